This design comes from an exercise in tuning for small area, a short achievable clock period and few clock cycles per item on the open sky130 flow, not from production work. RTL that was checked went through simulation tests only; none was proved equivalent to the original. The runs stand in the order in which they began. Some may have run side by side, so a run need not build on the results above it, and the first need not be the original design. Not every run is shown, and edits may drop behaviour that the tests do not exercise. Only the layout flow was run in runs 2 to 4, 7 to 9, 21, 22, 24 and 25; the RTL was not checked for function there. Power figures rest on the tool's default switching activity, not on a simulated workload.

### config.mk
export PLATFORM = sky130hd
export DESIGN_NAME = cov_top
export DESIGN_NICKNAME = cov_top
export VERILOG_FILES = /design/flow/design.v
export SDC_FILE = /design/flow/constraint.sdc
export NUM_CORES = 4
export LEC_CHECK = 0
export CAP_MARGIN = 20
export CORE_MARGIN = 2
export CORE_UTILIZATION = 40
export SLEW_MARGIN = 20
### constraint.sdc
create_clock -name core_clock -period 8.0 [get_ports {clk}]
set_input_delay 1.6000 -clock core_clock [delete_from_list [all_inputs] [get_ports {clk}]]
set_output_delay 1.6000 -clock core_clock [all_outputs]
set_load 0.01 [all_outputs]
### design.v
`timescale 1ns/100ps
package cov_pkg;
    typedef enum logic [1:0] {
        OP_CLEAR  = 2'd0,    
        OP_MEAN   = 2'd1,    
        OP_SAMPLE = 2'd2,    
        OP_RSVD   = 2'd3     
    } cov_op_e;
    typedef struct packed {
        cov_op_e                        op;
        logic signed [16-1:0] x;    
        logic signed [16-1:0] y;    
    } cov_cmd_t;
    typedef struct packed {
        logic signed [16:0]   dx;       
        logic signed [16-1:0] y;
        logic                          clear;    
    } cov_operand_t;
    typedef enum logic [1:0] {
        DIV_IDLE = 2'd0,     
        DIV_RUN  = 2'd1,     
        DIV_HOLD = 2'd2      
    } cov_div_state_e;
    typedef struct packed {
        logic signed [48-1:0] cov;      
        logic [16-1:0]        count;    
    } cov_result_t;
endpackage
`timescale 1ns/100ps
module cov_decode
(
    input  logic         clk,
    input  logic         arst_n,
    input  cov_pkg::cov_cmd_t     in_cmd,
    input  logic         in_valid,
    output logic         in_ready,
    input  logic         busy,         
    output logic         op_valid,
    output cov_pkg::cov_operand_t op_data,
    output logic         bad_cmd
);
    localparam int DATA_W = 16;
    logic                     accept;     
    logic signed [DATA_W-1:0] mean_x;     
    logic signed [DATA_W:0]   x_ext;      
    logic signed [DATA_W:0]   mean_ext;   
    logic signed [DATA_W:0]   dx_next;    
    assign in_ready = ~busy;                   
    assign accept   = in_valid & in_ready;
    assign x_ext    = {in_cmd.x[DATA_W-1], in_cmd.x};
    assign mean_ext = {mean_x[DATA_W-1], mean_x};
    assign dx_next  = x_ext - mean_ext;        
    always_ff @(posedge clk or negedge arst_n) begin
        if (!arst_n) begin
            mean_x   <= '0;
            op_valid <= 1'b0;
            bad_cmd  <= 1'b0;
        end else begin
            op_valid <= 1'b0;                  
            bad_cmd  <= 1'b0;
            if (accept) begin
                unique case (in_cmd.op)
                    cov_pkg::OP_CLEAR:  op_valid <= 1'b1;         
                    cov_pkg::OP_MEAN:   mean_x   <= in_cmd.x;     
                    cov_pkg::OP_SAMPLE: op_valid <= 1'b1;
                    cov_pkg::OP_RSVD:   bad_cmd  <= 1'b1;         
                    default:   bad_cmd  <= 1'b1;
                endcase
            end
        end
    end
    always_ff @(posedge clk) begin
        if (accept) begin
            op_data.dx    <= dx_next;
            op_data.y     <= in_cmd.y;
            op_data.clear <= (in_cmd.op == cov_pkg::OP_CLEAR);
        end
    end
endmodule
`timescale 1ns/100ps
module cov_execute
#(
    parameter int NUM_SAMPLES = 8
) (
    input  logic                         clk,
    input  logic                         arst_n,
    input  logic                         op_valid,    
    input  cov_pkg::cov_operand_t                 op_data,
    output logic                         sum_valid,
    output logic signed [48-1:0] sum,
    output logic [16-1:0]        count
);
    localparam int PROD_W = (2*16+1);
    localparam int ACC_W  = 48;
    localparam int CNT_W  = 16;
    localparam logic [CNT_W-1:0] LAST = CNT_W'(NUM_SAMPLES - 1);    
    logic signed [PROD_W-1:0] prod;          
    logic                     prod_valid;
    logic                     prod_clear;    
    logic signed [ACC_W-1:0]  acc;           
    logic signed [ACC_W-1:0]  acc_next;
    logic [CNT_W-1:0]         cnt;           
    logic                     last_add;      
    assign acc_next = acc + ACC_W'(prod);    
    assign last_add = prod_valid & ~prod_clear & (cnt == LAST);
    always_ff @(posedge clk or negedge arst_n) begin
        if (!arst_n) begin
            prod_valid <= 1'b0;
        end else begin
            prod_valid <= op_valid;
        end
    end
    always_ff @(posedge clk) begin
        if (op_valid) begin
            prod       <= $signed(op_data.dx) * $signed(op_data.y);    
            prod_clear <= op_data.clear;
        end
    end
    always_ff @(posedge clk or negedge arst_n) begin
        if (!arst_n) begin
            acc       <= '0;
            cnt       <= '0;
            sum_valid <= 1'b0;
        end else begin
            sum_valid <= last_add;              
            if (prod_valid) begin
                if (prod_clear || last_add) begin
                    acc <= '0;                  
                    cnt <= '0;
                end else begin
                    acc <= acc_next;
                    cnt <= cnt + 1'b1;
                end
            end
        end
    end
    always_ff @(posedge clk) begin
        if (last_add) begin
            sum   <= acc_next;
            count <= cnt + 1'b1;                
        end
    end
endmodule
`timescale 1ns/100ps
module cov_result
#(
    parameter int NUM_SAMPLES = 8
) (
    input  logic                         clk,
    input  logic                         arst_n,
    input  logic                         sum_valid,
    input  logic signed [48-1:0] sum,
    input  logic [16-1:0]        count,
    output logic                         busy,
    output cov_pkg::cov_result_t                  out_res,
    output logic                         out_valid,
    input  logic                         out_ready
);
    localparam int ACC_W  = 48;
    localparam int STEP_W = $clog2(ACC_W + 1);
    localparam logic [STEP_W-1:0] LAST_STEP = STEP_W'(ACC_W);         
    localparam logic [ACC_W-1:0]  DIVISOR   = ACC_W'(NUM_SAMPLES - 1);
    cov_pkg::cov_div_state_e    state;
    logic [STEP_W-1:0] step;        
    logic [ACC_W-1:0]  quo;         
    logic [ACC_W-1:0]  rem;         
    logic [ACC_W:0]    rem_sh;      
    logic [ACC_W:0]    rem_diff;    
    logic              neg;         
    assign busy     = sum_valid | (state != cov_pkg::DIV_IDLE);
    assign rem_sh   = {rem, quo[ACC_W-1]};
    assign rem_diff = rem_sh - {1'b0, DIVISOR};    
    always_ff @(posedge clk or negedge arst_n) begin
        if (!arst_n) begin
            state     <= cov_pkg::DIV_IDLE;
            step      <= '0;
            out_valid <= 1'b0;
        end else begin
            unique case (state)
                cov_pkg::DIV_IDLE: begin
                    if (sum_valid) begin
                        state <= cov_pkg::DIV_RUN;
                        step  <= '0;
                    end
                end
                cov_pkg::DIV_RUN: begin
                    if (step == LAST_STEP) begin
                        state     <= cov_pkg::DIV_HOLD;    
                        out_valid <= 1'b1;
                    end else begin
                        step <= step + 1'b1;
                    end
                end
                cov_pkg::DIV_HOLD: begin
                    if (out_ready) begin
                        state     <= cov_pkg::DIV_IDLE;    
                        out_valid <= 1'b0;
                    end
                end
                default: state <= cov_pkg::DIV_IDLE;
            endcase
        end
    end
    always_ff @(posedge clk) begin
        if (state == cov_pkg::DIV_IDLE && sum_valid) begin
            quo           <= sum[ACC_W-1] ? $unsigned(-sum) : $unsigned(sum);
            rem           <= '0;
            neg           <= sum[ACC_W-1];
            out_res.count <= count;               
        end else if (state == cov_pkg::DIV_RUN) begin
            if (step == LAST_STEP) begin
                out_res.cov <= neg ? -$signed(quo) : $signed(quo);
            end else if (!rem_diff[ACC_W]) begin
                rem <= rem_diff[ACC_W-1:0];       
                quo <= {quo[ACC_W-2:0], 1'b1};
            end else begin
                rem <= rem_sh[ACC_W-1:0];         
                quo <= {quo[ACC_W-2:0], 1'b0};
            end
        end
    end
endmodule
`timescale 1ns/100ps
module cov_top
#(
    parameter int NUM_SAMPLES = 8
) (
    input  logic        clk,
    input  logic        arst_n,
    input  logic [33:0] in_cmd,      
    input  logic        in_valid,
    output logic        in_ready,
    output logic [63:0] out_res,     
    output logic        out_valid,
    input  logic        out_ready,
    output logic        bad_cmd      
);
    logic                         op_valid;     
    cov_pkg::cov_operand_t                 op_data;
    logic                         sum_valid;    
    logic signed [48-1:0] sum;
    logic [16-1:0]        count;
    logic                         busy;         
    cov_pkg::cov_cmd_t                     cmd_s;        
    cov_pkg::cov_result_t                  res_s;        
    assign cmd_s   = cov_pkg::cov_cmd_t'(in_cmd);
    assign out_res = res_s;
    cov_decode i_decode (
        .clk      (clk),
        .arst_n   (arst_n),
        .in_cmd   (cmd_s),
        .in_valid (in_valid),
        .in_ready (in_ready),
        .busy     (busy),
        .op_valid (op_valid),
        .op_data  (op_data),
        .bad_cmd  (bad_cmd)
    );
    cov_execute #(.NUM_SAMPLES(NUM_SAMPLES)) i_execute (
        .clk       (clk),
        .arst_n    (arst_n),
        .op_valid  (op_valid),
        .op_data   (op_data),
        .sum_valid (sum_valid),
        .sum       (sum),
        .count     (count)
    );
    cov_result #(.NUM_SAMPLES(NUM_SAMPLES)) i_result (
        .clk       (clk),
        .arst_n    (arst_n),
        .sum_valid (sum_valid),
        .sum       (sum),
        .count     (count),
        .busy      (busy),
        .out_res   (res_s),
        .out_valid (out_valid),
        .out_ready (out_ready)
    );
endmodule
### run.sh
#!/bin/bash
# synth_recipe.tcl (not shown) runs the flow's synth.tcl, then flattens the netlist and writes it again
# the make line also repeats each setting of config.mk as NAME=value (left out here)
make -C /OpenROAD-flow-scripts/flow DESIGN_CONFIG=/design/flow/config.mk WORK_HOME=/design/flow/orfs CLKGATE_MAP_FILE= SYNTH_SCRIPT=/design/flow/synth_recipe.tcl finish
==> metrics.csv, run 1 <==
metric,value,unit
yosysWarnings,3,
min_period,6960,ps
placeableCoreArea,0.0741,mm^2
cts-root-buf,clkbuf_16,
rsz0062_at_grt,no,
drive_above_1_share,0.0442,
num_rows,100,
ys_ff_latch,386,
fmax,144,MHz
routabilityCongestion,0.873,
grt_overflow,0,
hold_viol_final,0,
cts.clk_slew.worst_paths,60,ps
grt_pass1_vias,21405,
place_area,0.0318,mm^2
die_x,277,um
ys.flop_type,edfxtp_1,
worstReg2RegStart,i_decode.op_data[6]$_DFFE_PP_,
post_cts_buffers,0,
antenna_found_initial,0,
wl_per_cell,16.1,um
final_area,0.0333,mm^2
critical_path.max_fanout,17,
place.detailed.hpwl,49900,um
holdPathEnd,i_result.out_res[5]$_DFFE_PP_,
syn_inst,2933,
antenna_cells,0,
ioPinCount,105,
firstDrtPassIters,6,
port_buffers,104,
ant_nets,0,
n_fill_cell,6935,
rr_endpoint,i_execute.prod[32]$_DFFE_PP_,
synth-edff-count,245,
r2r_slack,1040,ps
numCtsBuffers,46,
seq_area_frac_synth,0.358,
path_class,reg -> reg,
synth.cell_area,0.0298,mm^2
ctsHoldBuffers,0,
grt_pass1_wl,109000,um
crit_arrival,7260,ps
finalWorstSetupSlack,1040,ps
h-tree-depth,2,
syn_to_final_growth,11.8,%
clkLatencyLatePin,580,ps
via_per_inst,5.13,
fin_skew,18.3,ps
worstSetupStartpointType,flop,
clock-sinks,386,
min_delay_path_depth,0,
synth_cell_types,73,
drt-initial-drc-count,1272,
crit_path_end_kind,flop,
drc_errors,0,
clockBufferDepth,3,
num_vias,20531,
final_nets,3466,
cts_resized,0,
totalWireLength,64600,um
grt_use_total,0.172,
setup_viol_count_final,0,
timing.slew.headroom,0.312,
hold_path_class,reg -> reg,
async_flop_share,0.241,
die_y,277,um
grt_max_degree,113,
min_from,i_execute.count[5]$_DFFE_PP_,
finalSetupTns,0,ps
drv_cap,0,
start_util,0.402,
period_share,0.870,
tightest_slew,1030,ps
cts_tree,done,
critPathRequiredTime,8300,ps
worst-r2r-cell-count,18,
avgSynthCellArea,10.1,um^2
drv_slew,0,
place_worst_setup_slack,1070,ps
status,"complete, no violations",
die_area,0.0766,mm^2
-- per-stage QoR --
step	util	hold slack, ps	std cells
floorplan	-	400	2933
global placement	0.429	405	3918
detailed placement	0.429	405	3918
CTS	0.449	416	4003
global route	0.449	423	4003
finish	0.449	413	4003
-- state kept, by name, indices dropped and copies added (netlist names) --
name	count
i_result.out_res	64
i_execute.acc	48
i_execute.sum	48
i_result.quo	48
i_result.rem	48
i_decode.op_data	34
i_execute.prod	33
i_decode.mean_x	16
i_execute.cnt	16
i_execute.count	16
i_result.step	6
i_result.state	2
i_decode.bad_cmd	1
i_decode.op_valid	1
i_execute.prod_clear	1
i_execute.prod_valid	1
i_execute.sum_valid	1
i_result.neg	1
i_result.out_valid	1
-- synthesized netlist by cell type (19+ instances only) --
master | number | area (um^2)
inv_1 | 398 | 1490
nand2_1 | 318 | 1190
fa_1 | 278 | 5570
edfxtp_1 | 245 | 7360
o21ai_0 | 187 | 936
ha_1 | 153 | 1910
xnor2_1 | 141 | 1230
and2_1 | 136 | 851
nor2_1 | 114 | 428
clkbuf_1 | 95 | 357
dfrtp_1 | 93 | 2330
xor2_1 | 93 | 815
a21oi_1 | 85 | 425
nand3_1 | 53 | 265
a22o_1 | 48 | 420
dfxtp_1 | 48 | 961
nor3_1 | 47 | 235
o31ai_1 | 35 | 263
a21o_1 | 34 | 255
or3_1 | 26 | 163
nor4_1 | 25 | 156
nand2b_1 | 23 | 144
and3_1 | 19 | 119
-- metal layers --
layer / global-route usage / up-vias / part of all wire
li1: - / 9999 / -
met1: 0.233 / 10039 / 0.46
met2: 0.289 / 406 / 0.47
met3: 0.0232 / 87 / 0.040
met4: 0.0485 / 0 / 0.023
met5: 0 / - / 0
-- cells in the final DEF (no fill, tap or decap), types with 17 or more instances in the layout --
master	instances
edfxtp_1	245
or4_1	18
nand3_1	53
nor3_1	46
dfxtp_1	48
nor4_1	25
o21ai_0	187
ha_1	153
and2_1	136
or3_1	26
inv_1	397
a22o_1	48
xnor2_1	141
a21o_1	34
a211oi_1	17
xor2_1	93
clkdlybuf4s50_1	103
nand4_1	18
nor2_1	111
and3_1	19
nand2b_1	23
fa_1	278
nand2_1	317
clkbuf_16	47
a21oi_1	85
dfrtp_1	93
o31ai_1	35
-- worst max-delay path: stages, from the launching register on --
cell      delay (ps)
edfxtp_1         660
nand2_1          230
fa_1             600
inv_1             70
fa_1             990
fa_1             540
fa_1             480
fa_1             550
inv_1             60
fa_1             530
inv_1             40
ha_1             390
and3_1           260
a221o_1          330
a21oi_1          200
a31oi_1          180
a211o_1          290
a21oi_1          170
xnor2_1          100
-- worst max-delay path by stage --
stage / slack [ps] / from / to
floorplan: 1360 / i_execute.cnt[0]$_DFFE_PN0P_ / i_execute.acc[10]$_DFFE_PN0P_
global placement: 1260 / i_decode.op_data[6]$_DFFE_PP_ / i_execute.prod[32]$_DFFE_PP_
detailed placement: 1070 / i_decode.op_data[6]$_DFFE_PP_ / i_execute.prod[32]$_DFFE_PP_
CTS: 1040 / i_decode.op_data[6]$_DFFE_PP_ / i_execute.prod[32]$_DFFE_PP_
global route: 690 / i_decode.op_data[6]$_DFFE_PP_ / i_execute.prod[32]$_DFFE_PP_
finish: 1040 / i_decode.op_data[6]$_DFFE_PP_ / i_execute.prod[32]$_DFFE_PP_
-- cell families (layout without fill, tap and decap cells) --
| group | count (synthesis) | after routing | synth area share |
|---|---|---|---|
| simple gates | 839 | 839 | 0.139 |
| xor+xnor | 234 | 234 | 0.0688 |
| compound gates | 521 | 521 | 0.113 |
| buf+inv | 503 | 604 | 0.0637 |
| flops | 386 | 386 | 0.358 |
| mux | 19 | 19 | 0.00702 |
| fa+ha+maj | 431 | 431 | 0.251 |
-- final cells by class --
type	count	area, um^2	area share
Tap cell	969	1210	0.0364
Timing Repair Buffer	119	1150	0.0346
Inverter	400	1500	0.0451
Clock buffer	55	1240	0.0372
Clock inverter	30	260	0.00782
Sequential cell	386	10600	0.320
Multi-Input combinational cell	2044	17300	0.519
Testbench counts, summed over its fixed seeds: cycles 19,044, results 320.
Power of run 1 is not shown: default switching activity piles up to over one toggle a cycle in this logic, so the estimate is an artifact.
==> inputs of run 2 (changes only) <==
==> design.v (replaced) <==
`timescale 1ns/100ps
package cov_pkg;
    typedef enum logic [1:0] {
        OP_CLEAR  = 2'd0,    
        OP_MEAN   = 2'd1,    
        OP_SAMPLE = 2'd2,    
        OP_RSVD   = 2'd3     
    } cov_op_e;
endpackage
`timescale 1ns/100ps
module cov_add
#(
    parameter int W = 8
) (
    input  logic [W-1:0] a,
    input  logic [W-1:0] b,
    input  logic         cin,
    output logic [W-1:0] s
);
    localparam int L = $clog2(W);
    logic [W-1:0] g [L+1];
    logic [W-1:0] p [L+1];
    always_comb begin
        g[0] = a & b;
        p[0] = a ^ b;
        g[0][0] = (a[0] & b[0]) | (p[0][0] & cin);
        for (int l = 0; l < L; l++) begin
            for (int i = 0; i < W; i++) begin
                if (((i >> l) & 1) == 1) begin
                    g[l+1][i] = g[l][i] | (p[l][i] & g[l][((i >> l) << l) - 1]);
                    p[l+1][i] = p[l][i] & p[l][((i >> l) << l) - 1];
                end else begin
                    g[l+1][i] = g[l][i];
                    p[l+1][i] = p[l][i];
                end
            end
        end
        s = p[0] ^ {g[L][W-2:0], cin};
    end
endmodule
module cov_decode
(
    input  logic                  clk,
    input  logic                  arst_n,
    input  logic [33:0]           in_cmd,
    input  logic                  accept,
    output logic                  bad_cmd,
    output logic                  s_valid,    
    output logic                  s_first,    
    output logic                  s_last,     
    output logic signed [16:0]    s_dx,       
    output logic [7:0]            s_neg,      
    output logic [7:0]            s_one,
    output logic [7:0]            s_two,
    output logic                  last_take   
);
    logic [1:0]         op;
    logic [15:0]        x, y;
    logic [15:0]        mean_x;
    logic [2:0]         cnt;        
    logic               take;
    logic [16:0]        dx;
    logic [16:0]        yb;         
    assign op   = in_cmd[33:32];
    assign x    = in_cmd[31:16];
    assign y    = in_cmd[15:0];
    assign take = accept & (op == cov_pkg::OP_SAMPLE);
    assign last_take = take & (cnt == 3'd7);
    assign yb   = {y, 1'b0};
    cov_add #(.W(17)) i_sub (
        .a   ({x[15], x}),
        .b   (~{mean_x[15], mean_x}),
        .cin (1'b1),
        .s   (dx)
    );
    always_ff @(posedge clk or negedge arst_n) begin
        if (!arst_n) begin
            mean_x  <= '0;
            cnt     <= '0;
            bad_cmd <= 1'b0;
            s_valid <= 1'b0;
        end else begin
            bad_cmd <= accept & (op == cov_pkg::OP_RSVD);
            s_valid <= take;
            if (accept & (op == cov_pkg::OP_MEAN)) mean_x <= x;
            if (accept & (op == cov_pkg::OP_CLEAR)) cnt <= '0;
            else if (take) cnt <= cnt + 3'd1;      
        end
    end
    always_ff @(posedge clk) begin
        s_first <= (cnt == 3'd0);
        s_last  <= (cnt == 3'd7);
        s_dx    <= dx;
        for (int j = 0; j < 8; j++) begin
            s_neg[j] <= take & yb[2*j+2];
            s_one[j] <= take & (yb[2*j+1] ^ yb[2*j]);
            s_two[j] <= take & ((yb[2*j+2] & ~yb[2*j+1] & ~yb[2*j]) | (~yb[2*j+2] & yb[2*j+1] & yb[2*j]));
        end
    end
endmodule
`timescale 1ns/100ps
module cov_execute
(
    input  logic                  clk,
    input  logic                  arst_n,
    input  logic                  s_valid,
    input  logic                  s_first,
    input  logic                  s_last,
    input  logic signed [16:0]    s_dx,
    input  logic [7:0]            s_neg,
    input  logic [7:0]            s_one,
    input  logic [7:0]            s_two,
    output logic [34:0]           acc_s,     
    output logic [34:0]           acc_c,
    output logic                  done       
);
    localparam logic [34:0] K8 = 35'h2aab00000;
    logic        start;
    logic [34:0] base_s, base_c, rs, rc;
    assign start  = s_valid & s_first;
    assign base_s = start ? K8 : acc_s;
    assign base_c = start ? 35'd0 : acc_c;
    cov_mac i_mac (
        .b_neg (s_neg),
        .b_one (s_one),
        .b_two (s_two),
        .dx    (s_dx),
        .v     (s_valid),
        .a0    (base_s),
        .a1    (base_c),
        .rs    (rs),
        .rc    (rc)
    );
    always_ff @(posedge clk) begin
        acc_s <= rs;
        acc_c <= rc;
    end
    always_ff @(posedge clk or negedge arst_n) begin
        if (!arst_n) done <= 1'b0;
        else         done <= s_valid & s_last;
    end
endmodule
`timescale 1ns/100ps
module cov_mac (
    input  logic [7:0] b_neg, b_one, b_two,
    input  logic [16:0] dx,
    input  logic v,
    input  logic [34:0] a0,
    input  logic [34:0] a1,
    output logic [34:0] rs,
    output logic [34:0] rc
);
    wire pp1 = (b_one[0] & dx[0]) ^ b_neg[0];
    wire pp2 = ((b_one[0] & dx[1]) | (b_two[0] & dx[0])) ^ b_neg[0];
    wire pp3 = ((b_one[0] & dx[2]) | (b_two[0] & dx[1])) ^ b_neg[0];
    wire pp4 = ((b_one[0] & dx[3]) | (b_two[0] & dx[2])) ^ b_neg[0];
    wire pp5 = ((b_one[0] & dx[4]) | (b_two[0] & dx[3])) ^ b_neg[0];
    wire pp6 = ((b_one[0] & dx[5]) | (b_two[0] & dx[4])) ^ b_neg[0];
    wire pp7 = ((b_one[0] & dx[6]) | (b_two[0] & dx[5])) ^ b_neg[0];
    wire pp8 = ((b_one[0] & dx[7]) | (b_two[0] & dx[6])) ^ b_neg[0];
    wire pp9 = ((b_one[0] & dx[8]) | (b_two[0] & dx[7])) ^ b_neg[0];
    wire pp10 = ((b_one[0] & dx[9]) | (b_two[0] & dx[8])) ^ b_neg[0];
    wire pp11 = ((b_one[0] & dx[10]) | (b_two[0] & dx[9])) ^ b_neg[0];
    wire pp12 = ((b_one[0] & dx[11]) | (b_two[0] & dx[10])) ^ b_neg[0];
    wire pp13 = ((b_one[0] & dx[12]) | (b_two[0] & dx[11])) ^ b_neg[0];
    wire pp14 = ((b_one[0] & dx[13]) | (b_two[0] & dx[12])) ^ b_neg[0];
    wire pp15 = ((b_one[0] & dx[14]) | (b_two[0] & dx[13])) ^ b_neg[0];
    wire pp16 = ((b_one[0] & dx[15]) | (b_two[0] & dx[14])) ^ b_neg[0];
    wire pp17 = ((b_one[0] & dx[16]) | (b_two[0] & dx[15])) ^ b_neg[0];
    wire pp18 = ((b_one[0] & dx[16]) | (b_two[0] & dx[16])) ^ b_neg[0];
    wire ps19 = ~pp18 & v;
    wire pp20 = (b_one[1] & dx[0]) ^ b_neg[1];
    wire pp21 = ((b_one[1] & dx[1]) | (b_two[1] & dx[0])) ^ b_neg[1];
    wire pp22 = ((b_one[1] & dx[2]) | (b_two[1] & dx[1])) ^ b_neg[1];
    wire pp23 = ((b_one[1] & dx[3]) | (b_two[1] & dx[2])) ^ b_neg[1];
    wire pp24 = ((b_one[1] & dx[4]) | (b_two[1] & dx[3])) ^ b_neg[1];
    wire pp25 = ((b_one[1] & dx[5]) | (b_two[1] & dx[4])) ^ b_neg[1];
    wire pp26 = ((b_one[1] & dx[6]) | (b_two[1] & dx[5])) ^ b_neg[1];
    wire pp27 = ((b_one[1] & dx[7]) | (b_two[1] & dx[6])) ^ b_neg[1];
    wire pp28 = ((b_one[1] & dx[8]) | (b_two[1] & dx[7])) ^ b_neg[1];
    wire pp29 = ((b_one[1] & dx[9]) | (b_two[1] & dx[8])) ^ b_neg[1];
    wire pp30 = ((b_one[1] & dx[10]) | (b_two[1] & dx[9])) ^ b_neg[1];
    wire pp31 = ((b_one[1] & dx[11]) | (b_two[1] & dx[10])) ^ b_neg[1];
    wire pp32 = ((b_one[1] & dx[12]) | (b_two[1] & dx[11])) ^ b_neg[1];
    wire pp33 = ((b_one[1] & dx[13]) | (b_two[1] & dx[12])) ^ b_neg[1];
    wire pp34 = ((b_one[1] & dx[14]) | (b_two[1] & dx[13])) ^ b_neg[1];
    wire pp35 = ((b_one[1] & dx[15]) | (b_two[1] & dx[14])) ^ b_neg[1];
    wire pp36 = ((b_one[1] & dx[16]) | (b_two[1] & dx[15])) ^ b_neg[1];
    wire pp37 = ((b_one[1] & dx[16]) | (b_two[1] & dx[16])) ^ b_neg[1];
    wire ps38 = ~pp37 & v;
    wire pp39 = (b_one[2] & dx[0]) ^ b_neg[2];
    wire pp40 = ((b_one[2] & dx[1]) | (b_two[2] & dx[0])) ^ b_neg[2];
    wire pp41 = ((b_one[2] & dx[2]) | (b_two[2] & dx[1])) ^ b_neg[2];
    wire pp42 = ((b_one[2] & dx[3]) | (b_two[2] & dx[2])) ^ b_neg[2];
    wire pp43 = ((b_one[2] & dx[4]) | (b_two[2] & dx[3])) ^ b_neg[2];
    wire pp44 = ((b_one[2] & dx[5]) | (b_two[2] & dx[4])) ^ b_neg[2];
    wire pp45 = ((b_one[2] & dx[6]) | (b_two[2] & dx[5])) ^ b_neg[2];
    wire pp46 = ((b_one[2] & dx[7]) | (b_two[2] & dx[6])) ^ b_neg[2];
    wire pp47 = ((b_one[2] & dx[8]) | (b_two[2] & dx[7])) ^ b_neg[2];
    wire pp48 = ((b_one[2] & dx[9]) | (b_two[2] & dx[8])) ^ b_neg[2];
    wire pp49 = ((b_one[2] & dx[10]) | (b_two[2] & dx[9])) ^ b_neg[2];
    wire pp50 = ((b_one[2] & dx[11]) | (b_two[2] & dx[10])) ^ b_neg[2];
    wire pp51 = ((b_one[2] & dx[12]) | (b_two[2] & dx[11])) ^ b_neg[2];
    wire pp52 = ((b_one[2] & dx[13]) | (b_two[2] & dx[12])) ^ b_neg[2];
    wire pp53 = ((b_one[2] & dx[14]) | (b_two[2] & dx[13])) ^ b_neg[2];
    wire pp54 = ((b_one[2] & dx[15]) | (b_two[2] & dx[14])) ^ b_neg[2];
    wire pp55 = ((b_one[2] & dx[16]) | (b_two[2] & dx[15])) ^ b_neg[2];
    wire pp56 = ((b_one[2] & dx[16]) | (b_two[2] & dx[16])) ^ b_neg[2];
    wire ps57 = ~pp56 & v;
    wire pp58 = (b_one[3] & dx[0]) ^ b_neg[3];
    wire pp59 = ((b_one[3] & dx[1]) | (b_two[3] & dx[0])) ^ b_neg[3];
    wire pp60 = ((b_one[3] & dx[2]) | (b_two[3] & dx[1])) ^ b_neg[3];
    wire pp61 = ((b_one[3] & dx[3]) | (b_two[3] & dx[2])) ^ b_neg[3];
    wire pp62 = ((b_one[3] & dx[4]) | (b_two[3] & dx[3])) ^ b_neg[3];
    wire pp63 = ((b_one[3] & dx[5]) | (b_two[3] & dx[4])) ^ b_neg[3];
    wire pp64 = ((b_one[3] & dx[6]) | (b_two[3] & dx[5])) ^ b_neg[3];
    wire pp65 = ((b_one[3] & dx[7]) | (b_two[3] & dx[6])) ^ b_neg[3];
    wire pp66 = ((b_one[3] & dx[8]) | (b_two[3] & dx[7])) ^ b_neg[3];
    wire pp67 = ((b_one[3] & dx[9]) | (b_two[3] & dx[8])) ^ b_neg[3];
    wire pp68 = ((b_one[3] & dx[10]) | (b_two[3] & dx[9])) ^ b_neg[3];
    wire pp69 = ((b_one[3] & dx[11]) | (b_two[3] & dx[10])) ^ b_neg[3];
    wire pp70 = ((b_one[3] & dx[12]) | (b_two[3] & dx[11])) ^ b_neg[3];
    wire pp71 = ((b_one[3] & dx[13]) | (b_two[3] & dx[12])) ^ b_neg[3];
    wire pp72 = ((b_one[3] & dx[14]) | (b_two[3] & dx[13])) ^ b_neg[3];
    wire pp73 = ((b_one[3] & dx[15]) | (b_two[3] & dx[14])) ^ b_neg[3];
    wire pp74 = ((b_one[3] & dx[16]) | (b_two[3] & dx[15])) ^ b_neg[3];
    wire pp75 = ((b_one[3] & dx[16]) | (b_two[3] & dx[16])) ^ b_neg[3];
    wire ps76 = ~pp75 & v;
    wire pp77 = (b_one[4] & dx[0]) ^ b_neg[4];
    wire pp78 = ((b_one[4] & dx[1]) | (b_two[4] & dx[0])) ^ b_neg[4];
    wire pp79 = ((b_one[4] & dx[2]) | (b_two[4] & dx[1])) ^ b_neg[4];
    wire pp80 = ((b_one[4] & dx[3]) | (b_two[4] & dx[2])) ^ b_neg[4];
    wire pp81 = ((b_one[4] & dx[4]) | (b_two[4] & dx[3])) ^ b_neg[4];
    wire pp82 = ((b_one[4] & dx[5]) | (b_two[4] & dx[4])) ^ b_neg[4];
    wire pp83 = ((b_one[4] & dx[6]) | (b_two[4] & dx[5])) ^ b_neg[4];
    wire pp84 = ((b_one[4] & dx[7]) | (b_two[4] & dx[6])) ^ b_neg[4];
    wire pp85 = ((b_one[4] & dx[8]) | (b_two[4] & dx[7])) ^ b_neg[4];
    wire pp86 = ((b_one[4] & dx[9]) | (b_two[4] & dx[8])) ^ b_neg[4];
    wire pp87 = ((b_one[4] & dx[10]) | (b_two[4] & dx[9])) ^ b_neg[4];
    wire pp88 = ((b_one[4] & dx[11]) | (b_two[4] & dx[10])) ^ b_neg[4];
    wire pp89 = ((b_one[4] & dx[12]) | (b_two[4] & dx[11])) ^ b_neg[4];
    wire pp90 = ((b_one[4] & dx[13]) | (b_two[4] & dx[12])) ^ b_neg[4];
    wire pp91 = ((b_one[4] & dx[14]) | (b_two[4] & dx[13])) ^ b_neg[4];
    wire pp92 = ((b_one[4] & dx[15]) | (b_two[4] & dx[14])) ^ b_neg[4];
    wire pp93 = ((b_one[4] & dx[16]) | (b_two[4] & dx[15])) ^ b_neg[4];
    wire pp94 = ((b_one[4] & dx[16]) | (b_two[4] & dx[16])) ^ b_neg[4];
    wire ps95 = ~pp94 & v;
    wire pp96 = (b_one[5] & dx[0]) ^ b_neg[5];
    wire pp97 = ((b_one[5] & dx[1]) | (b_two[5] & dx[0])) ^ b_neg[5];
    wire pp98 = ((b_one[5] & dx[2]) | (b_two[5] & dx[1])) ^ b_neg[5];
    wire pp99 = ((b_one[5] & dx[3]) | (b_two[5] & dx[2])) ^ b_neg[5];
    wire pp100 = ((b_one[5] & dx[4]) | (b_two[5] & dx[3])) ^ b_neg[5];
    wire pp101 = ((b_one[5] & dx[5]) | (b_two[5] & dx[4])) ^ b_neg[5];
    wire pp102 = ((b_one[5] & dx[6]) | (b_two[5] & dx[5])) ^ b_neg[5];
    wire pp103 = ((b_one[5] & dx[7]) | (b_two[5] & dx[6])) ^ b_neg[5];
    wire pp104 = ((b_one[5] & dx[8]) | (b_two[5] & dx[7])) ^ b_neg[5];
    wire pp105 = ((b_one[5] & dx[9]) | (b_two[5] & dx[8])) ^ b_neg[5];
    wire pp106 = ((b_one[5] & dx[10]) | (b_two[5] & dx[9])) ^ b_neg[5];
    wire pp107 = ((b_one[5] & dx[11]) | (b_two[5] & dx[10])) ^ b_neg[5];
    wire pp108 = ((b_one[5] & dx[12]) | (b_two[5] & dx[11])) ^ b_neg[5];
    wire pp109 = ((b_one[5] & dx[13]) | (b_two[5] & dx[12])) ^ b_neg[5];
    wire pp110 = ((b_one[5] & dx[14]) | (b_two[5] & dx[13])) ^ b_neg[5];
    wire pp111 = ((b_one[5] & dx[15]) | (b_two[5] & dx[14])) ^ b_neg[5];
    wire pp112 = ((b_one[5] & dx[16]) | (b_two[5] & dx[15])) ^ b_neg[5];
    wire pp113 = ((b_one[5] & dx[16]) | (b_two[5] & dx[16])) ^ b_neg[5];
    wire ps114 = ~pp113 & v;
    wire pp115 = (b_one[6] & dx[0]) ^ b_neg[6];
    wire pp116 = ((b_one[6] & dx[1]) | (b_two[6] & dx[0])) ^ b_neg[6];
    wire pp117 = ((b_one[6] & dx[2]) | (b_two[6] & dx[1])) ^ b_neg[6];
    wire pp118 = ((b_one[6] & dx[3]) | (b_two[6] & dx[2])) ^ b_neg[6];
    wire pp119 = ((b_one[6] & dx[4]) | (b_two[6] & dx[3])) ^ b_neg[6];
    wire pp120 = ((b_one[6] & dx[5]) | (b_two[6] & dx[4])) ^ b_neg[6];
    wire pp121 = ((b_one[6] & dx[6]) | (b_two[6] & dx[5])) ^ b_neg[6];
    wire pp122 = ((b_one[6] & dx[7]) | (b_two[6] & dx[6])) ^ b_neg[6];
    wire pp123 = ((b_one[6] & dx[8]) | (b_two[6] & dx[7])) ^ b_neg[6];
    wire pp124 = ((b_one[6] & dx[9]) | (b_two[6] & dx[8])) ^ b_neg[6];
    wire pp125 = ((b_one[6] & dx[10]) | (b_two[6] & dx[9])) ^ b_neg[6];
    wire pp126 = ((b_one[6] & dx[11]) | (b_two[6] & dx[10])) ^ b_neg[6];
    wire pp127 = ((b_one[6] & dx[12]) | (b_two[6] & dx[11])) ^ b_neg[6];
    wire pp128 = ((b_one[6] & dx[13]) | (b_two[6] & dx[12])) ^ b_neg[6];
    wire pp129 = ((b_one[6] & dx[14]) | (b_two[6] & dx[13])) ^ b_neg[6];
    wire pp130 = ((b_one[6] & dx[15]) | (b_two[6] & dx[14])) ^ b_neg[6];
    wire pp131 = ((b_one[6] & dx[16]) | (b_two[6] & dx[15])) ^ b_neg[6];
    wire pp132 = ((b_one[6] & dx[16]) | (b_two[6] & dx[16])) ^ b_neg[6];
    wire ps133 = ~pp132 & v;
    wire pp134 = (b_one[7] & dx[0]) ^ b_neg[7];
    wire pp135 = ((b_one[7] & dx[1]) | (b_two[7] & dx[0])) ^ b_neg[7];
    wire pp136 = ((b_one[7] & dx[2]) | (b_two[7] & dx[1])) ^ b_neg[7];
    wire pp137 = ((b_one[7] & dx[3]) | (b_two[7] & dx[2])) ^ b_neg[7];
    wire pp138 = ((b_one[7] & dx[4]) | (b_two[7] & dx[3])) ^ b_neg[7];
    wire pp139 = ((b_one[7] & dx[5]) | (b_two[7] & dx[4])) ^ b_neg[7];
    wire pp140 = ((b_one[7] & dx[6]) | (b_two[7] & dx[5])) ^ b_neg[7];
    wire pp141 = ((b_one[7] & dx[7]) | (b_two[7] & dx[6])) ^ b_neg[7];
    wire pp142 = ((b_one[7] & dx[8]) | (b_two[7] & dx[7])) ^ b_neg[7];
    wire pp143 = ((b_one[7] & dx[9]) | (b_two[7] & dx[8])) ^ b_neg[7];
    wire pp144 = ((b_one[7] & dx[10]) | (b_two[7] & dx[9])) ^ b_neg[7];
    wire pp145 = ((b_one[7] & dx[11]) | (b_two[7] & dx[10])) ^ b_neg[7];
    wire pp146 = ((b_one[7] & dx[12]) | (b_two[7] & dx[11])) ^ b_neg[7];
    wire pp147 = ((b_one[7] & dx[13]) | (b_two[7] & dx[12])) ^ b_neg[7];
    wire pp148 = ((b_one[7] & dx[14]) | (b_two[7] & dx[13])) ^ b_neg[7];
    wire pp149 = ((b_one[7] & dx[15]) | (b_two[7] & dx[14])) ^ b_neg[7];
    wire pp150 = ((b_one[7] & dx[16]) | (b_two[7] & dx[15])) ^ b_neg[7];
    wire pp151 = ((b_one[7] & dx[16]) | (b_two[7] & dx[16])) ^ b_neg[7];
    wire ps152 = ~pp151 & v;
    wire s153, c154;
    cov_ha u_s153 (.a(a0[12]), .b(a1[12]), .s(s153), .co(c154));
    wire s155, c156;
    cov_ha u_s155 (.a(a0[13]), .b(a1[13]), .s(s155), .co(c156));
    wire s157, c158;
    cov_fa u_s157 (.a(a0[14]), .b(a1[14]), .c(b_neg[7]), .s(s157), .co(c158));
    wire s159, c160;
    cov_ha u_s159 (.a(pp15), .b(pp32), .s(s159), .co(c160));
    wire s161, c162;
    cov_fa u_s161 (.a(a0[15]), .b(a1[15]), .c(pp16), .s(s161), .co(c162));
    wire s163, c164;
    cov_ha u_s163 (.a(pp33), .b(pp50), .s(s163), .co(c164));
    wire s165, c166;
    cov_fa u_s165 (.a(a0[16]), .b(a1[16]), .c(pp17), .s(s165), .co(c166));
    wire s167, c168;
    cov_ha u_s167 (.a(pp34), .b(pp51), .s(s167), .co(c168));
    wire s169, c170;
    cov_fa u_s169 (.a(a0[17]), .b(a1[17]), .c(pp35), .s(s169), .co(c170));
    wire s171, c172;
    cov_ha u_s171 (.a(pp52), .b(pp69), .s(s171), .co(c172));
    wire s173, c174;
    cov_fa u_s173 (.a(a0[18]), .b(a1[18]), .c(pp36), .s(s173), .co(c174));
    wire s175, c176;
    cov_ha u_s175 (.a(a0[19]), .b(a1[19]), .s(s175), .co(c176));
    wire s177, c178;
    cov_ha u_s177 (.a(a0[6]), .b(a1[6]), .s(s177), .co(c178));
    wire s179, c180;
    cov_ha u_s179 (.a(a0[7]), .b(a1[7]), .s(s179), .co(c180));
    wire s181, c182;
    cov_fa u_s181 (.a(a0[8]), .b(a1[8]), .c(b_neg[4]), .s(s181), .co(c182));
    wire s183, c184;
    cov_ha u_s183 (.a(pp9), .b(pp26), .s(s183), .co(c184));
    wire s185, c186;
    cov_fa u_s185 (.a(a0[9]), .b(a1[9]), .c(pp10), .s(s185), .co(c186));
    wire s187, c188;
    cov_ha u_s187 (.a(pp27), .b(pp44), .s(s187), .co(c188));
    wire s189, c190;
    cov_fa u_s189 (.a(a0[10]), .b(a1[10]), .c(b_neg[5]), .s(s189), .co(c190));
    wire s191, c192;
    cov_fa u_s191 (.a(pp11), .b(pp28), .c(pp45), .s(s191), .co(c192));
    wire s193, c194;
    cov_ha u_s193 (.a(pp62), .b(pp79), .s(s193), .co(c194));
    wire s195, c196;
    cov_fa u_s195 (.a(a0[11]), .b(a1[11]), .c(pp12), .s(s195), .co(c196));
    wire s197, c198;
    cov_fa u_s197 (.a(pp29), .b(pp46), .c(pp63), .s(s197), .co(c198));
    wire s199, c200;
    cov_ha u_s199 (.a(pp80), .b(pp97), .s(s199), .co(c200));
    wire s201, c202;
    cov_fa u_s201 (.a(b_neg[6]), .b(s153), .c(pp13), .s(s201), .co(c202));
    wire s203, c204;
    cov_fa u_s203 (.a(pp30), .b(pp47), .c(pp64), .s(s203), .co(c204));
    wire s205, c206;
    cov_fa u_s205 (.a(pp81), .b(pp98), .c(pp115), .s(s205), .co(c206));
    wire s207, c208;
    cov_fa u_s207 (.a(c154), .b(s155), .c(pp14), .s(s207), .co(c208));
    wire s209, c210;
    cov_fa u_s209 (.a(pp31), .b(pp48), .c(pp65), .s(s209), .co(c210));
    wire s211, c212;
    cov_fa u_s211 (.a(pp82), .b(pp99), .c(pp116), .s(s211), .co(c212));
    wire s213, c214;
    cov_fa u_s213 (.a(c156), .b(pp49), .c(pp66), .s(s213), .co(c214));
    wire s215, c216;
    cov_fa u_s215 (.a(pp83), .b(pp100), .c(pp117), .s(s215), .co(c216));
    wire s217, c218;
    cov_fa u_s217 (.a(pp134), .b(s157), .c(s159), .s(s217), .co(c218));
    wire s219, c220;
    cov_fa u_s219 (.a(pp67), .b(pp84), .c(pp101), .s(s219), .co(c220));
    wire s221, c222;
    cov_fa u_s221 (.a(pp118), .b(pp135), .c(c158), .s(s221), .co(c222));
    wire s223, c224;
    cov_fa u_s223 (.a(c160), .b(s163), .c(s161), .s(s223), .co(c224));
    wire s225, c226;
    cov_fa u_s225 (.a(pp68), .b(pp85), .c(pp102), .s(s225), .co(c226));
    wire s227, c228;
    cov_fa u_s227 (.a(pp119), .b(pp136), .c(c164), .s(s227), .co(c228));
    wire s229, c230;
    cov_fa u_s229 (.a(s167), .b(c162), .c(s165), .s(s229), .co(c230));
    wire s231, c232;
    cov_fa u_s231 (.a(pp86), .b(pp103), .c(pp120), .s(s231), .co(c232));
    wire s233, c234;
    cov_fa u_s233 (.a(pp137), .b(ps19), .c(c168), .s(s233), .co(c234));
    wire s235, c236;
    cov_fa u_s235 (.a(s171), .b(c166), .c(s169), .s(s235), .co(c236));
    wire s237, c238;
    cov_fa u_s237 (.a(pp53), .b(pp70), .c(pp87), .s(s237), .co(c238));
    wire s239, c240;
    cov_fa u_s239 (.a(pp104), .b(pp121), .c(pp138), .s(s239), .co(c240));
    wire s241, c242;
    cov_fa u_s241 (.a(c172), .b(c170), .c(s173), .s(s241), .co(c242));
    wire s243, c244;
    cov_fa u_s243 (.a(s175), .b(pp54), .c(pp71), .s(s243), .co(c244));
    wire s245, c246;
    cov_fa u_s245 (.a(pp88), .b(pp105), .c(pp122), .s(s245), .co(c246));
    wire s247, c248;
    cov_fa u_s247 (.a(pp139), .b(ps38), .c(c174), .s(s247), .co(c248));
    wire s249, c250;
    cov_fa u_s249 (.a(a0[20]), .b(a1[20]), .c(c176), .s(s249), .co(c250));
    wire s251, c252;
    cov_fa u_s251 (.a(pp55), .b(pp72), .c(pp89), .s(s251), .co(c252));
    wire s253, c254;
    cov_fa u_s253 (.a(pp106), .b(pp123), .c(pp140), .s(s253), .co(c254));
    wire s255, c256;
    cov_fa u_s255 (.a(a0[21]), .b(a1[21]), .c(pp73), .s(s255), .co(c256));
    wire s257, c258;
    cov_fa u_s257 (.a(pp90), .b(pp107), .c(pp124), .s(s257), .co(c258));
    wire s259, c260;
    cov_ha u_s259 (.a(pp141), .b(ps57), .s(s259), .co(c260));
    wire s261, c262;
    cov_fa u_s261 (.a(a0[22]), .b(a1[22]), .c(pp74), .s(s261), .co(c262));
    wire s263, c264;
    cov_fa u_s263 (.a(pp91), .b(pp108), .c(pp125), .s(s263), .co(c264));
    wire s265, c266;
    cov_fa u_s265 (.a(a0[23]), .b(a1[23]), .c(pp92), .s(s265), .co(c266));
    wire s267, c268;
    cov_ha u_s267 (.a(pp109), .b(pp126), .s(s267), .co(c268));
    wire s269, c270;
    cov_fa u_s269 (.a(a0[24]), .b(a1[24]), .c(pp93), .s(s269), .co(c270));
    wire s271, c272;
    cov_ha u_s271 (.a(a0[25]), .b(a1[25]), .s(s271), .co(c272));
    wire s273, c274;
    cov_ha u_s273 (.a(a0[2]), .b(a1[2]), .s(s273), .co(c274));
    wire s275, c276;
    cov_ha u_s275 (.a(a0[3]), .b(a1[3]), .s(s275), .co(c276));
    wire s277, c278;
    cov_fa u_s277 (.a(a0[4]), .b(a1[4]), .c(b_neg[2]), .s(s277), .co(c278));
    wire s279, c280;
    cov_ha u_s279 (.a(pp5), .b(pp22), .s(s279), .co(c280));
    wire s281, c282;
    cov_fa u_s281 (.a(a0[5]), .b(a1[5]), .c(pp6), .s(s281), .co(c282));
    wire s283, c284;
    cov_ha u_s283 (.a(pp23), .b(pp40), .s(s283), .co(c284));
    wire s285, c286;
    cov_fa u_s285 (.a(b_neg[3]), .b(s177), .c(pp7), .s(s285), .co(c286));
    wire s287, c288;
    cov_fa u_s287 (.a(pp24), .b(pp41), .c(pp58), .s(s287), .co(c288));
    wire s289, c290;
    cov_fa u_s289 (.a(c178), .b(s179), .c(pp8), .s(s289), .co(c290));
    wire s291, c292;
    cov_fa u_s291 (.a(pp25), .b(pp42), .c(pp59), .s(s291), .co(c292));
    wire s293, c294;
    cov_fa u_s293 (.a(c180), .b(pp43), .c(pp60), .s(s293), .co(c294));
    wire s295, c296;
    cov_fa u_s295 (.a(pp77), .b(s181), .c(s183), .s(s295), .co(c296));
    wire s297, c298;
    cov_fa u_s297 (.a(pp61), .b(pp78), .c(c182), .s(s297), .co(c298));
    wire s299, c300;
    cov_fa u_s299 (.a(c184), .b(s187), .c(s185), .s(s299), .co(c300));
    wire s301, c302;
    cov_fa u_s301 (.a(pp96), .b(s189), .c(c188), .s(s301), .co(c302));
    wire s303, c304;
    cov_fa u_s303 (.a(s193), .b(c186), .c(s191), .s(s303), .co(c304));
    wire s305, c306;
    cov_fa u_s305 (.a(c190), .b(c194), .c(s199), .s(s305), .co(c306));
    wire s307, c308;
    cov_fa u_s307 (.a(c192), .b(s195), .c(s197), .s(s307), .co(c308));
    wire s309, c310;
    cov_fa u_s309 (.a(c200), .b(c196), .c(c198), .s(s309), .co(c310));
    wire s311, c312;
    cov_fa u_s311 (.a(s201), .b(s203), .c(s205), .s(s311), .co(c312));
    wire s313, c314;
    cov_fa u_s313 (.a(c202), .b(c204), .c(c206), .s(s313), .co(c314));
    wire s315, c316;
    cov_fa u_s315 (.a(s207), .b(s209), .c(s211), .s(s315), .co(c316));
    wire s317, c318;
    cov_fa u_s317 (.a(c208), .b(c210), .c(c212), .s(s317), .co(c318));
    wire s319, c320;
    cov_fa u_s319 (.a(s213), .b(s215), .c(s217), .s(s319), .co(c320));
    wire s321, c322;
    cov_fa u_s321 (.a(c214), .b(c216), .c(s219), .s(s321), .co(c322));
    wire s323, c324;
    cov_fa u_s323 (.a(s221), .b(c218), .c(s223), .s(s323), .co(c324));
    wire s325, c326;
    cov_fa u_s325 (.a(c220), .b(c222), .c(s225), .s(s325), .co(c326));
    wire s327, c328;
    cov_fa u_s327 (.a(s227), .b(c224), .c(s229), .s(s327), .co(c328));
    wire s329, c330;
    cov_fa u_s329 (.a(c226), .b(s231), .c(c228), .s(s329), .co(c330));
    wire s331, c332;
    cov_fa u_s331 (.a(s233), .b(c230), .c(s235), .s(s331), .co(c332));
    wire s333, c334;
    cov_fa u_s333 (.a(c232), .b(s237), .c(s239), .s(s333), .co(c334));
    wire s335, c336;
    cov_fa u_s335 (.a(c234), .b(c236), .c(s241), .s(s335), .co(c336));
    wire s337, c338;
    cov_fa u_s337 (.a(c238), .b(c240), .c(s243), .s(s337), .co(c338));
    wire s339, c340;
    cov_fa u_s339 (.a(s245), .b(s247), .c(c242), .s(s339), .co(c340));
    wire s341, c342;
    cov_fa u_s341 (.a(s249), .b(c244), .c(c246), .s(s341), .co(c342));
    wire s343, c344;
    cov_fa u_s343 (.a(s251), .b(s253), .c(c248), .s(s343), .co(c344));
    wire s345, c346;
    cov_fa u_s345 (.a(c250), .b(s259), .c(c252), .s(s345), .co(c346));
    wire s347, c348;
    cov_fa u_s347 (.a(c254), .b(s255), .c(s257), .s(s347), .co(c348));
    wire s349, c350;
    cov_fa u_s349 (.a(pp142), .b(c260), .c(c256), .s(s349), .co(c350));
    wire s351, c352;
    cov_fa u_s351 (.a(c258), .b(s261), .c(s263), .s(s351), .co(c352));
    wire s353, c354;
    cov_fa u_s353 (.a(pp143), .b(ps76), .c(s267), .s(s353), .co(c354));
    wire s355, c356;
    cov_fa u_s355 (.a(c262), .b(c264), .c(s265), .s(s355), .co(c356));
    wire s357, c358;
    cov_fa u_s357 (.a(pp110), .b(pp127), .c(pp144), .s(s357), .co(c358));
    wire s359, c360;
    cov_fa u_s359 (.a(c268), .b(c266), .c(s269), .s(s359), .co(c360));
    wire s361, c362;
    cov_fa u_s361 (.a(s271), .b(pp111), .c(pp128), .s(s361), .co(c362));
    wire s363, c364;
    cov_fa u_s363 (.a(pp145), .b(ps95), .c(c270), .s(s363), .co(c364));
    wire s365, c366;
    cov_fa u_s365 (.a(a0[26]), .b(a1[26]), .c(c272), .s(s365), .co(c366));
    wire s367, c368;
    cov_fa u_s367 (.a(pp112), .b(pp129), .c(pp146), .s(s367), .co(c368));
    wire s369, c370;
    cov_fa u_s369 (.a(a0[27]), .b(a1[27]), .c(pp130), .s(s369), .co(c370));
    wire s371, c372;
    cov_ha u_s371 (.a(pp147), .b(ps114), .s(s371), .co(c372));
    wire s373, c374;
    cov_fa u_s373 (.a(a0[28]), .b(a1[28]), .c(pp131), .s(s373), .co(c374));
    wire s375, c376;
    cov_ha u_s375 (.a(a0[29]), .b(a1[29]), .s(s375), .co(c376));
    wire s377, c378;
    cov_ha u_s377 (.a(a0[0]), .b(a1[0]), .s(s377), .co(c378));
    wire s379, c380;
    cov_ha u_s379 (.a(a0[1]), .b(a1[1]), .s(s379), .co(c380));
    wire s381, c382;
    cov_fa u_s381 (.a(b_neg[1]), .b(s273), .c(pp3), .s(s381), .co(c382));
    wire s383, c384;
    cov_fa u_s383 (.a(c274), .b(s275), .c(pp4), .s(s383), .co(c384));
    wire s385, c386;
    cov_fa u_s385 (.a(c276), .b(pp39), .c(s277), .s(s385), .co(c386));
    wire s387, c388;
    cov_fa u_s387 (.a(c278), .b(c280), .c(s283), .s(s387), .co(c388));
    wire s389, c390;
    cov_fa u_s389 (.a(c284), .b(c282), .c(s285), .s(s389), .co(c390));
    wire s391, c392;
    cov_fa u_s391 (.a(c286), .b(c288), .c(s289), .s(s391), .co(c392));
    wire s393, c394;
    cov_fa u_s393 (.a(c290), .b(c292), .c(s293), .s(s393), .co(c394));
    wire s395, c396;
    cov_fa u_s395 (.a(c294), .b(s297), .c(c296), .s(s395), .co(c396));
    wire s397, c398;
    cov_fa u_s397 (.a(c298), .b(s301), .c(c300), .s(s397), .co(c398));
    wire s399, c400;
    cov_fa u_s399 (.a(c302), .b(s305), .c(c304), .s(s399), .co(c400));
    wire s401, c402;
    cov_fa u_s401 (.a(c306), .b(s309), .c(c308), .s(s401), .co(c402));
    wire s403, c404;
    cov_fa u_s403 (.a(c310), .b(s313), .c(c312), .s(s403), .co(c404));
    wire s405, c406;
    cov_fa u_s405 (.a(c314), .b(s317), .c(c316), .s(s405), .co(c406));
    wire s407, c408;
    cov_fa u_s407 (.a(c318), .b(s321), .c(c320), .s(s407), .co(c408));
    wire s409, c410;
    cov_fa u_s409 (.a(c322), .b(s325), .c(c324), .s(s409), .co(c410));
    wire s411, c412;
    cov_fa u_s411 (.a(c326), .b(s329), .c(c328), .s(s411), .co(c412));
    wire s413, c414;
    cov_fa u_s413 (.a(c330), .b(s333), .c(c332), .s(s413), .co(c414));
    wire s415, c416;
    cov_fa u_s415 (.a(c334), .b(s337), .c(s339), .s(s415), .co(c416));
    wire s417, c418;
    cov_fa u_s417 (.a(s341), .b(c338), .c(s343), .s(s417), .co(c418));
    wire s419, c420;
    cov_fa u_s419 (.a(c342), .b(s345), .c(s347), .s(s419), .co(c420));
    wire s421, c422;
    cov_fa u_s421 (.a(c346), .b(s349), .c(c348), .s(s421), .co(c422));
    wire s423, c424;
    cov_fa u_s423 (.a(s353), .b(c350), .c(c352), .s(s423), .co(c424));
    wire s425, c426;
    cov_fa u_s425 (.a(s357), .b(c354), .c(c356), .s(s425), .co(c426));
    wire s427, c428;
    cov_fa u_s427 (.a(c358), .b(s361), .c(s363), .s(s427), .co(c428));
    wire s429, c430;
    cov_fa u_s429 (.a(s365), .b(c362), .c(s367), .s(s429), .co(c430));
    wire s431, c432;
    cov_fa u_s431 (.a(c366), .b(s371), .c(c368), .s(s431), .co(c432));
    wire s433, c434;
    cov_fa u_s433 (.a(pp148), .b(c372), .c(c370), .s(s433), .co(c434));
    wire s435, c436;
    cov_fa u_s435 (.a(s375), .b(pp149), .c(ps133), .s(s435), .co(c436));
    wire s437, c438;
    cov_fa u_s437 (.a(a0[30]), .b(a1[30]), .c(c376), .s(s437), .co(c438));
    wire s439, c440;
    cov_ha u_s439 (.a(a0[31]), .b(a1[31]), .s(s439), .co(c440));
    wire s441, c442;
    cov_ha u_s441 (.a(b_neg[0]), .b(s377), .s(s441), .co(c442));
    wire s443, c444;
    cov_fa u_s443 (.a(c378), .b(s379), .c(pp2), .s(s443), .co(c444));
    wire s445, c446;
    cov_fa u_s445 (.a(c380), .b(pp20), .c(s381), .s(s445), .co(c446));
    wire s447, c448;
    cov_fa u_s447 (.a(pp21), .b(c382), .c(s383), .s(s447), .co(c448));
    wire s449, c450;
    cov_fa u_s449 (.a(s279), .b(c384), .c(s385), .s(s449), .co(c450));
    wire s451, c452;
    cov_fa u_s451 (.a(s281), .b(c386), .c(s387), .s(s451), .co(c452));
    wire s453, c454;
    cov_fa u_s453 (.a(s287), .b(c388), .c(s389), .s(s453), .co(c454));
    wire s455, c456;
    cov_fa u_s455 (.a(s291), .b(c390), .c(s391), .s(s455), .co(c456));
    wire s457, c458;
    cov_fa u_s457 (.a(s295), .b(c392), .c(s393), .s(s457), .co(c458));
    wire s459, c460;
    cov_fa u_s459 (.a(c394), .b(s299), .c(s395), .s(s459), .co(c460));
    wire s461, c462;
    cov_fa u_s461 (.a(s303), .b(c396), .c(s397), .s(s461), .co(c462));
    wire s463, c464;
    cov_fa u_s463 (.a(s307), .b(c398), .c(s399), .s(s463), .co(c464));
    wire s465, c466;
    cov_fa u_s465 (.a(s311), .b(c400), .c(s401), .s(s465), .co(c466));
    wire s467, c468;
    cov_fa u_s467 (.a(s315), .b(c402), .c(s403), .s(s467), .co(c468));
    wire s469, c470;
    cov_fa u_s469 (.a(s319), .b(c404), .c(s405), .s(s469), .co(c470));
    wire s471, c472;
    cov_fa u_s471 (.a(c406), .b(s323), .c(s407), .s(s471), .co(c472));
    wire s473, c474;
    cov_fa u_s473 (.a(s327), .b(c408), .c(s409), .s(s473), .co(c474));
    wire s475, c476;
    cov_fa u_s475 (.a(s331), .b(c410), .c(s411), .s(s475), .co(c476));
    wire s477, c478;
    cov_fa u_s477 (.a(s335), .b(c412), .c(s413), .s(s477), .co(c478));
    wire s479, c480;
    cov_fa u_s479 (.a(c336), .b(c414), .c(s415), .s(s479), .co(c480));
    wire s481, c482;
    cov_fa u_s481 (.a(c340), .b(s417), .c(c416), .s(s481), .co(c482));
    wire s483, c484;
    cov_fa u_s483 (.a(c344), .b(s419), .c(c418), .s(s483), .co(c484));
    wire s485, c486;
    cov_fa u_s485 (.a(s351), .b(s421), .c(c420), .s(s485), .co(c486));
    wire s487, c488;
    cov_fa u_s487 (.a(s355), .b(c422), .c(s423), .s(s487), .co(c488));
    wire s489, c490;
    cov_fa u_s489 (.a(s359), .b(c424), .c(s425), .s(s489), .co(c490));
    wire s491, c492;
    cov_fa u_s491 (.a(c360), .b(c426), .c(s427), .s(s491), .co(c492));
    wire s493, c494;
    cov_fa u_s493 (.a(c364), .b(s429), .c(c428), .s(s493), .co(c494));
    wire s495, c496;
    cov_fa u_s495 (.a(s369), .b(s431), .c(c430), .s(s495), .co(c496));
    wire s497, c498;
    cov_fa u_s497 (.a(s373), .b(c432), .c(s433), .s(s497), .co(c498));
    wire s499, c500;
    cov_fa u_s499 (.a(c374), .b(s435), .c(c434), .s(s499), .co(c500));
    wire s501, c502;
    cov_fa u_s501 (.a(pp150), .b(s437), .c(c436), .s(s501), .co(c502));
    wire s503, c504;
    cov_fa u_s503 (.a(s439), .b(c438), .c(ps152), .s(s503), .co(c504));
    wire s505, c506;
    cov_fa u_s505 (.a(a0[32]), .b(a1[32]), .c(c440), .s(s505), .co(c506));
    wire s507, c508;
    cov_ha u_s507 (.a(a0[33]), .b(a1[33]), .s(s507), .co(c508));
    wire s509, c510;
    cov_ha u_s509 (.a(a0[34]), .b(a1[34]), .s(s509), .co(c510));
    assign rs = {s509, s507, s505, s503, s501, s499, s497, s495, s493, s491, s489, s487, s485, s483, s481, s479, s477, s475, s473, s471, s469, s467, s465, s463, s461, s459, s457, s455, s453, s451, s449, s447, s445, s443, pp1};
    assign rc = {c508, c506, c504, c502, c500, c498, c496, c494, c492, c490, c488, c486, c484, c482, c480, c478, c476, c474, c472, c470, c468, c466, c464, c462, c460, c458, c456, c454, c452, c450, c448, c446, c444, c442, s441};
endmodule
module cov_fa (input logic a, input logic b, input logic c, output logic s, output logic co);
    assign s  = a ^ b ^ c;
    assign co = (a & b) | (a & c) | (b & c);
endmodule
module cov_ha (input logic a, input logic b, output logic s, output logic co);
    assign s  = a ^ b;
    assign co = a & b;
endmodule
`timescale 1ns/100ps
module cov_result
(
    input  logic                  clk,
    input  logic                  arst_n,
    input  logic [34:0]           acc_s,     
    input  logic [34:0]           acc_c,
    input  logic                  done,      
    input  logic                  fill,      
    output logic [32:0]           cov,
    output logic                  out_valid,
    input  logic                  out_ready,
    output logic                  hold       
);
    localparam int KD    = 3;               
    localparam int STEPS = 12 / KD;
    typedef enum logic [1:0] {
        S_IDLE = 2'd0,
        S_DIV  = 2'd1,
        S_INC  = 2'd2,
        S_OUT  = 2'd3
    } div_state_e;
    function automatic logic [2:0] m7(input logic [2:0] a, input logic [2:0] b);
        logic [2:0] g, p;
        logic       c0, c1, c2;
        g  = a & b;
        p  = a ^ b;
        c0 = g[2] | (p[2] & g[1]) | (p[2] & p[1] & g[0]);
        c1 = g[0] | (p[0] & c0);
        c2 = g[1] | (p[1] & g[0]) | (p[1] & p[0] & c0);
        m7 = p ^ {c2, c1, c0};
    endfunction
    function automatic logic [2:0] qdig(input logic [2:0] r, input logic [2:0] d);
        logic [2:0] rn;
        logic [3:0] t;
        rn   = (r == 3'd7) ? 3'd0 : r;
        t    = {1'b0, rn} + {1'b0, d};
        qdig = rn + {2'b00, (t >= 4'd7)};
    endfunction
    div_state_e       state, state_next;
    logic [1:0]       step;
    logic [35:0]      w;          
    logic [2:0]       r;          
    logic             neg;        
    logic [3*KD-1:0]  qd;         
    logic [2:0]       rq;         
    logic [34:0]      sum;
    logic [32:0]      w_inc;
    logic             pend;       
    logic             busy;       
    logic             load;
    logic             pend_next;
    logic             up;         
    cov_add #(.W(35)) i_cpa (.a(acc_s), .b(acc_c), .cin(1'b0), .s(sum));
    always_comb begin
        logic [2:0] rr;
        rr = r;
        for (int j = 0; j < KD; j++) begin
            qd[3*KD-1-3*j -: 3] = qdig(rr, w[35-3*j -: 3]);
            rr = m7(rr, w[35-3*j -: 3]);
        end
        rq = rr;
    end
    always_comb begin
        logic [8:0] ga;       
        logic       pre;      
        logic       in;       
        for (int g = 0; g < 9; g++) ga[g] = &w[4*g +: 4];
        for (int i = 0; i < 33; i++) begin
            pre = 1'b1;
            for (int g = 0; g < i / 4; g++) pre = pre & ga[g];
            in = 1'b1;
            for (int k = 4 * (i / 4); k < i; k++) in = in & w[k];
            w_inc[i] = w[i] ^ (pre & in);
        end
    end
    assign up        = neg & (rq != 3'd0) & (rq != 3'd7);
    assign busy      = (state != S_IDLE) & ~((state == S_OUT) & out_ready);
    assign load      = (pend | done) & ~busy;
    assign pend_next = (pend | done) & ~load;
    always_comb begin
        state_next = state;
        unique case (state)
            S_DIV:   if (step == 2'(STEPS - 1)) state_next = up ? S_INC : S_OUT;
            S_INC:   state_next = S_OUT;
            S_OUT:   if (out_ready) state_next = S_IDLE;
            default: state_next = S_IDLE;
        endcase
        if (load) state_next = S_DIV;
    end
    always_ff @(posedge clk or negedge arst_n) begin
        if (!arst_n) begin
            state     <= S_IDLE;
            step      <= '0;
            pend      <= 1'b0;
            out_valid <= 1'b0;
            hold      <= 1'b0;
        end else begin
            state     <= state_next;
            step      <= (state == S_DIV) ? step + 2'd1 : 2'd0;
            pend      <= pend_next;
            out_valid <= (state_next == S_OUT);
            hold      <= (state_next != S_IDLE) & (pend_next | fill);
        end
    end
    always_ff @(posedge clk) begin
        if (load) begin
            w   <= {sum[34], sum};
            r   <= sum[34] ? 3'd6 : 3'd0;
            neg <= sum[34];
        end else if (state == S_DIV) begin
            w   <= {w[35-3*KD:0], qd};
            r   <= rq;
        end else if (state == S_INC) begin
            w[32:0] <= w_inc;
        end
    end
    assign cov = w[32:0];
endmodule
`timescale 1ns/100ps
module cov_top
#(
    parameter int NUM_SAMPLES = 8
) (
    input  logic        clk,
    input  logic        arst_n,
    input  logic [33:0] in_cmd,      
    input  logic        in_valid,
    output logic        in_ready,
    output logic [63:0] out_res,     
    output logic        out_valid,
    input  logic        out_ready,
    output logic        bad_cmd      
);
    logic               accept;
    logic               hold;
    logic               s_valid, s_first, s_last;
    logic signed [16:0] s_dx;
    logic [7:0]         s_neg, s_one, s_two;
    logic               last_take;
    logic [34:0]        acc_s, acc_c;
    logic               done;
    logic [32:0]        cov;
    logic               fill;
    assign in_ready = ~hold;
    assign accept   = in_valid & ~hold;
    assign fill     = last_take | (s_valid & s_last);
    cov_decode i_decode (
        .clk       (clk),
        .arst_n    (arst_n),
        .in_cmd    (in_cmd),
        .accept    (accept),
        .bad_cmd   (bad_cmd),
        .s_valid   (s_valid),
        .s_first   (s_first),
        .s_last    (s_last),
        .s_dx      (s_dx),
        .s_neg     (s_neg),
        .s_one     (s_one),
        .s_two     (s_two),
        .last_take (last_take)
    );
    cov_execute i_execute (
        .clk     (clk),
        .arst_n  (arst_n),
        .s_valid (s_valid),
        .s_first (s_first),
        .s_last  (s_last),
        .s_dx    (s_dx),
        .s_neg   (s_neg),
        .s_one   (s_one),
        .s_two   (s_two),
        .acc_s   (acc_s),
        .acc_c   (acc_c),
        .done    (done)
    );
    cov_result i_result (
        .clk       (clk),
        .arst_n    (arst_n),
        .acc_s     (acc_s),
        .acc_c     (acc_c),
        .done      (done),
        .fill      (fill),
        .cov       (cov),
        .out_valid (out_valid),
        .out_ready (out_ready),
        .hold      (hold)
    );
    assign out_res = {{15{cov[32]}}, cov, 16'(NUM_SAMPLES)};
endmodule
--- a/config.mk
+++ b/config.mk
@@ -11 +11,2 @@
 export SLEW_MARGIN = 20
+export SYNTH_HIERARCHICAL = 1
==> run 2 against run 1 <==
Effect of this change: design area is 45% lower; synthesized cell count is 44% lower; setup slack better by 1800 ps.
==> metrics.csv, run 2 <==
metric,value,unit,change
status,"complete, no violations",,unchanged
via_per_inst,5.33,,was 5.13
rsz0062_at_grt,no,,unchanged
synth-edff-count,40,,was 245
routabilityCongestion,0.842,,was 0.873
cts-root-buf,clkbuf_16,,unchanged
timing.slew.headroom,0.225,,was 0.312
num_rows,77,,was 100
async_flop_share,0.159,,was 0.241
ys.flop_type,dfxtp_1,,was edfxtp_1
layout_commonest_cell,xnor2_1,,was inv_1
crit_path_end_kind,flop,,unchanged
critPathRequiredTime,8180,ps,was 8300 ps
clock-sinks,182,,was 386
ant_nets,0,,unchanged
grt_pass1_wl,67900,um,was 109000 um
drive_above_1_share,0.140,,was 0.0442
cts_tree,done,,unchanged
holdWs,453,ps,was 413 ps
worstSetupStartpointType,flop,,unchanged
yosysWarnings,15,,was 3
yosysTopAreaCell,fa_1,,was edfxtp_1
clockBufferDepth,2,,was 3
ctsHoldBuffers,0,,unchanged
setup_viol_count_final,0,,unchanged
finalSetupTns,0,ps,unchanged
cts_resized,0,,unchanged
drt-initial-drc-count,803,,was 1272
hold_viol_final,0,,unchanged
synth.cell_area,0.0180,mm^2,was 0.0298 mm^2
wl_per_cell,19.4,um,was 16.1 um
antenna_cells,0,,unchanged
final_nets,1844,,was 3466
fin_skew,19.2,ps,was 18.3 ps
port_buffers,88,,was 104
regMostFlops,i_result.w,,was i_result.out_res
path_class,reg -> reg,,unchanged
drv_slew,0,,unchanged
final_cell_mix,"180 x xnor2_1, 169 x fa_1, 111 x ha_1, 111 x dfxtp_1, 87 x clkdlybuf4s50_1",,"was 397 x inv_1, 317 x nand2_1, 278 x fa_1"
final_util,0.413,,was 0.449
drc_errors,0,,unchanged
final_area,0.0183,mm^2,was 0.0333 mm^2
syn_inst,1630,,was 2933
numCtsBuffers,17,,was 46
largest_register_ffs,36,,was 64
h-tree-depth,4,,was 2
critical_path.max_fanout,4,,was 17
synth_cell_types,86,,was 73
seq_area_frac_synth,0.233,,was 0.358
grt_max_degree,71,,was 113
cts.clk_slew.worst_paths,70,ps,was 60 ps
synth_top_area_frac,0.188,,was 0.247
period_share,0.651,,was 0.870
fmax,192,MHz,was 144 MHz
ys_ff_latch,182,,was 386
antenna_found_initial,0,,unchanged
crit_arrival,5380,ps,was 7260 ps
placeableCoreArea,0.0443,mm^2,was 0.0741 mm^2
die_area,0.0467,mm^2,was 0.0766 mm^2
syn_to_final_growth,1.76,%,was 11.8%
start_util,0.406,,was 0.402
synth_area_leaders,"fa_1 19%, dfxtp_1 13%, xnor2_1 8.8%, ha_1 7.7%, buf_4 6.7%",,"was edfxtp_1 25%, fa_1 19%, dfrtp_1 7.8%, ha_1 6.4%, inv_1 5.0%"
place.detailed.hpwl,30000,um,was 49900 um
grt_pass1_vias,12051,,was 21405
drv_cap,0,,unchanged
grt_use_total,0.184,,was 0.172
totalWireLength,41400,um,was 64600 um
die_x,216,um,was 277 um
min_period,5210,ps,was 6960 ps
num_vias,11349,,was 20531
tightest_slew,1160,ps,was 1030 ps
place_area,0.0177,mm^2,was 0.0318 mm^2
ioPinCount,105,,unchanged
synth_most_common_cell,xnor2_1,,was inv_1
clkLatencyLatePin,470,ps,was 580 ps
die_y,216,um,was 277 um
reg_top3,"i_result.w: 36 flops, i_execute.acc_c: 35 flops, i_execute.acc_s: 35 flops",,
firstDrtPassIters,7,,was 6
grt_overflow,0,,unchanged
post_cts_buffers,0,,unchanged
hold_path_class,reg -> reg,,unchanged
synth_top_cells_by_count,"180 x xnor2_1, 169 x fa_1, 161 x buf_4",,"was 398 x inv_1, 318 x nand2_1, 278 x fa_1"
avgSynthCellArea,11.0,um^2,was 10.1 um^2
[run 2: through the flow]
step,cells,setup WS (ps)
floorplan,1644,3210
global route,2131,2470
CTS,2131,2760
finish,2131,2790
global placement,2099,2950
detailed placement,2099,2790
[run 2: Yosys stat by module, one instance, submodules excluded, excerpt]
module       flops+latches  cells inside  times used
cov_mac                  0           456           1
cov_result              47           389           1
cov_decode              64           164           1
cov_execute             71           157           1
cov_top                  0            36           1
cov_fa                   0             1         151
cov_ha                   0             1          28
[run 2: cell type report]
class / count / area (um^2)
Sequential cell: 182 / 4190
Clock inverter: 14 / 156
Multi-Input combinational cell: 1157 / 11500
Clock buffer: 18 / 450
Fill cell: 4271 / 26000
Tap cell: 592 / 741
Timing Repair Buffer: 110 / 1040
Inverter: 58 / 223
[run 2: kinds of logic (layout without fill, tap and decap cells)]
logic type / Yosys count / after routing / share of synthesized area
flops: 182 / 182 / 0.233
mux: 28 / 28 / 0.0188
other cells: 4 / 18 / 0.000834
fa+ha+maj: 280 / 280 / 0.265
simple gates: 239 / 239 / 0.0728
compound gates: 383 / 383 / 0.177
xor+xnor: 209 / 209 / 0.102
buf+inv: 305 / 200 / 0.131
[run 2: critical path: stages (launching register included)]
cell and delay, ps:
edfxtp_1 450, ha_1 380, a21o_1 170, a21o_1 180, fa_1 380, xor2_1 270, ha_1 330, a21oi_1 150
o21bai_1 100, fa_1 410, xor2_1 290, a21boi_0 220, ha_1 260, fa_1 410, xor2_1 170, nand3_1 80
nand2_1 60, ha_1 190, ha_1 200, xnor2_1 150, o21ai_0 80
[run 2: path summary, 6_finish.rpt]
check                                            from                         end  slack (ps)  depth (start not counted)
max                          i_result.w[34]$_DFFE_PP_     i_result.w[2]$_DFFE_PP_        2790                         20
min                        i_result.step[0]$_DFF_PN0_  i_result.step[0]$_DFF_PN0_         450                          1
max reg2reg                  i_result.w[34]$_DFFE_PP_     i_result.w[2]$_DFFE_PP_        2790                         20
min reg2reg                i_result.step[0]$_DFF_PN0_  i_result.step[0]$_DFF_PN0_         450                          1
max in group asynchronous                      arst_n  i_decode.s_valid$_DFF_PN0_        6270                          1
min in group asynchronous                      arst_n  i_decode.bad_cmd$_DFF_PN0_        1210                          1
[run 2: per-layer routing]
| metal | vias to the layer above | GRT usage | share of wire |
|---|---|---|---|
| met2 | 375 | 0.283 | 0.45 |
| met4 | 0 | 0.0594 | 0.023 |
| met1 | 5662 | 0.263 | 0.47 |
| met5 | - | 0 | 0 |
| met3 | 61 | 0.0324 | 0.060 |
| li1 | 5251 | - | - |
Power of run 2 is not shown: the default activity estimate is doubtful for this run.
==> inputs of run 3 (changes only) <==
--- a/config.mk
+++ b/config.mk
@@ -10,2 +10,3 @@
 export CORE_UTILIZATION = 40
+export SETUP_SLACK_MARGIN = 4.5
 export SLEW_MARGIN = 20
==> run 3 against run 2 <==
Effect of this change: die area unchanged; still clean; largest cell class unchanged; first-iteration DRC count decreased by 2.2%; sequential share of layout area decreased by 0.65 points; clock skew decreased by 4.8 ps; utilization increased by 1.7 points; synthesized cell count unchanged.
==> metrics.csv, run 3 <==
metric,value,unit,change
yosysWarnings,15,,unchanged
num_rows,77,,unchanged
placeableCoreArea,0.0443,mm^2,unchanged
setup_viol_count_final,0,,unchanged
min_delay_path_depth,1,,unchanged
final_nets,1876,,was 1844
path_class,reg -> reg,,unchanged
avgSynthCellArea,11.0,um^2,unchanged
numCtsBuffers,17,,unchanged
num_vias,11522,,was 11349
drt-initial-drc-count,785,,was 803
largest_register_ffs,36,,unchanged
ys_ff_latch,182,,unchanged
n_fill_cell,4220,,was 4271
drive_above_1_share,0.209,,was 0.140
regMostFlops,i_result.w,,unchanged
via_per_inst,5.33,,about the same
wl_per_cell,19.7,um,was 19.4 um
crit_top_cell,a21o_1,,was ha_1
final_cell_mix,"179 x xnor2_1, 160 x fa_1, 99 x ha_1",,"was 180 x xnor2_1, 169 x fa_1, 111 x ha_1, 111 x dfxtp_1, 87 x clkdlybuf4s50_1"
crit_buf_inv,0,,unchanged
firstDrtPassIters,5,,was 7
crit_arrival,4900,ps,was 5380 ps
slowest_stage,edfxtp_1,,unchanged
dpl.cell_count,2097,,was 2099
min_period,4540,ps,was 5210 ps
synth_top_cells_by_count,"180 x xnor2_1, 169 x fa_1, 161 x buf_4",,unchanged
clock-sinks,182,,unchanged
grt_overflow,0,,unchanged
crit_path_end_kind,flop,,unchanged
synth_cell_types,86,,unchanged
tightest_slew,790,ps,was 1160 ps
worst-r2r-cell-count,18,,was 20
syn_to_final_growth,5.83,%,was 1.76%
cts-root-buf,clkbuf_16,,unchanged
reg_top3,"i_result.w: 36 flops, i_execute.acc_c: 35 flops, i_execute.acc_s: 35 flops",,unchanged
drc_errors,0,,unchanged
synth_fa_ha_area_frac,0.265,,unchanged
drv_slew,0,,unchanged
wl_met2,19700,um,was 18500 um
met3_length,2380,um,was 2490 um
timing.slew.headroom,0.472,,was 0.225
start_util,0.406,,unchanged
synth_comb_area_leader,adder cells,,unchanged
finalSetupTns,0,ps,unchanged
totalWireLength,42600,um,was 41400 um
synth_mux_area_frac,0.0188,,unchanged
worstSetupStartpointType,flop,,unchanged
critPathTopFamily,adder cells,,unchanged
die_x,216,um,unchanged
ys.flop_type,dfxtp_1,,unchanged
wl_met1,19500,um,about the same
ant_nets,0,,unchanged
antenna_found_initial,0,,unchanged
synth-xor-area-share,0.102,,unchanged
place.detailed.hpwl,30300,um,was 30000 um
rsz0062_at_grt,yes,,was no
grt_max_degree,71,,unchanged
async_flop_share,0.159,,unchanged
synthSimpleGateAreaFrac,0.0728,,unchanged
ioPinCount,105,,unchanged
cp.depth,18,,was 20
die_area,0.0467,mm^2,unchanged
cts.clk_slew.worst_paths,80,ps,was 70 ps
seq_area_frac_synth,0.233,,unchanged
hold_viol_final,0,,unchanged
grt_pass1_vias,12225,,was 12051
fin_skew,14.5,ps,was 19.2 ps
fmax,220,MHz,was 192 MHz
layout_commonest_cell,xnor2_1,,unchanged
yosysTopAreaCell,fa_1,,unchanged
critPathRequiredTime,8350,ps,was 8180 ps
port_buffers,88,,unchanged
h-tree-depth,4,,unchanged
worstPathCellList,ha_4 > a21o_1 > a21o_1 > fa_2 > xor2_4 > ha_4 > a21oi_2 > o21bai_1 > fa_2 > xor2_4 > ha_4 > a21o_1 > a21o_1 > fa_2 > xor2_2 > and2_4 > mux2i_4 > a311oi_2,,was ha_1 > a21o_1 > a21o_1 > fa_1 > xor2_1 > ha_1 > a21oi_1 > o21bai_1 > fa_1 > xor2_1 > a21boi_0 > ha_1 > fa_1 > xor2_1 > nand3_1 > nand2_1 > ha_1 > ha_1 > xnor2_1 > o21ai_0
synth_top_area_frac,0.188,,unchanged
grt_use_total,0.185,,was 0.184
critical_path.max_fanout,4,,unchanged
synth.cell_area,0.0180,mm^2,unchanged
final_cells,2163,,was 2131
syn_inst,1630,,unchanged
grt_pass1_wl,67900,um,about the same
hold_path_class,reg -> reg,,unchanged
status,"complete, no violations",,unchanged
period_share,0.568,,was 0.651
drv_cap,0,,unchanged
synth-compound-area-share,0.177,,unchanged
synth_most_common_cell,xnor2_1,,unchanged
antenna_cells,0,,unchanged
clkLatencyLatePin,460,ps,was 470 ps
slowest_delay,470,ps,was 450 ps
die_y,216,um,unchanged
routabilityCongestion,0.824,,was 0.842
synth-edff-count,40,,unchanged
cts_tree,done,,unchanged
clockBufferDepth,2,,unchanged
dr.max_layer_used,met4,,unchanged
synth_area_leaders,"fa_1 19%, dfxtp_1 13%, xnor2_1 8.8%, ha_1 7.7%, buf_4 6.7%",,unchanged
[run 3: cell counts after synthesis]
No cell type changed its count.
[run 3: stage by stage]
step / instance area, um^2 / util / worst slack (ps) / hold slack [ps]
final: 19000 / 0.430 / 3460 / 436
after detailed placement: 17800 / 0.401 / 3290 / 432
after global placement: 17800 / 0.401 / 3440 / 421
after floorplan: 18100 / - / 3630 / 410
after CTS: 18800 / 0.424 / 3390 / 440
after global routing: 19000 / 0.430 / 3280 / 457
[run 3: layout make-up]
class	instances	area [um^2]	area share
Multi-Input combinational cell	1157	11900	0.623
Sequential cell	182	4240	0.222
Timing Repair Buffer	142	1340	0.0703
Tap cell	592	741	0.0389
Clock buffer	22	507	0.0266
Inverter	58	225	0.0118
Clock inverter	10	129	0.00677
[run 3: final timing paths]
check	slack, ps	end	startpoint
worst max-delay path	3460	i_result.out_valid$_DFF_PN0_	i_result.r[1]$_DFFE_PP_
worst min-delay path	440	i_result.step[0]$_DFF_PN0_	i_result.step[0]$_DFF_PN0_
worst max register to register	3460	i_result.out_valid$_DFF_PN0_	i_result.r[1]$_DFFE_PP_
worst min register to register	440	i_result.step[0]$_DFF_PN0_	i_result.step[0]$_DFF_PN0_
max in group asynchronous	6250	i_decode.s_valid$_DFF_PN0_	arst_n
min in group asynchronous	1210	i_decode.mean_x[15]$_DFFE_PN0P_	arst_n
[run 3: logic make-up (layout without fill, tap and decap cells)]
kind of cell | after synthesis | count (layout)
adder cells (fa/ha/maj) | 280 | 280
buffers and inverters | 305 | 232
XOR/XNOR | 209 | 209
AO/OA/AOI/OAI | 383 | 383
flip-flops | 182 | 182
multiplexers | 28 | 28
other | 4 | 18
AND/OR/NAND/NOR | 239 | 239
[run 3: modules after synthesis, one instance, submodules excluded, a selection]
module / cell area, um^2 / cells inside / times used / flops+latches
cov_result: 3770 / 389 / 1 / 47
cov_execute: 2090 / 157 / 1 / 71
cov_mac: 4290 / 456 / 1 / 0
cov_fa: 20.0 / 1 / 151 / 0
cov_ha: 12.5 / 1 / 28 / 0
cov_decode: 2140 / 164 / 1 / 64
cov_top: 258 / 36 / 1 / 0
[run 3: timing repair]
| action | 4_1_cts | 5_1_grt |
|---|---|---|
| setup buffers | 22 | 11 |
| cloned | 0 | 1 |
| endpoints found under the setup margin | 68 | 30 |
| pin swaps | 37 | 29 |
| hold buffers | 0 | 0 |
| resized for setup | 67 | 45 |
[run 3: routing by layer]
layer	up-vias	track usage
li1	5316	-
met2	365	0.301
met3	70	0.0347
met4	0	0.0578
met1	5771	0.249
met5	-	0
Power of run 3 is not shown: the default activity estimate is doubtful for this run.
==> inputs of run 4 (changes only) <==
--- a/config.mk
+++ b/config.mk
@@ -10,3 +10,3 @@
 export CORE_UTILIZATION = 40
-export SETUP_SLACK_MARGIN = 4.5
+export SETUP_SLACK_MARGIN = 3.5
 export SLEW_MARGIN = 20
==> run 4 against run 3 <==
Effect of this change: design area down 2.1%; sequential cell count did not move; first-iteration DRC count increased by 1.8%; sequential share of layout area increased by 0.23 points; cell count down 0.69%.
==> metrics.csv, run 4 <==
metric,value,unit,change
yosysWarnings,15,,unchanged
drv_slew,0,,unchanged
r2r_slack,3570,ps,was 3460 ps
place.detailed.hpwl,30200,um,was 30300 um
num_vias,11527,,was 11522
grt_pass1_wl,68000,um,was 67900 um
synth_top_cells_by_count,"180 x xnor2_1, 169 x fa_1, 161 x buf_4",,unchanged
place_area,0.0177,mm^2,was 0.0178 mm^2
start_util,0.406,,unchanged
yosysTopAreaCell,fa_1,,unchanged
via_per_inst,5.37,,was 5.33
worstSetupStartpointType,flop,,unchanged
synth_most_common_cell,xnor2_1,,unchanged
crit_path_end_kind,flop,,unchanged
tightest_slew,1160,ps,was 790 ps
final_nets,1861,,was 1876
worstPathCellList,ha_4 > a21o_1 > a21o_1 > fa_2 > xor2_4 > ha_4 > a21oi_4 > o21bai_4 > fa_2 > xor2_4 > ha_4 > a21o_1 > a21o_1 > fa_2 > xor2_2 > and2_4 > mux2i_2 > a311oi_1,,was ha_4 > a21o_1 > a21o_1 > fa_2 > xor2_4 > ha_4 > a21oi_2 > o21bai_1 > fa_2 > xor2_4 > ha_4 > a21o_1 > a21o_1 > fa_2 > xor2_2 > and2_4 > mux2i_4 > a311oi_2
placeableCoreArea,0.0443,mm^2,unchanged
grt_overflow,0,,unchanged
crit_start,i_result.r[1]$_DFFE_PP_,,unchanged
synth_cell_types,86,,unchanged
ant_nets,0,,unchanged
wl_per_cell,19.6,um,was 19.7 um
register_area,0.00419,mm^2,was 0.00424 mm^2
fmax,226,MHz,was 220 MHz
die_y,216,um,unchanged
final_cell_mix,"179 x xnor2_1, 165 x fa_1, 112 x dfxtp_1",,"was 179 x xnor2_1, 160 x fa_1, 99 x ha_1"
die_x,216,um,unchanged
avgSynthCellArea,11.0,um^2,unchanged
critical_path.max_fanout,4,,unchanged
path_class,reg -> reg,,unchanged
ys.flop_type,dfxtp_1,,unchanged
die_area,0.0467,mm^2,unchanged
timing.slew.headroom,0.226,,was 0.472
multiInputGateArea,0.0117,mm^2,was 0.0119 mm^2
period_share,0.554,,was 0.568
slowest_delay,440,ps,was 470 ps
regMostFlops,i_result.w,,unchanged
antenna_cells,0,,unchanged
syn_to_final_growth,3.65,%,was 5.83%
drc_errors,0,,unchanged
worstReg2RegStart,i_result.r[1]$_DFFE_PP_,,unchanged
fin_skew,16.9,ps,was 14.5 ps
critPathRequiredTime,8320,ps,was 8350 ps
clockBufferDepth,2,,unchanged
clock-sinks,182,,unchanged
cts.clk_slew.worst_paths,70,ps,was 80 ps
synth_top_area_frac,0.188,,unchanged
drt-initial-drc-count,799,,was 785
totalWireLength,42200,um,was 42600 um
final_area,0.0186,mm^2,was 0.0190 mm^2
grt_max_degree,71,,unchanged
status,"complete, no violations",,unchanged
routabilityCongestion,0.822,,was 0.824
ctsHoldBuffers,0,,unchanged
layout_commonest_cell,xnor2_1,,unchanged
slowest_stage,edfxtp_1,,unchanged
numCtsBuffers,17,,unchanged
rsz0062_at_grt,yes,,unchanged
finalSetupTns,0,ps,unchanged
drv_cap,0,,unchanged
crit_arrival,4750,ps,was 4900 ps
seq_area_frac_synth,0.233,,unchanged
finalWorstSetupSlack,3570,ps,was 3460 ps
hold_viol_final,0,,unchanged
setup_viol_count_final,0,,unchanged
num_rows,77,,unchanged
hold_path_class,reg -> reg,,unchanged
h-tree-depth,4,,unchanged
synth_area_leaders,"fa_1 19%, dfxtp_1 13%, xnor2_1 8.8%, ha_1 7.7%, buf_4 6.7%",,unchanged
synth.cell_area,0.0180,mm^2,unchanged
port_buffers,88,,unchanged
syn_inst,1630,,unchanged
cts-root-buf,clkbuf_16,,unchanged
grt_pass1_vias,11927,,was 12225
antenna_found_initial,0,,unchanged
min_from,i_result.step[0]$_DFF_PN0_,,unchanged
ys_ff_latch,182,,unchanged
crit_top_cell,a21o_1,,unchanged
firstDrtPassIters,5,,unchanged
reg_top3,"i_result.w: 36 flops, i_execute.acc_c: 35 flops, i_execute.acc_s: 35 flops",,unchanged
cts_tree,done,,unchanged
n_fill_cell,4203,,was 4220
ioPinCount,105,,unchanged
min_period,4430,ps,was 4540 ps
grt_use_total,0.185,,about the same
async_flop_share,0.159,,unchanged
place_worst_setup_slack,3250,ps,was 3290 ps
clkLatencyLatePin,460,ps,about the same
drive_above_1_share,0.166,,was 0.209
synth-edff-count,40,,unchanged
largest_register_ffs,36,,unchanged
run 4: cell families (layout without fill, tap and decap cells):
family / after synthesis / in the layout / synth area share
other: 4 / 18 / 0.000834
adders and majority gates: 280 / 280 / 0.265
xor gates and xnor gates: 209 / 209 / 0.102
buffers and inverters: 305 / 217 / 0.131
and+or+nand+nor: 239 / 239 / 0.0728
DFF: 182 / 182 / 0.233
AOI/OAI and AO/OA: 383 / 383 / 0.177
muxes: 28 / 28 / 0.0188
run 4: repair_timing:
action | 4_1_cts | 5_1_grt
gates resized for setup | 18 | 14
endpoints found under the setup margin | 5 | 6
pin swaps | 22 | 15
setup buffers | 14 | 6
run 4: worst max-delay path, delay by kind of cell (launching register included):
kind	cells	cell delay [ps]
AOI/OAI and AO/OA	7	1010
adders and majority gates	6	1880
muxes	1	220
DFF	1	440
and+or+nand+nor	1	140
xor gates and xnor gates	3	620
run 4: stage by stage:
stage          cells  hold slack [ps]  utilization
4_1_cts         2142              437        0.418
2_1_floorplan   1644              410            -
5_1_grt         2148              484        0.421
6_report        2148              440        0.421
3_5_place_dp    2096              428        0.400
3_3_place_gp    2096              422        0.400
run 4: final cells by class:
cell class                 count  share of cell area
timing repair buffer         127              0.0629
multi-input combinational   1157               0.629
clock inverter                13             0.00758
tap                          592              0.0397
inverter                      58              0.0119
sequential                   182               0.225
clock buffer                  19              0.0243
run 4: modules after synthesis (local to each module, per instance), a selection:
module,cells,area (um^2),copies in the design
cov_top,36,258,1
cov_mac,456,4290,1
cov_decode,164,2140,1
cov_execute,157,2090,1
cov_fa,1,20.0,151
cov_ha,1,12.5,28
cov_result,389,3770,1
run 4: worst paths after layout:
kind                                                   end  depth (start not counted)
max                           i_result.out_valid$_DFF_PN0_                         18
min                             i_result.step[0]$_DFF_PN0_                          1
max reg2reg                   i_result.out_valid$_DFF_PN0_                         18
min reg2reg                     i_result.step[0]$_DFF_PN0_                          1
max in group asynchronous       i_decode.s_valid$_DFF_PN0_                          1
min in group asynchronous  i_decode.mean_x[15]$_DFFE_PN0P_                          1
run 4: per-layer routing:
metal | GRT usage | wire, um | vias up
met5 | 0 | 0 | -
met4 | 0.0489 | 618 | 0
met3 | 0.0313 | 2820 | 47
met2 | 0.293 | 19400 | 382
met1 | 0.261 | 19400 | 5814
li1 | - | - | 5284
Power of run 4 is not shown: the default activity estimate is doubtful for this run.
==> inputs of run 5 (changes only) <==
--- a/design.v
+++ b/design.v
@@ -695,18 +695,11 @@
     } div_state_e;
-    function automatic logic [2:0] m7(input logic [2:0] a, input logic [2:0] b);
-        logic [2:0] g, p;
-        logic       c0, c1, c2;
-        g  = a & b;
-        p  = a ^ b;
-        c0 = g[2] | (p[2] & g[1]) | (p[2] & p[1] & g[0]);
-        c1 = g[0] | (p[0] & c0);
-        c2 = g[1] | (p[1] & g[0]) | (p[1] & p[0] & c0);
-        m7 = p ^ {c2, c1, c0};
-    endfunction
-    function automatic logic [2:0] qdig(input logic [2:0] r, input logic [2:0] d);
-        logic [2:0] rn;
-        logic [3:0] t;
-        rn   = (r == 3'd7) ? 3'd0 : r;
-        t    = {1'b0, rn} + {1'b0, d};
-        qdig = rn + {2'b00, (t >= 4'd7)};
+    function automatic logic [5:0] dstep(input logic [2:0] r, input logic [2:0] d);
+        logic [2:0] q, n;
+        q[2] = (r[2]) | (r[1] & r[0] & d[2]);
+        q[1] = (r[1] & ~r[0]) | (r[1] & ~d[2]) | (r[2] & r[0] & d[1]) | (r[2] & r[0] & d[2]) | (~r[1] & r[0] & d[2] & d[1]);
+        q[0] = (~r[2] & r[0] & ~d[2]) | (r[2] & ~r[0] & d[2]) | (r[0] & ~d[2] & ~d[1]) | (r[2] & r[1] & d[1]) | (r[1] & ~r[0] & d[2] & d[1]) | (~r[2] & ~r[1] & r[0] & ~d[1]) | (r[2] & r[1] & d[0]) | (r[2] & ~r[0] & d[1] & d[0]) | (~r[0] & d[2] & d[1] & d[0]) | (r[1] & ~r[0] & d[2] & d[0]);
+        n[2] = (~r[2] & ~r[1] & d[2] & ~d[1]) | (~r[2] & r[1] & ~d[2] & d[1]) | (r[2] & ~r[1] & ~d[2] & ~d[1]) | (r[2] & d[2] & d[1] & d[0]) | (r[2] & r[0] & d[2] & d[1]) | (r[2] & ~d[2] & ~d[1] & ~d[0]) | (r[2] & r[1] & d[2] & d[1]) | (r[2] & r[1] & d[2] & d[0]) | (r[1] & r[0] & ~d[2] & d[0]) | (~r[2] & ~r[0] & d[2] & ~d[1] & ~d[0]) | (~r[2] & r[0] & ~d[2] & d[1] & d[0]) | (~r[2] & ~r[1] & ~r[0] & d[2] & ~d[0]) | (r[2] & ~r[1] & ~r[0] & ~d[2] & ~d[0]);
+        n[1] = (r[1] & ~r[0] & ~d[1] & ~d[0]) | (~r[1] & ~r[0] & d[1] & ~d[0]) | (~r[1] & r[0] & ~d[1] & d[0]) | (r[1] & d[2] & d[1] & d[0]) | (r[2] & r[0] & d[2] & ~d[1]) | (r[2] & r[1] & d[1] & d[0]) | (r[1] & r[0] & d[2] & d[1]) | (r[1] & ~d[2] & ~d[1] & ~d[0]) | (r[1] & r[0] & d[1] & d[0]) | (~r[2] & ~r[1] & ~r[0] & ~d[2] & d[1]) | (~r[2] & r[1] & ~r[0] & ~d[2] & ~d[1]) | (r[2] & ~r[1] & d[2] & ~d[1] & d[0]) | (~r[2] & ~r[1] & ~d[2] & d[1] & ~d[0]);
+        n[0] = (~r[2] & ~r[0] & ~d[2] & d[0]) | (~r[2] & r[0] & ~d[2] & ~d[0]) | (r[2] & ~r[0] & d[2] & ~d[0]) | (r[0] & d[2] & d[1] & d[0]) | (r[2] & r[0] & d[1] & d[0]) | (r[0] & ~d[2] & ~d[1] & ~d[0]) | (r[2] & r[1] & d[1] & ~d[0]) | (r[2] & r[0] & d[2] & d[0]) | (r[1] & r[0] & d[2] & d[0]) | (~r[2] & ~r[1] & r[0] & ~d[1] & ~d[0]) | (~r[2] & ~r[1] & ~r[0] & ~d[1] & d[0]) | (r[1] & ~r[0] & d[2] & d[1] & ~d[0]) | (~r[1] & ~r[0] & ~d[2] & ~d[1] & d[0]);
+        dstep = {q, n};
     endfunction
@@ -731,4 +724,3 @@
         for (int j = 0; j < KD; j++) begin
-            qd[3*KD-1-3*j -: 3] = qdig(rr, w[35-3*j -: 3]);
-            rr = m7(rr, w[35-3*j -: 3]);
+            {qd[3*KD-1-3*j -: 3], rr} = dstep(rr, w[35-3*j -: 3]);
         end
@@ -749,3 +741,3 @@
     end
-    assign up        = neg & (rq != 3'd0) & (rq != 3'd7);
+    assign up        = neg & (rq != 3'd0);
     assign busy      = (state != S_IDLE) & ~((state == S_OUT) & out_ready);
--- a/config.mk
+++ b/config.mk
@@ -10,3 +10,3 @@
 export CORE_UTILIZATION = 40
-export SETUP_SLACK_MARGIN = 3.5
+export SETUP_SLACK_MARGIN = 5.0
 export SLEW_MARGIN = 20
==> run 5 against run 4 <==
Effect of this change: clock-buffer cell count is 1 lower; largest cell class unchanged; register-to-register slack better by 1000 ps; setup slack better by 1000 ps.
==> metrics.csv, run 5 <==
metric,value,unit,change
syn_to_final_growth,16.7,%,was 3.65%
largest_register_ffs,36,,unchanged
die_y,219,um,was 216 um
die_x,219,um,was 216 um
grt_pass1_wl,75400,um,was 68000 um
seq_area_frac_synth,0.226,,was 0.233
totalWireLength,47800,um,was 42200 um
synth_top_area_frac,0.176,,was 0.188
synth_most_common_cell,xnor2_1,,unchanged
grt_max_degree,59,,was 71
via_per_inst,5.42,,was 5.37
synth_mux_area_frac,0.0183,,was 0.0188
ys.flop_type,dfxtp_1,,unchanged
numCtsBuffers,17,,unchanged
die_area,0.0480,mm^2,was 0.0467 mm^2
antenna_found_initial,0,,unchanged
layout_commonest_cell,xnor2_1,,unchanged
h-tree-depth,4,,unchanged
num_vias,13025,,was 11527
power,8.82,mW,
slowest_stage,edfxtp_1,,unchanged
avgSynthCellArea,10.5,um^2,was 11.0 um^2
synth-xor-area-share,0.0942,,was 0.102
ys_ff_latch,182,,unchanged
drv_cap,0,,unchanged
start_util,0.407,,was 0.406
final_cell_mix,"173 x xnor2_1, 128 x buf_4, 97 x nand2_1, 97 x fa_1, 87 x a22oi_2",,"was 179 x xnor2_1, 165 x fa_1, 112 x dfxtp_1"
synth_comb_area_leader,adder cells,,unchanged
synth_cell_types,105,,was 86
place.detailed.hpwl,30700,um,was 30200 um
p_per_area,408,mW/mm^2,
crit_top_cell,buf_4,,was a21o_1
hold_path_class,reg -> reg,,unchanged
synth-edff-count,40,,unchanged
cts_tree,done,,unchanged
critical_path.max_fanout,7,,was 4
yosysWarnings,15,,unchanged
clkLatencyLatePin,470,ps,was 460 ps
drt-initial-drc-count,1114,,was 799
regMostFlops,i_result.w,,unchanged
ant_nets,0,,unchanged
drv_slew,0,,unchanged
clockBufferDepth,2,,unchanged
async_flop_share,0.159,,unchanged
rsz0062_at_grt,yes,,unchanged
status,"complete, no violations",,unchanged
routabilityCongestion,0.818,,was 0.822
setup_viol_count_final,0,,unchanged
synthSimpleGateAreaFrac,0.0866,,was 0.0728
synth-compound-area-share,0.201,,was 0.177
finalSetupTns,0,ps,unchanged
num_rows,78,,was 77
min_period,3400,ps,was 4430 ps
crit_arrival,3610,ps,was 4750 ps
syn_inst,1764,,was 1630
reg_top3,"i_result.w: 36 flops, i_execute.acc_c: 35 flops, i_execute.acc_s: 35 flops",,unchanged
slowest_delay,390,ps,was 440 ps
firstDrtPassIters,5,,unchanged
ir_worst_vdd,0.263,mV,
ioPinCount,105,,unchanged
tightest_slew,888,ps,was 1160 ps
final_nets,2079,,was 1861
worstSetupStartpointType,flop,,unchanged
crit_path_end_kind,flop,,unchanged
drc_errors,0,,unchanged
cts-root-buf,clkbuf_16,,unchanged
path_class,reg -> reg,,unchanged
grt_use_total,0.202,,was 0.185
grt_pass1_vias,13455,,was 11927
synth_area_leaders,"fa_1 18%, dfxtp_1 12%, xnor2_1 8.4%, buf_4 6.6%, edfxtp_1 6.5%",,"was fa_1 19%, dfxtp_1 13%, xnor2_1 8.8%, ha_1 7.7%, buf_4 6.7%"
hold_viol_final,0,,unchanged
yosysTopAreaCell,fa_1,,unchanged
worstPathCellList,buf_4 > and2_1 > nand4b_1 > a31o_4 > buf_4 > a41o_4 > a2111oi_4 > buf_4 > a21oi_4 > buf_4 > a32oi_2 > o211ai_1 > o21ai_1 > o21ai_0,,was ha_4 > a21o_1 > a21o_1 > fa_2 > xor2_4 > ha_4 > a21oi_4 > o21bai_4 > fa_2 > xor2_4 > ha_4 > a21o_1 > a21o_1 > fa_2 > xor2_2 > and2_4 > mux2i_2 > a311oi_1
wl_per_cell,19.9,um,was 19.6 um
synth_fa_ha_area_frac,0.238,,was 0.265
period_share,0.425,,was 0.554
p_leak,8.59,nW,
cts.clk_slew.worst_paths,90,ps,was 70 ps
timing.slew.headroom,0.408,,was 0.226
synth_top_cells_by_count,"177 x xnor2_1, 163 x buf_4, 163 x fa_1",,"was 180 x xnor2_1, 169 x fa_1, 161 x buf_4"
synth.cell_area,0.0185,mm^2,was 0.0180 mm^2
fmax,294,MHz,was 226 MHz
antenna_cells,0,,unchanged
clock-sinks,182,,unchanged
drive_above_1_share,0.334,,was 0.166
critPathRequiredTime,8210,ps,was 8320 ps
placeableCoreArea,0.0455,mm^2,was 0.0443 mm^2
fin_skew,20.6,ps,was 16.9 ps
ctsHoldBuffers,0,,unchanged
grt_overflow,0,,unchanged
port_buffers,88,,unchanged
## run 5: cell count changes after synthesis, moves of 14 or more
cell | before | now
nand2_1 | 74 | 102
o21ai_0 | 22 | 54
ha_1 | 111 | 87
a21oi_1 | 49 | 65
nand3_1 | 13 | 27
nor2_1 | 50 | 76
## run 5: layer usage
metal  wire, um  track usage
met2      22500        0.334
met1      21100        0.271
met3       2970       0.0338
met5          0            0
met4       1230       0.0610
## run 5: critical path: cells and delay by family (launching register included)
| kind | cells | cell delay (ps) |
|---|---|---|
| AND/OR/NAND/NOR | 2 | 400 |
| buffers and inverters | 4 | 640 |
| AO/OA/AOI/OAI | 8 | 1710 |
| flip-flops | 1 | 390 |
## run 5: what timing repair did
action,in CTS,in global routing
setup buffers,105,41
cloned,12,2
hold endpoints to repair,0,0
gates resized for setup,299,113
pin swaps,73,82
endpoints found under the setup margin,194,126
## run 5: Yosys stat by module (local to each module, per instance), a selection
module | flops+latches | copies in the design
cov_mac | 0 | 1
cov_result | 47 | 1
cov_decode | 64 | 1
cov_ha | 0 | 28
cov_top | 0 | 1
cov_execute | 71 | 1
cov_fa | 0 | 151
## run 5: kinds of logic (layout without fill, tap and decap cells)
family | count (synthesis) | count (layout)
adder cells (fa/ha/maj) | 254 | 254
AO/OA/AOI/OAI | 448 | 450
AND/OR/NAND/NOR | 315 | 317
multiplexers | 28 | 28
buffers and inverters | 334 | 356
other | 4 | 18
XOR/XNOR | 199 | 199
flip-flops | 182 | 182
## run 5: stage by stage
| step | hold WS [ps] | util | instance area [um^2] | std cells | setup WS, ps |
|---|---|---|---|---|---|
| global route | 466 | 0.475 | 21600 | 2404 | 4470 |
| global placement | 421 | 0.401 | 18200 | 2212 | 3810 |
| floorplan | 410 | - | 18800 | 1778 | 4530 |
| CTS | 444 | 0.456 | 20800 | 2361 | 4650 |
| detailed placement | 433 | 0.401 | 18200 | 2212 | 3790 |
| finish | 446 | 0.475 | 21600 | 2404 | 4600 |
## run 5: final timing paths
kind,depth (start not counted),slack (ps),from,end
hold / removal,1,450,i_result.step[0]$_DFF_PN0_,i_result.step[0]$_DFF_PN0_
min in group asynchronous,1,1200,arst_n,i_result.step[1]$_DFF_PN0_
hold reg to reg,1,450,i_result.step[0]$_DFF_PN0_,i_result.step[0]$_DFF_PN0_
max in group asynchronous,1,6230,arst_n,i_decode.s_valid$_DFF_PN0_
setup reg to reg,14,4600,i_result.r[0]$_SDFFCE_PP0P_,i_result.w[1]$_DFFE_PP_
setup / recovery,14,4600,i_result.r[0]$_SDFFCE_PP0P_,i_result.w[1]$_DFFE_PP_
## run 5: power breakdown
| part | total, mW | leakage (nW) | internal, mW | switching, mW |
|---|---|---|---|---|
| Clock | 0.905 | 0.308 | 0.469 | 0.436 |
| Sequential | 2.00 | 1.70 | 1.44 | 0.558 |
| Combinational | 5.91 | 6.58 | 2.74 | 3.17 |
| Total | 8.82 | 8.59 | 4.66 | 4.16 |
## run 5: cell type report
| class | instances | area (um^2) |
|---|---|---|
| inverter | 62 | 250 |
| clock buffer | 18 | 450 |
| fill | 4173 | 23900 |
| sequential | 182 | 4290 |
| multi-input combinational | 1266 | 13100 |
| timing repair buffer | 262 | 2580 |
| tap | 600 | 751 |
| clock inverter | 14 | 179 |
Testbench counts for the RTL of run 5, summed over its fixed seeds: cycles 2,767, results 320.
==> inputs of run 6 (changes only) <==
--- a/config.mk
+++ b/config.mk
@@ -10,3 +10,3 @@
 export CORE_UTILIZATION = 40
-export SETUP_SLACK_MARGIN = 5.0
+export SETUP_SLACK_MARGIN = 4.5
 export SLEW_MARGIN = 20
==> run 6 against run 5 <==
Effect of this change: clock-buffer cell count unchanged; clock power down 8.2%; synthesized area unchanged; non-clock buffer count down 94; largest cell class unchanged; maximum frequency down 2.8%; critical endpoint is now i_result.r[2]$_DFFE_PP_; still clean; sequential power up 5%; global-route usage down 1.6 points.
==> metrics.csv, run 6 <==
metric,value,unit,change
critPathRequiredTime,8200,ps,was 8210 ps
synth_area_leaders,"fa_1 18%, dfxtp_1 12%, xnor2_1 8.4%, buf_4 6.6%, edfxtp_1 6.5%",,unchanged
drv_cap,0,,unchanged
synth.cell_area,0.0185,mm^2,unchanged
final_nets,1984,,was 2079
antenna_found_initial,0,,unchanged
totalWireLength,43800,um,was 47800 um
ir_worst_vdd,0.326,mV,was 0.263 mV
die_x,219,um,unchanged
antenna_cells,0,,unchanged
ioPinCount,105,,unchanged
path_class,reg -> reg,,unchanged
cts_tree,done,,unchanged
crit_arrival,3700,ps,was 3610 ps
place.detailed.hpwl,31000,um,was 30700 um
ant_nets,0,,unchanged
status,"complete, no violations",,unchanged
num_vias,12384,,was 13025
hold_path_class,reg -> reg,,unchanged
slowest_stage,edfxtp_1,,unchanged
port_buffers,88,,unchanged
hold_viol_final,0,,unchanged
drt-initial-drc-count,910,,was 1114
async_flop_share,0.159,,unchanged
worstPathCellList,buf_6 > xnor2_4 > o32a_1 > o2111ai_4 > buf_6 > a31oi_1 > or3_4 > a31oi_4 > nand2_2 > a211o_1 > a21oi_2 > a31oi_2 > mux2_4,,was buf_4 > and2_1 > nand4b_1 > a31o_4 > buf_4 > a41o_4 > a2111oi_4 > buf_4 > a21oi_4 > buf_4 > a32oi_2 > o211ai_1 > o21ai_1 > o21ai_0
clock-sinks,182,,unchanged
min_period,3500,ps,was 3400 ps
rr_endpoint,i_result.r[2]$_DFFE_PP_,,was i_result.w[1]$_DFFE_PP_
period_share,0.437,,was 0.425
power,8.15,mW,was 8.82 mW
synth_top_area_frac,0.176,,unchanged
final_cell_mix,"176 x xnor2_1, 160 x fa_1, 97 x nand2_1",,"was 173 x xnor2_1, 128 x buf_4, 97 x nand2_1, 97 x fa_1, 87 x a22oi_2"
fin_skew,13.9,ps,was 20.6 ps
drc_errors,0,,unchanged
grt_use_total,0.186,,was 0.202
finalSetupTns,0,ps,unchanged
seq_area_frac_synth,0.226,,unchanged
tightest_slew,997,ps,was 888 ps
synth-edff-count,40,,unchanged
reg_top3,"i_result.w: 36 flops, i_execute.acc_c: 35 flops, i_execute.acc_s: 35 flops",,unchanged
p_leak,7.74,nW,was 8.59 nW
grt_pass1_wl,70200,um,was 75400 um
avgSynthCellArea,10.5,um^2,unchanged
routabilityCongestion,0.830,,was 0.818
p_per_area,417,mW/mm^2,was 408 mW/mm^2
syn_inst,1764,,unchanged
layout_commonest_cell,xnor2_1,,unchanged
yosysWarnings,15,,unchanged
grt_max_degree,71,,was 59
crit_path_end_kind,flop,,unchanged
crit_top_cell,buf_6,,was buf_4
wl_per_cell,19.0,um,was 19.9 um
syn_to_final_growth,5.62,%,was 16.7%
die_area,0.0480,mm^2,unchanged
start_util,0.407,,unchanged
firstDrtPassIters,5,,unchanged
yosysTopAreaCell,fa_1,,unchanged
numCtsBuffers,17,,unchanged
grt_pass1_vias,12665,,was 13455
num_rows,78,,unchanged
synth_most_common_cell,xnor2_1,,unchanged
grt_overflow,0,,unchanged
ctsHoldBuffers,0,,unchanged
placeableCoreArea,0.0455,mm^2,unchanged
fmax,286,MHz,was 294 MHz
cts.clk_slew.worst_paths,80,ps,was 90 ps
worstReg2RegStart,i_result.r[0]$_SDFFCE_PP0P_,,unchanged
r2r_slack,4500,ps,was 4600 ps
timing.slew.headroom,0.334,,was 0.408
via_per_inst,5.36,,was 5.42
h-tree-depth,4,,unchanged
rsz0062_at_grt,yes,,unchanged
crit_start,i_result.r[0]$_SDFFCE_PP0P_,,unchanged
critPathCapture,i_result.r[2]$_DFFE_PP_,,was i_result.w[1]$_DFFE_PP_
ys.flop_type,dfxtp_1,,unchanged
final_util,0.430,,was 0.475
slowest_delay,490,ps,was 390 ps
clockBufferDepth,2,,unchanged
drv_slew,0,,unchanged
setup_viol_count_final,0,,unchanged
regMostFlops,i_result.w,,unchanged
ys_ff_latch,182,,unchanged
critical_path.max_fanout,7,,unchanged
synth_cell_types,105,,unchanged
drive_above_1_share,0.208,,was 0.334
worst-r2r-cell-count,13,,was 14
synth_top_cells_by_count,"177 x xnor2_1, 163 x buf_4, 163 x fa_1",,unchanged
largest_register_ffs,36,,unchanged
clkLatencyLatePin,460,ps,was 470 ps
worstSetupStartpointType,flop,,unchanged
cts-root-buf,clkbuf_16,,unchanged
die_y,219,um,unchanged
holdWs,449,ps,was 446 ps
run 6: metal layers:
layer  global-route usage  up-vias  wire length [um]
met4               0.0414        0               551
met3               0.0317       54              2520
met5                    0        -                 0
met2                0.302      382             20400
met1                0.259     6142             20400
li1                     -     5806                 -
run 6: kinds of logic (layout without fill, tap and decap cells):
| group | after synthesis | after routing | share of synthesized area |
|---|---|---|---|
| compound gates | 448 | 449 | 0.201 |
| xor+xnor | 199 | 199 | 0.0942 |
| fa+ha+maj | 254 | 254 | 0.238 |
| buf+inv | 334 | 263 | 0.135 |
| flops | 182 | 182 | 0.226 |
| mux | 28 | 28 | 0.0183 |
| other cells | 4 | 18 | 0.000811 |
| simple gates | 315 | 316 | 0.0866 |
run 6: worst max-delay path: cells and delay by family (launching register included):
kind,cells,cell delay (ps)
simple gates,2,490
compound gates,7,1470
xor+xnor,1,140
buf+inv,2,350
mux,1,310
flops,1,490
run 6: per-stage QoR:
step	area, um^2	instances	worst slack (ps)
6_report	19500	2309	4500
5_1_grt	19500	2309	4360
4_1_cts	19000	2281	4510
3_5_place_dp	18100	2210	3710
3_3_place_gp	18100	2210	3770
2_1_floorplan	18600	1778	4500
run 6: repair_timing:
action / CTS / global route
pin swaps: 10 / 32
cloned: 1 / 2
hold endpoints to repair: 0 / 0
setup buffers: 38 / 26
gates resized for setup: 37 / 76
setup endpoints to repair: 115 / 30
run 6: worst min path at each step:
stage	endpoint	start	slack [ps]	cells after the start
after global placement	i_result.step[0]$_DFF_PN0_	i_result.step[0]$_DFF_PN0_	420	1
final	i_result.step[0]$_DFF_PN0_	i_result.step[0]$_DFF_PN0_	450	1
after detailed placement	i_result.step[0]$_DFF_PN0_	i_result.step[0]$_DFF_PN0_	440	1
after floorplan	i_result.step[0]$_DFF_PN0_	i_result.step[0]$_DFF_PN0_	410	1
after global routing	i_result.step[0]$_DFF_PN0_	i_result.step[0]$_DFF_PN0_	480	1
after CTS	i_result.step[0]$_DFF_PN0_	i_result.step[0]$_DFF_PN0_	450	1
run 6: cell type report:
| type | count | area (um^2) |
|---|---|---|
| multi-input cells | 1264 | 12200 |
| repair inverters | 1 | 7.51 |
| repair buffers | 168 | 1520 |
| clock buffers | 18 | 429 |
| fillers | 4349 | 25900 |
| well taps | 600 | 751 |
| flip-flops and latches | 182 | 4230 |
| clock inverters | 14 | 136 |
| inverters | 62 | 239 |
run 6: Yosys stat by module, one instance, submodules excluded, a selection:
module	cells	copies in the design	flip-flops and latches	area, um^2
cov_decode	164	1	64	2140
cov_execute	157	1	71	2090
cov_fa	1	151	0	20.0
cov_ha	1	28	0	12.5
cov_mac	456	1	0	4290
cov_result	501	1	47	4180
cov_top	36	1	0	258
run 6: report_power, final:
| part | leakage (nW) | total (mW) | switching (mW) | internal (mW) |
|---|---|---|---|---|
| Sequential | 1.69 | 2.10 | 0.669 | 1.43 |
| Clock | 0.274 | 0.831 | 0.417 | 0.414 |
| Combinational | 5.77 | 5.21 | 2.79 | 2.42 |
==> inputs of run 7 (changes only) <==
--- a/design.v
+++ b/design.v
@@ -48,3 +48,3 @@
     output logic                  s_valid,    
-    output logic                  s_first,    
+    output logic                  s_start,    
     output logic                  s_last,     
@@ -81,2 +81,3 @@
             s_valid <= 1'b0;
+            s_start <= 1'b0;
         end else begin
@@ -84,2 +85,3 @@
             s_valid <= take;
+            s_start <= take & (cnt == 3'd0);
             if (accept & (op == cov_pkg::OP_MEAN)) mean_x <= x;
@@ -90,3 +92,2 @@
     always_ff @(posedge clk) begin
-        s_first <= (cnt == 3'd0);
         s_last  <= (cnt == 3'd7);
@@ -106,3 +107,3 @@
     input  logic                  s_valid,
-    input  logic                  s_first,
+    input  logic                  s_start,
     input  logic                  s_last,
@@ -117,7 +118,5 @@
     localparam logic [34:0] K8 = 35'h2aab00000;
-    logic        start;
     logic [34:0] base_s, base_c, rs, rc;
-    assign start  = s_valid & s_first;
-    assign base_s = start ? K8 : acc_s;
-    assign base_c = start ? 35'd0 : acc_c;
+    assign base_s = s_start ? K8 : acc_s;
+    assign base_c = s_start ? 35'd0 : acc_c;
     cov_mac i_mac (
@@ -305,3 +304,3 @@
     wire s153, c154;
-    cov_ha u_s153 (.a(a0[12]), .b(a1[12]), .s(s153), .co(c154));
+    cov_ha u_s153 (.a(b_neg[6]), .b(a0[12]), .s(s153), .co(c154));
     wire s155, c156;
@@ -309,3 +308,3 @@
     wire s157, c158;
-    cov_fa u_s157 (.a(a0[14]), .b(a1[14]), .c(b_neg[7]), .s(s157), .co(c158));
+    cov_fa u_s157 (.a(b_neg[7]), .b(a0[14]), .c(a1[14]), .s(s157), .co(c158));
     wire s159, c160;
@@ -329,3 +328,3 @@
     wire s177, c178;
-    cov_ha u_s177 (.a(a0[6]), .b(a1[6]), .s(s177), .co(c178));
+    cov_ha u_s177 (.a(b_neg[3]), .b(a0[6]), .s(s177), .co(c178));
     wire s179, c180;
@@ -333,3 +332,3 @@
     wire s181, c182;
-    cov_fa u_s181 (.a(a0[8]), .b(a1[8]), .c(b_neg[4]), .s(s181), .co(c182));
+    cov_fa u_s181 (.a(b_neg[4]), .b(a0[8]), .c(a1[8]), .s(s181), .co(c182));
     wire s183, c184;
@@ -341,3 +340,3 @@
     wire s189, c190;
-    cov_fa u_s189 (.a(a0[10]), .b(a1[10]), .c(b_neg[5]), .s(s189), .co(c190));
+    cov_fa u_s189 (.a(b_neg[5]), .b(a0[10]), .c(a1[10]), .s(s189), .co(c190));
     wire s191, c192;
@@ -353,13 +352,13 @@
     wire s201, c202;
-    cov_fa u_s201 (.a(b_neg[6]), .b(s153), .c(pp13), .s(s201), .co(c202));
+    cov_fa u_s201 (.a(a1[12]), .b(pp13), .c(pp30), .s(s201), .co(c202));
     wire s203, c204;
-    cov_fa u_s203 (.a(pp30), .b(pp47), .c(pp64), .s(s203), .co(c204));
+    cov_fa u_s203 (.a(pp47), .b(pp64), .c(pp81), .s(s203), .co(c204));
     wire s205, c206;
-    cov_fa u_s205 (.a(pp81), .b(pp98), .c(pp115), .s(s205), .co(c206));
+    cov_fa u_s205 (.a(pp98), .b(pp115), .c(s153), .s(s205), .co(c206));
     wire s207, c208;
-    cov_fa u_s207 (.a(c154), .b(s155), .c(pp14), .s(s207), .co(c208));
+    cov_fa u_s207 (.a(c154), .b(pp14), .c(pp31), .s(s207), .co(c208));
     wire s209, c210;
-    cov_fa u_s209 (.a(pp31), .b(pp48), .c(pp65), .s(s209), .co(c210));
+    cov_fa u_s209 (.a(pp48), .b(pp65), .c(pp82), .s(s209), .co(c210));
     wire s211, c212;
-    cov_fa u_s211 (.a(pp82), .b(pp99), .c(pp116), .s(s211), .co(c212));
+    cov_fa u_s211 (.a(pp99), .b(pp116), .c(s155), .s(s211), .co(c212));
     wire s213, c214;
@@ -395,7 +394,7 @@
     wire s243, c244;
-    cov_fa u_s243 (.a(s175), .b(pp54), .c(pp71), .s(s243), .co(c244));
+    cov_fa u_s243 (.a(pp54), .b(pp71), .c(pp88), .s(s243), .co(c244));
     wire s245, c246;
-    cov_fa u_s245 (.a(pp88), .b(pp105), .c(pp122), .s(s245), .co(c246));
+    cov_fa u_s245 (.a(pp105), .b(pp122), .c(pp139), .s(s245), .co(c246));
     wire s247, c248;
-    cov_fa u_s247 (.a(pp139), .b(ps38), .c(c174), .s(s247), .co(c248));
+    cov_fa u_s247 (.a(s175), .b(ps38), .c(c174), .s(s247), .co(c248));
     wire s249, c250;
@@ -425,3 +424,3 @@
     wire s273, c274;
-    cov_ha u_s273 (.a(a0[2]), .b(a1[2]), .s(s273), .co(c274));
+    cov_ha u_s273 (.a(b_neg[1]), .b(a0[2]), .s(s273), .co(c274));
     wire s275, c276;
@@ -429,3 +428,3 @@
     wire s277, c278;
-    cov_fa u_s277 (.a(a0[4]), .b(a1[4]), .c(b_neg[2]), .s(s277), .co(c278));
+    cov_fa u_s277 (.a(b_neg[2]), .b(a0[4]), .c(a1[4]), .s(s277), .co(c278));
     wire s279, c280;
@@ -437,9 +436,9 @@
     wire s285, c286;
-    cov_fa u_s285 (.a(b_neg[3]), .b(s177), .c(pp7), .s(s285), .co(c286));
+    cov_fa u_s285 (.a(a1[6]), .b(pp7), .c(pp24), .s(s285), .co(c286));
     wire s287, c288;
-    cov_fa u_s287 (.a(pp24), .b(pp41), .c(pp58), .s(s287), .co(c288));
+    cov_fa u_s287 (.a(pp41), .b(pp58), .c(s177), .s(s287), .co(c288));
     wire s289, c290;
-    cov_fa u_s289 (.a(c178), .b(s179), .c(pp8), .s(s289), .co(c290));
+    cov_fa u_s289 (.a(c178), .b(pp8), .c(pp25), .s(s289), .co(c290));
     wire s291, c292;
-    cov_fa u_s291 (.a(pp25), .b(pp42), .c(pp59), .s(s291), .co(c292));
+    cov_fa u_s291 (.a(pp42), .b(pp59), .c(s179), .s(s291), .co(c292));
     wire s293, c294;
@@ -453,3 +452,3 @@
     wire s301, c302;
-    cov_fa u_s301 (.a(pp96), .b(s189), .c(c188), .s(s301), .co(c302));
+    cov_fa u_s301 (.a(pp96), .b(c188), .c(s189), .s(s301), .co(c302));
     wire s303, c304;
@@ -477,3 +476,3 @@
     wire s325, c326;
-    cov_fa u_s325 (.a(c220), .b(c222), .c(s225), .s(s325), .co(c326));
+    cov_fa u_s325 (.a(c220), .b(s225), .c(c222), .s(s325), .co(c326));
     wire s327, c328;
@@ -493,3 +492,3 @@
     wire s341, c342;
-    cov_fa u_s341 (.a(s249), .b(c244), .c(c246), .s(s341), .co(c342));
+    cov_fa u_s341 (.a(c244), .b(c246), .c(s249), .s(s341), .co(c342));
     wire s343, c344;
@@ -513,5 +512,5 @@
     wire s361, c362;
-    cov_fa u_s361 (.a(s271), .b(pp111), .c(pp128), .s(s361), .co(c362));
+    cov_fa u_s361 (.a(pp111), .b(pp128), .c(pp145), .s(s361), .co(c362));
     wire s363, c364;
-    cov_fa u_s363 (.a(pp145), .b(ps95), .c(c270), .s(s363), .co(c364));
+    cov_fa u_s363 (.a(s271), .b(ps95), .c(c270), .s(s363), .co(c364));
     wire s365, c366;
@@ -529,3 +528,3 @@
     wire s377, c378;
-    cov_ha u_s377 (.a(a0[0]), .b(a1[0]), .s(s377), .co(c378));
+    cov_ha u_s377 (.a(b_neg[0]), .b(a0[0]), .s(s377), .co(c378));
     wire s379, c380;
@@ -533,5 +532,5 @@
     wire s381, c382;
-    cov_fa u_s381 (.a(b_neg[1]), .b(s273), .c(pp3), .s(s381), .co(c382));
+    cov_fa u_s381 (.a(a1[2]), .b(pp3), .c(pp20), .s(s381), .co(c382));
     wire s383, c384;
-    cov_fa u_s383 (.a(c274), .b(s275), .c(pp4), .s(s383), .co(c384));
+    cov_fa u_s383 (.a(c274), .b(pp4), .c(pp21), .s(s383), .co(c384));
     wire s385, c386;
@@ -569,3 +568,3 @@
     wire s417, c418;
-    cov_fa u_s417 (.a(s341), .b(c338), .c(s343), .s(s417), .co(c418));
+    cov_fa u_s417 (.a(c338), .b(s341), .c(s343), .s(s417), .co(c418));
     wire s419, c420;
@@ -581,3 +580,3 @@
     wire s429, c430;
-    cov_fa u_s429 (.a(s365), .b(c362), .c(s367), .s(s429), .co(c430));
+    cov_fa u_s429 (.a(c362), .b(s365), .c(s367), .s(s429), .co(c430));
     wire s431, c432;
@@ -587,3 +586,3 @@
     wire s435, c436;
-    cov_fa u_s435 (.a(s375), .b(pp149), .c(ps133), .s(s435), .co(c436));
+    cov_fa u_s435 (.a(pp149), .b(s375), .c(ps133), .s(s435), .co(c436));
     wire s437, c438;
@@ -593,9 +592,9 @@
     wire s441, c442;
-    cov_ha u_s441 (.a(b_neg[0]), .b(s377), .s(s441), .co(c442));
+    cov_ha u_s441 (.a(a1[0]), .b(pp1), .s(s441), .co(c442));
     wire s443, c444;
-    cov_fa u_s443 (.a(c378), .b(s379), .c(pp2), .s(s443), .co(c444));
+    cov_fa u_s443 (.a(c378), .b(pp2), .c(s379), .s(s443), .co(c444));
     wire s445, c446;
-    cov_fa u_s445 (.a(c380), .b(pp20), .c(s381), .s(s445), .co(c446));
+    cov_fa u_s445 (.a(c380), .b(s273), .c(s381), .s(s445), .co(c446));
     wire s447, c448;
-    cov_fa u_s447 (.a(pp21), .b(c382), .c(s383), .s(s447), .co(c448));
+    cov_fa u_s447 (.a(s275), .b(c382), .c(s383), .s(s447), .co(c448));
     wire s449, c450;
@@ -655,3 +654,3 @@
     wire s503, c504;
-    cov_fa u_s503 (.a(s439), .b(c438), .c(ps152), .s(s503), .co(c504));
+    cov_fa u_s503 (.a(s439), .b(ps152), .c(c438), .s(s503), .co(c504));
     wire s505, c506;
@@ -662,3 +661,3 @@
     cov_ha u_s509 (.a(a0[34]), .b(a1[34]), .s(s509), .co(c510));
-    assign rs = {s509, s507, s505, s503, s501, s499, s497, s495, s493, s491, s489, s487, s485, s483, s481, s479, s477, s475, s473, s471, s469, s467, s465, s463, s461, s459, s457, s455, s453, s451, s449, s447, s445, s443, pp1};
+    assign rs = {s509, s507, s505, s503, s501, s499, s497, s495, s493, s491, s489, s487, s485, s483, s481, s479, s477, s475, s473, s471, s469, s467, s465, s463, s461, s459, s457, s455, s453, s451, s449, s447, s445, s443, s377};
     assign rc = {c508, c506, c504, c502, c500, c498, c496, c494, c492, c490, c488, c486, c484, c482, c480, c478, c476, c474, c472, c470, c468, c466, c464, c462, c460, c458, c456, c454, c452, c450, c448, c446, c444, c442, s441};
@@ -715,3 +714,2 @@
     logic             pend;       
-    logic             busy;       
     logic             load;
@@ -742,4 +740,3 @@
     assign up        = neg & (rq != 3'd0);
-    assign busy      = (state != S_IDLE) & ~((state == S_OUT) & out_ready);
-    assign load      = (pend | done) & ~busy;
+    assign load      = (pend | done) & (state == S_IDLE);
     assign pend_next = (pend | done) & ~load;
@@ -771,12 +768,15 @@
     always_ff @(posedge clk) begin
-        if (load) begin
-            w   <= {sum[34], sum};
-            r   <= sum[34] ? 3'd6 : 3'd0;
-            neg <= sum[34];
-        end else if (state == S_DIV) begin
-            w   <= {w[35-3*KD:0], qd};
-            r   <= rq;
-        end else if (state == S_INC) begin
-            w[32:0] <= w_inc;
-        end
+        unique case (state)
+            S_IDLE: begin
+                w   <= {sum[34], sum};
+                r   <= sum[34] ? 3'd6 : 3'd0;
+                neg <= sum[34];
+            end
+            S_DIV: begin
+                w   <= {w[35-3*KD:0], qd};
+                r   <= rq;
+            end
+            S_INC:   w[32:0] <= w_inc;
+            default: ;
+        endcase
     end
@@ -801,3 +801,3 @@
     logic               hold;
-    logic               s_valid, s_first, s_last;
+    logic               s_valid, s_start, s_last;
     logic signed [16:0] s_dx;
@@ -819,3 +819,3 @@
         .s_valid   (s_valid),
-        .s_first   (s_first),
+        .s_start   (s_start),
         .s_last    (s_last),
@@ -831,3 +831,3 @@
         .s_valid (s_valid),
-        .s_first (s_first),
+        .s_start (s_start),
         .s_last  (s_last),
==> run 7 against run 6 <==
Effect of this change: routed wire length is 1.5% lower; hold slack worse by 19 ps; total power is 17% lower; highest routed layer unchanged; combinational power is 24% lower; register-to-register slack worse by 120 ps; critical endpoint is now i_result.state[0]$_DFF_PN0_; largest power group unchanged.
==> metrics.csv, run 7 <==
metric,value,unit,change
status,"complete, no violations",,unchanged
num_vias,12145,,was 12384
regMostFlops,i_result.w,,unchanged
ys_ff_latch,182,,unchanged
synth_comb_area_leader,adder cells,,unchanged
totalWireLength,43200,um,was 43800 um
p_leak,7.73,nW,was 7.74 nW
die_area,0.0473,mm^2,was 0.0480 mm^2
rsz0062_at_grt,yes,,unchanged
largest_register_ffs,36,,unchanged
holdPathEnd,i_result.step[0]$_DFF_PN0_,,unchanged
via_per_inst,5.35,,was 5.36
place.detailed.hpwl,30900,um,was 31000 um
synth_mux_area_frac,0.0198,,was 0.0183
met3_usage,0.0266,,was 0.0317
synth_cell_types,100,,was 105
drt-initial-drc-count,827,,was 910
fin_skew,13.9,ps,about the same
tightest_slew,889,ps,was 997 ps
period_share,0.452,,was 0.437
top_usage_layer,met2,,unchanged
yosysWarnings,15,,unchanged
holdWs,430,ps,was 449 ps
layout_commonest_cell,xnor2_1,,unchanged
synth-edff-count,40,,unchanged
synth-xor-area-share,0.0967,,was 0.0942
ant_nets,0,,unchanged
timing.slew.headroom,0.406,,was 0.334
hold_path_class,reg -> reg,,unchanged
yosysTopAreaCell,fa_1,,unchanged
finalSetupTns,0,ps,unchanged
critical_path.max_fanout,5,,was 7
grt_use_total,0.186,,about the same
syn_inst,1727,,was 1764
worstSetupStartpointType,flop,,unchanged
start_util,0.403,,was 0.407
synth_top_cells_by_count,"174 x xnor2_1, 163 x fa_1, 158 x buf_4",,"was 177 x xnor2_1, 163 x buf_4, 163 x fa_1"
avgSynthCellArea,10.5,um^2,about the same
cts_tree,done,,unchanged
drive_above_1_share,0.195,,was 0.208
clockBufferDepth,2,,unchanged
synth_most_common_cell,xnor2_1,,unchanged
cts-root-buf,clkbuf_16,,unchanged
critPathRequiredTime,8330,ps,was 8200 ps
ys.flop_type,dfxtp_1,,unchanged
met2_usage,0.299,,was 0.302
hold_viol_final,0,,unchanged
ctsHoldBuffers,0,,unchanged
clock-sinks,182,,unchanged
reg_top3,"i_result.w: 36 flops, i_execute.acc_c: 35 flops, i_execute.acc_s: 35 flops",,unchanged
port_buffers,88,,unchanged
antenna_found_initial,0,,unchanged
wl_per_cell,19.0,um,about the same
min_period,3620,ps,was 3500 ps
die_x,217,um,was 219 um
h-tree-depth,4,,unchanged
setup_viol_count_final,0,,unchanged
die_y,217,um,was 219 um
numCtsBuffers,17,,unchanged
async_flop_share,0.165,,was 0.159
ir_worst_vdd,0.219,mV,was 0.326 mV
crit_arrival,3950,ps,was 3700 ps
synth_area_leaders,"fa_1 18%, dfxtp_1 12%, xnor2_1 8.4%, edfxtp_1 6.6%, buf_4 6.5%",,"was fa_1 18%, dfxtp_1 12%, xnor2_1 8.4%, buf_4 6.6%, edfxtp_1 6.5%"
grt_overflow,0,,unchanged
grt_pass1_wl,69100,um,was 70200 um
min_from,i_result.step[0]$_DFF_PN0_,,unchanged
r2r_slack,4390,ps,was 4500 ps
worst-r2r-cell-count,13,,unchanged
grt_pass1_vias,12357,,was 12665
drv_slew,0,,unchanged
synth_top_area_frac,0.179,,was 0.176
seq_area_frac_synth,0.230,,was 0.226
antenna_cells,0,,unchanged
placeableCoreArea,0.0452,mm^2,was 0.0455 mm^2
final_nets,1950,,was 1984
routabilityCongestion,0.860,,was 0.830
syn_to_final_growth,5.69,%,was 5.62%
final_cell_mix,"173 x xnor2_1, 158 x fa_1, 92 x ha_1",,"was 176 x xnor2_1, 160 x fa_1, 97 x nand2_1"
grt_use_met1,0.259,,about the same
num_rows,78,,unchanged
synthSimpleGateAreaFrac,0.104,,was 0.0866
worstReg2RegStart,i_result.w[35]$_DFFE_PP_,,was i_result.r[0]$_SDFFCE_PP0P_
min_delay_path_depth,1,,unchanged
fmax,277,MHz,was 286 MHz
firstDrtPassIters,5,,unchanged
rr_endpoint,i_result.state[0]$_DFF_PN0_,,was i_result.r[2]$_DFFE_PP_
synth.cell_area,0.0182,mm^2,was 0.0185 mm^2
cts.clk_slew.worst_paths,70,ps,was 80 ps
ioPinCount,105,,unchanged
clkLatencyLatePin,450,ps,was 460 ps
synth_fa_ha_area_frac,0.245,,was 0.238
drc_errors,0,,unchanged
grt_max_degree,71,,unchanged
crit_path_end_kind,flop,,unchanged
p_per_area,353,mW/mm^2,was 417 mW/mm^2
path_class,reg -> reg,,unchanged
synth-compound-area-share,0.173,,was 0.201
drv_cap,0,,unchanged
-- run 7: routing by layer --
layer,vias to the layer above,routed length [um]
met1,6018,19800
li1,5643,-
met2,415,19900
met5,-,0
met4,0,971
met3,69,2400
-- run 7: report_power, final --
part,internal [mW],total (mW),switching [mW]
logic,1.89,3.98,2.09
registers,1.38,2.01,0.629
clock network,0.421,0.815,0.394
-- run 7: kinds of logic (layout without fill, tap and decap cells) --
| kind of cell | after synthesis | in the layout |
|---|---|---|
| muxes | 30 | 30 |
| AOI/OAI and AO/OA | 378 | 378 |
| other | 4 | 18 |
| buffers and inverters | 321 | 249 |
| adders and majority gates | 259 | 259 |
| DFF | 182 | 182 |
| xor gates and xnor gates | 201 | 201 |
| and+or+nand+nor | 352 | 352 |
-- run 7: worst max-delay path, stage by stage, from the launching register on --
cell and delay (ps):
edfxtp_1 430, buf_4 180, o21a_1 190, nand3b_1 350, a31o_2 370, nand3_1 120, maj3_2 250, o211ai_4 120
buf_4 190, a2bb2o_4 220, a221o_1 390, o211ai_1 200, a221oi_4 120, a311o_1 360
-- run 7: Yosys stat by module (local to each module, per instance), a selection --
| module | cell area, um^2 | cells inside |
|---|---|---|
| cov_mac | 4290 | 456 |
| cov_result | 4170 | 479 |
| cov_decode | 2150 | 164 |
| cov_execute | 1910 | 149 |
| cov_top | 258 | 36 |
| cov_fa | 20.0 | 1 |
| cov_ha | 12.5 | 1 |
-- run 7: worst max path at each step --
stage                               start                          end  slack, ps
2_1_floorplan                  in_cmd[16]     i_decode.s_dx[9]$_DFF_P_       4500
3_3_place_gp                   in_cmd[16]     i_decode.s_dx[8]$_DFF_P_       3780
3_5_place_dp                   in_cmd[16]     i_decode.s_dx[8]$_DFF_P_       3760
4_1_cts        i_execute.acc_s[0]$_DFF_P_     i_result.w[33]$_DFFE_PP_       4420
5_1_grt           i_result.r[2]$_DFFE_PP_  i_result.state[0]$_DFF_PN0_       4290
6_report         i_result.w[35]$_DFFE_PP_  i_result.state[0]$_DFF_PN0_       4390
-- run 7: final cells by class --
cell class,instances,area (um^2)
sequential,182,4240
fill,4271,25900
timing repair buffer,156,1400
multi-input combinational,1238,12100
clock buffer,21,460
inverter,61,233
clock inverter,11,91.3
tap,600,751
-- run 7: stage by stage --
stage	instances	instance area [um^2]	total power, mW	utilization	setup WS, ps
floorplan	1741	18300	5.40	-	4500
global placement	2186	17900	5.49	0.396	3780
detailed placement	2186	17900	5.58	0.396	3760
CTS	2255	18800	6.56	0.416	4420
global route	2269	19200	7.41	0.426	4290
finish	2269	19200	6.80	0.426	4390
-- run 7: repair_timing --
| item | in CTS | in global routing |
|---|---|---|
| resized for setup | 39 | 74 |
| setup endpoints to repair | 52 | 36 |
| pin swaps | 20 | 35 |
| setup buffers | 37 | 14 |
| gates cloned | 0 | 0 |
==> inputs of run 8 (changes only) <==
--- a/config.mk
+++ b/config.mk
@@ -9,3 +9,3 @@
 export CORE_MARGIN = 2
-export CORE_UTILIZATION = 40
+export CORE_UTILIZATION = 60
 export SETUP_SLACK_MARGIN = 4.5
==> run 8 against run 7 <==
Effect of this change: still clean; register-to-register slack improved by 60 ps; global-route usage grew 8.1 points; die area down 33%; setup slack improved by 56 ps; non-clock buffer count fell by 4; clock-buffer cell count shrank 2; hold slack worse by 1.9 ps; via count decreased by 0.47%; clock power up 8.7%; design area shrank 1.4%; highest routed layer unchanged.
==> metrics.csv, run 8 <==
metric,value,unit,change
antenna_found_initial,0,,unchanged
totalWireLength,41000,um,was 43200 um
reg_top3,"i_result.w: 36 flops, i_execute.acc_c: 35 flops, i_execute.acc_s: 35 flops",,unchanged
hold_path_class,reg -> reg,,unchanged
yosysWarnings,15,,unchanged
ir_worst_vdd,0.196,mV,was 0.219 mV
ctsHoldBuffers,0,,unchanged
final_nets,1946,,was 1950
cts_tree,done,,unchanged
grt_pass1_wl,65700,um,was 69100 um
ant_nets,0,,unchanged
synth-edff-count,40,,unchanged
drv_slew,0,,unchanged
seq_area_frac_synth,0.230,,unchanged
timing.slew.headroom,0.401,,was 0.406
power,6.84,mW,was 6.80 mW
clockBufferDepth,2,,unchanged
clkLatencyLatePin,450,ps,about the same
hold_viol_final,0,,unchanged
crit_arrival,3940,ps,was 3950 ps
layout_commonest_cell,xnor2_1,,unchanged
clock-sinks,182,,unchanged
regMostFlops,i_result.w,,unchanged
drive_above_1_share,0.189,,was 0.195
place_worst_setup_slack,3700,ps,was 3760 ps
port_buffers,88,,unchanged
grt_pass1_vias,12261,,was 12357
antenna_cells,0,,unchanged
firstDrtPassIters,5,,unchanged
cts-root-buf,clkbuf_16,,unchanged
ys_ff_latch,182,,unchanged
start_util,0.611,,was 0.403
holdWs,428,ps,was 430 ps
ioPinCount,105,,unchanged
yosysTopAreaCell,fa_1,,unchanged
drt-initial-drc-count,865,,was 827
finalSetupTns,0,ps,unchanged
placeableCoreArea,0.0298,mm^2,was 0.0452 mm^2
finalWorstSetupSlack,4440,ps,was 4390 ps
critPathRequiredTime,8380,ps,was 8330 ps
routabilityCongestion,0.842,,was 0.860
min_period,3560,ps,was 3620 ps
wl_per_cell,19.9,um,was 19.0 um
crit_path_end_kind,flop,,unchanged
async_flop_share,0.165,,unchanged
avgSynthCellArea,10.5,um^2,unchanged
final_cell_mix,"174 x xnor2_1, 159 x fa_1, 92 x ha_1",,"was 173 x xnor2_1, 158 x fa_1, 92 x ha_1"
num_rows,63,,was 78
critical_path.max_fanout,7,,was 5
cts.clk_slew.worst_paths,70,ps,about the same
synth.cell_area,0.0182,mm^2,unchanged
drc_errors,0,,unchanged
synth_most_common_cell,xnor2_1,,unchanged
synth_top_cells_by_count,"174 x xnor2_1, 163 x fa_1, 158 x buf_4",,unchanged
die_y,178,um,was 217 um
register_area,0.00424,mm^2,about the same
setup_viol_count_final,0,,unchanged
synth_top_area_frac,0.179,,unchanged
h-tree-depth,4,,unchanged
die_x,178,um,was 217 um
num_vias,12088,,was 12145
path_class,reg -> reg,,unchanged
via_per_inst,5.88,,was 5.35
grt_use_total,0.266,,was 0.186
grt_max_degree,71,,unchanged
period_share,0.445,,was 0.452
numCtsBuffers,17,,unchanged
largest_register_ffs,36,,unchanged
worstSetupStartpointType,flop,,unchanged
place.detailed.hpwl,29700,um,was 30900 um
syn_inst,1727,,unchanged
fin_skew,12.5,ps,was 13.9 ps
rsz0062_at_grt,yes,,unchanged
n_fill_cell,2512,,was 4271
p_leak,7.75,nW,was 7.73 nW
synth_area_leaders,"fa_1 18%, dfxtp_1 12%, xnor2_1 8.4%, edfxtp_1 6.6%, buf_4 6.5%",,unchanged
syn_to_final_growth,4.23,%,was 5.69%
status,"complete, no violations",,unchanged
ys.flop_type,dfxtp_1,,unchanged
tightest_slew,897,ps,was 889 ps
fmax,281,MHz,was 277 MHz
synth_cell_types,100,,unchanged
drv_cap,0,,unchanged
p_per_area,360,mW/mm^2,was 353 mW/mm^2
die_area,0.0318,mm^2,was 0.0473 mm^2
multiInputGateArea,0.0120,mm^2,was 0.0121 mm^2
grt_overflow,0,,unchanged
-- run 8: metal layers --
layer,GRT usage,vias up,share of wire
met5,0,-,0
met4,0.0810,0,0.023
met3,0.0390,64,0.050
met2,0.438,387,0.47
met1,0.365,6008,0.46
li1,-,5629,-
-- run 8: kinds of logic after synthesis --
kind of cell,after synthesis,share of synthesized area
AOI/OAI and AO/OA,378,0.173
and+or+nand+nor,352,0.104
buffers and inverters,321,0.130
adders and majority gates,259,0.245
xor gates and xnor gates,201,0.0967
DFF,182,0.230
muxes,30,0.0198
other,4,0.000824
-- run 8: power breakdown --
group | switching [mW] | leakage (nW) | internal (mW)
Clock | 0.397 | 0.301 | 0.490
Sequential | 0.600 | 1.75 | 1.38
Combinational | 2.07 | 5.70 | 1.91
-- run 8: layout make-up --
cell class,count,share of cell area
clock inverter,13,0.00837
sequential,182,0.223
tap,390,0.0257
inverter,61,0.0123
clock buffer,19,0.0239
timing repair buffer,152,0.0741
multi-input combinational,1238,0.633
-- run 8: worst max-delay path: stages (launching register included) --
cell and delay (ps):
edfxtp_1 500, buf_6 170, o21a_1 170, nand3b_1 270, a31oi_4 350, o41ai_4 130
and3b_1 220, a41o_4 280, buf_6 120, nor2_4 140, nor2_1 60, or4_4 540
a221oi_4 320, a41o_1 210
-- run 8: final timing paths --
| check | from | endpoint | slack (ps) | depth (start not counted) |
|---|---|---|---|---|
| setup reg to reg | i_result.r[2]$_DFFE_PP_ | i_result.out_valid$_DFF_PN0_ | 4440 | 13 |
| max in group asynchronous | arst_n | i_decode.s_start$_DFF_PN0_ | 6200 | 1 |
| hold / removal | i_result.step[0]$_DFF_PN0_ | i_result.step[0]$_DFF_PN0_ | 430 | 1 |
| min in group asynchronous | arst_n | i_decode.mean_x[0]$_DFFE_PN0P_ | 1230 | 1 |
| setup / recovery | i_result.r[2]$_DFFE_PP_ | i_result.out_valid$_DFF_PN0_ | 4440 | 13 |
| hold reg to reg | i_result.step[0]$_DFF_PN0_ | i_result.step[0]$_DFF_PN0_ | 430 | 1 |
-- run 8: stage by stage --
step	instances	util	area, um^2
4_1_cts	2044	0.625	18600
5_1_grt	2055	0.637	19000
3_5_place_dp	1977	0.592	17600
2_1_floorplan	1741	-	18300
6_report	2055	0.637	19000
3_3_place_gp	1977	0.592	17600
-- run 8: modules after synthesis (local to each module, per instance), a selection --
module       area (um^2)  copies in the design  cells inside  flip-flops and latches
cov_mac             4290                     1           456                       0
cov_result          4170                     1           479                      47
cov_decode          2150                     1           164                      64
cov_execute         1910                     1           149                      71
cov_top              258                     1            36                       0
cov_fa              20.0                   151             1                       0
cov_ha              12.5                    28             1                       0
-- run 8: timing repair --
action,CTS,global route
setup endpoints to repair,52,30
resized for setup,42,66
pin swaps,17,28
setup buffers,35,11
==> inputs of run 9 (changes only) <==
--- a/config.mk
+++ b/config.mk
@@ -7,5 +7,6 @@
 export LEC_CHECK = 0
+export ABC_AREA = 1
 export CAP_MARGIN = 20
 export CORE_MARGIN = 2
-export CORE_UTILIZATION = 60
+export CORE_UTILIZATION = 40
 export SETUP_SLACK_MARGIN = 4.5
==> run 9 against run 8 <==
Effect of this change: still clean on timing, DRC and antenna; critical path depth is 5 lower; setup slack improved by 170 ps; global-route usage fell by 7.6 points; clock power about the same; clock skew is 0.86 ps higher; sequential cell count stayed put; non-clock buffer count down 38; register-to-register slack better by 170 ps; critical path type unchanged; critical endpoint is now i_execute.acc_s[16]$_DFF_P_; largest cell class unchanged.
==> metrics.csv, run 9 <==
metric,value,unit,change
holdPathEnd,i_result.step[0]$_DFF_PN0_,,unchanged
yosysTopAreaCell,fa_1,,unchanged
ys.flop_type,dfxtp_1,,unchanged
clockBufferDepth,2,,unchanged
synth-edff-count,40,,unchanged
status,"complete, no violations",,unchanged
ctsHoldBuffers,0,,unchanged
routabilityCongestion,0.851,,was 0.842
drive_above_1_share,0.0802,,was 0.189
slowest_stage,dfxtp_2,,was or4_4
layout_commonest_cell,nand2_1,,was xnor2_1
syn_inst,2492,,was 1727
power,7.07,mW,was 6.84 mW
ys_ff_latch,182,,unchanged
critPathRequiredTime,8330,ps,was 8380 ps
num_rows,80,,was 63
top_usage_layer,met2,,unchanged
synth_most_common_cell,nand2_1,,was xnor2_1
final_area,0.0197,mm^2,was 0.0190 mm^2
met3_usage,0.0319,,was 0.0390
cts_tree,done,,unchanged
worstSetupStartpointType,flop,,unchanged
finalWorstSetupSlack,4620,ps,was 4440 ps
synth_top_area_frac,0.170,,was 0.179
rsz0062_at_grt,yes,,unchanged
avgSynthCellArea,7.72,um^2,was 10.5 um^2
largest_register_ffs,36,,unchanged
die_area,0.0498,mm^2,was 0.0318 mm^2
fin_skew,13.4,ps,was 12.5 ps
wl_per_cell,15.3,um,was 19.9 um
seq_power_share,0.269,,was 0.290
grt_overflow,0,,unchanged
cts-root-buf,clkbuf_16,,unchanged
min_from,i_result.step[0]$_DFF_PN0_,,unchanged
start_util,0.404,,was 0.611
async_flop_share,0.165,,unchanged
clock-sinks,182,,unchanged
rr_endpoint,i_execute.acc_s[16]$_DFF_P_,,was i_result.out_valid$_DFF_PN0_
final_cells,3010,,was 2055
crit_path_end_kind,flop,,unchanged
path_class,reg -> reg,,unchanged
critical_path.max_fanout,17,,was 7
crit_top_cell,fa_1,,was buf_6
ir_worst_vdd,0.167,mV,was 0.196 mV
synth_top_cells_by_count,"761 x nand2_1, 278 x inv_1, 193 x nor2_1",,"was 174 x xnor2_1, 163 x fa_1, 158 x buf_4"
reg_top3,"i_result.w: 36 flops, i_execute.acc_c: 35 flops, i_execute.acc_s: 35 flops",,unchanged
die_y,223,um,was 178 um
numCtsBuffers,17,,unchanged
final_nets,2676,,was 1946
place.detailed.hpwl,34400,um,was 29700 um
die_x,223,um,was 178 um
place_area,0.0190,mm^2,was 0.0176 mm^2
p_int,3.55,mW,was 3.78 mW
synth_area_leaders,"fa_1 17%, nand2_1 15%, dfxtp_1 12%, buf_4 7.0%, xor2_1 6.6%",,"was fa_1 18%, dfxtp_1 12%, xnor2_1 8.4%, edfxtp_1 6.6%, buf_4 6.5%"
worstPathCellList,nand2_1 > nand2_1 > xor2_1 > fa_1 > fa_1 > fa_1 > fa_1 > fa_1,,was buf_6 > o21a_1 > nand3b_1 > a31oi_4 > o41ai_4 > and3b_1 > a41o_4 > buf_6 > nor2_4 > nor2_1 > or4_4 > a221oi_4 > a41o_1
hold_path_class,reg -> reg,,unchanged
drv_slew,0,,unchanged
cts.clk_slew.worst_paths,70,ps,about the same
grt_pass1_wl,75700,um,was 65700 um
dpl.cell_count,2964,,was 1977
placeableCoreArea,0.0476,mm^2,was 0.0298 mm^2
timing.slew.headroom,0.316,,was 0.401
r2r_slack,4620,ps,was 4440 ps
fmax,295,MHz,was 281 MHz
period_share,0.423,,was 0.445
worstReg2RegStart,i_decode.s_one[0]$_DFF_P_,,was i_result.r[2]$_DFFE_PP_
final_util,0.414,,was 0.637
met2_usage,0.308,,was 0.438
min_period,3380,ps,was 3560 ps
drt-initial-drc-count,1037,,was 865
ant_nets,0,,unchanged
clkPwrFrac,0.125,,was 0.130
grt_max_degree,64,,was 71
ioPinCount,105,,unchanged
finalSetupTns,0,ps,unchanged
holdWs,447,ps,was 428 ps
grt_pass1_vias,14504,,was 12261
worst-r2r-cell-count,8,,was 13
totalWireLength,46000,um,was 41000 um
port_buffers,88,,unchanged
crit_buf_inv,0,,was 2
switchingPower,3.51,mW,was 3.06 mW
synth_cell_types,51,,was 100
firstDrtPassIters,5,,unchanged
grt_use_met1,0.260,,was 0.365
drv_cap,0,,unchanged
setup_viol_count_final,0,,unchanged
drc_errors,0,,unchanged
place_worst_setup_slack,4030,ps,was 3700 ps
antenna_found_initial,1,,was 0
h-tree-depth,4,,unchanged
critPathTopFamily,adder cells,,was compound AO/OA/AOI/OAI gates
via_per_inst,4.82,,was 5.88
tightest_slew,1030,ps,was 897 ps
crit_arrival,3720,ps,was 3940 ps
clkLatencyLatePin,460,ps,was 450 ps
yosysWarnings,15,,unchanged
antenna_cells,0,,unchanged
num_vias,14507,,was 12088
regMostFlops,i_result.w,,unchanged
grt_use_total,0.190,,was 0.266
final_cell_mix,"761 x nand2_1, 278 x inv_1, 192 x nor2_1",,"was 174 x xnor2_1, 159 x fa_1, 92 x ha_1"
slowest_delay,610,ps,was 540 ps
swShare,0.497,,was 0.448
seq_area_frac_synth,0.218,,was 0.230
p_per_area,358,mW/mm^2,was 360 mW/mm^2
hold_viol_final,0,,unchanged
min_delay_path_depth,1,,unchanged
p_leak,10.9,nW,was 7.75 nW
combPwrFrac,0.607,,was 0.581
syn_to_final_growth,2.56,%,was 4.23%
synth.cell_area,0.0192,mm^2,was 0.0182 mm^2
==> run 9: cell types whose count changed in the layout (fill, tap and decap cells not counted), sizes merged, moves of 86 or more <==
cell / before / now
nand3: 13 / 99
xor2: 27 / 146
nand2: 58 / 788
nor2: 93 / 228
a22oi: 156 / 2
inv: 66 / 302
xnor2: 174 / 24
==> run 9: cell families (layout without fill, tap and decap cells) <==
kind of cell,count (synthesis),after routing,share of synthesized area
other,4,18,0.000781
AOI/OAI and AO/OA,185,185,0.0558
adders and majority gates,256,256,0.230
DFF,182,182,0.218
buffers and inverters,554,443,0.166
and+or+nand+nor,1141,1141,0.252
xor gates and xnor gates,170,170,0.0774
==> run 9: worst max path at each step <==
stage                                        endpoint  cells past startpoint  slack (ps)                      start
after floorplan              i_decode.s_dx[9]$_DFF_P_                     11        4700                 in_cmd[16]
after global placement       i_decode.s_dx[8]$_DFF_P_                     12        4020                 in_cmd[16]
after detailed placement     i_decode.s_dx[9]$_DFF_P_                     12        4030                 in_cmd[16]
after CTS                 i_execute.acc_s[18]$_DFF_P_                      8        4500  i_decode.s_two[3]$_DFF_P_
after global routing          i_result.hold$_DFF_PN0_                     26        4490   i_result.w[34]$_DFFE_PP_
final                     i_execute.acc_s[16]$_DFF_P_                      8        4620  i_decode.s_one[0]$_DFF_P_
==> run 9: layout make-up <==
type	count	area (um^2)
fillers	4811	27900
multi-input cells	1770	11900
flip-flops and latches	182	4220
inverters	297	1110
repair buffers	114	1080
well taps	615	769
clock buffers	20	478
clock inverters	12	129
==> run 9: layer usage <==
metal,part of all wire,vias up
met3,0.060,63
met5,0,-
met1,0.46,6773
met2,0.45,471
li1,-,7200
met4,0.024,0
==> run 9: power groups by stage <==
stage	clock network, mW	registers, mW	logic (mW)
6_report	0.883	1.90	4.29
5_1_grt	0.945	1.94	4.92
4_1_cts	0.904	1.89	4.22
3_5_place_dp	0	1.93	4.16
3_3_place_gp	0	1.93	4.07
2_1_floorplan	0	1.56	4.12
==> run 9: Yosys stat by module, one instance, submodules excluded, excerpt <==
module,cells,area (um^2)
cov_top,39,265
cov_fa,1,20.0
cov_decode,241,2330
cov_mac,721,4140
cov_ha,1,12.5
cov_result,667,4580
cov_execute,221,2040
==> run 9: timing repair <==
| action | in CTS | in global routing |
|---|---|---|
| resized for setup | 9 | 17 |
| setup buffers | 2 | 12 |
| pin swaps | 0 | 3 |
| endpoints found under the setup margin | 29 | 21 |
==> inputs of run 10 (changes only) <==
--- a/design.v
+++ b/design.v
@@ -739,3 +739,3 @@
     end
-    assign up        = neg & (rq != 3'd0);
+    assign up        = r != 3'd0;       
     assign load      = (pend | done) & (state == S_IDLE);
@@ -745,3 +745,3 @@
         unique case (state)
-            S_DIV:   if (step == 2'(STEPS - 1)) state_next = up ? S_INC : S_OUT;
+            S_DIV:   if (step == 2'(STEPS - 1)) state_next = neg ? S_INC : S_OUT;
             S_INC:   state_next = S_OUT;
@@ -778,3 +778,3 @@
             end
-            S_INC:   w[32:0] <= w_inc;
+            S_INC:   if (up) w[32:0] <= w_inc;
             default: ;
--- a/config.mk
+++ b/config.mk
@@ -10,3 +10,3 @@
 export CORE_MARGIN = 2
-export CORE_UTILIZATION = 40
+export CORE_UTILIZATION = 60
 export SETUP_SLACK_MARGIN = 4.5
==> run 10 against run 9 <==
Effect of this change: non-clock buffer count is 9 lower; clock power down 3.2%; sequential cell count unchanged; critical path depth is 4 higher; synthesized cell count decreased by 1.4%; sequential share of layout area rose by 0.71 points; sequential power barely moved; design area fell by 3.2%; maximum frequency hardly changed; synthesized area is 1.6% lower; first-iteration DRC count up 5.0%; routed wire length is 4.6% lower; largest cell class unchanged; largest power group unchanged.
==> metrics.csv, run 10 <==
metric,value,unit,change
regMostFlops,i_result.w,,unchanged
ctsHoldBuffers,0,,unchanged
h-tree-depth,4,,unchanged
antenna_cells,0,,unchanged
synth.cell_area,0.0189,mm^2,was 0.0192 mm^2
path_class,in -> reg,,was reg -> reg
numCtsBuffers,17,,unchanged
start_util,0.604,,was 0.404
ioPinCount,105,,unchanged
p_leak,10.6,nW,was 10.9 nW
firstDrtPassIters,5,,unchanged
min_period,3380,ps,about the same
clockBufferDepth,2,,unchanged
p_per_area,354,mW/mm^2,was 358 mW/mm^2
hold_path_class,reg -> reg,,unchanged
drc_errors,0,,unchanged
antenna_found_initial,0,,was 1
die_area,0.0330,mm^2,was 0.0498 mm^2
grt_pass1_wl,72000,um,was 75700 um
slowest_delay,480,ps,was 610 ps
cts_tree,done,,unchanged
seq_area_frac_synth,0.222,,was 0.218
reg_top3,"i_result.w: 36 flops, i_execute.acc_c: 35 flops, i_execute.acc_s: 35 flops",,unchanged
final_cell_mix,"754 x nand2_1, 272 x inv_1, 204 x nor2_1",,"was 761 x nand2_1, 278 x inv_1, 192 x nor2_1"
drv_slew,0,,unchanged
critical_path.max_fanout,3,,was 17
holdWs,422,ps,was 447 ps
tightest_slew,1060,ps,was 1030 ps
ys.flop_type,dfxtp_1,,unchanged
timing.slew.headroom,0.294,,was 0.316
grt_use_total,0.275,,was 0.190
ant_nets,0,,unchanged
dpl.cell_count,2719,,was 2964
status,"complete, no violations",,unchanged
wl_per_cell,15.9,um,was 15.3 um
layout_commonest_cell,nand2_1,,unchanged
final_nets,2634,,was 2676
grt_overflow,0,,unchanged
drv_cap,0,,unchanged
syn_to_final_growth,0.906,%,was 2.56%
num_rows,65,,was 80
syn_inst,2456,,was 2492
port_buffers,88,,unchanged
grt_max_degree,64,,unchanged
final_cells,2756,,was 3010
critPathRequiredTime,8340,ps,was 8330 ps
fin_skew,11.8,ps,was 13.4 ps
setup_viol_count_final,0,,unchanged
cts.clk_slew.worst_paths,70,ps,about the same
synth_top_cells_by_count,"754 x nand2_1, 272 x inv_1, 204 x nor2_1",,"was 761 x nand2_1, 278 x inv_1, 193 x nor2_1"
async_flop_share,0.165,,unchanged
period_share,0.423,,about the same
synth_area_leaders,"fa_1 17%, nand2_1 15%, dfxtp_1 12%, buf_4 7.0%, xor2_1 6.9%",,"was fa_1 17%, nand2_1 15%, dfxtp_1 12%, buf_4 7.0%, xor2_1 6.6%"
synth_cell_types,50,,was 51
totalWireLength,43900,um,was 46000 um
clkLatencyLatePin,440,ps,was 460 ps
grt_pass1_vias,13872,,was 14504
cts-root-buf,clkbuf_16,,unchanged
synth_top_area_frac,0.173,,was 0.170
die_x,182,um,was 223 um
slowest_stage,clkdlybuf4s50_1,,was dfxtp_2
yosysWarnings,15,,unchanged
die_y,182,um,was 223 um
place_worst_setup_slack,4040,ps,was 4030 ps
yosysTopAreaCell,fa_1,,unchanged
placeableCoreArea,0.0313,mm^2,was 0.0476 mm^2
num_vias,14389,,was 14507
hold_viol_final,0,,unchanged
ir_worst_vdd,0.160,mV,was 0.167 mV
synth-edff-count,40,,unchanged
drt-initial-drc-count,1089,,was 1037
routabilityCongestion,0.938,,was 0.851
via_per_inst,5.22,,was 4.82
clock-sinks,182,,unchanged
avgSynthCellArea,7.70,um^2,was 7.72 um^2
finalSetupTns,0,ps,unchanged
crit_path_end_kind,flop,,unchanged
largest_register_ffs,36,,unchanged
ys_ff_latch,182,,unchanged
crit_arrival,3730,ps,was 3720 ps
worstSetupStartpointType,primary input,,was flop
rsz0062_at_grt,no,,was yes
worstPathCellList,clkdlybuf4s50_1 > inv_1 > fa_1 > inv_1 > fa_1 > nand2_1 > nand2_1 > nand3_2 > nand2_4 > inv_1 > fa_1 > inv_1,,was nand2_1 > nand2_1 > xor2_1 > fa_1 > fa_1 > fa_1 > fa_1 > fa_1
fmax,295,MHz,about the same
finalWorstSetupSlack,4620,ps,about the same
drive_above_1_share,0.0603,,was 0.0802
synth_most_common_cell,nand2_1,,unchanged
crit_top_cell,inv_1,,was fa_1
place.detailed.hpwl,33200,um,was 34400 um
run 10: cell types whose count changed in the layout (fill, tap and decap cells not counted), sizes merged, moves of 3 or more:
cell and delta:
inv -21, nand2 -14, nand3 -10, buf -8, nand4 +8, nor3 +7, nor2 -5, o211ai -3
run 10: layout make-up:
cell class | count | area, um^2
Multi-Input combinational cell | 1755 | 11700
Sequential cell | 182 | 4220
Tap cell | 402 | 503
Clock buffer | 19 | 433
Timing Repair Buffer | 105 | 1010
Inverter | 280 | 1050
Fill cell | 2848 | 12200
Clock inverter | 13 | 150
run 10: logic make-up after synthesis:
group / after synthesis / synth area share
and+or+nand+nor: 1126 / 0.247
buffers and inverters: 533 / 0.163
adders and majority gates: 255 / 0.233
AOI/OAI and AO/OA: 184 / 0.0548
DFF: 182 / 0.222
xor gates and xnor gates: 172 / 0.0796
other: 4 / 0.000794
run 10: worst max-delay path, delay by kind of cell:
| family | cells | cell delay, ps |
|---|---|---|
| adders and majority gates | 3 | 1080 |
| buffers and inverters | 5 | 700 |
| and+or+nand+nor | 4 | 360 |
run 10: through the flow:
stage                     power, mW  area, um^2   util
final                          6.76       19100  0.610
after global routing           7.43       19100  0.610
after CTS                      6.75       19000  0.608
after detailed placement       5.87       18400  0.588
after global placement         5.77       18400  0.588
after floorplan                5.51       19000      -
run 10: power by group:
part	leakage, nW	switching (mW)	internal, mW	total, mW
Sequential	1.76	0.533	1.37	1.91
Clock	0.279	0.389	0.465	0.855
Combinational	8.61	2.40	1.60	4.00
Total	10.6	3.32	3.44	6.76
run 10: path summary, 6_finish.rpt:
path / startpoint / slack, ps / cells past startpoint / end
setup reg to reg: i_decode.s_start$_DFF_PN0_ / 4630 / 7 / i_execute.acc_s[15]$_DFF_P_
hold / removal: i_decode.s_last$_DFF_P_ / 420 / 2 / i_execute.done$_DFF_PN0_
min in group asynchronous: arst_n / 1200 / 1 / i_decode.mean_x[0]$_DFFE_PN0P_
setup / recovery: in_cmd[16] / 4620 / 12 / i_decode.s_dx[8]$_DFF_P_
max in group asynchronous: arst_n / 6280 / 1 / i_decode.s_start$_DFF_PN0_
hold reg to reg: i_decode.s_last$_DFF_P_ / 420 / 2 / i_execute.done$_DFF_PN0_
run 10: timing repair:
action / 4_1_cts / 5_1_grt
setup buffers: 1 / 4
hold endpoints to repair: 0 / 0
resized for setup: 8 / 15
endpoints found under the setup margin: 24 / 20
pin swaps: 0 / 1
run 10: Yosys stat by module (local to each module, per instance), a selection:
module       flip-flops and latches  area (um^2)  copies in the design  cells
cov_decode                       64         2330                     1    241
cov_execute                      71         2040                     1    221
cov_fa                            0         20.0                   151      1
cov_ha                            0         12.5                    28      1
cov_mac                           0         4140                     1    721
cov_result                       47         4250                     1    630
cov_top                           0          265                     1     39
run 10: metal layers:
layer	vias up	track usage	share of wire
li1	7121	-	-
met2	550	0.435	0.44
met4	0	0.0966	0.028
met1	6635	0.389	0.46
met5	-	0	0
met3	83	0.0389	0.064
Testbench counts for the RTL of run 10, summed over its fixed seeds: cycles 2,768, results 320.
==> inputs of run 11 (changes only) <==
--- a/config.mk
+++ b/config.mk
@@ -11,3 +11,3 @@
 export CORE_UTILIZATION = 60
-export SETUP_SLACK_MARGIN = 4.5
+export SETUP_SLACK_MARGIN = 4.8
 export SLEW_MARGIN = 20
==> run 11 against run 10 <==
Effect of this change: sequential cell count stayed put; first-iteration DRC count rose by 1.5%; utilization up 1.7 points; design area increased by 2.7%; synthesized area stayed put; maximum frequency increased by 6.4%; clock skew rose by 3.5 ps; total power increased by 1.9%; routed wire length grew 2.2%; via count up 1.3%; synthesized cell count is the same.
==> metrics.csv, run 11 <==
metric,value,unit,change
avgSynthCellArea,7.70,um^2,unchanged
totalWireLength,44800,um,was 43900 um
slowest_stage,clkdlybuf4s50_1,,unchanged
synth-compound-area-share,0.0548,,unchanged
reg_top3,"i_result.w: 36 flops, i_execute.acc_c: 35 flops, i_execute.acc_s: 35 flops",,unchanged
hold_path_class,reg -> reg,,unchanged
synth_area_leaders,"fa_1 17%, nand2_1 15%, dfxtp_1 12%, buf_4 7.0%, xor2_1 6.9%",,unchanged
multiInputGateArea,0.0118,mm^2,was 0.0117 mm^2
worstSetupStartpointType,flop,,was primary input
ioPinCount,105,,unchanged
final_cell_mix,"752 x nand2_1, 267 x inv_1, 196 x nor2_1",,"was 754 x nand2_1, 272 x inv_1, 204 x nor2_1"
die_x,182,um,unchanged
cts-root-buf,clkbuf_16,,unchanged
wl_per_cell,16.1,um,was 15.9 um
synthSimpleGateAreaFrac,0.247,,unchanged
async_flop_share,0.165,,unchanged
min_period,3180,ps,was 3380 ps
cts_tree,done,,unchanged
yosysTopAreaCell,fa_1,,unchanged
dpl.cell_count,2719,,unchanged
num_rows,65,,unchanged
crit_buf_inv,1,,was 5
synth-edff-count,40,,unchanged
seq_area_frac_synth,0.222,,unchanged
syn_inst,2456,,unchanged
synth.cell_area,0.0189,mm^2,unchanged
worst-r2r-cell-count,8,,was 7
crit_path_end_kind,output port,,was flop
drv_slew,0,,unchanged
holdWs,422,ps,about the same
syn_to_final_growth,3.68,%,was 0.906%
synth_comb_area_leader,simple AND/OR/NAND/NOR gates,,unchanged
clkLatencyLatePin,460,ps,was 440 ps
critPathTopFamily,buffers and inverters,,was adder cells
p_leak,10.9,nW,was 10.6 nW
grt_overflow,0,,unchanged
grt_use_total,0.283,,was 0.275
drive_above_1_share,0.0906,,was 0.0603
synth_mux_area_frac,0,,unchanged
num_vias,14581,,was 14389
die_area,0.0330,mm^2,unchanged
antenna_cells,0,,unchanged
status,"complete, no violations",,unchanged
n_fill_cell,2866,,was 2848
tightest_slew,1000,ps,was 1060 ps
worstReg2RegStart,i_decode.s_one[2]$_DFF_P_,,was i_decode.s_start$_DFF_PN0_
fmax,314,MHz,was 295 MHz
ant_nets,0,,unchanged
cts.clk_slew.worst_paths,70,ps,about the same
worstPathCellList,clkdlybuf4s50_1,,was clkdlybuf4s50_1 > inv_1 > fa_1 > inv_1 > fa_1 > nand2_1 > nand2_1 > nand3_2 > nand2_4 > inv_1 > fa_1 > inv_1
critPathCapture,out_res[26],,was i_decode.s_dx[8]$_DFF_P_
yosysWarnings,15,,unchanged
rsz0062_at_grt,yes,,was no
timing.slew.headroom,0.330,,was 0.294
finalSetupTns,0,ps,unchanged
layout_commonest_cell,nand2_1,,unchanged
place.detailed.hpwl,33200,um,about the same
register_area,0.00427,mm^2,was 0.00422 mm^2
ctsHoldBuffers,0,,unchanged
synth_most_common_cell,nand2_1,,unchanged
port_buffers,88,,unchanged
hold_viol_final,0,,unchanged
drv_cap,0,,unchanged
synth_top_area_frac,0.173,,unchanged
largest_register_ffs,36,,unchanged
crit_arrival,1580,ps,was 3730 ps
placeableCoreArea,0.0313,mm^2,unchanged
path_class,reg -> out,,was in -> reg
drt-initial-drc-count,1105,,was 1089
drc_errors,0,,unchanged
ir_worst_vdd,0.179,mV,was 0.160 mV
fin_skew,15.3,ps,was 11.8 ps
numCtsBuffers,17,,unchanged
critPathRequiredTime,6400,ps,was 8340 ps
grt_pass1_wl,74000,um,was 72000 um
ys_ff_latch,182,,unchanged
grt_pass1_vias,14333,,was 13872
via_per_inst,5.23,,was 5.22
routabilityCongestion,0.925,,was 0.938
critical_path.max_fanout,5,,was 3
synth_cell_types,50,,unchanged
setup_viol_count_final,0,,unchanged
start_util,0.604,,unchanged
firstDrtPassIters,5,,unchanged
clock-sinks,182,,unchanged
ys.flop_type,dfxtp_1,,unchanged
period_share,0.398,,was 0.423
rr_endpoint,i_execute.acc_s[17]$_DFF_P_,,was i_execute.acc_s[15]$_DFF_P_
cp.depth,1,,was 12
grt_max_degree,42,,was 64
die_y,182,um,unchanged
antenna_found_initial,0,,unchanged
p_per_area,351,mW/mm^2,was 354 mW/mm^2
final_cells,2787,,was 2756
synth_fa_ha_area_frac,0.233,,unchanged
synth_top_cells_by_count,"754 x nand2_1, 272 x inv_1, 204 x nor2_1",,unchanged
regMostFlops,i_result.w,,unchanged
clockBufferDepth,2,,unchanged
slowest_delay,610,ps,was 480 ps
synth-xor-area-share,0.0796,,unchanged
crit_start,i_result.w[10]$_DFFE_PP_,,was in_cmd[16]
r2r_slack,4840,ps,was 4630 ps
final_nets,2665,,was 2634
h-tree-depth,4,,unchanged
-- run 11: stage by stage --
step | power [mW] | util | setup WS [ps] | instance area [um^2]
global placement | 5.77 | 0.589 | 4070 | 18400
CTS | 6.83 | 0.616 | 4720 | 19300
detailed placement | 5.86 | 0.589 | 4070 | 18400
finish | 6.89 | 0.626 | 4820 | 19600
floorplan | 5.51 | - | 4740 | 19000
global route | 7.60 | 0.626 | 4760 | 19600
-- run 11: how the worst min path moves through the flow --
stage	start	endpoint	slack [ps]	cells after the start
after CTS	i_decode.s_last$_DFF_P_	i_execute.done$_DFF_PN0_	420	2
after global placement	i_decode.s_last$_DFF_P_	i_execute.done$_DFF_PN0_	410	2
after floorplan	i_decode.s_last$_DFF_P_	i_execute.done$_DFF_PN0_	400	2
final	i_decode.s_last$_DFF_P_	i_execute.done$_DFF_PN0_	420	2
after global routing	i_decode.s_last$_DFF_P_	i_execute.done$_DFF_PN0_	450	2
after detailed placement	i_decode.s_last$_DFF_P_	i_execute.done$_DFF_PN0_	410	2
-- run 11: per-layer routing --
layer  global-route usage  vias up  share of wire  wire (um)
met5                    0        -              0          0
met4               0.0868        0          0.021        941
met3               0.0471       66          0.067       3010
met2                0.463      511           0.46      20600
met1                0.386     6828           0.45      20300
li1                     -     7176              -          -
-- run 11: timing repair --
action / in CTS / in global routing
cloned: 2 / 0
pin swaps: 2 / 9
setup endpoints to repair: 54 / 50
gates resized for setup: 41 / 46
setup buffers: 11 / 23
-- run 11: cell families after synthesis --
logic type	count (synthesis)
other	4
adder cells (fa/ha/maj)	255
flip-flops	182
AO/OA/AOI/OAI	184
AND/OR/NAND/NOR	1126
buffers and inverters	533
XOR/XNOR	172
-- run 11: modules after synthesis (local to each module, per instance), excerpt --
module       times used  flip-flops and latches  cells inside
cov_result            1                      47           630
cov_mac               1                       0           721
cov_decode            1                      64           241
cov_execute           1                      71           221
cov_top               1                       0            39
cov_fa              151                       0             1
cov_ha               28                       0             1
-- run 11: final cells by class --
type | instances | share of cell area
tap | 402 | 0.0256
inverter | 280 | 0.0543
timing repair buffer | 136 | 0.0683
clock buffer | 23 | 0.0249
sequential | 182 | 0.217
clock inverter | 9 | 0.00587
multi-input combinational | 1755 | 0.603
-- run 11: report_power, final --
part	internal [mW]	switching, mW	total, mW	leakage [nW]
registers	1.38	0.464	1.85	1.76
clock network	0.498	0.389	0.887	0.290
logic	1.67	2.48	4.16	8.82
total	3.55	3.34	6.89	10.9
==> inputs of run 12 (changes only) <==
--- a/config.mk
+++ b/config.mk
@@ -11,3 +11,3 @@
 export CORE_UTILIZATION = 60
-export SETUP_SLACK_MARGIN = 4.8
+export SETUP_SLACK_MARGIN = 5.0
 export SLEW_MARGIN = 20
==> run 12 against run 11 <==
Effect of this change: still clean on timing, DRC and antenna; synthesized cell count unchanged; register-to-register slack lost 30 ps; via count rose by 3.4%; non-clock buffer count up 58; routed wire length increased by 6.0%; setup slack worse by 7.3 ps; combinational power rose by 11%; global-route usage rose by 0.98 points; critical path type is now reg -> reg; largest power group unchanged.
==> metrics.csv, run 12 <==
metric,value,unit,change
hold_viol_final,0,,unchanged
hold_path_class,reg -> reg,,unchanged
rsz0062_at_grt,yes,,unchanged
tightest_slew,1040,ps,was 1000 ps
ctsHoldBuffers,0,,unchanged
regMostFlops,i_result.w,,unchanged
synth-edff-count,40,,unchanged
placeableCoreArea,0.0313,mm^2,unchanged
yosysWarnings,15,,unchanged
firstDrtPassIters,5,,unchanged
h-tree-depth,4,,unchanged
final_area,0.0208,mm^2,was 0.0196 mm^2
yosysTopAreaCell,fa_1,,unchanged
seq_area_frac_synth,0.222,,unchanged
numCtsBuffers,17,,unchanged
clockBufferDepth,2,,unchanged
grt_overflow,0,,unchanged
fmax,314,MHz,about the same
grt_use_met1,0.404,,was 0.386
final_cell_mix,"738 x nand2_1, 265 x inv_1, 164 x nor2_1",,"was 752 x nand2_1, 267 x inv_1, 196 x nor2_1"
via_per_inst,5.30,,was 5.23
clkLatencyLatePin,460,ps,about the same
avgSynthCellArea,7.70,um^2,unchanged
wl_per_cell,16.7,um,was 16.1 um
drt-initial-drc-count,1289,,was 1105
place.detailed.hpwl,33400,um,was 33200 um
cts_tree,done,,unchanged
grt_pass1_wl,76200,um,was 74000 um
crit_start,i_decode.s_start$_DFF_PN0_,,was i_result.w[10]$_DFFE_PP_
ys_ff_latch,182,,unchanged
layout_commonest_cell,nand2_1,,unchanged
synth_cell_types,50,,unchanged
synth_most_common_cell,nand2_1,,unchanged
worstReg2RegStart,i_decode.s_start$_DFF_PN0_,,was i_decode.s_one[2]$_DFF_P_
r2r_slack,4810,ps,was 4840 ps
crit_path_end_kind,flop,,was output port
port_buffers,88,,unchanged
critical_path.max_fanout,7,,was 5
worst-r2r-cell-count,7,,was 8
fin_skew,13.9,ps,was 15.3 ps
synth_area_leaders,"fa_1 17%, nand2_1 15%, dfxtp_1 12%, buf_4 7.0%, xor2_1 6.9%",,unchanged
antenna_cells,0,,unchanged
finalSetupTns,0,ps,unchanged
synth_top_cells_by_count,"754 x nand2_1, 272 x inv_1, 204 x nor2_1",,unchanged
die_x,182,um,unchanged
drive_above_1_share,0.162,,was 0.0906
holdWs,433,ps,was 422 ps
p_per_area,349,mW/mm^2,was 351 mW/mm^2
reg_top3,"i_result.w: 36 flops, i_execute.acc_c: 35 flops, i_execute.acc_s: 35 flops",,unchanged
totalWireLength,47500,um,was 44800 um
status,"complete, no violations",,unchanged
routabilityCongestion,0.914,,was 0.925
setup_viol_count_final,0,,unchanged
syn_inst,2456,,unchanged
place_area,0.0185,mm^2,was 0.0184 mm^2
grt_max_degree,42,,unchanged
n_fill_cell,2707,,was 2866
synth_top_area_frac,0.173,,unchanged
cts-root-buf,clkbuf_16,,unchanged
ioPinCount,105,,unchanged
timing.slew.headroom,0.304,,was 0.330
period_share,0.398,,about the same
final_nets,2724,,was 2665
start_util,0.604,,unchanged
drv_slew,0,,unchanged
p_leak,11.3,nW,was 10.9 nW
grt_pass1_vias,14722,,was 14333
met3_usage,0.0435,,was 0.0471
synth.cell_area,0.0189,mm^2,unchanged
path_class,reg -> reg,,was reg -> out
ir_worst_vdd,0.193,mV,was 0.179 mV
worstSetupStartpointType,flop,,unchanged
cts.clk_slew.worst_paths,80,ps,was 70 ps
drc_errors,0,,unchanged
place_worst_setup_slack,4080,ps,was 4070 ps
syn_to_final_growth,10.1,%,was 3.68%
min_period,3190,ps,was 3180 ps
grt_use_total,0.293,,was 0.283
ys.flop_type,dfxtp_1,,unchanged
met2_usage,0.481,,was 0.463
rr_endpoint,i_execute.acc_s[19]$_DFF_P_,,was i_execute.acc_s[17]$_DFF_P_
die_area,0.0330,mm^2,unchanged
antenna_found_initial,0,,unchanged
finalWorstSetupSlack,4810,ps,was 4820 ps
die_y,182,um,unchanged
critPathRequiredTime,8340,ps,was 6400 ps
critPathCapture,i_execute.acc_s[19]$_DFF_P_,,was out_res[26]
drv_cap,0,,unchanged
crit_arrival,3530,ps,was 1580 ps
num_vias,15080,,was 14581
ant_nets,0,,unchanged
clock-sinks,182,,unchanged
largest_register_ffs,36,,unchanged
async_flop_share,0.165,,unchanged
num_rows,65,,unchanged
top_usage_layer,met2,,unchanged
run 12: cell counts after synthesis:
Identical to the previous run, type by type.
run 12: logic make-up (layout without fill, tap and decap cells):
family | Yosys count | in the layout | share of synthesized area
simple gates | 1126 | 1127 | 0.247
buf+inv | 533 | 506 | 0.163
fa+ha+maj | 255 | 255 | 0.233
compound gates | 184 | 184 | 0.0548
flops | 182 | 182 | 0.222
xor+xnor | 172 | 172 | 0.0796
other cells | 4 | 18 | 0.000794
run 12: power breakdown:
group	total [mW]	switching (mW)	internal (mW)
clock network	0.851	0.413	0.439
logic	4.62	2.71	1.90
registers	1.79	0.412	1.38
run 12: timing repair:
item	4_1_cts	5_1_grt
setup buffers	63	23
cloned	6	2
setup endpoints to repair	122	60
pin swaps	25	75
endpoints found under the hold margin	0	0
resized for setup	191	114
run 12: final cells by class:
class	instances	area [um^2]	share of cell area
clock buffer	18	429	0.0206
clock inverter	14	151	0.00727
inverter	280	1060	0.0511
multi-input combinational	1756	12400	0.596
sequential	182	4310	0.207
tap	402	503	0.0242
timing repair buffer	194	1950	0.0936
run 12: metal layers:
layer | wire length [um] | up-vias
met3 | 3220 | 72
met2 | 22400 | 587
li1 | - | 7300
met5 | 0 | -
met1 | 21000 | 7121
met4 | 910 | 0
run 12: how the worst min path moves through the flow:
| stage | slack, ps | cells after the start | startpoint | to |
|---|---|---|---|---|
| 3_5_place_dp | 430 | 2 | i_decode.s_last$_DFF_P_ | i_execute.done$_DFF_PN0_ |
| 2_1_floorplan | 400 | 2 | i_decode.s_last$_DFF_P_ | i_execute.done$_DFF_PN0_ |
| 3_3_place_gp | 400 | 2 | i_decode.s_last$_DFF_P_ | i_execute.done$_DFF_PN0_ |
| 5_1_grt | 450 | 2 | i_decode.s_last$_DFF_P_ | i_execute.done$_DFF_PN0_ |
| 6_report | 430 | 2 | i_decode.s_last$_DFF_P_ | i_execute.done$_DFF_PN0_ |
| 4_1_cts | 440 | 2 | i_decode.s_last$_DFF_P_ | i_execute.done$_DFF_PN0_ |
run 12: critical path, cell delays in order (launching register included):
cell	delay (ps)
dfrtp_2	490
buf_12	180
nor2_4	50
fa_2	390
fa_2	550
fa_1	440
fa_2	550
fa_2	420
run 12: through the flow:
step	utilization	power [mW]	instances
floorplan	-	5.56	2470
global placement	0.591	5.79	2719
detailed placement	0.592	5.91	2720
CTS	0.644	6.99	2821
global route	0.665	7.98	2846
finish	0.665	7.26	2846
run 12: Yosys stat by module, one instance, submodules excluded, a selection:
module | flops+latches | cell area (um^2) | cells
cov_execute | 71 | 2040 | 221
cov_fa | 0 | 20.0 | 1
cov_ha | 0 | 12.5 | 1
cov_decode | 64 | 2330 | 241
cov_mac | 0 | 4140 | 721
cov_top | 0 | 265 | 39
cov_result | 47 | 4250 | 630
==> inputs of run 13 (changes only) <==
==> flow/run.sh (new file) <==
#!/bin/bash
# The standard layout, with plain buffers (sky130_fd_sc_hd__buf_2) on the
# ports instead of the delay cells buffer_ports picks by itself.
set -euo pipefail
export BUFFER_PORTS_ARGS="-buffer_cell sky130_fd_sc_hd__buf_2"
bash standard.sh > standard.log 2>&1
==> standard.sh (new file) <==
#!/bin/bash
# synth_recipe.tcl (not shown) runs the flow's synth.tcl, then flattens the netlist and writes it again
# the make line also repeats each setting of config.mk as NAME=value (left out here)
make -C /OpenROAD-flow-scripts/flow DESIGN_CONFIG=/design/flow/config.mk WORK_HOME=/design/flow/orfs CLKGATE_MAP_FILE= SYNTH_SCRIPT=/design/flow/synth_recipe.tcl "${@:-finish}"
--- a/config.mk
+++ b/config.mk
@@ -11,3 +11,3 @@
 export CORE_UTILIZATION = 60
-export SETUP_SLACK_MARGIN = 5.0
+export SETUP_SLACK_MARGIN = 4.8
 export SLEW_MARGIN = 20
removed: run.sh
==> run 13 against run 12 <==
Effect of this change: sequential power rose by 6%; first-iteration DRC count fell by 26%; sequential share of layout area rose by 1.9 points.
==> metrics.csv, run 13 <==
metric,value,unit,change
synth_cell_types,50,,unchanged
antenna_cells,0,,unchanged
async_flop_share,0.165,,unchanged
drv_slew,0,,unchanged
final_cells,2779,,was 2846
via_per_inst,5.18,,was 5.30
syn_inst,2456,,unchanged
clockBufferDepth,2,,unchanged
clock-sinks,182,,unchanged
ys.flop_type,dfxtp_1,,unchanged
synth_top_cells_by_count,"754 x nand2_1, 272 x inv_1, 204 x nor2_1",,unchanged
cts.clk_slew.worst_paths,70,ps,was 80 ps
ioPinCount,105,,unchanged
finalWorstSetupSlack,4850,ps,was 4810 ps
worstReg2RegStart,i_decode.s_two[5]$_DFF_P_,,was i_decode.s_start$_DFF_PN0_
reg_top3,"i_result.w: 36 flops, i_execute.acc_c: 35 flops, i_execute.acc_s: 35 flops",,unchanged
dr.max_layer_used,met4,,unchanged
firstDrtPassIters,7,,was 5
synth_area_leaders,"fa_1 17%, nand2_1 15%, dfxtp_1 12%, buf_4 7.0%, xor2_1 6.9%",,unchanged
die_y,182,um,unchanged
tightest_slew,982,ps,was 1040 ps
worst-r2r-cell-count,7,,unchanged
synth_top_area_frac,0.173,,unchanged
num_vias,14396,,was 15080
drive_above_1_share,0.122,,was 0.162
p_per_area,350,mW/mm^2,was 349 mW/mm^2
synth-compound-area-share,0.0548,,unchanged
synth-edff-count,40,,unchanged
yosysTopAreaCell,fa_1,,unchanged
critPathRequiredTime,8340,ps,about the same
clkLatencyLatePin,450,ps,was 460 ps
path_class,reg -> reg,,unchanged
num_rows,65,,unchanged
ant_nets,0,,unchanged
synth-xor-area-share,0.0796,,unchanged
synth_fa_ha_area_frac,0.233,,unchanged
hold_viol_final,0,,unchanged
final_cell_mix,"752 x nand2_1, 267 x inv_1, 200 x nor2_1",,"was 738 x nand2_1, 265 x inv_1, 164 x nor2_1"
place.detailed.hpwl,33900,um,was 33400 um
fmax,317,MHz,was 314 MHz
drv_cap,0,,unchanged
critical_path.max_fanout,17,,was 7
ir_worst_vdd,0.182,mV,was 0.193 mV
drc_errors,0,,unchanged
cts_tree,done,,unchanged
timing.slew.headroom,0.345,,was 0.304
grt_use_total,0.280,,was 0.293
syn_to_final_growth,0.589,%,was 10.1%
h-tree-depth,4,,unchanged
period_share,0.394,,was 0.398
numCtsBuffers,17,,unchanged
largest_register_ffs,36,,unchanged
grt_pass1_wl,72900,um,was 76200 um
hold_path_class,reg -> reg,,unchanged
start_util,0.604,,unchanged
die_area,0.0330,mm^2,unchanged
min_delay_path_depth,2,,unchanged
placeableCoreArea,0.0313,mm^2,unchanged
dpl.cell_count,2717,,was 2720
place_worst_setup_slack,4330,ps,was 4080 ps
routabilityCongestion,0.940,,was 0.914
layout_commonest_cell,nand2_1,,unchanged
min_from,i_decode.s_last$_DFF_P_,,unchanged
status,"complete, no violations",,unchanged
met3_length,2800,um,was 3220 um
rr_endpoint,i_execute.acc_s[16]$_DFF_P_,,was i_execute.acc_s[19]$_DFF_P_
worstSetupStartpointType,flop,,unchanged
die_x,182,um,unchanged
antenna_found_initial,0,,unchanged
rsz0062_at_grt,yes,,unchanged
holdPathEnd,i_execute.done$_DFF_PN0_,,unchanged
synth_most_common_cell,nand2_1,,unchanged
grt_pass1_vias,13997,,was 14722
regMostFlops,i_result.w,,unchanged
min_period,3150,ps,was 3190 ps
crit_arrival,3490,ps,was 3530 ps
setup_viol_count_final,0,,unchanged
synth_comb_area_leader,simple AND/OR/NAND/NOR gates,,unchanged
drt-initial-drc-count,949,,was 1289
r2r_slack,4850,ps,was 4810 ps
avgSynthCellArea,7.70,um^2,unchanged
ctsHoldBuffers,0,,unchanged
ys_ff_latch,182,,unchanged
totalWireLength,44700,um,was 47500 um
final_nets,2657,,was 2724
synth_mux_area_frac,0,,unchanged
wl_met1,20700,um,was 21000 um
fin_skew,9.58,ps,was 13.9 ps
seq_area_frac_synth,0.222,,unchanged
cts-root-buf,clkbuf_16,,unchanged
yosysWarnings,15,,unchanged
synth.cell_area,0.0189,mm^2,unchanged
finalSetupTns,0,ps,unchanged
wl_met2,20200,um,was 22400 um
crit_path_end_kind,flop,,unchanged
port_buffers,88,,unchanged
grt_overflow,0,,unchanged
grt_max_degree,64,,was 42
wl_per_cell,16.1,um,was 16.7 um
holdWs,431,ps,was 433 ps
final_util,0.608,,was 0.665
p_leak,10.8,nW,was 11.3 nW
synthSimpleGateAreaFrac,0.247,,unchanged
-- run 13: cell counts after synthesis --
Identical to the previous run, type by type.
-- run 13: Yosys stat by module, one instance, submodules excluded, excerpt --
module       flops+latches  cell area [um^2]
cov_decode              64              2330
cov_execute             71              2040
cov_fa                   0              20.0
cov_ha                   0              12.5
cov_mac                  0              4140
cov_result              47              4250
cov_top                  0               265
-- run 13: per-layer routing --
metal	global-route usage	vias up
met5	0	-
met4	0.0888	0
met3	0.0411	60
met2	0.445	485
met1	0.396	6694
li1	-	7157
-- run 13: timing repair --
item	4_1_cts	5_1_grt
gates resized for setup	47	36
gates cloned	0	2
pin swaps	0	6
endpoints found under the hold margin	0	0
endpoints found under the setup margin	36	26
setup buffers	2	26
-- run 13: worst max-delay path by stage --
| stage | startpoint | endpoint | slack, ps | depth (start not counted) |
|---|---|---|---|---|
| finish | i_decode.s_two[5]$_DFF_P_ | i_execute.acc_s[16]$_DFF_P_ | 4850 | 7 |
| global route | i_result.w[1]$_DFFE_PP_ | i_result.w[28]$_DFFE_PP_ | 4770 | 15 |
| CTS | i_decode.s_start$_DFF_PN0_ | i_execute.acc_s[19]$_DFF_P_ | 4750 | 7 |
| detailed placement | i_decode.s_neg[1]$_DFF_P_ | i_execute.acc_s[19]$_DFF_P_ | 4330 | 6 |
| global placement | i_decode.s_neg[1]$_DFF_P_ | i_execute.acc_s[19]$_DFF_P_ | 4390 | 6 |
| floorplan | i_decode.s_dx[16]$_DFF_P_ | i_execute.acc_s[19]$_DFF_P_ | 4740 | 11 |
-- run 13: per-stage QoR --
step	power [mW]	area [um^2]
final	6.66	19000
after global routing	7.36	19000
after CTS	6.59	18700
after detailed placement	5.72	18000
after global placement	5.62	18000
after floorplan	5.51	19000
-- run 13: worst max-delay path, stage by stage (launching register included) --
cell and delay (ps):
dfxtp_2 560, nand2_1 80, nand2_1 110, xor2_1 320, fa_1 500, fa_1 510
fa_1 550, fa_1 410
-- run 13: area by class of cell --
class / count / area (um^2)
well taps: 402 / 503
multi-input cells: 1755 / 11800
clock inverters: 13 / 124
flip-flops and latches: 182 / 4300
fillers: 2895 / 12300
inverters: 280 / 1060
repair buffers: 128 / 792
clock buffers: 19 / 433
-- run 13: logic make-up after synthesis --
logic type / Yosys count
buf+inv: 533
compound gates: 184
xor+xnor: 172
flops: 182
other cells: 4
simple gates: 1126
fa+ha+maj: 255
-- run 13: report_power, final --
part | internal, mW | leakage (nW) | switching [mW]
logic | 1.52 | 8.74 | 2.42
registers | 1.38 | 1.77 | 0.510
clock network | 0.432 | 0.261 | 0.393
total | 3.34 | 10.8 | 3.32
==> inputs of run 14 (changes only) <==
--- a/config.mk
+++ b/config.mk
@@ -11,3 +11,3 @@
 export CORE_UTILIZATION = 60
-export SETUP_SLACK_MARGIN = 4.8
+export SETUP_SLACK_MARGIN = 4.7
 export SLEW_MARGIN = 20
==> run 14 against run 13 <==
Effect of this change: maximum frequency shrank 1.1%; setup slack lost 35 ps; routed wire length shrank 2.0%; die area is the same; total power shrank 1.8%; largest power group unchanged.
==> metrics.csv, run 14 <==
metric,value,unit,change
grt_use_met1,0.389,,was 0.396
fin_skew,12.9,ps,was 9.58 ps
synth_area_leaders,"fa_1 17%, nand2_1 15%, dfxtp_1 12%, buf_4 7.0%, xor2_1 6.9%",,unchanged
final_util,0.598,,was 0.608
grt_pass1_wl,72100,um,was 72900 um
worstReg2RegStart,i_result.w[0]$_DFFE_PP_,,was i_decode.s_two[5]$_DFF_P_
clock-sinks,182,,unchanged
async_flop_share,0.165,,unchanged
rr_endpoint,i_result.w[28]$_DFFE_PP_,,was i_execute.acc_s[16]$_DFF_P_
synth.cell_area,0.0189,mm^2,unchanged
crit_path_end_kind,flop,,unchanged
synth_cell_types,50,,unchanged
routabilityCongestion,0.894,,was 0.940
path_class,reg -> reg,,unchanged
register_area,0.00426,mm^2,was 0.00430 mm^2
synthSimpleGateAreaFrac,0.247,,unchanged
drv_cap,0,,unchanged
clockBufferDepth,2,,unchanged
period_share,0.399,,was 0.394
drt-initial-drc-count,1036,,was 949
totalWireLength,43800,um,was 44700 um
grt_max_degree,64,,unchanged
yosysTopAreaCell,fa_1,,unchanged
synth_most_common_cell,nand2_1,,unchanged
worst-r2r-cell-count,15,,was 7
port_buffers,88,,unchanged
h-tree-depth,4,,unchanged
power,6.54,mW,was 6.66 mW
p_int,3.26,mW,was 3.34 mW
drive_above_1_share,0.107,,was 0.122
cts_tree,done,,unchanged
largest_register_ffs,36,,unchanged
synth-xor-area-share,0.0796,,unchanged
setup_viol_count_final,0,,unchanged
status,"complete, no violations",,unchanged
synth_top_cells_by_count,"754 x nand2_1, 272 x inv_1, 204 x nor2_1",,unchanged
clkPwrFrac,0.125,,was 0.124
grt_pass1_vias,13770,,was 13997
critical_path.max_fanout,4,,was 17
die_y,182,um,unchanged
syn_inst,2456,,unchanged
final_cell_mix,"753 x nand2_1, 272 x inv_1, 203 x nor2_1",,"was 752 x nand2_1, 267 x inv_1, 200 x nor2_1"
synth-compound-area-share,0.0548,,unchanged
placeableCoreArea,0.0313,mm^2,unchanged
met3_usage,0.0421,,was 0.0411
layout_commonest_cell,nand2_1,,unchanged
grt_use_total,0.277,,was 0.280
place.detailed.hpwl,34000,um,was 33900 um
cts.clk_slew.worst_paths,70,ps,about the same
seq_power_share,0.289,,was 0.284
finalSetupTns,0,ps,unchanged
n_fill_cell,2898,,was 2895
critPathCapture,i_result.w[28]$_DFFE_PP_,,was i_execute.acc_s[16]$_DFF_P_
r2r_slack,4810,ps,was 4850 ps
tightest_slew,754,ps,was 982 ps
multiInputGateArea,0.0117,mm^2,was 0.0118 mm^2
die_x,182,um,unchanged
synth_mux_area_frac,0,,unchanged
ant_nets,0,,unchanged
met2_usage,0.443,,was 0.445
timing.slew.headroom,0.497,,was 0.345
final_nets,2635,,was 2657
reg_top3,"i_result.w: 36 flops, i_execute.acc_c: 35 flops, i_execute.acc_s: 35 flops",,unchanged
ctsHoldBuffers,0,,unchanged
num_rows,65,,unchanged
min_period,3190,ps,was 3150 ps
hold_path_class,reg -> reg,,unchanged
wl_per_cell,15.9,um,was 16.1 um
ys.flop_type,dfxtp_1,,unchanged
fmax,314,MHz,was 317 MHz
numCtsBuffers,17,,unchanged
rsz0062_at_grt,yes,,unchanged
firstDrtPassIters,8,,was 7
ir_worst_vdd,0.178,mV,was 0.182 mV
avgSynthCellArea,7.70,um^2,unchanged
die_area,0.0330,mm^2,unchanged
drv_slew,0,,unchanged
switchingPower,3.28,mW,was 3.32 mW
regMostFlops,i_result.w,,unchanged
drc_errors,0,,unchanged
critPathRequiredTime,8200,ps,was 8340 ps
clkLatencyLatePin,450,ps,about the same
synth_top_area_frac,0.173,,unchanged
ys_ff_latch,182,,unchanged
via_per_inst,5.13,,was 5.18
p_per_area,349,mW/mm^2,was 350 mW/mm^2
antenna_cells,0,,unchanged
start_util,0.604,,unchanged
swShare,0.502,,was 0.499
hold_viol_final,0,,unchanged
combPwrFrac,0.586,,was 0.592
yosysWarnings,15,,unchanged
synth_comb_area_leader,simple AND/OR/NAND/NOR gates,,unchanged
synth-edff-count,40,,unchanged
top_usage_layer,met2,,unchanged
antenna_found_initial,0,,unchanged
syn_to_final_growth,-1.01,%,was 0.589%
num_vias,14134,,was 14396
synth_fa_ha_area_frac,0.233,,unchanged
cts-root-buf,clkbuf_16,,unchanged
grt_overflow,0,,unchanged
crit_arrival,3390,ps,was 3490 ps
crit_start,i_result.w[0]$_DFFE_PP_,,was i_decode.s_two[5]$_DFF_P_
worstSetupStartpointType,flop,,unchanged
ioPinCount,105,,unchanged
p_leak,10.7,nW,was 10.8 nW
seq_area_frac_synth,0.222,,unchanged
[run 14: cell counts after synthesis]
No cell type changed its count.
[run 14: timing repair]
action | in CTS | in global routing
gates resized for setup | 26 | 28
setup endpoints to repair | 19 | 25
setup buffers | 0 | 5
gates cloned | 0 | 1
pin swaps | 0 | 2
[run 14: critical path, cell delays in order, from the launching register on]
cell	delay, ps
edfxtp_1	410
ha_1	190
and3_1	230
nand3_2	130
nor2_4	170
nand3_2	150
nor4_4	200
nand2_1	130
inv_1	90
nand4_1	150
nor2_2	190
nand4_1	160
nor4_2	230
ha_1	290
a21oi_1	150
a21oi_1	70
[run 14: power groups by stage]
stage               Clock [mW]  Sequential (mW)  Combinational (mW)
global route             0.873             1.94                4.44
floorplan                    0             1.55                3.96
finish                   0.817             1.89                3.83
global placement             0             1.88                3.74
detailed placement           0             1.89                3.82
CTS                      0.838             1.87                3.84
[run 14: worst min path at each step]
stage,start,cells past startpoint,end,slack [ps]
2_1_floorplan,i_decode.s_last$_DFF_P_,2,i_execute.done$_DFF_PN0_,400
3_3_place_gp,i_decode.s_last$_DFF_P_,2,i_execute.done$_DFF_PN0_,400
3_5_place_dp,i_decode.s_last$_DFF_P_,2,i_execute.done$_DFF_PN0_,410
4_1_cts,i_decode.s_last$_DFF_P_,2,i_execute.done$_DFF_PN0_,420
5_1_grt,i_result.step[0]$_DFF_PN0_,1,i_result.step[0]$_DFF_PN0_,440
6_report,i_decode.s_last$_DFF_P_,2,i_execute.done$_DFF_PN0_,420
[run 14: kinds of logic (layout without fill, tap and decap cells)]
group / Yosys count / after routing
adder cells (fa/ha/maj): 255 / 255
AND/OR/NAND/NOR: 1126 / 1126
AO/OA/AOI/OAI: 184 / 184
flip-flops: 182 / 182
buffers and inverters: 533 / 418
other: 4 / 18
XOR/XNOR: 172 / 172
[run 14: through the flow]
| stage | setup WS (ps) | cells | hold slack [ps] | area [um^2] |
|---|---|---|---|---|
| global route | 4510 | 2757 | 439 | 18700 |
| global placement | 4410 | 2719 | 405 | 18000 |
| finish | 4810 | 2757 | 421 | 18700 |
| detailed placement | 4340 | 2719 | 413 | 18000 |
| CTS | 4710 | 2751 | 424 | 18600 |
| floorplan | 4710 | 2470 | 401 | 19000 |
[run 14: metal layers]
metal / wire length [um] / share of wire / vias to the layer above
met3: 2390 / 0.055 / 65
met5: 0 / 0 / -
met1: 20500 / 0.47 / 6534
met2: 19800 / 0.45 / 423
met4: 1080 / 0.025 / 0
li1: - / - / 7112
[run 14: Yosys stat by module, one instance, submodules excluded, excerpt]
module | flops+latches | times used | cells | area (um^2)
cov_decode | 64 | 1 | 241 | 2330
cov_execute | 71 | 1 | 221 | 2040
cov_ha | 0 | 28 | 1 | 12.5
cov_mac | 0 | 1 | 721 | 4140
cov_top | 0 | 1 | 39 | 265
cov_fa | 0 | 151 | 1 | 20.0
[run 14: area by class of cell]
cell class / count / share of cell area
multi-input combinational: 1755 / 0.627
sequential: 182 / 0.228
inverter: 280 / 0.0561
timing repair buffer: 106 / 0.0323
tap: 402 / 0.0269
clock buffer: 21 / 0.0251
clock inverter: 11 / 0.00468
==> inputs of run 15 (changes only) <==
--- a/config.mk
+++ b/config.mk
@@ -11,3 +11,5 @@
 export CORE_UTILIZATION = 60
-export SETUP_SLACK_MARGIN = 4.7
+export CTS_BUF_LIST = sky130_fd_sc_hd__clkbuf_8
+export CTS_CLUSTER_SIZE = 30
+export SETUP_SLACK_MARGIN = 4.8
 export SLEW_MARGIN = 20
==> run 15 against run 14 <==
Effect of this change: still clean; combinational power is 3% higher; clock-buffer cell count is 4 lower; utilization is 0.45 points higher; sequential share of layout area hardly changed; global-route usage is 0.43 points higher; sequential power hardly changed; cell count is 0.91% higher; first-iteration DRC count is 8.7% lower; largest power group unchanged.
==> metrics.csv, run 15 <==
metric,value,unit,change
clockBufferDepth,2,,unchanged
start_util,0.604,,unchanged
cts.clk_slew.worst_paths,100,ps,was 70 ps
syn_inst,2456,,unchanged
grt_pass1_vias,14003,,was 13770
grt_use_met1,0.395,,was 0.389
worstReg2RegStart,i_decode.s_two[5]$_DFF_P_,,was i_result.w[0]$_DFFE_PP_
drv_slew,0,,unchanged
cts_tree,done,,unchanged
num_vias,14375,,was 14134
setup_viol_count_final,0,,unchanged
slowest_delay,570,ps,was 410 ps
min_period,3130,ps,was 3190 ps
worstPathCellList,nand2_1 > nand2_1 > xor2_1 > fa_1 > fa_1 > fa_1 > fa_1,,was ha_1 > and3_1 > nand3_2 > nor2_4 > nand3_2 > nor4_4 > nand2_1 > inv_1 > nand4_1 > nor2_2 > nand4_1 > nor4_2 > ha_1 > a21oi_1 > a21oi_1
regMostFlops,i_result.w,,unchanged
synth_area_leaders,"fa_1 17%, nand2_1 15%, dfxtp_1 12%, buf_4 7.0%, xor2_1 6.9%",,unchanged
tightest_slew,951,ps,was 754 ps
min_delay_path_depth,2,,unchanged
ys_ff_latch,182,,unchanged
yosysTopAreaCell,fa_1,,unchanged
timing.slew.headroom,0.365,,was 0.497
wl_per_cell,16.0,um,was 15.9 um
clkLatencyLatePin,520,ps,was 450 ps
met3_usage,0.0393,,was 0.0421
seq_area_frac_synth,0.222,,unchanged
place.detailed.hpwl,33900,um,was 34000 um
met2_usage,0.451,,was 0.443
synth-edff-count,40,,unchanged
reg_top3,"i_result.w: 36 flops, i_execute.acc_c: 35 flops, i_execute.acc_s: 35 flops",,unchanged
crit_top_cell,fa_1,,
async_flop_share,0.165,,unchanged
ys.flop_type,dfxtp_1,,unchanged
finalSetupTns,0,ps,unchanged
path_class,reg -> reg,,unchanged
synth.cell_area,0.0189,mm^2,unchanged
crit_buf_inv,0,,was 1
holdPathEnd,i_execute.done$_DFF_PN0_,,unchanged
hold_viol_final,0,,unchanged
ir_worst_vdd,0.182,mV,was 0.178 mV
die_area,0.0330,mm^2,unchanged
drv_cap,0,,unchanged
grt_pass1_wl,73000,um,was 72100 um
drc_errors,0,,unchanged
yosysWarnings,15,,unchanged
power,6.46,mW,was 6.54 mW
cts-root-buf,clkbuf_8,,was clkbuf_16
antenna_found_initial,0,,unchanged
p_leak,10.7,nW,about the same
h-tree-depth,4,,unchanged
final_cell_mix,"752 x nand2_1, 269 x inv_1, 200 x nor2_1",,"was 753 x nand2_1, 272 x inv_1, 203 x nor2_1"
crit_arrival,3540,ps,was 3390 ps
critPathTopFamily,adder cells,,was simple AND/OR/NAND/NOR gates
via_per_inst,5.17,,was 5.13
status,"complete, no violations",,unchanged
clock-sinks,182,,unchanged
placeableCoreArea,0.0313,mm^2,unchanged
final_nets,2660,,was 2635
firstDrtPassIters,8,,unchanged
place_area,0.0180,mm^2,about the same
die_y,182,um,unchanged
synth_top_cells_by_count,"754 x nand2_1, 272 x inv_1, 204 x nor2_1",,unchanged
ctsHoldBuffers,0,,unchanged
rsz0062_at_grt,yes,,unchanged
routabilityCongestion,0.940,,was 0.894
final_area,0.0189,mm^2,was 0.0187 mm^2
grt_max_degree,42,,was 64
grt_overflow,0,,unchanged
worst-r2r-cell-count,7,,was 15
synth_top_area_frac,0.173,,unchanged
largest_register_ffs,36,,unchanged
period_share,0.391,,was 0.399
slowest_stage,dfxtp_2,,was edfxtp_1
crit_path_end_kind,flop,,unchanged
fin_skew,15.5,ps,was 12.9 ps
synth_cell_types,50,,unchanged
grt_use_total,0.281,,was 0.277
n_fill_cell,2926,,was 2898
worstSetupStartpointType,flop,,unchanged
synth_most_common_cell,nand2_1,,unchanged
numCtsBuffers,17,,unchanged
rr_endpoint,i_execute.acc_s[16]$_DFF_P_,,was i_result.w[28]$_DFFE_PP_
avgSynthCellArea,7.70,um^2,unchanged
fmax,319,MHz,was 314 MHz
syn_to_final_growth,-0.265,%,was -1.01%
antenna_cells,0,,unchanged
drive_above_1_share,0.124,,was 0.107
hold_path_class,reg -> reg,,unchanged
ant_nets,0,,unchanged
totalWireLength,44600,um,was 43800 um
layout_commonest_cell,nand2_1,,unchanged
drt-initial-drc-count,946,,was 1036
ioPinCount,105,,unchanged
critPathRequiredTime,8410,ps,was 8200 ps
p_per_area,342,mW/mm^2,was 349 mW/mm^2
die_x,182,um,unchanged
top_usage_layer,met2,,unchanged
min_from,i_decode.s_last$_DFF_P_,,unchanged
port_buffers,88,,unchanged
critical_path.max_fanout,17,,was 4
r2r_slack,4870,ps,was 4810 ps
num_rows,65,,unchanged
run 15: stage by stage:
step / std cells / util / worst slack [ps] / hold slack [ps]
2_1_floorplan: 2470 / - / 4740 / 401
6_report: 2782 / 0.603 / 4870 / 435
5_1_grt: 2782 / 0.603 / 4780 / 458
3_3_place_gp: 2717 / 0.575 / 4390 / 407
4_1_cts: 2753 / 0.591 / 4810 / 432
3_5_place_dp: 2717 / 0.575 / 4330 / 417
run 15: worst max-delay path by stage:
stage                                          start                          end  slack, ps  cells past startpoint
after floorplan            i_decode.s_dx[16]$_DFF_P_  i_execute.acc_s[19]$_DFF_P_       4740                     11
after global placement     i_decode.s_neg[1]$_DFF_P_  i_execute.acc_s[19]$_DFF_P_       4390                      6
after detailed placement   i_decode.s_neg[1]$_DFF_P_  i_execute.acc_s[19]$_DFF_P_       4330                      6
after CTS                  i_decode.s_one[0]$_DFF_P_  i_execute.acc_s[16]$_DFF_P_       4810                      8
after global routing      i_decode.s_start$_DFF_PN0_  i_execute.acc_s[19]$_DFF_P_       4780                      7
final                      i_decode.s_two[5]$_DFF_P_  i_execute.acc_s[16]$_DFF_P_       4870                      7
run 15: area by class of cell:
class | count | area (um^2) | share of cell area
clock buffer | 17 | 234 | 0.0124
tap | 402 | 503 | 0.0267
sequential | 182 | 4300 | 0.228
inverter | 280 | 1060 | 0.0564
timing repair buffer | 131 | 822 | 0.0436
clock inverter | 15 | 131 | 0.00696
multi-input combinational | 1755 | 11800 | 0.626
run 15: kinds of logic (layout without fill, tap and decap cells):
family                   after synthesis  count (layout)  share of synthesized area
adder cells (fa/ha/maj)              255             255                      0.233
AO/OA/AOI/OAI                        184             184                     0.0548
XOR/XNOR                             172             172                     0.0796
other                                  4              18                   0.000794
AND/OR/NAND/NOR                     1126            1126                      0.247
flip-flops                           182             182                      0.222
buffers and inverters                533             443                      0.163
run 15: where the power goes:
| group | leakage, nW | switching (mW) | internal [mW] | total, mW |
|---|---|---|---|---|
| Sequential | 1.77 | 0.503 | 1.38 | 1.88 |
| Combinational | 8.76 | 2.42 | 1.53 | 3.95 |
| Clock | 0.182 | 0.369 | 0.247 | 0.616 |
run 15: layer usage:
layer | part of all wire | vias up
met5 | 0 | -
met4 | 0.023 | 0
met3 | 0.061 | 67
met2 | 0.45 | 490
met1 | 0.46 | 6659
li1 | - | 7159
run 15: worst register-to-register path, stage by stage (launching register included):
cell,delay [ps]
dfxtp_2,570
nand2_1,90
nand2_1,100
xor2_1,310
fa_1,500
fa_1,510
fa_1,550
fa_1,410
run 15: Yosys stat by module, one instance, submodules excluded, excerpt:
module / cells inside / area (um^2) / copies in the design / flip-flops and latches
cov_ha: 1 / 12.5 / 28 / 0
cov_fa: 1 / 20.0 / 151 / 0
cov_mac: 721 / 4140 / 1 / 0
cov_execute: 221 / 2040 / 1 / 71
cov_decode: 241 / 2330 / 1 / 64
cov_top: 39 / 265 / 1 / 0
cov_result: 630 / 4250 / 1 / 47
run 15: timing repair:
action,in CTS,in global routing
setup endpoints to repair,48,24
cloned,1,1
pin swaps,0,6
resized for setup,48,35
setup buffers,3,28
==> inputs of run 16 (changes only) <==
==> flow/run.sh (replaced) <==
#!/bin/bash
# The standard layout, with plain buffers (sky130_fd_sc_hd__buf_1) on the
# ports instead of the delay cells buffer_ports picks by itself.
set -euo pipefail
export BUFFER_PORTS_ARGS="-buffer_cell sky130_fd_sc_hd__buf_1"
bash standard.sh > standard.log 2>&1
--- a/config.mk
+++ b/config.mk
@@ -12,3 +12,2 @@
 export CTS_BUF_LIST = sky130_fd_sc_hd__clkbuf_8
-export CTS_CLUSTER_SIZE = 30
 export SETUP_SLACK_MARGIN = 4.8
==> run 16 against run 15 <==
Effect of this change: highest routed layer unchanged; routed wire length down 1.0%; non-clock buffer count fell by 7; clock power up 4.7%; largest cell class unchanged; critical path type unchanged; setup slack got worse by 20 ps; first-iteration DRC count fell by 1.1%; design area fell by 0.84%.
==> metrics.csv, run 16 <==
metric,value,unit,change
status,"complete, no violations",,unchanged
worstSetupStartpointType,flop,,unchanged
crit_buf_inv,1,,was 0
ant_nets,0,,unchanged
regMostFlops,i_result.w,,unchanged
syn_to_final_growth,-1.10,%,was -0.265%
port_buffers,88,,unchanged
clock-sinks,182,,unchanged
worstPathCellList,ha_2 > and3_4 > nand3_2 > nor2_4 > nand3_4 > nor4_4 > nand2_2 > inv_1 > nand4_1 > nor2_2 > nand4_1 > nor4_2 > ha_1 > a21oi_1 > a21oi_1,,was nand2_1 > nand2_1 > xor2_1 > fa_1 > fa_1 > fa_1 > fa_1
ir_worst_vdd,0.175,mV,was 0.182 mV
synth-edff-count,40,,unchanged
p_per_area,343,mW/mm^2,was 342 mW/mm^2
largest_register_ffs,36,,unchanged
synth_comb_area_leader,simple AND/OR/NAND/NOR gates,,unchanged
avgSynthCellArea,7.70,um^2,unchanged
antenna_found_initial,0,,unchanged
seq_area_frac_synth,0.222,,unchanged
crit_path_end_kind,flop,,unchanged
routabilityCongestion,0.911,,was 0.940
yosysWarnings,15,,unchanged
synth_most_common_cell,nand2_1,,unchanged
num_vias,14332,,was 14375
cts.clk_slew.worst_paths,100,ps,about the same
ctsHoldBuffers,0,,unchanged
start_util,0.604,,unchanged
drv_slew,0,,unchanged
via_per_inst,5.16,,was 5.17
die_area,0.0330,mm^2,unchanged
layout_commonest_cell,nand2_1,,unchanged
drt-initial-drc-count,936,,was 946
grt_use_total,0.277,,was 0.281
die_x,182,um,unchanged
placeableCoreArea,0.0313,mm^2,unchanged
grt_pass1_vias,13724,,was 14003
synth_top_cells_by_count,"754 x nand2_1, 272 x inv_1, 204 x nor2_1",,unchanged
synth.cell_area,0.0189,mm^2,unchanged
grt_pass1_wl,72200,um,was 73000 um
firstDrtPassIters,5,,was 8
rsz0062_at_grt,yes,,unchanged
wl_per_cell,15.9,um,was 16.0 um
cts-root-buf,clkbuf_8,,unchanged
totalWireLength,44100,um,was 44600 um
final_nets,2653,,was 2660
slowest_delay,390,ps,was 570 ps
critPathTopFamily,simple AND/OR/NAND/NOR gates,,was adder cells
syn_inst,2456,,unchanged
hold_viol_final,0,,unchanged
antenna_cells,0,,unchanged
register_area,0.00430,mm^2,about the same
drv_cap,0,,unchanged
fmax,317,MHz,was 319 MHz
dpl.cell_count,2717,,unchanged
critical_path.max_fanout,4,,was 17
crit_arrival,3410,ps,was 3540 ps
place.detailed.hpwl,33900,um,about the same
ys.flop_type,dfxtp_1,,unchanged
num_rows,65,,unchanged
synth_top_area_frac,0.173,,unchanged
drive_above_1_share,0.0843,,was 0.124
synth_area_leaders,"fa_1 17%, nand2_1 15%, dfxtp_1 12%, buf_4 7.0%, xor2_1 6.9%",,unchanged
die_y,182,um,unchanged
setup_viol_count_final,0,,unchanged
power,6.42,mW,was 6.46 mW
yosysTopAreaCell,fa_1,,unchanged
reg_top3,"i_result.w: 36 flops, i_execute.acc_c: 35 flops, i_execute.acc_s: 35 flops",,unchanged
synth_cell_types,50,,unchanged
n_fill_cell,2972,,was 2926
synth_fa_ha_area_frac,0.233,,unchanged
fin_skew,16.3,ps,was 15.5 ps
timing.slew.headroom,0.334,,was 0.365
hold_path_class,reg -> reg,,unchanged
grt_overflow,0,,unchanged
finalSetupTns,0,ps,unchanged
slowest_stage,edfxtp_1,,was dfxtp_2
period_share,0.394,,was 0.391
synthSimpleGateAreaFrac,0.247,,unchanged
p_leak,10.5,nW,was 10.7 nW
clockBufferDepth,2,,unchanged
clkLatencyLatePin,500,ps,was 520 ps
synth_mux_area_frac,0,,unchanged
drc_errors,0,,unchanged
multiInputGateArea,0.0118,mm^2,about the same
grt_max_degree,64,,was 42
ys_ff_latch,182,,unchanged
critPathRequiredTime,8260,ps,was 8410 ps
path_class,reg -> reg,,unchanged
async_flop_share,0.165,,unchanged
final_cell_mix,"753 x nand2_1, 270 x inv_1, 200 x nor2_1",,"was 752 x nand2_1, 269 x inv_1, 200 x nor2_1"
h-tree-depth,4,,unchanged
ioPinCount,105,,unchanged
final_cells,2775,,was 2782
synth-compound-area-share,0.0548,,unchanged
tightest_slew,998,ps,was 951 ps
min_period,3150,ps,was 3130 ps
cts_tree,done,,unchanged
numCtsBuffers,17,,unchanged
r2r_slack,4850,ps,was 4870 ps
synth-xor-area-share,0.0796,,unchanged
## run 16: changes by cell type in the layout (fill, tap and decap cells not counted), sizes merged
cell / before / now
clkinv: 8 / 5
clkinvlp: 4 / 1
inv: 282 / 285
buf: 129 / 120
clkbuf: 18 / 24
bufbuf: 1 / 0
## run 16: what timing repair did
item                                    CTS  global route
gates cloned                              0             2
setup buffers                             3            21
pin swaps                                 0             8
gates resized for setup                  42            36
endpoints found under the setup margin   48            24
## run 16: per-layer routing
| layer | track usage | vias up | wire length (um) |
|---|---|---|---|
| met5 | 0 | - | 0 |
| met4 | 0.0836 | 0 | 735 |
| met3 | 0.0435 | 42 | 2600 |
| met2 | 0.438 | 485 | 20100 |
| met1 | 0.394 | 6659 | 20700 |
| li1 | - | 7146 | - |
## run 16: final timing paths
check / start / to / depth (start not counted)
max in group asynchronous: arst_n / i_decode.s_start$_DFF_PN0_ / 1
worst max-delay path: i_result.w[0]$_DFFE_PP_ / i_result.w[28]$_DFFE_PP_ / 15
min in group asynchronous: arst_n / i_decode.cnt[0]$_DFFE_PN0P_ / 1
worst min register to register: i_decode.s_last$_DFF_P_ / i_execute.done$_DFF_PN0_ / 2
worst min-delay path: i_decode.s_last$_DFF_P_ / i_execute.done$_DFF_PN0_ / 2
worst max register to register: i_result.w[0]$_DFFE_PP_ / i_result.w[28]$_DFFE_PP_ / 15
## run 16: per-module statistics from Yosys (local to each module, per instance), excerpt
module | flops+latches | cells
cov_top | 0 | 39
cov_result | 47 | 630
cov_mac | 0 | 721
cov_execute | 71 | 221
cov_decode | 64 | 241
cov_fa | 0 | 1
cov_ha | 0 | 1
## run 16: logic make-up after synthesis
logic type,count (synthesis)
other,4
AND/OR/NAND/NOR,1126
XOR/XNOR,172
adder cells (fa/ha/maj),255
AO/OA/AOI/OAI,184
flip-flops,182
buffers and inverters,533
## run 16: area by class of cell
class / instances / share of cell area
clock inverters: 12 / 0.00635
flip-flops and latches: 182 / 0.230
multi-input cells: 1755 / 0.631
inverters: 280 / 0.0568
repair buffers: 124 / 0.0348
clock buffers: 20 / 0.0147
well taps: 402 / 0.0269
## run 16: through the flow
stage	utilization	hold slack, ps	instance area (um^2)	worst slack (ps)
after floorplan	-	401	19000	4740
after global placement	0.571	406	17900	4430
after detailed placement	0.571	411	17900	4360
after CTS	0.587	427	18400	4730
after global routing	0.597	454	18700	4740
final	0.597	428	18700	4850
## run 16: worst reg2reg max path: stages (launching register included)
cell	delay, ps
edfxtp_1	390
ha_2	190
and3_4	200
nand3_2	100
nor2_4	200
nand3_4	120
nor4_4	270
nand2_2	110
inv_1	90
nand4_1	150
nor2_2	210
nand4_1	180
nor4_2	190
ha_1	270
a21oi_1	160
a21oi_1	90
## run 16: where the power goes
part           total (mW)  switching (mW)  internal [mW]
clock network       0.645           0.367          0.278
logic                3.90            2.44           1.46
registers            1.88           0.495           1.38
total                6.42            3.30           3.13
==> inputs of run 17 (changes only) <==
==> flow/run.sh (replaced) <==
#!/bin/bash
# The standard layout, with plain buffers (sky130_fd_sc_hd__buf_2) on the
# ports instead of the delay cells buffer_ports picks by itself.
set -euo pipefail
export BUFFER_PORTS_ARGS="-buffer_cell sky130_fd_sc_hd__buf_2"
bash standard.sh > standard.log 2>&1
--- a/config.mk
+++ b/config.mk
@@ -7,3 +7,3 @@
 export LEC_CHECK = 0
-export ABC_AREA = 1
+export ABC_AREA = 0
 export CAP_MARGIN = 20
==> run 17 against run 16 <==
Effect of this change: still clean; sequential cell count unchanged; global-route usage down 0.80 points; register-to-register slack worse by 110 ps; die area down 3.2%; synthesized cell count down 30%; clock skew up 2.0 ps; non-clock buffer count up 56; setup slack worse by 110 ps; critical path depth down 2; critical path type unchanged; largest power group unchanged.
==> metrics.csv, run 17 <==
metric,value,unit,change
status,"complete, no violations",,unchanged
n_fill_cell,2552,,was 2972
layout_commonest_cell,xnor2_1,,was nand2_1
period_share,0.408,,was 0.394
combPwrFrac,0.596,,was 0.607
avgSynthCellArea,10.6,um^2,was 7.70 um^2
drv_cap,0,,unchanged
grt_use_total,0.269,,was 0.277
synth_most_common_cell,xnor2_1,,was nand2_1
multiInputGateArea,0.0122,mm^2,was 0.0118 mm^2
num_vias,12000,,was 14332
cts_tree,done,,unchanged
clock-sinks,182,,unchanged
yosysWarnings,15,,unchanged
fmax,306,MHz,was 317 MHz
port_buffers,88,,unchanged
grt_pass1_vias,12023,,was 13724
critPathTopFamily,compound AO/OA/AOI/OAI gates,,was simple AND/OR/NAND/NOR gates
ioPinCount,105,,unchanged
grt_pass1_wl,65800,um,was 72200 um
numCtsBuffers,17,,unchanged
hold_path_class,reg -> reg,,unchanged
firstDrtPassIters,5,,unchanged
h-tree-depth,4,,unchanged
ctsHoldBuffers,0,,unchanged
min_period,3260,ps,was 3150 ps
cts.clk_slew.worst_paths,110,ps,was 100 ps
swShare,0.468,,was 0.513
fin_skew,18.3,ps,was 16.3 ps
seq_power_share,0.300,,was 0.292
die_y,179,um,was 182 um
critPathRequiredTime,8230,ps,was 8260 ps
seq_area_frac_synth,0.229,,was 0.222
final_cells,2082,,was 2775
worstSetupStartpointType,flop,,unchanged
ir_worst_vdd,0.170,mV,was 0.175 mV
synth.cell_area,0.0183,mm^2,was 0.0189 mm^2
synth_top_cells_by_count,"176 x xnor2_1, 163 x fa_1, 158 x buf_4",,"was 754 x nand2_1, 272 x inv_1, 204 x nor2_1"
p_per_area,352,mW/mm^2,was 343 mW/mm^2
routabilityCongestion,0.855,,was 0.911
yosysTopAreaCell,fa_1,,unchanged
crit_path_end_kind,flop,,unchanged
place.detailed.hpwl,29900,um,was 33900 um
switchingPower,3.11,mW,was 3.30 mW
antenna_found_initial,0,,unchanged
p_int,3.54,mW,was 3.13 mW
finalSetupTns,0,ps,unchanged
setup_viol_count_final,0,,unchanged
cts-root-buf,clkbuf_8,,unchanged
slowest_delay,470,ps,was 390 ps
clkLatencyLatePin,510,ps,was 500 ps
min_from,i_result.step[0]$_DFF_PN0_,,was i_decode.s_last$_DFF_P_
drive_above_1_share,0.285,,was 0.0843
largest_register_ffs,36,,unchanged
drc_errors,0,,unchanged
slowest_stage,edfxtp_1,,unchanged
start_util,0.613,,was 0.604
num_rows,63,,was 65
die_area,0.0319,mm^2,was 0.0330 mm^2
antenna_cells,0,,unchanged
grt_max_degree,68,,was 64
final_cell_mix,"174 x xnor2_1, 150 x fa_1, 91 x ha_1",,"was 753 x nand2_1, 270 x inv_1, 200 x nor2_1"
totalWireLength,41300,um,was 44100 um
timing.slew.headroom,0.484,,was 0.334
regMostFlops,i_result.w,,unchanged
grt_overflow,0,,unchanged
synth_area_leaders,"fa_1 18%, dfxtp_1 12%, xnor2_1 8.4%, edfxtp_1 6.6%, buf_4 6.5%",,"was fa_1 17%, nand2_1 15%, dfxtp_1 12%, buf_4 7.0%, xor2_1 6.9%"
syn_to_final_growth,3.30,%,was -1.10%
tightest_slew,774,ps,was 998 ps
drv_slew,0,,unchanged
clockBufferDepth,2,,unchanged
placeableCoreArea,0.0299,mm^2,was 0.0313 mm^2
ant_nets,0,,unchanged
drt-initial-drc-count,861,,was 936
syn_inst,1725,,was 2456
clkPwrFrac,0.104,,was 0.100
path_class,reg -> reg,,unchanged
via_per_inst,5.76,,was 5.16
reg_top3,"i_result.w: 36 flops, i_execute.acc_c: 35 flops, i_execute.acc_s: 35 flops",,unchanged
p_leak,7.86,nW,was 10.5 nW
crit_buf_inv,4,,was 1
final_nets,1972,,was 2653
rsz0062_at_grt,yes,,unchanged
worstReg2RegStart,i_result.w[33]$_DFFE_PP_,,was i_result.w[0]$_DFFE_PP_
critical_path.max_fanout,7,,was 4
ys.flop_type,dfxtp_1,,unchanged
async_flop_share,0.165,,unchanged
register_area,0.00431,mm^2,was 0.00430 mm^2
synth_top_area_frac,0.178,,was 0.173
hold_viol_final,0,,unchanged
synth_cell_types,107,,was 50
wl_per_cell,19.8,um,was 15.9 um
crit_arrival,3490,ps,was 3410 ps
worstPathCellList,buf_6 > buf_6 > nor3b_2 > a221o_1 > nand4bb_4 > a221o_1 > o41ai_4 > buf_4 > nor2_4 > buf_4 > o211a_1 > o31ai_4 > a31oi_1,,was ha_2 > and3_4 > nand3_2 > nor2_4 > nand3_4 > nor4_4 > nand2_2 > inv_1 > nand4_1 > nor2_2 > nand4_1 > nor4_2 > ha_1 > a21oi_1 > a21oi_1
die_x,179,um,was 182 um
dpl.cell_count,1968,,was 2717
synth-edff-count,40,,unchanged
crit_start,i_result.w[33]$_DFFE_PP_,,was i_result.w[0]$_DFFE_PP_
ys_ff_latch,182,,unchanged
-- run 17: cell types whose count changed in the layout (fill, tap and decap cells not counted), moves of 41 or more --
| cell | change |
|---|---|
| buf_1 | -87 |
| nor2_1 | -119 |
| xor2_1 | -124 |
| a22oi_1 | +65 |
| a22oi_2 | +87 |
| nor2b_1 | +67 |
| inv_1 | -210 |
| a21oi_1 | -41 |
| buf_4 | +45 |
| nand2_1 | -696 |
| nand3_1 | -65 |
| buf_2 | +88 |
| xnor2_1 | +150 |
-- run 17: cell families after synthesis --
| logic type | count (synthesis) | share of synthesized area |
|---|---|---|
| buffers and inverters | 326 | 0.130 |
| XOR/XNOR | 200 | 0.0957 |
| other | 4 | 0.000820 |
| AO/OA/AOI/OAI | 376 | 0.176 |
| adder cells (fa/ha/maj) | 259 | 0.243 |
| flip-flops | 182 | 0.229 |
| multiplexers | 28 | 0.0185 |
| AND/OR/NAND/NOR | 350 | 0.106 |
-- run 17: through the flow --
step / util / setup slack (ps) / area, um^2 / total power, mW / hold slack [ps]
floorplan: - / 4530 / 18400 / 5.47 / 403
global placement: 0.578 / 4120 / 17300 / 5.32 / 426
detailed placement: 0.578 / 4090 / 17300 / 5.41 / 427
CTS: 0.608 / 4790 / 18200 / 6.29 / 443
global route: 0.633 / 4630 / 18900 / 7.31 / 475
finish: 0.633 / 4740 / 18900 / 6.66 / 438
-- run 17: layout make-up --
class,instances,area share
clock buffers,17,0.0124
multi-input cells,1232,0.645
repair buffers,180,0.0659
flip-flops and latches,182,0.228
inverters,66,0.0137
clock inverters,15,0.00980
well taps,390,0.0258
-- run 17: final timing paths --
kind	end	slack, ps	cells after the start
worst max-delay path	i_result.w[1]$_DFFE_PP_	4740	13
worst min-delay path	i_result.step[0]$_DFF_PN0_	440	1
worst max register to register	i_result.w[1]$_DFFE_PP_	4740	13
worst min register to register	i_result.step[0]$_DFF_PN0_	440	1
max in group asynchronous	i_decode.s_valid$_DFF_PN0_	6290	1
min in group asynchronous	i_decode.mean_x[3]$_DFFE_PN0P_	1150	1
-- run 17: modules after synthesis (local to each module, per instance), excerpt --
module	cells inside	flops+latches	cell area (um^2)
cov_result	471	47	4160
cov_decode	164	64	2150
cov_execute	149	71	1910
cov_top	36	0	258
cov_fa	1	0	20.0
cov_ha	1	0	12.5
-- run 17: repair_timing --
item,4_1_cts,5_1_grt
pin swaps,15,55
setup buffers,36,43
gates cloned,1,1
setup endpoints to repair,66,40
gates resized for setup,71,97
-- run 17: power groups by stage --
| stage | Combinational [mW] | Sequential, mW | Clock (mW) |
|---|---|---|---|
| floorplan | 3.90 | 1.57 | 0 |
| global placement | 3.29 | 2.03 | 0 |
| detailed placement | 3.38 | 2.04 | 0 |
| CTS | 3.59 | 1.99 | 0.710 |
| global route | 4.52 | 2.05 | 0.744 |
| finish | 3.97 | 2.00 | 0.690 |
-- run 17: routing by layer --
layer	GRT usage	up-vias	part of all wire
met1	0.379	5927	0.47
met3	0.0394	59	0.045
li1	-	5695	-
met2	0.427	319	0.46
met4	0.0860	0	0.022
met5	0	-	0
==> inputs of run 18 (changes only) <==
--- a/config.mk
+++ b/config.mk
@@ -7,3 +7,3 @@
 export LEC_CHECK = 0
-export ABC_AREA = 0
+export ABC_AREA = 1
 export CAP_MARGIN = 20
@@ -12,3 +12,3 @@
 export CTS_BUF_LIST = sky130_fd_sc_hd__clkbuf_8
-export SETUP_SLACK_MARGIN = 4.8
+export SETUP_SLACK_MARGIN = 4.9
 export SLEW_MARGIN = 20
==> run 18 against run 17 <==
Effect of this change: maximum frequency rose by 3.1%; cell count rose by 34%; utilization fell by 2.0 points; hold slack got worse by 13 ps; design area rose by 1.6%; sequential cell count did not move; clock skew rose by 5.6 ps; via count rose by 20%; combinational power rose by 1%; routed wire length rose by 7.2%; sequential share of layout area fell by 0.38 points; critical path type unchanged; largest power group unchanged.
==> metrics.csv, run 18 <==
metric,value,unit,change
synth_top_area_frac,0.173,,was 0.178
async_flop_share,0.165,,unchanged
cts_tree,done,,unchanged
drive_above_1_share,0.144,,was 0.285
synth_area_leaders,"fa_1 17%, nand2_1 15%, dfxtp_1 12%, buf_4 7.0%, xor2_1 6.9%",,"was fa_1 18%, dfxtp_1 12%, xnor2_1 8.4%, edfxtp_1 6.6%, buf_4 6.5%"
ys_ff_latch,182,,unchanged
setup_viol_count_final,0,,unchanged
regMostFlops,i_result.w,,unchanged
drv_slew,0,,unchanged
ir_worst_vdd,0.187,mV,was 0.170 mV
tightest_slew,978,ps,was 774 ps
hold_viol_final,0,,unchanged
via_per_inst,5.15,,was 5.76
grt_max_degree,42,,was 68
timing.slew.headroom,0.347,,was 0.484
fin_skew,23.9,ps,was 18.3 ps
seq_area_frac_synth,0.222,,was 0.229
clkLatencyLatePin,510,ps,about the same
cts.clk_slew.worst_paths,100,ps,was 110 ps
firstDrtPassIters,6,,was 5
die_y,182,um,was 179 um
rr_endpoint,i_execute.acc_s[19]$_DFF_P_,,was i_result.w[1]$_DFFE_PP_
path_class,reg -> reg,,unchanged
reg_top3,"i_result.w: 36 flops, i_execute.acc_c: 35 flops, i_execute.acc_s: 35 flops",,unchanged
grt_pass1_vias,13784,,was 12023
crit_start,i_decode.s_start$_DFF_PN0_,,was i_result.w[33]$_DFFE_PP_
antenna_cells,0,,unchanged
slowest_stage,fa_2,,was edfxtp_1
critPathCapture,i_execute.acc_s[19]$_DFF_P_,,was i_result.w[1]$_DFFE_PP_
final_cell_mix,"751 x nand2_1, 265 x inv_1, 194 x nor2_1",,"was 174 x xnor2_1, 150 x fa_1, 91 x ha_1"
yosysTopAreaCell,fa_1,,unchanged
die_x,182,um,was 179 um
wl_met1,20700,um,was 19300 um
status,"complete, no violations",,unchanged
die_area,0.0330,mm^2,was 0.0319 mm^2
period_share,0.396,,was 0.408
totalWireLength,44200,um,was 41300 um
clock-sinks,182,,unchanged
place.detailed.hpwl,33700,um,was 29900 um
ys.flop_type,dfxtp_1,,unchanged
clockBufferDepth,2,,unchanged
synth-edff-count,40,,unchanged
worstPathCellList,buf_12 > nor2_4 > fa_2 > fa_2 > fa_1 > fa_2 > fa_1,,was buf_6 > buf_6 > nor3b_2 > a221o_1 > nand4bb_4 > a221o_1 > o41ai_4 > buf_4 > nor2_4 > buf_4 > o211a_1 > o31ai_4 > a31oi_1
num_vias,14413,,was 12000
crit_arrival,3560,ps,was 3490 ps
worstReg2RegStart,i_decode.s_start$_DFF_PN0_,,was i_result.w[33]$_DFFE_PP_
finalSetupTns,0,ps,unchanged
layout_commonest_cell,nand2_1,,was xnor2_1
largest_register_ffs,36,,unchanged
grt_use_total,0.276,,was 0.269
start_util,0.604,,was 0.613
power,6.57,mW,was 6.66 mW
slowest_delay,580,ps,was 470 ps
numCtsBuffers,17,,unchanged
drc_errors,0,,unchanged
port_buffers,88,,unchanged
dr.max_layer_used,met4,,unchanged
wl_met2,19600,um,was 19200 um
synth_top_cells_by_count,"754 x nand2_1, 272 x inv_1, 204 x nor2_1",,"was 176 x xnor2_1, 163 x fa_1, 158 x buf_4"
fmax,316,MHz,was 306 MHz
yosysWarnings,15,,unchanged
synth_most_common_cell,nand2_1,,was xnor2_1
avgSynthCellArea,7.70,um^2,was 10.6 um^2
crit_top_cell,fa_2,,
p_per_area,342,mW/mm^2,was 352 mW/mm^2
syn_to_final_growth,1.51,%,was 3.30%
worstSetupStartpointType,flop,,unchanged
critical_path.max_fanout,8,,was 7
h-tree-depth,4,,unchanged
p_leak,10.8,nW,was 7.86 nW
placeableCoreArea,0.0313,mm^2,was 0.0299 mm^2
wl_per_cell,15.8,um,was 19.8 um
final_nets,2677,,was 1972
routabilityCongestion,0.916,,was 0.855
grt_overflow,0,,unchanged
drv_cap,0,,unchanged
synth_cell_types,50,,was 107
rsz0062_at_grt,yes,,unchanged
synth.cell_area,0.0189,mm^2,was 0.0183 mm^2
drt-initial-drc-count,967,,was 861
antenna_found_initial,0,,unchanged
cts-root-buf,clkbuf_8,,unchanged
critPathRequiredTime,8390,ps,was 8230 ps
ioPinCount,105,,unchanged
min_period,3160,ps,was 3260 ps
met3_length,2720,um,was 1850 um
r2r_slack,4840,ps,was 4740 ps
worst-r2r-cell-count,7,,was 13
ant_nets,0,,unchanged
crit_path_end_kind,flop,,unchanged
num_rows,65,,was 63
hold_path_class,reg -> reg,,unchanged
grt_pass1_wl,72100,um,was 65800 um
syn_inst,2456,,was 1725
[run 18: worst min path at each step]
| stage | slack [ps] | cells past startpoint | from | to |
|---|---|---|---|---|
| 2_1_floorplan | 400 | 2 | i_decode.s_last$_DFF_P_ | i_execute.done$_DFF_PN0_ |
| 3_3_place_gp | 410 | 2 | i_decode.s_last$_DFF_P_ | i_execute.done$_DFF_PN0_ |
| 3_5_place_dp | 410 | 2 | i_decode.s_last$_DFF_P_ | i_execute.done$_DFF_PN0_ |
| 4_1_cts | 430 | 2 | i_decode.s_last$_DFF_P_ | i_execute.done$_DFF_PN0_ |
| 5_1_grt | 450 | 2 | i_decode.s_last$_DFF_P_ | i_execute.done$_DFF_PN0_ |
| 6_report | 420 | 2 | i_decode.s_last$_DFF_P_ | i_execute.done$_DFF_PN0_ |
[run 18: logic make-up (layout without fill, tap and decap cells)]
kind of cell,after synthesis,in the layout,synth area share
AO/OA/AOI/OAI,184,184,0.0548
XOR/XNOR,172,172,0.0796
adder cells (fa/ha/maj),255,255,0.233
buffers and inverters,533,459,0.163
flip-flops,182,182,0.222
other,4,18,0.000794
AND/OR/NAND/NOR,1126,1126,0.247
[run 18: per-module statistics from Yosys, one instance, submodules excluded, a selection]
module,times used,cell area (um^2)
cov_top,1,265
cov_result,1,4250
cov_fa,151,20.0
cov_mac,1,4140
cov_ha,28,12.5
cov_execute,1,2040
cov_decode,1,2330
[run 18: timing repair]
action,4_1_cts,5_1_grt
setup buffers,14,33
gates resized for setup,52,70
cloned,1,2
endpoints found under the setup margin,50,27
pin swaps,1,30
hold buffers,0,0
[run 18: metrics by stage]
stage	hold slack, ps	area [um^2]	std cells	setup slack (ps)	util
final	424	19200	2798	4840	0.613
after CTS	426	18600	2763	4860	0.596
after detailed placement	412	18000	2717	4390	0.575
after global routing	452	19200	2798	4730	0.613
after floorplan	401	19000	2470	4780	-
after global placement	407	18000	2717	4410	0.575
[run 18: final cells by class]
cell class                 count  area (um^2)
multi-input combinational   1755        11900
inverter                     280         1060
clock buffer                  19          262
fill                        2885        12100
timing repair buffer         148          991
sequential                   182         4300
clock inverter                12          141
tap                          402          503
[run 18: metal layers]
| layer | vias up | global-route usage |
|---|---|---|
| li1 | 7192 | - |
| met1 | 6638 | 0.391 |
| met2 | 508 | 0.433 |
| met3 | 75 | 0.0409 |
| met4 | 0 | 0.0989 |
| met5 | - | 0 |
[run 18: critical path, delay by kind of cell (launching register included)]
family                     cells  cell delay (ps)
adders and majority gates      5             2340
buffers and inverters          1              170
DFF                            1              490
and+or+nand+nor                1               40
[run 18: report_power, final]
| part | switching (mW) | internal, mW |
|---|---|---|
| Sequential | 0.502 | 1.38 |
| Combinational | 2.45 | 1.57 |
| Clock | 0.362 | 0.298 |
| Total | 3.31 | 3.25 |
==> inputs of run 19 (changes only) <==
--- a/config.mk
+++ b/config.mk
@@ -12,3 +12,3 @@
 export CTS_BUF_LIST = sky130_fd_sc_hd__clkbuf_8
-export SETUP_SLACK_MARGIN = 4.9
+export SETUP_SLACK_MARGIN = 4.8
 export SLEW_MARGIN = 20
==> run 19 against run 18 <==
Effect of this change: via count is 0.26% lower; utilization down 1.1 points; still clean on timing, DRC and antenna; clock-buffer cell count decreased by 2.
==> metrics.csv, run 19 <==
metric,value,unit,change
status,"complete, no violations",,unchanged
seq_power_share,0.292,,was 0.287
r2r_slack,4870,ps,was 4840 ps
min_delay_path_depth,2,,unchanged
drv_cap,0,,unchanged
place.detailed.hpwl,33900,um,was 33700 um
via_per_inst,5.17,,was 5.15
yosysTopAreaCell,fa_1,,unchanged
grt_overflow,0,,unchanged
finalWorstSetupSlack,4870,ps,was 4840 ps
final_util,0.603,,was 0.613
drv_slew,0,,unchanged
hold_path_class,reg -> reg,,unchanged
die_y,182,um,unchanged
timing.slew.headroom,0.365,,was 0.347
reg_top3,"i_result.w: 36 flops, i_execute.acc_c: 35 flops, i_execute.acc_s: 35 flops",,unchanged
drc_errors,0,,unchanged
critical_path.max_fanout,17,,was 8
clkPwrFrac,0.095,,was 0.100
synth_top_area_frac,0.173,,unchanged
fmax,319,MHz,was 316 MHz
syn_inst,2456,,unchanged
finalSetupTns,0,ps,unchanged
final_cells,2782,,was 2798
critPathRequiredTime,8410,ps,was 8390 ps
clkLatencyLatePin,520,ps,was 510 ps
ir_worst_vdd,0.182,mV,was 0.187 mV
synth-edff-count,40,,unchanged
slowest_delay,570,ps,was 580 ps
final_nets,2660,,was 2677
ioPinCount,105,,unchanged
rsz0062_at_grt,yes,,unchanged
worstSetupStartpointType,flop,,unchanged
regMostFlops,i_result.w,,unchanged
synth_most_common_cell,nand2_1,,unchanged
crit_path_end_kind,flop,,unchanged
wl_per_cell,16.0,um,was 15.8 um
crit_arrival,3540,ps,was 3560 ps
p_int,3.16,mW,was 3.25 mW
firstDrtPassIters,8,,was 6
p_leak,10.7,nW,was 10.8 nW
n_fill_cell,2926,,was 2885
antenna_cells,0,,unchanged
ant_nets,0,,unchanged
slowest_stage,dfxtp_2,,was fa_2
num_rows,65,,unchanged
yosysWarnings,15,,unchanged
place_worst_setup_slack,4330,ps,was 4390 ps
cts-root-buf,clkbuf_8,,unchanged
cts_tree,done,,unchanged
dpl.cell_count,2717,,unchanged
ys_ff_latch,182,,unchanged
routabilityCongestion,0.940,,was 0.916
num_vias,14375,,was 14413
period_share,0.391,,was 0.396
avgSynthCellArea,7.70,um^2,unchanged
grt_max_degree,42,,unchanged
combPwrFrac,0.613,,about the same
swShare,0.511,,was 0.505
synth_cell_types,50,,unchanged
ys.flop_type,dfxtp_1,,unchanged
final_area,0.0189,mm^2,was 0.0192 mm^2
hold_viol_final,0,,unchanged
placeableCoreArea,0.0313,mm^2,unchanged
synth_area_leaders,"fa_1 17%, nand2_1 15%, dfxtp_1 12%, buf_4 7.0%, xor2_1 6.9%",,unchanged
final_cell_mix,"752 x nand2_1, 269 x inv_1, 200 x nor2_1",,"was 751 x nand2_1, 265 x inv_1, 194 x nor2_1"
worstReg2RegStart,i_decode.s_two[5]$_DFF_P_,,was i_decode.s_start$_DFF_PN0_
drive_above_1_share,0.124,,was 0.144
drt-initial-drc-count,946,,was 967
setup_viol_count_final,0,,unchanged
holdWs,435,ps,was 424 ps
largest_register_ffs,36,,unchanged
grt_use_total,0.281,,was 0.276
start_util,0.604,,unchanged
grt_pass1_wl,73000,um,was 72100 um
path_class,reg -> reg,,unchanged
power,6.46,mW,was 6.57 mW
async_flop_share,0.165,,unchanged
cts.clk_slew.worst_paths,100,ps,about the same
crit_start,i_decode.s_two[5]$_DFF_P_,,was i_decode.s_start$_DFF_PN0_
synth_top_cells_by_count,"754 x nand2_1, 272 x inv_1, 204 x nor2_1",,unchanged
port_buffers,88,,unchanged
totalWireLength,44600,um,was 44200 um
die_x,182,um,unchanged
antenna_found_initial,0,,unchanged
synth.cell_area,0.0189,mm^2,unchanged
min_from,i_decode.s_last$_DFF_P_,,unchanged
place_area,0.0180,mm^2,about the same
tightest_slew,951,ps,was 978 ps
worstPathCellList,nand2_1 > nand2_1 > xor2_1 > fa_1 > fa_1 > fa_1 > fa_1,,was buf_12 > nor2_4 > fa_2 > fa_2 > fa_1 > fa_2 > fa_1
worst-r2r-cell-count,7,,unchanged
layout_commonest_cell,nand2_1,,unchanged
p_per_area,342,mW/mm^2,about the same
grt_pass1_vias,14003,,was 13784
clock-sinks,182,,unchanged
switchingPower,3.30,mW,was 3.31 mW
crit_top_cell,fa_1,,was fa_2
seq_area_frac_synth,0.222,,unchanged
fin_skew,15.5,ps,was 23.9 ps
clockBufferDepth,2,,unchanged
numCtsBuffers,17,,unchanged
holdPathEnd,i_execute.done$_DFF_PN0_,,unchanged
syn_to_final_growth,-0.265,%,was 1.51%
min_period,3130,ps,was 3160 ps
rr_endpoint,i_execute.acc_s[16]$_DFF_P_,,was i_execute.acc_s[19]$_DFF_P_
h-tree-depth,4,,unchanged
die_area,0.0330,mm^2,unchanged
==> run 19: cell counts after synthesis <==
No cell type changed its count.
==> run 19: per-module statistics from Yosys, one instance, submodules excluded, excerpt <==
module,copies in the design,cell area [um^2]
cov_mac,1,4140
cov_fa,151,20.0
cov_ha,28,12.5
cov_top,1,265
cov_decode,1,2330
cov_execute,1,2040
cov_result,1,4250
==> run 19: what timing repair did <==
action                                  in CTS  in global routing
hold buffers                                 0                  0
resized for setup                           48                 35
pin swaps                                    0                  6
setup buffers                                3                 28
endpoints found under the setup margin      48                 24
gates cloned                                 1                  1
==> run 19: layer usage <==
metal	wire, um	GRT usage	vias up
li1	-	-	7159
met1	20700	0.395	6659
met2	20100	0.451	490
met3	2730	0.0393	67
met4	1030	0.0911	0
met5	0	0	-
==> run 19: how the worst max path moves through the flow <==
stage,endpoint,depth (start not counted)
final,i_execute.acc_s[16]$_DFF_P_,7
after detailed placement,i_execute.acc_s[19]$_DFF_P_,6
after CTS,i_execute.acc_s[16]$_DFF_P_,8
after floorplan,i_execute.acc_s[19]$_DFF_P_,11
after global routing,i_execute.acc_s[19]$_DFF_P_,7
after global placement,i_execute.acc_s[19]$_DFF_P_,6
==> run 19: power groups by stage <==
stage	sequential (mW)	clock (mW)	combinational, mW
2_1_floorplan	1.55	0	3.96
3_3_place_gp	1.91	0	3.71
3_5_place_dp	1.92	0	3.80
4_1_cts	1.90	0.636	3.84
5_1_grt	1.93	0.669	4.55
6_report	1.88	0.616	3.95
==> run 19: area by class of cell <==
type,instances,area [um^2],area share
Multi-Input combinational cell,1755,11800,0.626
Timing Repair Buffer,131,822,0.0436
Sequential cell,182,4300,0.228
Clock inverter,15,131,0.00696
Clock buffer,17,234,0.0124
Tap cell,402,503,0.0267
Inverter,280,1060,0.0564
==> run 19: cells by family (layout without fill, tap and decap cells) <==
family,Yosys count,after routing,synth area share
other,4,18,0.000794
DFF,182,182,0.222
buffers and inverters,533,443,0.163
and+or+nand+nor,1126,1126,0.247
AOI/OAI and AO/OA,184,184,0.0548
xor gates and xnor gates,172,172,0.0796
adders and majority gates,255,255,0.233
==> run 19: critical path: cells and delay by family, from the launching register on <==
kind                       cells  cell delay [ps]
and+or+nand+nor                2              180
DFF                            1              570
xor gates and xnor gates       1              310
adders and majority gates      4             1970
==> inputs of run 20 (changes only) <==
--- a/config.mk
+++ b/config.mk
@@ -8,3 +8,3 @@
 export ABC_AREA = 1
-export CAP_MARGIN = 20
+export CAP_MARGIN = 5
 export CORE_MARGIN = 2
@@ -13,3 +13,3 @@
 export SETUP_SLACK_MARGIN = 4.8
-export SLEW_MARGIN = 20
+export SLEW_MARGIN = 5
 export SYNTH_HIERARCHICAL = 1
==> run 20 against run 19 <==
Effect of this change: still clean on timing, DRC and antenna; routed wire length about the same; clock skew about the same; clock-buffer cell count unchanged; setup slack worse by 21 ps; utilization unchanged; design area unchanged.
==> metrics.csv, run 20 <==
metric,value,unit,change
start_util,0.604,,unchanged
final_nets,2660,,unchanged
crit_path_end_kind,flop,,unchanged
p_per_area,342,mW/mm^2,about the same
yosysTopAreaCell,fa_1,,unchanged
synth_top_cells_by_count,"754 x nand2_1, 272 x inv_1, 204 x nor2_1",,unchanged
slowest_delay,570,ps,about the same
dpl.cell_count,2717,,unchanged
ioPinCount,105,,unchanged
final_cells,2782,,unchanged
critical_path.max_fanout,17,,unchanged
async_flop_share,0.165,,unchanged
critPathRequiredTime,8410,ps,about the same
grt_pass1_vias,14003,,unchanged
worstSetupStartpointType,flop,,unchanged
grt_pass1_wl,73000,um,about the same
die_y,182,um,unchanged
syn_inst,2456,,unchanged
fmax,317,MHz,was 319 MHz
port_buffers,88,,unchanged
tightest_slew,946,ps,was 951 ps
via_per_inst,5.17,,about the same
yosysWarnings,15,,unchanged
cts-root-buf,clkbuf_8,,unchanged
ys.flop_type,dfxtp_1,,unchanged
ant_nets,0,,unchanged
drv_slew,0,,unchanged
power,6.46,mW,about the same
final_cell_mix,"752 x nand2_1, 269 x inv_1, 200 x nor2_1",,unchanged
firstDrtPassIters,7,,was 8
worstPathCellList,nand2_1 > nand2_1 > xor2_1 > fa_1 > fa_1 > fa_1 > fa_1,,unchanged
ys_ff_latch,182,,unchanged
holdWs,435,ps,about the same
regMostFlops,i_result.w,,unchanged
hold_viol_final,0,,unchanged
largest_register_ffs,36,,unchanged
drv_cap,0,,unchanged
drive_above_1_share,0.124,,unchanged
min_period,3150,ps,was 3130 ps
grt_overflow,0,,unchanged
antenna_cells,0,,unchanged
synth-edff-count,40,,unchanged
setup_viol_count_final,0,,unchanged
fin_skew,15.5,ps,about the same
timing.slew.headroom,0.369,,was 0.365
rsz0062_at_grt,yes,,unchanged
numCtsBuffers,17,,unchanged
crit_arrival,3560,ps,was 3540 ps
reg_top3,"i_result.w: 36 flops, i_execute.acc_c: 35 flops, i_execute.acc_s: 35 flops",,unchanged
avgSynthCellArea,7.70,um^2,unchanged
path_class,reg -> reg,,unchanged
p_leak,10.7,nW,unchanged
placeableCoreArea,0.0313,mm^2,unchanged
layout_commonest_cell,nand2_1,,unchanged
synth_cell_types,50,,unchanged
die_area,0.0330,mm^2,unchanged
status,"complete, no violations",,unchanged
clkLatencyLatePin,510,ps,was 520 ps
finalSetupTns,0,ps,unchanged
slowest_stage,dfxtp_2,,unchanged
ctsHoldBuffers,0,,unchanged
synth_top_area_frac,0.173,,unchanged
routabilityCongestion,0.940,,unchanged
drc_errors,0,,unchanged
grt_max_degree,42,,unchanged
totalWireLength,44600,um,about the same
num_vias,14394,,was 14375
cts_tree,done,,unchanged
seq_area_frac_synth,0.222,,unchanged
cts.clk_slew.worst_paths,100,ps,about the same
grt_use_total,0.281,,about the same
antenna_found_initial,0,,unchanged
ir_worst_vdd,0.185,mV,was 0.182 mV
hold_path_class,reg -> reg,,unchanged
synth_area_leaders,"fa_1 17%, nand2_1 15%, dfxtp_1 12%, buf_4 7.0%, xor2_1 6.9%",,unchanged
period_share,0.394,,was 0.391
drt-initial-drc-count,941,,was 946
synth.cell_area,0.0189,mm^2,unchanged
clock-sinks,182,,unchanged
clockBufferDepth,2,,unchanged
h-tree-depth,4,,unchanged
num_rows,65,,unchanged
syn_to_final_growth,-0.265,%,unchanged
die_x,182,um,unchanged
place.detailed.hpwl,33900,um,unchanged
crit_top_cell,fa_1,,unchanged
n_fill_cell,2925,,was 2926
wl_per_cell,16.0,um,about the same
synth_most_common_cell,nand2_1,,unchanged
[run 20: kinds of logic (layout without fill, tap and decap cells)]
logic type	after synthesis	count (layout)	share of synthesized area
flops	182	182	0.222
simple gates	1126	1126	0.247
buf+inv	533	443	0.163
other cells	4	18	0.000794
compound gates	184	184	0.0548
fa+ha+maj	255	255	0.233
xor+xnor	172	172	0.0796
[run 20: final timing paths]
| kind | startpoint | endpoint | slack, ps | cells past startpoint |
|---|---|---|---|---|
| setup / recovery | i_decode.s_two[5]$_DFF_P_ | i_execute.acc_s[16]$_DFF_P_ | 4850 | 7 |
| hold / removal | i_decode.s_last$_DFF_P_ | i_execute.done$_DFF_PN0_ | 440 | 2 |
| setup reg to reg | i_decode.s_two[5]$_DFF_P_ | i_execute.acc_s[16]$_DFF_P_ | 4850 | 7 |
| hold reg to reg | i_decode.s_last$_DFF_P_ | i_execute.done$_DFF_PN0_ | 440 | 2 |
| max in group asynchronous | arst_n | i_decode.s_start$_DFF_PN0_ | 6360 | 1 |
| min in group asynchronous | arst_n | i_decode.cnt[0]$_DFFE_PN0P_ | 1130 | 1 |
[run 20: timing repair]
action	4_1_cts	5_1_grt
endpoints found under the setup margin	48	24
gates cloned	1	1
setup buffers	3	28
gates resized for setup	49	35
pin swaps	0	6
[run 20: report_power, final]
group	switching, mW	internal [mW]
logic	2.43	1.53
clock network	0.369	0.247
registers	0.505	1.38
total	3.30	3.16
[run 20: modules after synthesis, one instance, submodules excluded, a selection]
| module | copies in the design | cell area [um^2] |
|---|---|---|
| cov_result | 1 | 4250 |
| cov_mac | 1 | 4140 |
| cov_decode | 1 | 2330 |
| cov_execute | 1 | 2040 |
| cov_top | 1 | 265 |
| cov_fa | 151 | 20.0 |
| cov_ha | 28 | 12.5 |
[run 20: stage by stage]
step	instance area, um^2	util	setup WS [ps]
CTS	18500	0.591	4810
global route	18900	0.603	4780
finish	18900	0.603	4850
detailed placement	18000	0.575	4330
global placement	18000	0.575	4390
floorplan	19000	-	4740
[run 20: area by class of cell]
cell class / instances / area (um^2) / area share
Sequential cell: 182 / 4300 / 0.228
Tap cell: 402 / 503 / 0.0267
Timing Repair Buffer: 131 / 822 / 0.0436
Clock inverter: 15 / 131 / 0.00696
Multi-Input combinational cell: 1755 / 11800 / 0.626
Clock buffer: 17 / 234 / 0.0124
Inverter: 280 / 1060 / 0.0564
[run 20: layer usage]
layer / track usage / vias up / routed length (um)
met5: 0 / - / 0
met4: 0.0911 / 0 / 957
met3: 0.0393 / 59 / 2540
met2: 0.451 / 477 / 20200
met1: 0.395 / 6701 / 20900
li1: - / 7157 / -
[run 20: worst max-delay path, delay by kind of cell, from the launching register on]
family | cells | cell delay, ps
adder cells (fa/ha/maj) | 4 | 1970
flip-flops | 1 | 570
XOR/XNOR | 1 | 320
AND/OR/NAND/NOR | 2 | 190
==> inputs of run 21 (changes only) <==
--- a/design.v
+++ b/design.v
@@ -10,32 +10,2 @@
 `timescale 1ns/100ps
-module cov_add
-#(
-    parameter int W = 8
-) (
-    input  logic [W-1:0] a,
-    input  logic [W-1:0] b,
-    input  logic         cin,
-    output logic [W-1:0] s
-);
-    localparam int L = $clog2(W);
-    logic [W-1:0] g [L+1];
-    logic [W-1:0] p [L+1];
-    always_comb begin
-        g[0] = a & b;
-        p[0] = a ^ b;
-        g[0][0] = (a[0] & b[0]) | (p[0][0] & cin);
-        for (int l = 0; l < L; l++) begin
-            for (int i = 0; i < W; i++) begin
-                if (((i >> l) & 1) == 1) begin
-                    g[l+1][i] = g[l][i] | (p[l][i] & g[l][((i >> l) << l) - 1]);
-                    p[l+1][i] = p[l][i] & p[l][((i >> l) << l) - 1];
-                end else begin
-                    g[l+1][i] = g[l][i];
-                    p[l+1][i] = p[l][i];
-                end
-            end
-        end
-        s = p[0] ^ {g[L][W-2:0], cin};
-    end
-endmodule
 module cov_decode
@@ -63,2 +33,21 @@
     logic [16:0]        yb;         
+    function automatic logic [16:0] add17(input logic [16:0] a, input logic [16:0] b, input logic cin);
+        logic [16:0] g, p, gn, pn;
+        g = a & b;
+        p = a ^ b;
+        g[0] = (a[0] & b[0]) | (p[0] & cin);
+        for (int l = 0; l < 5; l++) begin
+            gn = g;
+            pn = p;
+            for (int i = 0; i < 17; i++) begin
+                if (((i >> l) & 1) == 1) begin
+                    gn[i] = g[i] | (p[i] & g[((i >> l) << l) - 1]);
+                    pn[i] = p[i] & p[((i >> l) << l) - 1];
+                end
+            end
+            g = gn;
+            p = pn;
+        end
+        add17 = (a ^ b) ^ {g[15:0], cin};
+    endfunction
     assign op   = in_cmd[33:32];
@@ -69,8 +58,3 @@
     assign yb   = {y, 1'b0};
-    cov_add #(.W(17)) i_sub (
-        .a   ({x[15], x}),
-        .b   (~{mean_x[15], mean_x}),
-        .cin (1'b1),
-        .s   (dx)
-    );
+    assign dx = add17({x[15], x}, ~{mean_x[15], mean_x}, 1'b1);
     always_ff @(posedge clk or negedge arst_n) begin
@@ -717,3 +701,22 @@
     logic             up;         
-    cov_add #(.W(35)) i_cpa (.a(acc_s), .b(acc_c), .cin(1'b0), .s(sum));
+    function automatic logic [34:0] add35(input logic [34:0] a, input logic [34:0] b, input logic cin);
+        logic [34:0] g, p, gn, pn;
+        g = a & b;
+        p = a ^ b;
+        g[0] = (a[0] & b[0]) | (p[0] & cin);
+        for (int l = 0; l < 6; l++) begin
+            gn = g;
+            pn = p;
+            for (int i = 0; i < 35; i++) begin
+                if (((i >> l) & 1) == 1) begin
+                    gn[i] = g[i] | (p[i] & g[((i >> l) << l) - 1]);
+                    pn[i] = p[i] & p[((i >> l) << l) - 1];
+                end
+            end
+            g = gn;
+            p = pn;
+        end
+        add35 = (a ^ b) ^ {g[33:0], cin};
+    endfunction
+    assign sum = add35(acc_s, acc_c, 1'b0);
     always_comb begin
--- a/config.mk
+++ b/config.mk
@@ -8,3 +8,3 @@
 export ABC_AREA = 1
-export CAP_MARGIN = 5
+export CAP_MARGIN = 20
 export CORE_MARGIN = 2
@@ -13,3 +13,3 @@
 export SETUP_SLACK_MARGIN = 4.8
-export SLEW_MARGIN = 5
+export SLEW_MARGIN = 20
 export SYNTH_HIERARCHICAL = 1
==> run 21 against run 20 <==
Effect of this change: routed wire length up 1.6%; clock power about the same; sequential cell count unchanged; largest power group unchanged; highest routed layer unchanged.
==> metrics.csv, run 21 <==
metric,value,unit,change
ctsHoldBuffers,0,,unchanged
clock-sinks,182,,unchanged
final_area,0.0187,mm^2,was 0.0189 mm^2
power,6.62,mW,was 6.46 mW
synth_most_common_cell,nand2_1,,unchanged
die_y,180,um,was 182 um
place_worst_setup_slack,4450,ps,was 4330 ps
num_rows,64,,was 65
crit_arrival,3620,ps,was 3560 ps
fmax,297,MHz,was 317 MHz
drc_errors,0,,unchanged
layout_commonest_cell,nand2_1,,unchanged
worstReg2RegStart,i_result.w[0]$_DFFE_PP_,,was i_decode.s_two[5]$_DFF_P_
drv_slew,0,,unchanged
multiInputGateArea,0.0116,mm^2,was 0.0118 mm^2
p_per_area,354,mW/mm^2,was 342 mW/mm^2
synth_area_leaders,"fa_1 17%, nand2_1 14%, dfxtp_1 12%, buf_4 7.1%, xor2_1 6.6%",,"was fa_1 17%, nand2_1 15%, dfxtp_1 12%, buf_4 7.0%, xor2_1 6.9%"
syn_to_final_growth,1.08,%,was -0.265%
met2_usage,0.458,,was 0.451
final_util,0.614,,was 0.603
final_nets,2569,,was 2660
period_share,0.421,,was 0.394
worst-r2r-cell-count,14,,was 7
avgSynthCellArea,7.87,um^2,was 7.70 um^2
totalWireLength,45300,um,was 44600 um
synth_top_cells_by_count,"700 x nand2_1, 223 x inv_1, 176 x buf_4",,"was 754 x nand2_1, 272 x inv_1, 204 x nor2_1"
syn_inst,2347,,was 2456
start_util,0.607,,was 0.604
cts.clk_slew.worst_paths,90,ps,was 100 ps
ys.flop_type,dfxtp_1,,unchanged
ir_worst_vdd,0.211,mV,was 0.185 mV
regMostFlops,i_result.w,,unchanged
grt_use_total,0.285,,was 0.281
h-tree-depth,4,,unchanged
min_delay_path_depth,2,,unchanged
drt-initial-drc-count,1394,,was 941
met3_usage,0.0436,,was 0.0393
rsz0062_at_grt,yes,,unchanged
drv_cap,0,,unchanged
ioPinCount,105,,unchanged
top_usage_layer,met2,,unchanged
yosysTopAreaCell,fa_1,,unchanged
r2r_slack,4630,ps,was 4850 ps
clockBufferDepth,2,,unchanged
timing.slew.headroom,0.385,,was 0.369
largest_register_ffs,36,,unchanged
numCtsBuffers,17,,unchanged
place_area,0.0175,mm^2,was 0.0180 mm^2
wl_per_cell,16.9,um,was 16.0 um
place.detailed.hpwl,34300,um,was 33900 um
tightest_slew,922,ps,was 946 ps
synth_cell_types,60,,was 50
min_period,3370,ps,was 3150 ps
holdWs,432,ps,was 435 ps
firstDrtPassIters,5,,was 7
cts_tree,done,,unchanged
cts-root-buf,clkbuf_8,,unchanged
num_vias,14219,,was 14394
antenna_found_initial,2,,was 0
setup_viol_count_final,0,,unchanged
reg_top3,"i_result.w: 36 flops, i_execute.acc_c: 35 flops, i_execute.acc_s: 35 flops",,unchanged
placeableCoreArea,0.0304,mm^2,was 0.0313 mm^2
synth_top_area_frac,0.174,,was 0.173
hold_viol_final,0,,unchanged
dpl.cell_count,2601,,was 2717
holdPathEnd,i_execute.done$_DFF_PN0_,,unchanged
grt_pass1_wl,73200,um,was 73000 um
status,"complete, no violations",,unchanged
hold_path_class,reg -> reg,,unchanged
n_fill_cell,2812,,was 2925
finalSetupTns,0,ps,unchanged
die_area,0.0322,mm^2,was 0.0330 mm^2
die_x,180,um,was 182 um
clkLatencyLatePin,510,ps,about the same
grt_overflow,0,,unchanged
port_buffers,88,,unchanged
routabilityCongestion,0.902,,was 0.940
critical_path.max_fanout,4,,was 17
ys_ff_latch,182,,unchanged
grt_use_met1,0.399,,was 0.395
grt_max_degree,41,,was 42
critPathRequiredTime,8250,ps,was 8410 ps
grt_pass1_vias,13603,,was 14003
ant_nets,0,,unchanged
min_from,i_decode.s_last$_DFF_P_,,unchanged
path_class,reg -> reg,,unchanged
yosysWarnings,9,,was 15
async_flop_share,0.165,,unchanged
crit_path_end_kind,flop,,unchanged
synth-edff-count,40,,unchanged
fin_skew,21.8,ps,was 15.5 ps
final_cell_mix,"693 x nand2_1, 220 x inv_1, 168 x nor2_1",,"was 752 x nand2_1, 269 x inv_1, 200 x nor2_1"
via_per_inst,5.29,,was 5.17
drive_above_1_share,0.147,,was 0.124
rr_endpoint,i_result.w[29]$_DFFE_PP_,,was i_execute.acc_s[16]$_DFF_P_
seq_area_frac_synth,0.227,,was 0.222
p_leak,10.4,nW,was 10.7 nW
finalWorstSetupSlack,4630,ps,was 4850 ps
register_area,0.00430,mm^2,about the same
worstSetupStartpointType,flop,,unchanged
final_cells,2686,,was 2782
synth.cell_area,0.0185,mm^2,was 0.0189 mm^2
## run 21: layout make-up
type,instances,share of cell area
diodes,1,0.000134
clock buffers,18,0.0133
clock inverters,14,0.00670
inverters,229,0.0464
multi-input cells,1697,0.623
flip-flops and latches,182,0.230
well taps,396,0.0265
repair buffers,149,0.0533
## run 21: how the worst max path moves through the flow
stage / startpoint / to / slack (ps) / depth (start not counted)
floorplan: i_decode.s_dx[16]$_DFF_P_ / i_execute.acc_s[19]$_DFF_P_ / 4740 / 11
global placement: i_decode.s_one[0]$_DFF_P_ / i_execute.acc_s[16]$_DFF_P_ / 4500 / 8
detailed placement: i_decode.s_one[0]$_DFF_P_ / i_execute.acc_s[17]$_DFF_P_ / 4450 / 8
CTS: i_decode.s_one[1]$_DFF_P_ / i_execute.acc_s[19]$_DFF_P_ / 4770 / 8
global route: i_result.w[0]$_DFFE_PP_ / i_result.w[29]$_DFFE_PP_ / 4480 / 14
finish: i_result.w[0]$_DFFE_PP_ / i_result.w[29]$_DFFE_PP_ / 4630 / 14
## run 21: layer usage
layer,share of wire,vias up
met2,0.47,468
met3,0.059,48
met5,0,-
met1,0.45,6750
li1,-,6953
met4,0.021,0
## run 21: timing repair
action,in CTS,in global routing
gates cloned,1,1
hold endpoints to repair,0,0
pin swaps,2,16
endpoints found under the setup margin,60,55
setup buffers,4,46
gates resized for setup,50,69
## run 21: logic make-up (layout without fill, tap and decap cells)
| family | Yosys count | count (layout) | share of synthesized area |
|---|---|---|---|
| AOI/OAI and AO/OA | 191 | 191 | 0.0568 |
| xor gates and xnor gates | 160 | 160 | 0.0758 |
| adders and majority gates | 255 | 255 | 0.238 |
| buffers and inverters | 482 | 410 | 0.158 |
| DFF | 182 | 182 | 0.227 |
| other | 2 | 17 | 0.000406 |
| and+or+nand+nor | 1075 | 1075 | 0.244 |
## run 21: worst max-delay path: stages (launching register included)
cell and delay (ps):
edfxtp_1 390, ha_2 210, and3_4 230, nand3_4 90, nor2_4 160, nand3_4 90, nor4_4 330, nand2_2 130
nor4_4 290, nand4_1 280, nor4_4 360, ha_2 250, a21oi_2 60, a21oi_1 180, o21ai_1 90
## run 21: report_power, final
group | internal, mW | switching (mW)
clock network | 0.257 | 0.358
registers | 1.39 | 0.518
logic | 1.63 | 2.47
## run 21: Yosys stat by module, one instance, submodules excluded
| module | flip-flops and latches | area [um^2] | cells | times used |
|---|---|---|---|---|
| cov_decode | 64 | 2820 | 328 | 1 |
| cov_result | 47 | 5840 | 859 | 1 |
| cov_execute | 71 | 2040 | 221 | 1 |
| cov_top | 0 | 265 | 39 | 1 |
| cov_mac | 0 | 4140 | 721 | 1 |
| cov_ha | 0 | 12.5 | 1 | 28 |
| cov_fa | 0 | 20.0 | 1 | 151 |
==> inputs of run 22 (changes only) <==
--- a/design.v
+++ b/design.v
@@ -10,2 +10,32 @@
 `timescale 1ns/100ps
+module cov_add
+#(
+    parameter int W = 8
+) (
+    input  logic [W-1:0] a,
+    input  logic [W-1:0] b,
+    input  logic         cin,
+    output logic [W-1:0] s
+);
+    localparam int L = $clog2(W);
+    logic [W-1:0] g [L+1];
+    logic [W-1:0] p [L+1];
+    always_comb begin
+        g[0] = a & b;
+        p[0] = a ^ b;
+        g[0][0] = (a[0] & b[0]) | (p[0][0] & cin);
+        for (int l = 0; l < L; l++) begin
+            for (int i = 0; i < W; i++) begin
+                if (((i >> l) & 1) == 1) begin
+                    g[l+1][i] = g[l][i] | (p[l][i] & g[l][((i >> l) << l) - 1]);
+                    p[l+1][i] = p[l][i] & p[l][((i >> l) << l) - 1];
+                end else begin
+                    g[l+1][i] = g[l][i];
+                    p[l+1][i] = p[l][i];
+                end
+            end
+        end
+        s = p[0] ^ {g[L][W-2:0], cin};
+    end
+endmodule
 module cov_decode
@@ -701,22 +731,3 @@
     logic             up;         
-    function automatic logic [34:0] add35(input logic [34:0] a, input logic [34:0] b, input logic cin);
-        logic [34:0] g, p, gn, pn;
-        g = a & b;
-        p = a ^ b;
-        g[0] = (a[0] & b[0]) | (p[0] & cin);
-        for (int l = 0; l < 6; l++) begin
-            gn = g;
-            pn = p;
-            for (int i = 0; i < 35; i++) begin
-                if (((i >> l) & 1) == 1) begin
-                    gn[i] = g[i] | (p[i] & g[((i >> l) << l) - 1]);
-                    pn[i] = p[i] & p[((i >> l) << l) - 1];
-                end
-            end
-            g = gn;
-            p = pn;
-        end
-        add35 = (a ^ b) ^ {g[33:0], cin};
-    endfunction
-    assign sum = add35(acc_s, acc_c, 1'b0);
+    cov_add #(.W(35)) i_cpa (.a(acc_s), .b(acc_c), .cin(1'b0), .s(sum));
     always_comb begin
==> run 22 against run 21 <==
Effect of this change: still clean; sequential cell count is the same; clock-buffer cell count stayed put; setup slack better by 120 ps; sequential power barely moved; hold slack got worse by 0.89 ps; via count increased by 0.37%; critical path type unchanged.
==> metrics.csv, run 22 <==
metric,value,unit,change
worstSetupStartpointType,flop,,unchanged
synth_top_area_frac,0.175,,was 0.174
drv_cap,0,,unchanged
fmax,308,MHz,was 297 MHz
cts_tree,done,,unchanged
drt-initial-drc-count,942,,was 1394
drive_above_1_share,0.133,,was 0.147
ir_worst_vdd,0.193,mV,was 0.211 mV
yosysWarnings,12,,was 9
numCtsBuffers,17,,unchanged
ys.flop_type,dfxtp_1,,unchanged
seq_area_frac_synth,0.226,,was 0.227
finalWorstSetupSlack,4750,ps,was 4630 ps
ioPinCount,105,,unchanged
synth-edff-count,40,,unchanged
grt_max_degree,43,,was 41
syn_inst,2398,,was 2347
period_share,0.406,,was 0.421
holdWs,432,ps,about the same
p_leak,10.5,nW,was 10.4 nW
synth_area_leaders,"fa_1 17%, nand2_1 14%, dfxtp_1 12%, buf_4 7.1%, xor2_1 7.0%",,"was fa_1 17%, nand2_1 14%, dfxtp_1 12%, buf_4 7.1%, xor2_1 6.6%"
crit_start,i_result.w[1]$_DFFE_PP_,,was i_result.w[0]$_DFFE_PP_
reg_top3,"i_result.w: 36 flops, i_execute.acc_c: 35 flops, i_execute.acc_s: 35 flops",,unchanged
place.detailed.hpwl,34000,um,was 34300 um
synth-xor-area-share,0.0779,,was 0.0758
synthSimpleGateAreaFrac,0.242,,was 0.244
cts-root-buf,clkbuf_8,,unchanged
tightest_slew,1000,ps,was 922 ps
final_cell_mix,"707 x nand2_1, 235 x inv_1, 202 x nor2_1",,"was 693 x nand2_1, 220 x inv_1, 168 x nor2_1"
hold_viol_final,0,,unchanged
critPathRequiredTime,8260,ps,was 8250 ps
grt_use_total,0.281,,was 0.285
via_per_inst,5.22,,was 5.29
final_area,0.0187,mm^2,about the same
fin_skew,18.3,ps,was 21.8 ps
crit_path_end_kind,flop,,unchanged
clock-sinks,182,,unchanged
synth_mux_area_frac,0,,unchanged
largest_register_ffs,36,,unchanged
die_x,180,um,about the same
layout_commonest_cell,nand2_1,,unchanged
die_y,180,um,about the same
place_worst_setup_slack,4480,ps,was 4450 ps
status,"complete, no violations",,unchanged
hold_path_class,reg -> reg,,unchanged
placeableCoreArea,0.0305,mm^2,was 0.0304 mm^2
synth_top_cells_by_count,"709 x nand2_1, 238 x inv_1, 208 x nor2_1",,"was 700 x nand2_1, 223 x inv_1, 176 x buf_4"
clkLatencyLatePin,510,ps,about the same
worstReg2RegStart,i_result.w[1]$_DFFE_PP_,,was i_result.w[0]$_DFFE_PP_
crit_arrival,3510,ps,was 3620 ps
slowest_delay,410,ps,was 390 ps
path_class,reg -> reg,,unchanged
final_nets,2619,,was 2569
yosysTopAreaCell,fa_1,,unchanged
avgSynthCellArea,7.74,um^2,was 7.87 um^2
async_flop_share,0.165,,unchanged
clockBufferDepth,2,,unchanged
ant_nets,0,,unchanged
place_area,0.0177,mm^2,was 0.0175 mm^2
start_util,0.608,,was 0.607
synth-compound-area-share,0.0562,,was 0.0568
ys_ff_latch,182,,unchanged
totalWireLength,45100,um,was 45300 um
critical_path.max_fanout,4,,unchanged
h-tree-depth,4,,unchanged
ctsHoldBuffers,0,,unchanged
grt_pass1_vias,13757,,was 13603
wl_per_cell,16.5,um,was 16.9 um
synth.cell_area,0.0186,mm^2,was 0.0185 mm^2
regMostFlops,i_result.w,,unchanged
synth_cell_types,50,,was 60
final_util,0.612,,was 0.614
worstPathCellList,ha_2 > and3_4 > nand3_4 > nor2_4 > nand3_4 > nor4_4 > nand2_1 > inv_2 > nand4_1 > nor2_2 > nand4_1 > nor4_2 > ha_2 > a21oi_2 > a21oi_1,,was ha_2 > and3_4 > nand3_4 > nor2_4 > nand3_4 > nor4_4 > nand2_2 > nor4_4 > nand4_1 > nor4_4 > ha_2 > a21oi_2 > a21oi_1 > o21ai_1
min_from,i_decode.s_last$_DFF_P_,,unchanged
cts.clk_slew.worst_paths,110,ps,was 90 ps
firstDrtPassIters,5,,unchanged
critPathTopFamily,simple AND/OR/NAND/NOR gates,,unchanged
routabilityCongestion,0.903,,was 0.902
grt_overflow,0,,unchanged
slowest_stage,edfxtp_1,,unchanged
die_area,0.0324,mm^2,was 0.0322 mm^2
min_period,3250,ps,was 3370 ps
drv_slew,0,,unchanged
power,6.72,mW,was 6.62 mW
p_per_area,360,mW/mm^2,was 354 mW/mm^2
synth_most_common_cell,nand2_1,,unchanged
crit_buf_inv,1,,was 0
num_vias,14272,,was 14219
antenna_cells,0,,was 1
setup_viol_count_final,0,,unchanged
rsz0062_at_grt,yes,,unchanged
antenna_found_initial,0,,was 2
finalSetupTns,0,ps,unchanged
final_cells,2735,,was 2686
dpl.cell_count,2654,,was 2601
syn_to_final_growth,0.634,%,was 1.08%
drc_errors,0,,unchanged
timing.slew.headroom,0.333,,was 0.385
grt_pass1_wl,72800,um,was 73200 um
synth_comb_area_leader,simple AND/OR/NAND/NOR gates,,unchanged
synth_fa_ha_area_frac,0.237,,was 0.238
num_rows,64,,unchanged
port_buffers,88,,unchanged
-- run 22: area by class of cell --
cell class	count	area, um^2
Fill cell	2826	11800
Multi-Input combinational cell	1729	11600
Tap cell	396	495
Clock inverter	14	131
Clock buffer	18	248
Sequential cell	182	4280
Timing Repair Buffer	148	968
Inverter	248	940
-- run 22: path summary, 6_finish.rpt --
path / end / slack [ps] / cells after the start
min in group asynchronous: i_decode.mean_x[6]$_DFFE_PN0P_ / 1140 / 1
max in group asynchronous: i_decode.s_start$_DFF_PN0_ / 6330 / 1
worst max-delay path: i_result.w[28]$_DFFE_PP_ / 4750 / 15
worst min register to register: i_execute.done$_DFF_PN0_ / 430 / 2
worst min-delay path: i_execute.done$_DFF_PN0_ / 430 / 2
worst max register to register: i_result.w[28]$_DFFE_PP_ / 4750 / 15
-- run 22: layer usage --
layer  routed length (um)  up-vias  global-route usage
li1                     -     7072                   -
met4                 1330        0              0.0979
met1                20200     6689               0.381
met2                21400      437               0.467
met3                 2130       74              0.0336
met5                    0        -                   0
-- run 22: report_power, final --
group	total [mW]	leakage [nW]	switching (mW)	internal, mW
sequential	1.89	1.74	0.501	1.39
combinational	4.20	8.58	2.58	1.62
clock	0.626	0.197	0.389	0.238
total	6.72	10.5	3.47	3.25
-- run 22: cells by family (layout without fill, tap and decap cells) --
| kind of cell | after synthesis | in the layout |
|---|---|---|
| simple gates | 1094 | 1094 |
| buf+inv | 501 | 428 |
| fa+ha+maj | 255 | 255 |
| compound gates | 198 | 198 |
| flops | 182 | 182 |
| xor+xnor | 165 | 165 |
| other cells | 3 | 17 |
-- run 22: timing repair --
item	CTS	global route
gates cloned	1	1
setup buffers	2	45
setup endpoints to repair	46	25
resized for setup	46	45
pin swaps	0	16
-- run 22: tightest hold or removal path, delay by kind of cell (launching register included) --
family / cells / cell delay, ps
buf+inv: 1 / 30
flops: 1 / 330
simple gates: 1 / 50
-- run 22: per-module statistics from Yosys, one instance, submodules excluded, excerpt --
module,cells,area (um^2),times used,flops+latches
cov_top,39,265,1,0
cov_decode,328,2820,1,64
cov_ha,1,12.5,28,0
cov_result,630,4250,1,47
cov_execute,221,2040,1,71
cov_fa,1,20.0,151,0
cov_mac,721,4140,1,0
==> inputs of run 23 (changes only) <==
--- a/design.v
+++ b/design.v
@@ -63,21 +63,2 @@
     logic [16:0]        yb;         
-    function automatic logic [16:0] add17(input logic [16:0] a, input logic [16:0] b, input logic cin);
-        logic [16:0] g, p, gn, pn;
-        g = a & b;
-        p = a ^ b;
-        g[0] = (a[0] & b[0]) | (p[0] & cin);
-        for (int l = 0; l < 5; l++) begin
-            gn = g;
-            pn = p;
-            for (int i = 0; i < 17; i++) begin
-                if (((i >> l) & 1) == 1) begin
-                    gn[i] = g[i] | (p[i] & g[((i >> l) << l) - 1]);
-                    pn[i] = p[i] & p[((i >> l) << l) - 1];
-                end
-            end
-            g = gn;
-            p = pn;
-        end
-        add17 = (a ^ b) ^ {g[15:0], cin};
-    endfunction
     assign op   = in_cmd[33:32];
@@ -88,3 +69,8 @@
     assign yb   = {y, 1'b0};
-    assign dx = add17({x[15], x}, ~{mean_x[15], mean_x}, 1'b1);
+    cov_add #(.W(17)) i_sub (
+        .a   ({x[15], x}),
+        .b   (~{mean_x[15], mean_x}),
+        .cin (1'b1),
+        .s   (dx)
+    );
     always_ff @(posedge clk or negedge arst_n) begin
--- a/config.mk
+++ b/config.mk
@@ -12,2 +12,3 @@
 export CTS_BUF_LIST = sky130_fd_sc_hd__clkbuf_8
+export PLACE_DENSITY = 0.8
 export SETUP_SLACK_MARGIN = 4.8
==> run 23 against run 22 <==
Effect of this change: via count rose by 3.6%; critical path type unchanged; highest routed layer unchanged; clock skew grew 2.5 ps; synthesized cell count up 2.4%.
==> metrics.csv, run 23 <==
metric,value,unit,change
status,"complete, no violations",,unchanged
synth-edff-count,40,,unchanged
num_vias,14790,,was 14272
critPathRequiredTime,8340,ps,was 8260 ps
tightest_slew,971,ps,was 1000 ps
synth.cell_area,0.0189,mm^2,was 0.0186 mm^2
min_period,3210,ps,was 3250 ps
die_y,182,um,was 180 um
hold_path_class,reg -> reg,,unchanged
port_buffers,88,,unchanged
crit_arrival,3550,ps,was 3510 ps
wl_per_cell,15.5,um,was 16.5 um
grt_max_degree,43,,unchanged
antenna_found_initial,0,,unchanged
place.detailed.hpwl,32200,um,was 34000 um
critPathTopFamily,adder cells,,was simple AND/OR/NAND/NOR gates
yosysTopAreaCell,fa_1,,unchanged
reg_top3,"i_result.w: 36 flops, i_execute.acc_c: 35 flops, i_execute.acc_s: 35 flops",,unchanged
rsz0062_at_grt,yes,,unchanged
cts-root-buf,clkbuf_8,,unchanged
syn_to_final_growth,-0.370,%,was 0.634%
numCtsBuffers,17,,unchanged
clock-sinks,182,,unchanged
h-tree-depth,4,,unchanged
syn_inst,2456,,was 2398
period_share,0.401,,was 0.406
final_cell_mix,"753 x nand2_1, 273 x inv_1, 196 x nor2_1",,"was 707 x nand2_1, 235 x inv_1, 202 x nor2_1"
drt-initial-drc-count,1191,,was 942
slowest_stage,dfxtp_1,,was edfxtp_1
slowest_delay,760,ps,was 410 ps
grt_pass1_wl,70800,um,was 72800 um
layout_commonest_cell,nand2_1,,unchanged
drc_errors,0,,unchanged
start_util,0.604,,was 0.608
hold_viol_final,0,,unchanged
worstSetupStartpointType,flop,,unchanged
num_rows,65,,was 64
die_x,182,um,was 180 um
firstDrtPassIters,6,,was 5
synth_area_leaders,"fa_1 17%, nand2_1 15%, dfxtp_1 12%, buf_4 7.0%, xor2_1 6.9%",,"was fa_1 17%, nand2_1 14%, dfxtp_1 12%, buf_4 7.1%, xor2_1 7.0%"
largest_register_ffs,36,,unchanged
critical_path.max_fanout,16,,was 4
synth_most_common_cell,nand2_1,,unchanged
seq_area_frac_synth,0.222,,was 0.226
synth_top_area_frac,0.173,,was 0.175
cts.clk_slew.worst_paths,90,ps,was 110 ps
final_nets,2655,,was 2619
grt_overflow,0,,unchanged
drv_slew,0,,unchanged
drive_above_1_share,0.122,,was 0.133
die_area,0.0330,mm^2,was 0.0324 mm^2
yosysWarnings,15,,was 12
crit_path_end_kind,flop,,unchanged
fin_skew,20.8,ps,was 18.3 ps
worstPathCellList,nand2_1 > nand2_1 > xor2_1 > fa_1 > fa_2 > fa_1 > fa_1,,was ha_2 > and3_4 > nand3_4 > nor2_4 > nand3_4 > nor4_4 > nand2_1 > inv_2 > nand4_1 > nor2_2 > nand4_1 > nor4_2 > ha_2 > a21oi_2 > a21oi_1
finalSetupTns,0,ps,unchanged
ys.flop_type,dfxtp_1,,unchanged
synth_cell_types,50,,unchanged
via_per_inst,5.33,,was 5.22
grt_use_total,0.266,,was 0.281
path_class,reg -> reg,,unchanged
ir_worst_vdd,0.230,mV,was 0.193 mV
crit_top_cell,fa_1,,
synth_top_cells_by_count,"754 x nand2_1, 272 x inv_1, 204 x nor2_1",,"was 709 x nand2_1, 238 x inv_1, 208 x nor2_1"
regMostFlops,i_result.w,,unchanged
n_fill_cell,2722,,was 2826
placeableCoreArea,0.0313,mm^2,was 0.0305 mm^2
final_area,0.0188,mm^2,was 0.0187 mm^2
p_leak,10.7,nW,was 10.5 nW
ant_nets,0,,unchanged
crit_buf_inv,0,,was 1
timing.slew.headroom,0.352,,was 0.333
drv_cap,0,,unchanged
totalWireLength,43200,um,was 45100 um
ioPinCount,105,,unchanged
setup_viol_count_final,0,,unchanged
routabilityCongestion,0.966,,was 0.903
clkLatencyLatePin,470,ps,was 510 ps
avgSynthCellArea,7.70,um^2,was 7.74 um^2
p_per_area,343,mW/mm^2,was 360 mW/mm^2
async_flop_share,0.165,,unchanged
ys_ff_latch,182,,unchanged
fmax,312,MHz,was 308 MHz
place_area,0.0180,mm^2,was 0.0177 mm^2
grt_pass1_vias,14446,,was 13757
ctsHoldBuffers,0,,unchanged
clockBufferDepth,2,,unchanged
antenna_cells,0,,unchanged
cts_tree,done,,unchanged
[run 23: cell count changes after synthesis, moves of 12 or more]
cell,before,now
nand2_1,709,754
inv_1,238,272
a21oi_1,130,112
nor2_2,23,7
o21ai_2,0,16
o21ai_0,38,26
[run 23: routing by layer]
metal / routed length, um / part of all wire / track usage
met1: 18300 / 0.42 / 0.350
met5: 0 / 0 / 0
met3: 3370 / 0.078 / 0.0371
met2: 20000 / 0.46 / 0.448
met4: 1510 / 0.035 / 0.0953
[run 23: cell type report]
cell class                 count  area (um^2)  share of cell area
multi-input combinational   1755        11800               0.627
sequential                   182         4300               0.228
inverter                     280         1060              0.0565
timing repair buffer         126          821              0.0436
tap                          402          503              0.0267
clock buffer                  17          234              0.0124
clock inverter                15          116             0.00617
[run 23: through the flow]
stage	setup WS, ps	power, mW	instances	hold WS (ps)	utilization
floorplan	4740	5.51	2470	401	-
global placement	4360	5.55	2714	420	0.574
detailed placement	4320	5.71	2714	418	0.574
CTS	4800	6.32	2748	431	0.589
global route	4650	7.12	2777	461	0.602
finish	4790	6.47	2777	435	0.602
[run 23: logic make-up after synthesis]
| logic type | Yosys count | synth area share |
|---|---|---|
| buffers and inverters | 533 | 0.163 |
| AOI/OAI and AO/OA | 184 | 0.0548 |
| other | 4 | 0.000794 |
| and+or+nand+nor | 1126 | 0.247 |
| adders and majority gates | 255 | 0.233 |
| DFF | 182 | 0.222 |
| xor gates and xnor gates | 172 | 0.0796 |
[run 23: worst paths after layout]
check	to	from	slack [ps]	depth (start not counted)
max reg2reg	i_execute.acc_s[16]$_DFF_P_	i_decode.s_dx[0]$_DFF_P_	4790	7
max	i_execute.acc_s[16]$_DFF_P_	i_decode.s_dx[0]$_DFF_P_	4790	7
min in group asynchronous	i_decode.mean_x[5]$_DFFE_PN0P_	arst_n	1180	1
max in group asynchronous	i_decode.s_start$_DFF_PN0_	arst_n	6270	1
min reg2reg	i_execute.done$_DFF_PN0_	i_decode.s_last$_DFF_P_	430	2
min	i_execute.done$_DFF_PN0_	i_decode.s_last$_DFF_P_	430	2
[run 23: timing repair]
| action | CTS | global route |
|---|---|---|
| cloned | 1 | 1 |
| setup endpoints to repair | 32 | 45 |
| gates resized for setup | 47 | 36 |
| pin swaps | 0 | 8 |
| setup buffers | 1 | 27 |
[run 23: Yosys stat by module (local to each module, per instance), excerpt]
module       cell area [um^2]  cells  times used
cov_ha                   12.5      1          28
cov_top                   265     39           1
cov_mac                  4140    721           1
cov_result               4250    630           1
cov_decode               2330    241           1
cov_execute              2040    221           1
cov_fa                   20.0      1         151
[run 23: worst register-to-register path: stages, from the launching register on]
cell and delay, ps:
dfxtp_1 760, nand2_1 200, nand2_1 140, xor2_1 200
fa_1 480, fa_2 400, fa_1 500, fa_1 400
[run 23: where the power goes]
group          total [mW]  switching (mW)  internal, mW  leakage [nW]
clock network       0.591           0.348         0.243         0.193
registers            1.88           0.496          1.38          1.77
logic                4.00            2.47          1.53          8.75
total                6.47            3.31          3.15          10.7
Testbench counts for the RTL of run 23, summed over its fixed seeds: cycles 2,768, results 320.
==> inputs of run 24 (changes only) <==
--- a/design.v
+++ b/design.v
@@ -304,361 +304,325 @@
     wire s153, c154;
-    cov_ha u_s153 (.a(b_neg[6]), .b(a0[12]), .s(s153), .co(c154));
+    cov_fa u_s153 (.a(b_neg[0]), .b(a0[0]), .c(a1[0]), .s(s153), .co(c154));
     wire s155, c156;
-    cov_ha u_s155 (.a(a0[13]), .b(a1[13]), .s(s155), .co(c156));
+    cov_fa u_s155 (.a(a0[1]), .b(a1[1]), .c(pp2), .s(s155), .co(c156));
     wire s157, c158;
-    cov_fa u_s157 (.a(b_neg[7]), .b(a0[14]), .c(a1[14]), .s(s157), .co(c158));
+    cov_fa u_s157 (.a(b_neg[1]), .b(a0[2]), .c(a1[2]), .s(s157), .co(c158));
     wire s159, c160;
-    cov_ha u_s159 (.a(pp15), .b(pp32), .s(s159), .co(c160));
+    cov_fa u_s159 (.a(pp3), .b(pp20), .c(s157), .s(s159), .co(c160));
     wire s161, c162;
-    cov_fa u_s161 (.a(a0[15]), .b(a1[15]), .c(pp16), .s(s161), .co(c162));
+    cov_fa u_s161 (.a(a0[3]), .b(a1[3]), .c(pp4), .s(s161), .co(c162));
     wire s163, c164;
-    cov_ha u_s163 (.a(pp33), .b(pp50), .s(s163), .co(c164));
+    cov_fa u_s163 (.a(pp21), .b(c158), .c(s161), .s(s163), .co(c164));
     wire s165, c166;
-    cov_fa u_s165 (.a(a0[16]), .b(a1[16]), .c(pp17), .s(s165), .co(c166));
+    cov_fa u_s165 (.a(b_neg[2]), .b(a0[4]), .c(a1[4]), .s(s165), .co(c166));
     wire s167, c168;
-    cov_ha u_s167 (.a(pp34), .b(pp51), .s(s167), .co(c168));
+    cov_fa u_s167 (.a(pp5), .b(pp22), .c(pp39), .s(s167), .co(c168));
     wire s169, c170;
-    cov_fa u_s169 (.a(a0[17]), .b(a1[17]), .c(pp35), .s(s169), .co(c170));
+    cov_fa u_s169 (.a(s165), .b(c162), .c(s167), .s(s169), .co(c170));
     wire s171, c172;
-    cov_ha u_s171 (.a(pp52), .b(pp69), .s(s171), .co(c172));
+    cov_fa u_s171 (.a(a0[5]), .b(a1[5]), .c(pp6), .s(s171), .co(c172));
     wire s173, c174;
-    cov_fa u_s173 (.a(a0[18]), .b(a1[18]), .c(pp36), .s(s173), .co(c174));
+    cov_fa u_s173 (.a(pp23), .b(pp40), .c(c166), .s(s173), .co(c174));
     wire s175, c176;
-    cov_ha u_s175 (.a(a0[19]), .b(a1[19]), .s(s175), .co(c176));
+    cov_fa u_s175 (.a(c168), .b(s171), .c(s173), .s(s175), .co(c176));
     wire s177, c178;
-    cov_ha u_s177 (.a(b_neg[3]), .b(a0[6]), .s(s177), .co(c178));
+    cov_fa u_s177 (.a(b_neg[3]), .b(a0[6]), .c(a1[6]), .s(s177), .co(c178));
     wire s179, c180;
-    cov_ha u_s179 (.a(a0[7]), .b(a1[7]), .s(s179), .co(c180));
+    cov_fa u_s179 (.a(pp7), .b(pp24), .c(pp41), .s(s179), .co(c180));
     wire s181, c182;
-    cov_fa u_s181 (.a(b_neg[4]), .b(a0[8]), .c(a1[8]), .s(s181), .co(c182));
+    cov_fa u_s181 (.a(pp58), .b(s177), .c(c172), .s(s181), .co(c182));
     wire s183, c184;
-    cov_ha u_s183 (.a(pp9), .b(pp26), .s(s183), .co(c184));
+    cov_fa u_s183 (.a(c174), .b(s179), .c(s181), .s(s183), .co(c184));
     wire s185, c186;
-    cov_fa u_s185 (.a(a0[9]), .b(a1[9]), .c(pp10), .s(s185), .co(c186));
+    cov_fa u_s185 (.a(a0[7]), .b(a1[7]), .c(pp8), .s(s185), .co(c186));
     wire s187, c188;
-    cov_ha u_s187 (.a(pp27), .b(pp44), .s(s187), .co(c188));
+    cov_fa u_s187 (.a(pp25), .b(pp42), .c(pp59), .s(s187), .co(c188));
     wire s189, c190;
-    cov_fa u_s189 (.a(b_neg[5]), .b(a0[10]), .c(a1[10]), .s(s189), .co(c190));
+    cov_fa u_s189 (.a(c178), .b(c180), .c(s185), .s(s189), .co(c190));
     wire s191, c192;
-    cov_fa u_s191 (.a(pp11), .b(pp28), .c(pp45), .s(s191), .co(c192));
+    cov_fa u_s191 (.a(s187), .b(c182), .c(s189), .s(s191), .co(c192));
     wire s193, c194;
-    cov_ha u_s193 (.a(pp62), .b(pp79), .s(s193), .co(c194));
+    cov_fa u_s193 (.a(b_neg[4]), .b(a0[8]), .c(a1[8]), .s(s193), .co(c194));
     wire s195, c196;
-    cov_fa u_s195 (.a(a0[11]), .b(a1[11]), .c(pp12), .s(s195), .co(c196));
+    cov_fa u_s195 (.a(pp9), .b(pp26), .c(pp43), .s(s195), .co(c196));
     wire s197, c198;
-    cov_fa u_s197 (.a(pp29), .b(pp46), .c(pp63), .s(s197), .co(c198));
+    cov_fa u_s197 (.a(pp60), .b(pp77), .c(s193), .s(s197), .co(c198));
     wire s199, c200;
-    cov_ha u_s199 (.a(pp80), .b(pp97), .s(s199), .co(c200));
+    cov_fa u_s199 (.a(c186), .b(c188), .c(s195), .s(s199), .co(c200));
     wire s201, c202;
-    cov_fa u_s201 (.a(a1[12]), .b(pp13), .c(pp30), .s(s201), .co(c202));
+    cov_fa u_s201 (.a(s197), .b(c190), .c(s199), .s(s201), .co(c202));
     wire s203, c204;
-    cov_fa u_s203 (.a(pp47), .b(pp64), .c(pp81), .s(s203), .co(c204));
+    cov_fa u_s203 (.a(a0[9]), .b(a1[9]), .c(pp10), .s(s203), .co(c204));
     wire s205, c206;
-    cov_fa u_s205 (.a(pp98), .b(pp115), .c(s153), .s(s205), .co(c206));
+    cov_fa u_s205 (.a(pp27), .b(pp44), .c(pp61), .s(s205), .co(c206));
     wire s207, c208;
-    cov_fa u_s207 (.a(c154), .b(pp14), .c(pp31), .s(s207), .co(c208));
+    cov_fa u_s207 (.a(pp78), .b(c194), .c(c196), .s(s207), .co(c208));
     wire s209, c210;
-    cov_fa u_s209 (.a(pp48), .b(pp65), .c(pp82), .s(s209), .co(c210));
+    cov_fa u_s209 (.a(s203), .b(s205), .c(c198), .s(s209), .co(c210));
     wire s211, c212;
-    cov_fa u_s211 (.a(pp99), .b(pp116), .c(s155), .s(s211), .co(c212));
+    cov_fa u_s211 (.a(c200), .b(s207), .c(s209), .s(s211), .co(c212));
     wire s213, c214;
-    cov_fa u_s213 (.a(c156), .b(pp49), .c(pp66), .s(s213), .co(c214));
+    cov_fa u_s213 (.a(b_neg[5]), .b(a0[10]), .c(a1[10]), .s(s213), .co(c214));
     wire s215, c216;
-    cov_fa u_s215 (.a(pp83), .b(pp100), .c(pp117), .s(s215), .co(c216));
+    cov_fa u_s215 (.a(pp11), .b(pp28), .c(pp45), .s(s215), .co(c216));
     wire s217, c218;
-    cov_fa u_s217 (.a(pp134), .b(s157), .c(s159), .s(s217), .co(c218));
+    cov_fa u_s217 (.a(pp62), .b(pp79), .c(pp96), .s(s217), .co(c218));
     wire s219, c220;
-    cov_fa u_s219 (.a(pp67), .b(pp84), .c(pp101), .s(s219), .co(c220));
+    cov_fa u_s219 (.a(s213), .b(c204), .c(c206), .s(s219), .co(c220));
     wire s221, c222;
-    cov_fa u_s221 (.a(pp118), .b(pp135), .c(c158), .s(s221), .co(c222));
+    cov_fa u_s221 (.a(s215), .b(s217), .c(c208), .s(s221), .co(c222));
     wire s223, c224;
-    cov_fa u_s223 (.a(c160), .b(s163), .c(s161), .s(s223), .co(c224));
+    cov_fa u_s223 (.a(s219), .b(c210), .c(s221), .s(s223), .co(c224));
     wire s225, c226;
-    cov_fa u_s225 (.a(pp68), .b(pp85), .c(pp102), .s(s225), .co(c226));
+    cov_fa u_s225 (.a(a0[11]), .b(a1[11]), .c(pp12), .s(s225), .co(c226));
     wire s227, c228;
-    cov_fa u_s227 (.a(pp119), .b(pp136), .c(c164), .s(s227), .co(c228));
+    cov_fa u_s227 (.a(pp29), .b(pp46), .c(pp63), .s(s227), .co(c228));
     wire s229, c230;
-    cov_fa u_s229 (.a(s167), .b(c162), .c(s165), .s(s229), .co(c230));
+    cov_fa u_s229 (.a(pp80), .b(pp97), .c(c214), .s(s229), .co(c230));
     wire s231, c232;
-    cov_fa u_s231 (.a(pp86), .b(pp103), .c(pp120), .s(s231), .co(c232));
+    cov_fa u_s231 (.a(c216), .b(c218), .c(s225), .s(s231), .co(c232));
     wire s233, c234;
-    cov_fa u_s233 (.a(pp137), .b(ps19), .c(c168), .s(s233), .co(c234));
+    cov_fa u_s233 (.a(s227), .b(s229), .c(c220), .s(s233), .co(c234));
     wire s235, c236;
-    cov_fa u_s235 (.a(s171), .b(c166), .c(s169), .s(s235), .co(c236));
+    cov_fa u_s235 (.a(s231), .b(c222), .c(s233), .s(s235), .co(c236));
     wire s237, c238;
-    cov_fa u_s237 (.a(pp53), .b(pp70), .c(pp87), .s(s237), .co(c238));
+    cov_fa u_s237 (.a(b_neg[6]), .b(a0[12]), .c(a1[12]), .s(s237), .co(c238));
     wire s239, c240;
-    cov_fa u_s239 (.a(pp104), .b(pp121), .c(pp138), .s(s239), .co(c240));
+    cov_fa u_s239 (.a(pp13), .b(pp30), .c(pp47), .s(s239), .co(c240));
     wire s241, c242;
-    cov_fa u_s241 (.a(c172), .b(c170), .c(s173), .s(s241), .co(c242));
+    cov_fa u_s241 (.a(pp64), .b(pp81), .c(pp98), .s(s241), .co(c242));
     wire s243, c244;
-    cov_fa u_s243 (.a(pp54), .b(pp71), .c(pp88), .s(s243), .co(c244));
+    cov_fa u_s243 (.a(pp115), .b(s237), .c(c226), .s(s243), .co(c244));
     wire s245, c246;
-    cov_fa u_s245 (.a(pp105), .b(pp122), .c(pp139), .s(s245), .co(c246));
+    cov_fa u_s245 (.a(c228), .b(c230), .c(s239), .s(s245), .co(c246));
     wire s247, c248;
-    cov_fa u_s247 (.a(s175), .b(ps38), .c(c174), .s(s247), .co(c248));
+    cov_fa u_s247 (.a(s241), .b(c232), .c(s243), .s(s247), .co(c248));
     wire s249, c250;
-    cov_fa u_s249 (.a(a0[20]), .b(a1[20]), .c(c176), .s(s249), .co(c250));
+    cov_fa u_s249 (.a(s245), .b(c234), .c(s247), .s(s249), .co(c250));
     wire s251, c252;
-    cov_fa u_s251 (.a(pp55), .b(pp72), .c(pp89), .s(s251), .co(c252));
+    cov_fa u_s251 (.a(a0[13]), .b(a1[13]), .c(pp14), .s(s251), .co(c252));
     wire s253, c254;
-    cov_fa u_s253 (.a(pp106), .b(pp123), .c(pp140), .s(s253), .co(c254));
+    cov_fa u_s253 (.a(pp31), .b(pp48), .c(pp65), .s(s253), .co(c254));
     wire s255, c256;
-    cov_fa u_s255 (.a(a0[21]), .b(a1[21]), .c(pp73), .s(s255), .co(c256));
+    cov_fa u_s255 (.a(pp82), .b(pp99), .c(pp116), .s(s255), .co(c256));
     wire s257, c258;
-    cov_fa u_s257 (.a(pp90), .b(pp107), .c(pp124), .s(s257), .co(c258));
+    cov_fa u_s257 (.a(c238), .b(c240), .c(c242), .s(s257), .co(c258));
     wire s259, c260;
-    cov_ha u_s259 (.a(pp141), .b(ps57), .s(s259), .co(c260));
+    cov_fa u_s259 (.a(s251), .b(s253), .c(s255), .s(s259), .co(c260));
     wire s261, c262;
-    cov_fa u_s261 (.a(a0[22]), .b(a1[22]), .c(pp74), .s(s261), .co(c262));
+    cov_fa u_s261 (.a(c244), .b(c246), .c(s257), .s(s261), .co(c262));
     wire s263, c264;
-    cov_fa u_s263 (.a(pp91), .b(pp108), .c(pp125), .s(s263), .co(c264));
+    cov_fa u_s263 (.a(s259), .b(c248), .c(s261), .s(s263), .co(c264));
     wire s265, c266;
-    cov_fa u_s265 (.a(a0[23]), .b(a1[23]), .c(pp92), .s(s265), .co(c266));
+    cov_fa u_s265 (.a(b_neg[7]), .b(a0[14]), .c(a1[14]), .s(s265), .co(c266));
     wire s267, c268;
-    cov_ha u_s267 (.a(pp109), .b(pp126), .s(s267), .co(c268));
+    cov_fa u_s267 (.a(pp15), .b(pp32), .c(pp49), .s(s267), .co(c268));
     wire s269, c270;
-    cov_fa u_s269 (.a(a0[24]), .b(a1[24]), .c(pp93), .s(s269), .co(c270));
+    cov_fa u_s269 (.a(pp66), .b(pp83), .c(pp100), .s(s269), .co(c270));
     wire s271, c272;
-    cov_ha u_s271 (.a(a0[25]), .b(a1[25]), .s(s271), .co(c272));
+    cov_fa u_s271 (.a(pp117), .b(pp134), .c(s265), .s(s271), .co(c272));
     wire s273, c274;
-    cov_ha u_s273 (.a(b_neg[1]), .b(a0[2]), .s(s273), .co(c274));
+    cov_fa u_s273 (.a(c252), .b(c254), .c(c256), .s(s273), .co(c274));
     wire s275, c276;
-    cov_ha u_s275 (.a(a0[3]), .b(a1[3]), .s(s275), .co(c276));
+    cov_fa u_s275 (.a(s267), .b(s269), .c(c258), .s(s275), .co(c276));
     wire s277, c278;
-    cov_fa u_s277 (.a(b_neg[2]), .b(a0[4]), .c(a1[4]), .s(s277), .co(c278));
+    cov_fa u_s277 (.a(s271), .b(c260), .c(s273), .s(s277), .co(c278));
     wire s279, c280;
-    cov_ha u_s279 (.a(pp5), .b(pp22), .s(s279), .co(c280));
+    cov_fa u_s279 (.a(c262), .b(s275), .c(s277), .s(s279), .co(c280));
     wire s281, c282;
-    cov_fa u_s281 (.a(a0[5]), .b(a1[5]), .c(pp6), .s(s281), .co(c282));
+    cov_fa u_s281 (.a(a0[15]), .b(a1[15]), .c(pp16), .s(s281), .co(c282));
     wire s283, c284;
-    cov_ha u_s283 (.a(pp23), .b(pp40), .s(s283), .co(c284));
+    cov_fa u_s283 (.a(pp33), .b(pp50), .c(pp67), .s(s283), .co(c284));
     wire s285, c286;
-    cov_fa u_s285 (.a(a1[6]), .b(pp7), .c(pp24), .s(s285), .co(c286));
+    cov_fa u_s285 (.a(pp84), .b(pp101), .c(pp118), .s(s285), .co(c286));
     wire s287, c288;
-    cov_fa u_s287 (.a(pp41), .b(pp58), .c(s177), .s(s287), .co(c288));
+    cov_fa u_s287 (.a(pp135), .b(c266), .c(c268), .s(s287), .co(c288));
     wire s289, c290;
-    cov_fa u_s289 (.a(c178), .b(pp8), .c(pp25), .s(s289), .co(c290));
+    cov_fa u_s289 (.a(c270), .b(s281), .c(s283), .s(s289), .co(c290));
     wire s291, c292;
-    cov_fa u_s291 (.a(pp42), .b(pp59), .c(s179), .s(s291), .co(c292));
+    cov_fa u_s291 (.a(s285), .b(c272), .c(c274), .s(s291), .co(c292));
     wire s293, c294;
-    cov_fa u_s293 (.a(c180), .b(pp43), .c(pp60), .s(s293), .co(c294));
+    cov_fa u_s293 (.a(s287), .b(s289), .c(c276), .s(s293), .co(c294));
     wire s295, c296;
-    cov_fa u_s295 (.a(pp77), .b(s181), .c(s183), .s(s295), .co(c296));
+    cov_fa u_s295 (.a(c278), .b(s291), .c(s293), .s(s295), .co(c296));
     wire s297, c298;
-    cov_fa u_s297 (.a(pp61), .b(pp78), .c(c182), .s(s297), .co(c298));
+    cov_fa u_s297 (.a(a0[16]), .b(a1[16]), .c(pp17), .s(s297), .co(c298));
     wire s299, c300;
-    cov_fa u_s299 (.a(c184), .b(s187), .c(s185), .s(s299), .co(c300));
+    cov_fa u_s299 (.a(pp34), .b(pp51), .c(pp68), .s(s299), .co(c300));
     wire s301, c302;
-    cov_fa u_s301 (.a(pp96), .b(c188), .c(s189), .s(s301), .co(c302));
+    cov_fa u_s301 (.a(pp85), .b(pp102), .c(pp119), .s(s301), .co(c302));
     wire s303, c304;
-    cov_fa u_s303 (.a(s193), .b(c186), .c(s191), .s(s303), .co(c304));
+    cov_fa u_s303 (.a(pp136), .b(c282), .c(c284), .s(s303), .co(c304));
     wire s305, c306;
-    cov_fa u_s305 (.a(c190), .b(c194), .c(s199), .s(s305), .co(c306));
+    cov_fa u_s305 (.a(c286), .b(s297), .c(s299), .s(s305), .co(c306));
     wire s307, c308;
-    cov_fa u_s307 (.a(c192), .b(s195), .c(s197), .s(s307), .co(c308));
+    cov_fa u_s307 (.a(s301), .b(c288), .c(c290), .s(s307), .co(c308));
     wire s309, c310;
-    cov_fa u_s309 (.a(c200), .b(c196), .c(c198), .s(s309), .co(c310));
+    cov_fa u_s309 (.a(s303), .b(s305), .c(c292), .s(s309), .co(c310));
     wire s311, c312;
-    cov_fa u_s311 (.a(s201), .b(s203), .c(s205), .s(s311), .co(c312));
+    cov_fa u_s311 (.a(s307), .b(c294), .c(s309), .s(s311), .co(c312));
     wire s313, c314;
-    cov_fa u_s313 (.a(c202), .b(c204), .c(c206), .s(s313), .co(c314));
+    cov_fa u_s313 (.a(a0[17]), .b(a1[17]), .c(pp35), .s(s313), .co(c314));
     wire s315, c316;
-    cov_fa u_s315 (.a(s207), .b(s209), .c(s211), .s(s315), .co(c316));
+    cov_fa u_s315 (.a(pp52), .b(pp69), .c(pp86), .s(s315), .co(c316));
     wire s317, c318;
-    cov_fa u_s317 (.a(c208), .b(c210), .c(c212), .s(s317), .co(c318));
+    cov_fa u_s317 (.a(pp103), .b(pp120), .c(pp137), .s(s317), .co(c318));
     wire s319, c320;
-    cov_fa u_s319 (.a(s213), .b(s215), .c(s217), .s(s319), .co(c320));
+    cov_fa u_s319 (.a(ps19), .b(c298), .c(c300), .s(s319), .co(c320));
     wire s321, c322;
-    cov_fa u_s321 (.a(c214), .b(c216), .c(s219), .s(s321), .co(c322));
+    cov_fa u_s321 (.a(c302), .b(s313), .c(s315), .s(s321), .co(c322));
     wire s323, c324;
-    cov_fa u_s323 (.a(s221), .b(c218), .c(s223), .s(s323), .co(c324));
+    cov_fa u_s323 (.a(s317), .b(c304), .c(c306), .s(s323), .co(c324));
     wire s325, c326;
-    cov_fa u_s325 (.a(c220), .b(s225), .c(c222), .s(s325), .co(c326));
+    cov_fa u_s325 (.a(s319), .b(s321), .c(c308), .s(s325), .co(c326));
     wire s327, c328;
-    cov_fa u_s327 (.a(s227), .b(c224), .c(s229), .s(s327), .co(c328));
+    cov_fa u_s327 (.a(s323), .b(c310), .c(s325), .s(s327), .co(c328));
     wire s329, c330;
-    cov_fa u_s329 (.a(c226), .b(s231), .c(c228), .s(s329), .co(c330));
+    cov_fa u_s329 (.a(a0[18]), .b(a1[18]), .c(pp36), .s(s329), .co(c330));
     wire s331, c332;
-    cov_fa u_s331 (.a(s233), .b(c230), .c(s235), .s(s331), .co(c332));
+    cov_fa u_s331 (.a(pp53), .b(pp70), .c(pp87), .s(s331), .co(c332));
     wire s333, c334;
-    cov_fa u_s333 (.a(c232), .b(s237), .c(s239), .s(s333), .co(c334));
+    cov_fa u_s333 (.a(pp104), .b(pp121), .c(pp138), .s(s333), .co(c334));
     wire s335, c336;
-    cov_fa u_s335 (.a(c234), .b(c236), .c(s241), .s(s335), .co(c336));
+    cov_fa u_s335 (.a(c314), .b(c316), .c(c318), .s(s335), .co(c336));
     wire s337, c338;
-    cov_fa u_s337 (.a(c238), .b(c240), .c(s243), .s(s337), .co(c338));
+    cov_fa u_s337 (.a(s329), .b(s331), .c(s333), .s(s337), .co(c338));
     wire s339, c340;
-    cov_fa u_s339 (.a(s245), .b(s247), .c(c242), .s(s339), .co(c340));
+    cov_fa u_s339 (.a(c320), .b(c322), .c(s335), .s(s339), .co(c340));
     wire s341, c342;
-    cov_fa u_s341 (.a(c244), .b(c246), .c(s249), .s(s341), .co(c342));
+    cov_fa u_s341 (.a(s337), .b(c324), .c(s339), .s(s341), .co(c342));
     wire s343, c344;
-    cov_fa u_s343 (.a(s251), .b(s253), .c(c248), .s(s343), .co(c344));
+    cov_fa u_s343 (.a(c326), .b(s341), .c(c328), .s(s343), .co(c344));
     wire s345, c346;
-    cov_fa u_s345 (.a(c250), .b(s259), .c(c252), .s(s345), .co(c346));
+    cov_fa u_s345 (.a(a0[19]), .b(a1[19]), .c(pp54), .s(s345), .co(c346));
     wire s347, c348;
-    cov_fa u_s347 (.a(c254), .b(s255), .c(s257), .s(s347), .co(c348));
+    cov_fa u_s347 (.a(pp71), .b(pp88), .c(pp105), .s(s347), .co(c348));
     wire s349, c350;
-    cov_fa u_s349 (.a(pp142), .b(c260), .c(c256), .s(s349), .co(c350));
+    cov_fa u_s349 (.a(pp122), .b(pp139), .c(ps38), .s(s349), .co(c350));
     wire s351, c352;
-    cov_fa u_s351 (.a(c258), .b(s261), .c(s263), .s(s351), .co(c352));
+    cov_fa u_s351 (.a(c330), .b(c332), .c(c334), .s(s351), .co(c352));
     wire s353, c354;
-    cov_fa u_s353 (.a(pp143), .b(ps76), .c(s267), .s(s353), .co(c354));
+    cov_fa u_s353 (.a(s345), .b(s347), .c(s349), .s(s353), .co(c354));
     wire s355, c356;
-    cov_fa u_s355 (.a(c262), .b(c264), .c(s265), .s(s355), .co(c356));
+    cov_fa u_s355 (.a(c336), .b(c338), .c(s351), .s(s355), .co(c356));
     wire s357, c358;
-    cov_fa u_s357 (.a(pp110), .b(pp127), .c(pp144), .s(s357), .co(c358));
+    cov_fa u_s357 (.a(s353), .b(c340), .c(s355), .s(s357), .co(c358));
     wire s359, c360;
-    cov_fa u_s359 (.a(c268), .b(c266), .c(s269), .s(s359), .co(c360));
+    cov_fa u_s359 (.a(c342), .b(s357), .c(c344), .s(s359), .co(c360));
     wire s361, c362;
-    cov_fa u_s361 (.a(pp111), .b(pp128), .c(pp145), .s(s361), .co(c362));
+    cov_fa u_s361 (.a(a0[20]), .b(a1[20]), .c(pp55), .s(s361), .co(c362));
     wire s363, c364;
-    cov_fa u_s363 (.a(s271), .b(ps95), .c(c270), .s(s363), .co(c364));
+    cov_fa u_s363 (.a(pp72), .b(pp89), .c(pp106), .s(s363), .co(c364));
     wire s365, c366;
-    cov_fa u_s365 (.a(a0[26]), .b(a1[26]), .c(c272), .s(s365), .co(c366));
+    cov_fa u_s365 (.a(pp123), .b(pp140), .c(c346), .s(s365), .co(c366));
     wire s367, c368;
-    cov_fa u_s367 (.a(pp112), .b(pp129), .c(pp146), .s(s367), .co(c368));
+    cov_fa u_s367 (.a(c348), .b(c350), .c(s361), .s(s367), .co(c368));
     wire s369, c370;
-    cov_fa u_s369 (.a(a0[27]), .b(a1[27]), .c(pp130), .s(s369), .co(c370));
+    cov_fa u_s369 (.a(s363), .b(c352), .c(s365), .s(s369), .co(c370));
     wire s371, c372;
-    cov_ha u_s371 (.a(pp147), .b(ps114), .s(s371), .co(c372));
+    cov_fa u_s371 (.a(c354), .b(s367), .c(c356), .s(s371), .co(c372));
     wire s373, c374;
-    cov_fa u_s373 (.a(a0[28]), .b(a1[28]), .c(pp131), .s(s373), .co(c374));
+    cov_fa u_s373 (.a(s369), .b(c358), .c(s371), .s(s373), .co(c374));
     wire s375, c376;
-    cov_ha u_s375 (.a(a0[29]), .b(a1[29]), .s(s375), .co(c376));
+    cov_fa u_s375 (.a(a0[21]), .b(a1[21]), .c(pp73), .s(s375), .co(c376));
     wire s377, c378;
-    cov_ha u_s377 (.a(b_neg[0]), .b(a0[0]), .s(s377), .co(c378));
+    cov_fa u_s377 (.a(pp90), .b(pp107), .c(pp124), .s(s377), .co(c378));
     wire s379, c380;
-    cov_ha u_s379 (.a(a0[1]), .b(a1[1]), .s(s379), .co(c380));
+    cov_fa u_s379 (.a(pp141), .b(ps57), .c(c362), .s(s379), .co(c380));
     wire s381, c382;
-    cov_fa u_s381 (.a(a1[2]), .b(pp3), .c(pp20), .s(s381), .co(c382));
+    cov_fa u_s381 (.a(c364), .b(s375), .c(s377), .s(s381), .co(c382));
     wire s383, c384;
-    cov_fa u_s383 (.a(c274), .b(pp4), .c(pp21), .s(s383), .co(c384));
+    cov_fa u_s383 (.a(c366), .b(c368), .c(s379), .s(s383), .co(c384));
     wire s385, c386;
-    cov_fa u_s385 (.a(c276), .b(pp39), .c(s277), .s(s385), .co(c386));
+    cov_fa u_s385 (.a(s381), .b(c370), .c(s383), .s(s385), .co(c386));
     wire s387, c388;
-    cov_fa u_s387 (.a(c278), .b(c280), .c(s283), .s(s387), .co(c388));
+    cov_fa u_s387 (.a(c372), .b(s385), .c(c374), .s(s387), .co(c388));
     wire s389, c390;
-    cov_fa u_s389 (.a(c284), .b(c282), .c(s285), .s(s389), .co(c390));
+    cov_fa u_s389 (.a(a0[22]), .b(a1[22]), .c(pp74), .s(s389), .co(c390));
     wire s391, c392;
-    cov_fa u_s391 (.a(c286), .b(c288), .c(s289), .s(s391), .co(c392));
+    cov_fa u_s391 (.a(pp91), .b(pp108), .c(pp125), .s(s391), .co(c392));
     wire s393, c394;
-    cov_fa u_s393 (.a(c290), .b(c292), .c(s293), .s(s393), .co(c394));
+    cov_fa u_s393 (.a(pp142), .b(c376), .c(c378), .s(s393), .co(c394));
     wire s395, c396;
-    cov_fa u_s395 (.a(c294), .b(s297), .c(c296), .s(s395), .co(c396));
+    cov_fa u_s395 (.a(s389), .b(s391), .c(c380), .s(s395), .co(c396));
     wire s397, c398;
-    cov_fa u_s397 (.a(c298), .b(s301), .c(c300), .s(s397), .co(c398));
+    cov_fa u_s397 (.a(c382), .b(s393), .c(c384), .s(s397), .co(c398));
     wire s399, c400;
-    cov_fa u_s399 (.a(c302), .b(s305), .c(c304), .s(s399), .co(c400));
+    cov_fa u_s399 (.a(s395), .b(c386), .c(s397), .s(s399), .co(c400));
     wire s401, c402;
-    cov_fa u_s401 (.a(c306), .b(s309), .c(c308), .s(s401), .co(c402));
+    cov_fa u_s401 (.a(a0[23]), .b(a1[23]), .c(pp92), .s(s401), .co(c402));
     wire s403, c404;
-    cov_fa u_s403 (.a(c310), .b(s313), .c(c312), .s(s403), .co(c404));
+    cov_fa u_s403 (.a(pp109), .b(pp126), .c(pp143), .s(s403), .co(c404));
     wire s405, c406;
-    cov_fa u_s405 (.a(c314), .b(s317), .c(c316), .s(s405), .co(c406));
+    cov_fa u_s405 (.a(ps76), .b(c390), .c(c392), .s(s405), .co(c406));
     wire s407, c408;
-    cov_fa u_s407 (.a(c318), .b(s321), .c(c320), .s(s407), .co(c408));
+    cov_fa u_s407 (.a(s401), .b(s403), .c(c394), .s(s407), .co(c408));
     wire s409, c410;
-    cov_fa u_s409 (.a(c322), .b(s325), .c(c324), .s(s409), .co(c410));
+    cov_fa u_s409 (.a(s405), .b(c396), .c(s407), .s(s409), .co(c410));
     wire s411, c412;
-    cov_fa u_s411 (.a(c326), .b(s329), .c(c328), .s(s411), .co(c412));
+    cov_fa u_s411 (.a(c398), .b(s409), .c(c400), .s(s411), .co(c412));
     wire s413, c414;
-    cov_fa u_s413 (.a(c330), .b(s333), .c(c332), .s(s413), .co(c414));
+    cov_fa u_s413 (.a(a0[24]), .b(a1[24]), .c(pp93), .s(s413), .co(c414));
     wire s415, c416;
-    cov_fa u_s415 (.a(c334), .b(s337), .c(s339), .s(s415), .co(c416));
+    cov_fa u_s415 (.a(pp110), .b(pp127), .c(pp144), .s(s415), .co(c416));
     wire s417, c418;
-    cov_fa u_s417 (.a(c338), .b(s341), .c(s343), .s(s417), .co(c418));
+    cov_fa u_s417 (.a(c402), .b(c404), .c(s413), .s(s417), .co(c418));
     wire s419, c420;
-    cov_fa u_s419 (.a(c342), .b(s345), .c(s347), .s(s419), .co(c420));
+    cov_fa u_s419 (.a(s415), .b(c406), .c(s417), .s(s419), .co(c420));
     wire s421, c422;
-    cov_fa u_s421 (.a(c346), .b(s349), .c(c348), .s(s421), .co(c422));
+    cov_fa u_s421 (.a(c408), .b(s419), .c(c410), .s(s421), .co(c422));
     wire s423, c424;
-    cov_fa u_s423 (.a(s353), .b(c350), .c(c352), .s(s423), .co(c424));
+    cov_fa u_s423 (.a(a0[25]), .b(a1[25]), .c(pp111), .s(s423), .co(c424));
     wire s425, c426;
-    cov_fa u_s425 (.a(s357), .b(c354), .c(c356), .s(s425), .co(c426));
+    cov_fa u_s425 (.a(pp128), .b(pp145), .c(ps95), .s(s425), .co(c426));
     wire s427, c428;
-    cov_fa u_s427 (.a(c358), .b(s361), .c(s363), .s(s427), .co(c428));
+    cov_fa u_s427 (.a(c414), .b(c416), .c(s423), .s(s427), .co(c428));
     wire s429, c430;
-    cov_fa u_s429 (.a(c362), .b(s365), .c(s367), .s(s429), .co(c430));
+    cov_fa u_s429 (.a(s425), .b(c418), .c(s427), .s(s429), .co(c430));
     wire s431, c432;
-    cov_fa u_s431 (.a(c366), .b(s371), .c(c368), .s(s431), .co(c432));
+    cov_fa u_s431 (.a(c420), .b(s429), .c(c422), .s(s431), .co(c432));
     wire s433, c434;
-    cov_fa u_s433 (.a(pp148), .b(c372), .c(c370), .s(s433), .co(c434));
+    cov_fa u_s433 (.a(a0[26]), .b(a1[26]), .c(pp112), .s(s433), .co(c434));
     wire s435, c436;
-    cov_fa u_s435 (.a(pp149), .b(s375), .c(ps133), .s(s435), .co(c436));
+    cov_fa u_s435 (.a(pp129), .b(pp146), .c(c424), .s(s435), .co(c436));
     wire s437, c438;
-    cov_fa u_s437 (.a(a0[30]), .b(a1[30]), .c(c376), .s(s437), .co(c438));
+    cov_fa u_s437 (.a(c426), .b(s433), .c(c428), .s(s437), .co(c438));
     wire s439, c440;
-    cov_ha u_s439 (.a(a0[31]), .b(a1[31]), .s(s439), .co(c440));
+    cov_fa u_s439 (.a(s435), .b(c430), .c(s437), .s(s439), .co(c440));
     wire s441, c442;
-    cov_ha u_s441 (.a(a1[0]), .b(pp1), .s(s441), .co(c442));
+    cov_fa u_s441 (.a(a0[27]), .b(a1[27]), .c(pp130), .s(s441), .co(c442));
     wire s443, c444;
-    cov_fa u_s443 (.a(c378), .b(pp2), .c(s379), .s(s443), .co(c444));
+    cov_fa u_s443 (.a(pp147), .b(ps114), .c(c434), .s(s443), .co(c444));
     wire s445, c446;
-    cov_fa u_s445 (.a(c380), .b(s273), .c(s381), .s(s445), .co(c446));
+    cov_fa u_s445 (.a(s441), .b(c436), .c(s443), .s(s445), .co(c446));
     wire s447, c448;
-    cov_fa u_s447 (.a(s275), .b(c382), .c(s383), .s(s447), .co(c448));
+    cov_fa u_s447 (.a(c438), .b(s445), .c(c440), .s(s447), .co(c448));
     wire s449, c450;
-    cov_fa u_s449 (.a(s279), .b(c384), .c(s385), .s(s449), .co(c450));
+    cov_fa u_s449 (.a(a0[28]), .b(a1[28]), .c(pp131), .s(s449), .co(c450));
     wire s451, c452;
-    cov_fa u_s451 (.a(s281), .b(c386), .c(s387), .s(s451), .co(c452));
+    cov_fa u_s451 (.a(pp148), .b(c442), .c(s449), .s(s451), .co(c452));
     wire s453, c454;
-    cov_fa u_s453 (.a(s287), .b(c388), .c(s389), .s(s453), .co(c454));
+    cov_fa u_s453 (.a(c444), .b(s451), .c(c446), .s(s453), .co(c454));
     wire s455, c456;
-    cov_fa u_s455 (.a(s291), .b(c390), .c(s391), .s(s455), .co(c456));
+    cov_fa u_s455 (.a(a0[29]), .b(a1[29]), .c(pp149), .s(s455), .co(c456));
     wire s457, c458;
-    cov_fa u_s457 (.a(s295), .b(c392), .c(s393), .s(s457), .co(c458));
+    cov_fa u_s457 (.a(ps133), .b(c450), .c(s455), .s(s457), .co(c458));
     wire s459, c460;
-    cov_fa u_s459 (.a(c394), .b(s299), .c(s395), .s(s459), .co(c460));
+    cov_fa u_s459 (.a(c452), .b(s457), .c(c454), .s(s459), .co(c460));
     wire s461, c462;
-    cov_fa u_s461 (.a(s303), .b(c396), .c(s397), .s(s461), .co(c462));
+    cov_fa u_s461 (.a(a0[30]), .b(a1[30]), .c(pp150), .s(s461), .co(c462));
     wire s463, c464;
-    cov_fa u_s463 (.a(s307), .b(c398), .c(s399), .s(s463), .co(c464));
+    cov_fa u_s463 (.a(c456), .b(s461), .c(c458), .s(s463), .co(c464));
     wire s465, c466;
-    cov_fa u_s465 (.a(s311), .b(c400), .c(s401), .s(s465), .co(c466));
+    cov_fa u_s465 (.a(a0[31]), .b(a1[31]), .c(ps152), .s(s465), .co(c466));
     wire s467, c468;
-    cov_fa u_s467 (.a(s315), .b(c402), .c(s403), .s(s467), .co(c468));
+    cov_fa u_s467 (.a(c462), .b(s465), .c(c464), .s(s467), .co(c468));
     wire s469, c470;
-    cov_fa u_s469 (.a(s319), .b(c404), .c(s405), .s(s469), .co(c470));
+    cov_fa u_s469 (.a(a0[32]), .b(a1[32]), .c(c466), .s(s469), .co(c470));
     wire s471, c472;
-    cov_fa u_s471 (.a(c406), .b(s323), .c(s407), .s(s471), .co(c472));
+    cov_fa u_s471 (.a(a0[33]), .b(a1[33]), .c(c470), .s(s471), .co(c472));
     wire s473, c474;
-    cov_fa u_s473 (.a(s327), .b(c408), .c(s409), .s(s473), .co(c474));
-    wire s475, c476;
-    cov_fa u_s475 (.a(s331), .b(c410), .c(s411), .s(s475), .co(c476));
-    wire s477, c478;
-    cov_fa u_s477 (.a(s335), .b(c412), .c(s413), .s(s477), .co(c478));
-    wire s479, c480;
-    cov_fa u_s479 (.a(c336), .b(c414), .c(s415), .s(s479), .co(c480));
-    wire s481, c482;
-    cov_fa u_s481 (.a(c340), .b(s417), .c(c416), .s(s481), .co(c482));
-    wire s483, c484;
-    cov_fa u_s483 (.a(c344), .b(s419), .c(c418), .s(s483), .co(c484));
-    wire s485, c486;
-    cov_fa u_s485 (.a(s351), .b(s421), .c(c420), .s(s485), .co(c486));
-    wire s487, c488;
-    cov_fa u_s487 (.a(s355), .b(c422), .c(s423), .s(s487), .co(c488));
-    wire s489, c490;
-    cov_fa u_s489 (.a(s359), .b(c424), .c(s425), .s(s489), .co(c490));
-    wire s491, c492;
-    cov_fa u_s491 (.a(c360), .b(c426), .c(s427), .s(s491), .co(c492));
-    wire s493, c494;
-    cov_fa u_s493 (.a(c364), .b(s429), .c(c428), .s(s493), .co(c494));
-    wire s495, c496;
-    cov_fa u_s495 (.a(s369), .b(s431), .c(c430), .s(s495), .co(c496));
-    wire s497, c498;
-    cov_fa u_s497 (.a(s373), .b(c432), .c(s433), .s(s497), .co(c498));
-    wire s499, c500;
-    cov_fa u_s499 (.a(c374), .b(s435), .c(c434), .s(s499), .co(c500));
-    wire s501, c502;
-    cov_fa u_s501 (.a(pp150), .b(s437), .c(c436), .s(s501), .co(c502));
-    wire s503, c504;
-    cov_fa u_s503 (.a(s439), .b(ps152), .c(c438), .s(s503), .co(c504));
-    wire s505, c506;
-    cov_fa u_s505 (.a(a0[32]), .b(a1[32]), .c(c440), .s(s505), .co(c506));
-    wire s507, c508;
-    cov_ha u_s507 (.a(a0[33]), .b(a1[33]), .s(s507), .co(c508));
-    wire s509, c510;
-    cov_ha u_s509 (.a(a0[34]), .b(a1[34]), .s(s509), .co(c510));
-    assign rs = {s509, s507, s505, s503, s501, s499, s497, s495, s493, s491, s489, s487, s485, s483, s481, s479, s477, s475, s473, s471, s469, s467, s465, s463, s461, s459, s457, s455, s453, s451, s449, s447, s445, s443, s377};
-    assign rc = {c508, c506, c504, c502, c500, c498, c496, c494, c492, c490, c488, c486, c484, c482, c480, c478, c476, c474, c472, c470, c468, c466, c464, c462, c460, c458, c456, c454, c452, c450, c448, c446, c444, c442, s441};
+    cov_fa u_s473 (.a(a0[34]), .b(a1[34]), .c(c472), .s(s473), .co(c474));
+    assign rs = {s473, s471, c468, s467, c460, s459, c448, s447, c432, s431, c412, s411, c388, s387, c360, s359, s343, c312, c296, c280, c264, c250, c236, c224, c212, c202, c192, c184, c176, c170, c164, c160, c156, c154, pp1};
+    assign rc = {1'b0, 1'b0, s469, 1'b0, s463, 1'b0, s453, 1'b0, s439, 1'b0, s421, 1'b0, s399, 1'b0, s373, 1'b0, 1'b0, s327, s311, s295, s279, s263, s249, s235, s223, s211, s201, s191, s183, s175, s169, s163, s159, s155, s153};
 endmodule
--- a/config.mk
+++ b/config.mk
@@ -12,3 +12,2 @@
 export CTS_BUF_LIST = sky130_fd_sc_hd__clkbuf_8
-export PLACE_DENSITY = 0.8
 export SETUP_SLACK_MARGIN = 4.8
==> run 24 against run 23 <==
Effect of this change: clock skew shrank 0.53 ps; clock power grew 18%; sequential cell count is the same; non-clock buffer count grew 29; die area shrank 0.76%; critical endpoint is now i_execute.acc_s[19]$_DFF_P_; clock-buffer cell count is the same; via count shrank 2.3%; register-to-register slack lost 550 ps; routed wire length grew 4.4%; highest routed layer unchanged.
==> metrics.csv, run 24 <==
metric,value,unit,change
p_int,3.32,mW,was 3.15 mW
grt_max_degree,43,,unchanged
yosysWarnings,15,,unchanged
seq_power_share,0.271,,was 0.290
avgSynthCellArea,7.70,um^2,about the same
crit_buf_inv,0,,unchanged
placeableCoreArea,0.0307,mm^2,was 0.0313 mm^2
slowest_delay,510,ps,was 760 ps
critPathRequiredTime,8470,ps,was 8340 ps
cp.depth,10,,was 7
rr_endpoint,i_execute.acc_s[19]$_DFF_P_,,was i_execute.acc_s[16]$_DFF_P_
grt_overflow,0,,unchanged
via_per_inst,5.17,,was 5.33
die_y,181,um,was 182 um
slowest_stage,fa_2,,was dfxtp_1
drv_slew,0,,unchanged
synth_top_cells_by_count,"754 x nand2_1, 272 x inv_1, 204 x nor2_1",,unchanged
crit_path_end_kind,flop,,unchanged
synth_most_common_cell,nand2_1,,unchanged
antenna_found_initial,1,,was 0
ctsHoldBuffers,0,,unchanged
firstDrtPassIters,8,,was 6
grt_use_total,0.284,,was 0.266
switchingPower,3.46,mW,was 3.31 mW
finalSetupTns,0,ps,unchanged
largest_register_ffs,36,,unchanged
num_rows,64,,was 65
p_per_area,349,mW/mm^2,was 343 mW/mm^2
regMostFlops,i_result.w,,unchanged
p_leak,10.7,nW,about the same
clkLatencyLatePin,530,ps,was 470 ps
reg_top3,"i_result.w: 36 flops, i_execute.acc_c: 35 flops, i_execute.acc_s: 35 flops",,unchanged
h-tree-depth,4,,unchanged
place.detailed.hpwl,34200,um,was 32200 um
crit_arrival,4230,ps,was 3550 ps
n_fill_cell,2757,,was 2722
drt-initial-drc-count,962,,was 1191
wl_per_cell,16.1,um,was 15.5 um
drc_errors,0,,unchanged
setup_viol_count_final,0,,unchanged
die_x,181,um,was 182 um
synth.cell_area,0.0188,mm^2,was 0.0189 mm^2
ys_ff_latch,182,,unchanged
ys.flop_type,dfxtp_1,,unchanged
path_class,reg -> reg,,unchanged
worstReg2RegStart,i_decode.s_two[1]$_DFF_P_,,was i_decode.s_dx[0]$_DFF_P_
finalWorstSetupSlack,4240,ps,was 4790 ps
num_vias,14447,,was 14790
drv_cap,0,,unchanged
numCtsBuffers,17,,unchanged
totalWireLength,45000,um,was 43200 um
layout_commonest_cell,nand2_1,,unchanged
tightest_slew,972,ps,was 971 ps
timing.slew.headroom,0.351,,was 0.352
r2r_slack,4240,ps,was 4790 ps
die_area,0.0327,mm^2,was 0.0330 mm^2
grt_pass1_vias,14059,,was 14446
syn_to_final_growth,3.45,%,was -0.370%
hold_path_class,reg -> reg,,unchanged
clock-sinks,182,,unchanged
worstSetupStartpointType,flop,,unchanged
synth-edff-count,40,,unchanged
drive_above_1_share,0.166,,was 0.122
crit_top_cell,fa_2,,was fa_1
yosysTopAreaCell,fa_1,,unchanged
status,"complete, no violations",,unchanged
worst-r2r-cell-count,10,,was 7
seq_area_frac_synth,0.223,,was 0.222
critPathCapture,i_execute.acc_s[19]$_DFF_P_,,was i_execute.acc_s[16]$_DFF_P_
ant_nets,0,,unchanged
synth_area_leaders,"fa_1 18%, nand2_1 15%, dfxtp_1 12%, buf_4 7.1%, xor2_1 6.9%",,"was fa_1 17%, nand2_1 15%, dfxtp_1 12%, buf_4 7.0%, xor2_1 6.9%"
combPwrFrac,0.627,,was 0.619
cts_tree,done,,unchanged
start_util,0.612,,was 0.604
swShare,0.510,,was 0.512
power,6.77,mW,was 6.47 mW
final_nets,2658,,was 2655
final_cell_mix,"740 x nand2_1, 267 x inv_1, 190 x nor2_1",,"was 753 x nand2_1, 273 x inv_1, 196 x nor2_1"
period_share,0.470,,was 0.401
port_buffers,88,,unchanged
synth_top_area_frac,0.185,,was 0.173
place_worst_setup_slack,3680,ps,was 4320 ps
async_flop_share,0.165,,unchanged
syn_inst,2439,,was 2456
crit_start,i_decode.s_two[1]$_DFF_P_,,was i_decode.s_dx[0]$_DFF_P_
cts.clk_slew.worst_paths,110,ps,was 90 ps
ir_worst_vdd,0.232,mV,was 0.230 mV
fin_skew,20.3,ps,was 20.8 ps
cts-root-buf,clkbuf_8,,unchanged
routabilityCongestion,0.942,,was 0.966
fmax,266,MHz,was 312 MHz
clkPwrFrac,0.103,,was 0.091
rsz0062_at_grt,yes,,unchanged
worstPathCellList,nand2_1 > nand2_1 > xor2_1 > fa_1 > fa_2 > fa_2 > fa_1 > fa_2 > fa_2 > fa_2,,was nand2_1 > nand2_1 > xor2_1 > fa_1 > fa_2 > fa_1 > fa_1
ioPinCount,105,,unchanged
critPathTopFamily,adder cells,,unchanged
clockBufferDepth,2,,unchanged
dpl.cell_count,2703,,was 2714
final_cells,2794,,was 2777
min_period,3760,ps,was 3210 ps
grt_pass1_wl,73300,um,was 70800 um
synth_cell_types,50,,unchanged
critical_path.max_fanout,17,,was 16
hold_viol_final,0,,unchanged
==> run 24: how the worst min path moves through the flow <==
stage                     slack (ps)                        to               startpoint  depth (start not counted)
final                            420  i_execute.done$_DFF_PN0_  i_decode.s_last$_DFF_P_                          2
after global routing             450  i_execute.done$_DFF_PN0_  i_decode.s_last$_DFF_P_                          2
after CTS                        430  i_execute.done$_DFF_PN0_  i_decode.s_last$_DFF_P_                          2
after detailed placement         410  i_execute.done$_DFF_PN0_  i_decode.s_last$_DFF_P_                          2
after global placement           410  i_execute.done$_DFF_PN0_  i_decode.s_last$_DFF_P_                          2
after floorplan                  400  i_execute.done$_DFF_PN0_  i_decode.s_last$_DFF_P_                          2
==> run 24: modules after synthesis (local to each module, per instance), a selection <==
module / copies in the design / cells / flip-flops and latches / cell area, um^2
cov_execute: 1 / 221 / 71 / 2040
cov_mac: 1 / 722 / 0 / 4150
cov_decode: 1 / 241 / 64 / 2330
cov_top: 1 / 39 / 0 / 265
cov_result: 1 / 630 / 47 / 4250
cov_fa: 161 / 1 / 0 / 20.0
==> run 24: timing repair <==
action | in CTS | in global routing
gates resized for setup | 105 | 42
cloned | 1 | 0
pin swaps | 6 | 19
setup endpoints to repair | 49 | 35
setup buffers | 22 | 33
==> run 24: logic make-up (layout without fill, tap and decap cells) <==
group                    after synthesis  in the layout  synth area share
adder cells (fa/ha/maj)              237            237             0.227
other                                  5             30           0.00100
AO/OA/AOI/OAI                        184            184            0.0553
flip-flops                           182            182             0.223
XOR/XNOR                             172            172            0.0803
AND/OR/NAND/NOR                     1126           1126             0.249
buffers and inverters                533            467             0.164
==> run 24: power groups by stage <==
stage          Sequential, mW  Clock [mW]  Combinational (mW)
3_5_place_dp             1.89           0                3.95
3_3_place_gp             1.88           0                3.85
6_report                 1.83       0.696                4.24
4_1_cts                  1.84       0.711                4.09
2_1_floorplan            1.54           0                4.13
5_1_grt                  1.88       0.748                4.87
==> run 24: stage by stage <==
step,util,cell area (um^2),hold WS (ps)
after global routing,0.633,19400,455
after global placement,0.588,18000,406
after floorplan,-,19100,401
after CTS,0.618,19000,425
final,0.633,19400,422
after detailed placement,0.588,18000,411
==> run 24: worst reg2reg max path, cell delays in order (launching register included) <==
cell and delay (ps):
dfxtp_4 490, nand2_1 80, nand2_1 80, xor2_1 180, fa_1 480, fa_2 360, fa_2 350, fa_1 470
fa_2 360, fa_2 340, fa_2 510
==> run 24: routing by layer <==
layer  share of wire  GRT usage  wire length (um)
met5               0          0                 0
met4           0.033      0.116              1500
met2            0.48      0.477             21700
met1            0.43      0.367             19300
met3           0.057     0.0415              2550
==> run 24: layout make-up <==
class | instances | area, um^2 | area share
Multi-Input combinational cell | 1747 | 12000 | 0.618
Sequential cell | 182 | 4320 | 0.222
Timing Repair Buffer | 155 | 1070 | 0.0554
Inverter | 280 | 1070 | 0.0553
Tap cell | 396 | 495 | 0.0255
Clock buffer | 17 | 234 | 0.0120
Clock inverter | 15 | 208 | 0.0107
Antenna cell | 2 | 5.00 | 0.000258
==> inputs of run 25 (changes only) <==
--- a/design.v
+++ b/design.v
@@ -304,325 +304,361 @@
     wire s153, c154;
-    cov_fa u_s153 (.a(b_neg[0]), .b(a0[0]), .c(a1[0]), .s(s153), .co(c154));
+    cov_ha u_s153 (.a(b_neg[6]), .b(a0[12]), .s(s153), .co(c154));
     wire s155, c156;
-    cov_fa u_s155 (.a(a0[1]), .b(a1[1]), .c(pp2), .s(s155), .co(c156));
+    cov_ha u_s155 (.a(a0[13]), .b(a1[13]), .s(s155), .co(c156));
     wire s157, c158;
-    cov_fa u_s157 (.a(b_neg[1]), .b(a0[2]), .c(a1[2]), .s(s157), .co(c158));
+    cov_fa u_s157 (.a(b_neg[7]), .b(a0[14]), .c(a1[14]), .s(s157), .co(c158));
     wire s159, c160;
-    cov_fa u_s159 (.a(pp3), .b(pp20), .c(s157), .s(s159), .co(c160));
+    cov_ha u_s159 (.a(pp15), .b(pp32), .s(s159), .co(c160));
     wire s161, c162;
-    cov_fa u_s161 (.a(a0[3]), .b(a1[3]), .c(pp4), .s(s161), .co(c162));
+    cov_fa u_s161 (.a(a0[15]), .b(a1[15]), .c(pp16), .s(s161), .co(c162));
     wire s163, c164;
-    cov_fa u_s163 (.a(pp21), .b(c158), .c(s161), .s(s163), .co(c164));
+    cov_ha u_s163 (.a(pp33), .b(pp50), .s(s163), .co(c164));
     wire s165, c166;
-    cov_fa u_s165 (.a(b_neg[2]), .b(a0[4]), .c(a1[4]), .s(s165), .co(c166));
+    cov_fa u_s165 (.a(a0[16]), .b(a1[16]), .c(pp17), .s(s165), .co(c166));
     wire s167, c168;
-    cov_fa u_s167 (.a(pp5), .b(pp22), .c(pp39), .s(s167), .co(c168));
+    cov_ha u_s167 (.a(pp34), .b(pp51), .s(s167), .co(c168));
     wire s169, c170;
-    cov_fa u_s169 (.a(s165), .b(c162), .c(s167), .s(s169), .co(c170));
+    cov_fa u_s169 (.a(a0[17]), .b(a1[17]), .c(pp35), .s(s169), .co(c170));
     wire s171, c172;
-    cov_fa u_s171 (.a(a0[5]), .b(a1[5]), .c(pp6), .s(s171), .co(c172));
+    cov_ha u_s171 (.a(pp52), .b(pp69), .s(s171), .co(c172));
     wire s173, c174;
-    cov_fa u_s173 (.a(pp23), .b(pp40), .c(c166), .s(s173), .co(c174));
+    cov_fa u_s173 (.a(a0[18]), .b(a1[18]), .c(pp36), .s(s173), .co(c174));
     wire s175, c176;
-    cov_fa u_s175 (.a(c168), .b(s171), .c(s173), .s(s175), .co(c176));
+    cov_ha u_s175 (.a(a0[19]), .b(a1[19]), .s(s175), .co(c176));
     wire s177, c178;
-    cov_fa u_s177 (.a(b_neg[3]), .b(a0[6]), .c(a1[6]), .s(s177), .co(c178));
+    cov_ha u_s177 (.a(b_neg[3]), .b(a0[6]), .s(s177), .co(c178));
     wire s179, c180;
-    cov_fa u_s179 (.a(pp7), .b(pp24), .c(pp41), .s(s179), .co(c180));
+    cov_ha u_s179 (.a(a0[7]), .b(a1[7]), .s(s179), .co(c180));
     wire s181, c182;
-    cov_fa u_s181 (.a(pp58), .b(s177), .c(c172), .s(s181), .co(c182));
+    cov_fa u_s181 (.a(b_neg[4]), .b(a0[8]), .c(a1[8]), .s(s181), .co(c182));
     wire s183, c184;
-    cov_fa u_s183 (.a(c174), .b(s179), .c(s181), .s(s183), .co(c184));
+    cov_ha u_s183 (.a(pp9), .b(pp26), .s(s183), .co(c184));
     wire s185, c186;
-    cov_fa u_s185 (.a(a0[7]), .b(a1[7]), .c(pp8), .s(s185), .co(c186));
+    cov_fa u_s185 (.a(a0[9]), .b(a1[9]), .c(pp10), .s(s185), .co(c186));
     wire s187, c188;
-    cov_fa u_s187 (.a(pp25), .b(pp42), .c(pp59), .s(s187), .co(c188));
+    cov_ha u_s187 (.a(pp27), .b(pp44), .s(s187), .co(c188));
     wire s189, c190;
-    cov_fa u_s189 (.a(c178), .b(c180), .c(s185), .s(s189), .co(c190));
+    cov_fa u_s189 (.a(b_neg[5]), .b(a0[10]), .c(a1[10]), .s(s189), .co(c190));
     wire s191, c192;
-    cov_fa u_s191 (.a(s187), .b(c182), .c(s189), .s(s191), .co(c192));
+    cov_fa u_s191 (.a(pp11), .b(pp28), .c(pp45), .s(s191), .co(c192));
     wire s193, c194;
-    cov_fa u_s193 (.a(b_neg[4]), .b(a0[8]), .c(a1[8]), .s(s193), .co(c194));
+    cov_ha u_s193 (.a(pp62), .b(pp79), .s(s193), .co(c194));
     wire s195, c196;
-    cov_fa u_s195 (.a(pp9), .b(pp26), .c(pp43), .s(s195), .co(c196));
+    cov_fa u_s195 (.a(a0[11]), .b(a1[11]), .c(pp12), .s(s195), .co(c196));
     wire s197, c198;
-    cov_fa u_s197 (.a(pp60), .b(pp77), .c(s193), .s(s197), .co(c198));
+    cov_fa u_s197 (.a(pp29), .b(pp46), .c(pp63), .s(s197), .co(c198));
     wire s199, c200;
-    cov_fa u_s199 (.a(c186), .b(c188), .c(s195), .s(s199), .co(c200));
+    cov_ha u_s199 (.a(pp80), .b(pp97), .s(s199), .co(c200));
     wire s201, c202;
-    cov_fa u_s201 (.a(s197), .b(c190), .c(s199), .s(s201), .co(c202));
+    cov_fa u_s201 (.a(a1[12]), .b(pp13), .c(pp30), .s(s201), .co(c202));
     wire s203, c204;
-    cov_fa u_s203 (.a(a0[9]), .b(a1[9]), .c(pp10), .s(s203), .co(c204));
+    cov_fa u_s203 (.a(pp47), .b(pp64), .c(pp81), .s(s203), .co(c204));
     wire s205, c206;
-    cov_fa u_s205 (.a(pp27), .b(pp44), .c(pp61), .s(s205), .co(c206));
+    cov_fa u_s205 (.a(pp98), .b(pp115), .c(s153), .s(s205), .co(c206));
     wire s207, c208;
-    cov_fa u_s207 (.a(pp78), .b(c194), .c(c196), .s(s207), .co(c208));
+    cov_fa u_s207 (.a(c154), .b(pp14), .c(pp31), .s(s207), .co(c208));
     wire s209, c210;
-    cov_fa u_s209 (.a(s203), .b(s205), .c(c198), .s(s209), .co(c210));
+    cov_fa u_s209 (.a(pp48), .b(pp65), .c(pp82), .s(s209), .co(c210));
     wire s211, c212;
-    cov_fa u_s211 (.a(c200), .b(s207), .c(s209), .s(s211), .co(c212));
+    cov_fa u_s211 (.a(pp99), .b(pp116), .c(s155), .s(s211), .co(c212));
     wire s213, c214;
-    cov_fa u_s213 (.a(b_neg[5]), .b(a0[10]), .c(a1[10]), .s(s213), .co(c214));
+    cov_fa u_s213 (.a(c156), .b(pp49), .c(pp66), .s(s213), .co(c214));
     wire s215, c216;
-    cov_fa u_s215 (.a(pp11), .b(pp28), .c(pp45), .s(s215), .co(c216));
+    cov_fa u_s215 (.a(pp83), .b(pp100), .c(pp117), .s(s215), .co(c216));
     wire s217, c218;
-    cov_fa u_s217 (.a(pp62), .b(pp79), .c(pp96), .s(s217), .co(c218));
+    cov_fa u_s217 (.a(pp134), .b(s157), .c(s159), .s(s217), .co(c218));
     wire s219, c220;
-    cov_fa u_s219 (.a(s213), .b(c204), .c(c206), .s(s219), .co(c220));
+    cov_fa u_s219 (.a(pp67), .b(pp84), .c(pp101), .s(s219), .co(c220));
     wire s221, c222;
-    cov_fa u_s221 (.a(s215), .b(s217), .c(c208), .s(s221), .co(c222));
+    cov_fa u_s221 (.a(pp118), .b(pp135), .c(c158), .s(s221), .co(c222));
     wire s223, c224;
-    cov_fa u_s223 (.a(s219), .b(c210), .c(s221), .s(s223), .co(c224));
+    cov_fa u_s223 (.a(c160), .b(s163), .c(s161), .s(s223), .co(c224));
     wire s225, c226;
-    cov_fa u_s225 (.a(a0[11]), .b(a1[11]), .c(pp12), .s(s225), .co(c226));
+    cov_fa u_s225 (.a(pp68), .b(pp85), .c(pp102), .s(s225), .co(c226));
     wire s227, c228;
-    cov_fa u_s227 (.a(pp29), .b(pp46), .c(pp63), .s(s227), .co(c228));
+    cov_fa u_s227 (.a(pp119), .b(pp136), .c(c164), .s(s227), .co(c228));
     wire s229, c230;
-    cov_fa u_s229 (.a(pp80), .b(pp97), .c(c214), .s(s229), .co(c230));
+    cov_fa u_s229 (.a(s167), .b(c162), .c(s165), .s(s229), .co(c230));
     wire s231, c232;
-    cov_fa u_s231 (.a(c216), .b(c218), .c(s225), .s(s231), .co(c232));
+    cov_fa u_s231 (.a(pp86), .b(pp103), .c(pp120), .s(s231), .co(c232));
     wire s233, c234;
-    cov_fa u_s233 (.a(s227), .b(s229), .c(c220), .s(s233), .co(c234));
+    cov_fa u_s233 (.a(pp137), .b(ps19), .c(c168), .s(s233), .co(c234));
     wire s235, c236;
-    cov_fa u_s235 (.a(s231), .b(c222), .c(s233), .s(s235), .co(c236));
+    cov_fa u_s235 (.a(s171), .b(c166), .c(s169), .s(s235), .co(c236));
     wire s237, c238;
-    cov_fa u_s237 (.a(b_neg[6]), .b(a0[12]), .c(a1[12]), .s(s237), .co(c238));
+    cov_fa u_s237 (.a(pp53), .b(pp70), .c(pp87), .s(s237), .co(c238));
     wire s239, c240;
-    cov_fa u_s239 (.a(pp13), .b(pp30), .c(pp47), .s(s239), .co(c240));
+    cov_fa u_s239 (.a(pp104), .b(pp121), .c(pp138), .s(s239), .co(c240));
     wire s241, c242;
-    cov_fa u_s241 (.a(pp64), .b(pp81), .c(pp98), .s(s241), .co(c242));
+    cov_fa u_s241 (.a(c172), .b(c170), .c(s173), .s(s241), .co(c242));
     wire s243, c244;
-    cov_fa u_s243 (.a(pp115), .b(s237), .c(c226), .s(s243), .co(c244));
+    cov_fa u_s243 (.a(pp54), .b(pp71), .c(pp88), .s(s243), .co(c244));
     wire s245, c246;
-    cov_fa u_s245 (.a(c228), .b(c230), .c(s239), .s(s245), .co(c246));
+    cov_fa u_s245 (.a(pp105), .b(pp122), .c(pp139), .s(s245), .co(c246));
     wire s247, c248;
-    cov_fa u_s247 (.a(s241), .b(c232), .c(s243), .s(s247), .co(c248));
+    cov_fa u_s247 (.a(s175), .b(ps38), .c(c174), .s(s247), .co(c248));
     wire s249, c250;
-    cov_fa u_s249 (.a(s245), .b(c234), .c(s247), .s(s249), .co(c250));
+    cov_fa u_s249 (.a(a0[20]), .b(a1[20]), .c(c176), .s(s249), .co(c250));
     wire s251, c252;
-    cov_fa u_s251 (.a(a0[13]), .b(a1[13]), .c(pp14), .s(s251), .co(c252));
+    cov_fa u_s251 (.a(pp55), .b(pp72), .c(pp89), .s(s251), .co(c252));
     wire s253, c254;
-    cov_fa u_s253 (.a(pp31), .b(pp48), .c(pp65), .s(s253), .co(c254));
+    cov_fa u_s253 (.a(pp106), .b(pp123), .c(pp140), .s(s253), .co(c254));
     wire s255, c256;
-    cov_fa u_s255 (.a(pp82), .b(pp99), .c(pp116), .s(s255), .co(c256));
+    cov_fa u_s255 (.a(a0[21]), .b(a1[21]), .c(pp73), .s(s255), .co(c256));
     wire s257, c258;
-    cov_fa u_s257 (.a(c238), .b(c240), .c(c242), .s(s257), .co(c258));
+    cov_fa u_s257 (.a(pp90), .b(pp107), .c(pp124), .s(s257), .co(c258));
     wire s259, c260;
-    cov_fa u_s259 (.a(s251), .b(s253), .c(s255), .s(s259), .co(c260));
+    cov_ha u_s259 (.a(pp141), .b(ps57), .s(s259), .co(c260));
     wire s261, c262;
-    cov_fa u_s261 (.a(c244), .b(c246), .c(s257), .s(s261), .co(c262));
+    cov_fa u_s261 (.a(a0[22]), .b(a1[22]), .c(pp74), .s(s261), .co(c262));
     wire s263, c264;
-    cov_fa u_s263 (.a(s259), .b(c248), .c(s261), .s(s263), .co(c264));
+    cov_fa u_s263 (.a(pp91), .b(pp108), .c(pp125), .s(s263), .co(c264));
     wire s265, c266;
-    cov_fa u_s265 (.a(b_neg[7]), .b(a0[14]), .c(a1[14]), .s(s265), .co(c266));
+    cov_fa u_s265 (.a(a0[23]), .b(a1[23]), .c(pp92), .s(s265), .co(c266));
     wire s267, c268;
-    cov_fa u_s267 (.a(pp15), .b(pp32), .c(pp49), .s(s267), .co(c268));
+    cov_ha u_s267 (.a(pp109), .b(pp126), .s(s267), .co(c268));
     wire s269, c270;
-    cov_fa u_s269 (.a(pp66), .b(pp83), .c(pp100), .s(s269), .co(c270));
+    cov_fa u_s269 (.a(a0[24]), .b(a1[24]), .c(pp93), .s(s269), .co(c270));
     wire s271, c272;
-    cov_fa u_s271 (.a(pp117), .b(pp134), .c(s265), .s(s271), .co(c272));
+    cov_ha u_s271 (.a(a0[25]), .b(a1[25]), .s(s271), .co(c272));
     wire s273, c274;
-    cov_fa u_s273 (.a(c252), .b(c254), .c(c256), .s(s273), .co(c274));
+    cov_ha u_s273 (.a(b_neg[1]), .b(a0[2]), .s(s273), .co(c274));
     wire s275, c276;
-    cov_fa u_s275 (.a(s267), .b(s269), .c(c258), .s(s275), .co(c276));
+    cov_ha u_s275 (.a(a0[3]), .b(a1[3]), .s(s275), .co(c276));
     wire s277, c278;
-    cov_fa u_s277 (.a(s271), .b(c260), .c(s273), .s(s277), .co(c278));
+    cov_fa u_s277 (.a(b_neg[2]), .b(a0[4]), .c(a1[4]), .s(s277), .co(c278));
     wire s279, c280;
-    cov_fa u_s279 (.a(c262), .b(s275), .c(s277), .s(s279), .co(c280));
+    cov_ha u_s279 (.a(pp5), .b(pp22), .s(s279), .co(c280));
     wire s281, c282;
-    cov_fa u_s281 (.a(a0[15]), .b(a1[15]), .c(pp16), .s(s281), .co(c282));
+    cov_fa u_s281 (.a(a0[5]), .b(a1[5]), .c(pp6), .s(s281), .co(c282));
     wire s283, c284;
-    cov_fa u_s283 (.a(pp33), .b(pp50), .c(pp67), .s(s283), .co(c284));
+    cov_ha u_s283 (.a(pp23), .b(pp40), .s(s283), .co(c284));
     wire s285, c286;
-    cov_fa u_s285 (.a(pp84), .b(pp101), .c(pp118), .s(s285), .co(c286));
+    cov_fa u_s285 (.a(a1[6]), .b(pp7), .c(pp24), .s(s285), .co(c286));
     wire s287, c288;
-    cov_fa u_s287 (.a(pp135), .b(c266), .c(c268), .s(s287), .co(c288));
+    cov_fa u_s287 (.a(pp41), .b(pp58), .c(s177), .s(s287), .co(c288));
     wire s289, c290;
-    cov_fa u_s289 (.a(c270), .b(s281), .c(s283), .s(s289), .co(c290));
+    cov_fa u_s289 (.a(c178), .b(pp8), .c(pp25), .s(s289), .co(c290));
     wire s291, c292;
-    cov_fa u_s291 (.a(s285), .b(c272), .c(c274), .s(s291), .co(c292));
+    cov_fa u_s291 (.a(pp42), .b(pp59), .c(s179), .s(s291), .co(c292));
     wire s293, c294;
-    cov_fa u_s293 (.a(s287), .b(s289), .c(c276), .s(s293), .co(c294));
+    cov_fa u_s293 (.a(c180), .b(pp43), .c(pp60), .s(s293), .co(c294));
     wire s295, c296;
-    cov_fa u_s295 (.a(c278), .b(s291), .c(s293), .s(s295), .co(c296));
+    cov_fa u_s295 (.a(pp77), .b(s181), .c(s183), .s(s295), .co(c296));
     wire s297, c298;
-    cov_fa u_s297 (.a(a0[16]), .b(a1[16]), .c(pp17), .s(s297), .co(c298));
+    cov_fa u_s297 (.a(pp61), .b(pp78), .c(c182), .s(s297), .co(c298));
     wire s299, c300;
-    cov_fa u_s299 (.a(pp34), .b(pp51), .c(pp68), .s(s299), .co(c300));
+    cov_fa u_s299 (.a(c184), .b(s187), .c(s185), .s(s299), .co(c300));
     wire s301, c302;
-    cov_fa u_s301 (.a(pp85), .b(pp102), .c(pp119), .s(s301), .co(c302));
+    cov_fa u_s301 (.a(pp96), .b(c188), .c(s189), .s(s301), .co(c302));
     wire s303, c304;
-    cov_fa u_s303 (.a(pp136), .b(c282), .c(c284), .s(s303), .co(c304));
+    cov_fa u_s303 (.a(s193), .b(c186), .c(s191), .s(s303), .co(c304));
     wire s305, c306;
-    cov_fa u_s305 (.a(c286), .b(s297), .c(s299), .s(s305), .co(c306));
+    cov_fa u_s305 (.a(c190), .b(c194), .c(s199), .s(s305), .co(c306));
     wire s307, c308;
-    cov_fa u_s307 (.a(s301), .b(c288), .c(c290), .s(s307), .co(c308));
+    cov_fa u_s307 (.a(c192), .b(s195), .c(s197), .s(s307), .co(c308));
     wire s309, c310;
-    cov_fa u_s309 (.a(s303), .b(s305), .c(c292), .s(s309), .co(c310));
+    cov_fa u_s309 (.a(c200), .b(c196), .c(c198), .s(s309), .co(c310));
     wire s311, c312;
-    cov_fa u_s311 (.a(s307), .b(c294), .c(s309), .s(s311), .co(c312));
+    cov_fa u_s311 (.a(s201), .b(s203), .c(s205), .s(s311), .co(c312));
     wire s313, c314;
-    cov_fa u_s313 (.a(a0[17]), .b(a1[17]), .c(pp35), .s(s313), .co(c314));
+    cov_fa u_s313 (.a(c202), .b(c204), .c(c206), .s(s313), .co(c314));
     wire s315, c316;
-    cov_fa u_s315 (.a(pp52), .b(pp69), .c(pp86), .s(s315), .co(c316));
+    cov_fa u_s315 (.a(s207), .b(s209), .c(s211), .s(s315), .co(c316));
     wire s317, c318;
-    cov_fa u_s317 (.a(pp103), .b(pp120), .c(pp137), .s(s317), .co(c318));
+    cov_fa u_s317 (.a(c208), .b(c210), .c(c212), .s(s317), .co(c318));
     wire s319, c320;
-    cov_fa u_s319 (.a(ps19), .b(c298), .c(c300), .s(s319), .co(c320));
+    cov_fa u_s319 (.a(s213), .b(s215), .c(s217), .s(s319), .co(c320));
     wire s321, c322;
-    cov_fa u_s321 (.a(c302), .b(s313), .c(s315), .s(s321), .co(c322));
+    cov_fa u_s321 (.a(c214), .b(c216), .c(s219), .s(s321), .co(c322));
     wire s323, c324;
-    cov_fa u_s323 (.a(s317), .b(c304), .c(c306), .s(s323), .co(c324));
+    cov_fa u_s323 (.a(s221), .b(c218), .c(s223), .s(s323), .co(c324));
     wire s325, c326;
-    cov_fa u_s325 (.a(s319), .b(s321), .c(c308), .s(s325), .co(c326));
+    cov_fa u_s325 (.a(c220), .b(s225), .c(c222), .s(s325), .co(c326));
     wire s327, c328;
-    cov_fa u_s327 (.a(s323), .b(c310), .c(s325), .s(s327), .co(c328));
+    cov_fa u_s327 (.a(s227), .b(c224), .c(s229), .s(s327), .co(c328));
     wire s329, c330;
-    cov_fa u_s329 (.a(a0[18]), .b(a1[18]), .c(pp36), .s(s329), .co(c330));
+    cov_fa u_s329 (.a(c226), .b(s231), .c(c228), .s(s329), .co(c330));
     wire s331, c332;
-    cov_fa u_s331 (.a(pp53), .b(pp70), .c(pp87), .s(s331), .co(c332));
+    cov_fa u_s331 (.a(s233), .b(c230), .c(s235), .s(s331), .co(c332));
     wire s333, c334;
-    cov_fa u_s333 (.a(pp104), .b(pp121), .c(pp138), .s(s333), .co(c334));
+    cov_fa u_s333 (.a(c232), .b(s237), .c(s239), .s(s333), .co(c334));
     wire s335, c336;
-    cov_fa u_s335 (.a(c314), .b(c316), .c(c318), .s(s335), .co(c336));
+    cov_fa u_s335 (.a(c234), .b(c236), .c(s241), .s(s335), .co(c336));
     wire s337, c338;
-    cov_fa u_s337 (.a(s329), .b(s331), .c(s333), .s(s337), .co(c338));
+    cov_fa u_s337 (.a(c238), .b(c240), .c(s243), .s(s337), .co(c338));
     wire s339, c340;
-    cov_fa u_s339 (.a(c320), .b(c322), .c(s335), .s(s339), .co(c340));
+    cov_fa u_s339 (.a(s245), .b(s247), .c(c242), .s(s339), .co(c340));
     wire s341, c342;
-    cov_fa u_s341 (.a(s337), .b(c324), .c(s339), .s(s341), .co(c342));
+    cov_fa u_s341 (.a(c244), .b(c246), .c(s249), .s(s341), .co(c342));
     wire s343, c344;
-    cov_fa u_s343 (.a(c326), .b(s341), .c(c328), .s(s343), .co(c344));
+    cov_fa u_s343 (.a(s251), .b(s253), .c(c248), .s(s343), .co(c344));
     wire s345, c346;
-    cov_fa u_s345 (.a(a0[19]), .b(a1[19]), .c(pp54), .s(s345), .co(c346));
+    cov_fa u_s345 (.a(c250), .b(s259), .c(c252), .s(s345), .co(c346));
     wire s347, c348;
-    cov_fa u_s347 (.a(pp71), .b(pp88), .c(pp105), .s(s347), .co(c348));
+    cov_fa u_s347 (.a(c254), .b(s255), .c(s257), .s(s347), .co(c348));
     wire s349, c350;
-    cov_fa u_s349 (.a(pp122), .b(pp139), .c(ps38), .s(s349), .co(c350));
+    cov_fa u_s349 (.a(pp142), .b(c260), .c(c256), .s(s349), .co(c350));
     wire s351, c352;
-    cov_fa u_s351 (.a(c330), .b(c332), .c(c334), .s(s351), .co(c352));
+    cov_fa u_s351 (.a(c258), .b(s261), .c(s263), .s(s351), .co(c352));
     wire s353, c354;
-    cov_fa u_s353 (.a(s345), .b(s347), .c(s349), .s(s353), .co(c354));
+    cov_fa u_s353 (.a(pp143), .b(ps76), .c(s267), .s(s353), .co(c354));
     wire s355, c356;
-    cov_fa u_s355 (.a(c336), .b(c338), .c(s351), .s(s355), .co(c356));
+    cov_fa u_s355 (.a(c262), .b(c264), .c(s265), .s(s355), .co(c356));
     wire s357, c358;
-    cov_fa u_s357 (.a(s353), .b(c340), .c(s355), .s(s357), .co(c358));
+    cov_fa u_s357 (.a(pp110), .b(pp127), .c(pp144), .s(s357), .co(c358));
     wire s359, c360;
-    cov_fa u_s359 (.a(c342), .b(s357), .c(c344), .s(s359), .co(c360));
+    cov_fa u_s359 (.a(c268), .b(c266), .c(s269), .s(s359), .co(c360));
     wire s361, c362;
-    cov_fa u_s361 (.a(a0[20]), .b(a1[20]), .c(pp55), .s(s361), .co(c362));
+    cov_fa u_s361 (.a(pp111), .b(pp128), .c(pp145), .s(s361), .co(c362));
     wire s363, c364;
-    cov_fa u_s363 (.a(pp72), .b(pp89), .c(pp106), .s(s363), .co(c364));
+    cov_fa u_s363 (.a(s271), .b(ps95), .c(c270), .s(s363), .co(c364));
     wire s365, c366;
-    cov_fa u_s365 (.a(pp123), .b(pp140), .c(c346), .s(s365), .co(c366));
+    cov_fa u_s365 (.a(a0[26]), .b(a1[26]), .c(c272), .s(s365), .co(c366));
     wire s367, c368;
-    cov_fa u_s367 (.a(c348), .b(c350), .c(s361), .s(s367), .co(c368));
+    cov_fa u_s367 (.a(pp112), .b(pp129), .c(pp146), .s(s367), .co(c368));
     wire s369, c370;
-    cov_fa u_s369 (.a(s363), .b(c352), .c(s365), .s(s369), .co(c370));
+    cov_fa u_s369 (.a(a0[27]), .b(a1[27]), .c(pp130), .s(s369), .co(c370));
     wire s371, c372;
-    cov_fa u_s371 (.a(c354), .b(s367), .c(c356), .s(s371), .co(c372));
+    cov_ha u_s371 (.a(pp147), .b(ps114), .s(s371), .co(c372));
     wire s373, c374;
-    cov_fa u_s373 (.a(s369), .b(c358), .c(s371), .s(s373), .co(c374));
+    cov_fa u_s373 (.a(a0[28]), .b(a1[28]), .c(pp131), .s(s373), .co(c374));
     wire s375, c376;
-    cov_fa u_s375 (.a(a0[21]), .b(a1[21]), .c(pp73), .s(s375), .co(c376));
+    cov_ha u_s375 (.a(a0[29]), .b(a1[29]), .s(s375), .co(c376));
     wire s377, c378;
-    cov_fa u_s377 (.a(pp90), .b(pp107), .c(pp124), .s(s377), .co(c378));
+    cov_ha u_s377 (.a(b_neg[0]), .b(a0[0]), .s(s377), .co(c378));
     wire s379, c380;
-    cov_fa u_s379 (.a(pp141), .b(ps57), .c(c362), .s(s379), .co(c380));
+    cov_ha u_s379 (.a(a0[1]), .b(a1[1]), .s(s379), .co(c380));
     wire s381, c382;
-    cov_fa u_s381 (.a(c364), .b(s375), .c(s377), .s(s381), .co(c382));
+    cov_fa u_s381 (.a(a1[2]), .b(pp3), .c(pp20), .s(s381), .co(c382));
     wire s383, c384;
-    cov_fa u_s383 (.a(c366), .b(c368), .c(s379), .s(s383), .co(c384));
+    cov_fa u_s383 (.a(c274), .b(pp4), .c(pp21), .s(s383), .co(c384));
     wire s385, c386;
-    cov_fa u_s385 (.a(s381), .b(c370), .c(s383), .s(s385), .co(c386));
+    cov_fa u_s385 (.a(c276), .b(pp39), .c(s277), .s(s385), .co(c386));
     wire s387, c388;
-    cov_fa u_s387 (.a(c372), .b(s385), .c(c374), .s(s387), .co(c388));
+    cov_fa u_s387 (.a(c278), .b(c280), .c(s283), .s(s387), .co(c388));
     wire s389, c390;
-    cov_fa u_s389 (.a(a0[22]), .b(a1[22]), .c(pp74), .s(s389), .co(c390));
+    cov_fa u_s389 (.a(c284), .b(c282), .c(s285), .s(s389), .co(c390));
     wire s391, c392;
-    cov_fa u_s391 (.a(pp91), .b(pp108), .c(pp125), .s(s391), .co(c392));
+    cov_fa u_s391 (.a(c286), .b(c288), .c(s289), .s(s391), .co(c392));
     wire s393, c394;
-    cov_fa u_s393 (.a(pp142), .b(c376), .c(c378), .s(s393), .co(c394));
+    cov_fa u_s393 (.a(c290), .b(c292), .c(s293), .s(s393), .co(c394));
     wire s395, c396;
-    cov_fa u_s395 (.a(s389), .b(s391), .c(c380), .s(s395), .co(c396));
+    cov_fa u_s395 (.a(c294), .b(s297), .c(c296), .s(s395), .co(c396));
     wire s397, c398;
-    cov_fa u_s397 (.a(c382), .b(s393), .c(c384), .s(s397), .co(c398));
+    cov_fa u_s397 (.a(c298), .b(s301), .c(c300), .s(s397), .co(c398));
     wire s399, c400;
-    cov_fa u_s399 (.a(s395), .b(c386), .c(s397), .s(s399), .co(c400));
+    cov_fa u_s399 (.a(c302), .b(s305), .c(c304), .s(s399), .co(c400));
     wire s401, c402;
-    cov_fa u_s401 (.a(a0[23]), .b(a1[23]), .c(pp92), .s(s401), .co(c402));
+    cov_fa u_s401 (.a(c306), .b(s309), .c(c308), .s(s401), .co(c402));
     wire s403, c404;
-    cov_fa u_s403 (.a(pp109), .b(pp126), .c(pp143), .s(s403), .co(c404));
+    cov_fa u_s403 (.a(c310), .b(s313), .c(c312), .s(s403), .co(c404));
     wire s405, c406;
-    cov_fa u_s405 (.a(ps76), .b(c390), .c(c392), .s(s405), .co(c406));
+    cov_fa u_s405 (.a(c314), .b(s317), .c(c316), .s(s405), .co(c406));
     wire s407, c408;
-    cov_fa u_s407 (.a(s401), .b(s403), .c(c394), .s(s407), .co(c408));
+    cov_fa u_s407 (.a(c318), .b(s321), .c(c320), .s(s407), .co(c408));
     wire s409, c410;
-    cov_fa u_s409 (.a(s405), .b(c396), .c(s407), .s(s409), .co(c410));
+    cov_fa u_s409 (.a(c322), .b(s325), .c(c324), .s(s409), .co(c410));
     wire s411, c412;
-    cov_fa u_s411 (.a(c398), .b(s409), .c(c400), .s(s411), .co(c412));
+    cov_fa u_s411 (.a(c326), .b(s329), .c(c328), .s(s411), .co(c412));
     wire s413, c414;
-    cov_fa u_s413 (.a(a0[24]), .b(a1[24]), .c(pp93), .s(s413), .co(c414));
+    cov_fa u_s413 (.a(c330), .b(s333), .c(c332), .s(s413), .co(c414));
     wire s415, c416;
-    cov_fa u_s415 (.a(pp110), .b(pp127), .c(pp144), .s(s415), .co(c416));
+    cov_fa u_s415 (.a(c334), .b(s337), .c(s339), .s(s415), .co(c416));
     wire s417, c418;
-    cov_fa u_s417 (.a(c402), .b(c404), .c(s413), .s(s417), .co(c418));
+    cov_fa u_s417 (.a(c338), .b(s341), .c(s343), .s(s417), .co(c418));
     wire s419, c420;
-    cov_fa u_s419 (.a(s415), .b(c406), .c(s417), .s(s419), .co(c420));
+    cov_fa u_s419 (.a(c342), .b(s345), .c(s347), .s(s419), .co(c420));
     wire s421, c422;
-    cov_fa u_s421 (.a(c408), .b(s419), .c(c410), .s(s421), .co(c422));
+    cov_fa u_s421 (.a(c346), .b(s349), .c(c348), .s(s421), .co(c422));
     wire s423, c424;
-    cov_fa u_s423 (.a(a0[25]), .b(a1[25]), .c(pp111), .s(s423), .co(c424));
+    cov_fa u_s423 (.a(s353), .b(c350), .c(c352), .s(s423), .co(c424));
     wire s425, c426;
-    cov_fa u_s425 (.a(pp128), .b(pp145), .c(ps95), .s(s425), .co(c426));
+    cov_fa u_s425 (.a(s357), .b(c354), .c(c356), .s(s425), .co(c426));
     wire s427, c428;
-    cov_fa u_s427 (.a(c414), .b(c416), .c(s423), .s(s427), .co(c428));
+    cov_fa u_s427 (.a(c358), .b(s361), .c(s363), .s(s427), .co(c428));
     wire s429, c430;
-    cov_fa u_s429 (.a(s425), .b(c418), .c(s427), .s(s429), .co(c430));
+    cov_fa u_s429 (.a(c362), .b(s365), .c(s367), .s(s429), .co(c430));
     wire s431, c432;
-    cov_fa u_s431 (.a(c420), .b(s429), .c(c422), .s(s431), .co(c432));
+    cov_fa u_s431 (.a(c366), .b(s371), .c(c368), .s(s431), .co(c432));
     wire s433, c434;
-    cov_fa u_s433 (.a(a0[26]), .b(a1[26]), .c(pp112), .s(s433), .co(c434));
+    cov_fa u_s433 (.a(pp148), .b(c372), .c(c370), .s(s433), .co(c434));
     wire s435, c436;
-    cov_fa u_s435 (.a(pp129), .b(pp146), .c(c424), .s(s435), .co(c436));
+    cov_fa u_s435 (.a(pp149), .b(s375), .c(ps133), .s(s435), .co(c436));
     wire s437, c438;
-    cov_fa u_s437 (.a(c426), .b(s433), .c(c428), .s(s437), .co(c438));
+    cov_fa u_s437 (.a(a0[30]), .b(a1[30]), .c(c376), .s(s437), .co(c438));
     wire s439, c440;
-    cov_fa u_s439 (.a(s435), .b(c430), .c(s437), .s(s439), .co(c440));
+    cov_ha u_s439 (.a(a0[31]), .b(a1[31]), .s(s439), .co(c440));
     wire s441, c442;
-    cov_fa u_s441 (.a(a0[27]), .b(a1[27]), .c(pp130), .s(s441), .co(c442));
+    cov_ha u_s441 (.a(a1[0]), .b(pp1), .s(s441), .co(c442));
     wire s443, c444;
-    cov_fa u_s443 (.a(pp147), .b(ps114), .c(c434), .s(s443), .co(c444));
+    cov_fa u_s443 (.a(c378), .b(pp2), .c(s379), .s(s443), .co(c444));
     wire s445, c446;
-    cov_fa u_s445 (.a(s441), .b(c436), .c(s443), .s(s445), .co(c446));
+    cov_fa u_s445 (.a(c380), .b(s273), .c(s381), .s(s445), .co(c446));
     wire s447, c448;
-    cov_fa u_s447 (.a(c438), .b(s445), .c(c440), .s(s447), .co(c448));
+    cov_fa u_s447 (.a(s275), .b(c382), .c(s383), .s(s447), .co(c448));
     wire s449, c450;
-    cov_fa u_s449 (.a(a0[28]), .b(a1[28]), .c(pp131), .s(s449), .co(c450));
+    cov_fa u_s449 (.a(s279), .b(c384), .c(s385), .s(s449), .co(c450));
     wire s451, c452;
-    cov_fa u_s451 (.a(pp148), .b(c442), .c(s449), .s(s451), .co(c452));
+    cov_fa u_s451 (.a(s281), .b(c386), .c(s387), .s(s451), .co(c452));
     wire s453, c454;
-    cov_fa u_s453 (.a(c444), .b(s451), .c(c446), .s(s453), .co(c454));
+    cov_fa u_s453 (.a(s287), .b(c388), .c(s389), .s(s453), .co(c454));
     wire s455, c456;
-    cov_fa u_s455 (.a(a0[29]), .b(a1[29]), .c(pp149), .s(s455), .co(c456));
+    cov_fa u_s455 (.a(s291), .b(c390), .c(s391), .s(s455), .co(c456));
     wire s457, c458;
-    cov_fa u_s457 (.a(ps133), .b(c450), .c(s455), .s(s457), .co(c458));
+    cov_fa u_s457 (.a(s295), .b(c392), .c(s393), .s(s457), .co(c458));
     wire s459, c460;
-    cov_fa u_s459 (.a(c452), .b(s457), .c(c454), .s(s459), .co(c460));
+    cov_fa u_s459 (.a(c394), .b(s299), .c(s395), .s(s459), .co(c460));
     wire s461, c462;
-    cov_fa u_s461 (.a(a0[30]), .b(a1[30]), .c(pp150), .s(s461), .co(c462));
+    cov_fa u_s461 (.a(s303), .b(c396), .c(s397), .s(s461), .co(c462));
     wire s463, c464;
-    cov_fa u_s463 (.a(c456), .b(s461), .c(c458), .s(s463), .co(c464));
+    cov_fa u_s463 (.a(s307), .b(c398), .c(s399), .s(s463), .co(c464));
     wire s465, c466;
-    cov_fa u_s465 (.a(a0[31]), .b(a1[31]), .c(ps152), .s(s465), .co(c466));
+    cov_fa u_s465 (.a(s311), .b(c400), .c(s401), .s(s465), .co(c466));
     wire s467, c468;
-    cov_fa u_s467 (.a(c462), .b(s465), .c(c464), .s(s467), .co(c468));
+    cov_fa u_s467 (.a(s315), .b(c402), .c(s403), .s(s467), .co(c468));
     wire s469, c470;
-    cov_fa u_s469 (.a(a0[32]), .b(a1[32]), .c(c466), .s(s469), .co(c470));
+    cov_fa u_s469 (.a(s319), .b(c404), .c(s405), .s(s469), .co(c470));
     wire s471, c472;
-    cov_fa u_s471 (.a(a0[33]), .b(a1[33]), .c(c470), .s(s471), .co(c472));
+    cov_fa u_s471 (.a(c406), .b(s323), .c(s407), .s(s471), .co(c472));
     wire s473, c474;
-    cov_fa u_s473 (.a(a0[34]), .b(a1[34]), .c(c472), .s(s473), .co(c474));
-    assign rs = {s473, s471, c468, s467, c460, s459, c448, s447, c432, s431, c412, s411, c388, s387, c360, s359, s343, c312, c296, c280, c264, c250, c236, c224, c212, c202, c192, c184, c176, c170, c164, c160, c156, c154, pp1};
-    assign rc = {1'b0, 1'b0, s469, 1'b0, s463, 1'b0, s453, 1'b0, s439, 1'b0, s421, 1'b0, s399, 1'b0, s373, 1'b0, 1'b0, s327, s311, s295, s279, s263, s249, s235, s223, s211, s201, s191, s183, s175, s169, s163, s159, s155, s153};
+    cov_fa u_s473 (.a(s327), .b(c408), .c(s409), .s(s473), .co(c474));
+    wire s475, c476;
+    cov_fa u_s475 (.a(s331), .b(c410), .c(s411), .s(s475), .co(c476));
+    wire s477, c478;
+    cov_fa u_s477 (.a(s335), .b(c412), .c(s413), .s(s477), .co(c478));
+    wire s479, c480;
+    cov_fa u_s479 (.a(c336), .b(c414), .c(s415), .s(s479), .co(c480));
+    wire s481, c482;
+    cov_fa u_s481 (.a(c340), .b(s417), .c(c416), .s(s481), .co(c482));
+    wire s483, c484;
+    cov_fa u_s483 (.a(c344), .b(s419), .c(c418), .s(s483), .co(c484));
+    wire s485, c486;
+    cov_fa u_s485 (.a(s351), .b(s421), .c(c420), .s(s485), .co(c486));
+    wire s487, c488;
+    cov_fa u_s487 (.a(s355), .b(c422), .c(s423), .s(s487), .co(c488));
+    wire s489, c490;
+    cov_fa u_s489 (.a(s359), .b(c424), .c(s425), .s(s489), .co(c490));
+    wire s491, c492;
+    cov_fa u_s491 (.a(c360), .b(c426), .c(s427), .s(s491), .co(c492));
+    wire s493, c494;
+    cov_fa u_s493 (.a(c364), .b(s429), .c(c428), .s(s493), .co(c494));
+    wire s495, c496;
+    cov_fa u_s495 (.a(s369), .b(s431), .c(c430), .s(s495), .co(c496));
+    wire s497, c498;
+    cov_fa u_s497 (.a(s373), .b(c432), .c(s433), .s(s497), .co(c498));
+    wire s499, c500;
+    cov_fa u_s499 (.a(c374), .b(s435), .c(c434), .s(s499), .co(c500));
+    wire s501, c502;
+    cov_fa u_s501 (.a(pp150), .b(s437), .c(c436), .s(s501), .co(c502));
+    wire s503, c504;
+    cov_fa u_s503 (.a(s439), .b(ps152), .c(c438), .s(s503), .co(c504));
+    wire s505, c506;
+    cov_fa u_s505 (.a(a0[32]), .b(a1[32]), .c(c440), .s(s505), .co(c506));
+    wire s507, c508;
+    cov_ha u_s507 (.a(a0[33]), .b(a1[33]), .s(s507), .co(c508));
+    wire s509, c510;
+    cov_ha u_s509 (.a(a0[34]), .b(a1[34]), .s(s509), .co(c510));
+    assign rs = {s509, s507, s505, s503, s501, s499, s497, s495, s493, s491, s489, s487, s485, s483, s481, s479, s477, s475, s473, s471, s469, s467, s465, s463, s461, s459, s457, s455, s453, s451, s449, s447, s445, s443, s377};
+    assign rc = {c508, c506, c504, c502, c500, c498, c496, c494, c492, c490, c488, c486, c484, c482, c480, c478, c476, c474, c472, c470, c468, c466, c464, c462, c460, c458, c456, c454, c452, c450, c448, c446, c444, c442, s441};
 endmodule
@@ -681,2 +717,5 @@
     logic             up;         
+    logic             cin;        
+    logic             cy;         
+    logic             all_ones;   
     cov_add #(.W(35)) i_cpa (.a(acc_s), .b(acc_c), .cin(1'b0), .s(sum));
@@ -691,12 +730,11 @@
     always_comb begin
-        logic [8:0] ga;       
+        logic [3:0] ones;     
         logic       pre;      
-        logic       in;       
-        for (int g = 0; g < 9; g++) ga[g] = &w[4*g +: 4];
+        for (int k = 0; k < 3; k++) ones[k] = &w[9*k +: 9];
+        ones[3] = &w[32:27];
+        all_ones = ones[step];
         for (int i = 0; i < 33; i++) begin
             pre = 1'b1;
-            for (int g = 0; g < i / 4; g++) pre = pre & ga[g];
-            in = 1'b1;
-            for (int k = 4 * (i / 4); k < i; k++) in = in & w[k];
-            w_inc[i] = w[i] ^ (pre & in);
+            for (int j = 9 * (i / 9); j < i; j++) pre = pre & w[j];
+            w_inc[i] = w[i] ^ (cin & (step == 2'(i / 9)) & pre);
         end
@@ -704,2 +742,3 @@
     assign up        = r != 3'd0;       
+    assign cin       = (step == 2'd0) ? up : cy;
     assign load      = (pend | done) & (state == S_IDLE);
@@ -710,3 +749,3 @@
             S_DIV:   if (step == 2'(STEPS - 1)) state_next = neg ? S_INC : S_OUT;
-            S_INC:   state_next = S_OUT;
+            S_INC:   if (!(cin & all_ones) || step == 2'd3) state_next = S_OUT;
             S_OUT:   if (out_ready) state_next = S_IDLE;
@@ -725,3 +764,3 @@
             state     <= state_next;
-            step      <= (state == S_DIV) ? step + 2'd1 : 2'd0;
+            step      <= (state == S_DIV || state == S_INC) ? step + 2'd1 : 2'd0;
             pend      <= pend_next;
@@ -742,3 +781,6 @@
             end
-            S_INC:   if (up) w[32:0] <= w_inc;
+            S_INC: begin
+                w[32:0] <= w_inc;
+                cy      <= cin & all_ones;
+            end
             default: ;
==> run 25 against run 24 <==
Effect of this change: still clean; routed wire length is 4.7% higher; clock power is 4.5% lower; design area is 0.37% lower; synthesized cell count is 4.5% higher; setup slack better by 600 ps; critical path type unchanged; largest cell class unchanged; largest power group unchanged.
==> metrics.csv, run 25 <==
metric,value,unit,change
place.detailed.hpwl,35700,um,was 34200 um
critPathRequiredTime,8380,ps,was 8470 ps
clkPwrFrac,0.098,,was 0.103
syn_inst,2549,,was 2439
final_area,0.0193,mm^2,was 0.0194 mm^2
synth_cell_types,51,,was 50
synth_area_leaders,"fa_1 17%, nand2_1 15%, dfxtp_1 12%, buf_4 7.1%, xor2_1 6.7%",,"was fa_1 18%, nand2_1 15%, dfxtp_1 12%, buf_4 7.1%, xor2_1 6.9%"
critical_path.max_fanout,17,,unchanged
largest_register_ffs,36,,unchanged
synth_top_area_frac,0.169,,was 0.185
crit_arrival,3540,ps,was 4230 ps
wl_per_cell,16.4,um,was 16.1 um
cts-root-buf,clkbuf_8,,unchanged
seq_power_share,0.278,,was 0.271
placeableCoreArea,0.0316,mm^2,was 0.0307 mm^2
synth_most_common_cell,nand2_1,,unchanged
place_area,0.0183,mm^2,was 0.0180 mm^2
setup_viol_count_final,0,,unchanged
ctsHoldBuffers,0,,unchanged
h-tree-depth,4,,unchanged
crit_path_end_kind,flop,,unchanged
die_area,0.0336,mm^2,was 0.0327 mm^2
drv_cap,0,,unchanged
firstDrtPassIters,5,,was 8
clock-sinks,183,,was 182
clkLatencyLatePin,510,ps,was 530 ps
grt_pass1_wl,76800,um,was 73300 um
num_vias,14978,,was 14447
ys_ff_latch,183,,was 182
combPwrFrac,0.624,,was 0.627
final_cell_mix,"772 x nand2_1, 294 x inv_1, 216 x nor2_1",,"was 740 x nand2_1, 267 x inv_1, 190 x nor2_1"
synth_top_cells_by_count,"774 x nand2_1, 298 x inv_1, 226 x nor2_1",,"was 754 x nand2_1, 272 x inv_1, 204 x nor2_1"
ir_worst_vdd,0.272,mV,was 0.232 mV
synth-edff-count,41,,was 40
ys.flop_type,dfxtp_1,,unchanged
clockBufferDepth,2,,unchanged
antenna_cells,0,,was 2
multiInputGateArea,0.0120,mm^2,about the same
port_buffers,88,,unchanged
numCtsBuffers,17,,unchanged
worst-r2r-cell-count,7,,was 10
drc_errors,0,,unchanged
status,"complete, no violations",,unchanged
swShare,0.519,,was 0.510
routabilityCongestion,0.941,,was 0.942
synth.cell_area,0.0193,mm^2,was 0.0188 mm^2
final_nets,2757,,was 2658
antenna_found_initial,0,,was 1
cts.clk_slew.worst_paths,110,ps,about the same
cts_tree,done,,unchanged
min_delay_path_depth,2,,unchanged
ant_nets,0,,unchanged
grt_use_total,0.291,,was 0.284
min_period,3150,ps,was 3760 ps
fin_skew,21.6,ps,was 20.3 ps
grt_max_degree,41,,was 43
fmax,317,MHz,was 266 MHz
hold_path_class,reg -> reg,,unchanged
hold_viol_final,0,,unchanged
reg_top3,"i_result.w: 36 flops, i_execute.acc_c: 35 flops, i_execute.acc_s: 35 flops",,unchanged
yosysWarnings,15,,unchanged
period_share,0.394,,was 0.470
die_y,183,um,was 181 um
register_area,0.00431,mm^2,was 0.00432 mm^2
via_per_inst,5.20,,was 5.17
drv_slew,0,,unchanged
p_leak,11.1,nW,was 10.7 nW
async_flop_share,0.164,,was 0.165
worstSetupStartpointType,flop,,unchanged
drt-initial-drc-count,1023,,was 962
regMostFlops,i_result.w,,unchanged
p_per_area,352,mW/mm^2,was 349 mW/mm^2
die_x,183,um,was 181 um
num_rows,65,,was 64
totalWireLength,47200,um,was 45000 um
seq_area_frac_synth,0.219,,was 0.223
switchingPower,3.54,mW,was 3.46 mW
n_fill_cell,2944,,was 2757
ioPinCount,105,,unchanged
drive_above_1_share,0.130,,was 0.166
start_util,0.610,,was 0.612
path_class,reg -> reg,,unchanged
syn_to_final_growth,0.168,%,was 3.45%
yosysTopAreaCell,fa_1,,unchanged
rsz0062_at_grt,yes,,unchanged
layout_commonest_cell,nand2_1,,unchanged
grt_pass1_vias,14583,,was 14059
timing.slew.headroom,0.352,,was 0.351
grt_overflow,0,,unchanged
avgSynthCellArea,7.58,um^2,was 7.70 um^2
finalSetupTns,0,ps,unchanged
p_int,3.28,mW,was 3.32 mW
tightest_slew,971,ps,was 972 ps
[run 25: path summary, 6_finish.rpt]
check,startpoint,endpoint,slack [ps]
setup / recovery,i_decode.s_two[5]$_DFF_P_,i_execute.acc_s[16]$_DFF_P_,4850
max in group asynchronous,arst_n,i_decode.s_start$_DFF_PN0_,6260
hold / removal,i_decode.s_last$_DFF_P_,i_execute.done$_DFF_PN0_,430
setup reg to reg,i_decode.s_two[5]$_DFF_P_,i_execute.acc_s[16]$_DFF_P_,4850
min in group asynchronous,arst_n,i_decode.mean_x[3]$_DFFE_PN0P_,1170
hold reg to reg,i_decode.s_last$_DFF_P_,i_execute.done$_DFF_PN0_,430
[run 25: stage by stage]
stage,setup slack (ps),cells,util,power [mW],hold WS [ps]
6_report,4850,2881,0.611,6.81,426
2_1_floorplan,4780,2563,-,5.71,401
4_1_cts,4800,2845,0.599,6.64,431
5_1_grt,4750,2881,0.611,7.55,448
3_3_place_gp,4480,2802,0.580,5.85,404
3_5_place_dp,4470,2802,0.580,5.93,415
[run 25: modules after synthesis, one instance, submodules excluded, a selection]
| module | flops+latches | area [um^2] | copies in the design |
|---|---|---|---|
| cov_fa | 0 | 20.0 | 151 |
| cov_mac | 0 | 4140 | 1 |
| cov_execute | 71 | 2040 | 1 |
| cov_result | 48 | 4650 | 1 |
| cov_decode | 64 | 2330 | 1 |
| cov_top | 0 | 265 | 1 |
| cov_ha | 0 | 12.5 | 28 |
[run 25: routing by layer]
layer / GRT usage / vias to the layer above / routed length [um]
met1: 0.389 / 6966 / 20800
met5: 0 / - / 0
li1: - / 7436 / -
met2: 0.484 / 493 / 22300
met3: 0.0455 / 83 / 2690
met4: 0.0998 / 0 / 1430
[run 25: power groups by stage]
stage               Clock (mW)  Combinational, mW  Sequential [mW]
finish                   0.665               4.25             1.90
global route             0.714               4.90             1.94
CTS                      0.682               4.05             1.91
detailed placement           0               4.00             1.93
global placement             0               3.93             1.92
floorplan                    0               4.16             1.55
[run 25: worst max-delay path: stages (launching register included)]
cell,delay (ps)
dfxtp_2,610
nand2_1,90
nand2_1,90
xor2_1,280
fa_1,500
fa_1,490
fa_1,550
fa_1,420
[run 25: logic make-up after synthesis]
logic type | after synthesis | synth area share
AOI/OAI and AO/OA | 184 | 0.0553
adders and majority gates | 253 | 0.227
buffers and inverters | 569 | 0.168
and+or+nand+nor | 1185 | 0.253
DFF | 183 | 0.219
other | 4 | 0.000777
xor gates and xnor gates | 171 | 0.0776
[run 25: area by class of cell]
class                      count  area share
multi-input combinational   1811       0.622
sequential                   183       0.223
tap                          402      0.0260
inverter                     308      0.0603
timing repair buffer         145      0.0481
clock inverter                13     0.00770
clock buffer                  19      0.0135
[run 25: repair_timing]
action / CTS / global route
pin swaps: 0 / 4
gates cloned: 1 / 1
gates resized for setup: 43 / 40
setup endpoints to repair: 38 / 38
setup buffers: 10 / 35

[port drivers added, routing unchanged]
No port has a modelled driver above. Below, the same layouts with a new extraction and two added sets of constraints. Step 1 (the two cells are an assumption about what drives the block):
set clk [get_ports {clk}]
set_driving_cell -lib_cell sky130_fd_sc_hd__clkbuf_16 $clk
set_driving_cell -lib_cell sky130_fd_sc_hd__buf_2 [delete_from_list [all_inputs] $clk]
Step 2 also shifts input and output timing later by t, the mid clock arrival at the registers, as if the neighbouring blocks saw the same clock. a / b / c = ideal ports / drivers / drivers and shift; a / b = the first two.
run | t (ns) | setup WS [ns] | worst slew at a driven data input, ns
run 1 | 0.629 | 1.044 / 1.044 / 1.044 | 0.04
run 2 | 0.507 | 2.795 / 2.795 / 2.795 | 0.03
run 3 | 0.497 | 3.458 / 3.458 / 3.458 | 0.04
run 4 | 0.504 | 3.568 / 3.568 / 3.568 | 0.04
run 5 | 0.512 | 4.599 / 4.599 / 4.343 | 0.05
run 6 | 0.504 | 4.501 / 4.501 / 4.137 | 0.04
run 7 | 0.497 | 4.385 / 4.385 / 4.143 | 0.04
run 8 | 0.492 | 4.441 / 4.441 / 4.128 | 0.03
run 9 | 0.506 | 4.615 / 4.590 / 4.144 | 0.06
run 10 | 0.488 | 4.615 / 4.568 / 4.156 | 0.03
run 11 | 0.510 | 4.820 / 4.764 / 4.483 | 0.04
run 12 | 0.508 | 4.812 / 4.812 / 4.583 | 0.03
run 13 | 0.502 | 4.847 / 4.847 / 4.526 | 0.04
run 14 | 0.498 | 4.812 / 4.812 / 4.467 | 0.04
run 15 | 0.557 | 4.870 / 4.870 / 4.527 | 0.04
run 16 | 0.541 | 4.849 / 4.849 / 4.418 | 0.04
run 17 | 0.548 | 4.737 / 4.737 / 4.309 | 0.04
run 18 | 0.551 | 4.835 / 4.835 / 4.535 | 0.04
run 19 | 0.557 | 4.870 / 4.870 / 4.527 | 0.04
run 20 | 0.556 | 4.848 / 4.848 / 4.527 | 0.04
run 21 | 0.547 | 4.629 / 4.629 / 4.501 | 0.04
run 22 | 0.548 | 4.749 / 4.749 / 4.574 | 0.03
run 23 | 0.504 | 4.794 / 4.794 / 4.550 | 0.04
run 24 | 0.568 | 4.244 / 4.244 / 4.244 | 0.06
run 25 | 0.546 | 4.848 / 4.848 / 4.529 | 0.05
After both steps setup and hold are still met in every run listed. The setup slack of run 9, which loses most, moves by -0.025 ns with the drivers and by -0.471 ns with both steps.
